What follows belongs to an exercise in optimizing a design on an open flow for small area, a short achievable clock period and few clock cycles per item; a production flow would make more cautious choices.
RTL that was checked went through simulation tests only; none was proved equivalent to the original.
The runs stand in the order in which they began. Some may have run side by side, so a run need not build on the results above it, and the first need not be the original design.
The series may have gaps, and a smaller design here may also do less where the tests do not look.
No functional check of the RTL was part of runs 3 to 7.
No activity file was given, so power comes from the tool's default toggle rates.

[run.sh]
#!/bin/bash
# synth_recipe.tcl (not shown) runs the flow's synth.tcl, then flattens the netlist and writes it again
# the make line also repeats each setting of config.mk as NAME=value (left out here)
make -C /OpenROAD-flow-scripts/flow DESIGN_CONFIG=/design/flow/config.mk WORK_HOME=/design/flow/orfs CLKGATE_MAP_FILE= SYNTH_SCRIPT=/design/flow/synth_recipe.tcl finish
[design.v]
package lda_pkg;
  localparam int IMG_DIM  = 32;      
  localparam int COORD_W  = 5;
  localparam int COUNT_W  = 11;      
  localparam int BANKS    = 4;       
  localparam int SLOTS    = 8;
  localparam int UV_W     = 15;      
  localparam int SQ_W     = 27;      
  localparam int XY_W     = 28;      
  localparam int WB_ADR_W = 6;
endpackage
`timescale 1ns/1ps
module lda_wb_regs (
  input  logic        clk,
  input  logic        arst_n,
  input  logic        wb_cyc,
  input  logic        wb_stb,
  input  logic        wb_we,
  input  logic [5:0]  wb_adr,
  input  logic [31:0] wb_dat_w,
  output logic [31:0] wb_dat_r,
  output logic        wb_ack,
  output logic        row_wr,
  output logic [31:0] row_old,      
  output logic        start,
  input  logic        calc_done,    
  input  logic        res_pend,     
  input  logic [lda_pkg::COUNT_W-1:0]     nb_r,
  input  logic signed [lda_pkg::UV_W-1:0] u_r,
  input  logic signed [lda_pkg::UV_W-1:0] v_r,
  input  logic [lda_pkg::SQ_W-1:0]        pxx_r,
  input  logic signed [lda_pkg::XY_W-1:0] pxy_r,
  input  logic [lda_pkg::SQ_W-1:0]        pyy_r
);
  logic [31:0] head [4];          
  logic [2:0]  ph;                
  logic        clr;               
  logic        busy;
  logic        done;
  logic        req;
  logic        aligned;
  logic [3:0]  bank_sel;
  logic [3:0]  bank_wr;
  logic [3:0]  bank_keep;
  logic [31:0] rd_row;
  logic [31:0] rd_reg;
  logic        res_adr;
  assign req      = wb_cyc & wb_stb;
  assign aligned  = (wb_adr[2:0] == ph);
  assign row_wr   = req & wb_we & ~wb_adr[5] & aligned;
  assign start    = req & wb_we & (wb_adr == 6'd32) & wb_dat_w[0] & ~busy;
  assign res_adr  = (wb_adr[5:4] == 2'b10) & (wb_adr[3:0] >= 4'd2) & (wb_adr[3:0] <= 4'd10);
  assign wb_ack   = req & (wb_adr[5] ? ~(res_pend & res_adr) : aligned);
  always_comb
  begin
    for (int b = 0; b < 4; b++)
    begin
      bank_sel[b]  = (wb_adr[4:3] == b[1:0]) & ~clr;
      bank_wr[b]   = row_wr & (wb_adr[4:3] == b[1:0]);
      bank_keep[b] = ~bank_wr[b] & ~clr;
    end
  end
  assign rd_row = ({32{bank_sel[0]}} & head[0]) | ({32{bank_sel[1]}} & head[1])
                | ({32{bank_sel[2]}} & head[2]) | ({32{bank_sel[3]}} & head[3]);
  assign row_old = rd_row;
  for (genvar b = 0; b < 4; b++)
  begin : g_ring
    logic [255:0] ring;           
    assign head[b] = ring[31:0];
    always_ff @(posedge clk)
      ring <= {({32{bank_wr[b]}} & wb_dat_w) | ({32{bank_keep[b]}} & ring[31:0]),
               ring[255:32]};
  end
  always_ff @(posedge clk or negedge arst_n)
  begin
    if (!arst_n)
    begin
      ph   <= '0;
      clr  <= 1'b1;
      busy <= 1'b0;
      done <= 1'b0;
    end
    else
    begin
      ph <= ph + 3'd1;
      if (ph == 3'd7)
        clr <= 1'b0;
      if (start)
      begin
        busy <= 1'b1;
        done <= 1'b0;
      end
      else if (calc_done)
      begin
        busy <= 1'b0;
        done <= 1'b1;
      end
    end
  end
  always_comb
  begin
    rd_reg = '0;
    if (!wb_adr[4])
      case (wb_adr[3:0])
        4'd1:  rd_reg = {30'd0, done, busy};
        4'd2:  rd_reg = {21'd0, nb_r};
        4'd3:  rd_reg = {{8{u_r[14]}}, u_r, 9'd0};
        4'd4:  rd_reg = {{8{v_r[14]}}, v_r, 9'd0};
        4'd5:  rd_reg = {pxx_r[13:0], 18'd0};
        4'd6:  rd_reg = {19'd0, pxx_r[26:14]};
        4'd7:  rd_reg = {pxy_r[13:0], 18'd0};
        4'd8:  rd_reg = {{18{pxy_r[27]}}, pxy_r[27:14]};
        4'd9:  rd_reg = {pyy_r[13:0], 18'd0};
        4'd10: rd_reg = {19'd0, pyy_r[26:14]};
        default: rd_reg = '0;
      endcase
    if (!done && wb_adr[3:0] != 4'd1)
      rd_reg = '0;
  end
  assign wb_dat_r = wb_adr[5] ? rd_reg : rd_row;
endmodule
`timescale 1ns/1ps
module class_accum (
  input  logic                               clk,
  input  logic                               arst_n,
  input  logic                               row_wr,
  input  logic [lda_pkg::COORD_W-1:0]        row_x,
  input  logic [lda_pkg::IMG_DIM-1:0]        row_old,
  input  logic [lda_pkg::IMG_DIM-1:0]        row_new,
  output logic [lda_pkg::COUNT_W-1:0]        nb,
  output logic signed [lda_pkg::UV_W-1:0]    u,
  output logic signed [lda_pkg::UV_W-1:0]    v
);
  logic        a_v;
  logic [4:0]  a_x;
  logic [31:0] a_o;
  logic [31:0] a_n;
  logic [6:0]  cc;         
  logic [9:0]  ss;         
  logic signed [7:0]  c;   
  logic signed [12:0] dv;
  logic signed [11:0] du;
  always_ff @(posedge clk or negedge arst_n)
  begin
    if (!arst_n)
      a_v <= 1'b0;
    else
      a_v <= row_wr;
  end
  always_ff @(posedge clk)
  begin
    a_x <= row_x;
    a_o <= row_old;
    a_n <= row_new;
  end
  always_comb
  begin
    cc = '0;
    ss = '0;
    for (int y = 0; y < 32; y++)
    begin
      cc = cc + 7'(a_o[y]) + 7'(!a_n[y]);
      ss = ss + (a_o[y] ? 10'(y) : 10'd0) + (!a_n[y] ? 10'(y) : 10'd0);
    end
    c  = $signed({1'b0, cc}) - 8'sd32;
    dv = $signed({2'b0, ss, 1'b0}) - 13'sd31 * $signed({6'b0, cc});
    du = $signed({1'b0, a_x, 1'b0} - 7'd31) * c;
  end
  always_ff @(posedge clk or negedge arst_n)
  begin
    if (!arst_n)
    begin
      nb <= 11'd1024;
      u  <= '0;
      v  <= '0;
    end
    else if (a_v)
    begin
      nb <= nb + 11'($signed(c));
      u  <= u + 15'(du);
      v  <= v + 15'(dv);
    end
  end
endmodule
`timescale 1ns/1ps
module scatter_calc (
  input  logic                               clk,
  input  logic                               arst_n,
  input  logic                               start,
  input  logic [lda_pkg::COUNT_W-1:0]        nb,
  input  logic signed [lda_pkg::UV_W-1:0]    u,
  input  logic signed [lda_pkg::UV_W-1:0]    v,
  output logic                               calc_done,
  output logic                               res_pend,
  output logic [lda_pkg::COUNT_W-1:0]        nb_r,
  output logic signed [lda_pkg::UV_W-1:0]    u_r,
  output logic signed [lda_pkg::UV_W-1:0]    v_r,
  output logic [lda_pkg::SQ_W-1:0]           pxx_r,
  output logic signed [lda_pkg::XY_W-1:0]    pxy_r,
  output logic [lda_pkg::SQ_W-1:0]           pyy_r
);
  logic [3:0] step;    
  logic signed [lda_pkg::UV_W-1:0] ma;
  logic signed [lda_pkg::UV_W-1:0] mb;
  logic signed [29:0] prod;
  assign ma   = step[2] ? v : u;
  assign mb   = step[0] ? u : v;
  assign prod = ma * mb;
  assign calc_done = step[2];
  assign res_pend  = 1'b0;
  always_ff @(posedge clk or negedge arst_n)
  begin
    if (!arst_n)
      step <= '0;
    else if (start)
      step <= 4'b0001;
    else
      step <= {step[2:0], 1'b0};
  end
  always_ff @(posedge clk)
  begin
    if (step[0])
    begin
      nb_r  <= nb;
      u_r   <= u;
      v_r   <= v;
      pxx_r <= prod[lda_pkg::SQ_W-1:0];
    end
    if (step[1])
      pxy_r <= prod[lda_pkg::XY_W-1:0];
    if (step[2])
      pyy_r <= prod[lda_pkg::SQ_W-1:0];
  end
endmodule
`timescale 1ns/1ps
module lda_top (
  input  logic                         clk,
  input  logic                         arst_n,
  input  logic                         wb_cyc,
  input  logic                         wb_stb,
  input  logic                         wb_we,
  input  logic [lda_pkg::WB_ADR_W-1:0] wb_adr,
  input  logic [31:0]                  wb_dat_w,
  input  logic [3:0]                   wb_sel,     
  output logic [31:0]                  wb_dat_r,
  output logic                         wb_ack
);
  logic        row_wr;
  logic [31:0] row_old;
  logic        start;
  logic        calc_done;
  logic        res_pend;
  logic [lda_pkg::COUNT_W-1:0]     nb, nb_r;
  logic signed [lda_pkg::UV_W-1:0] u, v, u_r, v_r;
  logic [lda_pkg::SQ_W-1:0]        pxx_r, pyy_r;
  logic signed [lda_pkg::XY_W-1:0] pxy_r;
  lda_wb_regs lda_wb_regs_inst (
    .clk       (clk),
    .arst_n    (arst_n),
    .wb_cyc    (wb_cyc),
    .wb_stb    (wb_stb),
    .wb_we     (wb_we),
    .wb_adr    (wb_adr),
    .wb_dat_w  (wb_dat_w),
    .wb_dat_r  (wb_dat_r),
    .wb_ack    (wb_ack),
    .row_wr    (row_wr),
    .row_old   (row_old),
    .start     (start),
    .calc_done (calc_done),
    .res_pend  (res_pend),
    .nb_r      (nb_r),
    .u_r       (u_r),
    .v_r       (v_r),
    .pxx_r     (pxx_r),
    .pxy_r     (pxy_r),
    .pyy_r     (pyy_r)
  );
  class_accum class_accum_inst (
    .clk     (clk),
    .arst_n  (arst_n),
    .row_wr  (row_wr),
    .row_x   (wb_adr[4:0]),
    .row_old (row_old),
    .row_new (wb_dat_w),
    .nb      (nb),
    .u       (u),
    .v       (v)
  );
  scatter_calc scatter_calc_inst (
    .clk       (clk),
    .arst_n    (arst_n),
    .start     (start),
    .nb        (nb),
    .u         (u),
    .v         (v),
    .calc_done (calc_done),
    .res_pend  (res_pend),
    .nb_r      (nb_r),
    .u_r       (u_r),
    .v_r       (v_r),
    .pxx_r     (pxx_r),
    .pxy_r     (pxy_r),
    .pyy_r     (pyy_r)
  );
endmodule
[constraint.sdc]
create_clock -name core_clock -period 6.5 [get_ports {clk}]
set_input_delay 1.3000 -clock core_clock [delete_from_list [all_inputs] [get_ports {clk}]]
set_output_delay 1.3000 -clock core_clock [all_outputs]
set_load 0.01 [all_outputs]
[config.mk]
export PLATFORM = sky130hd
export DESIGN_NAME = lda_top
export DESIGN_NICKNAME = lda_top
export VERILOG_FILES = /design/flow/design.v
export SDC_FILE = /design/flow/constraint.sdc
export NUM_CORES = 4
export LEC_CHECK = 0
export CAP_MARGIN = 20
export CORE_MARGIN = 2
export CORE_UTILIZATION = 25
export SLEW_MARGIN = 20
==> results of run 1 <==
-- synthesized netlist by cell type (5+ instances only) --
cell       instances
dfxtp_1         1093
inv_1            552
fa_1             462
nand2_1          415
ha_1             216
nor2_1           139
edfxtp_1         123
nand3b_1          99
clkbuf_1          90
xnor2_1           85
a21oi_1           78
o21ai_0           63
mux2_2            55
nand2b_1          50
dfrtp_1           49
a22o_1            41
a21o_1            38
a221o_1           33
o2bb2ai_1         24
mux2i_1           23
a221oi_1          21
and2_1            21
nor2b_1           21
nor3_1            18
xor2_1            18
o21bai_1          14
o21a_1            13
a22oi_1           12
nand3_1           10
a222oi_1           9
buf_2              9
buf_1              7
or2_2              7
a31oi_1            5
o31ai_1            5
-- sequential cells by signal, indices dropped and copies added, names as in the netlist --
register,flops
scatter_calc_inst.pyy_r,27
class_accum_inst.a_n,32
scatter_calc_inst.pxx_r,27
scatter_calc_inst.nb_r,11
lda_wb_regs_inst.ph,3
class_accum_inst.nb,11
lda_wb_regs_inst.busy,1
class_accum_inst.a_o,32
class_accum_inst.a_x,5
scatter_calc_inst.step,3
class_accum_inst.a_v,1
lda_wb_regs_inst.clr,1
scatter_calc_inst.u_r,15
lda_wb_regs_inst.g_ring.ring,1024
scatter_calc_inst.v_r,15
lda_wb_regs_inst.done,1
class_accum_inst.u,15
scatter_calc_inst.pxy_r,28
class_accum_inst.v,15
-- critical path, delay by kind of cell (launching register included) --
family / cells / cell delay (ns)
fa+ha+maj: 16 / 6.97
compound gates: 9 / 1.43
simple gates: 6 / 0.73
buf+inv: 8 / 0.44
mux: 1 / 0.29
flops: 1 / 0.33
xor+xnor: 3 / 0.54
-- cell families (layout without fill, tap and decap cells) --
family,after synthesis,in the layout,synth area share [%]
flip-flops,1267,1267,54.06
AND/OR/NAND/NOR,806,806,7.610
adder cells (fa/ha/maj),678,678,24.06
buffers and inverters,660,1340,5.010
AO/OA/AOI/OAI,390,390,5.700
XOR/XNOR,104,104,1.849
multiplexers,78,78,1.710
other,0,3,0
-- layout make-up --
cell class / instances / area, µm²
clock inverters: 45 / 674.4
clock buffers: 161 / 3247
fillers: 19710 / 134300
flip-flops and latches: 1267 / 26870
inverters: 554 / 2091
repair buffers: 580 / 4974
well taps: 2640 / 3303
diodes: 3 / 7.507
multi-input cells: 2056 / 21920
-- stage by stage --
step	hold WS, ns	util [%]
floorplan	0.3096	-
global placement	0.3096	29.03
detailed placement	0.3121	29.03
CTS	0.2880	31.55
global route	0.3053	31.95
finish	0.2964	31.95
-- timing repair --
| action | 4_1_cts | 5_1_grt |
|---|---|---|
| setup endpoints to repair | 63 | 75 |
| gates resized for setup | 153 | 140 |
| pin swaps | 73 | 105 |
| setup buffers | 40 | 29 |
-- worst paths after layout --
path                       slack [ns]                                    to  cells past startpoint
max                             -4.34                class_accum_inst.u[14]                     43
min                              0.30  lda_wb_regs_inst.g_ring[3].ring[160]                      0
max reg2reg                     -4.34                class_accum_inst.u[14]                     43
min reg2reg                      0.30  lda_wb_regs_inst.g_ring[3].ring[160]                      0
max in group asynchronous        5.16             scatter_calc_inst.step[2]                      2
min in group asynchronous        0.73                 class_accum_inst.u[2]                      2
-- metal layers --
| layer | track usage, % | wire length (µm) | up-vias |
|---|---|---|---|
| met5 | 0 | 27 | - |
| met4 | 5.385 | 5486 | 4 |
| met3 | 1.543 | 5122 | 186 |
| met2 | 22.25 | 63630 | 614 |
| met1 | 16.51 | 56830 | 14940 |
| li1 | - | - | 13860 |
==> results.json, run 1 <==
{
  "path_class": "flip-flop to flip-flop",
  "status": "finished with violations",
  "instances_no_fill": 7306,
  "final_cell_mix": "dfxtp_1 (1091), inv_1 (517), buf_4 (443)",
  "skew_ns": 0.07362,
  "drt_iter0_markers": 1926,
  "hold_start": "lda_wb_regs_inst.g_ring[3].ring[192]",
  "finalSetupViolCount": 39,
  "hold_class": "flip-flop to flip-flop",
  "ios": 80,
  "numPortBuffers": 75,
  "numCtsBuffers": 112,
  "synth_area_leader_cell": "dfxtp_1",
  "synth-edff-count": 123,
  "clk_latency_ns": 0.73,
  "dr.pass1.iters": 7,
  "cp_data_arrival_time_ns": 11.44,
  "rsz0062_at_grt": "yes",
  "clock-sinks": 1267,
  "ys_seq_area_share_pct": 54.06,
  "hpwlAfterDp_um": 98260,
  "yosys_warnings": 4,
  "viasPerCell": 4.053,
  "place_congestion": 0.9431,
  "final_common_cell": "dfxtp_1",
  "max_stage_delay_ns": 0.53,
  "cp-startpoint": "class_accum_inst.a_o[22]",
  "fin_area_mm2": 0.06308,
  "pre_cts_slack_ns": -4.485,
  "grt_max_degree": 85,
  "maxCapViolCount": 0,
  "cp_slowest_cell": "fa_1",
  "setup_tns_ns": -97.87,
  "core_area_mm2": 0.1974,
  "endpoint_kind": "flip-flop",
  "cts-root-buf": "clkbuf_16",
  "drc": 0,
  "hold_violations": 0,
  "grt_overflow": 0,
  "synth_top_area_share_pct": 44.05,
  "synth_area_leaders": "dfxtp_1 (44%), fa_1 (19%), edfxtp_1 (7.4%)",
  "drive_above_1_share_pct": 21.81,
  "synth_flop_cell": "dfxtp_1",
  "syn_inst": 3983,
  "antenna_found_initial": 9,
  "die_w_um": 449.7,
  "cp-start-kind": "flip-flop",
  "layout_min_cycle_time_ns": 10.84,
  "timing.rr.start": "class_accum_inst.a_o[22]",
  "wl_per_cell_um": 17.94,
  "ant_nets": 0,
  "cts_hold_buf": 0,
  "worstMarginPinSlew_ns": 0.9207,
  "synth_area_mm2": 0.04967,
  "track_usage_pct": 12.99,
  "clk_pin_slew_worst_paths_ns": 0.07,
  "synthArstFlopShare_pct": 4.025,
  "rows": 163,
  "grt_pass1_vias": 31760,
  "synth.distinct_cells": 71,
  "fin_ws_ns": -4.341,
  "htree_levels": 3,
  "dp.cells": 7039,
  "area_delta_synth_final_pct": 27.00,
  "synth_nets": 4708,
  "nets": 5296,
  "maxSlewViolCount": 0,
  "ys_ff_latch": 1267,
  "grt_pass1_wl_um": 199600,
  "period_share_pct": 166.8,
  "vias": 29610,
  "required_ns": 7.10,
  "initial_core_util_pct": 25.16,
  "path_max_fanout": 4,
  "clk_path_buf_depth": 3,
  "max_freq_mhz": 92.24,
  "crit_path_frequent_cell": "fa_1",
  "die_area_mm2": 0.2023,
  "cts_tree": "built",
  "relSlewSlack_pct": 38.62,
  "avgSynthCellArea_um2": 12.47,
  "so_faults": "negative setup slack",
  "die_h_um": 449.7,
  "place_area_mm2": 0.05730,
  "drt-total-wl_um": 131100
}
Testbench counts, summed over its fixed seeds: cycles 3,880, items 80.
Power of run 1 is left out: the tool's default activity adds up to more than one toggle a clock period on the data nets, which glitch-free logic cannot reach.
==> run 2: changes to the inputs <==
--- a/design.v
+++ b/design.v
@@ -25,5 +25,7 @@
   output logic        start,
   input  logic        calc_done,    
-  input  logic        res_pend,     
+  input  logic        stall_xx,     
+  input  logic        stall_xy,
+  input  logic        stall_yy,
   input  logic [lda_pkg::COUNT_W-1:0]     nb_r,
   input  logic signed [lda_pkg::UV_W-1:0] u_r,
@@ -45,11 +47,13 @@
   logic [31:0] rd_row;
   logic [31:0] rd_reg;
-  logic        res_adr;
+  logic        res_wait;
   assign req      = wb_cyc & wb_stb;
   assign aligned  = (wb_adr[2:0] == ph);
   assign row_wr   = req & wb_we & ~wb_adr[5] & aligned;
   assign start    = req & wb_we & (wb_adr == 6'd32) & wb_dat_w[0] & ~busy;
-  assign res_adr  = (wb_adr[5:4] == 2'b10) & (wb_adr[3:0] >= 4'd2) & (wb_adr[3:0] <= 4'd10);
-  assign wb_ack   = req & (wb_adr[5] ? ~(res_pend & res_adr) : aligned);
+  assign res_wait = ~wb_adr[4] & (((wb_adr[3:0] == 4'd5) | (wb_adr[3:0] == 4'd6)) & stall_xx
+                                 | ((wb_adr[3:0] == 4'd7) | (wb_adr[3:0] == 4'd8)) & stall_xy
+                                 | ((wb_adr[3:0] == 4'd9) | (wb_adr[3:0] == 4'd10)) & stall_yy);
+  assign wb_ack   = req & (wb_adr[5] ? ~res_wait : aligned);
   always_comb
   begin
@@ -132,19 +136,955 @@
   output logic signed [lda_pkg::UV_W-1:0]    v
 );
-  logic        a_v;
-  logic [4:0]  a_x;
+  logic        a_v, b_v, c_v;
+  logic [4:0]  a_x, b_x, c_x;
   logic [31:0] a_o;
   logic [31:0] a_n;
-  logic [6:0]  cc;         
-  logic [9:0]  ss;         
-  logic signed [7:0]  c;   
-  logic signed [12:0] dv;
-  logic signed [11:0] du;
+  logic [31:0] a_nn;
+  logic [6:0]  c_cc;
+  logic [9:0]  c_ss;
+  logic [7:0]  dc;
+  assign a_nn = ~a_n;
+  logic b_cc_0_0;
+  logic b_cc_0_1;
+  logic b_cc_0_2;
+  logic b_cc_0_3;
+  logic b_cc_0_4;
+  logic b_cc_0_5;
+  logic b_cc_0_6;
+  logic b_cc_0_7;
+  logic b_cc_0_8;
+  logic b_cc_1_0;
+  logic b_cc_1_1;
+  logic b_cc_1_2;
+  logic b_cc_1_3;
+  logic b_cc_1_4;
+  logic b_cc_1_5;
+  logic b_cc_1_6;
+  logic b_cc_1_7;
+  logic b_cc_1_8;
+  logic b_cc_2_0;
+  logic b_cc_2_1;
+  logic b_cc_2_2;
+  logic b_cc_2_3;
+  logic b_cc_2_4;
+  logic b_cc_2_5;
+  logic b_cc_2_6;
+  logic b_cc_2_7;
+  logic b_cc_2_8;
+  logic b_cc_3_0;
+  logic b_ss_0_0;
+  logic b_ss_0_1;
+  logic b_ss_0_2;
+  logic b_ss_0_3;
+  logic b_ss_1_0;
+  logic b_ss_1_1;
+  logic b_ss_1_2;
+  logic b_ss_1_3;
+  logic b_ss_2_0;
+  logic b_ss_2_1;
+  logic b_ss_2_2;
+  logic b_ss_2_3;
+  logic b_ss_3_0;
+  logic b_ss_3_1;
+  logic b_ss_3_2;
+  logic b_ss_3_3;
+  logic b_ss_4_0;
+  logic b_ss_4_1;
+  logic b_ss_4_2;
+  logic b_ss_4_3;
+  logic b_ss_5_0;
+  logic b_ss_5_1;
+  logic b_ss_5_2;
+  logic b_ss_5_3;
+  logic b_ss_6_0;
+  logic b_ss_6_1;
+  logic b_ss_6_2;
+  logic b_ss_6_3;
+  logic b_ss_7_0;
+  logic b_ss_7_1;
+  logic b_ss_7_2;
+  logic b_ss_7_3;
+  logic w1;
+  logic w2;
+  assign w1 = a_o[0] ^ a_nn[0];
+  assign w2 = a_o[0] & a_nn[0];
+  logic w3;
+  logic w4;
+  assign w3 = a_o[1] ^ a_nn[1] ^ a_o[2];
+  assign w4 = (a_o[1] & a_nn[1]) | (a_o[1] & a_o[2]) | (a_nn[1] & a_o[2]);
+  logic w5;
+  logic w6;
+  assign w5 = a_nn[2] ^ a_o[3] ^ a_nn[3];
+  assign w6 = (a_nn[2] & a_o[3]) | (a_nn[2] & a_nn[3]) | (a_o[3] & a_nn[3]);
+  logic w7;
+  logic w8;
+  assign w7 = a_o[4] ^ a_nn[4] ^ a_o[5];
+  assign w8 = (a_o[4] & a_nn[4]) | (a_o[4] & a_o[5]) | (a_nn[4] & a_o[5]);
+  logic w9;
+  logic w10;
+  assign w9 = a_nn[5] ^ a_o[6] ^ a_nn[6];
+  assign w10 = (a_nn[5] & a_o[6]) | (a_nn[5] & a_nn[6]) | (a_o[6] & a_nn[6]);
+  logic w11;
+  logic w12;
+  assign w11 = a_o[7] ^ a_nn[7] ^ a_o[8];
+  assign w12 = (a_o[7] & a_nn[7]) | (a_o[7] & a_o[8]) | (a_nn[7] & a_o[8]);
+  logic w13;
+  logic w14;
+  assign w13 = a_nn[8] ^ a_o[9] ^ a_nn[9];
+  assign w14 = (a_nn[8] & a_o[9]) | (a_nn[8] & a_nn[9]) | (a_o[9] & a_nn[9]);
+  logic w15;
+  logic w16;
+  assign w15 = a_o[10] ^ a_nn[10] ^ a_o[11];
+  assign w16 = (a_o[10] & a_nn[10]) | (a_o[10] & a_o[11]) | (a_nn[10] & a_o[11]);
+  logic w17;
+  logic w18;
+  assign w17 = a_nn[11] ^ a_o[12] ^ a_nn[12];
+  assign w18 = (a_nn[11] & a_o[12]) | (a_nn[11] & a_nn[12]) | (a_o[12] & a_nn[12]);
+  logic w19;
+  logic w20;
+  assign w19 = a_o[13] ^ a_nn[13] ^ a_o[14];
+  assign w20 = (a_o[13] & a_nn[13]) | (a_o[13] & a_o[14]) | (a_nn[13] & a_o[14]);
+  logic w21;
+  logic w22;
+  assign w21 = a_nn[14] ^ a_o[15] ^ a_nn[15];
+  assign w22 = (a_nn[14] & a_o[15]) | (a_nn[14] & a_nn[15]) | (a_o[15] & a_nn[15]);
+  logic w23;
+  logic w24;
+  assign w23 = a_o[16] ^ a_nn[16];
+  assign w24 = a_o[16] & a_nn[16];
+  logic w25;
+  logic w26;
+  assign w25 = a_o[17] ^ a_nn[17] ^ a_o[18];
+  assign w26 = (a_o[17] & a_nn[17]) | (a_o[17] & a_o[18]) | (a_nn[17] & a_o[18]);
+  logic w27;
+  logic w28;
+  assign w27 = a_nn[18] ^ a_o[19] ^ a_nn[19];
+  assign w28 = (a_nn[18] & a_o[19]) | (a_nn[18] & a_nn[19]) | (a_o[19] & a_nn[19]);
+  logic w29;
+  logic w30;
+  assign w29 = a_o[20] ^ a_nn[20] ^ a_o[21];
+  assign w30 = (a_o[20] & a_nn[20]) | (a_o[20] & a_o[21]) | (a_nn[20] & a_o[21]);
+  logic w31;
+  logic w32;
+  assign w31 = a_nn[21] ^ a_o[22] ^ a_nn[22];
+  assign w32 = (a_nn[21] & a_o[22]) | (a_nn[21] & a_nn[22]) | (a_o[22] & a_nn[22]);
+  logic w33;
+  logic w34;
+  assign w33 = a_o[23] ^ a_nn[23] ^ a_o[24];
+  assign w34 = (a_o[23] & a_nn[23]) | (a_o[23] & a_o[24]) | (a_nn[23] & a_o[24]);
+  logic w35;
+  logic w36;
+  assign w35 = a_nn[24] ^ a_o[25] ^ a_nn[25];
+  assign w36 = (a_nn[24] & a_o[25]) | (a_nn[24] & a_nn[25]) | (a_o[25] & a_nn[25]);
+  logic w37;
+  logic w38;
+  assign w37 = a_o[26] ^ a_nn[26] ^ a_o[27];
+  assign w38 = (a_o[26] & a_nn[26]) | (a_o[26] & a_o[27]) | (a_nn[26] & a_o[27]);
+  logic w39;
+  logic w40;
+  assign w39 = a_nn[27] ^ a_o[28] ^ a_nn[28];
+  assign w40 = (a_nn[27] & a_o[28]) | (a_nn[27] & a_nn[28]) | (a_o[28] & a_nn[28]);
+  logic w41;
+  logic w42;
+  assign w41 = a_o[29] ^ a_nn[29] ^ a_o[30];
+  assign w42 = (a_o[29] & a_nn[29]) | (a_o[29] & a_o[30]) | (a_nn[29] & a_o[30]);
+  logic w43;
+  logic w44;
+  assign w43 = a_nn[30] ^ a_o[31] ^ a_nn[31];
+  assign w44 = (a_nn[30] & a_o[31]) | (a_nn[30] & a_nn[31]) | (a_o[31] & a_nn[31]);
+  logic w45;
+  logic w46;
+  assign w45 = w1 ^ w3 ^ w5;
+  assign w46 = (w1 & w3) | (w1 & w5) | (w3 & w5);
+  logic w47;
+  logic w48;
+  assign w47 = w7 ^ w9;
+  assign w48 = w7 & w9;
+  logic w49;
+  logic w50;
+  assign w49 = w2 ^ w4 ^ w6;
+  assign w50 = (w2 & w4) | (w2 & w6) | (w4 & w6);
+  logic w51;
+  logic w52;
+  assign w51 = w8 ^ w10 ^ w12;
+  assign w52 = (w8 & w10) | (w8 & w12) | (w10 & w12);
+  logic w53;
+  logic w54;
+  assign w53 = w14 ^ w16;
+  assign w54 = w14 & w16;
+  logic w55;
+  logic w56;
+  assign w55 = w11 ^ w13 ^ w15;
+  assign w56 = (w11 & w13) | (w11 & w15) | (w13 & w15);
+  logic w57;
+  logic w58;
+  assign w57 = w17 ^ w19 ^ w21;
+  assign w58 = (w17 & w19) | (w17 & w21) | (w19 & w21);
+  logic w59;
+  logic w60;
+  assign w59 = w23 ^ w25 ^ w27;
+  assign w60 = (w23 & w25) | (w23 & w27) | (w25 & w27);
+  logic w61;
+  logic w62;
+  assign w61 = w18 ^ w20 ^ w22;
+  assign w62 = (w18 & w20) | (w18 & w22) | (w20 & w22);
+  logic w63;
+  logic w64;
+  assign w63 = w24 ^ w26 ^ w28;
+  assign w64 = (w24 & w26) | (w24 & w28) | (w26 & w28);
+  logic w65;
+  logic w66;
+  assign w65 = w30 ^ w32 ^ w34;
+  assign w66 = (w30 & w32) | (w30 & w34) | (w32 & w34);
+  logic w67;
+  logic w68;
+  assign w67 = w36 ^ w38 ^ w49;
+  assign w68 = (w36 & w38) | (w36 & w49) | (w38 & w49);
+  logic w69;
+  logic w70;
+  assign w69 = w51 ^ w53;
+  assign w70 = w51 & w53;
+  logic w71;
+  logic w72;
+  assign w71 = w29 ^ w31 ^ w33;
+  assign w72 = (w29 & w31) | (w29 & w33) | (w31 & w33);
+  logic w73;
+  logic w74;
+  assign w73 = w35 ^ w37 ^ w39;
+  assign w74 = (w35 & w37) | (w35 & w39) | (w37 & w39);
+  logic w75;
+  logic w76;
+  assign w75 = w40 ^ w42 ^ w44;
+  assign w76 = (w40 & w42) | (w40 & w44) | (w42 & w44);
+  logic w77;
+  logic w78;
+  assign w77 = w46 ^ w48 ^ w61;
+  assign w78 = (w46 & w48) | (w46 & w61) | (w48 & w61);
+  logic w79;
+  logic w80;
+  assign w79 = w63 ^ w65 ^ w67;
+  assign w80 = (w63 & w65) | (w63 & w67) | (w65 & w67);
+  logic w81;
+  logic w82;
+  assign w81 = w50 ^ w52 ^ w54;
+  assign w82 = (w50 & w52) | (w50 & w54) | (w52 & w54);
+  logic w83;
+  logic w84;
+  assign w83 = b_cc_0_0 ^ b_cc_0_1 ^ b_cc_0_2;
+  assign w84 = (b_cc_0_0 & b_cc_0_1) | (b_cc_0_0 & b_cc_0_2) | (b_cc_0_1 & b_cc_0_2);
+  logic w85;
+  logic w86;
+  assign w85 = b_cc_0_3 ^ b_cc_0_4;
+  assign w86 = b_cc_0_3 & b_cc_0_4;
+  logic w87;
+  logic w88;
+  assign w87 = b_cc_1_0 ^ b_cc_1_1 ^ b_cc_1_2;
+  assign w88 = (b_cc_1_0 & b_cc_1_1) | (b_cc_1_0 & b_cc_1_2) | (b_cc_1_1 & b_cc_1_2);
+  logic w89;
+  logic w90;
+  assign w89 = b_cc_1_3 ^ b_cc_1_4 ^ b_cc_1_5;
+  assign w90 = (b_cc_1_3 & b_cc_1_4) | (b_cc_1_3 & b_cc_1_5) | (b_cc_1_4 & b_cc_1_5);
+  logic w91;
+  logic w92;
+  assign w91 = b_cc_1_6 ^ b_cc_1_7;
+  assign w92 = b_cc_1_6 & b_cc_1_7;
+  logic w93;
+  logic w94;
+  assign w93 = b_cc_2_0 ^ b_cc_2_1 ^ b_cc_2_2;
+  assign w94 = (b_cc_2_0 & b_cc_2_1) | (b_cc_2_0 & b_cc_2_2) | (b_cc_2_1 & b_cc_2_2);
+  logic w95;
+  logic w96;
+  assign w95 = b_cc_2_3 ^ b_cc_2_4 ^ b_cc_2_5;
+  assign w96 = (b_cc_2_3 & b_cc_2_4) | (b_cc_2_3 & b_cc_2_5) | (b_cc_2_4 & b_cc_2_5);
+  logic w97;
+  logic w98;
+  assign w97 = b_cc_2_6 ^ b_cc_2_7 ^ b_cc_2_8;
+  assign w98 = (b_cc_2_6 & b_cc_2_7) | (b_cc_2_6 & b_cc_2_8) | (b_cc_2_7 & b_cc_2_8);
+  logic w99;
+  logic w100;
+  assign w99 = b_cc_0_5 ^ b_cc_0_6 ^ b_cc_0_7;
+  assign w100 = (b_cc_0_5 & b_cc_0_6) | (b_cc_0_5 & b_cc_0_7) | (b_cc_0_6 & b_cc_0_7);
+  logic w101;
+  logic w102;
+  assign w101 = b_cc_1_8 ^ w87 ^ w89;
+  assign w102 = (b_cc_1_8 & w87) | (b_cc_1_8 & w89) | (w87 & w89);
+  logic w103;
+  logic w104;
+  assign w103 = w91 ^ w84;
+  assign w104 = w91 & w84;
+  logic w105;
+  logic w106;
+  assign w105 = w93 ^ w95 ^ w97;
+  assign w106 = (w93 & w95) | (w93 & w97) | (w95 & w97);
+  logic w107;
+  logic w108;
+  assign w107 = w88 ^ w90 ^ w92;
+  assign w108 = (w88 & w90) | (w88 & w92) | (w90 & w92);
+  logic w109;
+  logic w110;
+  assign w109 = b_cc_3_0 ^ w94 ^ w96;
+  assign w110 = (b_cc_3_0 & w94) | (b_cc_3_0 & w96) | (w94 & w96);
+  logic w111;
+  logic w112;
+  assign w111 = b_cc_0_8 ^ w83;
+  assign w112 = b_cc_0_8 & w83;
+  logic w113;
+  logic w114;
+  assign w113 = w86 ^ w101 ^ w103;
+  assign w114 = (w86 & w101) | (w86 & w103) | (w101 & w103);
+  logic w115;
+  logic w116;
+  assign w115 = w105 ^ w107 ^ w102;
+  assign w116 = (w105 & w107) | (w105 & w102) | (w107 & w102);
+  logic w117;
+  logic w118;
+  assign w117 = w98 ^ w109 ^ w106;
+  assign w118 = (w98 & w109) | (w98 & w106) | (w109 & w106);
+  logic w119;
+  logic w120;
+  assign w119 = w85 ^ w99;
+  assign w120 = w85 & w99;
+  logic w121;
+  logic w122;
+  assign w121 = w100 ^ w113 ^ w112;
+  assign w122 = (w100 & w113) | (w100 & w112) | (w113 & w112);
+  logic w123;
+  logic w124;
+  assign w123 = w104 ^ w115 ^ w114;
+  assign w124 = (w104 & w115) | (w104 & w114) | (w115 & w114);
+  logic w125;
+  logic w126;
+  assign w125 = w108 ^ w117 ^ w116;
+  assign w126 = (w108 & w117) | (w108 & w116) | (w117 & w116);
+  logic w127;
+  logic w128;
+  assign w127 = w110 ^ w118;
+  assign w128 = w110 & w118;
+  logic w129;
+  logic w130;
+  assign w129 = a_o[1] ^ a_nn[1] ^ a_o[3];
+  assign w130 = (a_o[1] & a_nn[1]) | (a_o[1] & a_o[3]) | (a_nn[1] & a_o[3]);
+  logic w131;
+  logic w132;
+  assign w131 = a_nn[3] ^ a_o[5] ^ a_nn[5];
+  assign w132 = (a_nn[3] & a_o[5]) | (a_nn[3] & a_nn[5]) | (a_o[5] & a_nn[5]);
+  logic w133;
+  logic w134;
+  assign w133 = a_o[2] ^ a_nn[2] ^ a_o[3];
+  assign w134 = (a_o[2] & a_nn[2]) | (a_o[2] & a_o[3]) | (a_nn[2] & a_o[3]);
+  logic w135;
+  logic w136;
+  assign w135 = a_nn[3] ^ a_o[6] ^ a_nn[6];
+  assign w136 = (a_nn[3] & a_o[6]) | (a_nn[3] & a_nn[6]) | (a_o[6] & a_nn[6]);
+  logic w137;
+  logic w138;
+  assign w137 = a_o[7] ^ a_nn[7] ^ a_o[10];
+  assign w138 = (a_o[7] & a_nn[7]) | (a_o[7] & a_o[10]) | (a_nn[7] & a_o[10]);
+  logic w139;
+  logic w140;
+  assign w139 = a_o[4] ^ a_nn[4] ^ a_o[5];
+  assign w140 = (a_o[4] & a_nn[4]) | (a_o[4] & a_o[5]) | (a_nn[4] & a_o[5]);
+  logic w141;
+  logic w142;
+  assign w141 = a_nn[5] ^ a_o[6] ^ a_nn[6];
+  assign w142 = (a_nn[5] & a_o[6]) | (a_nn[5] & a_nn[6]) | (a_o[6] & a_nn[6]);
+  logic w143;
+  logic w144;
+  assign w143 = a_o[7] ^ a_nn[7] ^ a_o[12];
+  assign w144 = (a_o[7] & a_nn[7]) | (a_o[7] & a_o[12]) | (a_nn[7] & a_o[12]);
+  logic w145;
+  logic w146;
+  assign w145 = a_nn[12] ^ a_o[13];
+  assign w146 = a_nn[12] & a_o[13];
+  logic w147;
+  logic w148;
+  assign w147 = a_o[8] ^ a_nn[8] ^ a_o[9];
+  assign w148 = (a_o[8] & a_nn[8]) | (a_o[8] & a_o[9]) | (a_nn[8] & a_o[9]);
+  logic w149;
+  logic w150;
+  assign w149 = a_nn[9] ^ a_o[10] ^ a_nn[10];
+  assign w150 = (a_nn[9] & a_o[10]) | (a_nn[9] & a_nn[10]) | (a_o[10] & a_nn[10]);
+  logic w151;
+  logic w152;
+  assign w151 = a_o[11] ^ a_nn[11] ^ a_o[12];
+  assign w152 = (a_o[11] & a_nn[11]) | (a_o[11] & a_o[12]) | (a_nn[11] & a_o[12]);
+  logic w153;
+  logic w154;
+  assign w153 = a_nn[12] ^ a_o[13] ^ a_nn[13];
+  assign w154 = (a_nn[12] & a_o[13]) | (a_nn[12] & a_nn[13]) | (a_o[13] & a_nn[13]);
+  logic w155;
+  logic w156;
+  assign w155 = a_o[16] ^ a_nn[16] ^ a_o[17];
+  assign w156 = (a_o[16] & a_nn[16]) | (a_o[16] & a_o[17]) | (a_nn[16] & a_o[17]);
+  logic w157;
+  logic w158;
+  assign w157 = a_nn[17] ^ a_o[18] ^ a_nn[18];
+  assign w158 = (a_nn[17] & a_o[18]) | (a_nn[17] & a_nn[18]) | (a_o[18] & a_nn[18]);
+  logic w159;
+  logic w160;
+  assign w159 = a_o[19] ^ a_nn[19] ^ a_o[20];
+  assign w160 = (a_o[19] & a_nn[19]) | (a_o[19] & a_o[20]) | (a_nn[19] & a_o[20]);
+  logic w161;
+  logic w162;
+  assign w161 = a_nn[20] ^ a_o[21] ^ a_nn[21];
+  assign w162 = (a_nn[20] & a_o[21]) | (a_nn[20] & a_nn[21]) | (a_o[21] & a_nn[21]);
+  logic w163;
+  logic w164;
+  assign w163 = a_o[7] ^ a_nn[7] ^ a_o[9];
+  assign w164 = (a_o[7] & a_nn[7]) | (a_o[7] & a_o[9]) | (a_nn[7] & a_o[9]);
+  logic w165;
+  logic w166;
+  assign w165 = a_nn[9] ^ a_o[11] ^ a_nn[11];
+  assign w166 = (a_nn[9] & a_o[11]) | (a_nn[9] & a_nn[11]) | (a_o[11] & a_nn[11]);
+  logic w167;
+  logic w168;
+  assign w167 = a_o[13] ^ a_nn[13] ^ a_o[15];
+  assign w168 = (a_o[13] & a_nn[13]) | (a_o[13] & a_o[15]) | (a_nn[13] & a_o[15]);
+  logic w169;
+  logic w170;
+  assign w169 = a_nn[15] ^ a_o[17] ^ a_nn[17];
+  assign w170 = (a_nn[15] & a_o[17]) | (a_nn[15] & a_nn[17]) | (a_o[17] & a_nn[17]);
+  logic w171;
+  logic w172;
+  assign w171 = a_o[19] ^ a_nn[19];
+  assign w172 = a_o[19] & a_nn[19];
+  logic w173;
+  logic w174;
+  assign w173 = a_nn[10] ^ a_o[11] ^ a_nn[11];
+  assign w174 = (a_nn[10] & a_o[11]) | (a_nn[10] & a_nn[11]) | (a_o[11] & a_nn[11]);
+  logic w175;
+  logic w176;
+  assign w175 = a_o[14] ^ a_nn[14] ^ a_o[15];
+  assign w176 = (a_o[14] & a_nn[14]) | (a_o[14] & a_o[15]) | (a_nn[14] & a_o[15]);
+  logic w177;
+  logic w178;
+  assign w177 = a_nn[15] ^ a_o[18] ^ a_nn[18];
+  assign w178 = (a_nn[15] & a_o[18]) | (a_nn[15] & a_nn[18]) | (a_o[18] & a_nn[18]);
+  logic w179;
+  logic w180;
+  assign w179 = a_o[19] ^ a_nn[19] ^ a_o[22];
+  assign w180 = (a_o[19] & a_nn[19]) | (a_o[19] & a_o[22]) | (a_nn[19] & a_o[22]);
+  logic w181;
+  logic w182;
+  assign w181 = a_nn[22] ^ a_o[23] ^ a_nn[23];
+  assign w182 = (a_nn[22] & a_o[23]) | (a_nn[22] & a_nn[23]) | (a_o[23] & a_nn[23]);
+  logic w183;
+  logic w184;
+  assign w183 = a_o[26] ^ a_nn[26] ^ a_o[27];
+  assign w184 = (a_o[26] & a_nn[26]) | (a_o[26] & a_o[27]) | (a_nn[26] & a_o[27]);
+  logic w185;
+  logic w186;
+  assign w185 = a_nn[27] ^ a_o[30] ^ a_nn[30];
+  assign w186 = (a_nn[27] & a_o[30]) | (a_nn[27] & a_nn[30]) | (a_o[30] & a_nn[30]);
+  logic w187;
+  logic w188;
+  assign w187 = a_nn[13] ^ a_o[14] ^ a_nn[14];
+  assign w188 = (a_nn[13] & a_o[14]) | (a_nn[13] & a_nn[14]) | (a_o[14] & a_nn[14]);
+  logic w189;
+  logic w190;
+  assign w189 = a_o[15] ^ a_nn[15] ^ a_o[20];
+  assign w190 = (a_o[15] & a_nn[15]) | (a_o[15] & a_o[20]) | (a_nn[15] & a_o[20]);
+  logic w191;
+  logic w192;
+  assign w191 = a_nn[20] ^ a_o[21] ^ a_nn[21];
+  assign w192 = (a_nn[20] & a_o[21]) | (a_nn[20] & a_nn[21]) | (a_o[21] & a_nn[21]);
+  logic w193;
+  logic w194;
+  assign w193 = a_o[22] ^ a_nn[22] ^ a_o[23];
+  assign w194 = (a_o[22] & a_nn[22]) | (a_o[22] & a_o[23]) | (a_nn[22] & a_o[23]);
+  logic w195;
+  logic w196;
+  assign w195 = a_nn[23] ^ a_o[28] ^ a_nn[28];
+  assign w196 = (a_nn[23] & a_o[28]) | (a_nn[23] & a_nn[28]) | (a_o[28] & a_nn[28]);
+  logic w197;
+  logic w198;
+  assign w197 = a_o[29] ^ a_nn[29] ^ a_o[30];
+  assign w198 = (a_o[29] & a_nn[29]) | (a_o[29] & a_o[30]) | (a_nn[29] & a_o[30]);
+  logic w199;
+  logic w200;
+  assign w199 = a_nn[30] ^ a_o[31] ^ a_nn[31];
+  assign w200 = (a_nn[30] & a_o[31]) | (a_nn[30] & a_nn[31]) | (a_o[31] & a_nn[31]);
+  logic w201;
+  logic w202;
+  assign w201 = w139 ^ w141 ^ w143;
+  assign w202 = (w139 & w141) | (w139 & w143) | (w141 & w143);
+  logic w203;
+  logic w204;
+  assign w203 = a_o[14] ^ a_nn[14] ^ a_o[15];
+  assign w204 = (a_o[14] & a_nn[14]) | (a_o[14] & a_o[15]) | (a_nn[14] & a_o[15]);
+  logic w205;
+  logic w206;
+  assign w205 = a_nn[15] ^ a_o[24] ^ a_nn[24];
+  assign w206 = (a_nn[15] & a_o[24]) | (a_nn[15] & a_nn[24]) | (a_o[24] & a_nn[24]);
+  logic w207;
+  logic w208;
+  assign w207 = a_o[25] ^ a_nn[25] ^ a_o[26];
+  assign w208 = (a_o[25] & a_nn[25]) | (a_o[25] & a_o[26]) | (a_nn[25] & a_o[26]);
+  logic w209;
+  logic w210;
+  assign w209 = a_nn[26] ^ a_o[27] ^ a_nn[27];
+  assign w210 = (a_nn[26] & a_o[27]) | (a_nn[26] & a_nn[27]) | (a_o[27] & a_nn[27]);
+  logic w211;
+  logic w212;
+  assign w211 = a_o[28] ^ a_nn[28] ^ a_o[29];
+  assign w212 = (a_o[28] & a_nn[28]) | (a_o[28] & a_o[29]) | (a_nn[28] & a_o[29]);
+  logic w213;
+  logic w214;
+  assign w213 = a_nn[29] ^ a_o[30] ^ a_nn[30];
+  assign w214 = (a_nn[29] & a_o[30]) | (a_nn[29] & a_nn[30]) | (a_o[30] & a_nn[30]);
+  logic w215;
+  logic w216;
+  assign w215 = a_o[31] ^ a_nn[31] ^ w147;
+  assign w216 = (a_o[31] & a_nn[31]) | (a_o[31] & w147) | (a_nn[31] & w147);
+  logic w217;
+  logic w218;
+  assign w217 = w149 ^ w151 ^ w153;
+  assign w218 = (w149 & w151) | (w149 & w153) | (w151 & w153);
+  logic w219;
+  logic w220;
+  assign w219 = w140 ^ w142;
+  assign w220 = w140 & w142;
+  logic w221;
+  logic w222;
+  assign w221 = a_o[22] ^ a_nn[22] ^ a_o[23];
+  assign w222 = (a_o[22] & a_nn[22]) | (a_o[22] & a_o[23]) | (a_nn[22] & a_o[23]);
+  logic w223;
+  logic w224;
+  assign w223 = a_nn[23] ^ a_o[24] ^ a_nn[24];
+  assign w224 = (a_nn[23] & a_o[24]) | (a_nn[23] & a_nn[24]) | (a_o[24] & a_nn[24]);
+  logic w225;
+  logic w226;
+  assign w225 = a_o[25] ^ a_nn[25] ^ a_o[26];
+  assign w226 = (a_o[25] & a_nn[25]) | (a_o[25] & a_o[26]) | (a_nn[25] & a_o[26]);
+  logic w227;
+  logic w228;
+  assign w227 = a_nn[26] ^ a_o[27] ^ a_nn[27];
+  assign w228 = (a_nn[26] & a_o[27]) | (a_nn[26] & a_nn[27]) | (a_o[27] & a_nn[27]);
+  logic w229;
+  logic w230;
+  assign w229 = a_o[28] ^ a_nn[28] ^ a_o[29];
+  assign w230 = (a_o[28] & a_nn[28]) | (a_o[28] & a_o[29]) | (a_nn[28] & a_o[29]);
+  logic w231;
+  logic w232;
+  assign w231 = a_nn[29] ^ a_o[30] ^ a_nn[30];
+  assign w232 = (a_nn[29] & a_o[30]) | (a_nn[29] & a_nn[30]) | (a_o[30] & a_nn[30]);
+  logic w233;
+  logic w234;
+  assign w233 = a_o[31] ^ a_nn[31] ^ w155;
+  assign w234 = (a_o[31] & a_nn[31]) | (a_o[31] & w155) | (a_nn[31] & w155);
+  logic w235;
+  logic w236;
+  assign w235 = w157 ^ w159 ^ w161;
+  assign w236 = (w157 & w159) | (w157 & w161) | (w159 & w161);
+  logic w237;
+  logic w238;
+  assign w237 = w148 ^ w150 ^ w152;
+  assign w238 = (w148 & w150) | (w148 & w152) | (w150 & w152);
+  logic w239;
+  logic w240;
+  assign w239 = a_o[21] ^ a_nn[21] ^ a_o[23];
+  assign w240 = (a_o[21] & a_nn[21]) | (a_o[21] & a_o[23]) | (a_nn[21] & a_o[23]);
+  logic w241;
+  logic w242;
+  assign w241 = a_nn[23] ^ a_o[25] ^ a_nn[25];
+  assign w242 = (a_nn[23] & a_o[25]) | (a_nn[23] & a_nn[25]) | (a_o[25] & a_nn[25]);
+  logic w243;
+  logic w244;
+  assign w243 = a_o[27] ^ a_nn[27] ^ a_o[29];
+  assign w244 = (a_o[27] & a_nn[27]) | (a_o[27] & a_o[29]) | (a_nn[27] & a_o[29]);
+  logic w245;
+  logic w246;
+  assign w245 = a_o[31] ^ a_nn[31] ^ w133;
+  assign w246 = (a_o[31] & a_nn[31]) | (a_o[31] & w133) | (a_nn[31] & w133);
+  logic w247;
+  logic w248;
+  assign w247 = w135 ^ w137 ^ w130;
+  assign w248 = (w135 & w137) | (w135 & w130) | (w137 & w130);
+  logic w249;
+  logic w250;
+  assign w249 = w132 ^ w173 ^ w175;
+  assign w250 = (w132 & w173) | (w132 & w175) | (w173 & w175);
+  logic w251;
+  logic w252;
+  assign w251 = w177 ^ w179 ^ w181;
+  assign w252 = (w177 & w179) | (w177 & w181) | (w179 & w181);
+  logic w253;
+  logic w254;
+  assign w253 = w183 ^ w185;
+  assign w254 = w183 & w185;
+  logic w255;
+  logic w256;
+  assign w255 = w145 ^ w134 ^ w136;
+  assign w256 = (w145 & w134) | (w145 & w136) | (w134 & w136);
+  logic w257;
+  logic w258;
+  assign w257 = w138 ^ w187 ^ w189;
+  assign w258 = (w138 & w187) | (w138 & w189) | (w187 & w189);
+  logic w259;
+  logic w260;
+  assign w259 = w191 ^ w193 ^ w195;
+  assign w260 = (w191 & w193) | (w191 & w195) | (w193 & w195);
+  logic w261;
+  logic w262;
+  assign w261 = w197 ^ w199 ^ w201;
+  assign w262 = (w197 & w199) | (w197 & w201) | (w199 & w201);
+  logic w263;
+  logic w264;
+  assign w263 = w174 ^ w176 ^ w178;
+  assign w264 = (w174 & w176) | (w174 & w178) | (w176 & w178);
+  logic w265;
+  logic w266;
+  assign w265 = w180 ^ w182;
+  assign w266 = w180 & w182;
+  logic w267;
+  logic w268;
+  assign w267 = w144 ^ w146 ^ w203;
+  assign w268 = (w144 & w146) | (w144 & w203) | (w146 & w203);
+  logic w269;
+  logic w270;
+  assign w269 = w205 ^ w207 ^ w209;
+  assign w270 = (w205 & w207) | (w205 & w209) | (w207 & w209);
+  logic w271;
+  logic w272;
+  assign w271 = w211 ^ w213 ^ w215;
+  assign w272 = (w211 & w213) | (w211 & w215) | (w213 & w215);
+  logic w273;
+  logic w274;
+  assign w273 = w217 ^ w219 ^ w188;
+  assign w274 = (w217 & w219) | (w217 & w188) | (w219 & w188);
+  logic w275;
+  logic w276;
+  assign w275 = w190 ^ w192 ^ w194;
+  assign w276 = (w190 & w192) | (w190 & w194) | (w192 & w194);
+  logic w277;
+  logic w278;
+  assign w277 = w196 ^ w198 ^ w200;
+  assign w278 = (w196 & w198) | (w196 & w200) | (w198 & w200);
+  logic w279;
+  logic w280;
+  assign w279 = w154 ^ w221 ^ w223;
+  assign w280 = (w154 & w221) | (w154 & w223) | (w221 & w223);
+  logic w281;
+  logic w282;
+  assign w281 = w225 ^ w227 ^ w229;
+  assign w282 = (w225 & w227) | (w225 & w229) | (w227 & w229);
+  logic w283;
+  logic w284;
+  assign w283 = w231 ^ w233 ^ w235;
+  assign w284 = (w231 & w233) | (w231 & w235) | (w233 & w235);
+  logic w285;
+  logic w286;
+  assign w285 = w237 ^ w204 ^ w206;
+  assign w286 = (w237 & w204) | (w237 & w206) | (w204 & w206);
+  logic w287;
+  logic w288;
+  assign w287 = w208 ^ w210 ^ w212;
+  assign w288 = (w208 & w210) | (w208 & w212) | (w210 & w212);
+  logic w289;
+  logic w290;
+  assign w289 = w214 ^ w216 ^ w218;
+  assign w290 = (w214 & w216) | (w214 & w218) | (w216 & w218);
+  logic w291;
+  logic w292;
+  assign w291 = w156 ^ w158 ^ w160;
+  assign w292 = (w156 & w158) | (w156 & w160) | (w158 & w160);
+  logic w293;
+  logic w294;
+  assign w293 = w162 ^ w222 ^ w224;
+  assign w294 = (w162 & w222) | (w162 & w224) | (w222 & w224);
+  logic w295;
+  logic w296;
+  assign w295 = w226 ^ w228 ^ w230;
+  assign w296 = (w226 & w228) | (w226 & w230) | (w228 & w230);
+  logic w297;
+  logic w298;
+  assign w297 = a_nn[29] ^ a_o[31] ^ a_nn[31];
+  assign w298 = (a_nn[29] & a_o[31]) | (a_nn[29] & a_nn[31]) | (a_o[31] & a_nn[31]);
+  logic w299;
+  logic w300;
+  assign w299 = w129 ^ w131 ^ w163;
+  assign w300 = (w129 & w131) | (w129 & w163) | (w131 & w163);
+  logic w301;
+  logic w302;
+  assign w301 = w164 ^ w166 ^ w168;
+  assign w302 = (w164 & w166) | (w164 & w168) | (w166 & w168);
+  logic w303;
+  logic w304;
+  assign w303 = w170 ^ w172 ^ w245;
+  assign w304 = (w170 & w172) | (w170 & w245) | (w172 & w245);
+  logic w305;
+  logic w306;
+  assign w305 = w247 ^ w249 ^ w251;
+  assign w306 = (w247 & w249) | (w247 & w251) | (w249 & w251);
+  logic w307;
+  logic w308;
+  assign w307 = w184 ^ w186 ^ w255;
+  assign w308 = (w184 & w186) | (w184 & w255) | (w186 & w255);
+  logic w309;
+  logic w310;
+  assign w309 = w257 ^ w259 ^ w261;
+  assign w310 = (w257 & w259) | (w257 & w261) | (w259 & w261);
+  logic w311;
+  logic w312;
+  assign w311 = w263 ^ w265 ^ w246;
+  assign w312 = (w263 & w265) | (w263 & w246) | (w265 & w246);
+  logic w313;
+  logic w314;
+  assign w313 = w248 ^ w250;
+  assign w314 = w248 & w250;
+  logic w315;
+  logic w316;
+  assign w315 = w202 ^ w267 ^ w269;
+  assign w316 = (w202 & w267) | (w202 & w269) | (w267 & w269);
+  logic w317;
+  logic w318;
+  assign w317 = w271 ^ w273 ^ w275;
+  assign w318 = (w271 & w273) | (w271 & w275) | (w273 & w275);
+  logic w319;
+  logic w320;
+  assign w319 = w277 ^ w256 ^ w258;
+  assign w320 = (w277 & w256) | (w277 & w258) | (w256 & w258);
+  logic w321;
+  logic w322;
+  assign w321 = w260 ^ w262 ^ w264;
+  assign w322 = (w260 & w262) | (w260 & w264) | (w262 & w264);
+  logic w323;
+  logic w324;
+  assign w323 = w220 ^ w279 ^ w281;
+  assign w324 = (w220 & w279) | (w220 & w281) | (w279 & w281);
+  logic w325;
+  logic w326;
+  assign w325 = w283 ^ w285 ^ w287;
+  assign w326 = (w283 & w285) | (w283 & w287) | (w285 & w287);
+  logic w327;
+  logic w328;
+  assign w327 = w289 ^ w268 ^ w270;
+  assign w328 = (w289 & w268) | (w289 & w270) | (w268 & w270);
+  logic w329;
+  logic w330;
+  assign w329 = w272 ^ w274 ^ w276;
+  assign w330 = (w272 & w274) | (w272 & w276) | (w274 & w276);
+  logic w331;
+  logic w332;
+  assign w331 = w232 ^ w234 ^ w236;
+  assign w332 = (w232 & w234) | (w232 & w236) | (w234 & w236);
+  logic w333;
+  logic w334;
+  assign w333 = w238 ^ w291 ^ w293;
+  assign w334 = (w238 & w291) | (w238 & w293) | (w291 & w293);
+  logic w335;
+  logic w336;
+  assign w335 = w295 ^ w280 ^ w282;
+  assign w336 = (w295 & w280) | (w295 & w282) | (w280 & w282);
+  logic w337;
+  logic w338;
+  assign w337 = w284 ^ w286 ^ w288;
+  assign w338 = (w284 & w286) | (w284 & w288) | (w286 & w288);
+  logic w339;
+  logic w340;
+  assign w339 = w165 ^ w167 ^ w169;
+  assign w340 = (w165 & w167) | (w165 & w169) | (w167 & w169);
+  logic w341;
+  logic w342;
+  assign w341 = w171 ^ w239;
+  assign w342 = w171 & w239;
+  logic w343;
+  logic w344;
+  assign w343 = w253 ^ w240 ^ w242;
+  assign w344 = (w253 & w240) | (w253 & w242) | (w240 & w242);
+  logic w345;
+  logic w346;
+  assign w345 = w244 ^ w301 ^ w303;
+  assign w346 = (w244 & w301) | (w244 & w303) | (w301 & w303);
+  logic w347;
+  logic w348;
+  assign w347 = w305 ^ w298;
+  assign w348 = w305 & w298;
+  logic w349;
+  logic w350;
+  assign w349 = w252 ^ w254 ^ w307;
+  assign w350 = (w252 & w254) | (w252 & w307) | (w254 & w307);
+  logic w351;
+  logic w352;
+  assign w351 = w309 ^ w311 ^ w313;
+  assign w352 = (w309 & w311) | (w309 & w313) | (w311 & w313);
+  logic w353;
+  logic w354;
+  assign w353 = w302 ^ w304 ^ w306;
+  assign w354 = (w302 & w304) | (w302 & w306) | (w304 & w306);
+  logic w355;
+  logic w356;
+  assign w355 = w266 ^ w315 ^ w317;
+  assign w356 = (w266 & w315) | (w266 & w317) | (w315 & w317);
+  logic w357;
+  logic w358;
+  assign w357 = w319 ^ w321 ^ w308;
+  assign w358 = (w319 & w321) | (w319 & w308) | (w321 & w308);
+  logic w359;
+  logic w360;
+  assign w359 = w310 ^ w312 ^ w314;
+  assign w360 = (w310 & w312) | (w310 & w314) | (w312 & w314);
+  logic w361;
+  logic w362;
+  assign w361 = w278 ^ w323 ^ w325;
+  assign w362 = (w278 & w323) | (w278 & w325) | (w323 & w325);
+  logic w363;
+  logic w364;
+  assign w363 = w327 ^ w329 ^ w316;
+  assign w364 = (w327 & w329) | (w327 & w316) | (w329 & w316);
+  logic w365;
+  logic w366;
+  assign w365 = w318 ^ w320 ^ w322;
+  assign w366 = (w318 & w320) | (w318 & w322) | (w320 & w322);
+  logic w367;
+  logic w368;
+  assign w367 = w290 ^ w331 ^ w333;
+  assign w368 = (w290 & w331) | (w290 & w333) | (w331 & w333);
+  logic w369;
+  logic w370;
+  assign w369 = w335 ^ w337 ^ w324;
+  assign w370 = (w335 & w337) | (w335 & w324) | (w337 & w324);
+  logic w371;
+  logic w372;
+  assign w371 = w326 ^ w328 ^ w330;
+  assign w372 = (w326 & w328) | (w326 & w330) | (w328 & w330);
+  logic w373;
+  logic w374;
+  assign w373 = w292 ^ w294 ^ w296;
+  assign w374 = (w292 & w294) | (w292 & w296) | (w294 & w296);
+  logic w375;
+  logic w376;
+  assign w375 = w332 ^ w334 ^ w336;
+  assign w376 = (w332 & w334) | (w332 & w336) | (w334 & w336);
+  logic w377;
+  logic w378;
+  assign w377 = w241 ^ w243 ^ w297;
+  assign w378 = (w241 & w243) | (w241 & w297) | (w243 & w297);
+  logic w379;
+  logic w380;
+  assign w379 = w300 ^ w343 ^ w345;
+  assign w380 = (w300 & w343) | (w300 & w345) | (w343 & w345);
+  logic w381;
+  logic w382;
+  assign w381 = w347 ^ w340;
+  assign w382 = w347 & w340;
+  logic w383;
+  logic w384;
+  assign w383 = w349 ^ w351 ^ w353;
+  assign w384 = (w349 & w351) | (w349 & w353) | (w351 & w353);
+  logic w385;
+  logic w386;
+  assign w385 = w344 ^ w346 ^ w348;
+  assign w386 = (w344 & w346) | (w344 & w348) | (w346 & w348);
+  logic w387;
+  logic w388;
+  assign w387 = w355 ^ w357 ^ w359;
+  assign w388 = (w355 & w357) | (w355 & w359) | (w357 & w359);
+  logic w389;
+  logic w390;
+  assign w389 = w350 ^ w352 ^ w354;
+  assign w390 = (w350 & w352) | (w350 & w354) | (w352 & w354);
+  logic w391;
+  logic w392;
+  assign w391 = w361 ^ w363 ^ w365;
+  assign w392 = (w361 & w363) | (w361 & w365) | (w363 & w365);
+  logic w393;
+  logic w394;
+  assign w393 = w356 ^ w358 ^ w360;
+  assign w394 = (w356 & w358) | (w356 & w360) | (w358 & w360);
+  logic w395;
+  logic w396;
+  assign w395 = w367 ^ w369 ^ w371;
+  assign w396 = (w367 & w369) | (w367 & w371) | (w369 & w371);
+  logic w397;
+  logic w398;
+  assign w397 = w362 ^ w364 ^ w366;
+  assign w398 = (w362 & w364) | (w362 & w366) | (w364 & w366);
+  logic w399;
+  logic w400;
+  assign w399 = w338 ^ w373 ^ w375;
+  assign w400 = (w338 & w373) | (w338 & w375) | (w373 & w375);
+  logic w401;
+  logic w402;
+  assign w401 = w368 ^ w370 ^ w372;
+  assign w402 = (w368 & w370) | (w368 & w372) | (w370 & w372);
+  logic w403;
+  logic w404;
+  assign w403 = b_ss_0_0 ^ b_ss_0_1;
+  assign w404 = b_ss_0_0 & b_ss_0_1;
+  logic w405;
+  logic w406;
+  assign w405 = b_ss_1_0 ^ b_ss_1_1 ^ b_ss_1_2;
+  assign w406 = (b_ss_1_0 & b_ss_1_1) | (b_ss_1_0 & b_ss_1_2) | (b_ss_1_1 & b_ss_1_2);
+  logic w407;
+  logic w408;
+  assign w407 = b_ss_2_0 ^ b_ss_2_1 ^ b_ss_2_2;
+  assign w408 = (b_ss_2_0 & b_ss_2_1) | (b_ss_2_0 & b_ss_2_2) | (b_ss_2_1 & b_ss_2_2);
+  logic w409;
+  logic w410;
+  assign w409 = b_ss_3_0 ^ b_ss_3_1 ^ b_ss_3_2;
+  assign w410 = (b_ss_3_0 & b_ss_3_1) | (b_ss_3_0 & b_ss_3_2) | (b_ss_3_1 & b_ss_3_2);
+  logic w411;
+  logic w412;
+  assign w411 = b_ss_4_0 ^ b_ss_4_1 ^ b_ss_4_2;
+  assign w412 = (b_ss_4_0 & b_ss_4_1) | (b_ss_4_0 & b_ss_4_2) | (b_ss_4_1 & b_ss_4_2);
+  logic w413;
+  logic w414;
+  assign w413 = b_ss_5_0 ^ b_ss_5_1 ^ b_ss_5_2;
+  assign w414 = (b_ss_5_0 & b_ss_5_1) | (b_ss_5_0 & b_ss_5_2) | (b_ss_5_1 & b_ss_5_2);
+  logic w415;
+  logic w416;
+  assign w415 = b_ss_6_0 ^ b_ss_6_1 ^ b_ss_6_2;
+  assign w416 = (b_ss_6_0 & b_ss_6_1) | (b_ss_6_0 & b_ss_6_2) | (b_ss_6_1 & b_ss_6_2);
+  logic w417;
+  logic w418;
+  assign w417 = b_ss_7_0 ^ b_ss_7_1 ^ b_ss_7_2;
+  assign w418 = (b_ss_7_0 & b_ss_7_1) | (b_ss_7_0 & b_ss_7_2) | (b_ss_7_1 & b_ss_7_2);
+  logic w419;
+  logic w420;
+  assign w419 = b_ss_0_2 ^ b_ss_0_3;
+  assign w420 = b_ss_0_2 & b_ss_0_3;
+  logic w421;
+  logic w422;
+  assign w421 = b_ss_1_3 ^ w405 ^ w404;
+  assign w422 = (b_ss_1_3 & w405) | (b_ss_1_3 & w404) | (w405 & w404);
+  logic w423;
+  logic w424;
+  assign w423 = b_ss_2_3 ^ w407 ^ w406;
+  assign w424 = (b_ss_2_3 & w407) | (b_ss_2_3 & w406) | (w407 & w406);
+  logic w425;
+  logic w426;
+  assign w425 = b_ss_3_3 ^ w409 ^ w408;
+  assign w426 = (b_ss_3_3 & w409) | (b_ss_3_3 & w408) | (w409 & w408);
+  logic w427;
+  logic w428;
+  assign w427 = b_ss_4_3 ^ w411 ^ w410;
+  assign w428 = (b_ss_4_3 & w411) | (b_ss_4_3 & w410) | (w411 & w410);
+  logic w429;
+  logic w430;
+  assign w429 = b_ss_5_3 ^ w413 ^ w412;
+  assign w430 = (b_ss_5_3 & w413) | (b_ss_5_3 & w412) | (w413 & w412);
+  logic w431;
+  logic w432;
+  assign w431 = b_ss_6_3 ^ w415 ^ w414;
+  assign w432 = (b_ss_6_3 & w415) | (b_ss_6_3 & w414) | (w415 & w414);
+  logic w433;
+  logic w434;
+  assign w433 = b_ss_7_3 ^ w417 ^ w416;
+  assign w434 = (b_ss_7_3 & w417) | (b_ss_7_3 & w416) | (w417 & w416);
   always_ff @(posedge clk or negedge arst_n)
   begin
     if (!arst_n)
+    begin
       a_v <= 1'b0;
+      b_v <= 1'b0;
+      c_v <= 1'b0;
+    end
     else
+    begin
       a_v <= row_wr;
+      b_v <= a_v;
+      c_v <= b_v;
+    end
   end
   always_ff @(posedge clk)
@@ -153,18 +1093,360 @@
     a_o <= row_old;
     a_n <= row_new;
+    b_x <= a_x;
+    c_x <= b_x;
+    b_cc_0_0 <= w41;
+    b_cc_0_1 <= w43;
+    b_cc_0_2 <= w45;
+    b_cc_0_3 <= w47;
+    b_cc_0_4 <= w55;
+    b_cc_0_5 <= w57;
+    b_cc_0_6 <= w59;
+    b_cc_0_7 <= w71;
+    b_cc_0_8 <= w73;
+    b_cc_1_0 <= w69;
+    b_cc_1_1 <= w56;
+    b_cc_1_2 <= w58;
+    b_cc_1_3 <= w60;
+    b_cc_1_4 <= w75;
+    b_cc_1_5 <= w77;
+    b_cc_1_6 <= w79;
+    b_cc_1_7 <= w72;
+    b_cc_1_8 <= w74;
+    b_cc_2_0 <= w62;
+    b_cc_2_1 <= w64;
+    b_cc_2_2 <= w66;
+    b_cc_2_3 <= w68;
+    b_cc_2_4 <= w70;
+    b_cc_2_5 <= w81;
+    b_cc_2_6 <= w76;
+    b_cc_2_7 <= w78;
+    b_cc_2_8 <= w80;
+    b_cc_3_0 <= w82;
+    b_ss_0_0 <= w299;
+    b_ss_0_1 <= w339;
+    b_ss_0_2 <= w341;
+    b_ss_0_3 <= w377;
+    b_ss_1_0 <= w342;
+    b_ss_1_1 <= w379;
+    b_ss_1_2 <= w381;
+    b_ss_1_3 <= w378;
+    b_ss_2_0 <= w383;
+    b_ss_2_1 <= w385;
+    b_ss_2_2 <= w380;
+    b_ss_2_3 <= w382;
+    b_ss_3_0 <= w387;
+    b_ss_3_1 <= w389;
+    b_ss_3_2 <= w384;
+    b_ss_3_3 <= w386;
+    b_ss_4_0 <= w391;
+    b_ss_4_1 <= w393;
+    b_ss_4_2 <= w388;
+    b_ss_4_3 <= w390;
+    b_ss_5_0 <= w395;
+    b_ss_5_1 <= w397;
+    b_ss_5_2 <= w392;
+    b_ss_5_3 <= w394;
+    b_ss_6_0 <= w399;
+    b_ss_6_1 <= w401;
+    b_ss_6_2 <= w396;
+    b_ss_6_3 <= w398;
+    b_ss_7_0 <= w374;
+    b_ss_7_1 <= w376;
+    b_ss_7_2 <= w400;
+    b_ss_7_3 <= w402;
+    c_cc <= 7'({1'b0, w128, w127, w125, w123, w121, w111}) + 7'({1'b0, 1'b0, w126, w124, w122, w120, w119});
+    c_ss <= 10'({1'b0, w418, w433, w431, w429, w427, w425, w423, w421, w403}) + 10'({1'b0, w434, w432, w430, w428, w426, w424, w422, w420, w419});
   end
-  always_comb
-  begin
-    cc = '0;
-    ss = '0;
-    for (int y = 0; y < 32; y++)
-    begin
-      cc = cc + 7'(a_o[y]) + 7'(!a_n[y]);
-      ss = ss + (a_o[y] ? 10'(y) : 10'd0) + (!a_n[y] ? 10'(y) : 10'd0);
-    end
-    c  = $signed({1'b0, cc}) - 8'sd32;
-    dv = $signed({2'b0, ss, 1'b0}) - 13'sd31 * $signed({6'b0, cc});
-    du = $signed({1'b0, a_x, 1'b0} - 7'd31) * c;
-  end
+  assign dc = {{3{~c_cc[6] & ~c_cc[5]}}, 5'd0} | {2'd0, c_cc[6] | ~c_cc[5], c_cc[4:0]};
+  logic [10:0] nb_next;
+  logic [14:0] v_next;
+  logic [14:0] u_next;
+  logic d1;
+  logic d2;
+  assign d1 = nb[5] ^ c_cc[5];
+  assign d2 = nb[5] & c_cc[5];
+  logic d3;
+  logic d4;
+  assign d3 = nb[6] ^ c_cc[6] ^ 1'b1;
+  assign d4 = (nb[6] & c_cc[6]) | (nb[6] & 1'b1) | (c_cc[6] & 1'b1);
+  logic d5;
+  logic d6;
+  assign d5 = nb[7] ^ 1'b1;
+  assign d6 = nb[7] & 1'b1;
+  logic d7;
+  logic d8;
+  assign d7 = nb[8] ^ 1'b1;
+  assign d8 = nb[8] & 1'b1;
+  logic d9;
+  logic d10;
+  assign d9 = nb[9] ^ 1'b1;
+  assign d10 = nb[9] & 1'b1;
+  logic d11;
+  logic d12;
+  assign d11 = nb[10] ^ 1'b1;
+  assign d12 = nb[10] & 1'b1;
+  assign nb_next = {d11, d9, d7, d5, d3, 1'b1, nb[4], nb[3], nb[2], nb[1], nb[0]} + {d10, d8, d6, d4, d2, d1, c_cc[4], c_cc[3], c_cc[2], c_cc[1], c_cc[0]};
+  logic d13;
+  logic d14;
+  assign d13 = v[5] ^ c_ss[4];
+  assign d14 = v[5] & c_ss[4];
+  logic d15;
+  logic d16;
+  assign d15 = v[6] ^ c_ss[5];
+  assign d16 = v[6] & c_ss[5];
+  logic d17;
+  logic d18;
+  assign d17 = ~c_cc[0] ^ c_cc[5];
+  assign d18 = ~c_cc[0] & c_cc[5];
+  logic d19;
+  logic d20;
+  assign d19 = ~c_cc[1] ^ c_cc[6] ^ d15;
+  assign d20 = (~c_cc[1] & c_cc[6]) | (~c_cc[1] & d15) | (c_cc[6] & d15);
+  logic d21;
+  logic d22;
+  assign d21 = v[7] ^ c_ss[6] ^ ~c_cc[2];
+  assign d22 = (v[7] & c_ss[6]) | (v[7] & ~c_cc[2]) | (c_ss[6] & ~c_cc[2]);
+  logic d23;
+  logic d24;
+  assign d23 = v[8] ^ c_ss[7];
+  assign d24 = v[8] & c_ss[7];
+  logic d25;
+  logic d26;
+  assign d25 = v[9] ^ c_ss[8];
+  assign d26 = v[9] & c_ss[8];
+  logic d27;
+  logic d28;
+  assign d27 = v[10] ^ c_ss[9];
+  assign d28 = v[10] & c_ss[9];
+  logic d29;
+  logic d30;
+  assign d29 = v[1] ^ c_ss[0];
+  assign d30 = v[1] & c_ss[0];
+  logic d31;
+  logic d32;
+  assign d31 = v[2] ^ c_ss[1] ^ c_cc[2];
+  assign d32 = (v[2] & c_ss[1]) | (v[2] & c_cc[2]) | (c_ss[1] & c_cc[2]);
+  logic d33;
+  logic d34;
+  assign d33 = v[3] ^ c_ss[2] ^ c_cc[3];
+  assign d34 = (v[3] & c_ss[2]) | (v[3] & c_cc[3]) | (c_ss[2] & c_cc[3]);
+  logic d35;
+  logic d36;
+  assign d35 = v[4] ^ c_ss[3] ^ c_cc[4];
+  assign d36 = (v[4] & c_ss[3]) | (v[4] & c_cc[4]) | (c_ss[3] & c_cc[4]);
+  logic d37;
+  logic d38;
+  assign d37 = 1'b1 ^ d13 ^ d17;
+  assign d38 = (1'b1 & d13) | (1'b1 & d17) | (d13 & d17);
+  logic d39;
+  logic d40;
+  assign d39 = d14 ^ d19 ^ d18;
+  assign d40 = (d14 & d19) | (d14 & d18) | (d19 & d18);
+  logic d41;
+  logic d42;
+  assign d41 = d16 ^ d21 ^ d20;
+  assign d42 = (d16 & d21) | (d16 & d20) | (d21 & d20);
+  logic d43;
+  logic d44;
+  assign d43 = ~c_cc[3] ^ d23 ^ d22;
+  assign d44 = (~c_cc[3] & d23) | (~c_cc[3] & d22) | (d23 & d22);
+  logic d45;
+  logic d46;
+  assign d45 = ~c_cc[4] ^ d25 ^ d24;
+  assign d46 = (~c_cc[4] & d25) | (~c_cc[4] & d24) | (d25 & d24);
+  logic d47;
+  logic d48;
+  assign d47 = ~c_cc[5] ^ d27 ^ d26;
+  assign d48 = (~c_cc[5] & d27) | (~c_cc[5] & d26) | (d27 & d26);
+  logic d49;
+  logic d50;
+  assign d49 = v[11] ^ ~c_cc[6] ^ d28;
+  assign d50 = (v[11] & ~c_cc[6]) | (v[11] & d28) | (~c_cc[6] & d28);
+  logic d51;
+  logic d52;
+  assign d51 = v[12] ^ 1'b1;
+  assign d52 = v[12] & 1'b1;
+  logic d53;
+  logic d54;
+  assign d53 = v[13] ^ 1'b1;
+  assign d54 = v[13] & 1'b1;
+  logic d55;
+  logic d56;
+  assign d55 = v[14] ^ 1'b1;
+  assign d56 = v[14] & 1'b1;
+  assign v_next = {d55, d53, d51, d49, d47, d45, d43, d41, d39, d37, d35, d33, d31, c_cc[1], v[0]} + {d54, d52, d50, d48, d46, d44, d42, d40, d38, d36, d34, d32, d30, d29, c_cc[0]};
+  logic d57;
+  logic d58;
+  assign d57 = u[5] ^ (1'b1 & dc[5]) ^ (c_x[0] & dc[4]);
+  assign d58 = (u[5] & (1'b1 & dc[5])) | (u[5] & (c_x[0] & dc[4])) | ((1'b1 & dc[5]) & (c_x[0] & dc[4]));
+  logic d59;
+  logic d60;
+  assign d59 = u[6] ^ (1'b1 & dc[6]) ^ (c_x[0] & dc[5]);
+  assign d60 = (u[6] & (1'b1 & dc[6])) | (u[6] & (c_x[0] & dc[5])) | ((1'b1 & dc[6]) & (c_x[0] & dc[5]));
+  logic d61;
+  logic d62;
+  assign d61 = u[7] ^ ~(1'b1 & dc[7]) ^ (c_x[0] & dc[6]);
+  assign d62 = (u[7] & ~(1'b1 & dc[7])) | (u[7] & (c_x[0] & dc[6])) | (~(1'b1 & dc[7]) & (c_x[0] & dc[6]));
+  logic d63;
+  logic d64;
+  assign d63 = (c_x[1] & dc[5]) ^ (c_x[2] & dc[4]);
+  assign d64 = (c_x[1] & dc[5]) & (c_x[2] & dc[4]);
+  logic d65;
+  logic d66;
+  assign d65 = u[8] ^ ~(c_x[0] & dc[7]) ^ (c_x[1] & dc[6]);
+  assign d66 = (u[8] & ~(c_x[0] & dc[7])) | (u[8] & (c_x[1] & dc[6])) | (~(c_x[0] & dc[7]) & (c_x[1] & dc[6]));
+  logic d67;
+  logic d68;
+  assign d67 = u[3] ^ (1'b1 & dc[3]);
+  assign d68 = u[3] & (1'b1 & dc[3]);
+  logic d69;
+  logic d70;
+  assign d69 = u[4] ^ (1'b1 & dc[4]) ^ (c_x[0] & dc[3]);
+  assign d70 = (u[4] & (1'b1 & dc[4])) | (u[4] & (c_x[0] & dc[3])) | ((1'b1 & dc[4]) & (c_x[0] & dc[3]));
+  logic d71;
+  logic d72;
+  assign d71 = (c_x[1] & dc[2]) ^ (c_x[2] & dc[1]);
+  assign d72 = (c_x[1] & dc[2]) & (c_x[2] & dc[1]);
+  logic d73;
+  logic d74;
+  assign d73 = (c_x[1] & dc[3]) ^ (c_x[2] & dc[2]) ^ (c_x[3] & dc[1]);
+  assign d74 = ((c_x[1] & dc[3]) & (c_x[2] & dc[2])) | ((c_x[1] & dc[3]) & (c_x[3] & dc[1])) | ((c_x[2] & dc[2]) & (c_x[3] & dc[1]));
+  logic d75;
+  logic d76;
+  assign d75 = ~(~c_x[4] & dc[0]) ^ 1'b1 ^ d57;
+  assign d76 = (~(~c_x[4] & dc[0]) & 1'b1) | (~(~c_x[4] & dc[0]) & d57) | (1'b1 & d57);
+  logic d77;
+  logic d78;
+  assign d77 = (c_x[1] & dc[4]) ^ (c_x[2] & dc[3]) ^ (c_x[3] & dc[2]);
+  assign d78 = ((c_x[1] & dc[4]) & (c_x[2] & dc[3])) | ((c_x[1] & dc[4]) & (c_x[3] & dc[2])) | ((c_x[2] & dc[3]) & (c_x[3] & dc[2]));
+  logic d79;
+  logic d80;
+  assign d79 = ~(~c_x[4] & dc[1]) ^ d59 ^ d58;
+  assign d80 = (~(~c_x[4] & dc[1]) & d59) | (~(~c_x[4] & dc[1]) & d58) | (d59 & d58);
+  logic d81;
+  logic d82;
+  assign d81 = (c_x[3] & dc[3]) ^ ~(~c_x[4] & dc[2]) ^ 1'b1;
+  assign d82 = ((c_x[3] & dc[3]) & ~(~c_x[4] & dc[2])) | ((c_x[3] & dc[3]) & 1'b1) | (~(~c_x[4] & dc[2]) & 1'b1);
+  logic d83;
+  logic d84;
+  assign d83 = d61 ^ d63 ^ d60;
+  assign d84 = (d61 & d63) | (d61 & d60) | (d63 & d60);
+  logic d85;
+  logic d86;
+  assign d85 = (c_x[2] & dc[5]) ^ (c_x[3] & dc[4]) ^ ~(~c_x[4] & dc[3]);
+  assign d86 = ((c_x[2] & dc[5]) & (c_x[3] & dc[4])) | ((c_x[2] & dc[5]) & ~(~c_x[4] & dc[3])) | ((c_x[3] & dc[4]) & ~(~c_x[4] & dc[3]));
+  logic d87;
+  logic d88;
+  assign d87 = d65 ^ d62 ^ d64;
+  assign d88 = (d65 & d62) | (d65 & d64) | (d62 & d64);
+  logic d89;
+  logic d90;
+  assign d89 = u[9] ^ ~(c_x[1] & dc[7]) ^ (c_x[2] & dc[6]);
+  assign d90 = (u[9] & ~(c_x[1] & dc[7])) | (u[9] & (c_x[2] & dc[6])) | (~(c_x[1] & dc[7]) & (c_x[2] & dc[6]));
+  logic d91;
+  logic d92;
+  assign d91 = (c_x[3] & dc[5]) ^ ~(~c_x[4] & dc[4]) ^ d66;
+  assign d92 = ((c_x[3] & dc[5]) & ~(~c_x[4] & dc[4])) | ((c_x[3] & dc[5]) & d66) | (~(~c_x[4] & dc[4]) & d66);
+  logic d93;
+  logic d94;
+  assign d93 = u[10] ^ ~(c_x[2] & dc[7]) ^ (c_x[3] & dc[6]);
+  assign d94 = (u[10] & ~(c_x[2] & dc[7])) | (u[10] & (c_x[3] & dc[6])) | (~(c_x[2] & dc[7]) & (c_x[3] & dc[6]));
+  logic d95;
+  logic d96;
+  assign d95 = u[2] ^ (1'b1 & dc[2]);
+  assign d96 = u[2] & (1'b1 & dc[2]);
+  logic d97;
+  logic d98;
+  assign d97 = (c_x[0] & dc[2]) ^ (c_x[1] & dc[1]) ^ (c_x[2] & dc[0]);
+  assign d98 = ((c_x[0] & dc[2]) & (c_x[1] & dc[1])) | ((c_x[0] & dc[2]) & (c_x[2] & dc[0])) | ((c_x[1] & dc[1]) & (c_x[2] & dc[0]));
+  logic d99;
+  logic d100;
+  assign d99 = (c_x[3] & dc[0]) ^ d69 ^ d71;
+  assign d100 = ((c_x[3] & dc[0]) & d69) | ((c_x[3] & dc[0]) & d71) | (d69 & d71);
+  logic d101;
+  logic d102;
+  assign d101 = d73 ^ d75 ^ d70;
+  assign d102 = (d73 & d75) | (d73 & d70) | (d75 & d70);
+  logic d103;
+  logic d104;
+  assign d103 = d77 ^ d79 ^ d74;
+  assign d104 = (d77 & d79) | (d77 & d74) | (d79 & d74);
+  logic d105;
+  logic d106;
+  assign d105 = d81 ^ d83 ^ d78;
+  assign d106 = (d81 & d83) | (d81 & d78) | (d83 & d78);
+  logic d107;
+  logic d108;
+  assign d107 = d85 ^ d87 ^ d82;
+  assign d108 = (d85 & d87) | (d85 & d82) | (d87 & d82);
+  logic d109;
+  logic d110;
+  assign d109 = d89 ^ d91 ^ d86;
+  assign d110 = (d89 & d91) | (d89 & d86) | (d91 & d86);
+  logic d111;
+  logic d112;
+  assign d111 = ~(~c_x[4] & dc[5]) ^ d93 ^ d90;
+  assign d112 = (~(~c_x[4] & dc[5]) & d93) | (~(~c_x[4] & dc[5]) & d90) | (d93 & d90);
+  logic d113;
+  logic d114;
+  assign d113 = u[11] ^ ~(c_x[3] & dc[7]) ^ ~(~c_x[4] & dc[6]);
+  assign d114 = (u[11] & ~(c_x[3] & dc[7])) | (u[11] & ~(~c_x[4] & dc[6])) | (~(c_x[3] & dc[7]) & ~(~c_x[4] & dc[6]));
+  logic d115;
+  logic d116;
+  assign d115 = u[1] ^ (1'b1 & dc[1]);
+  assign d116 = u[1] & (1'b1 & dc[1]);
+  logic d117;
+  logic d118;
+  assign d117 = (c_x[0] & dc[1]) ^ (c_x[1] & dc[0]) ^ d95;
+  assign d118 = ((c_x[0] & dc[1]) & (c_x[1] & dc[0])) | ((c_x[0] & dc[1]) & d95) | ((c_x[1] & dc[0]) & d95);
+  logic d119;
+  logic d120;
+  assign d119 = d67 ^ d97 ^ d96;
+  assign d120 = (d67 & d97) | (d67 & d96) | (d97 & d96);
+  logic d121;
+  logic d122;
+  assign d121 = d68 ^ d99 ^ d98;
+  assign d122 = (d68 & d99) | (d68 & d98) | (d99 & d98);
+  logic d123;
+  logic d124;
+  assign d123 = d72 ^ d101 ^ d100;
+  assign d124 = (d72 & d101) | (d72 & d100) | (d101 & d100);
+  logic d125;
+  logic d126;
+  assign d125 = d76 ^ d103 ^ d102;
+  assign d126 = (d76 & d103) | (d76 & d102) | (d103 & d102);
+  logic d127;
+  logic d128;
+  assign d127 = d80 ^ d105 ^ d104;
+  assign d128 = (d80 & d105) | (d80 & d104) | (d105 & d104);
+  logic d129;
+  logic d130;
+  assign d129 = d84 ^ d107 ^ d106;
+  assign d130 = (d84 & d107) | (d84 & d106) | (d107 & d106);
+  logic d131;
+  logic d132;
+  assign d131 = d88 ^ d109 ^ d108;
+  assign d132 = (d88 & d109) | (d88 & d108) | (d109 & d108);
+  logic d133;
+  logic d134;
+  assign d133 = d92 ^ d111 ^ d110;
+  assign d134 = (d92 & d111) | (d92 & d110) | (d111 & d110);
+  logic d135;
+  logic d136;
+  assign d135 = d94 ^ d113 ^ d112;
+  assign d136 = (d94 & d113) | (d94 & d112) | (d113 & d112);
+  logic d137;
+  logic d138;
+  assign d137 = u[12] ^ (~c_x[4] & dc[7]) ^ d114;
+  assign d138 = (u[12] & (~c_x[4] & dc[7])) | (u[12] & d114) | ((~c_x[4] & dc[7]) & d114);
+  logic d139;
+  logic d140;
+  assign d139 = u[13] ^ 1'b1;
+  assign d140 = u[13] & 1'b1;
+  logic d141;
+  logic d142;
+  assign d141 = u[14] ^ 1'b1;
+  assign d142 = u[14] & 1'b1;
+  assign u_next = {d141, d139, d137, d135, d133, d131, d129, d127, d125, d123, d121, d119, d117, (c_x[0] & dc[0]), u[0]} + {d140, d138, d136, d134, d132, d130, d128, d126, d124, d122, d120, d118, d116, d115, (1'b1 & dc[0])};
   always_ff @(posedge clk or negedge arst_n)
   begin
@@ -175,9 +1457,9 @@
       v  <= '0;
     end
-    else if (a_v)
+    else if (c_v)
     begin
-      nb <= nb + 11'($signed(c));
-      u  <= u + 15'(du);
-      v  <= v + 15'(dv);
+      nb <= nb_next;
+      u  <= u_next;
+      v  <= v_next;
     end
   end
@@ -192,5 +1474,7 @@
   input  logic signed [lda_pkg::UV_W-1:0]    v,
   output logic                               calc_done,
-  output logic                               res_pend,
+  output logic                               stall_xx,
+  output logic                               stall_xy,
+  output logic                               stall_yy,
   output logic [lda_pkg::COUNT_W-1:0]        nb_r,
   output logic signed [lda_pkg::UV_W-1:0]    u_r,
@@ -200,35 +1484,392 @@
   output logic [lda_pkg::SQ_W-1:0]           pyy_r
 );
-  logic [3:0] step;    
-  logic signed [lda_pkg::UV_W-1:0] ma;
-  logic signed [lda_pkg::UV_W-1:0] mb;
-  logic signed [29:0] prod;
-  assign ma   = step[2] ? v : u;
-  assign mb   = step[0] ? u : v;
-  assign prod = ma * mb;
-  assign calc_done = step[2];
-  assign res_pend  = 1'b0;
+  logic [11:0] j;
+  logic        s_xx, s_xy, s_yy;      
+  logic        s_first, s_mid, s_low;
+  logic [14:0] ma;
+  logic [14:0] mb;
+  logic [5:0]  digit;
+  logic [22:0] prev;
+  logic [27:0] acc;
   always_ff @(posedge clk or negedge arst_n)
   begin
     if (!arst_n)
-      step <= '0;
+    begin
+      j       <= '0;
+      s_xx    <= 1'b0;
+      s_xy    <= 1'b0;
+      s_yy    <= 1'b0;
+      s_first <= 1'b0;
+      s_mid   <= 1'b0;
+      s_low   <= 1'b0;
+    end
     else if (start)
-      step <= 4'b0001;
+    begin
+      j       <= 12'd1;
+      s_xx    <= 1'b0;
+      s_xy    <= 1'b0;
+      s_yy    <= 1'b0;
+      s_first <= 1'b0;
+      s_mid   <= 1'b0;
+      s_low   <= 1'b0;
+    end
     else
-      step <= {step[2:0], 1'b0};
+    begin
+      j       <= {j[10:0], 1'b0};
+      s_xx    <= j[2] | j[3] | j[4];
+      s_xy    <= j[5] | j[6] | j[7];
+      s_yy    <= j[8] | j[9] | j[10];
+      s_first <= j[2] | j[5] | j[8];
+      s_mid   <= j[3] | j[6] | j[9];
+      s_low   <= j[4] | j[7] | j[10];
+    end
   end
+  assign calc_done = j[4];
+  assign stall_xx  = j[5];
+  assign stall_xy  = j[5] | j[6] | j[7] | j[8];
+  assign stall_yy  = |j[11:5];
+  assign ma    = s_yy ? v_r : u_r;
+  assign mb    = s_xx ? u_r : v_r;
+  assign digit = ({6{s_first}} & {mb[14], mb[14:10]})
+               | ({6{s_mid}}   & {1'b0, mb[9:5]})
+               | ({6{s_low}}   & {1'b0, mb[4:0]});
+  assign prev  = ({23{s_xx & ~s_first}} & pxx_r[22:0])
+               | ({23{s_xy & ~s_first}} & pxy_r[22:0])
+               | ({23{s_yy & ~s_first}} & pyy_r[22:0]);
+  logic m1;
+  logic m2;
+  assign m1 = ~(ma[0] & digit[5]) ^ (ma[1] & digit[4]) ^ (ma[2] & digit[3]);
+  assign m2 = (~(ma[0] & digit[5]) & (ma[1] & digit[4])) | (~(ma[0] & digit[5]) & (ma[2] & digit[3])) | ((ma[1] & digit[4]) & (ma[2] & digit[3]));
+  logic m3;
+  logic m4;
+  assign m3 = ~(ma[1] & digit[5]) ^ (ma[2] & digit[4]) ^ (ma[3] & digit[3]);
+  assign m4 = (~(ma[1] & digit[5]) & (ma[2] & digit[4])) | (~(ma[1] & digit[5]) & (ma[3] & digit[3])) | ((ma[2] & digit[4]) & (ma[3] & digit[3]));
+  logic m5;
+  logic m6;
+  assign m5 = ~(ma[2] & digit[5]) ^ (ma[3] & digit[4]) ^ (ma[4] & digit[3]);
+  assign m6 = (~(ma[2] & digit[5]) & (ma[3] & digit[4])) | (~(ma[2] & digit[5]) & (ma[4] & digit[3])) | ((ma[3] & digit[4]) & (ma[4] & digit[3]));
+  logic m7;
+  logic m8;
+  assign m7 = ~(ma[3] & digit[5]) ^ (ma[4] & digit[4]) ^ (ma[5] & digit[3]);
+  assign m8 = (~(ma[3] & digit[5]) & (ma[4] & digit[4])) | (~(ma[3] & digit[5]) & (ma[5] & digit[3])) | ((ma[4] & digit[4]) & (ma[5] & digit[3]));
+  logic m9;
+  logic m10;
+  assign m9 = ~(ma[4] & digit[5]) ^ (ma[5] & digit[4]) ^ (ma[6] & digit[3]);
+  assign m10 = (~(ma[4] & digit[5]) & (ma[5] & digit[4])) | (~(ma[4] & digit[5]) & (ma[6] & digit[3])) | ((ma[5] & digit[4]) & (ma[6] & digit[3]));
+  logic m11;
+  logic m12;
+  assign m11 = ~(ma[5] & digit[5]) ^ (ma[6] & digit[4]) ^ (ma[7] & digit[3]);
+  assign m12 = (~(ma[5] & digit[5]) & (ma[6] & digit[4])) | (~(ma[5] & digit[5]) & (ma[7] & digit[3])) | ((ma[6] & digit[4]) & (ma[7] & digit[3]));
+  logic m13;
+  logic m14;
+  assign m13 = ~(ma[6] & digit[5]) ^ (ma[7] & digit[4]) ^ (ma[8] & digit[3]);
+  assign m14 = (~(ma[6] & digit[5]) & (ma[7] & digit[4])) | (~(ma[6] & digit[5]) & (ma[8] & digit[3])) | ((ma[7] & digit[4]) & (ma[8] & digit[3]));
+  logic m15;
+  logic m16;
+  assign m15 = ~(ma[7] & digit[5]) ^ (ma[8] & digit[4]) ^ (ma[9] & digit[3]);
+  assign m16 = (~(ma[7] & digit[5]) & (ma[8] & digit[4])) | (~(ma[7] & digit[5]) & (ma[9] & digit[3])) | ((ma[8] & digit[4]) & (ma[9] & digit[3]));
+  logic m17;
+  logic m18;
+  assign m17 = ~(ma[8] & digit[5]) ^ (ma[9] & digit[4]) ^ (ma[10] & digit[3]);
+  assign m18 = (~(ma[8] & digit[5]) & (ma[9] & digit[4])) | (~(ma[8] & digit[5]) & (ma[10] & digit[3])) | ((ma[9] & digit[4]) & (ma[10] & digit[3]));
+  logic m19;
+  logic m20;
+  assign m19 = ~(ma[9] & digit[5]) ^ (ma[10] & digit[4]) ^ (ma[11] & digit[3]);
+  assign m20 = (~(ma[9] & digit[5]) & (ma[10] & digit[4])) | (~(ma[9] & digit[5]) & (ma[11] & digit[3])) | ((ma[10] & digit[4]) & (ma[11] & digit[3]));
+  logic m21;
+  logic m22;
+  assign m21 = (ma[12] & digit[2]) ^ (ma[13] & digit[1]);
+  assign m22 = (ma[12] & digit[2]) & (ma[13] & digit[1]);
+  logic m23;
+  logic m24;
+  assign m23 = ~(ma[10] & digit[5]) ^ (ma[11] & digit[4]) ^ (ma[12] & digit[3]);
+  assign m24 = (~(ma[10] & digit[5]) & (ma[11] & digit[4])) | (~(ma[10] & digit[5]) & (ma[12] & digit[3])) | ((ma[11] & digit[4]) & (ma[12] & digit[3]));
+  logic m25;
+  logic m26;
+  assign m25 = (ma[0] & digit[4]) ^ (ma[1] & digit[3]);
+  assign m26 = (ma[0] & digit[4]) & (ma[1] & digit[3]);
+  logic m27;
+  logic m28;
+  assign m27 = (ma[3] & digit[2]) ^ (ma[4] & digit[1]) ^ (ma[5] & digit[0]);
+  assign m28 = ((ma[3] & digit[2]) & (ma[4] & digit[1])) | ((ma[3] & digit[2]) & (ma[5] & digit[0])) | ((ma[4] & digit[1]) & (ma[5] & digit[0]));
+  logic m29;
+  logic m30;
+  assign m29 = prev[0] ^ 1'b1;
+  assign m30 = prev[0] & 1'b1;
+  logic m31;
+  logic m32;
+  assign m31 = (ma[4] & digit[2]) ^ (ma[5] & digit[1]) ^ (ma[6] & digit[0]);
+  assign m32 = ((ma[4] & digit[2]) & (ma[5] & digit[1])) | ((ma[4] & digit[2]) & (ma[6] & digit[0])) | ((ma[5] & digit[1]) & (ma[6] & digit[0]));
+  logic m33;
+  logic m34;
+  assign m33 = prev[1] ^ m3 ^ m2;
+  assign m34 = (prev[1] & m3) | (prev[1] & m2) | (m3 & m2);
+  logic m35;
+  logic m36;
+  assign m35 = (ma[5] & digit[2]) ^ (ma[6] & digit[1]) ^ (ma[7] & digit[0]);
+  assign m36 = ((ma[5] & digit[2]) & (ma[6] & digit[1])) | ((ma[5] & digit[2]) & (ma[7] & digit[0])) | ((ma[6] & digit[1]) & (ma[7] & digit[0]));
+  logic m37;
+  logic m38;
+  assign m37 = prev[2] ^ m5 ^ m4;
+  assign m38 = (prev[2] & m5) | (prev[2] & m4) | (m5 & m4);
+  logic m39;
+  logic m40;
+  assign m39 = (ma[6] & digit[2]) ^ (ma[7] & digit[1]) ^ (ma[8] & digit[0]);
+  assign m40 = ((ma[6] & digit[2]) & (ma[7] & digit[1])) | ((ma[6] & digit[2]) & (ma[8] & digit[0])) | ((ma[7] & digit[1]) & (ma[8] & digit[0]));
+  logic m41;
+  logic m42;
+  assign m41 = prev[3] ^ m7 ^ m6;
+  assign m42 = (prev[3] & m7) | (prev[3] & m6) | (m7 & m6);
+  logic m43;
+  logic m44;
+  assign m43 = (ma[7] & digit[2]) ^ (ma[8] & digit[1]) ^ (ma[9] & digit[0]);
+  assign m44 = ((ma[7] & digit[2]) & (ma[8] & digit[1])) | ((ma[7] & digit[2]) & (ma[9] & digit[0])) | ((ma[8] & digit[1]) & (ma[9] & digit[0]));
+  logic m45;
+  logic m46;
+  assign m45 = prev[4] ^ m9 ^ m8;
+  assign m46 = (prev[4] & m9) | (prev[4] & m8) | (m9 & m8);
+  logic m47;
+  logic m48;
+  assign m47 = (ma[8] & digit[2]) ^ (ma[9] & digit[1]) ^ (ma[10] & digit[0]);
+  assign m48 = ((ma[8] & digit[2]) & (ma[9] & digit[1])) | ((ma[8] & digit[2]) & (ma[10] & digit[0])) | ((ma[9] & digit[1]) & (ma[10] & digit[0]));
+  logic m49;
+  logic m50;
+  assign m49 = prev[5] ^ m11 ^ m10;
+  assign m50 = (prev[5] & m11) | (prev[5] & m10) | (m11 & m10);
+  logic m51;
+  logic m52;
+  assign m51 = (ma[9] & digit[2]) ^ (ma[10] & digit[1]) ^ (ma[11] & digit[0]);
+  assign m52 = ((ma[9] & digit[2]) & (ma[10] & digit[1])) | ((ma[9] & digit[2]) & (ma[11] & digit[0])) | ((ma[10] & digit[1]) & (ma[11] & digit[0]));
+  logic m53;
+  logic m54;
+  assign m53 = prev[6] ^ m13 ^ m12;
+  assign m54 = (prev[6] & m13) | (prev[6] & m12) | (m13 & m12);
+  logic m55;
+  logic m56;
+  assign m55 = (ma[10] & digit[2]) ^ (ma[11] & digit[1]) ^ (ma[12] & digit[0]);
+  assign m56 = ((ma[10] & digit[2]) & (ma[11] & digit[1])) | ((ma[10] & digit[2]) & (ma[12] & digit[0])) | ((ma[11] & digit[1]) & (ma[12] & digit[0]));
+  logic m57;
+  logic m58;
+  assign m57 = prev[7] ^ m15 ^ m14;
+  assign m58 = (prev[7] & m15) | (prev[7] & m14) | (m15 & m14);
+  logic m59;
+  logic m60;
+  assign m59 = (ma[11] & digit[2]) ^ (ma[12] & digit[1]) ^ (ma[13] & digit[0]);
+  assign m60 = ((ma[11] & digit[2]) & (ma[12] & digit[1])) | ((ma[11] & digit[2]) & (ma[13] & digit[0])) | ((ma[12] & digit[1]) & (ma[13] & digit[0]));
+  logic m61;
+  logic m62;
+  assign m61 = prev[8] ^ m17 ^ m16;
+  assign m62 = (prev[8] & m17) | (prev[8] & m16) | (m17 & m16);
+  logic m63;
+  logic m64;
+  assign m63 = ~(ma[14] & digit[0]) ^ prev[9] ^ 1'b1;
+  assign m64 = (~(ma[14] & digit[0]) & prev[9]) | (~(ma[14] & digit[0]) & 1'b1) | (prev[9] & 1'b1);
+  logic m65;
+  logic m66;
+  assign m65 = m19 ^ m21 ^ m18;
+  assign m66 = (m19 & m21) | (m19 & m18) | (m21 & m18);
+  logic m67;
+  logic m68;
+  assign m67 = (ma[13] & digit[2]) ^ ~(ma[14] & digit[1]) ^ prev[10];
+  assign m68 = ((ma[13] & digit[2]) & ~(ma[14] & digit[1])) | ((ma[13] & digit[2]) & prev[10]) | (~(ma[14] & digit[1]) & prev[10]);
+  logic m69;
+  logic m70;
+  assign m69 = m23 ^ m20 ^ m22;
+  assign m70 = (m23 & m20) | (m23 & m22) | (m20 & m22);
+  logic m71;
+  logic m72;
+  assign m71 = ~(ma[11] & digit[5]) ^ (ma[12] & digit[4]) ^ (ma[13] & digit[3]);
+  assign m72 = (~(ma[11] & digit[5]) & (ma[12] & digit[4])) | (~(ma[11] & digit[5]) & (ma[13] & digit[3])) | ((ma[12] & digit[4]) & (ma[13] & digit[3]));
+  logic m73;
+  logic m74;
+  assign m73 = ~(ma[14] & digit[2]) ^ prev[11] ^ m24;
+  assign m74 = (~(ma[14] & digit[2]) & prev[11]) | (~(ma[14] & digit[2]) & m24) | (prev[11] & m24);
+  logic m75;
+  logic m76;
+  assign m75 = ~(ma[12] & digit[5]) ^ (ma[13] & digit[4]) ^ ~(ma[14] & digit[3]);
+  assign m76 = (~(ma[12] & digit[5]) & (ma[13] & digit[4])) | (~(ma[12] & digit[5]) & ~(ma[14] & digit[3])) | ((ma[13] & digit[4]) & ~(ma[14] & digit[3]));
+  logic m77;
+  logic m78;
+  assign m77 = (ma[0] & digit[3]) ^ (ma[1] & digit[2]);
+  assign m78 = (ma[0] & digit[3]) & (ma[1] & digit[2]);
+  logic m79;
+  logic m80;
+  assign m79 = (ma[2] & digit[2]) ^ (ma[3] & digit[1]) ^ (ma[4] & digit[0]);
+  assign m80 = ((ma[2] & digit[2]) & (ma[3] & digit[1])) | ((ma[2] & digit[2]) & (ma[4] & digit[0])) | ((ma[3] & digit[1]) & (ma[4] & digit[0]));
+  logic m81;
+  logic m82;
+  assign m81 = m1 ^ m27 ^ m29;
+  assign m82 = (m1 & m27) | (m1 & m29) | (m27 & m29);
+  logic m83;
+  logic m84;
+  assign m83 = m31 ^ m33 ^ m28;
+  assign m84 = (m31 & m33) | (m31 & m28) | (m33 & m28);
+  logic m85;
+  logic m86;
+  assign m85 = m35 ^ m37 ^ m32;
+  assign m86 = (m35 & m37) | (m35 & m32) | (m37 & m32);
+  logic m87;
+  logic m88;
+  assign m87 = m39 ^ m41 ^ m36;
+  assign m88 = (m39 & m41) | (m39 & m36) | (m41 & m36);
+  logic m89;
+  logic m90;
+  assign m89 = m43 ^ m45 ^ m40;
+  assign m90 = (m43 & m45) | (m43 & m40) | (m45 & m40);
+  logic m91;
+  logic m92;
+  assign m91 = m47 ^ m49 ^ m44;
+  assign m92 = (m47 & m49) | (m47 & m44) | (m49 & m44);
+  logic m93;
+  logic m94;
+  assign m93 = m51 ^ m53 ^ m48;
+  assign m94 = (m51 & m53) | (m51 & m48) | (m53 & m48);
+  logic m95;
+  logic m96;
+  assign m95 = m55 ^ m57 ^ m52;
+  assign m96 = (m55 & m57) | (m55 & m52) | (m57 & m52);
+  logic m97;
+  logic m98;
+  assign m97 = m59 ^ m61 ^ m56;
+  assign m98 = (m59 & m61) | (m59 & m56) | (m61 & m56);
+  logic m99;
+  logic m100;
+  assign m99 = m63 ^ m65 ^ m60;
+  assign m100 = (m63 & m65) | (m63 & m60) | (m65 & m60);
+  logic m101;
+  logic m102;
+  assign m101 = m67 ^ m69 ^ m64;
+  assign m102 = (m67 & m69) | (m67 & m64) | (m69 & m64);
+  logic m103;
+  logic m104;
+  assign m103 = m71 ^ m73 ^ m68;
+  assign m104 = (m71 & m73) | (m71 & m68) | (m73 & m68);
+  logic m105;
+  logic m106;
+  assign m105 = prev[12] ^ m75 ^ m72;
+  assign m106 = (prev[12] & m75) | (prev[12] & m72) | (m75 & m72);
+  logic m107;
+  logic m108;
+  assign m107 = ~(ma[13] & digit[5]) ^ ~(ma[14] & digit[4]) ^ prev[13];
+  assign m108 = (~(ma[13] & digit[5]) & ~(ma[14] & digit[4])) | (~(ma[13] & digit[5]) & prev[13]) | (~(ma[14] & digit[4]) & prev[13]);
+  logic m109;
+  logic m110;
+  assign m109 = (ma[0] & digit[2]) ^ (ma[1] & digit[1]);
+  assign m110 = (ma[0] & digit[2]) & (ma[1] & digit[1]);
+  logic m111;
+  logic m112;
+  assign m111 = (ma[2] & digit[1]) ^ (ma[3] & digit[0]) ^ m77;
+  assign m112 = ((ma[2] & digit[1]) & (ma[3] & digit[0])) | ((ma[2] & digit[1]) & m77) | ((ma[3] & digit[0]) & m77);
+  logic m113;
+  logic m114;
+  assign m113 = m25 ^ m79 ^ m78;
+  assign m114 = (m25 & m79) | (m25 & m78) | (m79 & m78);
+  logic m115;
+  logic m116;
+  assign m115 = m26 ^ m81 ^ m80;
+  assign m116 = (m26 & m81) | (m26 & m80) | (m81 & m80);
+  logic m117;
+  logic m118;
+  assign m117 = m30 ^ m83 ^ m82;
+  assign m118 = (m30 & m83) | (m30 & m82) | (m83 & m82);
+  logic m119;
+  logic m120;
+  assign m119 = m34 ^ m85 ^ m84;
+  assign m120 = (m34 & m85) | (m34 & m84) | (m85 & m84);
+  logic m121;
+  logic m122;
+  assign m121 = m38 ^ m87 ^ m86;
+  assign m122 = (m38 & m87) | (m38 & m86) | (m87 & m86);
+  logic m123;
+  logic m124;
+  assign m123 = m42 ^ m89 ^ m88;
+  assign m124 = (m42 & m89) | (m42 & m88) | (m89 & m88);
+  logic m125;
+  logic m126;
+  assign m125 = m46 ^ m91 ^ m90;
+  assign m126 = (m46 & m91) | (m46 & m90) | (m91 & m90);
+  logic m127;
+  logic m128;
+  assign m127 = m50 ^ m93 ^ m92;
+  assign m128 = (m50 & m93) | (m50 & m92) | (m93 & m92);
+  logic m129;
+  logic m130;
+  assign m129 = m54 ^ m95 ^ m94;
+  assign m130 = (m54 & m95) | (m54 & m94) | (m95 & m94);
+  logic m131;
+  logic m132;
+  assign m131 = m58 ^ m97 ^ m96;
+  assign m132 = (m58 & m97) | (m58 & m96) | (m97 & m96);
+  logic m133;
+  logic m134;
+  assign m133 = m62 ^ m99 ^ m98;
+  assign m134 = (m62 & m99) | (m62 & m98) | (m99 & m98);
+  logic m135;
+  logic m136;
+  assign m135 = m66 ^ m101 ^ m100;
+  assign m136 = (m66 & m101) | (m66 & m100) | (m101 & m100);
+  logic m137;
+  logic m138;
+  assign m137 = m70 ^ m103 ^ m102;
+  assign m138 = (m70 & m103) | (m70 & m102) | (m103 & m102);
+  logic m139;
+  logic m140;
+  assign m139 = m74 ^ m105 ^ m104;
+  assign m140 = (m74 & m105) | (m74 & m104) | (m105 & m104);
+  logic m141;
+  logic m142;
+  assign m141 = m76 ^ m107 ^ m106;
+  assign m142 = (m76 & m107) | (m76 & m106) | (m107 & m106);
+  logic m143;
+  logic m144;
+  assign m143 = (ma[14] & digit[5]) ^ prev[14] ^ m108;
+  assign m144 = ((ma[14] & digit[5]) & prev[14]) | ((ma[14] & digit[5]) & m108) | (prev[14] & m108);
+  logic m145;
+  logic m146;
+  assign m145 = prev[15] ^ 1'b1;
+  assign m146 = prev[15] & 1'b1;
+  logic m147;
+  logic m148;
+  assign m147 = prev[16] ^ 1'b1;
+  assign m148 = prev[16] & 1'b1;
+  logic m149;
+  logic m150;
+  assign m149 = prev[17] ^ 1'b1;
+  assign m150 = prev[17] & 1'b1;
+  logic m151;
+  logic m152;
+  assign m151 = prev[18] ^ 1'b1;
+  assign m152 = prev[18] & 1'b1;
+  logic m153;
+  logic m154;
+  assign m153 = prev[19] ^ 1'b1;
+  assign m154 = prev[19] & 1'b1;
+  logic m155;
+  logic m156;
+  assign m155 = prev[20] ^ 1'b1;
+  assign m156 = prev[20] & 1'b1;
+  logic m157;
+  logic m158;
+  assign m157 = prev[21] ^ 1'b1;
+  assign m158 = prev[21] & 1'b1;
+  logic m159;
+  logic m160;
+  assign m159 = prev[22] ^ 1'b1;
+  assign m160 = prev[22] & 1'b1;
+  assign acc = {m159, m157, m155, m153, m151, m149, m147, m145, m143, m141, m139, m137, m135, m133, m131, m129, m127, m125, m123, m121, m119, m117, m115, m113, m111, (ma[2] & digit[0]), (ma[0] & digit[1]), (ma[0] & digit[0])} + {m158, m156, m154, m152, m150, m148, m146, m144, m142, m140, m138, m136, m134, m132, m130, m128, m126, m124, m122, m120, m118, m116, m114, m112, m110, m109, (ma[1] & digit[0]), 1'b0};
   always_ff @(posedge clk)
   begin
-    if (step[0])
+    if (j[2])
     begin
-      nb_r  <= nb;
-      u_r   <= u;
-      v_r   <= v;
-      pxx_r <= prod[lda_pkg::SQ_W-1:0];
-    end
-    if (step[1])
-      pxy_r <= prod[lda_pkg::XY_W-1:0];
-    if (step[2])
-      pyy_r <= prod[lda_pkg::SQ_W-1:0];
+      nb_r <= nb;
+      u_r  <= u;
+      v_r  <= v;
+    end
+    if (s_xx)
+      pxx_r <= acc[lda_pkg::SQ_W-1:0];
+    if (s_xy)
+      pxy_r <= acc;
+    if (s_yy)
+      pyy_r <= acc[lda_pkg::SQ_W-1:0];
   end
 endmodule
@@ -250,5 +1891,5 @@
   logic        start;
   logic        calc_done;
-  logic        res_pend;
+  logic        stall_xx, stall_xy, stall_yy;
   logic [lda_pkg::COUNT_W-1:0]     nb, nb_r;
   logic signed [lda_pkg::UV_W-1:0] u, v, u_r, v_r;
@@ -269,5 +1910,7 @@
     .start     (start),
     .calc_done (calc_done),
-    .res_pend  (res_pend),
+    .stall_xx  (stall_xx),
+    .stall_xy  (stall_xy),
+    .stall_yy  (stall_yy),
     .nb_r      (nb_r),
     .u_r       (u_r),
@@ -296,5 +1939,7 @@
     .v         (v),
     .calc_done (calc_done),
-    .res_pend  (res_pend),
+    .stall_xx  (stall_xx),
+    .stall_xy  (stall_xy),
+    .stall_yy  (stall_yy),
     .nb_r      (nb_r),
     .u_r       (u_r),
==> results.json, run 2 <==
{
  "cp-startpoint": "wb_adr[1]",
  "track_usage_pct": 11.48,
  "place_area_mm2": 0.05042,
  "timing.rr.start": "scatter_calc_inst.s_xx",
  "yosysMostFrequentCell": "dfxtp_1",
  "multi_input_area_mm2": 0.01558,
  "core_area_mm2": 0.1852,
  "antenna_found_initial": 21,
  "cp_data_arrival_time_ns": 4.90,
  "hpwlAfterDp_um": 78050,
  "n_fill_cell": 18530,
  "largest_reg_flops": 1024,
  "finalSetupViolCount": 0,
  "top_register": "lda_wb_regs_inst.g_ring.ring",
  "reg2reg_setup_slack_ns": 0.44,
  "grt_overflow": 0,
  "synthArstFlopShare_pct": 4.960,
  "drt-total-wl_um": 109300,
  "place_congestion": 0.9101,
  "synth_top_area_share_pct": 50.76,
  "ys_seq_area_share_pct": 62.36,
  "fin_ws_ns": 0.3025,
  "cts_hold_buf": 0,
  "fin_area_mm2": 0.05460,
  "viasPerCell": 4.025,
  "p_total_mw": 23.99,
  "cts_resized": 0,
  "rsz0062_at_grt": "no",
  "clk_pin_slew_worst_paths_ns": 0.06,
  "initial_core_util_pct": 25.12,
  "grt_max_degree": 78,
  "worstMarginPinSlew_ns": 1.030,
  "drt_iter0_markers": 1899,
  "layout_min_cycle_time_ns": 6.197,
  "cp-start-kind": "primary input",
  "rows": 158,
  "maxSlewViolCount": 0,
  "ys_ff_latch": 1371,
  "biggestRegsByFlops": "lda_wb_regs_inst.g_ring.ring x1024, class_accum_inst.a_n x32, class_accum_inst.a_o x32",
  "final_common_cell": "dfxtp_1",
  "area_delta_synth_final_pct": 17.34,
  "synth_area_leaders": "dfxtp_1 (51%), fa_1 (13%), edfxtp_1 (7.9%)",
  "relSlewSlack_pct": 31.36,
  "numCtsBuffers": 120,
  "synth_area_mm2": 0.04654,
  "clk_path_buf_depth": 3,
  "final_cell_mix": "dfxtp_1 (1180), inv_1 (403), nand2_1 (315)",
  "path_class": "primary input to primary output",
  "die_h_um": 435.4,
  "cts_setup_buffers": 0,
  "vias": 25460,
  "clock-sinks": 1371,
  "yosys_warnings": 4,
  "clk_latency_ns": 0.74,
  "period_share_pct": 95.35,
  "p_leak_nw": 22.36,
  "maxCapViolCount": 0,
  "synth.top_cells.by_count": "dfxtp_1 (1180), inv_1 (403), nand2_1 (316), fa_1 (299)",
  "cts_tree": "built",
  "grt_pass1_vias": 26230,
  "synth_area_leader_cell": "dfxtp_1",
  "max_freq_mhz": 161.4,
  "vdd_drop_max_uv": 436.4,
  "ios": 80,
  "required_ns": 5.20,
  "ant_nets": 0,
  "nets": 4208,
  "status": "timing/DRC/antenna clean",
  "register_area_mm2": 0.02903,
  "skew_ns": 0.07743,
  "crit_end": "wb_dat_r[21]",
  "numPortBuffers": 75,
  "cts-root-buf": "clkbuf_16",
  "drive_above_1_share_pct": 8.429,
  "hold_violations": 0,
  "pre_cts_slack_ns": 0.4088,
  "avgSynthCellArea_um2": 12.94,
  "setup_tns_ns": 0,
  "power.density_mw_per_mm2": 439.4,
  "path_max_fanout": 15,
  "dr.pass1.iters": 8,
  "drc": 0,
  "endpoint_kind": "primary output",
  "synth-edff-count": 123,
  "fin_util_pct": 29.48,
  "grt_pass1_wl_um": 165200,
  "die_w_um": 435.4,
  "synth_flop_cell": "dfxtp_1",
  "syn_inst": 3595,
  "rr_worst_depth": 18,
  "r2r_end": "scatter_calc_inst.pyy_r[24]",
  "wl_per_cell_um": 17.27,
  "synth_nets": 4064,
  "htree_levels": 3,
  "hold_class": "flip-flop to flip-flop",
  "die_area_mm2": 0.1896,
  "synth.distinct_cells": 83
}
## run 2: cell count changes after synthesis, sizes merged, moves of 17 or more
cell / change
o21ai: +40
dfxtp: +87
ha: -93
inv: -150
nand2b: +29
nand2: -99
nor2: -48
nand3b: -33
dfrtp: +17
xnor2: -42
mux2: -21
fa: -163
buf: +17
## run 2: final cells by class
class / count / area share, %
multi-input combinational: 1711 / 28.53
antenna: 1 / 0.004583
tap: 2480 / 5.683
sequential: 1371 / 53.16
clock buffer: 171 / 6.421
timing repair buffer: 130 / 2.195
inverter: 405 / 2.784
clock inverter: 56 / 1.228
## run 2: worst max-delay path, stage by stage
cell             delay [ns]
clkdlybuf4s50_1        1.03
nand2b_1               0.27
nor2_1                 0.07
buf_4                  0.23
a22oi_1                0.16
nand3_1                0.19
a221oi_1               0.75
buf_4                  0.22
o2bb2ai_1              0.11
clkdlybuf4s50_1        0.52
## run 2: cells by family after synthesis
logic type	count (synthesis)	share of synthesized area, %
adders and majority gates	422	16.17
muxes	55	1.274
xor gates and xnor gates	63	1.186
AOI/OAI and AO/OA	483	7.491
DFF	1371	62.36
buffers and inverters	513	4.227
and+or+nand+nor	688	7.292
## run 2: stage by stage
stage,std cells,hold WS (ns)
after global routing,6324,0.3115
after CTS,6324,0.3139
final,6325,0.3075
after floorplan,3595,0.3096
after global placement,6097,0.3096
after detailed placement,6097,0.3121
## run 2: power breakdown
part,total (mW),leakage [nW],internal [mW],switching [mW]
logic,7.34,8.83,3.26,4.08
registers,9.32,11.5,9.00,0.318
clock network,7.34,2.05,4.18,3.16
## run 2: worst min-delay path by stage
stage	from	to	slack (ns)	cells after the start
3_3_place_gp	lda_wb_regs_inst.g_ring[0].ring[34]	lda_wb_regs_inst.g_ring[0].ring[2]	0.31	0
2_1_floorplan	class_accum_inst.a_x[0]	class_accum_inst.b_x[0]	0.31	0
5_1_grt	lda_wb_regs_inst.g_ring[2].ring[63]	lda_wb_regs_inst.g_ring[2].ring[31]	0.31	0
3_5_place_dp	lda_wb_regs_inst.g_ring[1].ring[237]	lda_wb_regs_inst.g_ring[1].ring[205]	0.31	0
6_report	lda_wb_regs_inst.g_ring[1].ring[69]	lda_wb_regs_inst.g_ring[1].ring[37]	0.31	0
4_1_cts	lda_wb_regs_inst.g_ring[3].ring[127]	lda_wb_regs_inst.g_ring[3].ring[95]	0.31	0
## run 2: per-layer routing
layer | up-vias | track usage [%] | part of all wire (%)
met3 | 195 | 2.486 | 5.2
met4 | 4 | 2.968 | 2.6
li1 | 12040 | - | -
met2 | 589 | 19.04 | 47
met1 | 12630 | 15.10 | 45
met5 | - | 0 | 0.021
Testbench counts for the RTL of run 2, summed over its fixed seeds: cycles 3,896, items 80.
==> run 3: changes to the inputs <==
--- a/design.v
+++ b/design.v
@@ -1486,8 +1486,13 @@
   logic [11:0] j;
   logic        s_xx, s_xy, s_yy;      
-  logic        s_first, s_mid, s_low;
+  logic        n_xx, n_xy, n_yy;      
+  logic        n_hi, n_mid, n_lo;
+  logic [14:0] src_u;
   logic [14:0] ma;
   logic [14:0] mb;
-  logic [5:0]  digit;
+  logic [14:0] ma_q;                  
+  logic [5:0]  dg;                    
+  logic [2:0]  b_one, b_two, b_neg;   
+  logic        r_xx, r_xy, r_yy;      
   logic [22:0] prev;
   logic [27:0] acc;
@@ -1500,7 +1505,4 @@
       s_xy    <= 1'b0;
       s_yy    <= 1'b0;
-      s_first <= 1'b0;
-      s_mid   <= 1'b0;
-      s_low   <= 1'b0;
     end
     else if (start)
@@ -1510,17 +1512,11 @@
       s_xy    <= 1'b0;
       s_yy    <= 1'b0;
-      s_first <= 1'b0;
-      s_mid   <= 1'b0;
-      s_low   <= 1'b0;
     end
     else
     begin
       j       <= {j[10:0], 1'b0};
-      s_xx    <= j[2] | j[3] | j[4];
-      s_xy    <= j[5] | j[6] | j[7];
-      s_yy    <= j[8] | j[9] | j[10];
-      s_first <= j[2] | j[5] | j[8];
-      s_mid   <= j[3] | j[6] | j[9];
-      s_low   <= j[4] | j[7] | j[10];
+      s_xx    <= n_xx;
+      s_xy    <= n_xy;
+      s_yy    <= n_yy;
     end
   end
@@ -1529,333 +1525,208 @@
   assign stall_xy  = j[5] | j[6] | j[7] | j[8];
   assign stall_yy  = |j[11:5];
-  assign ma    = s_yy ? v_r : u_r;
-  assign mb    = s_xx ? u_r : v_r;
-  assign digit = ({6{s_first}} & {mb[14], mb[14:10]})
-               | ({6{s_mid}}   & {1'b0, mb[9:5]})
-               | ({6{s_low}}   & {1'b0, mb[4:0]});
-  assign prev  = ({23{s_xx & ~s_first}} & pxx_r[22:0])
-               | ({23{s_xy & ~s_first}} & pxy_r[22:0])
-               | ({23{s_yy & ~s_first}} & pyy_r[22:0]);
+  assign n_xx  = j[2] | j[3] | j[4];
+  assign n_xy  = j[5] | j[6] | j[7];
+  assign n_yy  = j[8] | j[9] | j[10];
+  assign n_hi  = j[2] | j[5] | j[8];
+  assign n_mid = j[3] | j[6] | j[9];
+  assign n_lo  = j[4] | j[7] | j[10];
+  assign src_u = j[2] ? u : u_r;
+  assign ma    = n_yy ? v_r : src_u;
+  assign mb    = n_xx ? src_u : v_r;
+  assign dg = ({6{n_hi}}  & {mb[14], mb[14:10]})
+            | ({6{n_mid}} & {1'b0, mb[9:5]})
+            | ({6{n_lo}}  & {1'b0, mb[4:0]});
+  always_ff @(posedge clk)
+  begin
+    ma_q  <= ma;
+    r_xx  <= n_xx & ~n_hi;
+    r_xy  <= n_xy & ~n_hi;
+    r_yy  <= n_yy & ~n_hi;
+    b_one[0] <= (dg[0] ^ 1'b0);
+    b_two[0] <= ((dg[1] & ~dg[0] & ~1'b0) | (~dg[1] & dg[0] & 1'b0));
+    b_neg[0] <= dg[1];
+    b_one[1] <= (dg[2] ^ dg[1]);
+    b_two[1] <= ((dg[3] & ~dg[2] & ~dg[1]) | (~dg[3] & dg[2] & dg[1]));
+    b_neg[1] <= dg[3];
+    b_one[2] <= (dg[4] ^ dg[3]);
+    b_two[2] <= ((dg[5] & ~dg[4] & ~dg[3]) | (~dg[5] & dg[4] & dg[3]));
+    b_neg[2] <= dg[5];
+  end
+  assign prev  = ({23{r_xx}} & pxx_r[22:0])
+               | ({23{r_xy}} & pxy_r[22:0])
+               | ({23{r_yy}} & pyy_r[22:0]);
   logic m1;
   logic m2;
-  assign m1 = ~(ma[0] & digit[5]) ^ (ma[1] & digit[4]) ^ (ma[2] & digit[3]);
-  assign m2 = (~(ma[0] & digit[5]) & (ma[1] & digit[4])) | (~(ma[0] & digit[5]) & (ma[2] & digit[3])) | ((ma[1] & digit[4]) & (ma[2] & digit[3]));
+  assign m1 = ~(((b_one[0] & ma_q[14]) | (b_two[0] & ma_q[14])) ^ b_neg[0]) ^ (((b_one[1] & ma_q[13]) | (b_two[1] & ma_q[12])) ^ b_neg[1]);
+  assign m2 = ~(((b_one[0] & ma_q[14]) | (b_two[0] & ma_q[14])) ^ b_neg[0]) & (((b_one[1] & ma_q[13]) | (b_two[1] & ma_q[12])) ^ b_neg[1]);
   logic m3;
   logic m4;
-  assign m3 = ~(ma[1] & digit[5]) ^ (ma[2] & digit[4]) ^ (ma[3] & digit[3]);
-  assign m4 = (~(ma[1] & digit[5]) & (ma[2] & digit[4])) | (~(ma[1] & digit[5]) & (ma[3] & digit[3])) | ((ma[2] & digit[4]) & (ma[3] & digit[3]));
+  assign m3 = (((b_one[1] & ma_q[14]) | (b_two[1] & ma_q[13])) ^ b_neg[1]) ^ (((b_one[2] & ma_q[12]) | (b_two[2] & ma_q[11])) ^ b_neg[2]);
+  assign m4 = (((b_one[1] & ma_q[14]) | (b_two[1] & ma_q[13])) ^ b_neg[1]) & (((b_one[2] & ma_q[12]) | (b_two[2] & ma_q[11])) ^ b_neg[2]);
   logic m5;
   logic m6;
-  assign m5 = ~(ma[2] & digit[5]) ^ (ma[3] & digit[4]) ^ (ma[4] & digit[3]);
-  assign m6 = (~(ma[2] & digit[5]) & (ma[3] & digit[4])) | (~(ma[2] & digit[5]) & (ma[4] & digit[3])) | ((ma[3] & digit[4]) & (ma[4] & digit[3]));
+  assign m5 = (((b_one[0] & ma_q[4]) | (b_two[0] & ma_q[3])) ^ b_neg[0]) ^ (((b_one[1] & ma_q[2]) | (b_two[1] & ma_q[1])) ^ b_neg[1]);
+  assign m6 = (((b_one[0] & ma_q[4]) | (b_two[0] & ma_q[3])) ^ b_neg[0]) & (((b_one[1] & ma_q[2]) | (b_two[1] & ma_q[1])) ^ b_neg[1]);
   logic m7;
   logic m8;
-  assign m7 = ~(ma[3] & digit[5]) ^ (ma[4] & digit[4]) ^ (ma[5] & digit[3]);
-  assign m8 = (~(ma[3] & digit[5]) & (ma[4] & digit[4])) | (~(ma[3] & digit[5]) & (ma[5] & digit[3])) | ((ma[4] & digit[4]) & (ma[5] & digit[3]));
+  assign m7 = (((b_one[0] & ma_q[5]) | (b_two[0] & ma_q[4])) ^ b_neg[0]) ^ (((b_one[1] & ma_q[3]) | (b_two[1] & ma_q[2])) ^ b_neg[1]) ^ (((b_one[2] & ma_q[1]) | (b_two[2] & ma_q[0])) ^ b_neg[2]);
+  assign m8 = ((((b_one[0] & ma_q[5]) | (b_two[0] & ma_q[4])) ^ b_neg[0]) & (((b_one[1] & ma_q[3]) | (b_two[1] & ma_q[2])) ^ b_neg[1])) | ((((b_one[0] & ma_q[5]) | (b_two[0] & ma_q[4])) ^ b_neg[0]) & (((b_one[2] & ma_q[1]) | (b_two[2] & ma_q[0])) ^ b_neg[2])) | ((((b_one[1] & ma_q[3]) | (b_two[1] & ma_q[2])) ^ b_neg[1]) & (((b_one[2] & ma_q[1]) | (b_two[2] & ma_q[0])) ^ b_neg[2]));
   logic m9;
   logic m10;
-  assign m9 = ~(ma[4] & digit[5]) ^ (ma[5] & digit[4]) ^ (ma[6] & digit[3]);
-  assign m10 = (~(ma[4] & digit[5]) & (ma[5] & digit[4])) | (~(ma[4] & digit[5]) & (ma[6] & digit[3])) | ((ma[5] & digit[4]) & (ma[6] & digit[3]));
+  assign m9 = (((b_one[0] & ma_q[6]) | (b_two[0] & ma_q[5])) ^ b_neg[0]) ^ (((b_one[1] & ma_q[4]) | (b_two[1] & ma_q[3])) ^ b_neg[1]) ^ (((b_one[2] & ma_q[2]) | (b_two[2] & ma_q[1])) ^ b_neg[2]);
+  assign m10 = ((((b_one[0] & ma_q[6]) | (b_two[0] & ma_q[5])) ^ b_neg[0]) & (((b_one[1] & ma_q[4]) | (b_two[1] & ma_q[3])) ^ b_neg[1])) | ((((b_one[0] & ma_q[6]) | (b_two[0] & ma_q[5])) ^ b_neg[0]) & (((b_one[2] & ma_q[2]) | (b_two[2] & ma_q[1])) ^ b_neg[2])) | ((((b_one[1] & ma_q[4]) | (b_two[1] & ma_q[3])) ^ b_neg[1]) & (((b_one[2] & ma_q[2]) | (b_two[2] & ma_q[1])) ^ b_neg[2]));
   logic m11;
   logic m12;
-  assign m11 = ~(ma[5] & digit[5]) ^ (ma[6] & digit[4]) ^ (ma[7] & digit[3]);
-  assign m12 = (~(ma[5] & digit[5]) & (ma[6] & digit[4])) | (~(ma[5] & digit[5]) & (ma[7] & digit[3])) | ((ma[6] & digit[4]) & (ma[7] & digit[3]));
+  assign m11 = (((b_one[0] & ma_q[7]) | (b_two[0] & ma_q[6])) ^ b_neg[0]) ^ (((b_one[1] & ma_q[5]) | (b_two[1] & ma_q[4])) ^ b_neg[1]) ^ (((b_one[2] & ma_q[3]) | (b_two[2] & ma_q[2])) ^ b_neg[2]);
+  assign m12 = ((((b_one[0] & ma_q[7]) | (b_two[0] & ma_q[6])) ^ b_neg[0]) & (((b_one[1] & ma_q[5]) | (b_two[1] & ma_q[4])) ^ b_neg[1])) | ((((b_one[0] & ma_q[7]) | (b_two[0] & ma_q[6])) ^ b_neg[0]) & (((b_one[2] & ma_q[3]) | (b_two[2] & ma_q[2])) ^ b_neg[2])) | ((((b_one[1] & ma_q[5]) | (b_two[1] & ma_q[4])) ^ b_neg[1]) & (((b_one[2] & ma_q[3]) | (b_two[2] & ma_q[2])) ^ b_neg[2]));
   logic m13;
   logic m14;
-  assign m13 = ~(ma[6] & digit[5]) ^ (ma[7] & digit[4]) ^ (ma[8] & digit[3]);
-  assign m14 = (~(ma[6] & digit[5]) & (ma[7] & digit[4])) | (~(ma[6] & digit[5]) & (ma[8] & digit[3])) | ((ma[7] & digit[4]) & (ma[8] & digit[3]));
+  assign m13 = (((b_one[0] & ma_q[8]) | (b_two[0] & ma_q[7])) ^ b_neg[0]) ^ (((b_one[1] & ma_q[6]) | (b_two[1] & ma_q[5])) ^ b_neg[1]) ^ (((b_one[2] & ma_q[4]) | (b_two[2] & ma_q[3])) ^ b_neg[2]);
+  assign m14 = ((((b_one[0] & ma_q[8]) | (b_two[0] & ma_q[7])) ^ b_neg[0]) & (((b_one[1] & ma_q[6]) | (b_two[1] & ma_q[5])) ^ b_neg[1])) | ((((b_one[0] & ma_q[8]) | (b_two[0] & ma_q[7])) ^ b_neg[0]) & (((b_one[2] & ma_q[4]) | (b_two[2] & ma_q[3])) ^ b_neg[2])) | ((((b_one[1] & ma_q[6]) | (b_two[1] & ma_q[5])) ^ b_neg[1]) & (((b_one[2] & ma_q[4]) | (b_two[2] & ma_q[3])) ^ b_neg[2]));
   logic m15;
   logic m16;
-  assign m15 = ~(ma[7] & digit[5]) ^ (ma[8] & digit[4]) ^ (ma[9] & digit[3]);
-  assign m16 = (~(ma[7] & digit[5]) & (ma[8] & digit[4])) | (~(ma[7] & digit[5]) & (ma[9] & digit[3])) | ((ma[8] & digit[4]) & (ma[9] & digit[3]));
+  assign m15 = (((b_one[0] & ma_q[9]) | (b_two[0] & ma_q[8])) ^ b_neg[0]) ^ (((b_one[1] & ma_q[7]) | (b_two[1] & ma_q[6])) ^ b_neg[1]) ^ (((b_one[2] & ma_q[5]) | (b_two[2] & ma_q[4])) ^ b_neg[2]);
+  assign m16 = ((((b_one[0] & ma_q[9]) | (b_two[0] & ma_q[8])) ^ b_neg[0]) & (((b_one[1] & ma_q[7]) | (b_two[1] & ma_q[6])) ^ b_neg[1])) | ((((b_one[0] & ma_q[9]) | (b_two[0] & ma_q[8])) ^ b_neg[0]) & (((b_one[2] & ma_q[5]) | (b_two[2] & ma_q[4])) ^ b_neg[2])) | ((((b_one[1] & ma_q[7]) | (b_two[1] & ma_q[6])) ^ b_neg[1]) & (((b_one[2] & ma_q[5]) | (b_two[2] & ma_q[4])) ^ b_neg[2]));
   logic m17;
   logic m18;
-  assign m17 = ~(ma[8] & digit[5]) ^ (ma[9] & digit[4]) ^ (ma[10] & digit[3]);
-  assign m18 = (~(ma[8] & digit[5]) & (ma[9] & digit[4])) | (~(ma[8] & digit[5]) & (ma[10] & digit[3])) | ((ma[9] & digit[4]) & (ma[10] & digit[3]));
+  assign m17 = (((b_one[0] & ma_q[10]) | (b_two[0] & ma_q[9])) ^ b_neg[0]) ^ (((b_one[1] & ma_q[8]) | (b_two[1] & ma_q[7])) ^ b_neg[1]) ^ (((b_one[2] & ma_q[6]) | (b_two[2] & ma_q[5])) ^ b_neg[2]);
+  assign m18 = ((((b_one[0] & ma_q[10]) | (b_two[0] & ma_q[9])) ^ b_neg[0]) & (((b_one[1] & ma_q[8]) | (b_two[1] & ma_q[7])) ^ b_neg[1])) | ((((b_one[0] & ma_q[10]) | (b_two[0] & ma_q[9])) ^ b_neg[0]) & (((b_one[2] & ma_q[6]) | (b_two[2] & ma_q[5])) ^ b_neg[2])) | ((((b_one[1] & ma_q[8]) | (b_two[1] & ma_q[7])) ^ b_neg[1]) & (((b_one[2] & ma_q[6]) | (b_two[2] & ma_q[5])) ^ b_neg[2]));
   logic m19;
   logic m20;
-  assign m19 = ~(ma[9] & digit[5]) ^ (ma[10] & digit[4]) ^ (ma[11] & digit[3]);
-  assign m20 = (~(ma[9] & digit[5]) & (ma[10] & digit[4])) | (~(ma[9] & digit[5]) & (ma[11] & digit[3])) | ((ma[10] & digit[4]) & (ma[11] & digit[3]));
+  assign m19 = (((b_one[0] & ma_q[11]) | (b_two[0] & ma_q[10])) ^ b_neg[0]) ^ (((b_one[1] & ma_q[9]) | (b_two[1] & ma_q[8])) ^ b_neg[1]) ^ (((b_one[2] & ma_q[7]) | (b_two[2] & ma_q[6])) ^ b_neg[2]);
+  assign m20 = ((((b_one[0] & ma_q[11]) | (b_two[0] & ma_q[10])) ^ b_neg[0]) & (((b_one[1] & ma_q[9]) | (b_two[1] & ma_q[8])) ^ b_neg[1])) | ((((b_one[0] & ma_q[11]) | (b_two[0] & ma_q[10])) ^ b_neg[0]) & (((b_one[2] & ma_q[7]) | (b_two[2] & ma_q[6])) ^ b_neg[2])) | ((((b_one[1] & ma_q[9]) | (b_two[1] & ma_q[8])) ^ b_neg[1]) & (((b_one[2] & ma_q[7]) | (b_two[2] & ma_q[6])) ^ b_neg[2]));
   logic m21;
   logic m22;
-  assign m21 = (ma[12] & digit[2]) ^ (ma[13] & digit[1]);
-  assign m22 = (ma[12] & digit[2]) & (ma[13] & digit[1]);
+  assign m21 = (((b_one[0] & ma_q[12]) | (b_two[0] & ma_q[11])) ^ b_neg[0]) ^ (((b_one[1] & ma_q[10]) | (b_two[1] & ma_q[9])) ^ b_neg[1]) ^ (((b_one[2] & ma_q[8]) | (b_two[2] & ma_q[7])) ^ b_neg[2]);
+  assign m22 = ((((b_one[0] & ma_q[12]) | (b_two[0] & ma_q[11])) ^ b_neg[0]) & (((b_one[1] & ma_q[10]) | (b_two[1] & ma_q[9])) ^ b_neg[1])) | ((((b_one[0] & ma_q[12]) | (b_two[0] & ma_q[11])) ^ b_neg[0]) & (((b_one[2] & ma_q[8]) | (b_two[2] & ma_q[7])) ^ b_neg[2])) | ((((b_one[1] & ma_q[10]) | (b_two[1] & ma_q[9])) ^ b_neg[1]) & (((b_one[2] & ma_q[8]) | (b_two[2] & ma_q[7])) ^ b_neg[2]));
   logic m23;
   logic m24;
-  assign m23 = ~(ma[10] & digit[5]) ^ (ma[11] & digit[4]) ^ (ma[12] & digit[3]);
-  assign m24 = (~(ma[10] & digit[5]) & (ma[11] & digit[4])) | (~(ma[10] & digit[5]) & (ma[12] & digit[3])) | ((ma[11] & digit[4]) & (ma[12] & digit[3]));
+  assign m23 = (((b_one[0] & ma_q[13]) | (b_two[0] & ma_q[12])) ^ b_neg[0]) ^ (((b_one[1] & ma_q[11]) | (b_two[1] & ma_q[10])) ^ b_neg[1]) ^ (((b_one[2] & ma_q[9]) | (b_two[2] & ma_q[8])) ^ b_neg[2]);
+  assign m24 = ((((b_one[0] & ma_q[13]) | (b_two[0] & ma_q[12])) ^ b_neg[0]) & (((b_one[1] & ma_q[11]) | (b_two[1] & ma_q[10])) ^ b_neg[1])) | ((((b_one[0] & ma_q[13]) | (b_two[0] & ma_q[12])) ^ b_neg[0]) & (((b_one[2] & ma_q[9]) | (b_two[2] & ma_q[8])) ^ b_neg[2])) | ((((b_one[1] & ma_q[11]) | (b_two[1] & ma_q[10])) ^ b_neg[1]) & (((b_one[2] & ma_q[9]) | (b_two[2] & ma_q[8])) ^ b_neg[2]));
   logic m25;
   logic m26;
-  assign m25 = (ma[0] & digit[4]) ^ (ma[1] & digit[3]);
-  assign m26 = (ma[0] & digit[4]) & (ma[1] & digit[3]);
+  assign m25 = (((b_one[0] & ma_q[14]) | (b_two[0] & ma_q[13])) ^ b_neg[0]) ^ (((b_one[1] & ma_q[12]) | (b_two[1] & ma_q[11])) ^ b_neg[1]) ^ (((b_one[2] & ma_q[10]) | (b_two[2] & ma_q[9])) ^ b_neg[2]);
+  assign m26 = ((((b_one[0] & ma_q[14]) | (b_two[0] & ma_q[13])) ^ b_neg[0]) & (((b_one[1] & ma_q[12]) | (b_two[1] & ma_q[11])) ^ b_neg[1])) | ((((b_one[0] & ma_q[14]) | (b_two[0] & ma_q[13])) ^ b_neg[0]) & (((b_one[2] & ma_q[10]) | (b_two[2] & ma_q[9])) ^ b_neg[2])) | ((((b_one[1] & ma_q[12]) | (b_two[1] & ma_q[11])) ^ b_neg[1]) & (((b_one[2] & ma_q[10]) | (b_two[2] & ma_q[9])) ^ b_neg[2]));
   logic m27;
   logic m28;
-  assign m27 = (ma[3] & digit[2]) ^ (ma[4] & digit[1]) ^ (ma[5] & digit[0]);
-  assign m28 = ((ma[3] & digit[2]) & (ma[4] & digit[1])) | ((ma[3] & digit[2]) & (ma[5] & digit[0])) | ((ma[4] & digit[1]) & (ma[5] & digit[0]));
+  assign m27 = (((b_one[2] & ma_q[11]) | (b_two[2] & ma_q[10])) ^ b_neg[2]) ^ prev[10] ^ 1'b1;
+  assign m28 = ((((b_one[2] & ma_q[11]) | (b_two[2] & ma_q[10])) ^ b_neg[2]) & prev[10]) | ((((b_one[2] & ma_q[11]) | (b_two[2] & ma_q[10])) ^ b_neg[2]) & 1'b1) | (prev[10] & 1'b1);
   logic m29;
   logic m30;
-  assign m29 = prev[0] ^ 1'b1;
-  assign m30 = prev[0] & 1'b1;
+  assign m29 = prev[11] ^ 1'b1 ^ m3;
+  assign m30 = (prev[11] & 1'b1) | (prev[11] & m3) | (1'b1 & m3);
   logic m31;
   logic m32;
-  assign m31 = (ma[4] & digit[2]) ^ (ma[5] & digit[1]) ^ (ma[6] & digit[0]);
-  assign m32 = ((ma[4] & digit[2]) & (ma[5] & digit[1])) | ((ma[4] & digit[2]) & (ma[6] & digit[0])) | ((ma[5] & digit[1]) & (ma[6] & digit[0]));
+  assign m31 = ~(((b_one[1] & ma_q[14]) | (b_two[1] & ma_q[14])) ^ b_neg[1]) ^ (((b_one[2] & ma_q[13]) | (b_two[2] & ma_q[12])) ^ b_neg[2]) ^ prev[12];
+  assign m32 = (~(((b_one[1] & ma_q[14]) | (b_two[1] & ma_q[14])) ^ b_neg[1]) & (((b_one[2] & ma_q[13]) | (b_two[2] & ma_q[12])) ^ b_neg[2])) | (~(((b_one[1] & ma_q[14]) | (b_two[1] & ma_q[14])) ^ b_neg[1]) & prev[12]) | ((((b_one[2] & ma_q[13]) | (b_two[2] & ma_q[12])) ^ b_neg[2]) & prev[12]);
   logic m33;
   logic m34;
-  assign m33 = prev[1] ^ m3 ^ m2;
-  assign m34 = (prev[1] & m3) | (prev[1] & m2) | (m3 & m2);
+  assign m33 = (((b_one[2] & ma_q[14]) | (b_two[2] & ma_q[13])) ^ b_neg[2]) ^ prev[13];
+  assign m34 = (((b_one[2] & ma_q[14]) | (b_two[2] & ma_q[13])) ^ b_neg[2]) & prev[13];
   logic m35;
   logic m36;
-  assign m35 = (ma[5] & digit[2]) ^ (ma[6] & digit[1]) ^ (ma[7] & digit[0]);
-  assign m36 = ((ma[5] & digit[2]) & (ma[6] & digit[1])) | ((ma[5] & digit[2]) & (ma[7] & digit[0])) | ((ma[6] & digit[1]) & (ma[7] & digit[0]));
+  assign m35 = (((b_one[0] & ma_q[2]) | (b_two[0] & ma_q[1])) ^ b_neg[0]) ^ ((b_one[1] & ma_q[0]) ^ b_neg[1]);
+  assign m36 = (((b_one[0] & ma_q[2]) | (b_two[0] & ma_q[1])) ^ b_neg[0]) & ((b_one[1] & ma_q[0]) ^ b_neg[1]);
   logic m37;
   logic m38;
-  assign m37 = prev[2] ^ m5 ^ m4;
-  assign m38 = (prev[2] & m5) | (prev[2] & m4) | (m5 & m4);
+  assign m37 = (((b_one[0] & ma_q[3]) | (b_two[0] & ma_q[2])) ^ b_neg[0]) ^ (((b_one[1] & ma_q[1]) | (b_two[1] & ma_q[0])) ^ b_neg[1]);
+  assign m38 = (((b_one[0] & ma_q[3]) | (b_two[0] & ma_q[2])) ^ b_neg[0]) & (((b_one[1] & ma_q[1]) | (b_two[1] & ma_q[0])) ^ b_neg[1]);
   logic m39;
   logic m40;
-  assign m39 = (ma[6] & digit[2]) ^ (ma[7] & digit[1]) ^ (ma[8] & digit[0]);
-  assign m40 = ((ma[6] & digit[2]) & (ma[7] & digit[1])) | ((ma[6] & digit[2]) & (ma[8] & digit[0])) | ((ma[7] & digit[1]) & (ma[8] & digit[0]));
+  assign m39 = ((b_one[2] & ma_q[0]) ^ b_neg[2]) ^ b_neg[2] ^ m5;
+  assign m40 = (((b_one[2] & ma_q[0]) ^ b_neg[2]) & b_neg[2]) | (((b_one[2] & ma_q[0]) ^ b_neg[2]) & m5) | (b_neg[2] & m5);
   logic m41;
   logic m42;
-  assign m41 = prev[3] ^ m7 ^ m6;
-  assign m42 = (prev[3] & m7) | (prev[3] & m6) | (m7 & m6);
+  assign m41 = prev[0] ^ m7 ^ m6;
+  assign m42 = (prev[0] & m7) | (prev[0] & m6) | (m7 & m6);
   logic m43;
   logic m44;
-  assign m43 = (ma[7] & digit[2]) ^ (ma[8] & digit[1]) ^ (ma[9] & digit[0]);
-  assign m44 = ((ma[7] & digit[2]) & (ma[8] & digit[1])) | ((ma[7] & digit[2]) & (ma[9] & digit[0])) | ((ma[8] & digit[1]) & (ma[9] & digit[0]));
+  assign m43 = prev[1] ^ m9 ^ m8;
+  assign m44 = (prev[1] & m9) | (prev[1] & m8) | (m9 & m8);
   logic m45;
   logic m46;
-  assign m45 = prev[4] ^ m9 ^ m8;
-  assign m46 = (prev[4] & m9) | (prev[4] & m8) | (m9 & m8);
+  assign m45 = prev[2] ^ m11 ^ m10;
+  assign m46 = (prev[2] & m11) | (prev[2] & m10) | (m11 & m10);
   logic m47;
   logic m48;
-  assign m47 = (ma[8] & digit[2]) ^ (ma[9] & digit[1]) ^ (ma[10] & digit[0]);
-  assign m48 = ((ma[8] & digit[2]) & (ma[9] & digit[1])) | ((ma[8] & digit[2]) & (ma[10] & digit[0])) | ((ma[9] & digit[1]) & (ma[10] & digit[0]));
+  assign m47 = prev[3] ^ m13 ^ m12;
+  assign m48 = (prev[3] & m13) | (prev[3] & m12) | (m13 & m12);
   logic m49;
   logic m50;
-  assign m49 = prev[5] ^ m11 ^ m10;
-  assign m50 = (prev[5] & m11) | (prev[5] & m10) | (m11 & m10);
+  assign m49 = prev[4] ^ m15 ^ m14;
+  assign m50 = (prev[4] & m15) | (prev[4] & m14) | (m15 & m14);
   logic m51;
   logic m52;
-  assign m51 = (ma[9] & digit[2]) ^ (ma[10] & digit[1]) ^ (ma[11] & digit[0]);
-  assign m52 = ((ma[9] & digit[2]) & (ma[10] & digit[1])) | ((ma[9] & digit[2]) & (ma[11] & digit[0])) | ((ma[10] & digit[1]) & (ma[11] & digit[0]));
+  assign m51 = prev[5] ^ m17 ^ m16;
+  assign m52 = (prev[5] & m17) | (prev[5] & m16) | (m17 & m16);
   logic m53;
   logic m54;
-  assign m53 = prev[6] ^ m13 ^ m12;
-  assign m54 = (prev[6] & m13) | (prev[6] & m12) | (m13 & m12);
+  assign m53 = prev[6] ^ m19 ^ m18;
+  assign m54 = (prev[6] & m19) | (prev[6] & m18) | (m19 & m18);
   logic m55;
   logic m56;
-  assign m55 = (ma[10] & digit[2]) ^ (ma[11] & digit[1]) ^ (ma[12] & digit[0]);
-  assign m56 = ((ma[10] & digit[2]) & (ma[11] & digit[1])) | ((ma[10] & digit[2]) & (ma[12] & digit[0])) | ((ma[11] & digit[1]) & (ma[12] & digit[0]));
+  assign m55 = prev[7] ^ m21 ^ m20;
+  assign m56 = (prev[7] & m21) | (prev[7] & m20) | (m21 & m20);
   logic m57;
   logic m58;
-  assign m57 = prev[7] ^ m15 ^ m14;
-  assign m58 = (prev[7] & m15) | (prev[7] & m14) | (m15 & m14);
+  assign m57 = prev[8] ^ m23 ^ m22;
+  assign m58 = (prev[8] & m23) | (prev[8] & m22) | (m23 & m22);
   logic m59;
   logic m60;
-  assign m59 = (ma[11] & digit[2]) ^ (ma[12] & digit[1]) ^ (ma[13] & digit[0]);
-  assign m60 = ((ma[11] & digit[2]) & (ma[12] & digit[1])) | ((ma[11] & digit[2]) & (ma[13] & digit[0])) | ((ma[12] & digit[1]) & (ma[13] & digit[0]));
+  assign m59 = prev[9] ^ m25 ^ m24;
+  assign m60 = (prev[9] & m25) | (prev[9] & m24) | (m25 & m24);
   logic m61;
   logic m62;
-  assign m61 = prev[8] ^ m17 ^ m16;
-  assign m62 = (prev[8] & m17) | (prev[8] & m16) | (m17 & m16);
+  assign m61 = m1 ^ m27 ^ m26;
+  assign m62 = (m1 & m27) | (m1 & m26) | (m27 & m26);
   logic m63;
   logic m64;
-  assign m63 = ~(ma[14] & digit[0]) ^ prev[9] ^ 1'b1;
-  assign m64 = (~(ma[14] & digit[0]) & prev[9]) | (~(ma[14] & digit[0]) & 1'b1) | (prev[9] & 1'b1);
+  assign m63 = m2 ^ m29 ^ m28;
+  assign m64 = (m2 & m29) | (m2 & m28) | (m29 & m28);
   logic m65;
   logic m66;
-  assign m65 = m19 ^ m21 ^ m18;
-  assign m66 = (m19 & m21) | (m19 & m18) | (m21 & m18);
+  assign m65 = m4 ^ m31 ^ m30;
+  assign m66 = (m4 & m31) | (m4 & m30) | (m31 & m30);
   logic m67;
   logic m68;
-  assign m67 = (ma[13] & digit[2]) ^ ~(ma[14] & digit[1]) ^ prev[10];
-  assign m68 = ((ma[13] & digit[2]) & ~(ma[14] & digit[1])) | ((ma[13] & digit[2]) & prev[10]) | (~(ma[14] & digit[1]) & prev[10]);
+  assign m67 = 1'b1 ^ m33 ^ m32;
+  assign m68 = (1'b1 & m33) | (1'b1 & m32) | (m33 & m32);
   logic m69;
   logic m70;
-  assign m69 = m23 ^ m20 ^ m22;
-  assign m70 = (m23 & m20) | (m23 & m22) | (m20 & m22);
+  assign m69 = ~(((b_one[2] & ma_q[14]) | (b_two[2] & ma_q[14])) ^ b_neg[2]) ^ prev[14] ^ m34;
+  assign m70 = (~(((b_one[2] & ma_q[14]) | (b_two[2] & ma_q[14])) ^ b_neg[2]) & prev[14]) | (~(((b_one[2] & ma_q[14]) | (b_two[2] & ma_q[14])) ^ b_neg[2]) & m34) | (prev[14] & m34);
   logic m71;
   logic m72;
-  assign m71 = ~(ma[11] & digit[5]) ^ (ma[12] & digit[4]) ^ (ma[13] & digit[3]);
-  assign m72 = (~(ma[11] & digit[5]) & (ma[12] & digit[4])) | (~(ma[11] & digit[5]) & (ma[13] & digit[3])) | ((ma[12] & digit[4]) & (ma[13] & digit[3]));
+  assign m71 = prev[15] ^ 1'b1;
+  assign m72 = prev[15] & 1'b1;
   logic m73;
   logic m74;
-  assign m73 = ~(ma[14] & digit[2]) ^ prev[11] ^ m24;
-  assign m74 = (~(ma[14] & digit[2]) & prev[11]) | (~(ma[14] & digit[2]) & m24) | (prev[11] & m24);
+  assign m73 = prev[16] ^ 1'b1;
+  assign m74 = prev[16] & 1'b1;
   logic m75;
   logic m76;
-  assign m75 = ~(ma[12] & digit[5]) ^ (ma[13] & digit[4]) ^ ~(ma[14] & digit[3]);
-  assign m76 = (~(ma[12] & digit[5]) & (ma[13] & digit[4])) | (~(ma[12] & digit[5]) & ~(ma[14] & digit[3])) | ((ma[13] & digit[4]) & ~(ma[14] & digit[3]));
+  assign m75 = prev[17] ^ 1'b1;
+  assign m76 = prev[17] & 1'b1;
   logic m77;
   logic m78;
-  assign m77 = (ma[0] & digit[3]) ^ (ma[1] & digit[2]);
-  assign m78 = (ma[0] & digit[3]) & (ma[1] & digit[2]);
+  assign m77 = prev[18] ^ 1'b1;
+  assign m78 = prev[18] & 1'b1;
   logic m79;
   logic m80;
-  assign m79 = (ma[2] & digit[2]) ^ (ma[3] & digit[1]) ^ (ma[4] & digit[0]);
-  assign m80 = ((ma[2] & digit[2]) & (ma[3] & digit[1])) | ((ma[2] & digit[2]) & (ma[4] & digit[0])) | ((ma[3] & digit[1]) & (ma[4] & digit[0]));
+  assign m79 = prev[19] ^ 1'b1;
+  assign m80 = prev[19] & 1'b1;
   logic m81;
   logic m82;
-  assign m81 = m1 ^ m27 ^ m29;
-  assign m82 = (m1 & m27) | (m1 & m29) | (m27 & m29);
+  assign m81 = prev[20] ^ 1'b1;
+  assign m82 = prev[20] & 1'b1;
   logic m83;
   logic m84;
-  assign m83 = m31 ^ m33 ^ m28;
-  assign m84 = (m31 & m33) | (m31 & m28) | (m33 & m28);
+  assign m83 = prev[21] ^ 1'b1;
+  assign m84 = prev[21] & 1'b1;
   logic m85;
   logic m86;
-  assign m85 = m35 ^ m37 ^ m32;
-  assign m86 = (m35 & m37) | (m35 & m32) | (m37 & m32);
-  logic m87;
-  logic m88;
-  assign m87 = m39 ^ m41 ^ m36;
-  assign m88 = (m39 & m41) | (m39 & m36) | (m41 & m36);
-  logic m89;
-  logic m90;
-  assign m89 = m43 ^ m45 ^ m40;
-  assign m90 = (m43 & m45) | (m43 & m40) | (m45 & m40);
-  logic m91;
-  logic m92;
-  assign m91 = m47 ^ m49 ^ m44;
-  assign m92 = (m47 & m49) | (m47 & m44) | (m49 & m44);
-  logic m93;
-  logic m94;
-  assign m93 = m51 ^ m53 ^ m48;
-  assign m94 = (m51 & m53) | (m51 & m48) | (m53 & m48);
-  logic m95;
-  logic m96;
-  assign m95 = m55 ^ m57 ^ m52;
-  assign m96 = (m55 & m57) | (m55 & m52) | (m57 & m52);
-  logic m97;
-  logic m98;
-  assign m97 = m59 ^ m61 ^ m56;
-  assign m98 = (m59 & m61) | (m59 & m56) | (m61 & m56);
-  logic m99;
-  logic m100;
-  assign m99 = m63 ^ m65 ^ m60;
-  assign m100 = (m63 & m65) | (m63 & m60) | (m65 & m60);
-  logic m101;
-  logic m102;
-  assign m101 = m67 ^ m69 ^ m64;
-  assign m102 = (m67 & m69) | (m67 & m64) | (m69 & m64);
-  logic m103;
-  logic m104;
-  assign m103 = m71 ^ m73 ^ m68;
-  assign m104 = (m71 & m73) | (m71 & m68) | (m73 & m68);
-  logic m105;
-  logic m106;
-  assign m105 = prev[12] ^ m75 ^ m72;
-  assign m106 = (prev[12] & m75) | (prev[12] & m72) | (m75 & m72);
-  logic m107;
-  logic m108;
-  assign m107 = ~(ma[13] & digit[5]) ^ ~(ma[14] & digit[4]) ^ prev[13];
-  assign m108 = (~(ma[13] & digit[5]) & ~(ma[14] & digit[4])) | (~(ma[13] & digit[5]) & prev[13]) | (~(ma[14] & digit[4]) & prev[13]);
-  logic m109;
-  logic m110;
-  assign m109 = (ma[0] & digit[2]) ^ (ma[1] & digit[1]);
-  assign m110 = (ma[0] & digit[2]) & (ma[1] & digit[1]);
-  logic m111;
-  logic m112;
-  assign m111 = (ma[2] & digit[1]) ^ (ma[3] & digit[0]) ^ m77;
-  assign m112 = ((ma[2] & digit[1]) & (ma[3] & digit[0])) | ((ma[2] & digit[1]) & m77) | ((ma[3] & digit[0]) & m77);
-  logic m113;
-  logic m114;
-  assign m113 = m25 ^ m79 ^ m78;
-  assign m114 = (m25 & m79) | (m25 & m78) | (m79 & m78);
-  logic m115;
-  logic m116;
-  assign m115 = m26 ^ m81 ^ m80;
-  assign m116 = (m26 & m81) | (m26 & m80) | (m81 & m80);
-  logic m117;
-  logic m118;
-  assign m117 = m30 ^ m83 ^ m82;
-  assign m118 = (m30 & m83) | (m30 & m82) | (m83 & m82);
-  logic m119;
-  logic m120;
-  assign m119 = m34 ^ m85 ^ m84;
-  assign m120 = (m34 & m85) | (m34 & m84) | (m85 & m84);
-  logic m121;
-  logic m122;
-  assign m121 = m38 ^ m87 ^ m86;
-  assign m122 = (m38 & m87) | (m38 & m86) | (m87 & m86);
-  logic m123;
-  logic m124;
-  assign m123 = m42 ^ m89 ^ m88;
-  assign m124 = (m42 & m89) | (m42 & m88) | (m89 & m88);
-  logic m125;
-  logic m126;
-  assign m125 = m46 ^ m91 ^ m90;
-  assign m126 = (m46 & m91) | (m46 & m90) | (m91 & m90);
-  logic m127;
-  logic m128;
-  assign m127 = m50 ^ m93 ^ m92;
-  assign m128 = (m50 & m93) | (m50 & m92) | (m93 & m92);
-  logic m129;
-  logic m130;
-  assign m129 = m54 ^ m95 ^ m94;
-  assign m130 = (m54 & m95) | (m54 & m94) | (m95 & m94);
-  logic m131;
-  logic m132;
-  assign m131 = m58 ^ m97 ^ m96;
-  assign m132 = (m58 & m97) | (m58 & m96) | (m97 & m96);
-  logic m133;
-  logic m134;
-  assign m133 = m62 ^ m99 ^ m98;
-  assign m134 = (m62 & m99) | (m62 & m98) | (m99 & m98);
-  logic m135;
-  logic m136;
-  assign m135 = m66 ^ m101 ^ m100;
-  assign m136 = (m66 & m101) | (m66 & m100) | (m101 & m100);
-  logic m137;
-  logic m138;
-  assign m137 = m70 ^ m103 ^ m102;
-  assign m138 = (m70 & m103) | (m70 & m102) | (m103 & m102);
-  logic m139;
-  logic m140;
-  assign m139 = m74 ^ m105 ^ m104;
-  assign m140 = (m74 & m105) | (m74 & m104) | (m105 & m104);
-  logic m141;
-  logic m142;
-  assign m141 = m76 ^ m107 ^ m106;
-  assign m142 = (m76 & m107) | (m76 & m106) | (m107 & m106);
-  logic m143;
-  logic m144;
-  assign m143 = (ma[14] & digit[5]) ^ prev[14] ^ m108;
-  assign m144 = ((ma[14] & digit[5]) & prev[14]) | ((ma[14] & digit[5]) & m108) | (prev[14] & m108);
-  logic m145;
-  logic m146;
-  assign m145 = prev[15] ^ 1'b1;
-  assign m146 = prev[15] & 1'b1;
-  logic m147;
-  logic m148;
-  assign m147 = prev[16] ^ 1'b1;
-  assign m148 = prev[16] & 1'b1;
-  logic m149;
-  logic m150;
-  assign m149 = prev[17] ^ 1'b1;
-  assign m150 = prev[17] & 1'b1;
-  logic m151;
-  logic m152;
-  assign m151 = prev[18] ^ 1'b1;
-  assign m152 = prev[18] & 1'b1;
-  logic m153;
-  logic m154;
-  assign m153 = prev[19] ^ 1'b1;
-  assign m154 = prev[19] & 1'b1;
-  logic m155;
-  logic m156;
-  assign m155 = prev[20] ^ 1'b1;
-  assign m156 = prev[20] & 1'b1;
-  logic m157;
-  logic m158;
-  assign m157 = prev[21] ^ 1'b1;
-  assign m158 = prev[21] & 1'b1;
-  logic m159;
-  logic m160;
-  assign m159 = prev[22] ^ 1'b1;
-  assign m160 = prev[22] & 1'b1;
-  assign acc = {m159, m157, m155, m153, m151, m149, m147, m145, m143, m141, m139, m137, m135, m133, m131, m129, m127, m125, m123, m121, m119, m117, m115, m113, m111, (ma[2] & digit[0]), (ma[0] & digit[1]), (ma[0] & digit[0])} + {m158, m156, m154, m152, m150, m148, m146, m144, m142, m140, m138, m136, m134, m132, m130, m128, m126, m124, m122, m120, m118, m116, m114, m112, m110, m109, (ma[1] & digit[0]), 1'b0};
+  assign m85 = prev[22] ^ 1'b1;
+  assign m86 = prev[22] & 1'b1;
+  assign acc = {m85, m83, m81, m79, m77, m75, m73, m71, m69, m67, m65, m63, m61, m59, m57, m55, m53, m51, m49, m47, m45, m43, m41, m39, m37, b_neg[1], (((b_one[0] & ma_q[1]) | (b_two[0] & ma_q[0])) ^ b_neg[0]), ((b_one[0] & ma_q[0]) ^ b_neg[0])} + {m84, m82, m80, m78, m76, m74, m72, m70, m68, m66, m64, m62, m60, m58, m56, m54, m52, m50, m48, m46, m44, m42, m40, m38, m36, m35, 1'b0, b_neg[0]};
   always_ff @(posedge clk)
   begin
--- a/config.mk
+++ b/config.mk
@@ -8,4 +8,6 @@
 export CAP_MARGIN = 20
 export CORE_MARGIN = 2
-export CORE_UTILIZATION = 25
+export CORE_UTILIZATION = 50
+export CTS_BUF_LIST = sky130_fd_sc_hd__clkbuf_8
+export SETUP_SLACK_MARGIN = 1.5
 export SLEW_MARGIN = 20
==> results.json, run 3 <==
{
  "rsz0062_at_grt": "yes",
  "grt_pass1_wl_um": 160100,
  "synth_flop_cell": "dfxtp_1",
  "hpwlAfterDp_um": 72140,
  "hold_depth": 0,
  "wl_per_cell_um": 20.63,
  "ys_ff_latch": 1395,
  "synth_area_mm2": 0.04618,
  "dr.pass1.iters": 7,
  "htree_levels": 4,
  "ios": 80,
  "grt_max_degree": 73,
  "cp_slowest_cell": "clkdlybuf4s50_1",
  "crit_path_frequent_cell": "clkdlybuf4s50_1",
  "path_class": "primary input to primary output",
  "avgSynthCellArea_um2": 12.93,
  "cp-start-kind": "primary input",
  "combinationalPowerShare_pct": 28.6,
  "cp_cell_sequence": "clkdlybuf4s50_1 -> clkinv_1 -> buf_4 -> a221oi_1 -> clkdlybuf4s50_1",
  "maxCapViolCount": 0,
  "yosys_warnings": 4,
  "vias": 25820,
  "antenna_found_initial": 6,
  "synthArstFlopShare_pct": 4.659,
  "vdd_drop_max_uv": 399.7,
  "worstMarginPinSlew_ns": 0.9833,
  "hold_class": "flip-flop to flip-flop",
  "clk_latency_ns": 0.87,
  "core_area_mm2": 0.09166,
  "relSlewSlack_pct": 34.45,
  "initial_core_util_pct": 50.38,
  "synth-edff-count": 108,
  "timing.rr.start": "scatter_calc_inst.b_one[0]",
  "clk_pin_slew_worst_paths_ns": 0.06,
  "synth_area_leader_cell": "dfxtp_1",
  "endpoint_kind": "primary output",
  "p_sw_mw": 7.145,
  "rows": 111,
  "p_leak_nw": 22.92,
  "synth_area_leaders": "dfxtp_1 (53%), fa_1 (11%), edfxtp_1 (7.0%)",
  "die_w_um": 307.9,
  "final_common_cell": "dfxtp_1",
  "largest_reg_flops": 1024,
  "p_total_mw": 23.01,
  "internal-power_mw": 15.87,
  "status": "timing/DRC/antenna clean",
  "cp_data_arrival_time_ns": 3.70,
  "cp-startpoint": "wb_adr[5]",
  "p_clk_share_pct": 30.6,
  "maxSlewViolCount": 0,
  "reg2reg_setup_slack_ns": 1.66,
  "synth.distinct_cells": 73,
  "drt-total-wl_um": 106300,
  "skew_ns": 0.05491,
  "track_usage_pct": 22.95,
  "final_cell_mix": "dfxtp_1 (1218), inv_1 (470), nand2_1 (292)",
  "numCtsBuffers": 203,
  "cts_tree": "built",
  "clk_path_buf_depth": 3,
  "ant_nets": 0,
  "rr_worst_depth": 14,
  "drt_iter0_markers": 1788,
  "synth_top_area_share_pct": 52.97,
  "hold_violations": 0,
  "area_delta_synth_final_pct": 15.11,
  "place_congestion": 0.9133,
  "drc": 0,
  "path_max_fanout": 33,
  "required_ns": 5.20,
  "clock-sinks": 1395,
  "max_stage_delay_ns": 0.64,
  "ys_seq_area_share_pct": 63.52,
  "nets": 4234,
  "yosysMostFrequentCell": "dfxtp_1",
  "grt_pass1_vias": 26200,
  "synth_nets": 4004,
  "drive_above_1_share_pct": 11.43,
  "synth.top_cells.by_count": "dfxtp_1 (1222), inv_1 (397), nand2_1 (296), fa_1 (255), ha_1 (129)",
  "die_area_mm2": 0.09481,
  "numPortBuffers": 75,
  "viasPerCell": 5.012,
  "p_seq_share_pct": 40.9,
  "netSwitchingFraction_pct": 31.05,
  "grt_overflow": 0,
  "r2r_end": "scatter_calc_inst.pxx_r[26]",
  "whs_endpoint": "lda_wb_regs_inst.g_ring[2].ring[138]",
  "power.density_mw_per_mm2": 432.9,
  "biggestRegsByFlops": "lda_wb_regs_inst.g_ring.ring x1024, class_accum_inst.a_n x32, class_accum_inst.a_o x32",
  "period_share_pct": 76.94,
  "n_fill_cell": 7445,
  "top_register": "lda_wb_regs_inst.g_ring.ring",
  "cts-root-buf": "clkbuf_8",
  "cts_hold_buf": 0,
  "syn_inst": 3573,
  "hold_start": "lda_wb_regs_inst.g_ring[2].ring[170]",
  "layout_min_cycle_time_ns": 5.001,
  "setup_tns_ns": 0,
  "max_freq_mhz": 200.0,
  "finalSetupViolCount": 0,
  "die_h_um": 307.9
}
## run 3: cell types whose count changed after synthesis, moves of 20 or more
cell,change
a22oi_1,+35
nand3b_1,+36
nand2_1,-20
o21ai_1,-20
xnor2_1,+51
clkbuf_1,+21
nand2b_1,-40
fa_1,-44
dfxtp_1,+42
## run 3: stage by stage
| stage | std cells | utilization, % | hold slack, ns | setup WS, ns | cell area, µm² |
|---|---|---|---|---|---|
| 2_1_floorplan | 3573 | - | 0.3096 | 2.192 | 46180 |
| 3_3_place_gp | 4772 | 52.84 | 0.3096 | 0.7667 | 48440 |
| 3_5_place_dp | 4772 | 52.84 | 0.3121 | 0.8158 | 48440 |
| 4_1_cts | 5149 | 57.92 | 0.2977 | 1.501 | 53090 |
| 5_1_grt | 5151 | 58.00 | 0.2922 | 1.438 | 53160 |
| 6_report | 5151 | 58.00 | 0.2952 | 1.499 | 53160 |
## run 3: kinds of logic (layout without fill, tap and decap cells)
| group | Yosys count | in the layout | synth area share [%] |
|---|---|---|---|
| flops | 1395 | 1395 | 63.52 |
| simple gates | 641 | 641 | 6.784 |
| buf+inv | 507 | 896 | 4.153 |
| compound gates | 473 | 474 | 7.496 |
| fa+ha+maj | 384 | 384 | 14.55 |
| xor+xnor | 123 | 123 | 2.333 |
| mux | 50 | 50 | 1.165 |
| other cells | 0 | 2 | 0 |
## run 3: worst max-delay path by stage
stage | endpoint | slack, ns | depth (start not counted)
detailed placement | wb_dat_r[5] | 0.82 | 7
CTS | wb_dat_r[12] | 1.50 | 11
finish | wb_ack | 1.50 | 5
floorplan | scatter_calc_inst.pxx_r[24] | 2.19 | 15
global placement | wb_dat_r[19] | 0.77 | 10
global route | wb_dat_r[14] | 1.44 | 7
## run 3: worst max-delay path: cells and delay by family
family / cells / cell delay (ns)
buf+inv: 4 / 1.80
compound gates: 1 / 0.59
## run 3: metal layers
metal | global-route usage [%] | share of wire [%] | vias up
li1 | - | - | 12250
met5 | 0 | 0.0094 | -
met2 | 34.93 | 45 | 692
met4 | 7.657 | 2.5 | 2
met3 | 5.085 | 6.0 | 171
met1 | 32.58 | 47 | 12710
## run 3: cell type report
class | instances | area, µm² | area share, %
diodes | 2 | 5.005 | 0.009414
clock buffers | 253 | 3482 | 6.550
clock inverters | 112 | 782.0 | 1.471
inverters | 398 | 1494 | 2.810
multi-input cells | 1672 | 15220 | 28.64
flip-flops and latches | 1395 | 29350 | 55.21
well taps | 1186 | 1484 | 2.791
repair buffers | 133 | 1339 | 2.518
## run 3: power by group through the flow
stage | Sequential, mW | Combinational (mW) | Clock, mW
finish | 9.40 | 6.57 | 7.04
global route | 9.43 | 7.57 | 7.63
CTS | 9.41 | 6.66 | 7.23
detailed placement | 9.59 | 6.59 | 0
global placement | 9.58 | 6.54 | 0
floorplan | 9.44 | 5.15 | 0
## run 3: timing repair
action                                  CTS  global route
setup buffers                             9             0
pin swaps                                 7             1
hold endpoints to repair                  0             0
gates resized for setup                  54            20
endpoints found under the setup margin   33            40
cloned                                    3             0
==> run 4: changes to the inputs <==
--- a/config.mk
+++ b/config.mk
@@ -9,5 +9,5 @@
 export CORE_MARGIN = 2
 export CORE_UTILIZATION = 50
-export CTS_BUF_LIST = sky130_fd_sc_hd__clkbuf_8
-export SETUP_SLACK_MARGIN = 1.5
+export CTS_CLUSTER_SIZE = 30
+export SETUP_SLACK_MARGIN = 2.5
 export SLEW_MARGIN = 20
==> results.json, run 4 <==
{
  "status": "timing/DRC/antenna clean",
  "path_class": "flip-flop to flip-flop",
  "synth_compound_area_share_pct": 7.496,
  "relSlewSlack_pct": 38.51,
  "htree_levels": 4,
  "core_area_mm2": 0.09166,
  "drive_above_1_share_pct": 19.11,
  "dr.pass1.iters": 8,
  "ant_nets": 0,
  "hold_violations": 0,
  "final_cell_mix": "dfxtp_1 (1188), inv_1 (383), nand2_1 (288)",
  "die_w_um": 307.9,
  "instances_no_fill": 5175,
  "maxCapViolCount": 0,
  "initial_core_util_pct": 50.38,
  "clk_pin_slew_worst_paths_ns": 0.06,
  "synth.distinct_cells": 73,
  "vias": 26580,
  "vdd_drop_max_uv": 455.3,
  "power.density_mw_per_mm2": 454.0,
  "max_freq_mhz": 234.5,
  "muxShareOfSynthArea_pct": 1.165,
  "cts-root-buf": "clkbuf_16",
  "grt_pass1_wl_um": 164100,
  "synth_flop_cell": "dfxtp_1",
  "numCtsBuffers": 135,
  "drt-total-wl_um": 110900,
  "crit_path_frequent_cell": "fa_1",
  "synthArstFlopShare_pct": 4.659,
  "crit_buf_inv": 4,
  "viasPerCell": 5.136,
  "syn_inst": 3573,
  "pre_cts_slack_ns": 0.8321,
  "drc": 0,
  "setup_tns_ns": 0,
  "numPortBuffers": 75,
  "crit_family": "adder cells",
  "worstMarginPinSlew_ns": 0.9224,
  "ios": 80,
  "cp_cell_sequence": "clkinvlp_4 -> nand2_4 -> nand2_2 -> fa_1 -> fa_1 -> fa_1 -> fa_1 -> inv_2 -> ha_4 -> nor3_4 -> o211ai_1 -> a31oi_2 -> o21bai_4 -> buf_4 -> buf_4 -> a21oi_2 -> nor3_2 -> xnor2_1",
  "synth_top_area_share_pct": 52.97,
  "antenna_found_initial": 3,
  "cp_slowest_cell": "fa_1",
  "holdWs_ns": 0.3087,
  "synth.top_cells.by_count": "dfxtp_1 (1222), inv_1 (397), nand2_1 (296), fa_1 (255), ha_1 (129)",
  "grt_pass1_vias": 26370,
  "synth_area_leaders": "dfxtp_1 (53%), fa_1 (11%), edfxtp_1 (7.0%)",
  "max_stage_delay_ns": 0.55,
  "endpoint_kind": "flip-flop",
  "fin_ws_ns": 2.235,
  "avgSynthCellArea_um2": 12.93,
  "synth-adder-area-share_pct": 14.55,
  "grt_overflow": 0,
  "synth-edff-count": 108,
  "die_area_mm2": 0.09481,
  "yosysMostFrequentCell": "dfxtp_1",
  "place_congestion": 0.8991,
  "cts_hold_buf": 0,
  "nets": 4311,
  "wl_per_cell_um": 21.43,
  "finalSetupViolCount": 0,
  "track_usage_pct": 23.58,
  "skew_ns": 0.03661,
  "cp-start-kind": "flip-flop",
  "ys_ff_latch": 1395,
  "hpwlAfterDp_um": 72400,
  "die_h_um": 307.9,
  "final_common_cell": "dfxtp_1",
  "synth-xor-area-share_pct": 2.333,
  "maxSlewViolCount": 0,
  "synth_area_mm2": 0.04618,
  "layout_min_cycle_time_ns": 4.265,
  "synth_comb_area_leader": "adder cells",
  "ys_seq_area_share_pct": 63.52,
  "reg2reg_setup_slack_ns": 2.24,
  "p_leak_nw": 23.87,
  "clk_latency_ns": 0.75,
  "place_area_mm2": 0.04850,
  "dp.cells": 4777,
  "path_max_fanout": 3,
  "grt_max_degree": 77,
  "rsz0062_at_grt": "yes",
  "required_ns": 7.12,
  "yosys.area_share.simple_pct": 6.784,
  "largest_reg_flops": 1024,
  "hold_class": "flip-flop to flip-flop",
  "yosys_warnings": 4,
  "top_register": "lda_wb_regs_inst.g_ring.ring",
  "fin_area_mm2": 0.05626,
  "clock-sinks": 1395,
  "area_delta_synth_final_pct": 21.82,
  "synth_area_leader_cell": "dfxtp_1",
  "cp_data_arrival_time_ns": 4.89,
  "period_share_pct": 65.61,
  "rows": 111,
  "drt_iter0_markers": 2190,
  "cts_tree": "built",
  "biggestRegsByFlops": "lda_wb_regs_inst.g_ring.ring x1024, class_accum_inst.a_n x32, class_accum_inst.a_o x32",
  "synth_nets": 4004,
  "clk_path_buf_depth": 3
}
run 4: changes by cell type in the layout (fill, tap and decap cells not counted), moves of 20 or more:
| cell | before | now |
|---|---|---|
| clkbuf_8 | 253 | 23 |
| clkbuf_16 | 0 | 139 |
| inv_1 | 470 | 383 |
| buf_4 | 44 | 128 |
| buf_6 | 2 | 64 |
| dfxtp_1 | 1218 | 1188 |
| a22oi_1 | 54 | 25 |
| a22oi_2 | 1 | 30 |
| clkdlybuf4s50_1 | 63 | 35 |
| clkbuf_1 | 0 | 24 |
| buf_2 | 1 | 21 |
run 4: worst reg2reg max path: stages (launching register included):
cell        delay, ns
dfxtp_4          0.37
clkinvlp_4       0.15
nand2_4          0.12
nand2_2          0.06
fa_1             0.46
fa_1             0.55
fa_1             0.46
fa_1             0.53
inv_2            0.05
ha_4             0.17
nor3_4           0.13
o211ai_1         0.13
a31oi_2          0.29
o21bai_4         0.09
buf_4            0.16
buf_4            0.13
a21oi_2          0.13
nor3_2           0.07
xnor2_1          0.13
run 4: routing by layer:
layer	global-route usage [%]	up-vias	wire length, µm
met5	0	-	29
met4	8.088	4	3387
met3	4.171	203	6161
met2	36.75	750	50320
met1	33.34	13240	51010
li1	-	12390	-
run 4: cell type report:
class	count	area, µm²
Timing Repair Buffer	279	2778
Multi-Input combinational cell	1671	16510
Clock inverter	59	660.6
Tap cell	1186	1484
Clock buffer	186	3885
Inverter	398	1513
Antenna cell	1	2.502
Sequential cell	1395	29430
Fill cell	7058	35400
run 4: cell families (layout without fill, tap and decap cells):
logic type | after synthesis | after routing
xor gates and xnor gates | 123 | 123
DFF | 1395 | 1395
buffers and inverters | 507 | 922
other | 0 | 1
adders and majority gates | 384 | 384
AOI/OAI and AO/OA | 473 | 473
and+or+nand+nor | 641 | 641
muxes | 50 | 50
run 4: worst paths after layout:
check                                                     from                                   to  cells past startpoint
setup / recovery                      class_accum_inst.c_cc[6]               class_accum_inst.u[14]                     18
hold / removal             lda_wb_regs_inst.g_ring[3].ring[74]  lda_wb_regs_inst.g_ring[3].ring[42]                      0
setup reg to reg                      class_accum_inst.c_cc[6]               class_accum_inst.u[14]                     18
hold reg to reg            lda_wb_regs_inst.g_ring[3].ring[74]  lda_wb_regs_inst.g_ring[3].ring[42]                      0
max in group asynchronous                               arst_n               scatter_calc_inst.j[2]                      2
min in group asynchronous                               arst_n               class_accum_inst.u[13]                      1
run 4: report_power, final:
group	total, mW	switching (mW)	internal [mW]
sequential	9.38	0.298	9.09
combinational	8.34	4.36	3.98
clock	7.82	3.30	4.52
total	25.5	7.95	17.6
run 4: stage by stage:
stage / power [mW] / util [%]
floorplan: 14.61 / -
global placement: 16.26 / 52.91
detailed placement: 16.32 / 52.91
CTS: 24.83 / 60.33
global route: 27.15 / 61.37
finish: 25.54 / 61.38
run 4: what timing repair did:
| action | 4_1_cts | 5_1_grt |
|---|---|---|
| resized for setup | 463 | 140 |
| setup buffers | 102 | 39 |
| cloned | 9 | 2 |
| pin swaps | 108 | 85 |
| setup endpoints to repair | 99 | 82 |
==> run 5: changes to the inputs <==
--- a/config.mk
+++ b/config.mk
@@ -9,5 +9,6 @@
 export CORE_MARGIN = 2
 export CORE_UTILIZATION = 50
-export CTS_CLUSTER_SIZE = 30
-export SETUP_SLACK_MARGIN = 2.5
+export CTS_CLUSTER_DIAMETER = 60
+export CTS_CLUSTER_SIZE = 40
+export SETUP_SLACK_MARGIN = 3.5
 export SLEW_MARGIN = 20
==> results.json, run 5 <==
{
  "status": "timing/DRC/antenna clean",
  "numPortBuffers": 75,
  "r2r_end": "class_accum_inst.u[8]",
  "cp_slowest_cell": "a221o_2",
  "rows": 111,
  "relSlewSlack_pct": 33.78,
  "hold_start": "lda_wb_regs_inst.g_ring[3].ring[182]",
  "vias": 26500,
  "numCtsBuffers": 89,
  "rsz0062_at_grt": "yes",
  "path_class": "primary input to primary output",
  "cts-root-buf": "clkbuf_16",
  "timing.rr.start": "class_accum_inst.c_cc[6]",
  "maxCapViolCount": 0,
  "period_share_pct": 66.29,
  "drt_iter0_markers": 1961,
  "synth_area_leaders": "dfxtp_1 (53%), fa_1 (11%), edfxtp_1 (7.0%)",
  "drt-total-wl_um": 117400,
  "wl_per_cell_um": 22.89,
  "synth.top_cells.by_count": "dfxtp_1 (1222), inv_1 (397), nand2_1 (296), fa_1 (255), ha_1 (129)",
  "setup_tns_ns": 0,
  "crit_family": "buffers and inverters",
  "place_congestion": 0.9607,
  "max_freq_mhz": 232.1,
  "muxShareOfSynthArea_pct": 1.165,
  "p_total_mw": 25.21,
  "final_common_cell": "dfxtp_1",
  "synth_nets": 4004,
  "finalSetupViolCount": 0,
  "ios": 80,
  "avgSynthCellArea_um2": 12.93,
  "hold_depth": 0,
  "biggestRegsByFlops": "lda_wb_regs_inst.g_ring.ring x1024, class_accum_inst.a_n x32, class_accum_inst.a_o x32",
  "synth_comb_area_leader": "adder cells",
  "cts_tree": "built",
  "dr.pass1.iters": 8,
  "crit_buf_inv": 7,
  "grt_pass1_wl_um": 174400,
  "ant_nets": 0,
  "max_stage_delay_ns": 0.39,
  "layout_min_cycle_time_ns": 4.309,
  "synth-adder-area-share_pct": 14.55,
  "cp_cell_sequence": "buf_16 -> buf_8 -> buf_12 -> nor3b_4 -> buf_6 -> buf_12 -> buf_6 -> a22o_1 -> a221o_2 -> o2bb2ai_4 -> buf_6",
  "synth-edff-count": 108,
  "hpwlAfterDp_um": 76500,
  "vdd_drop_max_uv": 666.9,
  "endpoint_kind": "primary output",
  "synth_top_area_share_pct": 52.97,
  "drc": 0,
  "clk_pin_slew_worst_paths_ns": 0.10,
  "nets": 4295,
  "htree_levels": 3,
  "synth_area_mm2": 0.04618,
  "viasPerCell": 5.167,
  "area_delta_synth_final_pct": 22.16,
  "synth_area_leader_cell": "dfxtp_1",
  "synth.distinct_cells": 73,
  "yosys_warnings": 4,
  "core_area_mm2": 0.09166,
  "maxSlewViolCount": 0,
  "yosysMostFrequentCell": "dfxtp_1",
  "cts_hold_buf": 0,
  "final_cell_mix": "dfxtp_1 (1157), inv_1 (338), nand2_1 (284)",
  "grt_max_degree": 85,
  "p_leak_nw": 23.56,
  "required_ns": 5.20,
  "synth_flop_cell": "dfxtp_1",
  "hold_class": "flip-flop to flip-flop",
  "hold_violations": 0,
  "grt_pass1_vias": 27700,
  "yosys.area_share.simple_pct": 6.784,
  "initial_core_util_pct": 50.38,
  "syn_inst": 3573,
  "synth-xor-area-share_pct": 2.333,
  "cp_data_arrival_time_ns": 3.01,
  "clk_latency_ns": 0.71,
  "crit_path_frequent_cell": "buf_6",
  "synth_compound_area_share_pct": 7.496,
  "path_max_fanout": 8,
  "skew_ns": 0.04671,
  "antenna_found_initial": 5,
  "rr_worst_depth": 18,
  "whs_endpoint": "lda_wb_regs_inst.g_ring[3].ring[150]",
  "ys_seq_area_share_pct": 63.52,
  "die_area_mm2": 0.09481,
  "power.density_mw_per_mm2": 446.8,
  "clock-sinks": 1395,
  "die_h_um": 307.9,
  "cp-start-kind": "primary input",
  "top_register": "lda_wb_regs_inst.g_ring.ring",
  "worstMarginPinSlew_ns": 0.9933,
  "ys_ff_latch": 1395,
  "die_w_um": 307.9,
  "grt_overflow": 0,
  "n_fill_cell": 7042,
  "clk_path_buf_depth": 3,
  "track_usage_pct": 24.92,
  "reg2reg_setup_slack_ns": 2.22,
  "drive_above_1_share_pct": 23.45,
  "largest_reg_flops": 1024,
  "synthArstFlopShare_pct": 4.659
}
[run 5: cell counts after synthesis]
Identical to the previous run, type by type.
[run 5: worst max path at each step]
stage,cells after the start,startpoint,endpoint
global route,17,class_accum_inst.c_cc[6],class_accum_inst.u[12]
global placement,7,wb_adr[3],wb_dat_r[4]
detailed placement,7,wb_adr[3],wb_dat_r[4]
CTS,17,class_accum_inst.c_cc[6],class_accum_inst.u[12]
floorplan,16,class_accum_inst.c_cc[5],class_accum_inst.u[12]
finish,11,wb_adr[3],wb_dat_r[17]
[run 5: routing by layer]
layer / up-vias / share of wire [%] / GRT usage [%] / wire length, µm
met3: 223 / 4.6 / 3.491 / 5423
met4: 0 / 4.7 / 10.67 / 5478
met5: - / 0 / 0 / 0
met2: 692 / 47 / 40.92 / 55670
met1: 13250 / 43 / 33.16 / 50830
li1: 12340 / - / - / -
[run 5: final cells by class]
| class | count | area [µm²] | area share, % |
|---|---|---|---|
| well taps | 1186 | 1484 | 2.630 |
| clock inverters | 73 | 1089 | 1.930 |
| flip-flops and latches | 1395 | 29500 | 52.28 |
| inverters | 398 | 1525 | 2.704 |
| repair buffers | 309 | 3336 | 5.913 |
| diodes | 2 | 5.005 | 0.008871 |
| multi-input cells | 1671 | 17210 | 30.51 |
| clock buffers | 95 | 2271 | 4.025 |
[run 5: kinds of logic after synthesis]
family | after synthesis
flops | 1395
fa+ha+maj | 384
buf+inv | 507
compound gates | 473
xor+xnor | 123
simple gates | 641
mux | 50
[run 5: repair_timing]
item,4_1_cts,5_1_grt
setup endpoints to repair,300,153
setup buffers,143,42
pin swaps,163,108
gates resized for setup,535,142
gates cloned,10,1
[run 5: through the flow]
| step | instances | cell area [µm²] | util, % | setup WS, ns | hold slack (ns) |
|---|---|---|---|---|---|
| floorplan | 3573 | 47350 | - | 2.633 | 0.3096 |
| global placement | 4763 | 49160 | 53.63 | 0.8321 | 0.3098 |
| detailed placement | 4763 | 49160 | 53.63 | 0.8263 | 0.3121 |
| CTS | 5084 | 55460 | 60.51 | 2.168 | 0.3092 |
| global route | 5127 | 56410 | 61.54 | 2.101 | 0.3168 |
| finish | 5129 | 56420 | 61.55 | 2.191 | 0.3115 |
[run 5: power by group]
part / total [mW] / switching [mW] / internal, mW
logic: 9.50 / 4.68 / 4.81
registers: 9.36 / 0.279 / 9.08
clock network: 6.35 / 3.42 / 2.93
==> run 6: changes to the inputs <==
--- a/design.v
+++ b/design.v
@@ -80,5 +80,5 @@
     if (!arst_n)
     begin
-      ph   <= '0;
+      ph   <= 3'd7;                 
       clr  <= 1'b1;
       busy <= 1'b0;
@@ -88,5 +88,5 @@
     begin
       ph <= ph + 3'd1;
-      if (ph == 3'd7)
+      if (ph == 3'd6)
         clr <= 1'b0;
       if (start)
@@ -137,5 +137,5 @@
 );
   logic        a_v, b_v, c_v;
-  logic [4:0]  a_x, b_x, c_x;
+  logic [4:0]  a_x, b_x;
   logic [31:0] a_o;
   logic [31:0] a_n;
@@ -144,4 +144,5 @@
   logic [9:0]  c_ss;
   logic [7:0]  dc;
+  logic [2:0]  c_one, c_two, c_neg;    
   assign a_nn = ~a_n;
   logic b_cc_0_0;
@@ -1094,5 +1095,4 @@
     a_n <= row_new;
     b_x <= a_x;
-    c_x <= b_x;
     b_cc_0_0 <= w41;
     b_cc_0_1 <= w43;
@@ -1155,4 +1155,13 @@
     b_ss_7_2 <= w400;
     b_ss_7_3 <= w402;
+    c_one[0] <= (1'b1 ^ 1'b0);
+    c_two[0] <= ((b_x[0] & ~1'b1 & ~1'b0) | (~b_x[0] & 1'b1 & 1'b0));
+    c_neg[0] <= b_x[0];
+    c_one[1] <= (b_x[1] ^ b_x[0]);
+    c_two[1] <= ((b_x[2] & ~b_x[1] & ~b_x[0]) | (~b_x[2] & b_x[1] & b_x[0]));
+    c_neg[1] <= b_x[2];
+    c_one[2] <= (b_x[3] ^ b_x[2]);
+    c_two[2] <= ((~b_x[4] & ~b_x[3] & ~b_x[2]) | (~~b_x[4] & b_x[3] & b_x[2]));
+    c_neg[2] <= ~b_x[4];
     c_cc <= 7'({1'b0, w128, w127, w125, w123, w121, w111}) + 7'({1'b0, 1'b0, w126, w124, w122, w120, w119});
     c_ss <= 10'({1'b0, w418, w433, w431, w429, w427, w425, w423, w421, w403}) + 10'({1'b0, w434, w432, w430, w428, w426, w424, w422, w420, w419});
@@ -1278,175 +1287,127 @@
   logic d57;
   logic d58;
-  assign d57 = u[5] ^ (1'b1 & dc[5]) ^ (c_x[0] & dc[4]);
-  assign d58 = (u[5] & (1'b1 & dc[5])) | (u[5] & (c_x[0] & dc[4])) | ((1'b1 & dc[5]) & (c_x[0] & dc[4]));
+  assign d57 = u[4] ^ (((c_one[0] & dc[4]) | (c_two[0] & dc[3])) ^ c_neg[0]);
+  assign d58 = u[4] & (((c_one[0] & dc[4]) | (c_two[0] & dc[3])) ^ c_neg[0]);
   logic d59;
   logic d60;
-  assign d59 = u[6] ^ (1'b1 & dc[6]) ^ (c_x[0] & dc[5]);
-  assign d60 = (u[6] & (1'b1 & dc[6])) | (u[6] & (c_x[0] & dc[5])) | ((1'b1 & dc[6]) & (c_x[0] & dc[5]));
+  assign d59 = u[5] ^ (((c_one[0] & dc[5]) | (c_two[0] & dc[4])) ^ c_neg[0]);
+  assign d60 = u[5] & (((c_one[0] & dc[5]) | (c_two[0] & dc[4])) ^ c_neg[0]);
   logic d61;
   logic d62;
-  assign d61 = u[7] ^ ~(1'b1 & dc[7]) ^ (c_x[0] & dc[6]);
-  assign d62 = (u[7] & ~(1'b1 & dc[7])) | (u[7] & (c_x[0] & dc[6])) | (~(1'b1 & dc[7]) & (c_x[0] & dc[6]));
+  assign d61 = u[6] ^ (((c_one[0] & dc[6]) | (c_two[0] & dc[5])) ^ c_neg[0]);
+  assign d62 = u[6] & (((c_one[0] & dc[6]) | (c_two[0] & dc[5])) ^ c_neg[0]);
   logic d63;
   logic d64;
-  assign d63 = (c_x[1] & dc[5]) ^ (c_x[2] & dc[4]);
-  assign d64 = (c_x[1] & dc[5]) & (c_x[2] & dc[4]);
+  assign d63 = u[7] ^ (((c_one[0] & dc[7]) | (c_two[0] & dc[6])) ^ c_neg[0]);
+  assign d64 = u[7] & (((c_one[0] & dc[7]) | (c_two[0] & dc[6])) ^ c_neg[0]);
   logic d65;
   logic d66;
-  assign d65 = u[8] ^ ~(c_x[0] & dc[7]) ^ (c_x[1] & dc[6]);
-  assign d66 = (u[8] & ~(c_x[0] & dc[7])) | (u[8] & (c_x[1] & dc[6])) | (~(c_x[0] & dc[7]) & (c_x[1] & dc[6]));
+  assign d65 = u[8] ^ ~(((c_one[0] & dc[7]) | (c_two[0] & dc[7])) ^ c_neg[0]) ^ (((c_one[1] & dc[6]) | (c_two[1] & dc[5])) ^ c_neg[1]);
+  assign d66 = (u[8] & ~(((c_one[0] & dc[7]) | (c_two[0] & dc[7])) ^ c_neg[0])) | (u[8] & (((c_one[1] & dc[6]) | (c_two[1] & dc[5])) ^ c_neg[1])) | (~(((c_one[0] & dc[7]) | (c_two[0] & dc[7])) ^ c_neg[0]) & (((c_one[1] & dc[6]) | (c_two[1] & dc[5])) ^ c_neg[1]));
   logic d67;
   logic d68;
-  assign d67 = u[3] ^ (1'b1 & dc[3]);
-  assign d68 = u[3] & (1'b1 & dc[3]);
+  assign d67 = u[9] ^ (((c_one[1] & dc[7]) | (c_two[1] & dc[6])) ^ c_neg[1]);
+  assign d68 = u[9] & (((c_one[1] & dc[7]) | (c_two[1] & dc[6])) ^ c_neg[1]);
   logic d69;
   logic d70;
-  assign d69 = u[4] ^ (1'b1 & dc[4]) ^ (c_x[0] & dc[3]);
-  assign d70 = (u[4] & (1'b1 & dc[4])) | (u[4] & (c_x[0] & dc[3])) | ((1'b1 & dc[4]) & (c_x[0] & dc[3]));
+  assign d69 = u[2] ^ (((c_one[0] & dc[2]) | (c_two[0] & dc[1])) ^ c_neg[0]);
+  assign d70 = u[2] & (((c_one[0] & dc[2]) | (c_two[0] & dc[1])) ^ c_neg[0]);
   logic d71;
   logic d72;
-  assign d71 = (c_x[1] & dc[2]) ^ (c_x[2] & dc[1]);
-  assign d72 = (c_x[1] & dc[2]) & (c_x[2] & dc[1]);
+  assign d71 = u[3] ^ (((c_one[0] & dc[3]) | (c_two[0] & dc[2])) ^ c_neg[0]);
+  assign d72 = u[3] & (((c_one[0] & dc[3]) | (c_two[0] & dc[2])) ^ c_neg[0]);
   logic d73;
   logic d74;
-  assign d73 = (c_x[1] & dc[3]) ^ (c_x[2] & dc[2]) ^ (c_x[3] & dc[1]);
-  assign d74 = ((c_x[1] & dc[3]) & (c_x[2] & dc[2])) | ((c_x[1] & dc[3]) & (c_x[3] & dc[1])) | ((c_x[2] & dc[2]) & (c_x[3] & dc[1]));
+  assign d73 = (((c_one[1] & dc[2]) | (c_two[1] & dc[1])) ^ c_neg[1]) ^ ((c_one[2] & dc[0]) ^ c_neg[2]) ^ c_neg[2];
+  assign d74 = ((((c_one[1] & dc[2]) | (c_two[1] & dc[1])) ^ c_neg[1]) & ((c_one[2] & dc[0]) ^ c_neg[2])) | ((((c_one[1] & dc[2]) | (c_two[1] & dc[1])) ^ c_neg[1]) & c_neg[2]) | (((c_one[2] & dc[0]) ^ c_neg[2]) & c_neg[2]);
   logic d75;
   logic d76;
-  assign d75 = ~(~c_x[4] & dc[0]) ^ 1'b1 ^ d57;
-  assign d76 = (~(~c_x[4] & dc[0]) & 1'b1) | (~(~c_x[4] & dc[0]) & d57) | (1'b1 & d57);
+  assign d75 = (((c_one[1] & dc[3]) | (c_two[1] & dc[2])) ^ c_neg[1]) ^ (((c_one[2] & dc[1]) | (c_two[2] & dc[0])) ^ c_neg[2]) ^ d59;
+  assign d76 = ((((c_one[1] & dc[3]) | (c_two[1] & dc[2])) ^ c_neg[1]) & (((c_one[2] & dc[1]) | (c_two[2] & dc[0])) ^ c_neg[2])) | ((((c_one[1] & dc[3]) | (c_two[1] & dc[2])) ^ c_neg[1]) & d59) | ((((c_one[2] & dc[1]) | (c_two[2] & dc[0])) ^ c_neg[2]) & d59);
   logic d77;
   logic d78;
-  assign d77 = (c_x[1] & dc[4]) ^ (c_x[2] & dc[3]) ^ (c_x[3] & dc[2]);
-  assign d78 = ((c_x[1] & dc[4]) & (c_x[2] & dc[3])) | ((c_x[1] & dc[4]) & (c_x[3] & dc[2])) | ((c_x[2] & dc[3]) & (c_x[3] & dc[2]));
+  assign d77 = (((c_one[1] & dc[4]) | (c_two[1] & dc[3])) ^ c_neg[1]) ^ (((c_one[2] & dc[2]) | (c_two[2] & dc[1])) ^ c_neg[2]) ^ d61;
+  assign d78 = ((((c_one[1] & dc[4]) | (c_two[1] & dc[3])) ^ c_neg[1]) & (((c_one[2] & dc[2]) | (c_two[2] & dc[1])) ^ c_neg[2])) | ((((c_one[1] & dc[4]) | (c_two[1] & dc[3])) ^ c_neg[1]) & d61) | ((((c_one[2] & dc[2]) | (c_two[2] & dc[1])) ^ c_neg[2]) & d61);
   logic d79;
   logic d80;
-  assign d79 = ~(~c_x[4] & dc[1]) ^ d59 ^ d58;
-  assign d80 = (~(~c_x[4] & dc[1]) & d59) | (~(~c_x[4] & dc[1]) & d58) | (d59 & d58);
+  assign d79 = (((c_one[1] & dc[5]) | (c_two[1] & dc[4])) ^ c_neg[1]) ^ (((c_one[2] & dc[3]) | (c_two[2] & dc[2])) ^ c_neg[2]) ^ d63;
+  assign d80 = ((((c_one[1] & dc[5]) | (c_two[1] & dc[4])) ^ c_neg[1]) & (((c_one[2] & dc[3]) | (c_two[2] & dc[2])) ^ c_neg[2])) | ((((c_one[1] & dc[5]) | (c_two[1] & dc[4])) ^ c_neg[1]) & d63) | ((((c_one[2] & dc[3]) | (c_two[2] & dc[2])) ^ c_neg[2]) & d63);
   logic d81;
   logic d82;
-  assign d81 = (c_x[3] & dc[3]) ^ ~(~c_x[4] & dc[2]) ^ 1'b1;
-  assign d82 = ((c_x[3] & dc[3]) & ~(~c_x[4] & dc[2])) | ((c_x[3] & dc[3]) & 1'b1) | (~(~c_x[4] & dc[2]) & 1'b1);
+  assign d81 = (((c_one[2] & dc[4]) | (c_two[2] & dc[3])) ^ c_neg[2]) ^ 1'b1 ^ d65;
+  assign d82 = ((((c_one[2] & dc[4]) | (c_two[2] & dc[3])) ^ c_neg[2]) & 1'b1) | ((((c_one[2] & dc[4]) | (c_two[2] & dc[3])) ^ c_neg[2]) & d65) | (1'b1 & d65);
   logic d83;
   logic d84;
-  assign d83 = d61 ^ d63 ^ d60;
-  assign d84 = (d61 & d63) | (d61 & d60) | (d63 & d60);
+  assign d83 = (((c_one[2] & dc[5]) | (c_two[2] & dc[4])) ^ c_neg[2]) ^ 1'b1 ^ d67;
+  assign d84 = ((((c_one[2] & dc[5]) | (c_two[2] & dc[4])) ^ c_neg[2]) & 1'b1) | ((((c_one[2] & dc[5]) | (c_two[2] & dc[4])) ^ c_neg[2]) & d67) | (1'b1 & d67);
   logic d85;
   logic d86;
-  assign d85 = (c_x[2] & dc[5]) ^ (c_x[3] & dc[4]) ^ ~(~c_x[4] & dc[3]);
-  assign d86 = ((c_x[2] & dc[5]) & (c_x[3] & dc[4])) | ((c_x[2] & dc[5]) & ~(~c_x[4] & dc[3])) | ((c_x[3] & dc[4]) & ~(~c_x[4] & dc[3]));
+  assign d85 = u[10] ^ ~(((c_one[1] & dc[7]) | (c_two[1] & dc[7])) ^ c_neg[1]) ^ (((c_one[2] & dc[6]) | (c_two[2] & dc[5])) ^ c_neg[2]);
+  assign d86 = (u[10] & ~(((c_one[1] & dc[7]) | (c_two[1] & dc[7])) ^ c_neg[1])) | (u[10] & (((c_one[2] & dc[6]) | (c_two[2] & dc[5])) ^ c_neg[2])) | (~(((c_one[1] & dc[7]) | (c_two[1] & dc[7])) ^ c_neg[1]) & (((c_one[2] & dc[6]) | (c_two[2] & dc[5])) ^ c_neg[2]));
   logic d87;
   logic d88;
-  assign d87 = d65 ^ d62 ^ d64;
-  assign d88 = (d65 & d62) | (d65 & d64) | (d62 & d64);
+  assign d87 = u[11] ^ (((c_one[2] & dc[7]) | (c_two[2] & dc[6])) ^ c_neg[2]);
+  assign d88 = u[11] & (((c_one[2] & dc[7]) | (c_two[2] & dc[6])) ^ c_neg[2]);
   logic d89;
   logic d90;
-  assign d89 = u[9] ^ ~(c_x[1] & dc[7]) ^ (c_x[2] & dc[6]);
-  assign d90 = (u[9] & ~(c_x[1] & dc[7])) | (u[9] & (c_x[2] & dc[6])) | (~(c_x[1] & dc[7]) & (c_x[2] & dc[6]));
+  assign d89 = u[0] ^ ((c_one[0] & dc[0]) ^ c_neg[0]);
+  assign d90 = u[0] & ((c_one[0] & dc[0]) ^ c_neg[0]);
   logic d91;
   logic d92;
-  assign d91 = (c_x[3] & dc[5]) ^ ~(~c_x[4] & dc[4]) ^ d66;
-  assign d92 = ((c_x[3] & dc[5]) & ~(~c_x[4] & dc[4])) | ((c_x[3] & dc[5]) & d66) | (~(~c_x[4] & dc[4]) & d66);
+  assign d91 = u[1] ^ (((c_one[0] & dc[1]) | (c_two[0] & dc[0])) ^ c_neg[0]);
+  assign d92 = u[1] & (((c_one[0] & dc[1]) | (c_two[0] & dc[0])) ^ c_neg[0]);
   logic d93;
   logic d94;
-  assign d93 = u[10] ^ ~(c_x[2] & dc[7]) ^ (c_x[3] & dc[6]);
-  assign d94 = (u[10] & ~(c_x[2] & dc[7])) | (u[10] & (c_x[3] & dc[6])) | (~(c_x[2] & dc[7]) & (c_x[3] & dc[6]));
+  assign d93 = ((c_one[1] & dc[0]) ^ c_neg[1]) ^ c_neg[1] ^ d69;
+  assign d94 = (((c_one[1] & dc[0]) ^ c_neg[1]) & c_neg[1]) | (((c_one[1] & dc[0]) ^ c_neg[1]) & d69) | (c_neg[1] & d69);
   logic d95;
   logic d96;
-  assign d95 = u[2] ^ (1'b1 & dc[2]);
-  assign d96 = u[2] & (1'b1 & dc[2]);
+  assign d95 = (((c_one[1] & dc[1]) | (c_two[1] & dc[0])) ^ c_neg[1]) ^ d71 ^ d70;
+  assign d96 = ((((c_one[1] & dc[1]) | (c_two[1] & dc[0])) ^ c_neg[1]) & d71) | ((((c_one[1] & dc[1]) | (c_two[1] & dc[0])) ^ c_neg[1]) & d70) | (d71 & d70);
   logic d97;
   logic d98;
-  assign d97 = (c_x[0] & dc[2]) ^ (c_x[1] & dc[1]) ^ (c_x[2] & dc[0]);
-  assign d98 = ((c_x[0] & dc[2]) & (c_x[1] & dc[1])) | ((c_x[0] & dc[2]) & (c_x[2] & dc[0])) | ((c_x[1] & dc[1]) & (c_x[2] & dc[0]));
+  assign d97 = d57 ^ d73 ^ d72;
+  assign d98 = (d57 & d73) | (d57 & d72) | (d73 & d72);
   logic d99;
   logic d100;
-  assign d99 = (c_x[3] & dc[0]) ^ d69 ^ d71;
-  assign d100 = ((c_x[3] & dc[0]) & d69) | ((c_x[3] & dc[0]) & d71) | (d69 & d71);
+  assign d99 = d58 ^ d75 ^ d74;
+  assign d100 = (d58 & d75) | (d58 & d74) | (d75 & d74);
   logic d101;
   logic d102;
-  assign d101 = d73 ^ d75 ^ d70;
-  assign d102 = (d73 & d75) | (d73 & d70) | (d75 & d70);
+  assign d101 = d60 ^ d77 ^ d76;
+  assign d102 = (d60 & d77) | (d60 & d76) | (d77 & d76);
   logic d103;
   logic d104;
-  assign d103 = d77 ^ d79 ^ d74;
-  assign d104 = (d77 & d79) | (d77 & d74) | (d79 & d74);
+  assign d103 = d62 ^ d79 ^ d78;
+  assign d104 = (d62 & d79) | (d62 & d78) | (d79 & d78);
   logic d105;
   logic d106;
-  assign d105 = d81 ^ d83 ^ d78;
-  assign d106 = (d81 & d83) | (d81 & d78) | (d83 & d78);
+  assign d105 = d64 ^ d81 ^ d80;
+  assign d106 = (d64 & d81) | (d64 & d80) | (d81 & d80);
   logic d107;
   logic d108;
-  assign d107 = d85 ^ d87 ^ d82;
-  assign d108 = (d85 & d87) | (d85 & d82) | (d87 & d82);
+  assign d107 = d66 ^ d83 ^ d82;
+  assign d108 = (d66 & d83) | (d66 & d82) | (d83 & d82);
   logic d109;
   logic d110;
-  assign d109 = d89 ^ d91 ^ d86;
-  assign d110 = (d89 & d91) | (d89 & d86) | (d91 & d86);
+  assign d109 = d68 ^ d85 ^ d84;
+  assign d110 = (d68 & d85) | (d68 & d84) | (d85 & d84);
   logic d111;
   logic d112;
-  assign d111 = ~(~c_x[4] & dc[5]) ^ d93 ^ d90;
-  assign d112 = (~(~c_x[4] & dc[5]) & d93) | (~(~c_x[4] & dc[5]) & d90) | (d93 & d90);
+  assign d111 = 1'b1 ^ d87 ^ d86;
+  assign d112 = (1'b1 & d87) | (1'b1 & d86) | (d87 & d86);
   logic d113;
   logic d114;
-  assign d113 = u[11] ^ ~(c_x[3] & dc[7]) ^ ~(~c_x[4] & dc[6]);
-  assign d114 = (u[11] & ~(c_x[3] & dc[7])) | (u[11] & ~(~c_x[4] & dc[6])) | (~(c_x[3] & dc[7]) & ~(~c_x[4] & dc[6]));
+  assign d113 = u[12] ^ ~(((c_one[2] & dc[7]) | (c_two[2] & dc[7])) ^ c_neg[2]) ^ d88;
+  assign d114 = (u[12] & ~(((c_one[2] & dc[7]) | (c_two[2] & dc[7])) ^ c_neg[2])) | (u[12] & d88) | (~(((c_one[2] & dc[7]) | (c_two[2] & dc[7])) ^ c_neg[2]) & d88);
   logic d115;
   logic d116;
-  assign d115 = u[1] ^ (1'b1 & dc[1]);
-  assign d116 = u[1] & (1'b1 & dc[1]);
+  assign d115 = u[13] ^ 1'b1;
+  assign d116 = u[13] & 1'b1;
   logic d117;
   logic d118;
-  assign d117 = (c_x[0] & dc[1]) ^ (c_x[1] & dc[0]) ^ d95;
-  assign d118 = ((c_x[0] & dc[1]) & (c_x[1] & dc[0])) | ((c_x[0] & dc[1]) & d95) | ((c_x[1] & dc[0]) & d95);
-  logic d119;
-  logic d120;
-  assign d119 = d67 ^ d97 ^ d96;
-  assign d120 = (d67 & d97) | (d67 & d96) | (d97 & d96);
-  logic d121;
-  logic d122;
-  assign d121 = d68 ^ d99 ^ d98;
-  assign d122 = (d68 & d99) | (d68 & d98) | (d99 & d98);
-  logic d123;
-  logic d124;
-  assign d123 = d72 ^ d101 ^ d100;
-  assign d124 = (d72 & d101) | (d72 & d100) | (d101 & d100);
-  logic d125;
-  logic d126;
-  assign d125 = d76 ^ d103 ^ d102;
-  assign d126 = (d76 & d103) | (d76 & d102) | (d103 & d102);
-  logic d127;
-  logic d128;
-  assign d127 = d80 ^ d105 ^ d104;
-  assign d128 = (d80 & d105) | (d80 & d104) | (d105 & d104);
-  logic d129;
-  logic d130;
-  assign d129 = d84 ^ d107 ^ d106;
-  assign d130 = (d84 & d107) | (d84 & d106) | (d107 & d106);
-  logic d131;
-  logic d132;
-  assign d131 = d88 ^ d109 ^ d108;
-  assign d132 = (d88 & d109) | (d88 & d108) | (d109 & d108);
-  logic d133;
-  logic d134;
-  assign d133 = d92 ^ d111 ^ d110;
-  assign d134 = (d92 & d111) | (d92 & d110) | (d111 & d110);
-  logic d135;
-  logic d136;
-  assign d135 = d94 ^ d113 ^ d112;
-  assign d136 = (d94 & d113) | (d94 & d112) | (d113 & d112);
-  logic d137;
-  logic d138;
-  assign d137 = u[12] ^ (~c_x[4] & dc[7]) ^ d114;
-  assign d138 = (u[12] & (~c_x[4] & dc[7])) | (u[12] & d114) | ((~c_x[4] & dc[7]) & d114);
-  logic d139;
-  logic d140;
-  assign d139 = u[13] ^ 1'b1;
-  assign d140 = u[13] & 1'b1;
-  logic d141;
-  logic d142;
-  assign d141 = u[14] ^ 1'b1;
-  assign d142 = u[14] & 1'b1;
-  assign u_next = {d141, d139, d137, d135, d133, d131, d129, d127, d125, d123, d121, d119, d117, (c_x[0] & dc[0]), u[0]} + {d140, d138, d136, d134, d132, d130, d128, d126, d124, d122, d120, d118, d116, d115, (1'b1 & dc[0])};
+  assign d117 = u[14] ^ 1'b1;
+  assign d118 = u[14] & 1'b1;
+  assign u_next = {d117, d115, d113, d111, d109, d107, d105, d103, d101, d99, d97, d95, d93, d91, c_neg[0]} + {d116, d114, d112, d110, d108, d106, d104, d102, d100, d98, d96, d94, d92, d90, d89};
   always_ff @(posedge clk or negedge arst_n)
   begin
--- a/config.mk
+++ b/config.mk
@@ -8,7 +8,7 @@
 export CAP_MARGIN = 20
 export CORE_MARGIN = 2
-export CORE_UTILIZATION = 50
-export CTS_CLUSTER_DIAMETER = 60
-export CTS_CLUSTER_SIZE = 40
-export SETUP_SLACK_MARGIN = 3.5
+export CORE_UTILIZATION = 65
+export CTS_CLUSTER_DIAMETER = 50
+export CTS_CLUSTER_SIZE = 30
+export SETUP_SLACK_MARGIN = 2.5
 export SLEW_MARGIN = 20
==> results.json, run 6 <==
{
  "relSlewSlack_pct": 40.30,
  "path_class": "primary input to primary output",
  "cp_data_arrival_time_ns": 2.91,
  "synth.top_cells.by_count": "dfxtp_1 (1224), inv_1 (405), fa_1 (237), nand2_1 (230), o21ai_0 (135)",
  "die_w_um": 271.4,
  "crit_path_frequent_cell": "buf_16",
  "htree_levels": 3,
  "worstMarginPinSlew_ns": 0.8955,
  "r2r_end": "scatter_calc_inst.pxy_r[27]",
  "clk_path_buf_depth": 3,
  "synthArstFlopShare_pct": 4.653,
  "hold_depth": 0,
  "numCtsBuffers": 104,
  "pre_cts_slack_ns": 0.7355,
  "timing.rr.start": "scatter_calc_inst.r_yy",
  "maxSlewViolCount": 0,
  "vdd_drop_max_uv": 602.0,
  "p_leak_nw": 23.42,
  "area_delta_synth_final_pct": 18.07,
  "ys_ff_latch": 1397,
  "final_cell_mix": "dfxtp_1 (1192), inv_1 (395), fa_1 (237)",
  "drive_above_1_share_pct": 16.58,
  "ios": 80,
  "vias": 27190,
  "rr_worst_depth": 15,
  "grt_pass1_wl_um": 173400,
  "die_h_um": 271.4,
  "fin_ws_ns": 2.290,
  "ys_seq_area_share_pct": 63.22,
  "synth-edff-count": 108,
  "highest_layer": "met5",
  "grt_max_degree": 73,
  "status": "timing/DRC/antenna clean",
  "cp_cell_sequence": "buf_16 -> nor3b_4 -> buf_12 -> buf_16 -> a22o_1 -> a221o_2 -> a21o_1 -> buf_2",
  "initial_core_util_pct": 65.34,
  "max_freq_mhz": 237.5,
  "avgSynthCellArea_um2": 12.85,
  "path_max_fanout": 6,
  "antenna_found_initial": 4,
  "required_ns": 5.20,
  "fin_area_mm2": 0.05487,
  "period_share_pct": 64.78,
  "yosysMostFrequentCell": "dfxtp_1",
  "cts_tree": "built",
  "synth_area_leader_cell": "dfxtp_1",
  "track_usage_pct": 31.22,
  "nets": 4242,
  "viasPerCell": 5.589,
  "ant_nets": 0,
  "synth_nets": 4034,
  "setup_tns_ns": 0,
  "hold_start": "lda_wb_regs_inst.g_ring[3].ring[181]",
  "top_register": "lda_wb_regs_inst.g_ring.ring",
  "biggestRegsByFlops": "lda_wb_regs_inst.g_ring.ring x1024, class_accum_inst.a_n x32, class_accum_inst.a_o x32",
  "fin_util_pct": 77.15,
  "largest_reg_flops": 1024,
  "synth_area_leaders": "dfxtp_1 (53%), fa_1 (10%), edfxtp_1 (7.0%)",
  "maxCapViolCount": 0,
  "synth_area_mm2": 0.04647,
  "syn_inst": 3616,
  "wl_per_cell_um": 23.54,
  "met1Wirelength_um": 46580,
  "clk_latency_ns": 0.74,
  "drt_iter0_markers": 2227,
  "whs_endpoint": "lda_wb_regs_inst.g_ring[3].ring[149]",
  "die_area_mm2": 0.07365,
  "drc": 0,
  "hold_class": "flip-flop to flip-flop",
  "endpoint_kind": "primary output",
  "layout_min_cycle_time_ns": 4.210,
  "clock-sinks": 1397,
  "synth_top_area_share_pct": 52.73,
  "grt_overflow": 0,
  "rsz0062_at_grt": "yes",
  "numPortBuffers": 75,
  "place_area_mm2": 0.04826,
  "wl_met2_um": 56430,
  "cp-start-kind": "primary input",
  "clk_pin_slew_worst_paths_ns": 0.10,
  "max_stage_delay_ns": 0.41,
  "power.density_mw_per_mm2": 429.2,
  "grt_pass1_vias": 28730,
  "yosys_warnings": 4,
  "core_area_mm2": 0.07112,
  "finalSetupViolCount": 0,
  "cts-root-buf": "clkbuf_16",
  "final_common_cell": "dfxtp_1",
  "hpwlAfterDp_um": 72640,
  "rows": 98,
  "skew_ns": 0.04858,
  "place_congestion": 0.9597,
  "hold_violations": 0,
  "synth_flop_cell": "dfxtp_1",
  "drt-total-wl_um": 114500,
  "reg2reg_setup_slack_ns": 2.40,
  "synth.distinct_cells": 83,
  "cp_slowest_cell": "a221o_2",
  "routed-wl-met3_um": 6264,
  "dr.pass1.iters": 10
}
[run 6: cell types whose count changed after synthesis, moves of 10 or more]
cell | previous run | this run
nor2_1 | 93 | 83
and2_1 | 27 | 17
fa_1 | 255 | 237
o21ai_0 | 86 | 135
xor2_1 | 28 | 41
nand3b_1 | 102 | 37
nand2b_1 | 40 | 103
nand2_1 | 296 | 230
a21o_1 | 23 | 36
[run 6: cells by family after synthesis]
logic type	after synthesis	synth area share (%)
multiplexers	50	1.160
XOR/XNOR	141	2.657
adder cells (fa/ha/maj)	371	13.82
AND/OR/NAND/NOR	571	6.158
AO/OA/AOI/OAI	565	8.702
buffers and inverters	521	4.286
flip-flops	1397	63.22
[run 6: critical path: cells and delay by family]
kind	cells	cell delay, ns
AO/OA/AOI/OAI	3	0.83
buffers and inverters	4	0.59
AND/OR/NAND/NOR	1	0.16
[run 6: layer usage]
metal / GRT usage (%) / up-vias
met5: 0 / -
met4: 13.37 / 4
met3: 4.644 / 288
met2: 52.57 / 947
met1: 40.56 / 13550
li1: - / 12410
[run 6: stage by stage]
stage	power (mW)	hold WS, ns	std cells
after CTS	23.51	0.3004	4815
after global placement	16.01	0.3095	4562
final	23.55	0.3056	4865
after global routing	24.84	0.2902	4865
after floorplan	14.69	0.3096	3616
after detailed placement	16.32	0.3121	4562
[run 6: report_power, final]
part / internal, mW / switching, mW / total [mW]
clock: 3.45 / 3.70 / 7.15
combinational: 3.11 / 3.80 / 6.91
sequential: 9.13 / 0.353 / 9.49
[run 6: layout make-up]
class | instances | area, µm²
sequential | 1397 | 29460
multi-input combinational | 1698 | 16400
fill | 4233 | 16250
clock buffer | 108 | 2638
timing repair buffer | 217 | 2286
inverter | 406 | 1533
clock inverter | 88 | 1364
tap | 950 | 1189
antenna | 1 | 2.502
[run 6: timing repair]
item,in CTS,in global routing
setup buffers,46,48
resized for setup,375,158
setup endpoints to repair,90,81
cloned,11,1
hold buffers,0,0
pin swaps,79,79
[run 6: worst max-delay path by stage]
stage / startpoint / end / slack [ns]
floorplan: wb_adr[2] / wb_dat_r[23] / 2.49
global placement: wb_adr[3] / wb_dat_r[31] / 0.79
detailed placement: wb_adr[3] / wb_dat_r[31] / 0.74
CTS: wb_adr[3] / wb_dat_r[11] / 2.32
global route: scatter_calc_inst.b_two[2] / scatter_calc_inst.pxy_r[27] / 2.25
finish: wb_adr[3] / wb_dat_r[11] / 2.29
==> run 7: changes to the inputs <==
--- a/config.mk
+++ b/config.mk
@@ -9,6 +9,6 @@
 export CORE_MARGIN = 2
 export CORE_UTILIZATION = 65
-export CTS_CLUSTER_DIAMETER = 50
-export CTS_CLUSTER_SIZE = 30
+export CTS_CLUSTER_DIAMETER = 45
+export CTS_CLUSTER_SIZE = 35
 export SETUP_SLACK_MARGIN = 2.5
 export SLEW_MARGIN = 20
==> results.json, run 7 <==
{
  "status": "timing/DRC/antenna clean",
  "maxSlewViolCount": 0,
  "period_share_pct": 64.88,
  "crit_buf_inv": 4,
  "max_stage_delay_ns": 0.42,
  "n_fill_cell": 4170,
  "clock-sinks": 1397,
  "synth_top_area_share_pct": 52.73,
  "drt-total-wl_um": 115500,
  "netSwitchingFraction_pct": 32.88,
  "worstMarginPinSlew_ns": 0.8737,
  "drt_iter0_markers": 2352,
  "grt_pass1_wl_um": 174600,
  "path_max_fanout": 8,
  "finalSetupViolCount": 0,
  "fin_util_pct": 77.43,
  "avgSynthCellArea_um2": 12.85,
  "viasPerCell": 5.595,
  "clk_pin_slew_worst_paths_ns": 0.08,
  "area_delta_synth_final_pct": 18.49,
  "wl_per_cell_um": 23.65,
  "synth_area_mm2": 0.04647,
  "grt_pass1_vias": 28780,
  "synth_area_leaders": "dfxtp_1 (53%), fa_1 (10%), edfxtp_1 (7.0%)",
  "top_register": "lda_wb_regs_inst.g_ring.ring",
  "synth.distinct_cells": 83,
  "grt_max_degree": 73,
  "grt_overflow": 0,
  "dr.pass1.iters": 8,
  "cts-root-buf": "clkbuf_16",
  "biggestRegsByFlops": "lda_wb_regs_inst.g_ring.ring x1024, class_accum_inst.a_n x32, class_accum_inst.a_o x32",
  "internal-power_mw": 15.97,
  "core_area_mm2": 0.07112,
  "rsz0062_at_grt": "yes",
  "clk_latency_ns": 0.71,
  "die_w_um": 271.4,
  "die_area_mm2": 0.07365,
  "p_sw_mw": 7.823,
  "hpwlAfterDp_um": 72640,
  "htree_levels": 3,
  "p_clk_share_pct": 30.9,
  "initial_core_util_pct": 65.34,
  "synth_nets": 4034,
  "crit_family": "compound AO/OA/AOI/OAI gates",
  "track_usage_pct": 31.52,
  "ys_seq_area_share_pct": 63.22,
  "final_cell_mix": "dfxtp_1 (1195), inv_1 (396), fa_1 (237)",
  "place_congestion": 0.9597,
  "rows": 98,
  "cp_slowest_cell": "a221o_2",
  "synth_area_leader_cell": "dfxtp_1",
  "cts_tree": "built",
  "vdd_drop_max_uv": 592.0,
  "p_leak_nw": 23.47,
  "clk_path_buf_depth": 3,
  "die_h_um": 271.4,
  "synth.top_cells.by_count": "dfxtp_1 (1224), inv_1 (405), fa_1 (237), nand2_1 (230), o21ai_0 (135)",
  "largest_reg_flops": 1024,
  "max_freq_mhz": 237.1,
  "nets": 4253,
  "cp-start-kind": "primary input",
  "layout_min_cycle_time_ns": 4.217,
  "ant_nets": 0,
  "p_seq_share_pct": 39.9,
  "endpoint_kind": "primary output",
  "synthArstFlopShare_pct": 4.653,
  "relSlewSlack_pct": 41.75,
  "cp_cell_sequence": "buf_12 -> nor3b_4 -> buf_12 -> buf_16 -> a22o_1 -> a221o_2 -> a21o_1 -> buf_2",
  "register_area_mm2": 0.02945,
  "ios": 80,
  "antenna_found_initial": 5,
  "final_common_cell": "dfxtp_1",
  "reg2reg_setup_slack_ns": 2.41,
  "holdWs_ns": 0.3076,
  "required_ns": 5.20,
  "vias": 27320,
  "setup_tns_ns": 0,
  "combinationalPowerShare_pct": 29.2,
  "drive_above_1_share_pct": 16.36,
  "yosys_warnings": 4,
  "crit_path_frequent_cell": "buf_12",
  "power.density_mw_per_mm2": 432.0,
  "hold_class": "flip-flop to flip-flop",
  "syn_inst": 3616,
  "numCtsBuffers": 111,
  "cp_data_arrival_time_ns": 2.92,
  "multi_input_area_mm2": 0.01632,
  "maxCapViolCount": 0,
  "numPortBuffers": 75,
  "yosysMostFrequentCell": "dfxtp_1",
  "path_class": "primary input to primary output",
  "synth-edff-count": 108,
  "synth_flop_cell": "dfxtp_1",
  "drc": 0,
  "ys_ff_latch": 1397,
  "skew_ns": 0.05143,
  "hold_violations": 0
}
[run 7: power by group through the flow]
stage / Sequential (mW) / Clock, mW / Combinational, mW
final: 9.49 / 7.35 / 6.95
after global routing: 9.52 / 7.74 / 7.80
after CTS: 9.49 / 7.43 / 6.83
after detailed placement: 9.68 / 0 / 6.63
after global placement: 9.67 / 0 / 6.34
after floorplan: 9.51 / 0 / 5.18
[run 7: final timing paths]
path / from / end / cells past startpoint
setup / recovery: wb_adr[3] / wb_dat_r[11] / 8
hold / removal: lda_wb_regs_inst.g_ring[0].ring[217] / lda_wb_regs_inst.g_ring[0].ring[185] / 0
setup reg to reg: scatter_calc_inst.b_two[0] / scatter_calc_inst.pxy_r[27] / 16
hold reg to reg: lda_wb_regs_inst.g_ring[0].ring[217] / lda_wb_regs_inst.g_ring[0].ring[185] / 0
max in group asynchronous: arst_n / scatter_calc_inst.j[2] / 2
min in group asynchronous: arst_n / class_accum_inst.nb[5] / 2
[run 7: metal layers]
layer  share of wire, %  global-route usage [%]  vias to the layer above  wire length (µm)
met5              0.011                       0                        -                13
met4                5.2                   14.66                        2              5983
met3                5.7                   4.998                      288              6583
met2                 49                   52.66                      972             56140
met1                 40                   40.64                    13650             46740
li1                   -                       -                    12410                 -
[run 7: layout make-up]
| type | count | share of cell area (%) |
|---|---|---|
| clock buffer | 121 | 5.244 |
| clock inverter | 88 | 2.272 |
| tap | 950 | 2.159 |
| timing repair buffer | 220 | 4.408 |
| sequential | 1397 | 53.49 |
| multi-input combinational | 1699 | 29.64 |
| antenna | 2 | 0.009089 |
| inverter | 406 | 2.781 |
[run 7: cells by family (layout without fill, tap and decap cells)]
logic type,Yosys count,in the layout,share of synthesized area (%)
adders and majority gates,371,371,13.82
muxes,50,50,1.160
and+or+nand+nor,571,572,6.158
AOI/OAI and AO/OA,565,565,8.702
xor gates and xnor gates,141,141,2.657
buffers and inverters,521,835,4.286
other,0,2,0
DFF,1397,1397,63.22
[run 7: through the flow]
| stage | instance area [µm²] | cells | setup slack, ns | total power [mW] |
|---|---|---|---|---|
| finish | 55070 | 4883 | 2.283 | 23.79 |
| global route | 55060 | 4881 | 2.253 | 25.07 |
| CTS | 54150 | 4838 | 2.323 | 23.75 |
| detailed placement | 48260 | 4562 | 0.7355 | 16.32 |
| global placement | 48260 | 4562 | 0.7892 | 16.01 |
| floorplan | 46490 | 3616 | 2.486 | 14.69 |
[run 7: what timing repair did]
action / CTS / global route
pin swaps: 60 / 72
setup endpoints to repair: 90 / 83
resized for setup: 386 / 127
setup buffers: 52 / 43
hold endpoints to repair: 0 / 0
cloned: 15 / 0
hold buffers: 0 / 0
[run 7: worst register-to-register path: cells and delay by family, from the launching register on]
| family | cells | cell delay [ns] |
|---|---|---|
| compound gates | 4 | 0.97 |
| xor+xnor | 1 | 0.14 |
| fa+ha+maj | 3 | 1.31 |
| buf+inv | 4 | 0.40 |
| flops | 1 | 0.38 |
| simple gates | 4 | 0.65 |
==> run 8: changes to the inputs <==
==> design.v (replaced) <==
package lda_pkg;
  localparam int IMG_DIM  = 32;      
  localparam int COORD_W  = 5;
  localparam int COUNT_W  = 11;      
  localparam int BANKS    = 4;       
  localparam int SLOTS    = 8;
  localparam int UV_W     = 15;      
  localparam int SQ_W     = 27;      
  localparam int XY_W     = 28;      
  localparam int WB_ADR_W = 6;
endpackage
`timescale 1ns/1ps
module lda_wb_regs (
  input  logic        clk,
  input  logic        arst_n,
  input  logic        wb_cyc,
  input  logic        wb_stb,
  input  logic        wb_we,
  input  logic [5:0]  wb_adr,
  input  logic [31:0] wb_dat_w,
  output logic [31:0] wb_dat_r,
  output logic        wb_ack,
  output logic        st_v,
  output logic [4:0]  st_x,
  output logic [31:0] st_row,
  output logic        start,
  output logic        go,           
  input  logic        calc_done,    
  input  logic        stall_xx,     
  input  logic        stall_xy,
  input  logic        stall_yy,
  input  logic [lda_pkg::COUNT_W-1:0]     nb_r,
  input  logic signed [lda_pkg::UV_W-1:0] u_r,
  input  logic signed [lda_pkg::UV_W-1:0] v_r,
  input  logic [lda_pkg::SQ_W-1:0]        pxx_r,
  input  logic signed [lda_pkg::XY_W-1:0] pxy_r,
  input  logic [lda_pkg::SQ_W-1:0]        pyy_r
);
  logic [31:0] head [4];          
  logic [3:0]  thead;             
  logic [2:0]  ph;                
  logic        clr;               
  logic        busy;
  logic        done;
  logic        req;
  logic        aligned;
  logic        row_wr;
  logic [3:0]  bank_dec;
  logic [3:0]  bank_sel;
  logic [3:0]  bank_wr;
  logic [3:0]  bank_keep;
  logic [31:0] rd_row;
  logic [31:0] rd_reg;
  logic        res_wait;
  logic        epoch;             
  logic [5:0]  first_cnt;         
  logic        twice;             
  logic        wr_first;
  logic        fast;
  logic        scan;
  logic [4:0]  scan_cnt;
  logic        scan_end;
  logic [3:0]  scan_sel;
  logic [31:0] scan_row;
  assign req      = wb_cyc & wb_stb;
  assign aligned  = (wb_adr[2:0] == ph);
  assign row_wr   = req & wb_we & ~wb_adr[5] & aligned;
  assign start    = req & wb_we & (wb_adr == 6'd32) & wb_dat_w[0] & ~busy;
  assign res_wait = ~wb_adr[4] & (((wb_adr[3:0] == 4'd5) | (wb_adr[3:0] == 4'd6)) & stall_xx
                                 | ((wb_adr[3:0] == 4'd7) | (wb_adr[3:0] == 4'd8)) & stall_xy
                                 | ((wb_adr[3:0] == 4'd9) | (wb_adr[3:0] == 4'd10)) & stall_yy);
  assign wb_ack   = req & (wb_adr[5] ? ~res_wait : aligned);
  always_comb
  begin
    for (int b = 0; b < 4; b++)
    begin
      bank_dec[b]  = (wb_adr[4:3] == b[1:0]);
      bank_sel[b]  = bank_dec[b] & ~clr;
      bank_wr[b]   = row_wr & bank_dec[b];
      bank_keep[b] = ~bank_wr[b] & ~clr;
      scan_sel[b]  = (scan_cnt[4:3] == b[1:0]) & ~clr;
    end
  end
  assign rd_row = ({32{bank_sel[0]}} & head[0]) | ({32{bank_sel[1]}} & head[1])
                | ({32{bank_sel[2]}} & head[2]) | ({32{bank_sel[3]}} & head[3]);
  assign scan_row = ({32{scan_sel[0]}} & head[0]) | ({32{scan_sel[1]}} & head[1])
                  | ({32{scan_sel[2]}} & head[2]) | ({32{scan_sel[3]}} & head[3]);
  assign st_v   = row_wr | scan;
  assign st_x   = scan ? {scan_cnt[4:3], ph} : wb_adr[4:0];
  assign st_row = scan ? scan_row : wb_dat_w;
  for (genvar b = 0; b < 4; b++)
  begin : g_ring
    logic [255:0] ring;           
    logic [7:0]   tag;
    assign head[b]  = ring[31:0];
    assign thead[b] = tag[0];
    always_ff @(posedge clk)
    begin
      ring <= {({32{bank_wr[b]}} & wb_dat_w) | ({32{bank_keep[b]}} & ring[31:0]),
               ring[255:32]};
      tag  <= {bank_wr[b] ? epoch : (clr ? ~epoch : tag[0]), tag[7:1]};
    end
  end
  assign wr_first = clr | (((bank_dec[0] & thead[0]) | (bank_dec[1] & thead[1])
                          | (bank_dec[2] & thead[2]) | (bank_dec[3] & thead[3])) != epoch);
  assign fast     = (first_cnt == 6'd32) & ~twice;
  always_ff @(posedge clk or negedge arst_n)
  begin
    if (!arst_n)
    begin
      ph        <= 3'd7;              
      clr       <= 1'b1;
      busy      <= 1'b0;
      done      <= 1'b0;
      epoch     <= 1'b0;
      first_cnt <= '0;
      twice     <= 1'b0;
      scan      <= 1'b0;
      scan_cnt  <= '0;
      scan_end  <= 1'b0;
    end
    else
    begin
      ph <= ph + 3'd1;
      if (ph == 3'd6)
        clr <= 1'b0;
      if (start)
      begin
        busy      <= 1'b1;
        done      <= 1'b0;
        epoch     <= ~epoch;
        first_cnt <= '0;
        twice     <= 1'b0;
        scan      <= ~fast;
      end
      else
      begin
        if (calc_done)
        begin
          busy <= 1'b0;
          done <= 1'b1;
        end
        if (row_wr)
        begin
          if (wr_first)
            first_cnt <= first_cnt + 6'd1;
          else
            twice <= 1'b1;
        end
        if (scan)
        begin
          scan_cnt <= scan_cnt + 5'd1;
          if (scan_cnt == 5'd31)
            scan <= 1'b0;
        end
      end
      scan_end <= scan & (scan_cnt == 5'd31);
    end
  end
  assign go = (start & fast) | scan_end;
  always_comb
  begin
    rd_reg = '0;
    if (!wb_adr[4])
      case (wb_adr[3:0])
        4'd1:  rd_reg = {30'd0, done, busy};
        4'd2:  rd_reg = {21'd0, nb_r};
        4'd3:  rd_reg = {{8{u_r[14]}}, u_r, 9'd0};
        4'd4:  rd_reg = {{8{v_r[14]}}, v_r, 9'd0};
        4'd5:  rd_reg = {pxx_r[13:0], 18'd0};
        4'd6:  rd_reg = {19'd0, pxx_r[26:14]};
        4'd7:  rd_reg = {pxy_r[13:0], 18'd0};
        4'd8:  rd_reg = {{18{pxy_r[27]}}, pxy_r[27:14]};
        4'd9:  rd_reg = {pyy_r[13:0], 18'd0};
        4'd10: rd_reg = {19'd0, pyy_r[26:14]};
        default: rd_reg = '0;
      endcase
    if (!done && wb_adr[3:0] != 4'd1)
      rd_reg = '0;
  end
  assign wb_dat_r = wb_adr[5] ? rd_reg : rd_row;
endmodule
`timescale 1ns/1ps
module class_accum (
  input  logic                               clk,
  input  logic                               arst_n,
  input  logic                               row_v,
  input  logic [lda_pkg::COORD_W-1:0]        row_x,
  input  logic [lda_pkg::IMG_DIM-1:0]        row,
  input  logic                               clr_acc,
  output logic [lda_pkg::COUNT_W-1:0]        nb,
  output logic signed [lda_pkg::UV_W-1:0]    u,
  output logic signed [lda_pkg::UV_W-1:0]    v
);
  logic        a_v, b_v, c_v;
  logic [4:0]  a_x, b_x;
  logic [31:0] a_n;
  logic [5:0]  c_q;
  logic [8:0]  c_sy;
  logic [2:0]  c_one, c_two, c_neg;    
  logic [10:0] nb_next;
  logic [14:0] v_next;
  logic [14:0] u_next;
  logic b_pc_0_0;
  logic b_pc_0_1;
  logic b_pc_0_2;
  logic b_pc_0_3;
  logic b_pc_1_0;
  logic b_pc_1_1;
  logic b_pc_1_2;
  logic b_pc_1_3;
  logic b_pc_2_0;
  logic b_pc_2_1;
  logic b_pc_2_2;
  logic b_pc_2_3;
  logic b_pc_3_0;
  logic b_pc_3_1;
  logic b_sy_0_0;
  logic b_sy_0_1;
  logic b_sy_1_0;
  logic b_sy_1_1;
  logic b_sy_2_0;
  logic b_sy_2_1;
  logic b_sy_3_0;
  logic b_sy_3_1;
  logic b_sy_4_0;
  logic b_sy_4_1;
  logic b_sy_5_0;
  logic b_sy_5_1;
  logic b_sy_6_0;
  logic b_sy_6_1;
  logic b_sy_7_0;
  logic b_sy_7_1;
  logic w1;
  logic w2;
  assign w1 = a_n[0] ^ a_n[1] ^ a_n[2];
  assign w2 = (a_n[0] & a_n[1]) | (a_n[0] & a_n[2]) | (a_n[1] & a_n[2]);
  logic w3;
  logic w4;
  assign w3 = a_n[3] ^ a_n[4] ^ a_n[5];
  assign w4 = (a_n[3] & a_n[4]) | (a_n[3] & a_n[5]) | (a_n[4] & a_n[5]);
  logic w5;
  logic w6;
  assign w5 = a_n[6] ^ a_n[7] ^ a_n[8];
  assign w6 = (a_n[6] & a_n[7]) | (a_n[6] & a_n[8]) | (a_n[7] & a_n[8]);
  logic w7;
  logic w8;
  assign w7 = a_n[9] ^ a_n[10] ^ a_n[11];
  assign w8 = (a_n[9] & a_n[10]) | (a_n[9] & a_n[11]) | (a_n[10] & a_n[11]);
  logic w9;
  logic w10;
  assign w9 = a_n[12] ^ a_n[13] ^ a_n[14];
  assign w10 = (a_n[12] & a_n[13]) | (a_n[12] & a_n[14]) | (a_n[13] & a_n[14]);
  logic w11;
  logic w12;
  assign w11 = a_n[15] ^ a_n[16] ^ a_n[17];
  assign w12 = (a_n[15] & a_n[16]) | (a_n[15] & a_n[17]) | (a_n[16] & a_n[17]);
  logic w13;
  logic w14;
  assign w13 = a_n[18] ^ a_n[19];
  assign w14 = a_n[18] & a_n[19];
  logic w15;
  logic w16;
  assign w15 = a_n[20] ^ a_n[21] ^ a_n[22];
  assign w16 = (a_n[20] & a_n[21]) | (a_n[20] & a_n[22]) | (a_n[21] & a_n[22]);
  logic w17;
  logic w18;
  assign w17 = a_n[23] ^ a_n[24] ^ a_n[25];
  assign w18 = (a_n[23] & a_n[24]) | (a_n[23] & a_n[25]) | (a_n[24] & a_n[25]);
  logic w19;
  logic w20;
  assign w19 = a_n[26] ^ a_n[27] ^ a_n[28];
  assign w20 = (a_n[26] & a_n[27]) | (a_n[26] & a_n[28]) | (a_n[27] & a_n[28]);
  logic w21;
  logic w22;
  assign w21 = a_n[29] ^ a_n[30] ^ a_n[31];
  assign w22 = (a_n[29] & a_n[30]) | (a_n[29] & a_n[31]) | (a_n[30] & a_n[31]);
  logic w23;
  logic w24;
  assign w23 = w1 ^ w3 ^ w5;
  assign w24 = (w1 & w3) | (w1 & w5) | (w3 & w5);
  logic w25;
  logic w26;
  assign w25 = w2 ^ w4 ^ w6;
  assign w26 = (w2 & w4) | (w2 & w6) | (w4 & w6);
  logic w27;
  logic w28;
  assign w27 = w8 ^ w10;
  assign w28 = w8 & w10;
  logic w29;
  logic w30;
  assign w29 = w7 ^ w9 ^ w11;
  assign w30 = (w7 & w9) | (w7 & w11) | (w9 & w11);
  logic w31;
  logic w32;
  assign w31 = w13 ^ w15;
  assign w32 = w13 & w15;
  logic w33;
  logic w34;
  assign w33 = w12 ^ w14 ^ w16;
  assign w34 = (w12 & w14) | (w12 & w16) | (w14 & w16);
  logic w35;
  logic w36;
  assign w35 = w18 ^ w20 ^ w25;
  assign w36 = (w18 & w20) | (w18 & w25) | (w20 & w25);
  logic w37;
  logic w38;
  assign w37 = w27 ^ w22;
  assign w38 = w27 & w22;
  logic w39;
  logic w40;
  assign w39 = w17 ^ w19 ^ w21;
  assign w40 = (w17 & w19) | (w17 & w21) | (w19 & w21);
  logic w41;
  logic w42;
  assign w41 = w24 ^ w33 ^ w35;
  assign w42 = (w24 & w33) | (w24 & w35) | (w33 & w35);
  logic w43;
  logic w44;
  assign w43 = w37 ^ w30;
  assign w44 = w37 & w30;
  logic w45;
  logic w46;
  assign w45 = w26 ^ w28 ^ w34;
  assign w46 = (w26 & w28) | (w26 & w34) | (w28 & w34);
  logic w47;
  logic w48;
  assign w47 = w36 ^ w38;
  assign w48 = w36 & w38;
  logic w49;
  logic w50;
  assign w49 = b_pc_0_0 ^ b_pc_0_1;
  assign w50 = b_pc_0_0 & b_pc_0_1;
  logic w51;
  logic w52;
  assign w51 = b_pc_1_0 ^ b_pc_1_1 ^ b_pc_1_2;
  assign w52 = (b_pc_1_0 & b_pc_1_1) | (b_pc_1_0 & b_pc_1_2) | (b_pc_1_1 & b_pc_1_2);
  logic w53;
  logic w54;
  assign w53 = b_pc_2_0 ^ b_pc_2_1 ^ b_pc_2_2;
  assign w54 = (b_pc_2_0 & b_pc_2_1) | (b_pc_2_0 & b_pc_2_2) | (b_pc_2_1 & b_pc_2_2);
  logic w55;
  logic w56;
  assign w55 = b_pc_0_2 ^ b_pc_0_3;
  assign w56 = b_pc_0_2 & b_pc_0_3;
  logic w57;
  logic w58;
  assign w57 = b_pc_1_3 ^ w51 ^ w50;
  assign w58 = (b_pc_1_3 & w51) | (b_pc_1_3 & w50) | (w51 & w50);
  logic w59;
  logic w60;
  assign w59 = b_pc_2_3 ^ w53 ^ w52;
  assign w60 = (b_pc_2_3 & w53) | (b_pc_2_3 & w52) | (w53 & w52);
  logic w61;
  logic w62;
  assign w61 = b_pc_3_0 ^ b_pc_3_1 ^ w54;
  assign w62 = (b_pc_3_0 & b_pc_3_1) | (b_pc_3_0 & w54) | (b_pc_3_1 & w54);
  logic w63;
  logic w64;
  assign w63 = a_n[1] ^ a_n[3] ^ a_n[5];
  assign w64 = (a_n[1] & a_n[3]) | (a_n[1] & a_n[5]) | (a_n[3] & a_n[5]);
  logic w65;
  logic w66;
  assign w65 = a_n[7] ^ a_n[9];
  assign w66 = a_n[7] & a_n[9];
  logic w67;
  logic w68;
  assign w67 = a_n[2] ^ a_n[3] ^ a_n[6];
  assign w68 = (a_n[2] & a_n[3]) | (a_n[2] & a_n[6]) | (a_n[3] & a_n[6]);
  logic w69;
  logic w70;
  assign w69 = a_n[7] ^ a_n[10] ^ a_n[11];
  assign w70 = (a_n[7] & a_n[10]) | (a_n[7] & a_n[11]) | (a_n[10] & a_n[11]);
  logic w71;
  logic w72;
  assign w71 = a_n[14] ^ a_n[15];
  assign w72 = a_n[14] & a_n[15];
  logic w73;
  logic w74;
  assign w73 = a_n[4] ^ a_n[5] ^ a_n[6];
  assign w74 = (a_n[4] & a_n[5]) | (a_n[4] & a_n[6]) | (a_n[5] & a_n[6]);
  logic w75;
  logic w76;
  assign w75 = a_n[7] ^ a_n[12] ^ a_n[13];
  assign w76 = (a_n[7] & a_n[12]) | (a_n[7] & a_n[13]) | (a_n[12] & a_n[13]);
  logic w77;
  logic w78;
  assign w77 = a_n[14] ^ a_n[15] ^ a_n[20];
  assign w78 = (a_n[14] & a_n[15]) | (a_n[14] & a_n[20]) | (a_n[15] & a_n[20]);
  logic w79;
  logic w80;
  assign w79 = a_n[8] ^ a_n[9] ^ a_n[10];
  assign w80 = (a_n[8] & a_n[9]) | (a_n[8] & a_n[10]) | (a_n[9] & a_n[10]);
  logic w81;
  logic w82;
  assign w81 = a_n[11] ^ a_n[12] ^ a_n[13];
  assign w82 = (a_n[11] & a_n[12]) | (a_n[11] & a_n[13]) | (a_n[12] & a_n[13]);
  logic w83;
  logic w84;
  assign w83 = a_n[14] ^ a_n[15] ^ a_n[24];
  assign w84 = (a_n[14] & a_n[15]) | (a_n[14] & a_n[24]) | (a_n[15] & a_n[24]);
  logic w85;
  logic w86;
  assign w85 = a_n[16] ^ a_n[17] ^ a_n[18];
  assign w86 = (a_n[16] & a_n[17]) | (a_n[16] & a_n[18]) | (a_n[17] & a_n[18]);
  logic w87;
  logic w88;
  assign w87 = a_n[19] ^ a_n[20] ^ a_n[21];
  assign w88 = (a_n[19] & a_n[20]) | (a_n[19] & a_n[21]) | (a_n[20] & a_n[21]);
  logic w89;
  logic w90;
  assign w89 = a_n[22] ^ a_n[23] ^ a_n[24];
  assign w90 = (a_n[22] & a_n[23]) | (a_n[22] & a_n[24]) | (a_n[23] & a_n[24]);
  logic w91;
  logic w92;
  assign w91 = a_n[11] ^ a_n[13] ^ a_n[15];
  assign w92 = (a_n[11] & a_n[13]) | (a_n[11] & a_n[15]) | (a_n[13] & a_n[15]);
  logic w93;
  logic w94;
  assign w93 = a_n[17] ^ a_n[19] ^ a_n[21];
  assign w94 = (a_n[17] & a_n[19]) | (a_n[17] & a_n[21]) | (a_n[19] & a_n[21]);
  logic w95;
  logic w96;
  assign w95 = a_n[18] ^ a_n[19] ^ a_n[22];
  assign w96 = (a_n[18] & a_n[19]) | (a_n[18] & a_n[22]) | (a_n[19] & a_n[22]);
  logic w97;
  logic w98;
  assign w97 = a_n[23] ^ a_n[26] ^ a_n[27];
  assign w98 = (a_n[23] & a_n[26]) | (a_n[23] & a_n[27]) | (a_n[26] & a_n[27]);
  logic w99;
  logic w100;
  assign w99 = a_n[30] ^ a_n[31] ^ w67;
  assign w100 = (a_n[30] & a_n[31]) | (a_n[30] & w67) | (a_n[31] & w67);
  logic w101;
  logic w102;
  assign w101 = a_n[21] ^ a_n[22] ^ a_n[23];
  assign w102 = (a_n[21] & a_n[22]) | (a_n[21] & a_n[23]) | (a_n[22] & a_n[23]);
  logic w103;
  logic w104;
  assign w103 = a_n[28] ^ a_n[29] ^ a_n[30];
  assign w104 = (a_n[28] & a_n[29]) | (a_n[28] & a_n[30]) | (a_n[29] & a_n[30]);
  logic w105;
  logic w106;
  assign w105 = a_n[31] ^ w73 ^ w75;
  assign w106 = (a_n[31] & w73) | (a_n[31] & w75) | (w73 & w75);
  logic w107;
  logic w108;
  assign w107 = w77 ^ w68;
  assign w108 = w77 & w68;
  logic w109;
  logic w110;
  assign w109 = a_n[25] ^ a_n[26] ^ a_n[27];
  assign w110 = (a_n[25] & a_n[26]) | (a_n[25] & a_n[27]) | (a_n[26] & a_n[27]);
  logic w111;
  logic w112;
  assign w111 = a_n[28] ^ a_n[29] ^ a_n[30];
  assign w112 = (a_n[28] & a_n[29]) | (a_n[28] & a_n[30]) | (a_n[29] & a_n[30]);
  logic w113;
  logic w114;
  assign w113 = a_n[31] ^ w79 ^ w81;
  assign w114 = (a_n[31] & w79) | (a_n[31] & w81) | (w79 & w81);
  logic w115;
  logic w116;
  assign w115 = w83 ^ w74 ^ w76;
  assign w116 = (w83 & w74) | (w83 & w76) | (w74 & w76);
  logic w117;
  logic w118;
  assign w117 = a_n[25] ^ a_n[26] ^ a_n[27];
  assign w118 = (a_n[25] & a_n[26]) | (a_n[25] & a_n[27]) | (a_n[26] & a_n[27]);
  logic w119;
  logic w120;
  assign w119 = a_n[28] ^ a_n[29] ^ a_n[30];
  assign w120 = (a_n[28] & a_n[29]) | (a_n[28] & a_n[30]) | (a_n[29] & a_n[30]);
  logic w121;
  logic w122;
  assign w121 = a_n[31] ^ w85 ^ w87;
  assign w122 = (a_n[31] & w85) | (a_n[31] & w87) | (w85 & w87);
  logic w123;
  logic w124;
  assign w123 = w89 ^ w80 ^ w82;
  assign w124 = (w89 & w80) | (w89 & w82) | (w80 & w82);
  logic w125;
  logic w126;
  assign w125 = a_n[23] ^ a_n[25] ^ a_n[27];
  assign w126 = (a_n[23] & a_n[25]) | (a_n[23] & a_n[27]) | (a_n[25] & a_n[27]);
  logic w127;
  logic w128;
  assign w127 = a_n[29] ^ a_n[31];
  assign w128 = a_n[29] & a_n[31];
  logic w129;
  logic w130;
  assign w129 = w69 ^ w71 ^ w64;
  assign w130 = (w69 & w71) | (w69 & w64) | (w71 & w64);
  logic w131;
  logic w132;
  assign w131 = w66 ^ w95 ^ w97;
  assign w132 = (w66 & w95) | (w66 & w97) | (w95 & w97);
  logic w133;
  logic w134;
  assign w133 = w99 ^ w92;
  assign w134 = w99 & w92;
  logic w135;
  logic w136;
  assign w135 = w70 ^ w72 ^ w101;
  assign w136 = (w70 & w72) | (w70 & w101) | (w72 & w101);
  logic w137;
  logic w138;
  assign w137 = w103 ^ w105 ^ w107;
  assign w138 = (w103 & w105) | (w103 & w107) | (w105 & w107);
  logic w139;
  logic w140;
  assign w139 = w96 ^ w98 ^ w100;
  assign w140 = (w96 & w98) | (w96 & w100) | (w98 & w100);
  logic w141;
  logic w142;
  assign w141 = w78 ^ w109 ^ w111;
  assign w142 = (w78 & w109) | (w78 & w111) | (w109 & w111);
  logic w143;
  logic w144;
  assign w143 = w113 ^ w115 ^ w102;
  assign w144 = (w113 & w115) | (w113 & w102) | (w115 & w102);
  logic w145;
  logic w146;
  assign w145 = w104 ^ w106 ^ w108;
  assign w146 = (w104 & w106) | (w104 & w108) | (w106 & w108);
  logic w147;
  logic w148;
  assign w147 = w84 ^ w117 ^ w119;
  assign w148 = (w84 & w117) | (w84 & w119) | (w117 & w119);
  logic w149;
  logic w150;
  assign w149 = w121 ^ w123 ^ w110;
  assign w150 = (w121 & w123) | (w121 & w110) | (w123 & w110);
  logic w151;
  logic w152;
  assign w151 = w112 ^ w114 ^ w116;
  assign w152 = (w112 & w114) | (w112 & w116) | (w114 & w116);
  logic w153;
  logic w154;
  assign w153 = w86 ^ w88 ^ w90;
  assign w154 = (w86 & w88) | (w86 & w90) | (w88 & w90);
  logic w155;
  logic w156;
  assign w155 = w118 ^ w120 ^ w122;
  assign w156 = (w118 & w120) | (w118 & w122) | (w120 & w122);
  logic w157;
  logic w158;
  assign w157 = w63 ^ w65 ^ w91;
  assign w158 = (w63 & w65) | (w63 & w91) | (w65 & w91);
  logic w159;
  logic w160;
  assign w159 = w94 ^ w129 ^ w131;
  assign w160 = (w94 & w129) | (w94 & w131) | (w129 & w131);
  logic w161;
  logic w162;
  assign w161 = w133 ^ w126;
  assign w162 = w133 & w126;
  logic w163;
  logic w164;
  assign w163 = w135 ^ w137 ^ w139;
  assign w164 = (w135 & w137) | (w135 & w139) | (w137 & w139);
  logic w165;
  logic w166;
  assign w165 = w130 ^ w132 ^ w134;
  assign w166 = (w130 & w132) | (w130 & w134) | (w132 & w134);
  logic w167;
  logic w168;
  assign w167 = w141 ^ w143 ^ w145;
  assign w168 = (w141 & w143) | (w141 & w145) | (w143 & w145);
  logic w169;
  logic w170;
  assign w169 = w136 ^ w138 ^ w140;
  assign w170 = (w136 & w138) | (w136 & w140) | (w138 & w140);
  logic w171;
  logic w172;
  assign w171 = w147 ^ w149 ^ w151;
  assign w172 = (w147 & w149) | (w147 & w151) | (w149 & w151);
  logic w173;
  logic w174;
  assign w173 = w142 ^ w144 ^ w146;
  assign w174 = (w142 & w144) | (w142 & w146) | (w144 & w146);
  logic w175;
  logic w176;
  assign w175 = w124 ^ w153 ^ w155;
  assign w176 = (w124 & w153) | (w124 & w155) | (w153 & w155);
  logic w177;
  logic w178;
  assign w177 = w148 ^ w150 ^ w152;
  assign w178 = (w148 & w150) | (w148 & w152) | (w150 & w152);
  logic w179;
  logic w180;
  assign w179 = w93 ^ w125;
  assign w180 = w93 & w125;
  logic w181;
  logic w182;
  assign w181 = w128 ^ w159 ^ w161;
  assign w182 = (w128 & w159) | (w128 & w161) | (w159 & w161);
  logic w183;
  logic w184;
  assign w183 = w163 ^ w165 ^ w160;
  assign w184 = (w163 & w165) | (w163 & w160) | (w165 & w160);
  logic w185;
  logic w186;
  assign w185 = w167 ^ w169 ^ w164;
  assign w186 = (w167 & w169) | (w167 & w164) | (w169 & w164);
  logic w187;
  logic w188;
  assign w187 = w171 ^ w173 ^ w168;
  assign w188 = (w171 & w173) | (w171 & w168) | (w173 & w168);
  logic w189;
  logic w190;
  assign w189 = w175 ^ w177 ^ w172;
  assign w190 = (w175 & w177) | (w175 & w172) | (w177 & w172);
  logic w191;
  logic w192;
  assign w191 = w154 ^ w156 ^ w176;
  assign w192 = (w154 & w156) | (w154 & w176) | (w156 & w176);
  logic w193;
  logic w194;
  assign w193 = w127 ^ w157;
  assign w194 = w127 & w157;
  logic w195;
  logic w196;
  assign w195 = w158 ^ w181 ^ w180;
  assign w196 = (w158 & w181) | (w158 & w180) | (w181 & w180);
  logic w197;
  logic w198;
  assign w197 = w162 ^ w183 ^ w182;
  assign w198 = (w162 & w183) | (w162 & w182) | (w183 & w182);
  logic w199;
  logic w200;
  assign w199 = w166 ^ w185 ^ w184;
  assign w200 = (w166 & w185) | (w166 & w184) | (w185 & w184);
  logic w201;
  logic w202;
  assign w201 = w170 ^ w187 ^ w186;
  assign w202 = (w170 & w187) | (w170 & w186) | (w187 & w186);
  logic w203;
  logic w204;
  assign w203 = w174 ^ w189 ^ w188;
  assign w204 = (w174 & w189) | (w174 & w188) | (w189 & w188);
  logic w205;
  logic w206;
  assign w205 = w178 ^ w191 ^ w190;
  assign w206 = (w178 & w191) | (w178 & w190) | (w191 & w190);
  always_ff @(posedge clk or negedge arst_n)
  begin
    if (!arst_n)
    begin
      a_v <= 1'b0;
      b_v <= 1'b0;
      c_v <= 1'b0;
    end
    else
    begin
      a_v <= row_v;
      b_v <= a_v;
      c_v <= b_v;
    end
  end
  always_ff @(posedge clk)
  begin
    a_x <= row_x;
    a_n <= row;
    b_x <= a_x;
    b_pc_0_0 <= w23;
    b_pc_0_1 <= w29;
    b_pc_0_2 <= w31;
    b_pc_0_3 <= w39;
    b_pc_1_0 <= w32;
    b_pc_1_1 <= w41;
    b_pc_1_2 <= w43;
    b_pc_1_3 <= w40;
    b_pc_2_0 <= w45;
    b_pc_2_1 <= w47;
    b_pc_2_2 <= w42;
    b_pc_2_3 <= w44;
    b_pc_3_0 <= w46;
    b_pc_3_1 <= w48;
    b_sy_0_0 <= w179;
    b_sy_0_1 <= w193;
    b_sy_1_0 <= w195;
    b_sy_1_1 <= w194;
    b_sy_2_0 <= w197;
    b_sy_2_1 <= w196;
    b_sy_3_0 <= w199;
    b_sy_3_1 <= w198;
    b_sy_4_0 <= w201;
    b_sy_4_1 <= w200;
    b_sy_5_0 <= w203;
    b_sy_5_1 <= w202;
    b_sy_6_0 <= w205;
    b_sy_6_1 <= w204;
    b_sy_7_0 <= w192;
    b_sy_7_1 <= w206;
    c_one[0] <= (1'b1 ^ 1'b0);
    c_two[0] <= ((b_x[0] & ~1'b1 & ~1'b0) | (~b_x[0] & 1'b1 & 1'b0));
    c_neg[0] <= b_x[0];
    c_one[1] <= (b_x[1] ^ b_x[0]);
    c_two[1] <= ((b_x[2] & ~b_x[1] & ~b_x[0]) | (~b_x[2] & b_x[1] & b_x[0]));
    c_neg[1] <= b_x[2];
    c_one[2] <= (b_x[3] ^ b_x[2]);
    c_two[2] <= ((~b_x[4] & ~b_x[3] & ~b_x[2]) | (~~b_x[4] & b_x[3] & b_x[2]));
    c_neg[2] <= ~b_x[4];
    c_q  <= 6'd32 - (6'({1'b0, w62, w61, w59, w57, w49}) + 6'({1'b0, 1'b0, w60, w58, w56, w55}));
    c_sy <= 9'({1'b0, b_sy_7_0, b_sy_6_0, b_sy_5_0, b_sy_4_0, b_sy_3_0, b_sy_2_0, b_sy_1_0, b_sy_0_0}) + 9'({1'b0, b_sy_7_1, b_sy_6_1, b_sy_5_1, b_sy_4_1, b_sy_3_1, b_sy_2_1, b_sy_1_1, b_sy_0_1});
  end
  assign nb_next = {nb[10], nb[9], nb[8], nb[7], nb[6], nb[5], nb[4], nb[3], nb[2], nb[1], nb[0]} + {1'b0, 1'b0, 1'b0, 1'b0, 1'b0, c_q[5], c_q[4], c_q[3], c_q[2], c_q[1], c_q[0]};
  logic d1;
  logic d2;
  assign d1 = v[1] ^ ~c_sy[0];
  assign d2 = v[1] & ~c_sy[0];
  logic d3;
  logic d4;
  assign d3 = v[2] ^ ~c_sy[1];
  assign d4 = v[2] & ~c_sy[1];
  logic d5;
  logic d6;
  assign d5 = v[3] ^ ~c_sy[2];
  assign d6 = v[3] & ~c_sy[2];
  logic d7;
  logic d8;
  assign d7 = v[4] ^ ~c_sy[3];
  assign d8 = v[4] & ~c_sy[3];
  logic d9;
  logic d10;
  assign d9 = v[5] ^ ~c_sy[4] ^ ~c_q[0];
  assign d10 = (v[5] & ~c_sy[4]) | (v[5] & ~c_q[0]) | (~c_sy[4] & ~c_q[0]);
  logic d11;
  logic d12;
  assign d11 = v[6] ^ ~c_sy[5];
  assign d12 = v[6] & ~c_sy[5];
  logic d13;
  logic d14;
  assign d13 = v[7] ^ ~c_sy[6];
  assign d14 = v[7] & ~c_sy[6];
  logic d15;
  logic d16;
  assign d15 = v[8] ^ ~c_sy[7];
  assign d16 = v[8] & ~c_sy[7];
  logic d17;
  logic d18;
  assign d17 = v[9] ^ ~c_sy[8];
  assign d18 = v[9] & ~c_sy[8];
  logic d19;
  logic d20;
  assign d19 = c_q[1] ^ 1'b1;
  assign d20 = c_q[1] & 1'b1;
  logic d21;
  logic d22;
  assign d21 = c_q[2] ^ d3 ^ d2;
  assign d22 = (c_q[2] & d3) | (c_q[2] & d2) | (d3 & d2);
  logic d23;
  logic d24;
  assign d23 = c_q[3] ^ d5 ^ d4;
  assign d24 = (c_q[3] & d5) | (c_q[3] & d4) | (d5 & d4);
  logic d25;
  logic d26;
  assign d25 = c_q[4] ^ d7 ^ d6;
  assign d26 = (c_q[4] & d7) | (c_q[4] & d6) | (d7 & d6);
  logic d27;
  logic d28;
  assign d27 = c_q[5] ^ d9 ^ d8;
  assign d28 = (c_q[5] & d9) | (c_q[5] & d8) | (d9 & d8);
  logic d29;
  logic d30;
  assign d29 = ~c_q[1] ^ d11 ^ d10;
  assign d30 = (~c_q[1] & d11) | (~c_q[1] & d10) | (d11 & d10);
  logic d31;
  logic d32;
  assign d31 = ~c_q[2] ^ d13 ^ d12;
  assign d32 = (~c_q[2] & d13) | (~c_q[2] & d12) | (d13 & d12);
  logic d33;
  logic d34;
  assign d33 = ~c_q[3] ^ d15 ^ d14;
  assign d34 = (~c_q[3] & d15) | (~c_q[3] & d14) | (d15 & d14);
  logic d35;
  logic d36;
  assign d35 = ~c_q[4] ^ d17 ^ d16;
  assign d36 = (~c_q[4] & d17) | (~c_q[4] & d16) | (d17 & d16);
  logic d37;
  logic d38;
  assign d37 = v[10] ^ ~c_q[5] ^ d18;
  assign d38 = (v[10] & ~c_q[5]) | (v[10] & d18) | (~c_q[5] & d18);
  logic d39;
  logic d40;
  assign d39 = v[11] ^ 1'b1;
  assign d40 = v[11] & 1'b1;
  logic d41;
  logic d42;
  assign d41 = v[12] ^ 1'b1;
  assign d42 = v[12] & 1'b1;
  logic d43;
  logic d44;
  assign d43 = v[13] ^ 1'b1;
  assign d44 = v[13] & 1'b1;
  logic d45;
  logic d46;
  assign d45 = v[14] ^ 1'b1;
  assign d46 = v[14] & 1'b1;
  assign v_next = {d45, d43, d41, d39, d37, d35, d33, d31, d29, d27, d25, d23, d21, d1, v[0]} + {d44, d42, d40, d38, d36, d34, d32, d30, d28, d26, d24, d22, d20, d19, c_q[0]};
  logic d47;
  logic d48;
  assign d47 = u[4] ^ (((c_one[0] & c_q[4]) | (c_two[0] & c_q[3])) ^ c_neg[0]);
  assign d48 = u[4] & (((c_one[0] & c_q[4]) | (c_two[0] & c_q[3])) ^ c_neg[0]);
  logic d49;
  logic d50;
  assign d49 = u[5] ^ (((c_one[0] & c_q[5]) | (c_two[0] & c_q[4])) ^ c_neg[0]);
  assign d50 = u[5] & (((c_one[0] & c_q[5]) | (c_two[0] & c_q[4])) ^ c_neg[0]);
  logic d51;
  logic d52;
  assign d51 = u[6] ^ (((c_one[0] & 1'b0) | (c_two[0] & c_q[5])) ^ c_neg[0]);
  assign d52 = u[6] & (((c_one[0] & 1'b0) | (c_two[0] & c_q[5])) ^ c_neg[0]);
  logic d53;
  logic d54;
  assign d53 = u[7] ^ ~(((c_one[0] & 1'b0) | (c_two[0] & 1'b0)) ^ c_neg[0]) ^ (((c_one[1] & c_q[5]) | (c_two[1] & c_q[4])) ^ c_neg[1]);
  assign d54 = (u[7] & ~(((c_one[0] & 1'b0) | (c_two[0] & 1'b0)) ^ c_neg[0])) | (u[7] & (((c_one[1] & c_q[5]) | (c_two[1] & c_q[4])) ^ c_neg[1])) | (~(((c_one[0] & 1'b0) | (c_two[0] & 1'b0)) ^ c_neg[0]) & (((c_one[1] & c_q[5]) | (c_two[1] & c_q[4])) ^ c_neg[1]));
  logic d55;
  logic d56;
  assign d55 = u[8] ^ (((c_one[1] & 1'b0) | (c_two[1] & c_q[5])) ^ c_neg[1]);
  assign d56 = u[8] & (((c_one[1] & 1'b0) | (c_two[1] & c_q[5])) ^ c_neg[1]);
  logic d57;
  logic d58;
  assign d57 = u[2] ^ (((c_one[0] & c_q[2]) | (c_two[0] & c_q[1])) ^ c_neg[0]);
  assign d58 = u[2] & (((c_one[0] & c_q[2]) | (c_two[0] & c_q[1])) ^ c_neg[0]);
  logic d59;
  logic d60;
  assign d59 = u[3] ^ (((c_one[0] & c_q[3]) | (c_two[0] & c_q[2])) ^ c_neg[0]);
  assign d60 = u[3] & (((c_one[0] & c_q[3]) | (c_two[0] & c_q[2])) ^ c_neg[0]);
  logic d61;
  logic d62;
  assign d61 = (((c_one[1] & c_q[2]) | (c_two[1] & c_q[1])) ^ c_neg[1]) ^ ((c_one[2] & c_q[0]) ^ c_neg[2]) ^ c_neg[2];
  assign d62 = ((((c_one[1] & c_q[2]) | (c_two[1] & c_q[1])) ^ c_neg[1]) & ((c_one[2] & c_q[0]) ^ c_neg[2])) | ((((c_one[1] & c_q[2]) | (c_two[1] & c_q[1])) ^ c_neg[1]) & c_neg[2]) | (((c_one[2] & c_q[0]) ^ c_neg[2]) & c_neg[2]);
  logic d63;
  logic d64;
  assign d63 = (((c_one[1] & c_q[3]) | (c_two[1] & c_q[2])) ^ c_neg[1]) ^ (((c_one[2] & c_q[1]) | (c_two[2] & c_q[0])) ^ c_neg[2]) ^ d49;
  assign d64 = ((((c_one[1] & c_q[3]) | (c_two[1] & c_q[2])) ^ c_neg[1]) & (((c_one[2] & c_q[1]) | (c_two[2] & c_q[0])) ^ c_neg[2])) | ((((c_one[1] & c_q[3]) | (c_two[1] & c_q[2])) ^ c_neg[1]) & d49) | ((((c_one[2] & c_q[1]) | (c_two[2] & c_q[0])) ^ c_neg[2]) & d49);
  logic d65;
  logic d66;
  assign d65 = (((c_one[1] & c_q[4]) | (c_two[1] & c_q[3])) ^ c_neg[1]) ^ (((c_one[2] & c_q[2]) | (c_two[2] & c_q[1])) ^ c_neg[2]) ^ d51;
  assign d66 = ((((c_one[1] & c_q[4]) | (c_two[1] & c_q[3])) ^ c_neg[1]) & (((c_one[2] & c_q[2]) | (c_two[2] & c_q[1])) ^ c_neg[2])) | ((((c_one[1] & c_q[4]) | (c_two[1] & c_q[3])) ^ c_neg[1]) & d51) | ((((c_one[2] & c_q[2]) | (c_two[2] & c_q[1])) ^ c_neg[2]) & d51);
  logic d67;
  logic d68;
  assign d67 = (((c_one[2] & c_q[3]) | (c_two[2] & c_q[2])) ^ c_neg[2]) ^ 1'b1 ^ d53;
  assign d68 = ((((c_one[2] & c_q[3]) | (c_two[2] & c_q[2])) ^ c_neg[2]) & 1'b1) | ((((c_one[2] & c_q[3]) | (c_two[2] & c_q[2])) ^ c_neg[2]) & d53) | (1'b1 & d53);
  logic d69;
  logic d70;
  assign d69 = (((c_one[2] & c_q[4]) | (c_two[2] & c_q[3])) ^ c_neg[2]) ^ 1'b1 ^ d55;
  assign d70 = ((((c_one[2] & c_q[4]) | (c_two[2] & c_q[3])) ^ c_neg[2]) & 1'b1) | ((((c_one[2] & c_q[4]) | (c_two[2] & c_q[3])) ^ c_neg[2]) & d55) | (1'b1 & d55);
  logic d71;
  logic d72;
  assign d71 = u[9] ^ ~(((c_one[1] & 1'b0) | (c_two[1] & 1'b0)) ^ c_neg[1]) ^ (((c_one[2] & c_q[5]) | (c_two[2] & c_q[4])) ^ c_neg[2]);
  assign d72 = (u[9] & ~(((c_one[1] & 1'b0) | (c_two[1] & 1'b0)) ^ c_neg[1])) | (u[9] & (((c_one[2] & c_q[5]) | (c_two[2] & c_q[4])) ^ c_neg[2])) | (~(((c_one[1] & 1'b0) | (c_two[1] & 1'b0)) ^ c_neg[1]) & (((c_one[2] & c_q[5]) | (c_two[2] & c_q[4])) ^ c_neg[2]));
  logic d73;
  logic d74;
  assign d73 = u[10] ^ (((c_one[2] & 1'b0) | (c_two[2] & c_q[5])) ^ c_neg[2]);
  assign d74 = u[10] & (((c_one[2] & 1'b0) | (c_two[2] & c_q[5])) ^ c_neg[2]);
  logic d75;
  logic d76;
  assign d75 = u[0] ^ ((c_one[0] & c_q[0]) ^ c_neg[0]);
  assign d76 = u[0] & ((c_one[0] & c_q[0]) ^ c_neg[0]);
  logic d77;
  logic d78;
  assign d77 = u[1] ^ (((c_one[0] & c_q[1]) | (c_two[0] & c_q[0])) ^ c_neg[0]);
  assign d78 = u[1] & (((c_one[0] & c_q[1]) | (c_two[0] & c_q[0])) ^ c_neg[0]);
  logic d79;
  logic d80;
  assign d79 = ((c_one[1] & c_q[0]) ^ c_neg[1]) ^ c_neg[1] ^ d57;
  assign d80 = (((c_one[1] & c_q[0]) ^ c_neg[1]) & c_neg[1]) | (((c_one[1] & c_q[0]) ^ c_neg[1]) & d57) | (c_neg[1] & d57);
  logic d81;
  logic d82;
  assign d81 = (((c_one[1] & c_q[1]) | (c_two[1] & c_q[0])) ^ c_neg[1]) ^ d59 ^ d58;
  assign d82 = ((((c_one[1] & c_q[1]) | (c_two[1] & c_q[0])) ^ c_neg[1]) & d59) | ((((c_one[1] & c_q[1]) | (c_two[1] & c_q[0])) ^ c_neg[1]) & d58) | (d59 & d58);
  logic d83;
  logic d84;
  assign d83 = d47 ^ d61 ^ d60;
  assign d84 = (d47 & d61) | (d47 & d60) | (d61 & d60);
  logic d85;
  logic d86;
  assign d85 = d48 ^ d63 ^ d62;
  assign d86 = (d48 & d63) | (d48 & d62) | (d63 & d62);
  logic d87;
  logic d88;
  assign d87 = d50 ^ d65 ^ d64;
  assign d88 = (d50 & d65) | (d50 & d64) | (d65 & d64);
  logic d89;
  logic d90;
  assign d89 = d52 ^ d67 ^ d66;
  assign d90 = (d52 & d67) | (d52 & d66) | (d67 & d66);
  logic d91;
  logic d92;
  assign d91 = d54 ^ d69 ^ d68;
  assign d92 = (d54 & d69) | (d54 & d68) | (d69 & d68);
  logic d93;
  logic d94;
  assign d93 = d56 ^ d71 ^ d70;
  assign d94 = (d56 & d71) | (d56 & d70) | (d71 & d70);
  logic d95;
  logic d96;
  assign d95 = 1'b1 ^ d73 ^ d72;
  assign d96 = (1'b1 & d73) | (1'b1 & d72) | (d73 & d72);
  logic d97;
  logic d98;
  assign d97 = u[11] ^ ~(((c_one[2] & 1'b0) | (c_two[2] & 1'b0)) ^ c_neg[2]) ^ d74;
  assign d98 = (u[11] & ~(((c_one[2] & 1'b0) | (c_two[2] & 1'b0)) ^ c_neg[2])) | (u[11] & d74) | (~(((c_one[2] & 1'b0) | (c_two[2] & 1'b0)) ^ c_neg[2]) & d74);
  logic d99;
  logic d100;
  assign d99 = u[12] ^ 1'b1;
  assign d100 = u[12] & 1'b1;
  logic d101;
  logic d102;
  assign d101 = u[13] ^ 1'b1;
  assign d102 = u[13] & 1'b1;
  logic d103;
  logic d104;
  assign d103 = u[14] ^ 1'b1;
  assign d104 = u[14] & 1'b1;
  assign u_next = {d103, d101, d99, d97, d95, d93, d91, d89, d87, d85, d83, d81, d79, d77, c_neg[0]} + {d102, d100, d98, d96, d94, d92, d90, d88, d86, d84, d82, d80, d78, d76, d75};
  always_ff @(posedge clk or negedge arst_n)
  begin
    if (!arst_n)
    begin
      nb <= '0;
      u  <= '0;
      v  <= '0;
    end
    else if (clr_acc)
    begin
      nb <= '0;
      u  <= '0;
      v  <= '0;
    end
    else if (c_v)
    begin
      nb <= nb_next;
      u  <= u_next;
      v  <= v_next;
    end
  end
endmodule
`timescale 1ns/1ps
module scatter_calc (
  input  logic                               clk,
  input  logic                               arst_n,
  input  logic                               start,
  input  logic                               go,
  output logic                               clr_acc,
  input  logic [lda_pkg::COUNT_W-1:0]        nb,
  input  logic signed [lda_pkg::UV_W-1:0]    u,
  input  logic signed [lda_pkg::UV_W-1:0]    v,
  output logic                               calc_done,
  output logic                               stall_xx,
  output logic                               stall_xy,
  output logic                               stall_yy,
  output logic [lda_pkg::COUNT_W-1:0]        nb_r,
  output logic signed [lda_pkg::UV_W-1:0]    u_r,
  output logic signed [lda_pkg::UV_W-1:0]    v_r,
  output logic [lda_pkg::SQ_W-1:0]           pxx_r,
  output logic signed [lda_pkg::XY_W-1:0]    pxy_r,
  output logic [lda_pkg::SQ_W-1:0]           pyy_r
);
  logic [11:0] j;
  logic [2:0]  sd;                    
  logic        s_xx, s_xy, s_yy;      
  logic        n_xx, n_xy, n_yy;      
  logic        n_hi, n_mid, n_lo;
  logic [14:0] src_u;
  logic [14:0] ma;
  logic [14:0] mb;
  logic [14:0] ma_q;                  
  logic [5:0]  dg;                    
  logic [2:0]  b_one, b_two, b_neg;   
  logic        r_xx, r_xy, r_yy;      
  logic [22:0] prev;
  logic [27:0] acc;
  always_ff @(posedge clk or negedge arst_n)
  begin
    if (!arst_n)
    begin
      sd      <= '0;
      j       <= '0;
      s_xx    <= 1'b0;
      s_xy    <= 1'b0;
      s_yy    <= 1'b0;
    end
    else if (go)
    begin
      sd      <= {sd[1:0], start};
      j       <= 12'd1;
      s_xx    <= 1'b0;
      s_xy    <= 1'b0;
      s_yy    <= 1'b0;
    end
    else
    begin
      sd      <= {sd[1:0], start};
      j       <= {j[10:0], 1'b0};
      s_xx    <= n_xx;
      s_xy    <= n_xy;
      s_yy    <= n_yy;
    end
  end
  assign clr_acc   = sd[2] | j[2];
  assign calc_done = j[4];
  assign stall_xx  = j[5];
  assign stall_xy  = j[5] | j[6] | j[7] | j[8];
  assign stall_yy  = |j[11:5];
  assign n_xx  = j[2] | j[3] | j[4];
  assign n_xy  = j[5] | j[6] | j[7];
  assign n_yy  = j[8] | j[9] | j[10];
  assign n_hi  = j[2] | j[5] | j[8];
  assign n_mid = j[3] | j[6] | j[9];
  assign n_lo  = j[4] | j[7] | j[10];
  assign src_u = j[2] ? u : u_r;
  assign ma    = n_yy ? v_r : src_u;
  assign mb    = n_xx ? src_u : v_r;
  assign dg = ({6{n_hi}}  & {mb[14], mb[14:10]})
            | ({6{n_mid}} & {1'b0, mb[9:5]})
            | ({6{n_lo}}  & {1'b0, mb[4:0]});
  always_ff @(posedge clk)
  begin
    ma_q  <= ma;
    r_xx  <= n_xx & ~n_hi;
    r_xy  <= n_xy & ~n_hi;
    r_yy  <= n_yy & ~n_hi;
    b_one[0] <= (dg[0] ^ 1'b0);
    b_two[0] <= ((dg[1] & ~dg[0] & ~1'b0) | (~dg[1] & dg[0] & 1'b0));
    b_neg[0] <= dg[1];
    b_one[1] <= (dg[2] ^ dg[1]);
    b_two[1] <= ((dg[3] & ~dg[2] & ~dg[1]) | (~dg[3] & dg[2] & dg[1]));
    b_neg[1] <= dg[3];
    b_one[2] <= (dg[4] ^ dg[3]);
    b_two[2] <= ((dg[5] & ~dg[4] & ~dg[3]) | (~dg[5] & dg[4] & dg[3]));
    b_neg[2] <= dg[5];
  end
  assign prev  = ({23{r_xx}} & pxx_r[22:0])
               | ({23{r_xy}} & pxy_r[22:0])
               | ({23{r_yy}} & pyy_r[22:0]);
  logic m1;
  logic m2;
  assign m1 = ~(((b_one[0] & ma_q[14]) | (b_two[0] & ma_q[14])) ^ b_neg[0]) ^ (((b_one[1] & ma_q[13]) | (b_two[1] & ma_q[12])) ^ b_neg[1]);
  assign m2 = ~(((b_one[0] & ma_q[14]) | (b_two[0] & ma_q[14])) ^ b_neg[0]) & (((b_one[1] & ma_q[13]) | (b_two[1] & ma_q[12])) ^ b_neg[1]);
  logic m3;
  logic m4;
  assign m3 = (((b_one[1] & ma_q[14]) | (b_two[1] & ma_q[13])) ^ b_neg[1]) ^ (((b_one[2] & ma_q[12]) | (b_two[2] & ma_q[11])) ^ b_neg[2]);
  assign m4 = (((b_one[1] & ma_q[14]) | (b_two[1] & ma_q[13])) ^ b_neg[1]) & (((b_one[2] & ma_q[12]) | (b_two[2] & ma_q[11])) ^ b_neg[2]);
  logic m5;
  logic m6;
  assign m5 = (((b_one[0] & ma_q[4]) | (b_two[0] & ma_q[3])) ^ b_neg[0]) ^ (((b_one[1] & ma_q[2]) | (b_two[1] & ma_q[1])) ^ b_neg[1]);
  assign m6 = (((b_one[0] & ma_q[4]) | (b_two[0] & ma_q[3])) ^ b_neg[0]) & (((b_one[1] & ma_q[2]) | (b_two[1] & ma_q[1])) ^ b_neg[1]);
  logic m7;
  logic m8;
  assign m7 = (((b_one[0] & ma_q[5]) | (b_two[0] & ma_q[4])) ^ b_neg[0]) ^ (((b_one[1] & ma_q[3]) | (b_two[1] & ma_q[2])) ^ b_neg[1]) ^ (((b_one[2] & ma_q[1]) | (b_two[2] & ma_q[0])) ^ b_neg[2]);
  assign m8 = ((((b_one[0] & ma_q[5]) | (b_two[0] & ma_q[4])) ^ b_neg[0]) & (((b_one[1] & ma_q[3]) | (b_two[1] & ma_q[2])) ^ b_neg[1])) | ((((b_one[0] & ma_q[5]) | (b_two[0] & ma_q[4])) ^ b_neg[0]) & (((b_one[2] & ma_q[1]) | (b_two[2] & ma_q[0])) ^ b_neg[2])) | ((((b_one[1] & ma_q[3]) | (b_two[1] & ma_q[2])) ^ b_neg[1]) & (((b_one[2] & ma_q[1]) | (b_two[2] & ma_q[0])) ^ b_neg[2]));
  logic m9;
  logic m10;
  assign m9 = (((b_one[0] & ma_q[6]) | (b_two[0] & ma_q[5])) ^ b_neg[0]) ^ (((b_one[1] & ma_q[4]) | (b_two[1] & ma_q[3])) ^ b_neg[1]) ^ (((b_one[2] & ma_q[2]) | (b_two[2] & ma_q[1])) ^ b_neg[2]);
  assign m10 = ((((b_one[0] & ma_q[6]) | (b_two[0] & ma_q[5])) ^ b_neg[0]) & (((b_one[1] & ma_q[4]) | (b_two[1] & ma_q[3])) ^ b_neg[1])) | ((((b_one[0] & ma_q[6]) | (b_two[0] & ma_q[5])) ^ b_neg[0]) & (((b_one[2] & ma_q[2]) | (b_two[2] & ma_q[1])) ^ b_neg[2])) | ((((b_one[1] & ma_q[4]) | (b_two[1] & ma_q[3])) ^ b_neg[1]) & (((b_one[2] & ma_q[2]) | (b_two[2] & ma_q[1])) ^ b_neg[2]));
  logic m11;
  logic m12;
  assign m11 = (((b_one[0] & ma_q[7]) | (b_two[0] & ma_q[6])) ^ b_neg[0]) ^ (((b_one[1] & ma_q[5]) | (b_two[1] & ma_q[4])) ^ b_neg[1]) ^ (((b_one[2] & ma_q[3]) | (b_two[2] & ma_q[2])) ^ b_neg[2]);
  assign m12 = ((((b_one[0] & ma_q[7]) | (b_two[0] & ma_q[6])) ^ b_neg[0]) & (((b_one[1] & ma_q[5]) | (b_two[1] & ma_q[4])) ^ b_neg[1])) | ((((b_one[0] & ma_q[7]) | (b_two[0] & ma_q[6])) ^ b_neg[0]) & (((b_one[2] & ma_q[3]) | (b_two[2] & ma_q[2])) ^ b_neg[2])) | ((((b_one[1] & ma_q[5]) | (b_two[1] & ma_q[4])) ^ b_neg[1]) & (((b_one[2] & ma_q[3]) | (b_two[2] & ma_q[2])) ^ b_neg[2]));
  logic m13;
  logic m14;
  assign m13 = (((b_one[0] & ma_q[8]) | (b_two[0] & ma_q[7])) ^ b_neg[0]) ^ (((b_one[1] & ma_q[6]) | (b_two[1] & ma_q[5])) ^ b_neg[1]) ^ (((b_one[2] & ma_q[4]) | (b_two[2] & ma_q[3])) ^ b_neg[2]);
  assign m14 = ((((b_one[0] & ma_q[8]) | (b_two[0] & ma_q[7])) ^ b_neg[0]) & (((b_one[1] & ma_q[6]) | (b_two[1] & ma_q[5])) ^ b_neg[1])) | ((((b_one[0] & ma_q[8]) | (b_two[0] & ma_q[7])) ^ b_neg[0]) & (((b_one[2] & ma_q[4]) | (b_two[2] & ma_q[3])) ^ b_neg[2])) | ((((b_one[1] & ma_q[6]) | (b_two[1] & ma_q[5])) ^ b_neg[1]) & (((b_one[2] & ma_q[4]) | (b_two[2] & ma_q[3])) ^ b_neg[2]));
  logic m15;
  logic m16;
  assign m15 = (((b_one[0] & ma_q[9]) | (b_two[0] & ma_q[8])) ^ b_neg[0]) ^ (((b_one[1] & ma_q[7]) | (b_two[1] & ma_q[6])) ^ b_neg[1]) ^ (((b_one[2] & ma_q[5]) | (b_two[2] & ma_q[4])) ^ b_neg[2]);
  assign m16 = ((((b_one[0] & ma_q[9]) | (b_two[0] & ma_q[8])) ^ b_neg[0]) & (((b_one[1] & ma_q[7]) | (b_two[1] & ma_q[6])) ^ b_neg[1])) | ((((b_one[0] & ma_q[9]) | (b_two[0] & ma_q[8])) ^ b_neg[0]) & (((b_one[2] & ma_q[5]) | (b_two[2] & ma_q[4])) ^ b_neg[2])) | ((((b_one[1] & ma_q[7]) | (b_two[1] & ma_q[6])) ^ b_neg[1]) & (((b_one[2] & ma_q[5]) | (b_two[2] & ma_q[4])) ^ b_neg[2]));
  logic m17;
  logic m18;
  assign m17 = (((b_one[0] & ma_q[10]) | (b_two[0] & ma_q[9])) ^ b_neg[0]) ^ (((b_one[1] & ma_q[8]) | (b_two[1] & ma_q[7])) ^ b_neg[1]) ^ (((b_one[2] & ma_q[6]) | (b_two[2] & ma_q[5])) ^ b_neg[2]);
  assign m18 = ((((b_one[0] & ma_q[10]) | (b_two[0] & ma_q[9])) ^ b_neg[0]) & (((b_one[1] & ma_q[8]) | (b_two[1] & ma_q[7])) ^ b_neg[1])) | ((((b_one[0] & ma_q[10]) | (b_two[0] & ma_q[9])) ^ b_neg[0]) & (((b_one[2] & ma_q[6]) | (b_two[2] & ma_q[5])) ^ b_neg[2])) | ((((b_one[1] & ma_q[8]) | (b_two[1] & ma_q[7])) ^ b_neg[1]) & (((b_one[2] & ma_q[6]) | (b_two[2] & ma_q[5])) ^ b_neg[2]));
  logic m19;
  logic m20;
  assign m19 = (((b_one[0] & ma_q[11]) | (b_two[0] & ma_q[10])) ^ b_neg[0]) ^ (((b_one[1] & ma_q[9]) | (b_two[1] & ma_q[8])) ^ b_neg[1]) ^ (((b_one[2] & ma_q[7]) | (b_two[2] & ma_q[6])) ^ b_neg[2]);
  assign m20 = ((((b_one[0] & ma_q[11]) | (b_two[0] & ma_q[10])) ^ b_neg[0]) & (((b_one[1] & ma_q[9]) | (b_two[1] & ma_q[8])) ^ b_neg[1])) | ((((b_one[0] & ma_q[11]) | (b_two[0] & ma_q[10])) ^ b_neg[0]) & (((b_one[2] & ma_q[7]) | (b_two[2] & ma_q[6])) ^ b_neg[2])) | ((((b_one[1] & ma_q[9]) | (b_two[1] & ma_q[8])) ^ b_neg[1]) & (((b_one[2] & ma_q[7]) | (b_two[2] & ma_q[6])) ^ b_neg[2]));
  logic m21;
  logic m22;
  assign m21 = (((b_one[0] & ma_q[12]) | (b_two[0] & ma_q[11])) ^ b_neg[0]) ^ (((b_one[1] & ma_q[10]) | (b_two[1] & ma_q[9])) ^ b_neg[1]) ^ (((b_one[2] & ma_q[8]) | (b_two[2] & ma_q[7])) ^ b_neg[2]);
  assign m22 = ((((b_one[0] & ma_q[12]) | (b_two[0] & ma_q[11])) ^ b_neg[0]) & (((b_one[1] & ma_q[10]) | (b_two[1] & ma_q[9])) ^ b_neg[1])) | ((((b_one[0] & ma_q[12]) | (b_two[0] & ma_q[11])) ^ b_neg[0]) & (((b_one[2] & ma_q[8]) | (b_two[2] & ma_q[7])) ^ b_neg[2])) | ((((b_one[1] & ma_q[10]) | (b_two[1] & ma_q[9])) ^ b_neg[1]) & (((b_one[2] & ma_q[8]) | (b_two[2] & ma_q[7])) ^ b_neg[2]));
  logic m23;
  logic m24;
  assign m23 = (((b_one[0] & ma_q[13]) | (b_two[0] & ma_q[12])) ^ b_neg[0]) ^ (((b_one[1] & ma_q[11]) | (b_two[1] & ma_q[10])) ^ b_neg[1]) ^ (((b_one[2] & ma_q[9]) | (b_two[2] & ma_q[8])) ^ b_neg[2]);
  assign m24 = ((((b_one[0] & ma_q[13]) | (b_two[0] & ma_q[12])) ^ b_neg[0]) & (((b_one[1] & ma_q[11]) | (b_two[1] & ma_q[10])) ^ b_neg[1])) | ((((b_one[0] & ma_q[13]) | (b_two[0] & ma_q[12])) ^ b_neg[0]) & (((b_one[2] & ma_q[9]) | (b_two[2] & ma_q[8])) ^ b_neg[2])) | ((((b_one[1] & ma_q[11]) | (b_two[1] & ma_q[10])) ^ b_neg[1]) & (((b_one[2] & ma_q[9]) | (b_two[2] & ma_q[8])) ^ b_neg[2]));
  logic m25;
  logic m26;
  assign m25 = (((b_one[0] & ma_q[14]) | (b_two[0] & ma_q[13])) ^ b_neg[0]) ^ (((b_one[1] & ma_q[12]) | (b_two[1] & ma_q[11])) ^ b_neg[1]) ^ (((b_one[2] & ma_q[10]) | (b_two[2] & ma_q[9])) ^ b_neg[2]);
  assign m26 = ((((b_one[0] & ma_q[14]) | (b_two[0] & ma_q[13])) ^ b_neg[0]) & (((b_one[1] & ma_q[12]) | (b_two[1] & ma_q[11])) ^ b_neg[1])) | ((((b_one[0] & ma_q[14]) | (b_two[0] & ma_q[13])) ^ b_neg[0]) & (((b_one[2] & ma_q[10]) | (b_two[2] & ma_q[9])) ^ b_neg[2])) | ((((b_one[1] & ma_q[12]) | (b_two[1] & ma_q[11])) ^ b_neg[1]) & (((b_one[2] & ma_q[10]) | (b_two[2] & ma_q[9])) ^ b_neg[2]));
  logic m27;
  logic m28;
  assign m27 = (((b_one[2] & ma_q[11]) | (b_two[2] & ma_q[10])) ^ b_neg[2]) ^ prev[10] ^ 1'b1;
  assign m28 = ((((b_one[2] & ma_q[11]) | (b_two[2] & ma_q[10])) ^ b_neg[2]) & prev[10]) | ((((b_one[2] & ma_q[11]) | (b_two[2] & ma_q[10])) ^ b_neg[2]) & 1'b1) | (prev[10] & 1'b1);
  logic m29;
  logic m30;
  assign m29 = prev[11] ^ 1'b1 ^ m3;
  assign m30 = (prev[11] & 1'b1) | (prev[11] & m3) | (1'b1 & m3);
  logic m31;
  logic m32;
  assign m31 = ~(((b_one[1] & ma_q[14]) | (b_two[1] & ma_q[14])) ^ b_neg[1]) ^ (((b_one[2] & ma_q[13]) | (b_two[2] & ma_q[12])) ^ b_neg[2]) ^ prev[12];
  assign m32 = (~(((b_one[1] & ma_q[14]) | (b_two[1] & ma_q[14])) ^ b_neg[1]) & (((b_one[2] & ma_q[13]) | (b_two[2] & ma_q[12])) ^ b_neg[2])) | (~(((b_one[1] & ma_q[14]) | (b_two[1] & ma_q[14])) ^ b_neg[1]) & prev[12]) | ((((b_one[2] & ma_q[13]) | (b_two[2] & ma_q[12])) ^ b_neg[2]) & prev[12]);
  logic m33;
  logic m34;
  assign m33 = (((b_one[2] & ma_q[14]) | (b_two[2] & ma_q[13])) ^ b_neg[2]) ^ prev[13];
  assign m34 = (((b_one[2] & ma_q[14]) | (b_two[2] & ma_q[13])) ^ b_neg[2]) & prev[13];
  logic m35;
  logic m36;
  assign m35 = (((b_one[0] & ma_q[2]) | (b_two[0] & ma_q[1])) ^ b_neg[0]) ^ ((b_one[1] & ma_q[0]) ^ b_neg[1]);
  assign m36 = (((b_one[0] & ma_q[2]) | (b_two[0] & ma_q[1])) ^ b_neg[0]) & ((b_one[1] & ma_q[0]) ^ b_neg[1]);
  logic m37;
  logic m38;
  assign m37 = (((b_one[0] & ma_q[3]) | (b_two[0] & ma_q[2])) ^ b_neg[0]) ^ (((b_one[1] & ma_q[1]) | (b_two[1] & ma_q[0])) ^ b_neg[1]);
  assign m38 = (((b_one[0] & ma_q[3]) | (b_two[0] & ma_q[2])) ^ b_neg[0]) & (((b_one[1] & ma_q[1]) | (b_two[1] & ma_q[0])) ^ b_neg[1]);
  logic m39;
  logic m40;
  assign m39 = ((b_one[2] & ma_q[0]) ^ b_neg[2]) ^ b_neg[2] ^ m5;
  assign m40 = (((b_one[2] & ma_q[0]) ^ b_neg[2]) & b_neg[2]) | (((b_one[2] & ma_q[0]) ^ b_neg[2]) & m5) | (b_neg[2] & m5);
  logic m41;
  logic m42;
  assign m41 = prev[0] ^ m7 ^ m6;
  assign m42 = (prev[0] & m7) | (prev[0] & m6) | (m7 & m6);
  logic m43;
  logic m44;
  assign m43 = prev[1] ^ m9 ^ m8;
  assign m44 = (prev[1] & m9) | (prev[1] & m8) | (m9 & m8);
  logic m45;
  logic m46;
  assign m45 = prev[2] ^ m11 ^ m10;
  assign m46 = (prev[2] & m11) | (prev[2] & m10) | (m11 & m10);
  logic m47;
  logic m48;
  assign m47 = prev[3] ^ m13 ^ m12;
  assign m48 = (prev[3] & m13) | (prev[3] & m12) | (m13 & m12);
  logic m49;
  logic m50;
  assign m49 = prev[4] ^ m15 ^ m14;
  assign m50 = (prev[4] & m15) | (prev[4] & m14) | (m15 & m14);
  logic m51;
  logic m52;
  assign m51 = prev[5] ^ m17 ^ m16;
  assign m52 = (prev[5] & m17) | (prev[5] & m16) | (m17 & m16);
  logic m53;
  logic m54;
  assign m53 = prev[6] ^ m19 ^ m18;
  assign m54 = (prev[6] & m19) | (prev[6] & m18) | (m19 & m18);
  logic m55;
  logic m56;
  assign m55 = prev[7] ^ m21 ^ m20;
  assign m56 = (prev[7] & m21) | (prev[7] & m20) | (m21 & m20);
  logic m57;
  logic m58;
  assign m57 = prev[8] ^ m23 ^ m22;
  assign m58 = (prev[8] & m23) | (prev[8] & m22) | (m23 & m22);
  logic m59;
  logic m60;
  assign m59 = prev[9] ^ m25 ^ m24;
  assign m60 = (prev[9] & m25) | (prev[9] & m24) | (m25 & m24);
  logic m61;
  logic m62;
  assign m61 = m1 ^ m27 ^ m26;
  assign m62 = (m1 & m27) | (m1 & m26) | (m27 & m26);
  logic m63;
  logic m64;
  assign m63 = m2 ^ m29 ^ m28;
  assign m64 = (m2 & m29) | (m2 & m28) | (m29 & m28);
  logic m65;
  logic m66;
  assign m65 = m4 ^ m31 ^ m30;
  assign m66 = (m4 & m31) | (m4 & m30) | (m31 & m30);
  logic m67;
  logic m68;
  assign m67 = 1'b1 ^ m33 ^ m32;
  assign m68 = (1'b1 & m33) | (1'b1 & m32) | (m33 & m32);
  logic m69;
  logic m70;
  assign m69 = ~(((b_one[2] & ma_q[14]) | (b_two[2] & ma_q[14])) ^ b_neg[2]) ^ prev[14] ^ m34;
  assign m70 = (~(((b_one[2] & ma_q[14]) | (b_two[2] & ma_q[14])) ^ b_neg[2]) & prev[14]) | (~(((b_one[2] & ma_q[14]) | (b_two[2] & ma_q[14])) ^ b_neg[2]) & m34) | (prev[14] & m34);
  logic m71;
  logic m72;
  assign m71 = prev[15] ^ 1'b1;
  assign m72 = prev[15] & 1'b1;
  logic m73;
  logic m74;
  assign m73 = prev[16] ^ 1'b1;
  assign m74 = prev[16] & 1'b1;
  logic m75;
  logic m76;
  assign m75 = prev[17] ^ 1'b1;
  assign m76 = prev[17] & 1'b1;
  logic m77;
  logic m78;
  assign m77 = prev[18] ^ 1'b1;
  assign m78 = prev[18] & 1'b1;
  logic m79;
  logic m80;
  assign m79 = prev[19] ^ 1'b1;
  assign m80 = prev[19] & 1'b1;
  logic m81;
  logic m82;
  assign m81 = prev[20] ^ 1'b1;
  assign m82 = prev[20] & 1'b1;
  logic m83;
  logic m84;
  assign m83 = prev[21] ^ 1'b1;
  assign m84 = prev[21] & 1'b1;
  logic m85;
  logic m86;
  assign m85 = prev[22] ^ 1'b1;
  assign m86 = prev[22] & 1'b1;
  assign acc = {m85, m83, m81, m79, m77, m75, m73, m71, m69, m67, m65, m63, m61, m59, m57, m55, m53, m51, m49, m47, m45, m43, m41, m39, m37, b_neg[1], (((b_one[0] & ma_q[1]) | (b_two[0] & ma_q[0])) ^ b_neg[0]), ((b_one[0] & ma_q[0]) ^ b_neg[0])} + {m84, m82, m80, m78, m76, m74, m72, m70, m68, m66, m64, m62, m60, m58, m56, m54, m52, m50, m48, m46, m44, m42, m40, m38, m36, m35, 1'b0, b_neg[0]};
  always_ff @(posedge clk)
  begin
    if (j[2])
    begin
      nb_r <= nb;
      u_r  <= u;
      v_r  <= v;
    end
    if (s_xx)
      pxx_r <= acc[lda_pkg::SQ_W-1:0];
    if (s_xy)
      pxy_r <= acc;
    if (s_yy)
      pyy_r <= acc[lda_pkg::SQ_W-1:0];
  end
endmodule
`timescale 1ns/1ps
module lda_top (
  input  logic                         clk,
  input  logic                         arst_n,
  input  logic                         wb_cyc,
  input  logic                         wb_stb,
  input  logic                         wb_we,
  input  logic [lda_pkg::WB_ADR_W-1:0] wb_adr,
  input  logic [31:0]                  wb_dat_w,
  input  logic [3:0]                   wb_sel,     
  output logic [31:0]                  wb_dat_r,
  output logic                         wb_ack
);
  logic        st_v;
  logic [4:0]  st_x;
  logic [31:0] st_row;
  logic        start;
  logic        go;
  logic        clr_acc;
  logic        calc_done;
  logic        stall_xx, stall_xy, stall_yy;
  logic [lda_pkg::COUNT_W-1:0]     nb, nb_r;
  logic signed [lda_pkg::UV_W-1:0] u, v, u_r, v_r;
  logic [lda_pkg::SQ_W-1:0]        pxx_r, pyy_r;
  logic signed [lda_pkg::XY_W-1:0] pxy_r;
  lda_wb_regs lda_wb_regs_inst (
    .clk       (clk),
    .arst_n    (arst_n),
    .wb_cyc    (wb_cyc),
    .wb_stb    (wb_stb),
    .wb_we     (wb_we),
    .wb_adr    (wb_adr),
    .wb_dat_w  (wb_dat_w),
    .wb_dat_r  (wb_dat_r),
    .wb_ack    (wb_ack),
    .st_v      (st_v),
    .st_x      (st_x),
    .st_row    (st_row),
    .start     (start),
    .go        (go),
    .calc_done (calc_done),
    .stall_xx  (stall_xx),
    .stall_xy  (stall_xy),
    .stall_yy  (stall_yy),
    .nb_r      (nb_r),
    .u_r       (u_r),
    .v_r       (v_r),
    .pxx_r     (pxx_r),
    .pxy_r     (pxy_r),
    .pyy_r     (pyy_r)
  );
  class_accum class_accum_inst (
    .clk     (clk),
    .arst_n  (arst_n),
    .row_v   (st_v),
    .row_x   (st_x),
    .row     (st_row),
    .clr_acc (clr_acc),
    .nb      (nb),
    .u       (u),
    .v       (v)
  );
  scatter_calc scatter_calc_inst (
    .clk       (clk),
    .arst_n    (arst_n),
    .start     (start),
    .go        (go),
    .clr_acc   (clr_acc),
    .nb        (nb),
    .u         (u),
    .v         (v),
    .calc_done (calc_done),
    .stall_xx  (stall_xx),
    .stall_xy  (stall_xy),
    .stall_yy  (stall_yy),
    .nb_r      (nb_r),
    .u_r       (u_r),
    .v_r       (v_r),
    .pxx_r     (pxx_r),
    .pxy_r     (pxy_r),
    .pyy_r     (pyy_r)
  );
endmodule
--- a/config.mk
+++ b/config.mk
@@ -9,6 +9,6 @@
 export CORE_MARGIN = 2
 export CORE_UTILIZATION = 65
-export CTS_CLUSTER_DIAMETER = 45
-export CTS_CLUSTER_SIZE = 35
+export CTS_CLUSTER_DIAMETER = 50
+export CTS_CLUSTER_SIZE = 30
 export SETUP_SLACK_MARGIN = 2.5
 export SLEW_MARGIN = 20
==> results.json, run 8 <==
{
  "synth_flop_cell": "dfxtp_1",
  "hold_class": "flip-flop to flip-flop",
  "met1Wirelength_um": 46220,
  "final_cell_mix": "dfxtp_1 (1157), inv_1 (330), nand2_1 (196)",
  "vias": 27800,
  "path_class": "primary input to primary output",
  "antenna_found_initial": 4,
  "htree_levels": 3,
  "area_delta_synth_final_pct": 18.42,
  "avgSynthCellArea_um2": 12.60,
  "wl_met2_um": 54960,
  "cp.depth": 8,
  "ios": 80,
  "clk_pin_slew_worst_paths_ns": 0.09,
  "hold_depth": 0,
  "clk_latency_ns": 0.69,
  "die_area_mm2": 0.07128,
  "clk_path_buf_depth": 3,
  "grt_max_degree": 85,
  "numCtsBuffers": 96,
  "synth_area_leader_cell": "dfxtp_1",
  "status": "timing/DRC/antenna clean",
  "numPortBuffers": 75,
  "synth.top_cells.by_count": "dfxtp_1 (1192), inv_1 (332), nand2_1 (200), o21ai_0 (198), fa_1 (136)",
  "finalSetupViolCount": 0,
  "worstMarginPinSlew_ns": 1.005,
  "endpoint_kind": "primary output",
  "syn_inst": 3567,
  "viasPerCell": 5.830,
  "maxSlewViolCount": 0,
  "ant_nets": 0,
  "drt-total-wl_um": 114400,
  "clock-sinks": 1383,
  "grt_overflow": 0,
  "maxCapViolCount": 0,
  "max_freq_mhz": 237.3,
  "track_usage_pct": 32.14,
  "synth_nets": 3878,
  "skew_ns": 0.04262,
  "initial_core_util_pct": 65.55,
  "drt_iter0_markers": 2700,
  "die_w_um": 267.0,
  "routed-wl-met3_um": 8056,
  "cp_slowest_cell": "a221oi_4",
  "ys_seq_area_share_pct": 64.92,
  "synth_area_leaders": "dfxtp_1 (53%), edfxtp_1 (7.2%), fa_1 (6.1%)",
  "top_register": "lda_wb_regs_inst.g_ring.ring",
  "biggestRegsByFlops": "lda_wb_regs_inst.g_ring.ring x1024, class_accum_inst.a_n x32, lda_wb_regs_inst.g_ring.tag x32",
  "place_congestion": 0.9851,
  "core_area_mm2": 0.06859,
  "synth_area_mm2": 0.04496,
  "max_stage_delay_ns": 0.41,
  "yosys_warnings": 4,
  "synth.distinct_cells": 80,
  "n_fill_cell": 4038,
  "highest_layer": "met5",
  "yosysMostFrequentCell": "dfxtp_1",
  "wl_per_cell_um": 23.99,
  "drive_above_1_share_pct": 17.69,
  "hpwlAfterDp_um": 70170,
  "grt_pass1_vias": 28520,
  "multi_input_area_mm2": 0.01538,
  "nets": 4065,
  "rows": 96,
  "largest_reg_flops": 1024,
  "synth-edff-count": 108,
  "cts_hold_buf": 0,
  "crit_buf_inv": 4,
  "required_ns": 5.20,
  "layout_min_cycle_time_ns": 4.214,
  "cp_data_arrival_time_ns": 2.91,
  "cp_cell_sequence": "buf_12 -> nor3b_4 -> buf_6 -> buf_12 -> a22o_4 -> a221oi_4 -> o22ai_2 -> buf_2",
  "hold_violations": 0,
  "synthArstFlopShare_pct": 6.001,
  "crit_family": "compound AO/OA/AOI/OAI gates",
  "path_max_fanout": 8,
  "period_share_pct": 64.84,
  "antennaDiodeCount": 0,
  "synth_top_area_share_pct": 53.08,
  "cts_tree": "built",
  "grt_pass1_wl_um": 170900,
  "drc": 0,
  "relSlewSlack_pct": 32.99,
  "cp-start-kind": "primary input",
  "rsz0062_at_grt": "yes",
  "setup_tns_ns": 0,
  "final_common_cell": "dfxtp_1",
  "cts-root-buf": "clkbuf_16",
  "rr_worst_depth": 14,
  "crit_path_frequent_cell": "buf_12",
  "dr.pass1.iters": 9,
  "die_h_um": 267.0,
  "register_area_mm2": 0.02927,
  "ys_ff_latch": 1383,
  "reg2reg_setup_slack_ns": 2.52
}
==> run 8: cell types whose count changed after synthesis, sizes merged, moves of 31 or more <==
cell | previous run | this run
a221o | 33 | 1
a221oi | 21 | 52
dfxtp | 1224 | 1192
fa | 237 | 136
inv | 405 | 332
mux4 | 0 | 33
nand2b | 103 | 9
nand3 | 21 | 95
nand3b | 37 | 5
o21ai | 141 | 199
o22ai | 2 | 50
==> run 8: cells by family (layout without fill, tap and decap cells) <==
kind of cell / count (synthesis) / after routing / share of synthesized area [%]
AND/OR/NAND/NOR: 541 / 542 / 5.655
multiplexers: 79 / 79 / 2.730
XOR/XNOR: 130 / 130 / 2.533
AO/OA/AOI/OAI: 686 / 686 / 10.42
flip-flops: 1383 / 1383 / 64.92
adder cells (fa/ha/maj): 264 / 264 / 9.618
buffers and inverters: 484 / 754 / 4.116
==> run 8: worst paths after layout <==
kind,startpoint,endpoint
max reg2reg,scatter_calc_inst.b_two[0],scatter_calc_inst.pyy_r[24]
min reg2reg,lda_wb_regs_inst.g_ring[2].ring[69],lda_wb_regs_inst.g_ring[2].ring[37]
max in group asynchronous,arst_n,class_accum_inst.v[5]
min in group asynchronous,arst_n,lda_wb_regs_inst.scan_cnt[3]
max,wb_adr[3],wb_dat_r[1]
min,lda_wb_regs_inst.g_ring[2].ring[69],lda_wb_regs_inst.g_ring[2].ring[37]
==> run 8: layout make-up <==
class,count,area share [%]
clock inverters,80,2.219
inverters,333,2.353
flip-flops and latches,1383,54.99
well taps,931,2.188
repair buffers,239,4.691
multi-input cells,1701,28.89
clock buffers,102,4.672
==> run 8: metrics by stage <==
step | hold slack, ns | utilization (%) | setup slack (ns) | area, µm² | cells
final | 0.3041 | 77.62 | 2.286 | 53240 | 4769
after global routing | 0.3072 | 77.62 | 2.280 | 53240 | 4769
after CTS | 0.2899 | 76.07 | 2.283 | 52170 | 4717
after global placement | 0.3095 | 68.12 | 0.6681 | 46720 | 4468
after detailed placement | 0.3121 | 68.12 | 0.5921 | 46720 | 4468
after floorplan | 0.3096 | - | 2.515 | 44980 | 3567
==> run 8: routing by layer <==
layer,up-vias,GRT usage (%)
met1,13820,42.05
li1,12620,-
met4,2,14.33
met2,1085,52.92
met3,281,5.453
met5,-,0
==> run 8: worst register-to-register path, stage by stage, from the launching register on <==
cell	delay (ns)
dfxtp_4	0.39
buf_6	0.15
a22oi_2	0.21
xnor2_2	0.10
fa_1	0.54
inv_1	0.06
fa_1	0.52
inv_2	0.05
ha_4	0.30
nand4_1	0.19
nor3b_4	0.34
o31ai_4	0.14
a2111o_1	0.43
a211oi_4	0.27
buf_6	0.16
==> run 8: timing repair <==
| item | CTS | global route |
|---|---|---|
| pin swaps | 64 | 70 |
| setup endpoints to repair | 85 | 84 |
| cloned | 12 | 3 |
| setup buffers | 55 | 49 |
| gates resized for setup | 417 | 129 |
Testbench counts for the RTL of run 8, summed over its fixed seeds: cycles 3,840, items 80.
Power of run 8 is not shown: the default activity estimate is doubtful for this run.
==> run 9: changes to the inputs <==
--- a/config.mk
+++ b/config.mk
@@ -11,4 +11,4 @@
 export CTS_CLUSTER_DIAMETER = 50
 export CTS_CLUSTER_SIZE = 30
-export SETUP_SLACK_MARGIN = 2.5
+export SETUP_SLACK_MARGIN = 3.0
 export SLEW_MARGIN = 20
==> results.json, run 9 <==
{
  "antennaDiodeCount": 0,
  "nets": 4100,
  "synth_area_mm2": 0.04496,
  "path_class": "primary input to primary output",
  "syn_inst": 3567,
  "ant_nets": 0,
  "viasPerCell": 5.878,
  "synth.top_cells.by_count": "dfxtp_1 (1192), inv_1 (332), nand2_1 (200), o21ai_0 (198), fa_1 (136)",
  "initial_core_util_pct": 65.55,
  "synth_nets": 3878,
  "multi_input_area_mm2": 0.01618,
  "cp_slowest_cell": "a221oi_4",
  "drt_iter0_markers": 2787,
  "clk_path_buf_depth": 3,
  "track_usage_pct": 32.82,
  "die_area_mm2": 0.07128,
  "drt-total-wl_um": 115900,
  "numPortBuffers": 75,
  "layout_min_cycle_time_ns": 4.276,
  "yosys_warnings": 4,
  "relSlewSlack_pct": 27.31,
  "maxSlewViolCount": 0,
  "place_congestion": 0.9284,
  "max_freq_mhz": 233.9,
  "fin_ws_ns": 2.224,
  "dr.pass1.iters": 7,
  "wl_per_cell_um": 24.11,
  "numCtsBuffers": 99,
  "ys_seq_area_share_pct": 64.92,
  "synth_area_leader_cell": "dfxtp_1",
  "core_area_mm2": 0.06859,
  "synth-edff-count": 108,
  "clk_pin_slew_worst_paths_ns": 0.10,
  "synth.distinct_cells": 80,
  "clock-sinks": 1383,
  "ios": 80,
  "yosysMostFrequentCell": "dfxtp_1",
  "top_register": "lda_wb_regs_inst.g_ring.ring",
  "final_common_cell": "dfxtp_1",
  "place_area_mm2": 0.04705,
  "htree_levels": 3,
  "cts_tree": "built",
  "die_h_um": 267.0,
  "cp_cell_sequence": "buf_16 -> nor3b_4 -> buf_6 -> buf_16 -> a22o_1 -> a221oi_4 -> o21ai_2 -> buf_2",
  "period_share_pct": 65.78,
  "endpoint_kind": "primary output",
  "vias": 28260,
  "largest_reg_flops": 1024,
  "required_ns": 5.20,
  "n_fill_cell": 3849,
  "setup_tns_ns": 0,
  "drive_above_1_share_pct": 21.34,
  "synth_top_area_share_pct": 53.08,
  "final_cell_mix": "dfxtp_1 (1137), inv_1 (316), nand2_1 (193)",
  "antenna_found_initial": 1,
  "rows": 96,
  "cts-root-buf": "clkbuf_16",
  "synth_area_leaders": "dfxtp_1 (53%), edfxtp_1 (7.2%), fa_1 (6.1%)",
  "crit_path_frequent_cell": "buf_16",
  "synth_flop_cell": "dfxtp_1",
  "cp-start-kind": "primary input",
  "hold_violations": 0,
  "fin_area_mm2": 0.05426,
  "skew_ns": 0.05838,
  "ys_ff_latch": 1383,
  "cts_hold_buf": 0,
  "die_w_um": 267.0,
  "pre_cts_slack_ns": 0.6751,
  "maxCapViolCount": 0,
  "status": "timing/DRC/antenna clean",
  "path_max_fanout": 8,
  "register_area_mm2": 0.02934,
  "grt_pass1_vias": 28990,
  "grt_overflow": 0,
  "fin_util_pct": 79.12,
  "finalSetupViolCount": 0,
  "avgSynthCellArea_um2": 12.60,
  "synthArstFlopShare_pct": 6.001,
  "max_stage_delay_ns": 0.47,
  "grt_max_degree": 84,
  "clk_latency_ns": 0.71,
  "hold_class": "flip-flop to flip-flop",
  "grt_pass1_wl_um": 174600,
  "rsz0062_at_grt": "yes",
  "hpwlAfterDp_um": 71240,
  "cp_data_arrival_time_ns": 2.98,
  "worstMarginPinSlew_ns": 1.089,
  "biggestRegsByFlops": "lda_wb_regs_inst.g_ring.ring x1024, class_accum_inst.a_n x32, lda_wb_regs_inst.g_ring.tag x32",
  "area_delta_synth_final_pct": 20.70,
  "drc": 0
}
-- run 9: cell types whose count changed in the layout (fill, tap and decap cells not counted), moves of 10 or more --
cell / before / now
buf_4: 98 / 124
buf_6: 37 / 60
dfxtp_1: 1157 / 1137
dfxtp_4: 14 / 30
inv_1: 330 / 316
inv_2: 2 / 16
a22oi_1: 54 / 43
a22oi_2: 14 / 25
ha_4: 6 / 17
fa_1: 136 / 126
fa_2: 0 / 10
xnor2_1: 84 / 74
-- run 9: path summary, 6_finish.rpt --
kind / end / start / slack [ns] / cells after the start
max: wb_dat_r[25] / wb_adr[3] / 2.22 / 8
min: lda_wb_regs_inst.g_ring[0].ring[215] / lda_wb_regs_inst.g_ring[0].ring[247] / 0.28 / 0
max reg2reg: scatter_calc_inst.pxy_r[23] / scatter_calc_inst.b_two[1] / 2.54 / 15
min reg2reg: lda_wb_regs_inst.g_ring[0].ring[215] / lda_wb_regs_inst.g_ring[0].ring[247] / 0.28 / 0
max in group asynchronous: scatter_calc_inst.j[2] / arst_n / 5.18 / 1
min in group asynchronous: class_accum_inst.v[9] / arst_n / 0.66 / 1
-- run 9: critical path: cells and delay by family --
kind	cells	cell delay, ns
compound gates	3	0.85
simple gates	1	0.17
buf+inv	4	0.62
-- run 9: area by class of cell --
class,instances,share of cell area (%)
clock buffers,112,4.849
clock inverters,76,1.900
inverters,333,2.308
multi-input cells,1700,29.81
flip-flops and latches,1383,54.07
well taps,931,2.147
repair buffers,272,4.916
-- run 9: kinds of logic (layout without fill, tap and decap cells) --
kind of cell | count (synthesis) | in the layout | synth area share, %
muxes | 79 | 79 | 2.730
adders and majority gates | 264 | 264 | 9.618
DFF | 1383 | 1383 | 64.92
buffers and inverters | 484 | 793 | 4.116
and+or+nand+nor | 541 | 541 | 5.655
AOI/OAI and AO/OA | 686 | 686 | 10.42
xor gates and xnor gates | 130 | 130 | 2.533
-- run 9: routing by layer --
| layer | GRT usage (%) | part of all wire, % | vias up |
|---|---|---|---|
| met1 | 41.83 | 40 | 14180 |
| met4 | 14.18 | 4.5 | 2 |
| met2 | 55.50 | 49 | 1086 |
| met5 | 0 | 0.014 | - |
| li1 | - | - | 12680 |
| met3 | 5.545 | 6.3 | 304 |
-- run 9: repair_timing --
action                     in CTS  in global routing
resized for setup             524                 93
setup buffers                 127                 20
pin swaps                     144                 77
setup endpoints to repair     187                115
gates cloned                    6                  3
-- run 9: stage by stage --
| stage | hold slack (ns) | std cells |
|---|---|---|
| after floorplan | 0.3096 | 3567 |
| after global placement | 0.3096 | 4463 |
| after detailed placement | 0.3121 | 4463 |
| after CTS | 0.2874 | 4784 |
| after global routing | 0.2947 | 4807 |
| final | 0.2813 | 4807 |
Power of run 9 is not shown: the default activity estimate is doubtful for this run.
==> run 10: changes to the inputs <==
--- a/config.mk
+++ b/config.mk
@@ -6,4 +6,5 @@
 export NUM_CORES = 4
 export LEC_CHECK = 0
+export ABC_AREA = 1
 export CAP_MARGIN = 20
 export CORE_MARGIN = 2
@@ -11,4 +12,4 @@
 export CTS_CLUSTER_DIAMETER = 50
 export CTS_CLUSTER_SIZE = 30
-export SETUP_SLACK_MARGIN = 3.0
+export SETUP_SLACK_MARGIN = 2.5
 export SLEW_MARGIN = 20
==> results.json, run 10 <==
{
  "hold_class": "flip-flop to flip-flop",
  "synth_area_leader_cell": "dfxtp_1",
  "biggestRegsByFlops": "lda_wb_regs_inst.g_ring.ring x1024, class_accum_inst.a_n x32, lda_wb_regs_inst.g_ring.tag x32",
  "final_common_cell": "dfxtp_1",
  "drt_iter0_markers": 2654,
  "die_area_mm2": 0.07173,
  "ys_ff_latch": 1383,
  "rsz0062_at_grt": "yes",
  "synth_flop_cell": "dfxtp_1",
  "clk_pin_slew_worst_paths_ns": 0.09,
  "ios": 80,
  "hold_violations": 0,
  "area_delta_synth_final_pct": 15.88,
  "drt-total-wl_um": 110700,
  "grt_pass1_vias": 28280,
  "drc": 0,
  "relSlewSlack_pct": 21.79,
  "ant_nets": 0,
  "rr_worst_depth": 17,
  "rows": 96,
  "reg2reg_setup_slack_ns": 2.65,
  "cp_cell_sequence": "buf_12 -> inv_8 -> buf_6 -> nand2_4 -> inv_2 -> nand2_2 -> nor3_4 -> buf_6 -> buf_12 -> buf_12 -> o21ai_4 -> nand2_1 -> buf_2",
  "path_max_fanout": 8,
  "maxSlewViolCount": 0,
  "synthArstFlopShare_pct": 6.001,
  "required_ns": 5.20,
  "core_area_mm2": 0.06871,
  "n_fill_cell": 4492,
  "cts_tree": "built",
  "yosysMostFrequentCell": "dfxtp_1",
  "synth_top_area_share_pct": 52.74,
  "top_register": "lda_wb_regs_inst.g_ring.ring",
  "skew_ns": 0.05567,
  "maxCapViolCount": 0,
  "antenna_found_initial": 2,
  "initial_core_util_pct": 65.85,
  "clk_path_buf_depth": 3,
  "largest_reg_flops": 1024,
  "worstMarginPinSlew_ns": 1.173,
  "crit_path_frequent_cell": "buf_12",
  "final_cell_mix": "dfxtp_1 (1178), nand2_1 (682), inv_1 (536)",
  "whs_endpoint": "lda_wb_regs_inst.g_ring[0].ring[52]",
  "numPortBuffers": 75,
  "clock-sinks": 1383,
  "synth.top_cells.by_count": "dfxtp_1 (1192), nand2_1 (710), inv_1 (555), o21ai_0 (171), nor2_1 (166)",
  "hold_depth": 0,
  "dr.pass1.iters": 8,
  "synth-edff-count": 108,
  "cp-start-kind": "primary input",
  "cp_data_arrival_time_ns": 2.76,
  "hold_start": "lda_wb_regs_inst.g_ring[0].ring[84]",
  "max_stage_delay_ns": 0.20,
  "avgSynthCellArea_um2": 10.88,
  "clk_latency_ns": 0.72,
  "layout_min_cycle_time_ns": 4.062,
  "path_class": "primary input to primary output",
  "die_h_um": 267.8,
  "grt_overflow": 0,
  "endpoint_kind": "primary output",
  "nets": 4652,
  "vias": 29040,
  "cp_slowest_cell": "buf_6",
  "die_w_um": 267.8,
  "yosys_warnings": 4,
  "syn_inst": 4157,
  "synth_area_mm2": 0.04524,
  "place_congestion": 0.9755,
  "htree_levels": 3,
  "max_freq_mhz": 246.2,
  "synth.distinct_cells": 50,
  "period_share_pct": 62.50,
  "hpwlAfterDp_um": 72470,
  "timing.rr.start": "scatter_calc_inst.b_one[1]",
  "synth_nets": 4468,
  "ys_seq_area_share_pct": 64.52,
  "viasPerCell": 5.418,
  "grt_max_degree": 67,
  "r2r_end": "scatter_calc_inst.pyy_r[24]",
  "synth_area_leaders": "dfxtp_1 (53%), edfxtp_1 (7.2%), fa_1 (6.0%)",
  "wl_per_cell_um": 20.64,
  "numCtsBuffers": 102,
  "cts-root-buf": "clkbuf_16",
  "setup_tns_ns": 0,
  "track_usage_pct": 31.02,
  "status": "timing/DRC/antenna clean",
  "finalSetupViolCount": 0,
  "drive_above_1_share_pct": 11.86,
  "grt_pass1_wl_um": 166200
}
==> run 10: worst max-delay path: cells and delay by family <==
| family | cells | cell delay (ns) |
|---|---|---|
| buffers and inverters | 8 | 0.97 |
| and+or+nand+nor | 4 | 0.40 |
| AOI/OAI and AO/OA | 1 | 0.07 |
==> run 10: worst max-delay path by stage <==
stage / cells after the start / startpoint / endpoint
floorplan: 9 / wb_adr[3] / wb_dat_r[10]
global placement: 7 / wb_adr[3] / wb_dat_r[8]
detailed placement: 8 / wb_adr[3] / wb_dat_r[8]
CTS: 12 / wb_adr[1] / wb_dat_r[5]
global route: 12 / wb_adr[3] / wb_dat_r[18]
finish: 13 / wb_adr[4] / wb_dat_r[18]
==> run 10: through the flow <==
step	utilization [%]	cell area [µm²]	hold slack, ns	setup slack (ns)	instances
after floorplan	-	45240	0.3096	2.695	4157
after global placement	68.43	47010	0.3095	0.4689	5101
after detailed placement	68.43	47010	0.3121	0.3547	5101
after CTS	75.43	51830	0.3097	2.430	5324
after global routing	76.30	52430	0.3066	2.375	5360
final	76.30	52430	0.3028	2.438	5360
==> run 10: area by class of cell <==
type / count / area (µm²) / share of cell area, %
Antenna cell: 1 / 2.502 / 0.004773
Clock buffer: 107 / 2644 / 5.043
Clock inverter: 84 / 1279 / 2.439
Inverter: 566 / 2202 / 4.200
Multi-Input combinational cell: 2102 / 14150 / 27.00
Sequential cell: 1383 / 29220 / 55.73
Tap cell: 931 / 1165 / 2.222
Timing Repair Buffer: 183 / 1744 / 3.327
Timing Repair inverter: 3 / 20.02 / 0.03819
==> run 10: logic make-up (layout without fill, tap and decap cells) <==
logic type | after synthesis | after routing | share of synthesized area [%]
mux | 3 | 3 | 0.07466
simple gates | 1049 | 1050 | 9.439
buf+inv | 673 | 943 | 5.893
xor+xnor | 105 | 105 | 2.033
flops | 1383 | 1383 | 64.52
other cells | 0 | 1 | 0
compound gates | 680 | 680 | 8.488
fa+ha+maj | 264 | 264 | 9.558
==> run 10: what timing repair did <==
item                                    CTS  global route
setup buffers                            27            32
resized for setup                       333           128
gates cloned                              5             3
hold buffers                              0             0
endpoints found under the setup margin   83            81
pin swaps                                32            31
hold endpoints to repair                  0             0
==> run 10: per-layer routing <==
layer | vias to the layer above | wire length, µm | GRT usage, % | share of wire [%]
met1 | 13900 | 46490 | 41.96 | 42
met5 | - | 0 | 0 | 0
met3 | 280 | 7061 | 4.545 | 6.4
li1 | 13740 | - | - | -
met2 | 1121 | 51620 | 50.18 | 47
met4 | 0 | 5482 | 13.65 | 5.0
Power of run 10 is not shown: the default activity estimate is doubtful for this run.
==> run 11: changes to the inputs <==
--- a/design.v
+++ b/design.v
@@ -26,4 +26,5 @@
   output logic        start,
   output logic        go,           
+  output logic        init,         
   input  logic        calc_done,    
   input  logic        stall_xx,     
@@ -61,6 +62,5 @@
   logic [4:0]  scan_cnt;
   logic        scan_end;
-  logic [3:0]  scan_sel;
-  logic [31:0] scan_row;
+  logic [3:0]  scan_sel;          
   assign req      = wb_cyc & wb_stb;
   assign aligned  = (wb_adr[2:0] == ph);
@@ -79,14 +79,13 @@
       bank_wr[b]   = row_wr & bank_dec[b];
       bank_keep[b] = ~bank_wr[b] & ~clr;
-      scan_sel[b]  = (scan_cnt[4:3] == b[1:0]) & ~clr;
     end
   end
   assign rd_row = ({32{bank_sel[0]}} & head[0]) | ({32{bank_sel[1]}} & head[1])
                 | ({32{bank_sel[2]}} & head[2]) | ({32{bank_sel[3]}} & head[3]);
-  assign scan_row = ({32{scan_sel[0]}} & head[0]) | ({32{scan_sel[1]}} & head[1])
-                  | ({32{scan_sel[2]}} & head[2]) | ({32{scan_sel[3]}} & head[3]);
   assign st_v   = row_wr | scan;
   assign st_x   = scan ? {scan_cnt[4:3], ph} : wb_adr[4:0];
-  assign st_row = scan ? scan_row : wb_dat_w;
+  assign st_row = ({32{~scan}} & wb_dat_w)
+                | ({32{scan_sel[0] & ~clr}} & head[0]) | ({32{scan_sel[1] & ~clr}} & head[1])
+                | ({32{scan_sel[2] & ~clr}} & head[2]) | ({32{scan_sel[3] & ~clr}} & head[3]);
   for (genvar b = 0; b < 4; b++)
   begin : g_ring
@@ -118,4 +117,5 @@
       scan      <= 1'b0;
       scan_cnt  <= '0;
+      scan_sel  <= '0;
       scan_end  <= 1'b0;
     end
@@ -133,4 +133,5 @@
         twice     <= 1'b0;
         scan      <= ~fast;
+        scan_sel  <= {3'd0, ~fast};
       end
       else
@@ -151,4 +152,6 @@
         begin
           scan_cnt <= scan_cnt + 5'd1;
+          if (scan_cnt[2:0] == 3'd7)
+            scan_sel <= {scan_sel[2:0], 1'b0};
           if (scan_cnt == 5'd31)
             scan <= 1'b0;
@@ -158,4 +161,5 @@
     end
   end
+  assign init = clr & (ph == 3'd7);
   assign go = (start & fast) | scan_end;
   always_comb
@@ -189,4 +193,5 @@
   input  logic [lda_pkg::IMG_DIM-1:0]        row,
   input  logic                               clr_acc,
+  input  logic                               init,      
   output logic [lda_pkg::COUNT_W-1:0]        nb,
   output logic signed [lda_pkg::UV_W-1:0]    u,
@@ -662,5 +667,5 @@
   begin
     a_x <= row_x;
-    a_n <= row;
+    a_n <= ~row;
     b_x <= a_x;
     b_pc_0_0 <= w23;
@@ -703,5 +708,5 @@
     c_two[2] <= ((~b_x[4] & ~b_x[3] & ~b_x[2]) | (~~b_x[4] & b_x[3] & b_x[2]));
     c_neg[2] <= ~b_x[4];
-    c_q  <= 6'd32 - (6'({1'b0, w62, w61, w59, w57, w49}) + 6'({1'b0, 1'b0, w60, w58, w56, w55}));
+    c_q  <= 6'({1'b0, w62, w61, w59, w57, w49}) + 6'({1'b0, 1'b0, w60, w58, w56, w55});
     c_sy <= 9'({1'b0, b_sy_7_0, b_sy_6_0, b_sy_5_0, b_sy_4_0, b_sy_3_0, b_sy_2_0, b_sy_1_0, b_sy_0_0}) + 9'({1'b0, b_sy_7_1, b_sy_6_1, b_sy_5_1, b_sy_4_1, b_sy_3_1, b_sy_2_1, b_sy_1_1, b_sy_0_1});
   end
@@ -709,171 +714,171 @@
   logic d1;
   logic d2;
-  assign d1 = v[1] ^ ~c_sy[0];
-  assign d2 = v[1] & ~c_sy[0];
+  assign d1 = v[5] ^ c_sy[4];
+  assign d2 = v[5] & c_sy[4];
   logic d3;
   logic d4;
-  assign d3 = v[2] ^ ~c_sy[1];
-  assign d4 = v[2] & ~c_sy[1];
+  assign d3 = ~c_q[0] ^ c_q[5];
+  assign d4 = ~c_q[0] & c_q[5];
   logic d5;
   logic d6;
-  assign d5 = v[3] ^ ~c_sy[2];
-  assign d6 = v[3] & ~c_sy[2];
+  assign d5 = v[6] ^ c_sy[5] ^ ~c_q[1];
+  assign d6 = (v[6] & c_sy[5]) | (v[6] & ~c_q[1]) | (c_sy[5] & ~c_q[1]);
   logic d7;
   logic d8;
-  assign d7 = v[4] ^ ~c_sy[3];
-  assign d8 = v[4] & ~c_sy[3];
+  assign d7 = v[7] ^ c_sy[6];
+  assign d8 = v[7] & c_sy[6];
   logic d9;
   logic d10;
-  assign d9 = v[5] ^ ~c_sy[4] ^ ~c_q[0];
-  assign d10 = (v[5] & ~c_sy[4]) | (v[5] & ~c_q[0]) | (~c_sy[4] & ~c_q[0]);
+  assign d9 = v[8] ^ c_sy[7];
+  assign d10 = v[8] & c_sy[7];
   logic d11;
   logic d12;
-  assign d11 = v[6] ^ ~c_sy[5];
-  assign d12 = v[6] & ~c_sy[5];
+  assign d11 = v[9] ^ c_sy[8];
+  assign d12 = v[9] & c_sy[8];
   logic d13;
   logic d14;
-  assign d13 = v[7] ^ ~c_sy[6];
-  assign d14 = v[7] & ~c_sy[6];
+  assign d13 = v[1] ^ c_sy[0];
+  assign d14 = v[1] & c_sy[0];
   logic d15;
   logic d16;
-  assign d15 = v[8] ^ ~c_sy[7];
-  assign d16 = v[8] & ~c_sy[7];
+  assign d15 = v[2] ^ c_sy[1] ^ c_q[2];
+  assign d16 = (v[2] & c_sy[1]) | (v[2] & c_q[2]) | (c_sy[1] & c_q[2]);
   logic d17;
   logic d18;
-  assign d17 = v[9] ^ ~c_sy[8];
-  assign d18 = v[9] & ~c_sy[8];
+  assign d17 = v[3] ^ c_sy[2] ^ c_q[3];
+  assign d18 = (v[3] & c_sy[2]) | (v[3] & c_q[3]) | (c_sy[2] & c_q[3]);
   logic d19;
   logic d20;
-  assign d19 = c_q[1] ^ 1'b1;
-  assign d20 = c_q[1] & 1'b1;
+  assign d19 = v[4] ^ c_sy[3] ^ c_q[4];
+  assign d20 = (v[4] & c_sy[3]) | (v[4] & c_q[4]) | (c_sy[3] & c_q[4]);
   logic d21;
   logic d22;
-  assign d21 = c_q[2] ^ d3 ^ d2;
-  assign d22 = (c_q[2] & d3) | (c_q[2] & d2) | (d3 & d2);
+  assign d21 = 1'b1 ^ d1 ^ d3;
+  assign d22 = (1'b1 & d1) | (1'b1 & d3) | (d1 & d3);
   logic d23;
   logic d24;
-  assign d23 = c_q[3] ^ d5 ^ d4;
-  assign d24 = (c_q[3] & d5) | (c_q[3] & d4) | (d5 & d4);
+  assign d23 = d2 ^ d5 ^ d4;
+  assign d24 = (d2 & d5) | (d2 & d4) | (d5 & d4);
   logic d25;
   logic d26;
-  assign d25 = c_q[4] ^ d7 ^ d6;
-  assign d26 = (c_q[4] & d7) | (c_q[4] & d6) | (d7 & d6);
+  assign d25 = ~c_q[2] ^ d7 ^ d6;
+  assign d26 = (~c_q[2] & d7) | (~c_q[2] & d6) | (d7 & d6);
   logic d27;
   logic d28;
-  assign d27 = c_q[5] ^ d9 ^ d8;
-  assign d28 = (c_q[5] & d9) | (c_q[5] & d8) | (d9 & d8);
+  assign d27 = ~c_q[3] ^ d9 ^ d8;
+  assign d28 = (~c_q[3] & d9) | (~c_q[3] & d8) | (d9 & d8);
   logic d29;
   logic d30;
-  assign d29 = ~c_q[1] ^ d11 ^ d10;
-  assign d30 = (~c_q[1] & d11) | (~c_q[1] & d10) | (d11 & d10);
+  assign d29 = ~c_q[4] ^ d11 ^ d10;
+  assign d30 = (~c_q[4] & d11) | (~c_q[4] & d10) | (d11 & d10);
   logic d31;
   logic d32;
-  assign d31 = ~c_q[2] ^ d13 ^ d12;
-  assign d32 = (~c_q[2] & d13) | (~c_q[2] & d12) | (d13 & d12);
+  assign d31 = v[10] ^ ~c_q[5] ^ d12;
+  assign d32 = (v[10] & ~c_q[5]) | (v[10] & d12) | (~c_q[5] & d12);
   logic d33;
   logic d34;
-  assign d33 = ~c_q[3] ^ d15 ^ d14;
-  assign d34 = (~c_q[3] & d15) | (~c_q[3] & d14) | (d15 & d14);
+  assign d33 = v[11] ^ 1'b1;
+  assign d34 = v[11] & 1'b1;
   logic d35;
   logic d36;
-  assign d35 = ~c_q[4] ^ d17 ^ d16;
-  assign d36 = (~c_q[4] & d17) | (~c_q[4] & d16) | (d17 & d16);
+  assign d35 = v[12] ^ 1'b1;
+  assign d36 = v[12] & 1'b1;
   logic d37;
   logic d38;
-  assign d37 = v[10] ^ ~c_q[5] ^ d18;
-  assign d38 = (v[10] & ~c_q[5]) | (v[10] & d18) | (~c_q[5] & d18);
+  assign d37 = v[13] ^ 1'b1;
+  assign d38 = v[13] & 1'b1;
   logic d39;
   logic d40;
-  assign d39 = v[11] ^ 1'b1;
-  assign d40 = v[11] & 1'b1;
+  assign d39 = v[14] ^ 1'b1;
+  assign d40 = v[14] & 1'b1;
+  assign v_next = {d39, d37, d35, d33, d31, d29, d27, d25, d23, d21, d19, d17, d15, c_q[1], v[0]} + {d38, d36, d34, d32, d30, d28, d26, d24, d22, d20, d18, d16, d14, d13, c_q[0]};
   logic d41;
   logic d42;
-  assign d41 = v[12] ^ 1'b1;
-  assign d42 = v[12] & 1'b1;
+  assign d41 = u[4] ^ (((c_one[0] & c_q[4]) | (c_two[0] & c_q[3])) ^ c_neg[0]);
+  assign d42 = u[4] & (((c_one[0] & c_q[4]) | (c_two[0] & c_q[3])) ^ c_neg[0]);
   logic d43;
   logic d44;
-  assign d43 = v[13] ^ 1'b1;
-  assign d44 = v[13] & 1'b1;
+  assign d43 = u[5] ^ (((c_one[0] & c_q[5]) | (c_two[0] & c_q[4])) ^ c_neg[0]);
+  assign d44 = u[5] & (((c_one[0] & c_q[5]) | (c_two[0] & c_q[4])) ^ c_neg[0]);
   logic d45;
   logic d46;
-  assign d45 = v[14] ^ 1'b1;
-  assign d46 = v[14] & 1'b1;
-  assign v_next = {d45, d43, d41, d39, d37, d35, d33, d31, d29, d27, d25, d23, d21, d1, v[0]} + {d44, d42, d40, d38, d36, d34, d32, d30, d28, d26, d24, d22, d20, d19, c_q[0]};
+  assign d45 = u[6] ^ (((c_one[0] & 1'b0) | (c_two[0] & c_q[5])) ^ c_neg[0]);
+  assign d46 = u[6] & (((c_one[0] & 1'b0) | (c_two[0] & c_q[5])) ^ c_neg[0]);
   logic d47;
   logic d48;
-  assign d47 = u[4] ^ (((c_one[0] & c_q[4]) | (c_two[0] & c_q[3])) ^ c_neg[0]);
-  assign d48 = u[4] & (((c_one[0] & c_q[4]) | (c_two[0] & c_q[3])) ^ c_neg[0]);
+  assign d47 = u[7] ^ ~(((c_one[0] & 1'b0) | (c_two[0] & 1'b0)) ^ c_neg[0]) ^ (((c_one[1] & c_q[5]) | (c_two[1] & c_q[4])) ^ c_neg[1]);
+  assign d48 = (u[7] & ~(((c_one[0] & 1'b0) | (c_two[0] & 1'b0)) ^ c_neg[0])) | (u[7] & (((c_one[1] & c_q[5]) | (c_two[1] & c_q[4])) ^ c_neg[1])) | (~(((c_one[0] & 1'b0) | (c_two[0] & 1'b0)) ^ c_neg[0]) & (((c_one[1] & c_q[5]) | (c_two[1] & c_q[4])) ^ c_neg[1]));
   logic d49;
   logic d50;
-  assign d49 = u[5] ^ (((c_one[0] & c_q[5]) | (c_two[0] & c_q[4])) ^ c_neg[0]);
-  assign d50 = u[5] & (((c_one[0] & c_q[5]) | (c_two[0] & c_q[4])) ^ c_neg[0]);
+  assign d49 = u[8] ^ (((c_one[1] & 1'b0) | (c_two[1] & c_q[5])) ^ c_neg[1]);
+  assign d50 = u[8] & (((c_one[1] & 1'b0) | (c_two[1] & c_q[5])) ^ c_neg[1]);
   logic d51;
   logic d52;
-  assign d51 = u[6] ^ (((c_one[0] & 1'b0) | (c_two[0] & c_q[5])) ^ c_neg[0]);
-  assign d52 = u[6] & (((c_one[0] & 1'b0) | (c_two[0] & c_q[5])) ^ c_neg[0]);
+  assign d51 = u[2] ^ (((c_one[0] & c_q[2]) | (c_two[0] & c_q[1])) ^ c_neg[0]);
+  assign d52 = u[2] & (((c_one[0] & c_q[2]) | (c_two[0] & c_q[1])) ^ c_neg[0]);
   logic d53;
   logic d54;
-  assign d53 = u[7] ^ ~(((c_one[0] & 1'b0) | (c_two[0] & 1'b0)) ^ c_neg[0]) ^ (((c_one[1] & c_q[5]) | (c_two[1] & c_q[4])) ^ c_neg[1]);
-  assign d54 = (u[7] & ~(((c_one[0] & 1'b0) | (c_two[0] & 1'b0)) ^ c_neg[0])) | (u[7] & (((c_one[1] & c_q[5]) | (c_two[1] & c_q[4])) ^ c_neg[1])) | (~(((c_one[0] & 1'b0) | (c_two[0] & 1'b0)) ^ c_neg[0]) & (((c_one[1] & c_q[5]) | (c_two[1] & c_q[4])) ^ c_neg[1]));
+  assign d53 = u[3] ^ (((c_one[0] & c_q[3]) | (c_two[0] & c_q[2])) ^ c_neg[0]);
+  assign d54 = u[3] & (((c_one[0] & c_q[3]) | (c_two[0] & c_q[2])) ^ c_neg[0]);
   logic d55;
   logic d56;
-  assign d55 = u[8] ^ (((c_one[1] & 1'b0) | (c_two[1] & c_q[5])) ^ c_neg[1]);
-  assign d56 = u[8] & (((c_one[1] & 1'b0) | (c_two[1] & c_q[5])) ^ c_neg[1]);
+  assign d55 = (((c_one[1] & c_q[2]) | (c_two[1] & c_q[1])) ^ c_neg[1]) ^ ((c_one[2] & c_q[0]) ^ c_neg[2]) ^ c_neg[2];
+  assign d56 = ((((c_one[1] & c_q[2]) | (c_two[1] & c_q[1])) ^ c_neg[1]) & ((c_one[2] & c_q[0]) ^ c_neg[2])) | ((((c_one[1] & c_q[2]) | (c_two[1] & c_q[1])) ^ c_neg[1]) & c_neg[2]) | (((c_one[2] & c_q[0]) ^ c_neg[2]) & c_neg[2]);
   logic d57;
   logic d58;
-  assign d57 = u[2] ^ (((c_one[0] & c_q[2]) | (c_two[0] & c_q[1])) ^ c_neg[0]);
-  assign d58 = u[2] & (((c_one[0] & c_q[2]) | (c_two[0] & c_q[1])) ^ c_neg[0]);
+  assign d57 = (((c_one[1] & c_q[3]) | (c_two[1] & c_q[2])) ^ c_neg[1]) ^ (((c_one[2] & c_q[1]) | (c_two[2] & c_q[0])) ^ c_neg[2]) ^ d43;
+  assign d58 = ((((c_one[1] & c_q[3]) | (c_two[1] & c_q[2])) ^ c_neg[1]) & (((c_one[2] & c_q[1]) | (c_two[2] & c_q[0])) ^ c_neg[2])) | ((((c_one[1] & c_q[3]) | (c_two[1] & c_q[2])) ^ c_neg[1]) & d43) | ((((c_one[2] & c_q[1]) | (c_two[2] & c_q[0])) ^ c_neg[2]) & d43);
   logic d59;
   logic d60;
-  assign d59 = u[3] ^ (((c_one[0] & c_q[3]) | (c_two[0] & c_q[2])) ^ c_neg[0]);
-  assign d60 = u[3] & (((c_one[0] & c_q[3]) | (c_two[0] & c_q[2])) ^ c_neg[0]);
+  assign d59 = (((c_one[1] & c_q[4]) | (c_two[1] & c_q[3])) ^ c_neg[1]) ^ (((c_one[2] & c_q[2]) | (c_two[2] & c_q[1])) ^ c_neg[2]) ^ d45;
+  assign d60 = ((((c_one[1] & c_q[4]) | (c_two[1] & c_q[3])) ^ c_neg[1]) & (((c_one[2] & c_q[2]) | (c_two[2] & c_q[1])) ^ c_neg[2])) | ((((c_one[1] & c_q[4]) | (c_two[1] & c_q[3])) ^ c_neg[1]) & d45) | ((((c_one[2] & c_q[2]) | (c_two[2] & c_q[1])) ^ c_neg[2]) & d45);
   logic d61;
   logic d62;
-  assign d61 = (((c_one[1] & c_q[2]) | (c_two[1] & c_q[1])) ^ c_neg[1]) ^ ((c_one[2] & c_q[0]) ^ c_neg[2]) ^ c_neg[2];
-  assign d62 = ((((c_one[1] & c_q[2]) | (c_two[1] & c_q[1])) ^ c_neg[1]) & ((c_one[2] & c_q[0]) ^ c_neg[2])) | ((((c_one[1] & c_q[2]) | (c_two[1] & c_q[1])) ^ c_neg[1]) & c_neg[2]) | (((c_one[2] & c_q[0]) ^ c_neg[2]) & c_neg[2]);
+  assign d61 = (((c_one[2] & c_q[3]) | (c_two[2] & c_q[2])) ^ c_neg[2]) ^ 1'b1 ^ d47;
+  assign d62 = ((((c_one[2] & c_q[3]) | (c_two[2] & c_q[2])) ^ c_neg[2]) & 1'b1) | ((((c_one[2] & c_q[3]) | (c_two[2] & c_q[2])) ^ c_neg[2]) & d47) | (1'b1 & d47);
   logic d63;
   logic d64;
-  assign d63 = (((c_one[1] & c_q[3]) | (c_two[1] & c_q[2])) ^ c_neg[1]) ^ (((c_one[2] & c_q[1]) | (c_two[2] & c_q[0])) ^ c_neg[2]) ^ d49;
-  assign d64 = ((((c_one[1] & c_q[3]) | (c_two[1] & c_q[2])) ^ c_neg[1]) & (((c_one[2] & c_q[1]) | (c_two[2] & c_q[0])) ^ c_neg[2])) | ((((c_one[1] & c_q[3]) | (c_two[1] & c_q[2])) ^ c_neg[1]) & d49) | ((((c_one[2] & c_q[1]) | (c_two[2] & c_q[0])) ^ c_neg[2]) & d49);
+  assign d63 = (((c_one[2] & c_q[4]) | (c_two[2] & c_q[3])) ^ c_neg[2]) ^ 1'b1 ^ d49;
+  assign d64 = ((((c_one[2] & c_q[4]) | (c_two[2] & c_q[3])) ^ c_neg[2]) & 1'b1) | ((((c_one[2] & c_q[4]) | (c_two[2] & c_q[3])) ^ c_neg[2]) & d49) | (1'b1 & d49);
   logic d65;
   logic d66;
-  assign d65 = (((c_one[1] & c_q[4]) | (c_two[1] & c_q[3])) ^ c_neg[1]) ^ (((c_one[2] & c_q[2]) | (c_two[2] & c_q[1])) ^ c_neg[2]) ^ d51;
-  assign d66 = ((((c_one[1] & c_q[4]) | (c_two[1] & c_q[3])) ^ c_neg[1]) & (((c_one[2] & c_q[2]) | (c_two[2] & c_q[1])) ^ c_neg[2])) | ((((c_one[1] & c_q[4]) | (c_two[1] & c_q[3])) ^ c_neg[1]) & d51) | ((((c_one[2] & c_q[2]) | (c_two[2] & c_q[1])) ^ c_neg[2]) & d51);
+  assign d65 = u[9] ^ ~(((c_one[1] & 1'b0) | (c_two[1] & 1'b0)) ^ c_neg[1]) ^ (((c_one[2] & c_q[5]) | (c_two[2] & c_q[4])) ^ c_neg[2]);
+  assign d66 = (u[9] & ~(((c_one[1] & 1'b0) | (c_two[1] & 1'b0)) ^ c_neg[1])) | (u[9] & (((c_one[2] & c_q[5]) | (c_two[2] & c_q[4])) ^ c_neg[2])) | (~(((c_one[1] & 1'b0) | (c_two[1] & 1'b0)) ^ c_neg[1]) & (((c_one[2] & c_q[5]) | (c_two[2] & c_q[4])) ^ c_neg[2]));
   logic d67;
   logic d68;
-  assign d67 = (((c_one[2] & c_q[3]) | (c_two[2] & c_q[2])) ^ c_neg[2]) ^ 1'b1 ^ d53;
-  assign d68 = ((((c_one[2] & c_q[3]) | (c_two[2] & c_q[2])) ^ c_neg[2]) & 1'b1) | ((((c_one[2] & c_q[3]) | (c_two[2] & c_q[2])) ^ c_neg[2]) & d53) | (1'b1 & d53);
+  assign d67 = u[10] ^ (((c_one[2] & 1'b0) | (c_two[2] & c_q[5])) ^ c_neg[2]);
+  assign d68 = u[10] & (((c_one[2] & 1'b0) | (c_two[2] & c_q[5])) ^ c_neg[2]);
   logic d69;
   logic d70;
-  assign d69 = (((c_one[2] & c_q[4]) | (c_two[2] & c_q[3])) ^ c_neg[2]) ^ 1'b1 ^ d55;
-  assign d70 = ((((c_one[2] & c_q[4]) | (c_two[2] & c_q[3])) ^ c_neg[2]) & 1'b1) | ((((c_one[2] & c_q[4]) | (c_two[2] & c_q[3])) ^ c_neg[2]) & d55) | (1'b1 & d55);
+  assign d69 = u[0] ^ ((c_one[0] & c_q[0]) ^ c_neg[0]);
+  assign d70 = u[0] & ((c_one[0] & c_q[0]) ^ c_neg[0]);
   logic d71;
   logic d72;
-  assign d71 = u[9] ^ ~(((c_one[1] & 1'b0) | (c_two[1] & 1'b0)) ^ c_neg[1]) ^ (((c_one[2] & c_q[5]) | (c_two[2] & c_q[4])) ^ c_neg[2]);
-  assign d72 = (u[9] & ~(((c_one[1] & 1'b0) | (c_two[1] & 1'b0)) ^ c_neg[1])) | (u[9] & (((c_one[2] & c_q[5]) | (c_two[2] & c_q[4])) ^ c_neg[2])) | (~(((c_one[1] & 1'b0) | (c_two[1] & 1'b0)) ^ c_neg[1]) & (((c_one[2] & c_q[5]) | (c_two[2] & c_q[4])) ^ c_neg[2]));
+  assign d71 = u[1] ^ (((c_one[0] & c_q[1]) | (c_two[0] & c_q[0])) ^ c_neg[0]);
+  assign d72 = u[1] & (((c_one[0] & c_q[1]) | (c_two[0] & c_q[0])) ^ c_neg[0]);
   logic d73;
   logic d74;
-  assign d73 = u[10] ^ (((c_one[2] & 1'b0) | (c_two[2] & c_q[5])) ^ c_neg[2]);
-  assign d74 = u[10] & (((c_one[2] & 1'b0) | (c_two[2] & c_q[5])) ^ c_neg[2]);
+  assign d73 = ((c_one[1] & c_q[0]) ^ c_neg[1]) ^ c_neg[1] ^ d51;
+  assign d74 = (((c_one[1] & c_q[0]) ^ c_neg[1]) & c_neg[1]) | (((c_one[1] & c_q[0]) ^ c_neg[1]) & d51) | (c_neg[1] & d51);
   logic d75;
   logic d76;
-  assign d75 = u[0] ^ ((c_one[0] & c_q[0]) ^ c_neg[0]);
-  assign d76 = u[0] & ((c_one[0] & c_q[0]) ^ c_neg[0]);
+  assign d75 = (((c_one[1] & c_q[1]) | (c_two[1] & c_q[0])) ^ c_neg[1]) ^ d53 ^ d52;
+  assign d76 = ((((c_one[1] & c_q[1]) | (c_two[1] & c_q[0])) ^ c_neg[1]) & d53) | ((((c_one[1] & c_q[1]) | (c_two[1] & c_q[0])) ^ c_neg[1]) & d52) | (d53 & d52);
   logic d77;
   logic d78;
-  assign d77 = u[1] ^ (((c_one[0] & c_q[1]) | (c_two[0] & c_q[0])) ^ c_neg[0]);
-  assign d78 = u[1] & (((c_one[0] & c_q[1]) | (c_two[0] & c_q[0])) ^ c_neg[0]);
+  assign d77 = d41 ^ d55 ^ d54;
+  assign d78 = (d41 & d55) | (d41 & d54) | (d55 & d54);
   logic d79;
   logic d80;
-  assign d79 = ((c_one[1] & c_q[0]) ^ c_neg[1]) ^ c_neg[1] ^ d57;
-  assign d80 = (((c_one[1] & c_q[0]) ^ c_neg[1]) & c_neg[1]) | (((c_one[1] & c_q[0]) ^ c_neg[1]) & d57) | (c_neg[1] & d57);
+  assign d79 = d42 ^ d57 ^ d56;
+  assign d80 = (d42 & d57) | (d42 & d56) | (d57 & d56);
   logic d81;
   logic d82;
-  assign d81 = (((c_one[1] & c_q[1]) | (c_two[1] & c_q[0])) ^ c_neg[1]) ^ d59 ^ d58;
-  assign d82 = ((((c_one[1] & c_q[1]) | (c_two[1] & c_q[0])) ^ c_neg[1]) & d59) | ((((c_one[1] & c_q[1]) | (c_two[1] & c_q[0])) ^ c_neg[1]) & d58) | (d59 & d58);
+  assign d81 = d44 ^ d59 ^ d58;
+  assign d82 = (d44 & d59) | (d44 & d58) | (d59 & d58);
   logic d83;
   logic d84;
-  assign d83 = d47 ^ d61 ^ d60;
-  assign d84 = (d47 & d61) | (d47 & d60) | (d61 & d60);
+  assign d83 = d46 ^ d61 ^ d60;
+  assign d84 = (d46 & d61) | (d46 & d60) | (d61 & d60);
   logic d85;
   logic d86;
@@ -886,44 +891,26 @@
   logic d89;
   logic d90;
-  assign d89 = d52 ^ d67 ^ d66;
-  assign d90 = (d52 & d67) | (d52 & d66) | (d67 & d66);
+  assign d89 = 1'b1 ^ d67 ^ d66;
+  assign d90 = (1'b1 & d67) | (1'b1 & d66) | (d67 & d66);
   logic d91;
   logic d92;
-  assign d91 = d54 ^ d69 ^ d68;
-  assign d92 = (d54 & d69) | (d54 & d68) | (d69 & d68);
+  assign d91 = u[11] ^ ~(((c_one[2] & 1'b0) | (c_two[2] & 1'b0)) ^ c_neg[2]) ^ d68;
+  assign d92 = (u[11] & ~(((c_one[2] & 1'b0) | (c_two[2] & 1'b0)) ^ c_neg[2])) | (u[11] & d68) | (~(((c_one[2] & 1'b0) | (c_two[2] & 1'b0)) ^ c_neg[2]) & d68);
   logic d93;
   logic d94;
-  assign d93 = d56 ^ d71 ^ d70;
-  assign d94 = (d56 & d71) | (d56 & d70) | (d71 & d70);
+  assign d93 = u[12] ^ 1'b1;
+  assign d94 = u[12] & 1'b1;
   logic d95;
   logic d96;
-  assign d95 = 1'b1 ^ d73 ^ d72;
-  assign d96 = (1'b1 & d73) | (1'b1 & d72) | (d73 & d72);
+  assign d95 = u[13] ^ 1'b1;
+  assign d96 = u[13] & 1'b1;
   logic d97;
   logic d98;
-  assign d97 = u[11] ^ ~(((c_one[2] & 1'b0) | (c_two[2] & 1'b0)) ^ c_neg[2]) ^ d74;
-  assign d98 = (u[11] & ~(((c_one[2] & 1'b0) | (c_two[2] & 1'b0)) ^ c_neg[2])) | (u[11] & d74) | (~(((c_one[2] & 1'b0) | (c_two[2] & 1'b0)) ^ c_neg[2]) & d74);
-  logic d99;
-  logic d100;
-  assign d99 = u[12] ^ 1'b1;
-  assign d100 = u[12] & 1'b1;
-  logic d101;
-  logic d102;
-  assign d101 = u[13] ^ 1'b1;
-  assign d102 = u[13] & 1'b1;
-  logic d103;
-  logic d104;
-  assign d103 = u[14] ^ 1'b1;
-  assign d104 = u[14] & 1'b1;
-  assign u_next = {d103, d101, d99, d97, d95, d93, d91, d89, d87, d85, d83, d81, d79, d77, c_neg[0]} + {d102, d100, d98, d96, d94, d92, d90, d88, d86, d84, d82, d80, d78, d76, d75};
-  always_ff @(posedge clk or negedge arst_n)
+  assign d97 = u[14] ^ 1'b1;
+  assign d98 = u[14] & 1'b1;
+  assign u_next = {d97, d95, d93, d91, d89, d87, d85, d83, d81, d79, d77, d75, d73, d71, c_neg[0]} + {d96, d94, d92, d90, d88, d86, d84, d82, d80, d78, d76, d74, d72, d70, d69};
+  always_ff @(posedge clk)
   begin
-    if (!arst_n)
-    begin
-      nb <= '0;
-      u  <= '0;
-      v  <= '0;
-    end
-    else if (clr_acc)
+    if (clr_acc | init)
     begin
       nb <= '0;
@@ -1244,4 +1231,5 @@
   logic        start;
   logic        go;
+  logic        init;
   logic        clr_acc;
   logic        calc_done;
@@ -1266,4 +1254,5 @@
     .start     (start),
     .go        (go),
+    .init      (init),
     .calc_done (calc_done),
     .stall_xx  (stall_xx),
@@ -1284,4 +1273,5 @@
     .row     (st_row),
     .clr_acc (clr_acc),
+    .init    (init),
     .nb      (nb),
     .u       (u),
==> results.json, run 11 <==
{
  "netSwitchingFraction_pct": 29.65,
  "htree_levels": 3,
  "numPortBuffers": 75,
  "endpoint_kind": "primary output",
  "cp_data_arrival_time_ns": 2.83,
  "ant_nets": 0,
  "cp_slowest_cell": "a211oi_4",
  "synth_top_area_share_pct": 54.35,
  "p_total_mw": 18.90,
  "drive_above_1_share_pct": 11.87,
  "final_cell_mix": "dfxtp_1 (1220), nand2_1 (643), inv_1 (640)",
  "p_seq_share_pct": 48.1,
  "cp-start-kind": "primary input",
  "drt_iter0_markers": 3039,
  "clk_latency_ns": 0.72,
  "synth_area_mm2": 0.04541,
  "p_clk_share_pct": 36.0,
  "finalSetupViolCount": 0,
  "power.density_mw_per_mm2": 358.2,
  "layout_min_cycle_time_ns": 4.129,
  "biggestRegsByFlops": "lda_wb_regs_inst.g_ring.ring x1024, class_accum_inst.a_n x32, lda_wb_regs_inst.g_ring.tag x32",
  "drt-total-wl_um": 114200,
  "required_ns": 5.20,
  "die_area_mm2": 0.07200,
  "grt_max_degree": 56,
  "rsz0062_at_grt": "yes",
  "grt_pass1_wl_um": 168500,
  "synth_nets": 4534,
  "hold_violations": 0,
  "die_w_um": 268.3,
  "vias": 29690,
  "cp-startpoint": "wb_adr[3]",
  "crit_buf_inv": 5,
  "cp_cell_sequence": "buf_12 -> nor2_4 -> nand3_4 -> a211oi_4 -> buf_6 -> buf_6 -> buf_12 -> nand2_4 -> nand2_4 -> clkdlybuf4s15_2",
  "final_common_cell": "dfxtp_1",
  "ys_seq_area_share_pct": 64.04,
  "syn_inst": 4227,
  "largest_reg_flops": 1024,
  "clk_path_buf_depth": 3,
  "cts-root-buf": "clkbuf_16",
  "yosysMostFrequentCell": "dfxtp_1",
  "setup_tns_ns": 0,
  "yosys_warnings": 4,
  "ios": 80,
  "hold_start": "lda_wb_regs_inst.g_ring[2].ring[75]",
  "hpwlAfterDp_um": 73630,
  "drc": 0,
  "grt_pass1_vias": 28670,
  "relSlewSlack_pct": 24.69,
  "avgSynthCellArea_um2": 10.74,
  "status": "timing/DRC/antenna clean",
  "cts_tree": "built",
  "crit_family": "buffers and inverters",
  "skew_ns": 0.08510,
  "fin_area_mm2": 0.05277,
  "p_sw_mw": 5.603,
  "synth_area_leaders": "dfxtp_1 (54%), edfxtp_1 (7.1%), fa_1 (6.0%)",
  "core_area_mm2": 0.06883,
  "clk_pin_slew_worst_paths_ns": 0.10,
  "hold_class": "flip-flop to flip-flop",
  "synth-edff-count": 108,
  "clock-sinks": 1387,
  "antenna_found_initial": 0,
  "antennaDiodeCount": 0,
  "dr.pass1.iters": 6,
  "track_usage_pct": 31.73,
  "wl_per_cell_um": 21.06,
  "synthArstFlopShare_pct": 3.317,
  "numCtsBuffers": 96,
  "max_freq_mhz": 242.2,
  "max_stage_delay_ns": 0.23,
  "combinationalPowerShare_pct": 15.9,
  "nets": 4717,
  "die_h_um": 268.3,
  "internal-power_mw": 13.30,
  "period_share_pct": 63.52,
  "synth.top_cells.by_count": "dfxtp_1 (1233), nand2_1 (707), inv_1 (657), o22ai_1 (299), nor2_1 (173)",
  "synth.distinct_cells": 48,
  "synth_area_leader_cell": "dfxtp_1",
  "maxCapViolCount": 0,
  "worstMarginPinSlew_ns": 1.126,
  "initial_core_util_pct": 65.98,
  "ys_ff_latch": 1387,
  "p_leak_nw": 24.94,
  "timing.rr.start": "scatter_calc_inst.b_one[1]",
  "rows": 96,
  "place_area_mm2": 0.04725,
  "top_register": "lda_wb_regs_inst.g_ring.ring",
  "maxSlewViolCount": 0,
  "synth_flop_cell": "dfxtp_1",
  "place_congestion": 0.9881,
  "area_delta_synth_final_pct": 16.19,
  "path_class": "primary input to primary output",
  "grt_overflow": 0,
  "vdd_drop_max_uv": 389.4,
  "viasPerCell": 5.474,
  "path_max_fanout": 8
}
-- run 11: cell types whose count changed after synthesis, sizes merged, moves of 37 or more --
| cell | delta |
|---|---|
| a21oi | -37 |
| dfrtp | -37 |
| dfxtp | +41 |
| inv | +95 |
| nand3 | +46 |
| o21ai | -183 |
| o22ai | +160 |
-- run 11: final timing paths --
path | to | slack (ns) | cells after the start
min in group asynchronous | scatter_calc_inst.j[6] | 0.63 | 1
worst min register to register | lda_wb_regs_inst.g_ring[2].ring[43] | 0.30 | 0
worst max register to register | scatter_calc_inst.pxx_r[20] | 2.62 | 17
worst max-delay path | wb_dat_r[17] | 2.37 | 10
max in group asynchronous | scatter_calc_inst.j[2] | 5.38 | 1
worst min-delay path | lda_wb_regs_inst.g_ring[2].ring[43] | 0.30 | 0
-- run 11: cell families (layout without fill, tap and decap cells) --
logic type | Yosys count | after routing | share of synthesized area [%]
compound gates | 564 | 564 | 7.480
xor+xnor | 119 | 119 | 2.295
fa+ha+maj | 260 | 260 | 9.395
buf+inv | 772 | 1037 | 6.582
flops | 1387 | 1387 | 64.04
mux | 1 | 1 | 0.02479
simple gates | 1124 | 1124 | 10.19
-- run 11: layer usage --
metal / vias up / part of all wire, % / track usage (%)
li1: 13900 / - / -
met1: 14140 / 42 / 42.40
met2: 1291 / 45 / 50.83
met3: 350 / 7.4 / 5.599
met4: 0 / 5.3 / 14.60
met5: - / 0 / 0
-- run 11: timing repair --
| action | CTS | global route |
|---|---|---|
| pin swaps | 41 | 29 |
| endpoints found under the setup margin | 168 | 77 |
| setup buffers | 32 | 25 |
| resized for setup | 381 | 107 |
| gates cloned | 10 | 4 |
| hold buffers | 0 | 0 |
-- run 11: area by class of cell --
| cell class | count | area (µm²) |
|---|---|---|
| inverter | 661 | 2526 |
| fill | 4414 | 16060 |
| multi-input combinational | 2068 | 14110 |
| clock inverter | 80 | 1328 |
| tap | 931 | 1165 |
| sequential | 1387 | 29110 |
| timing repair inverter | 6 | 45.04 |
| clock buffer | 100 | 2457 |
| timing repair buffer | 190 | 2026 |
-- run 11: through the flow --
step                      cells  util [%]  setup WS [ns]  hold WS (ns)
after floorplan            4227         -          2.763        0.3096
after global placement     5172     68.66         0.9802        0.3095
after detailed placement   5172     68.66         0.9406        0.3121
after CTS                  5394     75.73          2.430        0.2979
after global routing       5423     76.67          2.343        0.2963
final                      5423     76.67          2.371        0.2958
-- run 11: power by group through the flow --
stage / Sequential (mW) / Combinational, mW / Clock [mW]
final: 9.09 / 3.01 / 6.81
after floorplan: 9.22 / 2.17 / 0
after global routing: 9.12 / 3.42 / 7.22
after CTS: 9.09 / 2.95 / 6.89
after detailed placement: 9.28 / 2.84 / 0
after global placement: 9.27 / 2.78 / 0
Testbench counts for the RTL of run 11, summed over its fixed seeds: cycles 3,840, items 80.
==> run 12: changes to the inputs <==
--- a/config.mk
+++ b/config.mk
@@ -12,4 +12,4 @@
 export CTS_CLUSTER_DIAMETER = 50
 export CTS_CLUSTER_SIZE = 30
-export SETUP_SLACK_MARGIN = 2.5
+export SETUP_SLACK_MARGIN = 3.0
 export SLEW_MARGIN = 20
==> results.json, run 12 <==
{
  "vias": 30590,
  "hpwlAfterDp_um": 71840,
  "p_leak_nw": 25.37,
  "max_stage_delay_ns": 0.21,
  "synthArstFlopShare_pct": 3.317,
  "status": "timing/DRC/antenna clean",
  "largest_reg_flops": 1024,
  "synth_area_leaders": "dfxtp_1 (54%), edfxtp_1 (7.1%), fa_1 (6.0%)",
  "cts-root-buf": "clkbuf_16",
  "final_cell_mix": "dfxtp_1 (1192), inv_1 (595), nand2_1 (567)",
  "grt_overflow": 0,
  "endpoint_kind": "primary output",
  "p_total_mw": 18.77,
  "htree_levels": 3,
  "viasPerCell": 5.593,
  "drive_above_1_share_pct": 19.18,
  "relSlewSlack_pct": 23.50,
  "top_register": "lda_wb_regs_inst.g_ring.ring",
  "maxSlewViolCount": 0,
  "ys_seq_area_share_pct": 64.04,
  "rows": 96,
  "power.density_mw_per_mm2": 342.4,
  "ys_ff_latch": 1387,
  "synth_area_mm2": 0.04541,
  "clk_pin_slew_worst_paths_ns": 0.10,
  "synth_flop_cell": "dfxtp_1",
  "ios": 80,
  "grt_pass1_vias": 29060,
  "numCtsBuffers": 94,
  "cp_cell_sequence": "buf_12 -> nor2_4 -> nand3_4 -> a211oi_4 -> buf_6 -> buf_8 -> o21ai_0 -> buf_4 -> nand2_2 -> buf_6",
  "core_area_mm2": 0.06883,
  "maxCapViolCount": 0,
  "place_congestion": 0.9577,
  "cp_data_arrival_time_ns": 2.75,
  "cp-start-kind": "primary input",
  "nets": 4763,
  "dr.pass1.iters": 8,
  "vdd_drop_max_uv": 322.9,
  "clk_latency_ns": 0.70,
  "synth.top_cells.by_count": "dfxtp_1 (1233), nand2_1 (707), inv_1 (657), o22ai_1 (299), nor2_1 (173)",
  "layout_min_cycle_time_ns": 4.055,
  "grt_pass1_wl_um": 172900,
  "period_share_pct": 62.38,
  "crit_path_frequent_cell": "buf_6",
  "synth_nets": 4534,
  "track_usage_pct": 32.86,
  "setup_tns_ns": 0,
  "wl_per_cell_um": 22.38,
  "hold_depth": 0,
  "finalSetupViolCount": 0,
  "reg2reg_setup_slack_ns": 2.77,
  "cts_tree": "built",
  "area_delta_synth_final_pct": 20.67,
  "synth_area_leader_cell": "dfxtp_1",
  "yosys_warnings": 4,
  "r2r_end": "scatter_calc_inst.pxx_r[18]",
  "synth.distinct_cells": 48,
  "synth_top_area_share_pct": 54.35,
  "path_class": "primary input to primary output",
  "rsz0062_at_grt": "yes",
  "worstMarginPinSlew_ns": 1.148,
  "cp_slowest_cell": "a211oi_4",
  "initial_core_util_pct": 65.98,
  "biggestRegsByFlops": "lda_wb_regs_inst.g_ring.ring x1024, class_accum_inst.a_n x32, lda_wb_regs_inst.g_ring.tag x32",
  "grt_max_degree": 56,
  "numPortBuffers": 75,
  "path_max_fanout": 6,
  "ant_nets": 0,
  "antenna_found_initial": 3,
  "max_freq_mhz": 246.6,
  "hold_violations": 0,
  "final_common_cell": "dfxtp_1",
  "drt-total-wl_um": 122400,
  "avgSynthCellArea_um2": 10.74,
  "syn_inst": 4227,
  "skew_ns": 0.05132,
  "hold_start": "lda_wb_regs_inst.g_ring[2].ring[58]",
  "die_w_um": 268.3,
  "die_area_mm2": 0.07200,
  "timing.rr.start": "scatter_calc_inst.b_one[2]",
  "hold_class": "flip-flop to flip-flop",
  "drc": 0,
  "clock-sinks": 1387,
  "whs_endpoint": "lda_wb_regs_inst.g_ring[2].ring[26]",
  "rr_worst_depth": 14,
  "required_ns": 5.20,
  "drt_iter0_markers": 3078,
  "clk_path_buf_depth": 3,
  "yosysMostFrequentCell": "dfxtp_1",
  "synth-edff-count": 108,
  "die_h_um": 268.3
}
[run 12: cell count changes in the layout (fill, tap and decap cells not counted), moves of 28 or more]
cell,change
buf_4,+29
dfxtp_1,-28
inv_1,-45
inv_2,+37
nand2_1,-76
nand2_2,+53
o22ai_1,-32
[run 12: cells by family after synthesis]
group	synth area share, %
flops	64.04
simple gates	10.19
buf+inv	6.582
compound gates	7.480
fa+ha+maj	9.395
xor+xnor	2.295
mux	0.02479
[run 12: routing by layer]
layer	share of wire, %	wire [µm]	global-route usage [%]
met2	44	53850	50.14
met1	40	49140	43.54
met4	6.2	7635	17.71
met3	9.6	11750	8.018
met5	0	0	0
[run 12: how the worst max path moves through the flow]
| stage | slack (ns) | start | cells past startpoint | endpoint |
|---|---|---|---|---|
| global placement | 0.83 | wb_adr[3] | 8 | wb_dat_r[19] |
| floorplan | 3.00 | class_accum_inst.a_n[23] | 10 | class_accum_inst.b_sy_4_0 |
| CTS | 2.54 | wb_adr[2] | 10 | wb_dat_r[9] |
| finish | 2.45 | wb_adr[3] | 10 | wb_dat_r[18] |
| global route | 2.41 | wb_adr[3] | 10 | wb_dat_r[18] |
| detailed placement | 0.80 | wb_adr[3] | 8 | wb_dat_r[19] |
[run 12: area by class of cell]
class,count,area (µm²)
diodes,3,7.507
flip-flops and latches,1387,29200
inverters,661,2571
multi-input cells,2070,15660
well taps,931,1165
repair inverters,3,22.52
fillers,4065,14020
repair buffers,239,2615
clock buffers,102,2442
clock inverters,73,1120
[run 12: what timing repair did]
action | in CTS | in global routing
gates resized for setup | 557 | 329
setup endpoints to repair | 163 | 135
gates cloned | 14 | 2
endpoints found under the hold margin | 0 | 0
hold buffers | 0 | 0
setup buffers | 71 | 45
pin swaps | 93 | 130
[run 12: where the power goes]
group          internal [mW]  leakage, nW  switching (mW)
sequential              8.91         11.8           0.181
combinational           1.22         11.9            1.89
clock                   3.14         1.70            3.43
[run 12: critical path: cells and delay by family]
kind                   cells  cell delay, ns
AOI/OAI and AO/OA          2            0.31
buffers and inverters      5            0.73
and+or+nand+nor            3            0.41
[run 12: per-stage QoR]
stage / std cells / utilization (%) / cell area, µm² / worst slack, ns / hold slack, ns
after floorplan: 4227 / - / 45490 / 2.996 / 0.3096
after global placement: 5159 / 68.63 / 47240 / 0.8315 / 0.3095
after detailed placement: 5159 / 68.63 / 47240 / 0.8035 / 0.3121
after CTS: 5419 / 77.09 / 53060 / 2.541 / 0.2848
after global routing: 5466 / 79.61 / 54790 / 2.409 / 0.2896
final: 5469 / 79.62 / 54800 / 2.445 / 0.2882
==> run 13: changes to the inputs <==
--- a/config.mk
+++ b/config.mk
@@ -12,4 +12,4 @@
 export CTS_CLUSTER_DIAMETER = 50
 export CTS_CLUSTER_SIZE = 30
-export SETUP_SLACK_MARGIN = 3.0
+export SETUP_SLACK_MARGIN = 2.0
 export SLEW_MARGIN = 20
==> results.json, run 13 <==
{
  "status": "timing/DRC/antenna clean",
  "relSlewSlack_pct": 24.44,
  "cts-root-buf": "clkbuf_16",
  "rows": 96,
  "synth-edff-count": 108,
  "setup_tns_ns": 0,
  "antenna_found_initial": 1,
  "n_fill_cell": 4639,
  "hold_class": "flip-flop to flip-flop",
  "viasPerCell": 5.435,
  "cp-start-kind": "primary input",
  "grt_max_degree": 56,
  "synthArstFlopShare_pct": 3.317,
  "max_freq_mhz": 221.2,
  "synth.top_cells.by_count": "dfxtp_1 (1233), nand2_1 (707), inv_1 (657), o22ai_1 (299), nor2_1 (173)",
  "maxSlewViolCount": 0,
  "ys_seq_area_share_pct": 64.04,
  "grt_overflow": 0,
  "clk_path_buf_depth": 3,
  "layout_min_cycle_time_ns": 4.521,
  "hold_violations": 0,
  "worstMarginPinSlew_ns": 1.129,
  "p_leak_nw": 24.46,
  "core_area_mm2": 0.06883,
  "cts_tree": "built",
  "grt_pass1_wl_um": 165200,
  "finalSetupViolCount": 0,
  "fin_util_pct": 74.83,
  "path_max_fanout": 19,
  "synth_nets": 4534,
  "wl_met2_um": 50270,
  "yosys_warnings": 4,
  "synth_area_mm2": 0.04541,
  "nets": 4670,
  "vias": 29220,
  "rsz0062_at_grt": "yes",
  "yosysMostFrequentCell": "dfxtp_1",
  "synth_area_leader_cell": "dfxtp_1",
  "numPortBuffers": 75,
  "area_delta_synth_final_pct": 13.40,
  "power.density_mw_per_mm2": 365.2,
  "synth_flop_cell": "dfxtp_1",
  "instances_no_fill": 5377,
  "vdd_drop_max_uv": 389.7,
  "htree_levels": 3,
  "drt-total-wl_um": 110600,
  "top_register": "lda_wb_regs_inst.g_ring.ring",
  "track_usage_pct": 31.07,
  "numCtsBuffers": 96,
  "routed-wl-met3_um": 7506,
  "die_area_mm2": 0.07200,
  "drt_iter0_markers": 2867,
  "hpwlAfterDp_um": 73630,
  "p_total_mw": 18.81,
  "syn_inst": 4227,
  "place_congestion": 0.9881,
  "synth_area_leaders": "dfxtp_1 (54%), edfxtp_1 (7.1%), fa_1 (6.0%)",
  "dr.pass1.iters": 6,
  "ant_nets": 0,
  "final_cell_mix": "dfxtp_1 (1233), nand2_1 (685), inv_1 (650)",
  "skew_ns": 0.08193,
  "required_ns": 5.20,
  "avgSynthCellArea_um2": 10.74,
  "wl_per_cell_um": 20.56,
  "maxCapViolCount": 0,
  "highest_layer": "met4",
  "cp_data_arrival_time_ns": 3.22,
  "biggestRegsByFlops": "lda_wb_regs_inst.g_ring.ring x1024, class_accum_inst.a_n x32, lda_wb_regs_inst.g_ring.tag x32",
  "die_h_um": 268.3,
  "ios": 80,
  "largest_reg_flops": 1024,
  "ys_ff_latch": 1387,
  "clock-sinks": 1387,
  "clk_latency_ns": 0.71,
  "initial_core_util_pct": 65.98,
  "place_area_mm2": 0.04725,
  "clk_pin_slew_worst_paths_ns": 0.10,
  "synth_top_area_share_pct": 54.35,
  "endpoint_kind": "primary output",
  "die_w_um": 268.3,
  "met1Wirelength_um": 47400,
  "drive_above_1_share_pct": 7.987,
  "drc": 0,
  "grt_pass1_vias": 28360,
  "synth.distinct_cells": 48,
  "dp.cells": 5172,
  "fin_area_mm2": 0.05150,
  "path_class": "primary input to primary output",
  "final_common_cell": "dfxtp_1",
  "period_share_pct": 69.56
}
==> run 13: final timing paths <==
path	slack [ns]	end	start	depth (start not counted)
min in group asynchronous	0.63	scatter_calc_inst.j[6]	arst_n	1
max in group asynchronous	5.38	scatter_calc_inst.j[2]	arst_n	1
min reg2reg	0.30	lda_wb_regs_inst.g_ring[2].ring[43]	lda_wb_regs_inst.g_ring[2].ring[75]	0
min	0.30	lda_wb_regs_inst.g_ring[2].ring[43]	lda_wb_regs_inst.g_ring[2].ring[75]	0
max	1.98	wb_dat_r[13]	wb_adr[3]	10
max reg2reg	2.16	scatter_calc_inst.pxx_r[13]	scatter_calc_inst.b_neg[0]	13
==> run 13: critical path: stages <==
cell and delay, ns:
buf_2 0.18, buf_6 0.17, nand2_2 0.12, nor2_2 0.16, nand2_1 0.11, buf_12 0.17
o211ai_1 0.16, nand2_2 0.18, nand2_1 0.11, clkdlybuf4s50_1 0.53
==> run 13: cell families (layout without fill, tap and decap cells) <==
| logic type | Yosys count | count (layout) | share of synthesized area [%] |
|---|---|---|---|
| DFF | 1387 | 1387 | 64.04 |
| and+or+nand+nor | 1124 | 1124 | 10.19 |
| buffers and inverters | 772 | 990 | 6.582 |
| AOI/OAI and AO/OA | 564 | 564 | 7.480 |
| adders and majority gates | 260 | 260 | 9.395 |
| xor gates and xnor gates | 119 | 119 | 2.295 |
| muxes | 1 | 1 | 0.02479 |
| other | 0 | 1 | 0 |
==> run 13: cell type report <==
| cell class | instances | area (µm²) | area share, % |
|---|---|---|---|
| tap | 931 | 1165 | 2.262 |
| antenna | 1 | 2.502 | 0.004859 |
| inverter | 661 | 2492 | 4.840 |
| clock buffer | 100 | 2457 | 4.772 |
| sequential | 1387 | 29090 | 56.48 |
| clock inverter | 80 | 1328 | 2.578 |
| timing repair inverter | 1 | 7.507 | 0.01458 |
| multi-input combinational | 2068 | 13550 | 26.32 |
| timing repair buffer | 148 | 1409 | 2.736 |
==> run 13: power by group <==
group	switching (mW)	internal [mW]	leakage [nW]
Clock	3.59	3.21	1.79
Sequential	0.168	8.92	11.8
Combinational	1.80	1.12	10.9
Total	5.55	13.3	24.5
==> run 13: repair_timing <==
| action | 4_1_cts | 5_1_grt |
|---|---|---|
| setup buffers | 18 | 2 |
| pin swaps | 13 | 7 |
| gates resized for setup | 128 | 28 |
| gates cloned | 4 | 0 |
| setup endpoints to repair | 33 | 19 |
| hold buffers | 0 | 0 |
==> run 13: layer usage <==
metal | global-route usage [%] | vias up
met2 | 49.68 | 1169
met4 | 13.89 | 0
met3 | 4.756 | 325
met1 | 42.24 | 13930
met5 | 0 | -
li1 | - | 13800
==> run 13: per-stage QoR <==
stage / hold slack, ns / worst slack, ns
floorplan: 0.3096 / 2.763
global placement: 0.3095 / 0.9802
detailed placement: 0.3121 / 0.9406
CTS: 0.2979 / 1.910
global route: 0.2963 / 1.896
finish: 0.2967 / 1.979
==> run 14: changes to the inputs <==
--- a/config.mk
+++ b/config.mk
@@ -9,7 +9,7 @@
 export CAP_MARGIN = 20
 export CORE_MARGIN = 2
-export CORE_UTILIZATION = 65
+export CORE_UTILIZATION = 55
 export CTS_CLUSTER_DIAMETER = 50
 export CTS_CLUSTER_SIZE = 30
-export SETUP_SLACK_MARGIN = 2.0
+export SETUP_SLACK_MARGIN = 2.5
 export SLEW_MARGIN = 20
==> results.json, run 14 <==
{
  "status": "timing/DRC/antenna clean",
  "clk_path_buf_depth": 3,
  "crit_end": "wb_dat_r[14]",
  "p_leak_nw": 24.90,
  "met1Wirelength_um": 50300,
  "synth_area_leader_cell": "dfxtp_1",
  "rsz0062_at_grt": "yes",
  "yosysMostFrequentCell": "dfxtp_1",
  "r2r_end": "scatter_calc_inst.pxx_r[24]",
  "hold_class": "flip-flop to flip-flop",
  "ios": 80,
  "die_area_mm2": 0.08489,
  "highest_layer": "met4",
  "endpoint_kind": "primary output",
  "cts_hold_buf": 0,
  "biggestRegsByFlops": "lda_wb_regs_inst.g_ring.ring x1024, class_accum_inst.a_n x32, lda_wb_regs_inst.g_ring.tag x32",
  "largest_reg_flops": 1024,
  "synth.distinct_cells": 48,
  "clk_latency_ns": 0.71,
  "drc": 0,
  "combinationalPowerShare_pct": 15.6,
  "yosys_warnings": 4,
  "place_congestion": 0.9508,
  "ys_seq_area_share_pct": 64.04,
  "required_ns": 5.20,
  "core_area_mm2": 0.08198,
  "nets": 4734,
  "power.density_mw_per_mm2": 356.6,
  "area_delta_synth_final_pct": 16.38,
  "die_w_um": 291.4,
  "path_max_fanout": 6,
  "routed-wl-met3_um": 6464,
  "track_usage_pct": 25.74,
  "cp-startpoint": "wb_adr[4]",
  "layout_min_cycle_time_ns": 4.061,
  "synth_top_area_share_pct": 54.35,
  "synth_flop_cell": "dfxtp_1",
  "rows": 105,
  "cp_data_arrival_time_ns": 2.76,
  "p_sw_mw": 5.489,
  "numCtsBuffers": 100,
  "dr.pass1.iters": 5,
  "internal-power_mw": 13.36,
  "grt_overflow": 0,
  "initial_core_util_pct": 55.40,
  "cp-start-kind": "primary input",
  "period_share_pct": 62.48,
  "wl_per_cell_um": 19.79,
  "htree_levels": 3,
  "clock-sinks": 1387,
  "maxCapViolCount": 0,
  "p_seq_share_pct": 48.2,
  "cts_tree": "built",
  "final_common_cell": "dfxtp_1",
  "n_fill_cell": 6503,
  "syn_inst": 4227,
  "hpwlAfterDp_um": 75870,
  "vdd_drop_max_uv": 410.7,
  "clk_pin_slew_worst_paths_ns": 0.10,
  "grt_pass1_wl_um": 164000,
  "setup_tns_ns": 0,
  "finalSetupViolCount": 0,
  "synth_nets": 4534,
  "skew_ns": 0.04759,
  "hold_violations": 0,
  "worstMarginPinSlew_ns": 1.117,
  "final_cell_mix": "dfxtp_1 (1224), nand2_1 (643), inv_1 (639)",
  "path_class": "primary input to primary output",
  "netSwitchingFraction_pct": 29.12,
  "max_freq_mhz": 246.2,
  "synth_area_leaders": "dfxtp_1 (54%), edfxtp_1 (7.1%), fa_1 (6.0%)",
  "ant_nets": 0,
  "relSlewSlack_pct": 25.29,
  "synth-edff-count": 108,
  "rr_worst_depth": 17,
  "antenna_found_initial": 0,
  "grt_pass1_vias": 27270,
  "ys_ff_latch": 1387,
  "vias": 28960,
  "top_register": "lda_wb_regs_inst.g_ring.ring",
  "die_h_um": 291.4,
  "synth.top_cells.by_count": "dfxtp_1 (1233), nand2_1 (707), inv_1 (657), o22ai_1 (299), nor2_1 (173)",
  "viasPerCell": 5.189,
  "avgSynthCellArea_um2": 10.74,
  "synth_area_mm2": 0.04541,
  "drt_iter0_markers": 2256,
  "drt-total-wl_um": 110500,
  "reg2reg_setup_slack_ns": 2.66,
  "wl_met2_um": 49600,
  "numPortBuffers": 75,
  "synthArstFlopShare_pct": 3.317,
  "p_clk_share_pct": 36.2,
  "timing.rr.start": "scatter_calc_inst.b_two[1]",
  "drive_above_1_share_pct": 12.03,
  "grt_max_degree": 55,
  "maxSlewViolCount": 0,
  "holdWs_ns": 0.3157,
  "cts-root-buf": "clkbuf_16",
  "antennaDiodeCount": 0
}
==> run 14: how the worst min path moves through the flow <==
stage	depth (start not counted)	endpoint	startpoint	slack, ns
floorplan	0	class_accum_inst.b_x[0]	class_accum_inst.a_x[0]	0.31
global placement	0	lda_wb_regs_inst.g_ring[2].ring[101]	lda_wb_regs_inst.g_ring[2].ring[133]	0.31
detailed placement	0	lda_wb_regs_inst.g_ring[0].ring[18]	lda_wb_regs_inst.g_ring[0].ring[50]	0.31
CTS	0	lda_wb_regs_inst.g_ring[2].tag[3]	lda_wb_regs_inst.g_ring[2].tag[4]	0.31
global route	0	lda_wb_regs_inst.g_ring[2].tag[3]	lda_wb_regs_inst.g_ring[2].tag[4]	0.31
finish	0	lda_wb_regs_inst.g_ring[2].ring[89]	lda_wb_regs_inst.g_ring[2].ring[121]	0.32
==> run 14: layout make-up <==
type | count | area, µm² | area share [%]
well taps | 1070 | 1339 | 2.533
multi-input cells | 2069 | 14060 | 26.60
repair buffers | 206 | 2059 | 3.897
inverters | 661 | 2527 | 4.782
repair inverters | 2 | 12.51 | 0.02367
flip-flops and latches | 1387 | 29100 | 55.05
clock inverters | 82 | 1230 | 2.327
clock buffers | 105 | 2531 | 4.789
==> run 14: worst max-delay path, stage by stage <==
cell      delay (ns)
buf_4           0.15
inv_4           0.11
nand2_1         0.09
inv_2           0.07
nand2_2         0.06
a211oi_4        0.21
buf_6           0.18
buf_12          0.14
buf_8           0.14
nand2_8         0.08
nand2_4         0.10
buf_6           0.10
==> run 14: logic make-up (layout without fill, tap and decap cells) <==
logic type | count (synthesis) | in the layout | share of synthesized area [%]
flops | 1387 | 1387 | 64.04
simple gates | 1124 | 1125 | 10.19
buf+inv | 772 | 1056 | 6.582
compound gates | 564 | 564 | 7.480
fa+ha+maj | 260 | 260 | 9.395
xor+xnor | 119 | 119 | 2.295
mux | 1 | 1 | 0.02479
==> run 14: power by group through the flow <==
stage | Clock [mW] | Combinational, mW | Sequential (mW)
after CTS | 6.96 | 2.93 | 9.08
final | 6.83 | 2.94 | 9.08
after floorplan | 0 | 2.17 | 9.22
after detailed placement | 0 | 2.84 | 9.28
after global routing | 7.30 | 3.40 | 9.11
after global placement | 0 | 2.79 | 9.27
==> run 14: metrics by stage <==
step	instance area [µm²]	setup slack (ns)	total power, mW	std cells	utilization [%]
6_report	52850	2.439	18.85	5582	64.47
5_1_grt	52850	2.396	19.81	5582	64.47
4_1_cts	52270	2.443	18.98	5543	63.76
3_5_place_dp	47460	0.7802	12.12	5318	57.90
3_3_place_gp	47460	0.7496	12.06	5318	57.90
2_1_floorplan	45410	2.763	11.38	4227	-
==> run 14: what timing repair did <==
| item | CTS | global route |
|---|---|---|
| pin swaps | 35 | 29 |
| gates cloned | 5 | 4 |
| resized for setup | 383 | 82 |
| setup buffers | 33 | 35 |
| setup endpoints to repair | 45 | 77 |
==> run 14: layer usage <==
| layer | track usage [%] | up-vias |
|---|---|---|
| met3 | 4.039 | 248 |
| met1 | 36.18 | 13830 |
| met4 | 9.316 | 0 |
| li1 | - | 13940 |
| met5 | 0 | - |
| met2 | 40.53 | 948 |
==> run 15: changes to the inputs <==
--- a/config.mk
+++ b/config.mk
@@ -9,5 +9,5 @@
 export CAP_MARGIN = 20
 export CORE_MARGIN = 2
-export CORE_UTILIZATION = 55
+export CORE_UTILIZATION = 45
 export CTS_CLUSTER_DIAMETER = 50
 export CTS_CLUSTER_SIZE = 30
==> results.json, run 15 <==
{
  "status": "timing/DRC/antenna clean",
  "vdd_drop_max_uv": 264.3,
  "wl_per_cell_um": 19.64,
  "numPortBuffers": 75,
  "ys_seq_area_share_pct": 64.04,
  "p_leak_nw": 24.75,
  "yosys_warnings": 4,
  "relSlewSlack_pct": 30.35,
  "synthArstFlopShare_pct": 3.317,
  "biggestRegsByFlops": "lda_wb_regs_inst.g_ring.ring x1024, class_accum_inst.a_n x32, lda_wb_regs_inst.g_ring.tag x32",
  "setup_tns_ns": 0,
  "hold_violations": 0,
  "place_congestion": 0.9225,
  "top_register": "lda_wb_regs_inst.g_ring.ring",
  "n_fill_cell": 8694,
  "synth_area_leader_cell": "dfxtp_1",
  "numCtsBuffers": 104,
  "ios": 80,
  "nets": 4716,
  "maxCapViolCount": 0,
  "layout_min_cycle_time_ns": 4.122,
  "rsz0062_at_grt": "yes",
  "period_share_pct": 63.41,
  "clock-sinks": 1387,
  "endpoint_kind": "primary output",
  "die_w_um": 321.7,
  "synth_top_area_share_pct": 54.35,
  "final_cell_mix": "dfxtp_1 (1219), nand2_1 (644), inv_1 (640)",
  "cts_tree": "built",
  "clk_latency_ns": 0.72,
  "antenna_found_initial": 6,
  "final_common_cell": "dfxtp_1",
  "antennaDiodeCount": 0,
  "initial_core_util_pct": 45.41,
  "dr.pass1.iters": 6,
  "synth-edff-count": 108,
  "finalSetupViolCount": 0,
  "vias": 28950,
  "cp-start-kind": "primary input",
  "required_ns": 5.20,
  "yosysMostFrequentCell": "dfxtp_1",
  "drt-total-wl_um": 113900,
  "cp_data_arrival_time_ns": 2.82,
  "clk_path_buf_depth": 3,
  "synth.distinct_cells": 48,
  "synth_area_leaders": "dfxtp_1 (54%), edfxtp_1 (7.1%), fa_1 (6.0%)",
  "htree_levels": 3,
  "die_area_mm2": 0.1035,
  "path_class": "primary input to primary output",
  "max_freq_mhz": 242.6,
  "grt_overflow": 0,
  "worstMarginPinSlew_ns": 1.041,
  "synth_flop_cell": "dfxtp_1",
  "grt_pass1_vias": 28010,
  "core_area_mm2": 0.1000,
  "synth_nets": 4534,
  "drt_iter0_markers": 2431,
  "drc": 0,
  "ant_nets": 0,
  "power.density_mw_per_mm2": 358.6,
  "die_h_um": 321.7,
  "synth.top_cells.by_count": "dfxtp_1 (1233), nand2_1 (707), inv_1 (657), o22ai_1 (299), nor2_1 (173)",
  "drive_above_1_share_pct": 11.89,
  "hpwlAfterDp_um": 77550,
  "largest_reg_flops": 1024,
  "viasPerCell": 4.994,
  "rows": 116,
  "skew_ns": 0.05760,
  "syn_inst": 4227,
  "maxSlewViolCount": 0,
  "avgSynthCellArea_um2": 10.74,
  "ys_ff_latch": 1387,
  "cts-root-buf": "clkbuf_16",
  "holdWs_ns": 0.2978,
  "synth_area_mm2": 0.04541,
  "clk_pin_slew_worst_paths_ns": 0.08,
  "path_max_fanout": 6,
  "hold_class": "flip-flop to flip-flop",
  "grt_max_degree": 56,
  "grt_pass1_wl_um": 168800,
  "area_delta_synth_final_pct": 16.76,
  "track_usage_pct": 21.85,
  "cts_hold_buf": 0
}
-- run 15: cell counts after synthesis --
No cell type changed its count.
-- run 15: cell type report --
type / count / area, µm² / share of cell area (%)
flip-flops and latches: 1387 / 29110 / 54.90
clock buffers: 112 / 2695 / 5.082
repair buffers: 180 / 1752 / 3.303
inverters: 661 / 2536 / 4.783
well taps: 1298 / 1624 / 3.063
clock inverters: 84 / 1230 / 2.319
repair inverters: 5 / 37.54 / 0.07078
multi-input cells: 2070 / 14040 / 26.48
-- run 15: metal layers --
layer / vias to the layer above / global-route usage [%] / part of all wire [%] / routed length, µm
met2: 1058 / 32.45 / 43 / 48400
met3: 263 / 4.295 / 7.3 / 8288
met4: 2 / 10.74 / 5.1 / 5756
li1: 13890 / - / - / -
met5: - / 0 / 0.080 / 91
met1: 13740 / 30.51 / 45 / 51340
-- run 15: metrics by stage --
stage	total power, mW	instances	area [µm²]	setup WS (ns)	utilization [%]
after floorplan	11.38	4227	45410	2.763	-
after global placement	12.08	5533	47650	0.7339	47.65
after detailed placement	12.13	5533	47650	0.7359	47.65
after CTS	19.17	5763	52410	2.430	52.41
after global routing	20.02	5797	53030	2.355	53.03
final	19.02	5797	53030	2.378	53.03
-- run 15: cell families (layout without fill, tap and decap cells) --
group,count (synthesis),in the layout,synth area share (%)
buffers and inverters,772,1042,6.582
flip-flops,1387,1387,64.04
multiplexers,1,1,0.02479
adder cells (fa/ha/maj),260,260,9.395
AND/OR/NAND/NOR,1124,1126,10.19
AO/OA/AOI/OAI,564,564,7.480
XOR/XNOR,119,119,2.295
-- run 15: path summary, 6_finish.rpt --
kind                                              startpoint  slack (ns)  cells after the start                           endpoint
setup / recovery                                   wb_adr[0]        2.38                      9                       wb_dat_r[15]
hold / removal             lda_wb_regs_inst.g_ring[2].tag[1]        0.30                      0  lda_wb_regs_inst.g_ring[2].tag[0]
setup reg to reg                  scatter_calc_inst.b_one[1]        2.60                     15         scatter_calc_inst.pyy_r[9]
hold reg to reg            lda_wb_regs_inst.g_ring[2].tag[1]        0.30                      0  lda_wb_regs_inst.g_ring[2].tag[0]
max in group asynchronous                             arst_n        5.43                      1             scatter_calc_inst.j[2]
min in group asynchronous                             arst_n        0.60                      1       lda_wb_regs_inst.scan_cnt[1]
-- run 15: repair_timing --
item                       in CTS  in global routing
cloned                          3                  6
pin swaps                      43                 29
gates resized for setup       337                103
setup endpoints to repair      68                 82
hold endpoints to repair        0                  0
setup buffers                  31                 28
-- run 15: where the power goes --
group,switching [mW],total (mW),internal [mW],leakage (nW)
clock network,3.55,7.00,3.46,1.89
logic,1.79,2.92,1.14,11.1
registers,0.171,9.09,8.92,11.8
total,5.51,19.0,13.5,24.7
-- run 15: worst max-delay path: stages --
cell      delay, ns
buf_12         0.12
nor2_4         0.15
buf_6          0.14
nand2_8        0.07
buf_6          0.13
o211ai_1       0.55
nand2_8        0.12
nand2_4        0.12
buf_6          0.10
==> run 16: changes to the inputs <==
--- a/config.mk
+++ b/config.mk
@@ -9,7 +9,7 @@
 export CAP_MARGIN = 20
 export CORE_MARGIN = 2
-export CORE_UTILIZATION = 45
+export CORE_UTILIZATION = 55
 export CTS_CLUSTER_DIAMETER = 50
 export CTS_CLUSTER_SIZE = 30
-export SETUP_SLACK_MARGIN = 2.5
+export SETUP_SLACK_MARGIN = 2.75
 export SLEW_MARGIN = 20
==> results.json, run 16 <==
{
  "synth_area_leaders": "dfxtp_1 (54%), edfxtp_1 (7.1%), fa_1 (6.0%)",
  "htree_levels": 3,
  "fin_util_pct": 65.54,
  "clk_path_buf_depth": 3,
  "layout_min_cycle_time_ns": 4.113,
  "required_ns": 5.20,
  "maxSlewViolCount": 0,
  "cts_tree": "built",
  "yosysMostFrequentCell": "dfxtp_1",
  "biggestRegsByFlops": "lda_wb_regs_inst.g_ring.ring x1024, class_accum_inst.a_n x32, lda_wb_regs_inst.g_ring.tag x32",
  "numCtsBuffers": 100,
  "synth_area_mm2": 0.04541,
  "grt_pass1_wl_um": 166700,
  "synth_top_area_share_pct": 54.35,
  "synth_compound_area_share_pct": 7.480,
  "rsz0062_at_grt": "yes",
  "p_sw_mw": 5.484,
  "wl_per_cell_um": 20.02,
  "synth-edff-count": 108,
  "cp_data_arrival_time_ns": 2.81,
  "drt_iter0_markers": 2115,
  "endpoint_kind": "primary output",
  "die_w_um": 291.4,
  "drc": 0,
  "ys_seq_area_share_pct": 64.04,
  "use_met3_pct": 4.322,
  "nets": 4747,
  "period_share_pct": 63.28,
  "cts-root-buf": "clkbuf_16",
  "yosys_warnings": 4,
  "clock-sinks": 1387,
  "path_class": "primary input to primary output",
  "grt.met2_usage_pct": 41.50,
  "path_max_fanout": 7,
  "grt_pass1_vias": 27630,
  "synth-adder-area-share_pct": 9.395,
  "area_delta_synth_final_pct": 18.31,
  "worstMarginPinSlew_ns": 1.056,
  "initial_core_util_pct": 55.40,
  "combinationalPowerShare_pct": 15.7,
  "setup_tns_ns": 0,
  "vdd_drop_max_uv": 408.7,
  "grt_overflow": 0,
  "synth_area_leader_cell": "dfxtp_1",
  "internal-power_mw": 13.36,
  "grt_max_degree": 55,
  "muxShareOfSynthArea_pct": 0.02480,
  "cp-start-kind": "primary input",
  "clk_latency_ns": 0.71,
  "drt-total-wl_um": 112000,
  "numPortBuffers": 75,
  "synthArstFlopShare_pct": 3.317,
  "status": "timing/DRC/antenna clean",
  "synth_flop_cell": "dfxtp_1",
  "rows": 105,
  "max_freq_mhz": 243.1,
  "met1_usage_pct": 36.32,
  "top_register": "lda_wb_regs_inst.g_ring.ring",
  "clk_pin_slew_worst_paths_ns": 0.10,
  "skew_ns": 0.04622,
  "ys_ff_latch": 1387,
  "largest_reg_flops": 1024,
  "final_cell_mix": "dfxtp_1 (1202), inv_1 (638), nand2_1 (612)",
  "p_leak_nw": 25.21,
  "drive_above_1_share_pct": 14.92,
  "power.density_mw_per_mm2": 350.7,
  "synth_comb_area_leader": "simple AND/OR/NAND/NOR gates",
  "core_area_mm2": 0.08198,
  "relSlewSlack_pct": 29.08,
  "synth.distinct_cells": 48,
  "die_area_mm2": 0.08489,
  "track_usage_pct": 26.21,
  "cts_hold_buf": 0,
  "synth-xor-area-share_pct": 2.295,
  "finalSetupViolCount": 0,
  "synth_nets": 4534,
  "place_congestion": 0.9508,
  "p_total_mw": 18.84,
  "antenna_found_initial": 0,
  "viasPerCell": 5.197,
  "avgSynthCellArea_um2": 10.74,
  "p_seq_share_pct": 48.2,
  "syn_inst": 4227,
  "vias": 29080,
  "busiest_layer": "met2",
  "netSwitchingFraction_pct": 29.10,
  "ant_nets": 0,
  "synth.top_cells.by_count": "dfxtp_1 (1233), nand2_1 (707), inv_1 (657), o22ai_1 (299), nor2_1 (173)",
  "hold_violations": 0,
  "p_clk_share_pct": 36.2,
  "hpwlAfterDp_um": 75870,
  "final_common_cell": "dfxtp_1",
  "yosys.area_share.simple_pct": 10.19,
  "hold_class": "flip-flop to flip-flop",
  "maxCapViolCount": 0,
  "die_h_um": 291.4,
  "antennaDiodeCount": 0,
  "ios": 80,
  "dr.pass1.iters": 5
}
## run 16: cell types whose count changed in the layout (fill, tap and decap cells not counted), moves of 10 or more
cell	before	now
dfxtp_4	1	15
o22ai_1	297	278
nand2_1	644	612
buf_6	37	52
o21ai_0	88	76
nor2_1	160	150
nand2_4	14	41
o22ai_2	11	30
buf_4	72	97
dfxtp_1	1219	1202
## run 16: area by class of cell
| class | count | area [µm²] |
|---|---|---|
| clock buffer | 105 | 2531 |
| fill | 6428 | 28250 |
| sequential | 1387 | 29160 |
| timing repair inverter | 2 | 15.01 |
| multi-input combinational | 2068 | 14690 |
| tap | 1070 | 1339 |
| timing repair buffer | 220 | 2228 |
| inverter | 661 | 2532 |
| clock inverter | 82 | 1230 |
## run 16: cells by family after synthesis
group           Yosys count
xor+xnor                119
mux                       1
buf+inv                 772
flops                  1387
fa+ha+maj               260
compound gates          564
simple gates           1124
## run 16: power by group through the flow
stage          Clock, mW  Sequential, mW  Combinational [mW]
6_report            6.81            9.08                2.95
5_1_grt             7.30            9.11                3.41
4_1_cts             6.96            9.08                2.95
3_5_place_dp           0            9.28                2.84
3_3_place_gp           0            9.27                2.79
2_1_floorplan          0            9.22                2.17
## run 16: stage by stage
stage / hold WS [ns] / setup WS [ns] / instance area, µm² / std cells
2_1_floorplan: 0.3096 / 2.763 / 45410 / 4227
3_3_place_gp: 0.3096 / 0.7496 / 47460 / 5318
3_5_place_dp: 0.3121 / 0.7802 / 47460 / 5318
4_1_cts: 0.3089 / 2.451 / 52800 / 5567
5_1_grt: 0.3075 / 2.343 / 53730 / 5595
6_report: 0.3175 / 2.387 / 53730 / 5595
## run 16: final timing paths
kind | cells past startpoint | from | slack (ns) | endpoint
setup reg to reg | 8 | class_accum_inst.a_n[6] | 2.85 | class_accum_inst.b_sy_2_0
max in group asynchronous | 2 | arst_n | 5.25 | scatter_calc_inst.j[2]
hold reg to reg | 0 | lda_wb_regs_inst.g_ring[2].ring[121] | 0.32 | lda_wb_regs_inst.g_ring[2].ring[89]
hold / removal | 0 | lda_wb_regs_inst.g_ring[2].ring[121] | 0.32 | lda_wb_regs_inst.g_ring[2].ring[89]
setup / recovery | 11 | wb_adr[3] | 2.39 | wb_dat_r[10]
min in group asynchronous | 2 | arst_n | 0.73 | scatter_calc_inst.j[11]
## run 16: layer usage
metal,share of wire [%],up-vias
met5,0,-
met1,45,13970
met3,5.7,249
met2,45,904
met4,3.9,0
li1,-,13960
## run 16: worst max-delay path, cell delays in order
cell	delay [ns]
buf_12	0.11
nor2_4	0.07
buf_4	0.14
nand3_4	0.06
clkinvlp_4	0.19
buf_6	0.17
nand2_2	0.05
nand2_2	0.06
o31ai_4	0.39
nand2_2	0.12
buf_6	0.14
## run 16: repair_timing
| action | 4_1_cts | 5_1_grt |
|---|---|---|
| gates resized for setup | 489 | 157 |
| setup endpoints to repair | 103 | 107 |
| setup buffers | 53 | 28 |
| cloned | 9 | 0 |
| pin swaps | 63 | 75 |
==> run 17: changes to the inputs <==
--- a/config.mk
+++ b/config.mk
@@ -12,4 +12,5 @@
 export CTS_CLUSTER_DIAMETER = 50
 export CTS_CLUSTER_SIZE = 30
-export SETUP_SLACK_MARGIN = 2.75
+export GPL_TIMING_DRIVEN = 1
+export SETUP_SLACK_MARGIN = 2.5
 export SLEW_MARGIN = 20
==> results.json, run 17 <==
{
  "drt-total-wl_um": 110500,
  "largest_reg_flops": 1024,
  "clk_latency_ns": 0.71,
  "synth-edff-count": 108,
  "clock-sinks": 1387,
  "top_register": "lda_wb_regs_inst.g_ring.ring",
  "place_area_mm2": 0.04746,
  "vias": 28960,
  "place_congestion": 0.9508,
  "worstMarginPinSlew_ns": 1.117,
  "synth_top_area_share_pct": 54.35,
  "cp-startpoint": "wb_adr[4]",
  "hpwlAfterDp_um": 75870,
  "maxCapViolCount": 0,
  "drt_iter0_markers": 2256,
  "biggestRegsByFlops": "lda_wb_regs_inst.g_ring.ring x1024, class_accum_inst.a_n x32, lda_wb_regs_inst.g_ring.tag x32",
  "synth_nets": 4534,
  "cts_hold_buf": 0,
  "cts_tree": "built",
  "wl_per_cell_um": 19.79,
  "required_ns": 5.20,
  "timing.rr.start": "scatter_calc_inst.b_two[1]",
  "yosys_warnings": 4,
  "relSlewSlack_pct": 25.29,
  "cts-root-buf": "clkbuf_16",
  "drive_above_1_share_pct": 12.03,
  "final_cell_mix": "dfxtp_1 (1224), nand2_1 (643), inv_1 (639)",
  "maxSlewViolCount": 0,
  "hold_violations": 0,
  "die_area_mm2": 0.08489,
  "syn_inst": 4227,
  "layout_min_cycle_time_ns": 4.061,
  "power.density_mw_per_mm2": 356.6,
  "synth_area_leaders": "dfxtp_1 (54%), edfxtp_1 (7.1%), fa_1 (6.0%)",
  "max_freq_mhz": 246.2,
  "path_max_fanout": 6,
  "cp_data_arrival_time_ns": 2.76,
  "instances_no_fill": 5582,
  "synth_compound_area_share_pct": 7.480,
  "synth-adder-area-share_pct": 9.395,
  "grt_max_degree": 55,
  "path_class": "primary input to primary output",
  "ant_nets": 0,
  "die_w_um": 291.4,
  "setup_tns_ns": 0,
  "endpoint_kind": "primary output",
  "ios": 80,
  "clk_path_buf_depth": 3,
  "finalSetupViolCount": 0,
  "synth_comb_area_leader": "simple AND/OR/NAND/NOR gates",
  "area_delta_synth_final_pct": 16.38,
  "fin_area_mm2": 0.05285,
  "ys_seq_area_share_pct": 64.04,
  "antenna_found_initial": 0,
  "n_fill_cell": 6503,
  "fin_util_pct": 64.47,
  "cp-start-kind": "primary input",
  "synth_flop_cell": "dfxtp_1",
  "dr.pass1.iters": 5,
  "dp.cells": 5318,
  "hold_start": "lda_wb_regs_inst.g_ring[2].ring[121]",
  "clk_pin_slew_worst_paths_ns": 0.10,
  "numCtsBuffers": 100,
  "ys_ff_latch": 1387,
  "core_area_mm2": 0.08198,
  "synth.distinct_cells": 48,
  "grt_overflow": 0,
  "rsz0062_at_grt": "yes",
  "skew_ns": 0.04759,
  "vdd_drop_max_uv": 410.7,
  "grt_pass1_vias": 27270,
  "numPortBuffers": 75,
  "yosys.area_share.simple_pct": 10.19,
  "yosysMostFrequentCell": "dfxtp_1",
  "synth_area_leader_cell": "dfxtp_1",
  "p_leak_nw": 24.90,
  "htree_levels": 3,
  "hold_class": "flip-flop to flip-flop",
  "antennaDiodeCount": 0,
  "die_h_um": 291.4,
  "period_share_pct": 62.48,
  "final_common_cell": "dfxtp_1",
  "initial_core_util_pct": 55.40,
  "synthArstFlopShare_pct": 3.317,
  "track_usage_pct": 25.74,
  "holdWs_ns": 0.3157,
  "grt_pass1_wl_um": 164000,
  "nets": 4734,
  "synth-xor-area-share_pct": 2.295,
  "muxShareOfSynthArea_pct": 0.02480,
  "synth.top_cells.by_count": "dfxtp_1 (1233), nand2_1 (707), inv_1 (657), o22ai_1 (299), nor2_1 (173)",
  "viasPerCell": 5.189,
  "drc": 0,
  "synth_area_mm2": 0.04541,
  "rows": 105,
  "avgSynthCellArea_um2": 10.74,
  "status": "timing/DRC/antenna clean"
}
run 17: cell counts after synthesis:
No cell type changed its count.
run 17: kinds of logic after synthesis:
kind of cell               Yosys count
AOI/OAI and AO/OA                  564
xor gates and xnor gates           119
adders and majority gates          260
buffers and inverters              772
DFF                               1387
muxes                                1
and+or+nand+nor                   1124
run 17: critical path: stages:
cell and delay, ns:
buf_4 0.15, inv_4 0.11, nand2_1 0.09, inv_2 0.07, nand2_2 0.06, a211oi_4 0.21, buf_6 0.18, buf_12 0.14
buf_8 0.14, nand2_8 0.08, nand2_4 0.10, buf_6 0.10
run 17: final timing paths:
kind	end	depth (start not counted)	slack [ns]
setup / recovery	wb_dat_r[14]	12	2.44
setup reg to reg	scatter_calc_inst.pxx_r[24]	17	2.66
hold reg to reg	lda_wb_regs_inst.g_ring[2].ring[89]	0	0.32
min in group asynchronous	scatter_calc_inst.j[10]	2	0.74
hold / removal	lda_wb_regs_inst.g_ring[2].ring[89]	0	0.32
max in group asynchronous	scatter_calc_inst.j[2]	2	5.25
run 17: metrics by stage:
step | total power, mW | setup WS (ns)
after CTS | 18.98 | 2.443
after global placement | 12.06 | 0.7496
after floorplan | 11.38 | 2.763
final | 18.85 | 2.439
after global routing | 19.81 | 2.396
after detailed placement | 12.12 | 0.7802
run 17: repair_timing:
item	CTS	global route
setup endpoints to repair	45	77
gates resized for setup	383	82
pin swaps	35	29
setup buffers	33	35
gates cloned	5	4
run 17: where the power goes:
group / switching [mW] / internal [mW] / total (mW)
Sequential: 0.162 / 8.92 / 9.08
Clock: 3.53 / 3.30 / 6.83
Combinational: 1.80 / 1.15 / 2.94
run 17: cell type report:
class | count | area [µm²] | area share (%)
tap | 1070 | 1339 | 2.533
timing repair inverter | 2 | 12.51 | 0.02367
inverter | 661 | 2527 | 4.782
clock inverter | 82 | 1230 | 2.327
sequential | 1387 | 29100 | 55.05
multi-input combinational | 2069 | 14060 | 26.60
clock buffer | 105 | 2531 | 4.789
timing repair buffer | 206 | 2059 | 3.897
run 17: per-layer routing:
layer	vias to the layer above	wire length [µm]	part of all wire (%)	global-route usage, %
met5	-	0	0	0
met4	0	4086	3.7	9.316
met3	248	6464	5.9	4.039
met2	948	49600	45	40.53
met1	13830	50300	46	36.18
li1	13940	-	-	-

[port drivers added, routing unchanged]
How much do the figures lean on ideal ports? The routed layouts below were timed once more, with nothing changed but the port constraints. Step 1, drivers: a clkbuf_16 drives clk and a buf_2 each remaining input, both assumed. Step 2 times the ports against the registers' clock, not the clock port: input delays grow and output delays shrink by t, the midpoint of the rising clock arrivals with the driver on. Slacks: no drivers / after step 1 / after step 2; pairs: no drivers / after step 1.
run | t, ns | setup WS [ns] | slew at the worst register clock pin (ns)
run 1 | 0.754 | -4.341 / -4.341 / -4.341 | 0.07 / 0.07
run 2 | 0.769 | 0.303 / 0.196 / 0.196 | 0.07 / 0.07
run 3 | 0.913 | 1.499 / 1.472 / 1.472 | 0.07 / 0.07
run 4 | 0.794 | 2.235 / 2.180 / 2.180 | 0.07 / 0.07
run 5 | 0.756 | 2.191 / 2.099 / 2.099 | 0.11 / 0.11
run 6 | 0.766 | 2.290 / 2.197 / 2.197 | 0.11 / 0.11
run 7 | 0.768 | 2.283 / 2.156 / 2.156 | 0.09 / 0.09
run 8 | 0.736 | 2.286 / 2.215 / 2.215 | 0.10 / 0.10
run 9 | 0.748 | 2.224 / 2.129 / 2.129 | 0.10 / 0.10
run 10 | 0.749 | 2.438 / 2.366 / 2.136 | 0.10 / 0.10
run 11 | 0.739 | 2.371 / 2.322 / 2.157 | 0.10 / 0.10
run 12 | 0.742 | 2.445 / 2.363 / 2.128 | 0.11 / 0.11
run 13 | 0.736 | 1.979 / 1.919 / 1.919 | 0.10 / 0.10
run 14 | 0.750 | 2.439 / 2.362 / 2.292 | 0.10 / 0.10
run 15 | 0.766 | 2.378 / 2.309 / 2.309 | 0.10 / 0.10
run 16 | 0.753 | 2.387 / 2.309 / 2.270 | 0.10 / 0.10
run 17 | 0.750 | 2.439 / 2.362 / 2.292 | 0.10 / 0.10
For run 12, which loses most, drivers alone change the setup slack by -0.082 ns; drivers and shift together by -0.317 ns.
